Background: an optimization exercise with open tools, aiming at small area, a short achievable clock period and few clock cycles per item. Do not read the settings as production practice.
RTL that was checked went through simulation tests only; none was proved equivalent to the original.
Runs are listed by start time; runs that overlapped did not see each other's results, and the first one shown may already differ from the original design.
The series may have gaps, and a smaller design here may also do less where the tests do not look.
No functional check of the RTL was part of runs 5 to 7, 10 to 18 and 27.

===== flow/run.sh =====
#!/bin/bash
# synth_recipe.tcl (not shown) runs the flow's synth.tcl, then flattens the netlist and writes it again
# the make line also repeats each setting of config.mk as NAME=value (left out here)
make -C /OpenROAD-flow-scripts/flow DESIGN_CONFIG=/design/flow/config.mk WORK_HOME=/design/flow/orfs CLKGATE_MAP_FILE= SYNTH_SCRIPT=/design/flow/synth_recipe.tcl finish

===== flow/config.mk =====
export PLATFORM = sky130hd
export DESIGN_NAME = peTop
export DESIGN_NICKNAME = peTop
export VERILOG_FILES = /design/flow/design.v
export SDC_FILE = /design/flow/constraint.sdc
export NUM_CORES = 4
export LEC_CHECK = 0
export CAP_MARGIN = 20
export CORE_MARGIN = 2
export CORE_UTILIZATION = 40
export SLEW_MARGIN = 20

===== flow/constraint.sdc =====
create_clock -name core_clock -period 9.0 [get_ports {clk}]
set_input_delay 1.8000 -clock core_clock [delete_from_list [all_inputs] [get_ports {clk}]]
set_output_delay 1.8000 -clock core_clock [all_outputs]
set_load 0.01 [all_outputs]

===== flow/design.v =====
`timescale 1ns/1ps
`default_nettype none
module weightStore (
	input wire clk,
	input wire rstN,
	input wire load,
	input wire advance,
	input wire [16-1:0] loadData,
	output logic [16-1:0] weight
);
	localparam int IdxW = $clog2(16);
	logic [16-1:0] mem [16];
	logic [IdxW-1:0] wrPtr;
	logic [IdxW-1:0] rdPtr;
	logic [IdxW-1:0] wrNext;
	logic [IdxW-1:0] rdNext;
	logic full;
	logic doLoad;
	assign doLoad = load && !full;
	assign wrNext = (wrPtr == IdxW'(16 - 1)) ? '0 : wrPtr + 1'b1;
	assign rdNext = (rdPtr == IdxW'(16 - 1)) ? '0 : rdPtr + 1'b1;
	assign weight = mem[rdPtr];
	always_ff @(posedge clk)
	begin
		if (doLoad)
			mem[wrPtr] <= loadData;
	end
	always_ff @(posedge clk or negedge rstN)
	begin
		if (!rstN)
		begin
			wrPtr <= '0;
			rdPtr <= '0;
			full <= 1'b0;
		end
		else
		begin
			if (doLoad)
				wrPtr <= wrNext;
			if (advance)
			begin
				rdPtr <= rdNext;
				full <= 1'b0;
			end
			else if (doLoad && (wrNext == rdPtr))
				full <= 1'b1;
		end
	end
endmodule
`default_nettype wire
`timescale 1ns/1ps
`default_nettype none
module sampleFifo #(
	parameter int DEPTH = 8
) (
	input wire clk,
	input wire rstN,
	input wire push,
	input wire [16-1:0] pushData,
	input wire pop,
	input wire flush,
	output logic pushReady,
	output logic [16-1:0] popData,
	output logic popValid
);
	localparam int PtrW = (DEPTH > 1) ? $clog2(DEPTH) : 1;
	logic [16-1:0] mem [DEPTH];
	logic [PtrW-1:0] wrPtr;
	logic [PtrW-1:0] rdPtr;
	logic [PtrW-1:0] wrNext;
	logic [PtrW-1:0] rdNext;
	logic full;
	logic empty;
	logic pushOk;
	logic popOk;
	assign pushOk = push && (flush || !full);
	assign popOk = pop && !empty;
	assign wrNext = (wrPtr == PtrW'(DEPTH - 1)) ? '0 : wrPtr + 1'b1;
	assign rdNext = (rdPtr == PtrW'(DEPTH - 1)) ? '0 : rdPtr + 1'b1;
	assign pushReady = !full;
	assign popValid = !empty;
	assign popData = mem[rdPtr];
	always_ff @(posedge clk)
	begin
		if (pushOk)
			mem[wrPtr] <= pushData;
	end
	always_ff @(posedge clk or negedge rstN)
	begin
		if (!rstN)
		begin
			wrPtr <= '0;
			rdPtr <= '0;
			full <= 1'b0;
			empty <= 1'b1;
		end
		else if (flush)
		begin
			rdPtr <= wrPtr;
			full <= 1'b0;
			empty <= !pushOk;
			if (pushOk)
				wrPtr <= wrNext;
		end
		else
		begin
			if (pushOk)
				wrPtr <= wrNext;
			if (popOk)
				rdPtr <= rdNext;
			if (pushOk && !popOk)
			begin
				full <= (wrNext == rdPtr);
				empty <= 1'b0;
			end
			else if (popOk && !pushOk)
			begin
				empty <= (rdNext == wrPtr);
				full <= 1'b0;
			end
		end
	end
endmodule
`default_nettype wire
`timescale 1ns/1ps
`default_nettype none
module macUnit (
	input wire clk,
	input wire rstN,
	input wire start,
	input wire clear,
	input wire signed [16-1:0] opA,
	input wire signed [16-1:0] opB,
	output logic done,
	output logic signed [32-1:0] acc
);
	logic signed [32-1:0] prod;
	logic prodValid;
	always_ff @(posedge clk)
	begin
		if (start)
			prod <= 32'(opA) * 32'(opB);
	end
	always_ff @(posedge clk or negedge rstN)
	begin
		if (!rstN)
		begin
			prodValid <= 1'b0;
			done <= 1'b0;
			acc <= '0;
		end
		else
		begin
			prodValid <= start;
			done <= prodValid;
			if (clear)
				acc <= '0;
			else if (prodValid)
				acc <= acc + prod;
		end
	end
endmodule
`default_nettype wire
`timescale 1ns/1ps
`default_nettype none
module sigmoidUnit (
	input wire clk,
	input wire rstN,
	input wire start,
	input wire signed [32-1:0] x,
	output logic done,
	output logic signed [16-1:0] y
);
	localparam int Iter = 16;
	localparam logic signed [32-1:0] SatHi = (32'(1) <<< (16 - 1)) - 32'(1);
	localparam logic signed [32-1:0] SatLo = -(32'(1) <<< (16 - 1));
	logic signed [32-1:0] shifted;
	logic signed [16-1:0] xSat;
	logic [16-1:0] mag;
	logic [16-1:0] divisor;
	logic [16-1:0] rem;
	logic [16-1:0] dvd;
	logic [16-1:0] quoNext;
	logic [16:0] shiftRem;
	logic [$clog2(Iter)-1:0] cnt;
	logic qBit;
	logic busy;
	logic neg;
	logic lastStep;
	always_comb
	begin
		shifted = x >>> 8;
		if (shifted > SatHi)
			xSat = SatHi[16-1:0];
		else if (shifted < SatLo)
			xSat = SatLo[16-1:0];
		else
			xSat = shifted[16-1:0];
		mag = xSat[16-1] ? -xSat : xSat;
	end
	assign shiftRem = {rem, dvd[16-1]};
	assign qBit = (shiftRem >= {1'b0, divisor});
	assign quoNext = {dvd[16-2:0], qBit};
	assign lastStep = (cnt == ($clog2(Iter))'(Iter - 1));
	always_ff @(posedge clk or negedge rstN)
	begin
		if (!rstN)
		begin
			busy <= 1'b0;
			cnt <= '0;
			done <= 1'b0;
		end
		else
		begin
			done <= busy && lastStep;
			if (start)
			begin
				busy <= 1'b1;
				cnt <= '0;
			end
			else if (busy)
			begin
				cnt <= cnt + 1'b1;
				if (lastStep)
					busy <= 1'b0;
			end
		end
	end
	always_ff @(posedge clk)
	begin
		if (start)
		begin
			neg <= xSat[16-1];
			divisor <= mag + 16'(1 << 8);
			rem <= mag >> (16 - 8);
			dvd <= mag << 8;
		end
		else if (busy)
		begin
			rem <= qBit ? 16'(shiftRem - {1'b0, divisor}) : shiftRem[16-1:0];
			dvd <= quoNext;
			if (lastStep)
				y <= neg ? -quoNext : quoNext;
		end
	end
endmodule
`default_nettype wire
`timescale 1ns/1ps
`default_nettype none
module peSequencer (
	input wire clk,
	input wire rstN,
	input wire cmdValid,
	input wire [2:0] cmdOp,
	input wire [16-1:0] cmdData,
	output logic cmdReady,
	output logic macStart,
	output logic macClear,
	output logic [16-1:0] macOpA,
	output logic [16-1:0] macOpB,
	input wire macDone,
	input wire [32-1:0] macAcc,
	output logic actStart,
	output logic [32-1:0] actX,
	input wire actDone,
	input wire [16-1:0] actY,
	output logic wgtLoad,
	output logic wgtAdvance,
	output logic [16-1:0] wgtLoadData,
	input wire [16-1:0] wgtWeight,
	output logic inPush,
	output logic [16-1:0] inPushData,
	output logic inPop,
	output logic inFlush,
	input wire [16-1:0] inPopData,
	input wire inPopValid,
	output logic outPush,
	output logic [16-1:0] outPushData,
	input wire outPushReady
);
	localparam logic [2:0] MA = 3'd0;
	localparam logic [2:0] MAB = 3'd1;
	localparam logic [2:0] BIAS = 3'd2;
	localparam logic [2:0] ACT = 3'd3;
	localparam logic [2:0] ACTCLR = 3'd4;
	localparam logic [2:0] LOAD = 3'd5;
	localparam logic [1:0] READY = 2'd0;
	localparam logic [1:0] MACWAIT = 2'd1;
	localparam logic [1:0] ACTWAIT = 2'd2;
	localparam logic [1:0] PUSH = 2'd3;
	logic [1:0] state;
	logic [1:0] stateNext;
	logic [16-1:0] bufHead;
	logic accept;
	logic macOp;
	logic actOp;
	logic pushDone;
	logic isClr;
	assign cmdReady = (state == READY);
	assign accept = cmdValid && cmdReady;
	assign macOp = accept && ((cmdOp == MA) || (cmdOp == MAB) || (cmdOp == BIAS));
	assign actOp = accept && ((cmdOp == ACT) || (cmdOp == ACTCLR));
	assign pushDone = (state == PUSH) && outPushReady;
	assign bufHead = inPopValid ? inPopData : '0;
	assign macStart = macOp;
	assign macOpA = (cmdOp == MAB) ? bufHead : cmdData;
	assign macOpB = wgtWeight;
	assign macClear = pushDone;
	assign wgtLoad = accept && (cmdOp == LOAD);
	assign wgtLoadData = cmdData;
	assign wgtAdvance = macOp;
	assign inPop = accept && (cmdOp == MAB) && inPopValid;
	assign inFlush = pushDone && isClr;
	assign inPush = (accept && ((cmdOp == MA) || (cmdOp == MAB))) || inFlush;
	assign inPushData = (state == PUSH) ? actY : cmdData;
	assign actStart = actOp;
	assign actX = macAcc;
	assign outPush = (state == PUSH);
	assign outPushData = actY;
	always_comb
	begin
		stateNext = state;
		case (state)
			READY:
				if (macOp)
					stateNext = MACWAIT;
				else if (actOp)
					stateNext = ACTWAIT;
			MACWAIT:
				if (macDone)
					stateNext = READY;
			ACTWAIT:
				if (actDone)
					stateNext = PUSH;
			PUSH:
				if (outPushReady)
					stateNext = READY;
			default:
				stateNext = READY;
		endcase
	end
	always_ff @(posedge clk or negedge rstN)
	begin
		if (!rstN)
		begin
			state <= READY;
			isClr <= 1'b0;
		end
		else
		begin
			state <= stateNext;
			if (actOp)
				isClr <= (cmdOp == ACTCLR);
		end
	end
endmodule
`default_nettype wire
`timescale 1ns/1ps
`default_nettype none
module peTop (
	input wire clk,
	input wire rstN,
	input wire cmdValid,
	input wire [2:0] cmdOp,
	input wire [16-1:0] cmdData,
	output logic cmdReady,
	output logic outValid,
	output logic [16-1:0] outData,
	input wire outReady
);
	logic macStart;
	logic macClear;
	logic macDone;
	logic [16-1:0] macOpA;
	logic [16-1:0] macOpB;
	logic [32-1:0] macAcc;
	logic actStart;
	logic actDone;
	logic [32-1:0] actX;
	logic [16-1:0] actY;
	logic wgtLoad;
	logic wgtAdvance;
	logic [16-1:0] wgtLoadData;
	logic [16-1:0] wgtWeight;
	logic inPush;
	logic inPop;
	logic inFlush;
	logic inPopValid;
	logic inPushReady;
	logic [16-1:0] inPushData;
	logic [16-1:0] inPopData;
	logic outPush;
	logic outPushReady;
	logic [16-1:0] outPushData;
	peSequencer seq (
		.clk(clk),
		.rstN(rstN),
		.cmdValid(cmdValid),
		.cmdOp(cmdOp),
		.cmdData(cmdData),
		.cmdReady(cmdReady),
		.macStart(macStart),
		.macClear(macClear),
		.macOpA(macOpA),
		.macOpB(macOpB),
		.macDone(macDone),
		.macAcc(macAcc),
		.actStart(actStart),
		.actX(actX),
		.actDone(actDone),
		.actY(actY),
		.wgtLoad(wgtLoad),
		.wgtAdvance(wgtAdvance),
		.wgtLoadData(wgtLoadData),
		.wgtWeight(wgtWeight),
		.inPush(inPush),
		.inPushData(inPushData),
		.inPop(inPop),
		.inFlush(inFlush),
		.inPopData(inPopData),
		.inPopValid(inPopValid),
		.outPush(outPush),
		.outPushData(outPushData),
		.outPushReady(outPushReady)
	);
	macUnit macU (
		.clk(clk), .rstN(rstN),
		.start(macStart), .clear(macClear),
		.opA(macOpA), .opB(macOpB),
		.done(macDone), .acc(macAcc)
	);
	sigmoidUnit sigU (
		.clk(clk), .rstN(rstN),
		.start(actStart), .x(actX),
		.done(actDone), .y(actY)
	);
	weightStore wgtS (
		.clk(clk), .rstN(rstN),
		.load(wgtLoad), .advance(wgtAdvance),
		.loadData(wgtLoadData), .weight(wgtWeight)
	);
	sampleFifo #(.DEPTH(8)) inBuf (
		.clk(clk), .rstN(rstN),
		.push(inPush), .pushData(inPushData),
		.pop(inPop), .flush(inFlush),
		.pushReady(inPushReady), .popData(inPopData), .popValid(inPopValid)
	);
	sampleFifo #(.DEPTH(4)) outBuf (
		.clk(clk), .rstN(rstN),
		.push(outPush), .pushData(outPushData),
		.pop(outReady), .flush(1'b0),
		.pushReady(outPushReady), .popData(outData), .popValid(outValid)
	);
endmodule
`default_nettype wire

==> results of run 1 <==
through the flow:
stage | TNS (ns) | utilization (%) | setup WS (ns) | cells
6_report | 0 | 45.8 | 0.475 | 4282
5_1_grt | 0 | 45.8 | 0.0550 | 4280
4_1_cts | 0 | 45.7 | 0.312 | 4280
3_5_place_dp | -0.510 | 43.4 | -0.269 | 4162
3_3_place_gp | -0.201 | 43.4 | -0.139 | 4162
2_1_floorplan | 0 | - | 0.374 | 2877
metal layers:
layer  share of wire (%)  wire length, um  GRT usage [%]
met1                  43            37700           25.7
met2                  49            43200           32.3
met3                 5.9             5200           2.91
met4                 2.7             2360           5.75
met5                   0                0              0
cell usage in the layout (no fill, tap or decap), types with 61 or more instances in the layout:
cell type and n:
a21oi_1 107, buf_4 165, clkbuf_16 68, dfrtp_1 61
edfxtp_1 529, fa_1 265, ha_1 148, inv_1 366
mux4_2 118, nand2_1 168, nor2_1 258, o21ai_0 85
xnor2_1 80
sequential cells by signal, indices dropped and copies added (netlist names), 16 cells and up:
| signal | flops |
|---|---|
| macU.acc | 32 |
| sigU.rem | 16 |
| macU.prod | 32 |
| outBuf.mem | 64 |
| sigU.dvd | 16 |
| wgtS.mem | 256 |
| sigU.y | 16 |
| inBuf.mem | 128 |
| sigU.divisor | 16 |
cells by family after synthesis:
logic type | count (synthesis) | share of synthesized area [%]
and+or+nand+nor | 697 | 8.84
muxes | 210 | 9.82
adders and majority gates | 413 | 19.4
xor gates and xnor gates | 99 | 2.35
buffers and inverters | 475 | 4.87
AOI/OAI and AO/OA | 372 | 6.30
DFF | 611 | 48.4
final timing paths:
check / slack (ns) / cells past startpoint / endpoint
hold reg to reg: 0.48 / 2 / sigU.rem[15]
setup / recovery: 0.47 / 25 / macU.prod[31]
max in group asynchronous: 6.94 / 1 / wgtS.rdPtr[0]
setup reg to reg: 0.83 / 25 / macU.prod[31]
min in group asynchronous: 1.33 / 1 / outBuf.rdPtr[0]
hold / removal: 0.48 / 2 / sigU.rem[15]
cell type report:
cell class | count | area, um2
diodes | 2 | 5.00
clock buffers | 91 | 1840
clock inverters | 27 | 317
fillers | 8120 | 49600
inverters | 367 | 1380
multi-input cells | 1791 | 17300
flip-flops and latches | 611 | 17900
well taps | 1186 | 1480
repair buffers | 207 | 1690
tightest hold or removal path, cell delays in order (launching register included):
cell and delay [ns]:
dfxtp_1 0.32, nand2_1 0.05, a21oi_1 0.05
==> results_dict.tcl, run 1 <==
set metrics [dict create \
    status "complete, no violations" \
    grt_use_total_pct 19.2 \
    rows 111 \
    cts-buffers-inserted 66 \
    port_buffers 40 \
    max_stage_delay_ns 0.57 \
    syn_area_per_cell_um2 12.8 \
    dp_hpwl_mm 63.9 \
    min_path_type "flop to flop" \
    ys.flop_type "edfxtp_1" \
    cts_tree "built" \
    synth_top_area_share_pct 43.1 \
    ioPinCount 41 \
    fin_crit_ns 8.53 \
    die_area_um2 94700 \
    htreeDepth 3 \
    synth_edf_count 529 \
    clock_skew_ns 0.0229 \
    worstHoldStart "sigU.rem[15]" \
    cts_hold_buf 0 \
    grt_pass1_wl_mm 140 \
    dr_total_vias 23075 \
    initialDrtViolationCount 1863 \
    yosysTopAreaCell "edfxtp_1" \
    area_growth_syn_to_layout_pct 13.5 \
    clock_path_buffers 3 \
    final_nets 3480 \
    crit_type "input port to flop" \
    grt_start_max_net_pins 67 \
    clk_pin_slew_ns 0.06 \
    slew_viol_final 0 \
    finalSetupViolCount 0 \
    synth.most_common_cell "edfxtp_1" \
    initial_utilization_pct 40.3 \
    placed_cell_area_um2 39700 \
    slew_headroom_pct 28.5 \
    end_kind "flop" \
    async_flop_share_pct 10.8 \
    ant_nets 0 \
    die_w_um 308 \
    crit_fanout 8 \
    synthCells 2877 \
    cp.arrival_ns 8.88 \
    final_area_um2 41900 \
    whs_ns 0.475 \
    viasPerCell 5.39 \
    crit-reg2reg-launch "inBuf.rdPtr[0]" \
    worst_slew_pin_slew_ns 1.07 \
    cp.required_ns 9.35 \
    grt_overflow 0 \
    yosysWarnings 6 \
    dr.pass1.iters 6 \
    yosys.cell_types.count 77 \
    drive_gt1_share_pct 15.1 \
    coreArea_um2 91500 \
    cap_viol_max_count 0 \
    timing.critical_path.from "cmdOp[2]" \
    hold_viol_final 0 \
    grt_pass1_vias 24486 \
    routed_wirelength_mm 88.4 \
    fmax_mhz 117 \
    crit_family "adder cells" \
    synth.top_cells.by_count "529 x edfxtp_1, 366 x inv_1, 265 x fa_1" \
    crit_path_top_delay_cell "fa_1" \
    insertion_delay_ns 0.62 \
    cts_setup_buffers 0 \
    ys_ff_latch 611 \
    cpMostUsedCell "fa_1" \
    start_kind "input port" \
    synth.cell_area_um2 36900 \
    drc 0 \
    die_h_um 308 \
    wire_per_inst_um 20.6 \
    place.gp.congestion 0.871 \
    min_period_over_period_pct 94.7 \
    antenna_found_initial 3 \
    post_cts_resized 0 \
    cts_sinks 611 \
    yosysSeqAreaShare_pct 48.4 \
    synthTopCellsByArea "edfxtp_1 43%, fa_1 14%, mux4_2 7.2%" \
    rsz0062_at_grt "no" \
    ctsRootBufferMaster "clkbuf_16" \
    syn-num-nets 3313 \
    path_buf_inv 5 \
]
Testbench counts, summed over its fixed seeds: cycles 21,512, results 384.
Power of run 1 is left out: the tool's default activity adds up to more than one toggle a clock period on the data nets, which glitch-free logic cannot reach.
==> run 2, diff against run 1 <==
==> flow/design.v (replaced) <==
`timescale 1ns/1ps
`default_nettype none
module peTop (
	input wire clk,
	input wire rstN,
	input wire cmdValid,
	input wire [2:0] cmdOp,
	input wire [16-1:0] cmdData,
	output logic cmdReady,
	output logic outValid,
	output logic [16-1:0] outData,
	input wire outReady
);
	localparam logic [2:0] MA = 3'd0;
	localparam logic [2:0] MAB = 3'd1;
	localparam logic [2:0] BIAS = 3'd2;
	localparam logic [2:0] ACT = 3'd3;
	localparam logic [2:0] ACTCLR = 3'd4;
	localparam logic [2:0] LOAD = 3'd5;
	logic stall;
	logic v1;
	logic [2:0] op1;
	logic [15:0] d1;
	logic [15:0] wmem [16];
	logic [3:0] wRd;
	logic [3:0] wWr;
	logic wFull;
	logic [15:0] bmem [8];
	logic [2:0] bRd;
	logic [2:0] bWr;
	logic [3:0] bCnt;
	logic headIsR;
	logic rValid;
	logic [7:0] rQ;
	logic rNeg;
	logic m2;
	logic act2;
	logic clr2;
	logic signed [15:0] a2;
	logic signed [15:0] b2;
	logic m3;
	logic act3;
	logic clr3;
	logic signed [31:0] p3;
	logic signed [31:0] acc;
	logic busy;
	logic [3:0] cnt;
	logic dNeg;
	logic dClr;
	logic [15:0] rem;
	logic [15:0] dvs;
	logic [7:0] quo;
	wire go1 = v1 && !stall;
	wire isMA1 = (op1 == MA);
	wire isMAB1 = (op1 == MAB);
	wire isBIAS1 = (op1 == BIAS);
	wire isCLR1 = (op1 == ACTCLR);
	wire isLOAD1 = (op1 == LOAD);
	wire isAct1 = (op1 == ACT) || (op1 == ACTCLR);
	wire isMac1 = isMA1 || isMAB1 || isBIAS1;
	wire wLoad = go1 && isLOAD1 && !wFull;
	wire wAdv = go1 && isMac1;
	wire [3:0] wWrNext = wWr + 4'd1;
	always_ff @(posedge clk)
	begin
		if (wLoad)
			wmem[wWr] <= d1;
	end
	always_ff @(posedge clk or negedge rstN)
	begin
		if (!rstN)
		begin
			wRd <= '0;
			wWr <= '0;
			wFull <= 1'b0;
		end
		else
		begin
			if (wLoad)
				wWr <= wWrNext;
			if (wAdv)
			begin
				wRd <= wRd + 4'd1;
				wFull <= 1'b0;
			end
			else if (wLoad && (wWrNext == wRd))
				wFull <= 1'b1;
		end
	end
	wire bEmpty = (bCnt == 4'd0);
	wire bFull = bCnt[3];
	wire bPush = go1 && (isMA1 || isMAB1) && !bFull;
	wire bPop = go1 && isMAB1 && !bEmpty;
	wire bFlush = go1 && isCLR1;
	always_ff @(posedge clk)
	begin
		if (bPush)
			bmem[bWr] <= d1;
	end
	wire outFree = !outValid || outReady;
	wire lastStep = busy && (cnt == 4'd7);
	wire waitOut = busy && cnt[3];
	wire divFinish = (lastStep || waitOut) && outFree;
	logic busyN;
	logic [3:0] cntN;
	always_comb
	begin
		busyN = busy;
		cntN = cnt;
		if (act3)
		begin
			busyN = 1'b1;
			cntN = '0;
		end
		else if (busy)
		begin
			if (divFinish)
				busyN = 1'b0;
			if (!cnt[3])
				cntN = cnt + 4'd1;
		end
	end
	wire outValidN = divFinish || (outValid && !outReady);
	wire rDone = lastStep && dClr;
	wire headIsRN = bFlush ? 1'b1 : (bPop ? 1'b0 : headIsR);
	wire rValidN = bFlush ? 1'b0 : (rDone ? 1'b1 : rValid);
	wire act2N = go1 && isAct1;
	wire actOkN = !act2N && !act2 && (!busyN || (!cntN[3] && cntN[2] && cntN[1] && !outValidN));
	wire pendRN = headIsRN && !rValidN;
	wire acceptNow = cmdValid && !stall;
	wire v1N = stall ? v1 : acceptNow;
	wire [2:0] op1N = stall ? op1 : cmdOp;
	wire stallN = v1N && (
		(((op1N == ACT) || (op1N == ACTCLR)) && !actOkN) ||
		(((op1N == MAB) || (op1N == ACTCLR)) && pendRN));
	assign cmdReady = !stall;
	always_ff @(posedge clk or negedge rstN)
	begin
		if (!rstN)
		begin
			stall <= 1'b0;
			v1 <= 1'b0;
			bRd <= '0;
			bWr <= '0;
			bCnt <= '0;
			headIsR <= 1'b0;
			rValid <= 1'b0;
		end
		else
		begin
			stall <= stallN;
			v1 <= v1N;
			headIsR <= headIsRN;
			rValid <= rValidN;
			if (bFlush)
			begin
				bRd <= bWr;
				bWr <= bWr + 3'd1;
				bCnt <= 4'd1;
			end
			else
			begin
				if (bPush)
					bWr <= bWr + 3'd1;
				if (bPop)
					bRd <= bRd + 3'd1;
				bCnt <= bCnt + {3'd0, bPush} - {3'd0, bPop};
			end
		end
	end
	always_ff @(posedge clk)
	begin
		if (!stall)
		begin
			op1 <= cmdOp;
			d1 <= cmdData;
		end
	end
	wire [15:0] rVal = rNeg ? -{8'd0, rQ} : {8'd0, rQ};
	wire [15:0] head = headIsR ? rVal : bmem[bRd];
	wire [15:0] opA = isMAB1 ? (bEmpty ? 16'd0 : head) : d1;
	always_ff @(posedge clk)
	begin
		a2 <= opA;
		b2 <= wmem[wRd];
		p3 <= a2 * b2;
	end
	always_ff @(posedge clk or negedge rstN)
	begin
		if (!rstN)
		begin
			m2 <= 1'b0;
			act2 <= 1'b0;
			clr2 <= 1'b0;
			m3 <= 1'b0;
			act3 <= 1'b0;
			clr3 <= 1'b0;
			acc <= '0;
		end
		else
		begin
			m2 <= wAdv;
			act2 <= act2N;
			clr2 <= isCLR1;
			m3 <= m2;
			act3 <= act2;
			clr3 <= clr2;
			if (act3)
				acc <= '0;
			else if (m3)
				acc <= acc + p3;
		end
	end
	wire ovf = !((&acc[31:23]) || !(|acc[31:23]));
	wire [15:0] xSat = ovf ? (acc[31] ? 16'h8000 : 16'h7fff) : acc[23:8];
	wire [15:0] mag = xSat[15] ? -xSat : xSat;
	wire [17:0] trial = {1'b0, rem, 1'b0} - {2'b0, dvs};
	wire qBit = !trial[17];
	wire [7:0] quoStep = {quo[6:0], qBit};
	wire [7:0] quoFin = cnt[3] ? quo : quoStep;
	wire [15:0] yFin = dNeg ? -{8'd0, quoFin} : {8'd0, quoFin};
	always_ff @(posedge clk)
	begin
		if (act3)
		begin
			rem <= mag;
			dvs <= mag + 16'd256;
			dNeg <= xSat[15];
			dClr <= clr3;
		end
		else if (busy && !cnt[3])
		begin
			rem <= qBit ? trial[15:0] : {rem[14:0], 1'b0};
			quo <= quoStep;
		end
		if (rDone)
		begin
			rQ <= quoStep;
			rNeg <= dNeg;
		end
		if (divFinish)
			outData <= yFin;
	end
	always_ff @(posedge clk or negedge rstN)
	begin
		if (!rstN)
		begin
			busy <= 1'b0;
			cnt <= '0;
			outValid <= 1'b0;
		end
		else
		begin
			busy <= busyN;
			cnt <= cntN;
			outValid <= outValidN;
		end
	end
endmodule
`default_nettype wire
==> run 2 against run 1 <==
  * Fmax increased by 29%
  * Synthesized area decreased by 3.6%
  * Sequential share of layout area increased by 0.40 points
  * Highest routed layer is now met5
  * Setup slack improved by 1.9 ns
  * Still clean
  * Sequential cell count decreased by 11
  * Register-to-register slack improved by 1.6 ns
==> results_dict.tcl, run 2 <==
set metrics [dict create \
    ctsRootBufferMaster "clkbuf_16" \
    synth.most_common_cell "edfxtp_1" \
    initialDrtViolationCount 1654 \
    syn_area_per_cell_um2 13.0 \
    wire_per_inst_um 20.4 \
    hold_viol_final 0 \
    rsz0062_at_grt "no" \
    synth.cell_area_um2 35600 \
    start_kind "flop" \
    dr.pass1.iters 16 \
    cts-buffers-inserted 69 \
    yosys.cell_types.count 94 \
    fin_crit_ns 6.62 \
    synthTopCellsByArea "edfxtp_1 39%, fa_1 15%, mux4_2 7.1%" \
    finalSetupTns_ns 0 \
    layout_commonest_cell "edfxtp_1" \
    grt_overflow 0 \
    viasPerCell 5.34 \
    slew_viol_final 0 \
    fillers 7866 \
    post_cts_resized 0 \
    yosysSeqAreaShare_pct 47.8 \
    synth.top_cells.by_count "466 x edfxtp_1, 359 x inv_1, 265 x fa_1" \
    yosysTopAreaCell "edfxtp_1" \
    slew_headroom_pct 21.4 \
    cap_viol_max_count 0 \
    drc 0 \
    antenna_found_initial 2 \
    grt_start_max_net_pins 69 \
    n_antenna_cell 0 \
    synth_top_area_share_pct 39.4 \
    final_nets 3220 \
    largest-register "wmem" \
    grt_pass1_vias 22660 \
    min_path_type "flop to flop" \
    grt_use_total_pct 18.4 \
    ioPinCount 41 \
    crit_fanout 16 \
    coreArea_um2 88200 \
    async_flop_share_pct 11.2 \
    clk_pin_slew_ns 0.06 \
    place.gp.congestion 0.874 \
    worst_slew_pin_slew_ns 1.18 \
    layout_common_cells "466 x edfxtp_1, 359 x inv_1, 265 x fa_1" \
    clock_skew_ns 0.0551 \
    cp.required_ns 9.55 \
    routed_wirelength_mm 81.5 \
    die_area_um2 91300 \
    cts_setup_buffers 0 \
    synth_edf_count 466 \
    grt_pass1_wl_mm 129 \
    dr_total_vias 21371 \
    final_area_um2 39500 \
    finalSetupViolCount 0 \
    cts_hold_buf 0 \
    ys_ff_latch 600 \
    ant_nets 0 \
    final_core_util_pct 44.8 \
    placed_cell_area_um2 37300 \
    dp_hpwl_mm 56.1 \
    reg_top3 "wmem: 256 flops, bmem: 128 flops" \
    largest_register_ffs 256 \
    area_growth_syn_to_layout_pct 11.2 \
    fmax_mhz 151 \
    ys.flop_type "edfxtp_1" \
    htreeDepth 3 \
    insertion_delay_ns 0.63 \
    rows 109 \
    drive_gt1_share_pct 10.8 \
    die_w_um 302 \
    cp.arrival_ns 7.17 \
    yosysWarnings 1 \
    crit_type "flop to flop" \
    synthCells 2745 \
    syn-num-nets 3180 \
    cts_sinks 600 \
    port_buffers 40 \
    min_period_over_period_pct 73.5 \
    status "complete, no violations" \
    initial_utilization_pct 40.3 \
    cts_tree "built" \
    clock_path_buffers 3 \
    end_kind "flop" \
    die_h_um 302 \
]
-- run 2: changes by cell type in the layout (fill, tap and decap cells not counted), sizes merged, moves of 45 or more --
cell / previous run / this run
buf: 168 / 36
edfxtp: 529 / 466
nor2: 259 / 136
nand2: 168 / 213
and2: 11 / 130
dfxtp: 16 / 67
-- run 2: cells by family after synthesis --
logic type               count (synthesis)  synth area share [%]
AND/OR/NAND/NOR                        640                  8.94
flip-flops                             600                  47.8
buffers and inverters                  467                  5.07
adder cells (fa/ha/maj)                412                  20.1
AO/OA/AOI/OAI                          352                  6.70
multiplexers                           167                  8.70
XOR/XNOR                               107                  2.64
-- run 2: final timing paths --
check                      start      to  slack, ns  depth (start not counted)
max                        b2[2]  p3[29]       2.38                         20
min                         clr2    clr3       0.35                          0
max reg2reg                b2[2]  p3[29]       2.38                         20
min reg2reg                 clr2    clr3       0.35                          0
max in group asynchronous   rstN  bRd[0]       6.85                          2
min in group asynchronous   rstN  wWr[3]       1.08                          1
-- run 2: metrics by stage --
step / cells / hold WS [ns] / worst slack [ns]
6_report: 4004 / 0.353 / 2.38
5_1_grt: 4004 / 0.363 / 1.92
4_1_cts: 4004 / 0.352 / 2.39
3_5_place_dp: 3879 / 0.339 / 2.36
3_3_place_gp: 3879 / 0.335 / 2.47
2_1_floorplan: 2745 / 0.331 / 3.17
-- run 2: layer usage --
layer	wire length, um	part of all wire [%]	vias to the layer above	track usage [%]
met5	13	0.016	-	0
met3	3870	4.7	145	2.45
met4	2280	2.8	2	5.78
li1	-	-	9645	-
met1	35600	44	10997	24.6
met2	39800	49	582	31.0
-- run 2: cell type report --
class                   count  area [um2]  area share [%]
repair buffers             75         661            1.67
clock inverters            28         362           0.915
well taps                1165        1460            3.69
multi-input cells        1678       16800            42.5
inverters                 361        1360            3.43
clock buffers              97        1890            4.77
flip-flops and latches    600       17000            43.1
-- run 2: worst max-delay path: stages, from the launching register on --
cell and delay [ns]:
dfxtp_1 0.81, nand2_1 0.19, inv_1 0.12, fa_1 0.57, fa_1 0.57, fa_1 0.47, fa_1 0.52, fa_1 0.49
inv_1 0.05, fa_1 0.47, inv_1 0.04, ha_1 0.35, a21o_1 0.19, a21o_1 0.17, a21oi_1 0.13, o21ai_0 0.12
o21ai_0 0.52, o21ai_0 0.21, a31o_2 0.27, a21oi_1 0.16, xnor2_1 0.14
Testbench counts for the RTL of run 2, summed over its fixed seeds: cycles 7,668, results 384.
Power of run 2 is left out for the same reason.
==> run 3, diff against run 2 <==
--- a/flow/design.v
+++ b/flow/design.v
@@ -1,4 +1,521 @@
 `timescale 1ns/1ps
 `default_nettype none
+module boothRows (
+	input wire [15:0] a,
+	input wire [7:0] bNeg,
+	input wire [7:0] bOne,
+	input wire [7:0] bTwo,
+	output wire [31:0] row0,
+	output wire [31:0] row1
+);
+	wire pp0_0 = ((a[0] & bOne[0])) ^ bNeg[0];
+	wire pp0_1 = ((a[1] & bOne[0]) | (a[0] & bTwo[0])) ^ bNeg[0];
+	wire pp0_2 = ((a[2] & bOne[0]) | (a[1] & bTwo[0])) ^ bNeg[0];
+	wire pp0_3 = ((a[3] & bOne[0]) | (a[2] & bTwo[0])) ^ bNeg[0];
+	wire pp0_4 = ((a[4] & bOne[0]) | (a[3] & bTwo[0])) ^ bNeg[0];
+	wire pp0_5 = ((a[5] & bOne[0]) | (a[4] & bTwo[0])) ^ bNeg[0];
+	wire pp0_6 = ((a[6] & bOne[0]) | (a[5] & bTwo[0])) ^ bNeg[0];
+	wire pp0_7 = ((a[7] & bOne[0]) | (a[6] & bTwo[0])) ^ bNeg[0];
+	wire pp0_8 = ((a[8] & bOne[0]) | (a[7] & bTwo[0])) ^ bNeg[0];
+	wire pp0_9 = ((a[9] & bOne[0]) | (a[8] & bTwo[0])) ^ bNeg[0];
+	wire pp0_10 = ((a[10] & bOne[0]) | (a[9] & bTwo[0])) ^ bNeg[0];
+	wire pp0_11 = ((a[11] & bOne[0]) | (a[10] & bTwo[0])) ^ bNeg[0];
+	wire pp0_12 = ((a[12] & bOne[0]) | (a[11] & bTwo[0])) ^ bNeg[0];
+	wire pp0_13 = ((a[13] & bOne[0]) | (a[12] & bTwo[0])) ^ bNeg[0];
+	wire pp0_14 = ((a[14] & bOne[0]) | (a[13] & bTwo[0])) ^ bNeg[0];
+	wire pp0_15 = ((a[15] & bOne[0]) | (a[14] & bTwo[0])) ^ bNeg[0];
+	wire pp0_16 = ((a[15] & bOne[0]) | (a[15] & bTwo[0])) ^ bNeg[0];
+	wire pp1_0 = ((a[0] & bOne[1])) ^ bNeg[1];
+	wire pp1_1 = ((a[1] & bOne[1]) | (a[0] & bTwo[1])) ^ bNeg[1];
+	wire pp1_2 = ((a[2] & bOne[1]) | (a[1] & bTwo[1])) ^ bNeg[1];
+	wire pp1_3 = ((a[3] & bOne[1]) | (a[2] & bTwo[1])) ^ bNeg[1];
+	wire pp1_4 = ((a[4] & bOne[1]) | (a[3] & bTwo[1])) ^ bNeg[1];
+	wire pp1_5 = ((a[5] & bOne[1]) | (a[4] & bTwo[1])) ^ bNeg[1];
+	wire pp1_6 = ((a[6] & bOne[1]) | (a[5] & bTwo[1])) ^ bNeg[1];
+	wire pp1_7 = ((a[7] & bOne[1]) | (a[6] & bTwo[1])) ^ bNeg[1];
+	wire pp1_8 = ((a[8] & bOne[1]) | (a[7] & bTwo[1])) ^ bNeg[1];
+	wire pp1_9 = ((a[9] & bOne[1]) | (a[8] & bTwo[1])) ^ bNeg[1];
+	wire pp1_10 = ((a[10] & bOne[1]) | (a[9] & bTwo[1])) ^ bNeg[1];
+	wire pp1_11 = ((a[11] & bOne[1]) | (a[10] & bTwo[1])) ^ bNeg[1];
+	wire pp1_12 = ((a[12] & bOne[1]) | (a[11] & bTwo[1])) ^ bNeg[1];
+	wire pp1_13 = ((a[13] & bOne[1]) | (a[12] & bTwo[1])) ^ bNeg[1];
+	wire pp1_14 = ((a[14] & bOne[1]) | (a[13] & bTwo[1])) ^ bNeg[1];
+	wire pp1_15 = ((a[15] & bOne[1]) | (a[14] & bTwo[1])) ^ bNeg[1];
+	wire pp1_16 = ((a[15] & bOne[1]) | (a[15] & bTwo[1])) ^ bNeg[1];
+	wire pp2_0 = ((a[0] & bOne[2])) ^ bNeg[2];
+	wire pp2_1 = ((a[1] & bOne[2]) | (a[0] & bTwo[2])) ^ bNeg[2];
+	wire pp2_2 = ((a[2] & bOne[2]) | (a[1] & bTwo[2])) ^ bNeg[2];
+	wire pp2_3 = ((a[3] & bOne[2]) | (a[2] & bTwo[2])) ^ bNeg[2];
+	wire pp2_4 = ((a[4] & bOne[2]) | (a[3] & bTwo[2])) ^ bNeg[2];
+	wire pp2_5 = ((a[5] & bOne[2]) | (a[4] & bTwo[2])) ^ bNeg[2];
+	wire pp2_6 = ((a[6] & bOne[2]) | (a[5] & bTwo[2])) ^ bNeg[2];
+	wire pp2_7 = ((a[7] & bOne[2]) | (a[6] & bTwo[2])) ^ bNeg[2];
+	wire pp2_8 = ((a[8] & bOne[2]) | (a[7] & bTwo[2])) ^ bNeg[2];
+	wire pp2_9 = ((a[9] & bOne[2]) | (a[8] & bTwo[2])) ^ bNeg[2];
+	wire pp2_10 = ((a[10] & bOne[2]) | (a[9] & bTwo[2])) ^ bNeg[2];
+	wire pp2_11 = ((a[11] & bOne[2]) | (a[10] & bTwo[2])) ^ bNeg[2];
+	wire pp2_12 = ((a[12] & bOne[2]) | (a[11] & bTwo[2])) ^ bNeg[2];
+	wire pp2_13 = ((a[13] & bOne[2]) | (a[12] & bTwo[2])) ^ bNeg[2];
+	wire pp2_14 = ((a[14] & bOne[2]) | (a[13] & bTwo[2])) ^ bNeg[2];
+	wire pp2_15 = ((a[15] & bOne[2]) | (a[14] & bTwo[2])) ^ bNeg[2];
+	wire pp2_16 = ((a[15] & bOne[2]) | (a[15] & bTwo[2])) ^ bNeg[2];
+	wire pp3_0 = ((a[0] & bOne[3])) ^ bNeg[3];
+	wire pp3_1 = ((a[1] & bOne[3]) | (a[0] & bTwo[3])) ^ bNeg[3];
+	wire pp3_2 = ((a[2] & bOne[3]) | (a[1] & bTwo[3])) ^ bNeg[3];
+	wire pp3_3 = ((a[3] & bOne[3]) | (a[2] & bTwo[3])) ^ bNeg[3];
+	wire pp3_4 = ((a[4] & bOne[3]) | (a[3] & bTwo[3])) ^ bNeg[3];
+	wire pp3_5 = ((a[5] & bOne[3]) | (a[4] & bTwo[3])) ^ bNeg[3];
+	wire pp3_6 = ((a[6] & bOne[3]) | (a[5] & bTwo[3])) ^ bNeg[3];
+	wire pp3_7 = ((a[7] & bOne[3]) | (a[6] & bTwo[3])) ^ bNeg[3];
+	wire pp3_8 = ((a[8] & bOne[3]) | (a[7] & bTwo[3])) ^ bNeg[3];
+	wire pp3_9 = ((a[9] & bOne[3]) | (a[8] & bTwo[3])) ^ bNeg[3];
+	wire pp3_10 = ((a[10] & bOne[3]) | (a[9] & bTwo[3])) ^ bNeg[3];
+	wire pp3_11 = ((a[11] & bOne[3]) | (a[10] & bTwo[3])) ^ bNeg[3];
+	wire pp3_12 = ((a[12] & bOne[3]) | (a[11] & bTwo[3])) ^ bNeg[3];
+	wire pp3_13 = ((a[13] & bOne[3]) | (a[12] & bTwo[3])) ^ bNeg[3];
+	wire pp3_14 = ((a[14] & bOne[3]) | (a[13] & bTwo[3])) ^ bNeg[3];
+	wire pp3_15 = ((a[15] & bOne[3]) | (a[14] & bTwo[3])) ^ bNeg[3];
+	wire pp3_16 = ((a[15] & bOne[3]) | (a[15] & bTwo[3])) ^ bNeg[3];
+	wire pp4_0 = ((a[0] & bOne[4])) ^ bNeg[4];
+	wire pp4_1 = ((a[1] & bOne[4]) | (a[0] & bTwo[4])) ^ bNeg[4];
+	wire pp4_2 = ((a[2] & bOne[4]) | (a[1] & bTwo[4])) ^ bNeg[4];
+	wire pp4_3 = ((a[3] & bOne[4]) | (a[2] & bTwo[4])) ^ bNeg[4];
+	wire pp4_4 = ((a[4] & bOne[4]) | (a[3] & bTwo[4])) ^ bNeg[4];
+	wire pp4_5 = ((a[5] & bOne[4]) | (a[4] & bTwo[4])) ^ bNeg[4];
+	wire pp4_6 = ((a[6] & bOne[4]) | (a[5] & bTwo[4])) ^ bNeg[4];
+	wire pp4_7 = ((a[7] & bOne[4]) | (a[6] & bTwo[4])) ^ bNeg[4];
+	wire pp4_8 = ((a[8] & bOne[4]) | (a[7] & bTwo[4])) ^ bNeg[4];
+	wire pp4_9 = ((a[9] & bOne[4]) | (a[8] & bTwo[4])) ^ bNeg[4];
+	wire pp4_10 = ((a[10] & bOne[4]) | (a[9] & bTwo[4])) ^ bNeg[4];
+	wire pp4_11 = ((a[11] & bOne[4]) | (a[10] & bTwo[4])) ^ bNeg[4];
+	wire pp4_12 = ((a[12] & bOne[4]) | (a[11] & bTwo[4])) ^ bNeg[4];
+	wire pp4_13 = ((a[13] & bOne[4]) | (a[12] & bTwo[4])) ^ bNeg[4];
+	wire pp4_14 = ((a[14] & bOne[4]) | (a[13] & bTwo[4])) ^ bNeg[4];
+	wire pp4_15 = ((a[15] & bOne[4]) | (a[14] & bTwo[4])) ^ bNeg[4];
+	wire pp4_16 = ((a[15] & bOne[4]) | (a[15] & bTwo[4])) ^ bNeg[4];
+	wire pp5_0 = ((a[0] & bOne[5])) ^ bNeg[5];
+	wire pp5_1 = ((a[1] & bOne[5]) | (a[0] & bTwo[5])) ^ bNeg[5];
+	wire pp5_2 = ((a[2] & bOne[5]) | (a[1] & bTwo[5])) ^ bNeg[5];
+	wire pp5_3 = ((a[3] & bOne[5]) | (a[2] & bTwo[5])) ^ bNeg[5];
+	wire pp5_4 = ((a[4] & bOne[5]) | (a[3] & bTwo[5])) ^ bNeg[5];
+	wire pp5_5 = ((a[5] & bOne[5]) | (a[4] & bTwo[5])) ^ bNeg[5];
+	wire pp5_6 = ((a[6] & bOne[5]) | (a[5] & bTwo[5])) ^ bNeg[5];
+	wire pp5_7 = ((a[7] & bOne[5]) | (a[6] & bTwo[5])) ^ bNeg[5];
+	wire pp5_8 = ((a[8] & bOne[5]) | (a[7] & bTwo[5])) ^ bNeg[5];
+	wire pp5_9 = ((a[9] & bOne[5]) | (a[8] & bTwo[5])) ^ bNeg[5];
+	wire pp5_10 = ((a[10] & bOne[5]) | (a[9] & bTwo[5])) ^ bNeg[5];
+	wire pp5_11 = ((a[11] & bOne[5]) | (a[10] & bTwo[5])) ^ bNeg[5];
+	wire pp5_12 = ((a[12] & bOne[5]) | (a[11] & bTwo[5])) ^ bNeg[5];
+	wire pp5_13 = ((a[13] & bOne[5]) | (a[12] & bTwo[5])) ^ bNeg[5];
+	wire pp5_14 = ((a[14] & bOne[5]) | (a[13] & bTwo[5])) ^ bNeg[5];
+	wire pp5_15 = ((a[15] & bOne[5]) | (a[14] & bTwo[5])) ^ bNeg[5];
+	wire pp5_16 = ((a[15] & bOne[5]) | (a[15] & bTwo[5])) ^ bNeg[5];
+	wire pp6_0 = ((a[0] & bOne[6])) ^ bNeg[6];
+	wire pp6_1 = ((a[1] & bOne[6]) | (a[0] & bTwo[6])) ^ bNeg[6];
+	wire pp6_2 = ((a[2] & bOne[6]) | (a[1] & bTwo[6])) ^ bNeg[6];
+	wire pp6_3 = ((a[3] & bOne[6]) | (a[2] & bTwo[6])) ^ bNeg[6];
+	wire pp6_4 = ((a[4] & bOne[6]) | (a[3] & bTwo[6])) ^ bNeg[6];
+	wire pp6_5 = ((a[5] & bOne[6]) | (a[4] & bTwo[6])) ^ bNeg[6];
+	wire pp6_6 = ((a[6] & bOne[6]) | (a[5] & bTwo[6])) ^ bNeg[6];
+	wire pp6_7 = ((a[7] & bOne[6]) | (a[6] & bTwo[6])) ^ bNeg[6];
+	wire pp6_8 = ((a[8] & bOne[6]) | (a[7] & bTwo[6])) ^ bNeg[6];
+	wire pp6_9 = ((a[9] & bOne[6]) | (a[8] & bTwo[6])) ^ bNeg[6];
+	wire pp6_10 = ((a[10] & bOne[6]) | (a[9] & bTwo[6])) ^ bNeg[6];
+	wire pp6_11 = ((a[11] & bOne[6]) | (a[10] & bTwo[6])) ^ bNeg[6];
+	wire pp6_12 = ((a[12] & bOne[6]) | (a[11] & bTwo[6])) ^ bNeg[6];
+	wire pp6_13 = ((a[13] & bOne[6]) | (a[12] & bTwo[6])) ^ bNeg[6];
+	wire pp6_14 = ((a[14] & bOne[6]) | (a[13] & bTwo[6])) ^ bNeg[6];
+	wire pp6_15 = ((a[15] & bOne[6]) | (a[14] & bTwo[6])) ^ bNeg[6];
+	wire pp6_16 = ((a[15] & bOne[6]) | (a[15] & bTwo[6])) ^ bNeg[6];
+	wire pp7_0 = ((a[0] & bOne[7])) ^ bNeg[7];
+	wire pp7_1 = ((a[1] & bOne[7]) | (a[0] & bTwo[7])) ^ bNeg[7];
+	wire pp7_2 = ((a[2] & bOne[7]) | (a[1] & bTwo[7])) ^ bNeg[7];
+	wire pp7_3 = ((a[3] & bOne[7]) | (a[2] & bTwo[7])) ^ bNeg[7];
+	wire pp7_4 = ((a[4] & bOne[7]) | (a[3] & bTwo[7])) ^ bNeg[7];
+	wire pp7_5 = ((a[5] & bOne[7]) | (a[4] & bTwo[7])) ^ bNeg[7];
+	wire pp7_6 = ((a[6] & bOne[7]) | (a[5] & bTwo[7])) ^ bNeg[7];
+	wire pp7_7 = ((a[7] & bOne[7]) | (a[6] & bTwo[7])) ^ bNeg[7];
+	wire pp7_8 = ((a[8] & bOne[7]) | (a[7] & bTwo[7])) ^ bNeg[7];
+	wire pp7_9 = ((a[9] & bOne[7]) | (a[8] & bTwo[7])) ^ bNeg[7];
+	wire pp7_10 = ((a[10] & bOne[7]) | (a[9] & bTwo[7])) ^ bNeg[7];
+	wire pp7_11 = ((a[11] & bOne[7]) | (a[10] & bTwo[7])) ^ bNeg[7];
+	wire pp7_12 = ((a[12] & bOne[7]) | (a[11] & bTwo[7])) ^ bNeg[7];
+	wire pp7_13 = ((a[13] & bOne[7]) | (a[12] & bTwo[7])) ^ bNeg[7];
+	wire pp7_14 = ((a[14] & bOne[7]) | (a[13] & bTwo[7])) ^ bNeg[7];
+	wire pp7_15 = ((a[15] & bOne[7]) | (a[14] & bTwo[7])) ^ bNeg[7];
+	wire pp7_16 = ((a[15] & bOne[7]) | (a[15] & bTwo[7])) ^ bNeg[7];
+	wire ha1_s = pp0_10 ^ pp1_8;
+	wire ha1_c = pp0_10 & pp1_8;
+	wire ha2_s = pp0_11 ^ pp1_9;
+	wire ha2_c = pp0_11 & pp1_9;
+	wire fa1_s = pp0_12 ^ pp1_10 ^ pp2_8;
+	wire fa1_c = (pp0_12 & pp1_10) | (pp0_12 & pp2_8) | (pp1_10 & pp2_8);
+	wire ha3_s = pp3_6 ^ pp4_4;
+	wire ha3_c = pp3_6 & pp4_4;
+	wire fa2_s = pp0_13 ^ pp1_11 ^ pp2_9;
+	wire fa2_c = (pp0_13 & pp1_11) | (pp0_13 & pp2_9) | (pp1_11 & pp2_9);
+	wire ha4_s = pp3_7 ^ pp4_5;
+	wire ha4_c = pp3_7 & pp4_5;
+	wire fa3_s = pp0_14 ^ pp1_12 ^ pp2_10;
+	wire fa3_c = (pp0_14 & pp1_12) | (pp0_14 & pp2_10) | (pp1_12 & pp2_10);
+	wire fa4_s = pp3_8 ^ pp4_6 ^ pp5_4;
+	wire fa4_c = (pp3_8 & pp4_6) | (pp3_8 & pp5_4) | (pp4_6 & pp5_4);
+	wire ha5_s = pp6_2 ^ pp7_0;
+	wire ha5_c = pp6_2 & pp7_0;
+	wire fa5_s = pp0_15 ^ pp1_13 ^ pp2_11;
+	wire fa5_c = (pp0_15 & pp1_13) | (pp0_15 & pp2_11) | (pp1_13 & pp2_11);
+	wire fa6_s = pp3_9 ^ pp4_7 ^ pp5_5;
+	wire fa6_c = (pp3_9 & pp4_7) | (pp3_9 & pp5_5) | (pp4_7 & pp5_5);
+	wire ha6_s = pp6_3 ^ pp7_1;
+	wire ha6_c = pp6_3 & pp7_1;
+	wire fa7_s = ~pp0_16 ^ pp1_14 ^ pp2_12;
+	wire fa7_c = (~pp0_16 & pp1_14) | (~pp0_16 & pp2_12) | (pp1_14 & pp2_12);
+	wire fa8_s = pp3_10 ^ pp4_8 ^ pp5_6;
+	wire fa8_c = (pp3_10 & pp4_8) | (pp3_10 & pp5_6) | (pp4_8 & pp5_6);
+	wire fa9_s = pp6_4 ^ pp7_2 ^ 1'b1;
+	wire fa9_c = (pp6_4 & pp7_2) | (pp6_4 & 1'b1) | (pp7_2 & 1'b1);
+	wire fa10_s = pp1_15 ^ pp2_13 ^ pp3_11;
+	wire fa10_c = (pp1_15 & pp2_13) | (pp1_15 & pp3_11) | (pp2_13 & pp3_11);
+	wire fa11_s = pp4_9 ^ pp5_7 ^ pp6_5;
+	wire fa11_c = (pp4_9 & pp5_7) | (pp4_9 & pp6_5) | (pp5_7 & pp6_5);
+	wire ha7_s = pp7_3 ^ 1'b1;
+	wire ha7_c = pp7_3 & 1'b1;
+	wire fa12_s = ~pp1_16 ^ pp2_14 ^ pp3_12;
+	wire fa12_c = (~pp1_16 & pp2_14) | (~pp1_16 & pp3_12) | (pp2_14 & pp3_12);
+	wire fa13_s = pp4_10 ^ pp5_8 ^ pp6_6;
+	wire fa13_c = (pp4_10 & pp5_8) | (pp4_10 & pp6_6) | (pp5_8 & pp6_6);
+	wire fa14_s = pp2_15 ^ pp3_13 ^ pp4_11;
+	wire fa14_c = (pp2_15 & pp3_13) | (pp2_15 & pp4_11) | (pp3_13 & pp4_11);
+	wire ha8_s = pp5_9 ^ pp6_7;
+	wire ha8_c = pp5_9 & pp6_7;
+	wire fa15_s = ~pp2_16 ^ pp3_14 ^ pp4_12;
+	wire fa15_c = (~pp2_16 & pp3_14) | (~pp2_16 & pp4_12) | (pp3_14 & pp4_12);
+	wire ha9_s = pp3_15 ^ pp4_13;
+	wire ha9_c = pp3_15 & pp4_13;
+	wire ha10_s = pp0_6 ^ pp1_4;
+	wire ha10_c = pp0_6 & pp1_4;
+	wire ha11_s = pp0_7 ^ pp1_5;
+	wire ha11_c = pp0_7 & pp1_5;
+	wire fa16_s = pp0_8 ^ pp1_6 ^ pp2_4;
+	wire fa16_c = (pp0_8 & pp1_6) | (pp0_8 & pp2_4) | (pp1_6 & pp2_4);
+	wire ha12_s = pp3_2 ^ pp4_0;
+	wire ha12_c = pp3_2 & pp4_0;
+	wire fa17_s = pp0_9 ^ pp1_7 ^ pp2_5;
+	wire fa17_c = (pp0_9 & pp1_7) | (pp0_9 & pp2_5) | (pp1_7 & pp2_5);
+	wire ha13_s = pp3_3 ^ pp4_1;
+	wire ha13_c = pp3_3 & pp4_1;
+	wire fa18_s = pp2_6 ^ pp3_4 ^ pp4_2;
+	wire fa18_c = (pp2_6 & pp3_4) | (pp2_6 & pp4_2) | (pp3_4 & pp4_2);
+	wire fa19_s = pp5_0 ^ bNeg[5] ^ ha1_s;
+	wire fa19_c = (pp5_0 & bNeg[5]) | (pp5_0 & ha1_s) | (bNeg[5] & ha1_s);
+	wire fa20_s = pp2_7 ^ pp3_5 ^ pp4_3;
+	wire fa20_c = (pp2_7 & pp3_5) | (pp2_7 & pp4_3) | (pp3_5 & pp4_3);
+	wire fa21_s = pp5_1 ^ ha1_c ^ ha2_s;
+	wire fa21_c = (pp5_1 & ha1_c) | (pp5_1 & ha2_s) | (ha1_c & ha2_s);
+	wire fa22_s = pp5_2 ^ pp6_0 ^ bNeg[6];
+	wire fa22_c = (pp5_2 & pp6_0) | (pp5_2 & bNeg[6]) | (pp6_0 & bNeg[6]);
+	wire fa23_s = ha2_c ^ fa1_s ^ ha3_s;
+	wire fa23_c = (ha2_c & fa1_s) | (ha2_c & ha3_s) | (fa1_s & ha3_s);
+	wire fa24_s = pp5_3 ^ pp6_1 ^ fa1_c;
+	wire fa24_c = (pp5_3 & pp6_1) | (pp5_3 & fa1_c) | (pp6_1 & fa1_c);
+	wire fa25_s = ha3_c ^ fa2_s ^ ha4_s;
+	wire fa25_c = (ha3_c & fa2_s) | (ha3_c & ha4_s) | (fa2_s & ha4_s);
+	wire fa26_s = bNeg[7] ^ fa2_c ^ ha4_c;
+	wire fa26_c = (bNeg[7] & fa2_c) | (bNeg[7] & ha4_c) | (fa2_c & ha4_c);
+	wire fa27_s = fa3_s ^ fa4_s ^ ha5_s;
+	wire fa27_c = (fa3_s & fa4_s) | (fa3_s & ha5_s) | (fa4_s & ha5_s);
+	wire fa28_s = fa3_c ^ fa4_c ^ ha5_c;
+	wire fa28_c = (fa3_c & fa4_c) | (fa3_c & ha5_c) | (fa4_c & ha5_c);
+	wire fa29_s = fa5_s ^ fa6_s ^ ha6_s;
+	wire fa29_c = (fa5_s & fa6_s) | (fa5_s & ha6_s) | (fa6_s & ha6_s);
+	wire fa30_s = fa5_c ^ fa6_c ^ ha6_c;
+	wire fa30_c = (fa5_c & fa6_c) | (fa5_c & ha6_c) | (fa6_c & ha6_c);
+	wire fa31_s = fa7_s ^ fa8_s ^ fa9_s;
+	wire fa31_c = (fa7_s & fa8_s) | (fa7_s & fa9_s) | (fa8_s & fa9_s);
+	wire fa32_s = fa7_c ^ fa8_c ^ fa9_c;
+	wire fa32_c = (fa7_c & fa8_c) | (fa7_c & fa9_c) | (fa8_c & fa9_c);
+	wire fa33_s = fa10_s ^ fa11_s ^ ha7_s;
+	wire fa33_c = (fa10_s & fa11_s) | (fa10_s & ha7_s) | (fa11_s & ha7_s);
+	wire fa34_s = pp7_4 ^ fa10_c ^ fa11_c;
+	wire fa34_c = (pp7_4 & fa10_c) | (pp7_4 & fa11_c) | (fa10_c & fa11_c);
+	wire fa35_s = ha7_c ^ fa12_s ^ fa13_s;
+	wire fa35_c = (ha7_c & fa12_s) | (ha7_c & fa13_s) | (fa12_s & fa13_s);
+	wire fa36_s = pp7_5 ^ 1'b1 ^ fa12_c;
+	wire fa36_c = (pp7_5 & 1'b1) | (pp7_5 & fa12_c) | (1'b1 & fa12_c);
+	wire fa37_s = fa13_c ^ fa14_s ^ ha8_s;
+	wire fa37_c = (fa13_c & fa14_s) | (fa13_c & ha8_s) | (fa14_s & ha8_s);
+	wire fa38_s = pp5_10 ^ pp6_8 ^ pp7_6;
+	wire fa38_c = (pp5_10 & pp6_8) | (pp5_10 & pp7_6) | (pp6_8 & pp7_6);
+	wire fa39_s = fa14_c ^ ha8_c ^ fa15_s;
+	wire fa39_c = (fa14_c & ha8_c) | (fa14_c & fa15_s) | (ha8_c & fa15_s);
+	wire fa40_s = pp5_11 ^ pp6_9 ^ pp7_7;
+	wire fa40_c = (pp5_11 & pp6_9) | (pp5_11 & pp7_7) | (pp6_9 & pp7_7);
+	wire fa41_s = 1'b1 ^ fa15_c ^ ha9_s;
+	wire fa41_c = (1'b1 & fa15_c) | (1'b1 & ha9_s) | (fa15_c & ha9_s);
+	wire fa42_s = ~pp3_16 ^ pp4_14 ^ pp5_12;
+	wire fa42_c = (~pp3_16 & pp4_14) | (~pp3_16 & pp5_12) | (pp4_14 & pp5_12);
+	wire fa43_s = pp6_10 ^ pp7_8 ^ ha9_c;
+	wire fa43_c = (pp6_10 & pp7_8) | (pp6_10 & ha9_c) | (pp7_8 & ha9_c);
+	wire fa44_s = pp4_15 ^ pp5_13 ^ pp6_11;
+	wire fa44_c = (pp4_15 & pp5_13) | (pp4_15 & pp6_11) | (pp5_13 & pp6_11);
+	wire ha14_s = pp7_9 ^ 1'b1;
+	wire ha14_c = pp7_9 & 1'b1;
+	wire fa45_s = ~pp4_16 ^ pp5_14 ^ pp6_12;
+	wire fa45_c = (~pp4_16 & pp5_14) | (~pp4_16 & pp6_12) | (pp5_14 & pp6_12);
+	wire ha15_s = pp5_15 ^ pp6_13;
+	wire ha15_c = pp5_15 & pp6_13;
+	wire ha16_s = pp0_4 ^ pp1_2;
+	wire ha16_c = pp0_4 & pp1_2;
+	wire ha17_s = pp0_5 ^ pp1_3;
+	wire ha17_c = pp0_5 & pp1_3;
+	wire fa46_s = pp2_2 ^ pp3_0 ^ bNeg[3];
+	wire fa46_c = (pp2_2 & pp3_0) | (pp2_2 & bNeg[3]) | (pp3_0 & bNeg[3]);
+	wire fa47_s = pp2_3 ^ pp3_1 ^ ha10_c;
+	wire fa47_c = (pp2_3 & pp3_1) | (pp2_3 & ha10_c) | (pp3_1 & ha10_c);
+	wire fa48_s = bNeg[4] ^ ha11_c ^ fa16_s;
+	wire fa48_c = (bNeg[4] & ha11_c) | (bNeg[4] & fa16_s) | (ha11_c & fa16_s);
+	wire fa49_s = fa16_c ^ ha12_c ^ fa17_s;
+	wire fa49_c = (fa16_c & ha12_c) | (fa16_c & fa17_s) | (ha12_c & fa17_s);
+	wire fa50_s = fa17_c ^ ha13_c ^ fa18_s;
+	wire fa50_c = (fa17_c & ha13_c) | (fa17_c & fa18_s) | (ha13_c & fa18_s);
+	wire fa51_s = fa18_c ^ fa19_c ^ fa20_s;
+	wire fa51_c = (fa18_c & fa19_c) | (fa18_c & fa20_s) | (fa19_c & fa20_s);
+	wire fa52_s = fa20_c ^ fa21_c ^ fa22_s;
+	wire fa52_c = (fa20_c & fa21_c) | (fa20_c & fa22_s) | (fa21_c & fa22_s);
+	wire fa53_s = fa22_c ^ fa23_c ^ fa24_s;
+	wire fa53_c = (fa22_c & fa23_c) | (fa22_c & fa24_s) | (fa23_c & fa24_s);
+	wire fa54_s = fa24_c ^ fa25_c ^ fa26_s;
+	wire fa54_c = (fa24_c & fa25_c) | (fa24_c & fa26_s) | (fa25_c & fa26_s);
+	wire fa55_s = fa26_c ^ fa27_c ^ fa28_s;
+	wire fa55_c = (fa26_c & fa27_c) | (fa26_c & fa28_s) | (fa27_c & fa28_s);
+	wire fa56_s = fa28_c ^ fa29_c ^ fa30_s;
+	wire fa56_c = (fa28_c & fa29_c) | (fa28_c & fa30_s) | (fa29_c & fa30_s);
+	wire fa57_s = fa30_c ^ fa31_c ^ fa32_s;
+	wire fa57_c = (fa30_c & fa31_c) | (fa30_c & fa32_s) | (fa31_c & fa32_s);
+	wire fa58_s = fa32_c ^ fa33_c ^ fa34_s;
+	wire fa58_c = (fa32_c & fa33_c) | (fa32_c & fa34_s) | (fa33_c & fa34_s);
+	wire fa59_s = fa34_c ^ fa35_c ^ fa36_s;
+	wire fa59_c = (fa34_c & fa35_c) | (fa34_c & fa36_s) | (fa35_c & fa36_s);
+	wire fa60_s = fa36_c ^ fa37_c ^ fa38_s;
+	wire fa60_c = (fa36_c & fa37_c) | (fa36_c & fa38_s) | (fa37_c & fa38_s);
+	wire fa61_s = fa38_c ^ fa39_c ^ fa40_s;
+	wire fa61_c = (fa38_c & fa39_c) | (fa38_c & fa40_s) | (fa39_c & fa40_s);
+	wire fa62_s = fa40_c ^ fa41_c ^ fa42_s;
+	wire fa62_c = (fa40_c & fa41_c) | (fa40_c & fa42_s) | (fa41_c & fa42_s);
+	wire fa63_s = fa42_c ^ fa43_c ^ fa44_s;
+	wire fa63_c = (fa42_c & fa43_c) | (fa42_c & fa44_s) | (fa43_c & fa44_s);
+	wire fa64_s = pp7_10 ^ fa44_c ^ ha14_c;
+	wire fa64_c = (pp7_10 & fa44_c) | (pp7_10 & ha14_c) | (fa44_c & ha14_c);
+	wire fa65_s = pp7_11 ^ 1'b1 ^ fa45_c;
+	wire fa65_c = (pp7_11 & 1'b1) | (pp7_11 & fa45_c) | (1'b1 & fa45_c);
+	wire fa66_s = ~pp5_16 ^ pp6_14 ^ pp7_12;
+	wire fa66_c = (~pp5_16 & pp6_14) | (~pp5_16 & pp7_12) | (pp6_14 & pp7_12);
+	wire ha18_s = pp6_15 ^ pp7_13;
+	wire ha18_c = pp6_15 & pp7_13;
+	wire ha19_s = pp0_2 ^ pp1_0;
+	wire ha19_c = pp0_2 & pp1_0;
+	wire ha20_s = pp0_3 ^ pp1_1;
+	wire ha20_c = pp0_3 & pp1_1;
+	wire fa67_s = pp2_0 ^ bNeg[2] ^ ha16_s;
+	wire fa67_c = (pp2_0 & bNeg[2]) | (pp2_0 & ha16_s) | (bNeg[2] & ha16_s);
+	wire fa68_s = pp2_1 ^ ha16_c ^ ha17_s;
+	wire fa68_c = (pp2_1 & ha16_c) | (pp2_1 & ha17_s) | (ha16_c & ha17_s);
+	wire fa69_s = ha10_s ^ ha17_c ^ fa46_s;
+	wire fa69_c = (ha10_s & ha17_c) | (ha10_s & fa46_s) | (ha17_c & fa46_s);
+	wire fa70_s = ha11_s ^ fa46_c ^ fa47_s;
+	wire fa70_c = (ha11_s & fa46_c) | (ha11_s & fa47_s) | (fa46_c & fa47_s);
+	wire fa71_s = ha12_s ^ fa47_c ^ fa48_s;
+	wire fa71_c = (ha12_s & fa47_c) | (ha12_s & fa48_s) | (fa47_c & fa48_s);
+	wire fa72_s = ha13_s ^ fa48_c ^ fa49_s;
+	wire fa72_c = (ha13_s & fa48_c) | (ha13_s & fa49_s) | (fa48_c & fa49_s);
+	wire fa73_s = fa19_s ^ fa49_c ^ fa50_s;
+	wire fa73_c = (fa19_s & fa49_c) | (fa19_s & fa50_s) | (fa49_c & fa50_s);
+	wire fa74_s = fa21_s ^ fa50_c ^ fa51_s;
+	wire fa74_c = (fa21_s & fa50_c) | (fa21_s & fa51_s) | (fa50_c & fa51_s);
+	wire fa75_s = fa23_s ^ fa51_c ^ fa52_s;
+	wire fa75_c = (fa23_s & fa51_c) | (fa23_s & fa52_s) | (fa51_c & fa52_s);
+	wire fa76_s = fa25_s ^ fa52_c ^ fa53_s;
+	wire fa76_c = (fa25_s & fa52_c) | (fa25_s & fa53_s) | (fa52_c & fa53_s);
+	wire fa77_s = fa27_s ^ fa53_c ^ fa54_s;
+	wire fa77_c = (fa27_s & fa53_c) | (fa27_s & fa54_s) | (fa53_c & fa54_s);
+	wire fa78_s = fa29_s ^ fa54_c ^ fa55_s;
+	wire fa78_c = (fa29_s & fa54_c) | (fa29_s & fa55_s) | (fa54_c & fa55_s);
+	wire fa79_s = fa31_s ^ fa55_c ^ fa56_s;
+	wire fa79_c = (fa31_s & fa55_c) | (fa31_s & fa56_s) | (fa55_c & fa56_s);
+	wire fa80_s = fa33_s ^ fa56_c ^ fa57_s;
+	wire fa80_c = (fa33_s & fa56_c) | (fa33_s & fa57_s) | (fa56_c & fa57_s);
+	wire fa81_s = fa35_s ^ fa57_c ^ fa58_s;
+	wire fa81_c = (fa35_s & fa57_c) | (fa35_s & fa58_s) | (fa57_c & fa58_s);
+	wire fa82_s = fa37_s ^ fa58_c ^ fa59_s;
+	wire fa82_c = (fa37_s & fa58_c) | (fa37_s & fa59_s) | (fa58_c & fa59_s);
+	wire fa83_s = fa39_s ^ fa59_c ^ fa60_s;
+	wire fa83_c = (fa39_s & fa59_c) | (fa39_s & fa60_s) | (fa59_c & fa60_s);
+	wire fa84_s = fa41_s ^ fa60_c ^ fa61_s;
+	wire fa84_c = (fa41_s & fa60_c) | (fa41_s & fa61_s) | (fa60_c & fa61_s);
+	wire fa85_s = fa43_s ^ fa61_c ^ fa62_s;
+	wire fa85_c = (fa43_s & fa61_c) | (fa43_s & fa62_s) | (fa61_c & fa62_s);
+	wire fa86_s = ha14_s ^ fa62_c ^ fa63_s;
+	wire fa86_c = (ha14_s & fa62_c) | (ha14_s & fa63_s) | (fa62_c & fa63_s);
+	wire fa87_s = fa45_s ^ fa63_c ^ fa64_s;
+	wire fa87_c = (fa45_s & fa63_c) | (fa45_s & fa64_s) | (fa63_c & fa64_s);
+	wire fa88_s = ha15_s ^ fa64_c ^ fa65_s;
+	wire fa88_c = (ha15_s & fa64_c) | (ha15_s & fa65_s) | (fa64_c & fa65_s);
+	wire fa89_s = ha15_c ^ fa65_c ^ fa66_s;
+	wire fa89_c = (ha15_c & fa65_c) | (ha15_c & fa66_s) | (fa65_c & fa66_s);
+	wire fa90_s = 1'b1 ^ fa66_c ^ ha18_s;
+	wire fa90_c = (1'b1 & fa66_c) | (1'b1 & ha18_s) | (fa66_c & ha18_s);
+	wire fa91_s = ~pp6_16 ^ pp7_14 ^ ha18_c;
+	wire fa91_c = (~pp6_16 & pp7_14) | (~pp6_16 & ha18_c) | (pp7_14 & ha18_c);
+	wire ha21_s = pp7_15 ^ 1'b1;
+	wire ha21_c = pp7_15 & 1'b1;
+	assign row0 = {1'b1, ~pp7_16, fa91_c, fa90_c, fa89_c, fa88_c, fa87_c, fa86_c, fa85_c, fa84_c, fa83_c, fa82_c, fa81_c, fa80_c, fa79_c, fa78_c, fa77_c, fa76_c, fa75_c, fa74_c, fa73_c, fa72_c, fa71_c, fa70_c, fa69_c, fa68_c, fa67_c, ha20_c, ha19_c, bNeg[1], pp0_1, pp0_0};
+	assign row1 = {1'b0, ha21_c, ha21_s, fa91_s, fa90_s, fa89_s, fa88_s, fa87_s, fa86_s, fa85_s, fa84_s, fa83_s, fa82_s, fa81_s, fa80_s, fa79_s, fa78_s, fa77_s, fa76_s, fa75_s, fa74_s, fa73_s, fa72_s, fa71_s, fa70_s, fa69_s, fa68_s, fa67_s, ha20_s, ha19_s, 1'b0, bNeg[0]};
+endmodule
+module csaAcc (
+	input wire [31:0] row0,
+	input wire [31:0] row1,
+	input wire [31:0] sIn,
+	input wire [31:0] cIn,
+	output wire [31:0] sOut,
+	output wire [31:0] cOut
+);
+	wire [31:0] acc0;
+	wire [31:0] acc1;
+	wire ha22_s = row0[0] ^ row1[0];
+	wire ha22_c = row0[0] & row1[0];
+	wire fa92_s = row0[1] ^ row1[1] ^ sIn[1];
+	wire fa92_c = (row0[1] & row1[1]) | (row0[1] & sIn[1]) | (row1[1] & sIn[1]);
+	wire fa93_s = row0[2] ^ row1[2] ^ sIn[2];
+	wire fa93_c = (row0[2] & row1[2]) | (row0[2] & sIn[2]) | (row1[2] & sIn[2]);
+	wire fa94_s = row0[3] ^ row1[3] ^ sIn[3];
+	wire fa94_c = (row0[3] & row1[3]) | (row0[3] & sIn[3]) | (row1[3] & sIn[3]);
+	wire fa95_s = row0[4] ^ row1[4] ^ sIn[4];
+	wire fa95_c = (row0[4] & row1[4]) | (row0[4] & sIn[4]) | (row1[4] & sIn[4]);
+	wire fa96_s = row0[5] ^ row1[5] ^ sIn[5];
+	wire fa96_c = (row0[5] & row1[5]) | (row0[5] & sIn[5]) | (row1[5] & sIn[5]);
+	wire fa97_s = row0[6] ^ row1[6] ^ sIn[6];
+	wire fa97_c = (row0[6] & row1[6]) | (row0[6] & sIn[6]) | (row1[6] & sIn[6]);
+	wire fa98_s = row0[7] ^ row1[7] ^ sIn[7];
+	wire fa98_c = (row0[7] & row1[7]) | (row0[7] & sIn[7]) | (row1[7] & sIn[7]);
+	wire fa99_s = row0[8] ^ row1[8] ^ sIn[8];
+	wire fa99_c = (row0[8] & row1[8]) | (row0[8] & sIn[8]) | (row1[8] & sIn[8]);
+	wire fa100_s = row0[9] ^ row1[9] ^ sIn[9];
+	wire fa100_c = (row0[9] & row1[9]) | (row0[9] & sIn[9]) | (row1[9] & sIn[9]);
+	wire fa101_s = row0[10] ^ row1[10] ^ sIn[10];
+	wire fa101_c = (row0[10] & row1[10]) | (row0[10] & sIn[10]) | (row1[10] & sIn[10]);
+	wire fa102_s = row0[11] ^ row1[11] ^ sIn[11];
+	wire fa102_c = (row0[11] & row1[11]) | (row0[11] & sIn[11]) | (row1[11] & sIn[11]);
+	wire fa103_s = row0[12] ^ row1[12] ^ sIn[12];
+	wire fa103_c = (row0[12] & row1[12]) | (row0[12] & sIn[12]) | (row1[12] & sIn[12]);
+	wire fa104_s = row0[13] ^ row1[13] ^ sIn[13];
+	wire fa104_c = (row0[13] & row1[13]) | (row0[13] & sIn[13]) | (row1[13] & sIn[13]);
+	wire fa105_s = row0[14] ^ row1[14] ^ sIn[14];
+	wire fa105_c = (row0[14] & row1[14]) | (row0[14] & sIn[14]) | (row1[14] & sIn[14]);
+	wire fa106_s = row0[15] ^ row1[15] ^ sIn[15];
+	wire fa106_c = (row0[15] & row1[15]) | (row0[15] & sIn[15]) | (row1[15] & sIn[15]);
+	wire fa107_s = row0[16] ^ row1[16] ^ sIn[16];
+	wire fa107_c = (row0[16] & row1[16]) | (row0[16] & sIn[16]) | (row1[16] & sIn[16]);
+	wire fa108_s = row0[17] ^ row1[17] ^ sIn[17];
+	wire fa108_c = (row0[17] & row1[17]) | (row0[17] & sIn[17]) | (row1[17] & sIn[17]);
+	wire fa109_s = row0[18] ^ row1[18] ^ sIn[18];
+	wire fa109_c = (row0[18] & row1[18]) | (row0[18] & sIn[18]) | (row1[18] & sIn[18]);
+	wire fa110_s = row0[19] ^ row1[19] ^ sIn[19];
+	wire fa110_c = (row0[19] & row1[19]) | (row0[19] & sIn[19]) | (row1[19] & sIn[19]);
+	wire fa111_s = row0[20] ^ row1[20] ^ sIn[20];
+	wire fa111_c = (row0[20] & row1[20]) | (row0[20] & sIn[20]) | (row1[20] & sIn[20]);
+	wire fa112_s = row0[21] ^ row1[21] ^ sIn[21];
+	wire fa112_c = (row0[21] & row1[21]) | (row0[21] & sIn[21]) | (row1[21] & sIn[21]);
+	wire fa113_s = row0[22] ^ row1[22] ^ sIn[22];
+	wire fa113_c = (row0[22] & row1[22]) | (row0[22] & sIn[22]) | (row1[22] & sIn[22]);
+	wire fa114_s = row0[23] ^ row1[23] ^ sIn[23];
+	wire fa114_c = (row0[23] & row1[23]) | (row0[23] & sIn[23]) | (row1[23] & sIn[23]);
+	wire fa115_s = row0[24] ^ row1[24] ^ sIn[24];
+	wire fa115_c = (row0[24] & row1[24]) | (row0[24] & sIn[24]) | (row1[24] & sIn[24]);
+	wire fa116_s = row0[25] ^ row1[25] ^ sIn[25];
+	wire fa116_c = (row0[25] & row1[25]) | (row0[25] & sIn[25]) | (row1[25] & sIn[25]);
+	wire fa117_s = row0[26] ^ row1[26] ^ sIn[26];
+	wire fa117_c = (row0[26] & row1[26]) | (row0[26] & sIn[26]) | (row1[26] & sIn[26]);
+	wire fa118_s = row0[27] ^ row1[27] ^ sIn[27];
+	wire fa118_c = (row0[27] & row1[27]) | (row0[27] & sIn[27]) | (row1[27] & sIn[27]);
+	wire fa119_s = row0[28] ^ row1[28] ^ sIn[28];
+	wire fa119_c = (row0[28] & row1[28]) | (row0[28] & sIn[28]) | (row1[28] & sIn[28]);
+	wire fa120_s = row0[29] ^ row1[29] ^ sIn[29];
+	wire fa120_c = (row0[29] & row1[29]) | (row0[29] & sIn[29]) | (row1[29] & sIn[29]);
+	wire fa121_s = row0[30] ^ row1[30] ^ sIn[30];
+	wire fa121_c = (row0[30] & row1[30]) | (row0[30] & sIn[30]) | (row1[30] & sIn[30]);
+	wire fa122_s = row0[31] ^ row1[31] ^ sIn[31];
+	wire fa122_c = (row0[31] & row1[31]) | (row0[31] & sIn[31]) | (row1[31] & sIn[31]);
+	wire ha23_s = sIn[0] ^ cIn[0];
+	wire ha23_c = sIn[0] & cIn[0];
+	wire fa123_s = cIn[1] ^ ha22_c ^ fa92_s;
+	wire fa123_c = (cIn[1] & ha22_c) | (cIn[1] & fa92_s) | (ha22_c & fa92_s);
+	wire fa124_s = cIn[2] ^ fa92_c ^ fa93_s;
+	wire fa124_c = (cIn[2] & fa92_c) | (cIn[2] & fa93_s) | (fa92_c & fa93_s);
+	wire fa125_s = cIn[3] ^ fa93_c ^ fa94_s;
+	wire fa125_c = (cIn[3] & fa93_c) | (cIn[3] & fa94_s) | (fa93_c & fa94_s);
+	wire fa126_s = cIn[4] ^ fa94_c ^ fa95_s;
+	wire fa126_c = (cIn[4] & fa94_c) | (cIn[4] & fa95_s) | (fa94_c & fa95_s);
+	wire fa127_s = cIn[5] ^ fa95_c ^ fa96_s;
+	wire fa127_c = (cIn[5] & fa95_c) | (cIn[5] & fa96_s) | (fa95_c & fa96_s);
+	wire fa128_s = cIn[6] ^ fa96_c ^ fa97_s;
+	wire fa128_c = (cIn[6] & fa96_c) | (cIn[6] & fa97_s) | (fa96_c & fa97_s);
+	wire fa129_s = cIn[7] ^ fa97_c ^ fa98_s;
+	wire fa129_c = (cIn[7] & fa97_c) | (cIn[7] & fa98_s) | (fa97_c & fa98_s);
+	wire fa130_s = cIn[8] ^ fa98_c ^ fa99_s;
+	wire fa130_c = (cIn[8] & fa98_c) | (cIn[8] & fa99_s) | (fa98_c & fa99_s);
+	wire fa131_s = cIn[9] ^ fa99_c ^ fa100_s;
+	wire fa131_c = (cIn[9] & fa99_c) | (cIn[9] & fa100_s) | (fa99_c & fa100_s);
+	wire fa132_s = cIn[10] ^ fa100_c ^ fa101_s;
+	wire fa132_c = (cIn[10] & fa100_c) | (cIn[10] & fa101_s) | (fa100_c & fa101_s);
+	wire fa133_s = cIn[11] ^ fa101_c ^ fa102_s;
+	wire fa133_c = (cIn[11] & fa101_c) | (cIn[11] & fa102_s) | (fa101_c & fa102_s);
+	wire fa134_s = cIn[12] ^ fa102_c ^ fa103_s;
+	wire fa134_c = (cIn[12] & fa102_c) | (cIn[12] & fa103_s) | (fa102_c & fa103_s);
+	wire fa135_s = cIn[13] ^ fa103_c ^ fa104_s;
+	wire fa135_c = (cIn[13] & fa103_c) | (cIn[13] & fa104_s) | (fa103_c & fa104_s);
+	wire fa136_s = cIn[14] ^ fa104_c ^ fa105_s;
+	wire fa136_c = (cIn[14] & fa104_c) | (cIn[14] & fa105_s) | (fa104_c & fa105_s);
+	wire fa137_s = cIn[15] ^ fa105_c ^ fa106_s;
+	wire fa137_c = (cIn[15] & fa105_c) | (cIn[15] & fa106_s) | (fa105_c & fa106_s);
+	wire fa138_s = cIn[16] ^ fa106_c ^ fa107_s;
+	wire fa138_c = (cIn[16] & fa106_c) | (cIn[16] & fa107_s) | (fa106_c & fa107_s);
+	wire fa139_s = cIn[17] ^ fa107_c ^ fa108_s;
+	wire fa139_c = (cIn[17] & fa107_c) | (cIn[17] & fa108_s) | (fa107_c & fa108_s);
+	wire fa140_s = cIn[18] ^ fa108_c ^ fa109_s;
+	wire fa140_c = (cIn[18] & fa108_c) | (cIn[18] & fa109_s) | (fa108_c & fa109_s);
+	wire fa141_s = cIn[19] ^ fa109_c ^ fa110_s;
+	wire fa141_c = (cIn[19] & fa109_c) | (cIn[19] & fa110_s) | (fa109_c & fa110_s);
+	wire fa142_s = cIn[20] ^ fa110_c ^ fa111_s;
+	wire fa142_c = (cIn[20] & fa110_c) | (cIn[20] & fa111_s) | (fa110_c & fa111_s);
+	wire fa143_s = cIn[21] ^ fa111_c ^ fa112_s;
+	wire fa143_c = (cIn[21] & fa111_c) | (cIn[21] & fa112_s) | (fa111_c & fa112_s);
+	wire fa144_s = cIn[22] ^ fa112_c ^ fa113_s;
+	wire fa144_c = (cIn[22] & fa112_c) | (cIn[22] & fa113_s) | (fa112_c & fa113_s);
+	wire fa145_s = cIn[23] ^ fa113_c ^ fa114_s;
+	wire fa145_c = (cIn[23] & fa113_c) | (cIn[23] & fa114_s) | (fa113_c & fa114_s);
+	wire fa146_s = cIn[24] ^ fa114_c ^ fa115_s;
+	wire fa146_c = (cIn[24] & fa114_c) | (cIn[24] & fa115_s) | (fa114_c & fa115_s);
+	wire fa147_s = cIn[25] ^ fa115_c ^ fa116_s;
+	wire fa147_c = (cIn[25] & fa115_c) | (cIn[25] & fa116_s) | (fa115_c & fa116_s);
+	wire fa148_s = cIn[26] ^ fa116_c ^ fa117_s;
+	wire fa148_c = (cIn[26] & fa116_c) | (cIn[26] & fa117_s) | (fa116_c & fa117_s);
+	wire fa149_s = cIn[27] ^ fa117_c ^ fa118_s;
+	wire fa149_c = (cIn[27] & fa117_c) | (cIn[27] & fa118_s) | (fa117_c & fa118_s);
+	wire fa150_s = cIn[28] ^ fa118_c ^ fa119_s;
+	wire fa150_c = (cIn[28] & fa118_c) | (cIn[28] & fa119_s) | (fa118_c & fa119_s);
+	wire fa151_s = cIn[29] ^ fa119_c ^ fa120_s;
+	wire fa151_c = (cIn[29] & fa119_c) | (cIn[29] & fa120_s) | (fa119_c & fa120_s);
+	wire fa152_s = cIn[30] ^ fa120_c ^ fa121_s;
+	wire fa152_c = (cIn[30] & fa120_c) | (cIn[30] & fa121_s) | (fa120_c & fa121_s);
+	wire fa153_s = cIn[31] ^ fa121_c ^ fa122_s;
+	wire fa153_c = (cIn[31] & fa121_c) | (cIn[31] & fa122_s) | (fa121_c & fa122_s);
+	assign acc0 = {fa152_c, fa151_c, fa150_c, fa149_c, fa148_c, fa147_c, fa146_c, fa145_c, fa144_c, fa143_c, fa142_c, fa141_c, fa140_c, fa139_c, fa138_c, fa137_c, fa136_c, fa135_c, fa134_c, fa133_c, fa132_c, fa131_c, fa130_c, fa129_c, fa128_c, fa127_c, fa126_c, fa125_c, fa124_c, fa123_c, ha23_c, ha22_s};
+	assign acc1 = {fa153_s, fa152_s, fa151_s, fa150_s, fa149_s, fa148_s, fa147_s, fa146_s, fa145_s, fa144_s, fa143_s, fa142_s, fa141_s, fa140_s, fa139_s, fa138_s, fa137_s, fa136_s, fa135_s, fa134_s, fa133_s, fa132_s, fa131_s, fa130_s, fa129_s, fa128_s, fa127_s, fa126_s, fa125_s, fa124_s, fa123_s, ha23_s};
+	assign sOut = acc0;
+	assign cOut = acc1;
+endmodule
+`default_nettype wire
+`timescale 1ns/1ps
+`default_nettype none
 module peTop (
 	input wire clk,
@@ -34,14 +551,16 @@
 	logic [7:0] rQ;
 	logic rNeg;
-	logic m2;
 	logic act2;
 	logic clr2;
-	logic signed [15:0] a2;
-	logic signed [15:0] b2;
-	logic m3;
+	logic [15:0] a2;
+	logic [7:0] bNeg2;
+	logic [7:0] bOne2;
+	logic [7:0] bTwo2;
 	logic act3;
 	logic clr3;
-	logic signed [31:0] p3;
-	logic signed [31:0] acc;
+	logic [31:0] row0;
+	logic [31:0] row1;
+	logic [31:0] accS;
+	logic [31:0] accC;
 	logic busy;
 	logic [3:0] cnt;
@@ -99,6 +618,6 @@
 	end
 	wire outFree = !outValid || outReady;
-	wire lastStep = busy && (cnt == 4'd7);
-	wire waitOut = busy && cnt[3];
+	wire lastStep = busy && (cnt == 4'd8);
+	wire waitOut = busy && (cnt == 4'd9);
 	wire divFinish = (lastStep || waitOut) && outFree;
 	logic busyN;
@@ -117,5 +636,5 @@
 			if (divFinish)
 				busyN = 1'b0;
-			if (!cnt[3])
+			if (!waitOut)
 				cntN = cnt + 4'd1;
 		end
@@ -126,5 +645,5 @@
 	wire rValidN = bFlush ? 1'b0 : (rDone ? 1'b1 : rValid);
 	wire act2N = go1 && isAct1;
-	wire actOkN = !act2N && !act2 && (!busyN || (!cntN[3] && cntN[2] && cntN[1] && !outValidN));
+	wire actOkN = !act2N && !act2 && (!busyN || (((cntN == 4'd7) || (cntN == 4'd8)) && !outValidN));
 	wire pendRN = headIsRN && !rValidN;
 	wire acceptNow = cmdValid && !stall;
@@ -179,10 +698,38 @@
 	wire [15:0] rVal = rNeg ? -{8'd0, rQ} : {8'd0, rQ};
 	wire [15:0] head = headIsR ? rVal : bmem[bRd];
-	wire [15:0] opA = isMAB1 ? (bEmpty ? 16'd0 : head) : d1;
+	wire [15:0] opA = !wAdv ? 16'd0 : (isMAB1 ? (bEmpty ? 16'd0 : head) : d1);
+	wire [15:0] w = wmem[wRd];
+	wire [16:0] wx = {w, 1'b0};
+	logic [7:0] bNeg;
+	logic [7:0] bOne;
+	logic [7:0] bTwo;
+	always_comb
+	begin
+		for (int j = 0; j < 8; j++)
+		begin
+			bNeg[j] = wx[2*j+2];
+			bOne[j] = wx[2*j+1] ^ wx[2*j];
+			bTwo[j] = (wx[2*j+2] && !wx[2*j+1] && !wx[2*j]) || (!wx[2*j+2] && wx[2*j+1] && wx[2*j]);
+		end
+	end
+	wire [31:0] prodRow0;
+	wire [31:0] prodRow1;
+	boothRows mulU (
+		.a(a2), .bNeg(bNeg2), .bOne(bOne2), .bTwo(bTwo2),
+		.row0(prodRow0), .row1(prodRow1)
+	);
+	wire [31:0] accSNext;
+	wire [31:0] accCNext;
+	csaAcc accU (
+		.row0(row0), .row1(row1), .sIn(accS), .cIn(accC),
+		.sOut(accSNext), .cOut(accCNext)
+	);
 	always_ff @(posedge clk)
 	begin
-		a2 <= opA;
-		b2 <= wmem[wRd];
-		p3 <= a2 * b2;
+		bNeg2 <= bNeg;
+		bOne2 <= bOne;
+		bTwo2 <= bTwo;
+		row0 <= prodRow0;
+		row1 <= prodRow1;
 	end
 	always_ff @(posedge clk or negedge rstN)
@@ -190,33 +737,31 @@
 		if (!rstN)
 		begin
-			m2 <= 1'b0;
 			act2 <= 1'b0;
 			clr2 <= 1'b0;
-			m3 <= 1'b0;
 			act3 <= 1'b0;
 			clr3 <= 1'b0;
-			acc <= '0;
+			a2 <= '0;
+			accS <= '0;
+			accC <= '0;
 		end
 		else
 		begin
-			m2 <= wAdv;
 			act2 <= act2N;
 			clr2 <= isCLR1;
-			m3 <= m2;
 			act3 <= act2;
 			clr3 <= clr2;
-			if (act3)
-				acc <= '0;
-			else if (m3)
-				acc <= acc + p3;
+			a2 <= opA;
+			accS <= act3 ? 32'd0 : accSNext;
+			accC <= act3 ? 32'd0 : accCNext;
 		end
 	end
+	wire [31:0] acc = accS + accC;
 	wire ovf = !((&acc[31:23]) || !(|acc[31:23]));
 	wire [15:0] xSat = ovf ? (acc[31] ? 16'h8000 : 16'h7fff) : acc[23:8];
-	wire [15:0] mag = xSat[15] ? -xSat : xSat;
+	wire [15:0] mag = dNeg ? -rem : rem;
 	wire [17:0] trial = {1'b0, rem, 1'b0} - {2'b0, dvs};
 	wire qBit = !trial[17];
 	wire [7:0] quoStep = {quo[6:0], qBit};
-	wire [7:0] quoFin = cnt[3] ? quo : quoStep;
+	wire [7:0] quoFin = waitOut ? quo : quoStep;
 	wire [15:0] yFin = dNeg ? -{8'd0, quoFin} : {8'd0, quoFin};
 	always_ff @(posedge clk)
@@ -224,10 +769,14 @@
 		if (act3)
 		begin
-			rem <= mag;
-			dvs <= mag + 16'd256;
+			rem <= xSat;
 			dNeg <= xSat[15];
 			dClr <= clr3;
 		end
-		else if (busy && !cnt[3])
+		else if (busy && (cnt == 4'd0))
+		begin
+			rem <= mag;
+			dvs <= mag + 16'd256;
+		end
+		else if (busy && !waitOut)
 		begin
 			rem <= qBit ? trial[15:0] : {rem[14:0], 1'b0};
==> run 3 against run 2 <==
  * Routed wire length down 6.3%
  * Still clean on timing, DRC and antenna
  * Global-route usage decreased by 0.43 points
  * Critical path depth shrank 3
==> results_dict.tcl, run 3 <==
set metrics [dict create \
    yosysWarnings 1 \
    viasPerCell 5.50 \
    insertion_delay_ns 0.63 \
    yosysSeqAreaShare_pct 55.4 \
    clock_skew_ns 0.0380 \
    grt_pass1_wl_mm 119 \
    clock_path_buffers 3 \
    die_w_um 294 \
    multiInputGateArea_um2 13900 \
    crit_fanout 28 \
    synth.cell_area_um2 33500 \
    synth-compound-area-share_pct 8.89 \
    synth_xor_xnor_area_share_pct 5.72 \
    layout_common_cells "466 x edfxtp_1, 143 x fa_1, 141 x inv_1" \
    synth_top_area_share_pct 41.7 \
    cp.arrival_ns 4.40 \
    largest_register_ffs 256 \
    start_kind "flop" \
    synthTopCellsByArea "edfxtp_1 42%, fa_1 8.5%, dfrtp_1 8.4%" \
    slew_headroom_pct 22.5 \
    min_path_type "flop to flop" \
    fmax_mhz 255 \
    syn-num-nets 2661 \
    dp_hpwl_mm 50.8 \
    layout_commonest_cell "edfxtp_1" \
    yosysTopAreaCell "edfxtp_1" \
    routed_wirelength_mm 76.4 \
    initial_utilization_pct 40.3 \
    n_antenna_cell 0 \
    final_nets 2668 \
    htreeDepth 3 \
    largest-register "wmem" \
    synth_fa_ha_area_share_pct 12.0 \
    cts-buffers-inserted 74 \
    grt_pass1_vias 20164 \
    cts_sinks 667 \
    crit_type "flop to flop" \
    clk_pin_slew_ns 0.06 \
    post_cts_resized 0 \
    die_area_um2 86100 \
    hold_viol_final 0 \
    ys.flop_type "edfxtp_1" \
    async_flop_share_pct 16.9 \
    synth.top_cells.by_count "466 x edfxtp_1, 143 x fa_1, 141 x inv_1" \
    initialDrtViolationCount 1777 \
    fillers 7330 \
    yosys.cell_types.count 78 \
    reg_top3 "wmem: 256 flops, bmem: 128 flops" \
    antenna_found_initial 0 \
    wire_per_inst_um 21.5 \
    grt_use_total_pct 17.9 \
    cap_viol_max_count 0 \
    ctsRootBufferMaster "clkbuf_16" \
    dr_total_vias 19538 \
    finalSetupTns_ns 0 \
    fin_crit_ns 3.92 \
    finalSetupViolCount 0 \
    drc 0 \
    synthMuxAreaShare_pct 8.53 \
    ys_ff_latch 667 \
    drive_gt1_share_pct 12.8 \
    ioPinCount 41 \
    place.gp.congestion 0.873 \
    port_buffers 40 \
    coreArea_um2 83300 \
    worst_slew_pin_slew_ns 1.16 \
    ant_nets 0 \
    dr.pass1.iters 6 \
    synth_edf_count 466 \
    end_kind "flop" \
    synthCells 2403 \
    rsz0062_at_grt "no" \
    rows 106 \
    synth_comb_area_leader "adder cells" \
    die_h_um 294 \
    slew_viol_final 0 \
    syn_area_per_cell_um2 14.0 \
    grt_overflow 0 \
    cp.required_ns 9.48 \
    yosys.area_share.simple_pct 6.14 \
    synth.most_common_cell "edfxtp_1" \
    cts_setup_buffers 0 \
    grt_start_max_net_pins 69 \
    status "complete, no violations" \
    cts_tree "built" \
    min_period_over_period_pct 43.6 \
    cts_hold_buf 0 \
    register_area_um2 18600 \
    area_growth_syn_to_layout_pct 12.0 \
]
==> run 3: cell count changes after synthesis, sizes merged, moves of 31 or more <==
cell and delta:
o21ai +33, nor2b +50, xor2 +68, nor2 -31, and2 -125, inv -217, xnor2 +44, clkbuf +37
ha -55, nand2 -98, fa -122, a22oi +129, dfrtp +46
==> run 3: worst paths after layout <==
path                         from    endpoint  slack, ns  cells past startpoint
min                          clr2        clr3       0.36                      0
max reg2reg                rem[0]  outData[6]       5.08                     17
max in group asynchronous    rstN      wRd[0]       6.42                      2
min in group asynchronous    rstN      cnt[3]       1.26                      1
max                        rem[0]  outData[6]       5.08                     17
min reg2reg                  clr2        clr3       0.36                      0
==> run 3: final cells by class <==
class	instances	share of cell area, %
multi-input cells	1447	37.0
repair buffers	77	1.80
clock inverters	35	1.04
well taps	1080	3.60
flip-flops and latches	667	49.5
inverters	143	1.43
clock buffers	102	5.68
==> run 3: per-layer routing <==
layer	share of wire, %	global-route usage [%]	vias to the layer above
met5	0	0	-
met4	2.6	5.97	0
met3	4.4	2.60	126
met2	49	29.7	550
met1	44	24.2	10059
li1	-	-	8803
==> run 3: cells by family after synthesis <==
group	after synthesis
flip-flops	667
AO/OA/AOI/OAI	437
AND/OR/NAND/NOR	412
buffers and inverters	289
adder cells (fa/ha/maj)	235
XOR/XNOR	219
multiplexers	144
==> run 3: stage by stage <==
stage          instance area, um2  setup slack [ns]  instances  hold WS [ns]  utilization, %
2_1_floorplan               33500              5.10       2403         0.329               -
3_3_place_gp                35000              5.24       3414         0.343            42.1
3_5_place_dp                35000              5.15       3414         0.340            42.1
4_1_cts                     37600              5.05       3551         0.359            45.1
5_1_grt                     37600              4.83       3551         0.373            45.1
6_report                    37600              5.08       3551         0.358            45.1
==> run 3: worst max-delay path, stage by stage (launching register included) <==
cell and delay [ns]:
edfxtp_1 0.45, ha_1 0.30, nor2b_1 0.14, o31a_1 0.30
o311ai_1 0.45, nand4_1 0.20, nand2_1 0.11, buf_4 0.29
nand2_1 0.11, o21ai_0 0.13, ha_1 0.22, nand2b_1 0.10
a211o_1 0.29, nor2_1 0.18, o21ai_0 0.12, nand2_1 0.12
o21ai_0 0.10, a21oi_1 0.17
Testbench counts for the RTL of run 3, summed over its fixed seeds: cycles 7,706, results 384.
Power of run 3 is not shown: the default activity estimate is doubtful for this run.
==> run 4, diff against run 3 <==
--- a/flow/config.mk
+++ b/flow/config.mk
@@ -6,6 +6,8 @@
 export NUM_CORES = 4
 export LEC_CHECK = 0
+export ABC_CLOCK_PERIOD_IN_PS = 3000
 export CAP_MARGIN = 20
 export CORE_MARGIN = 2
 export CORE_UTILIZATION = 40
+export SETUP_SLACK_MARGIN = 5
 export SLEW_MARGIN = 20
==> run 4 against run 3 <==
  * Global-route usage is the same
  * Sequential share of layout area about the same
  * Routed wire length barely moved
  * Still clean
  * Fmax grew 0.40%
  * Clock skew decreased by 0.00089 ns
  * Cell area hardly changed
  * Hold slack about the same
  * Non-clock buffer count stayed put
  * Via count decreased by 0.31%
  * Synthesized area is the same
==> results_dict.tcl, run 4 <==
set metrics [dict create \
    fillers 7333 \
    finalSetupViolCount 0 \
    crit_fanout 18 \
    ctsRootBufferMaster "clkbuf_16" \
    yosysWarnings 1 \
    grt_pass1_vias 20164 \
    cp.arrival_ns 2.11 \
    start_kind "flop" \
    place_ws_ns 5.15 \
    grt_pass1_wl_mm 119 \
    die_area_um2 86100 \
    min_path_type "flop to flop" \
    coreArea_um2 83300 \
    yosys.cell_types.count 78 \
    synthCells 2403 \
    register_area_um2 18600 \
    syn-num-nets 2661 \
    fin_crit_ns 3.91 \
    slew_viol_final 0 \
    grt_start_max_net_pins 69 \
    routed_wirelength_mm 76.4 \
    synth_top_area_share_pct 41.7 \
    finalSetupTns_ns 0 \
    place.gp.congestion 0.873 \
    cts_tree "built" \
    synthTopCellsByArea "edfxtp_1 42%, fa_1 8.5%, dfrtp_1 8.4%" \
    antenna_found_initial 0 \
    fmax_mhz 256 \
    worst_slew_pin_slew_ns 1.15 \
    largest-register "wmem" \
    synth.cell_area_um2 33500 \
    cap_viol_max_count 0 \
    grt_util_met2_pct 29.7 \
    viasPerCell 5.48 \
    end_kind "output port" \
    n_antenna_cell 0 \
    busiest_layer "met2" \
    rows 106 \
    htreeDepth 3 \
    met3_usage_pct 2.60 \
    ant_nets 0 \
    layout_commonest_cell "edfxtp_1" \
    synth.top_cells.by_count "466 x edfxtp_1, 143 x fa_1, 141 x inv_1" \
    ioPinCount 41 \
    rsz0062_at_grt "no" \
    dr.pass1.iters 6 \
    clk_pin_slew_ns 0.06 \
    initialDrtViolationCount 1830 \
    status "complete, no violations" \
    drc 0 \
    area_growth_syn_to_layout_pct 12.1 \
    wire_per_inst_um 21.5 \
    dp_hpwl_mm 50.8 \
    syn_area_per_cell_um2 14.0 \
    slew_headroom_pct 23.1 \
    multiInputGateArea_um2 13900 \
    reg_top3 "wmem: 256 flops, bmem: 128 flops" \
    cp.required_ns 7.20 \
    die_w_um 294 \
    drive_gt1_share_pct 12.9 \
    clock_path_buffers 3 \
    synth_edf_count 466 \
    largest_register_ffs 256 \
    clock_skew_ns 0.0371 \
    grt_overflow 0 \
    yosysTopAreaCell "edfxtp_1" \
    min_period_over_period_pct 43.4 \
    die_h_um 294 \
    ys.flop_type "edfxtp_1" \
    rrSetupSlack_ns 5.24 \
    insertion_delay_ns 0.63 \
    whs_ns 0.358 \
    met1_usage_pct 24.2 \
    synth.most_common_cell "edfxtp_1" \
    yosysSeqAreaShare_pct 55.4 \
    finalWorstSetupSlack_ns 5.09 \
    dr_total_vias 19477 \
    async_flop_share_pct 16.9 \
    layout_common_cells "466 x edfxtp_1, 143 x fa_1, 141 x inv_1" \
    initial_utilization_pct 40.3 \
    cts-buffers-inserted 74 \
    hold_viol_final 0 \
    crit_type "flop to output port" \
    final_nets 2668 \
    port_buffers 40 \
    cts_sinks 667 \
    grt_use_total_pct 17.9 \
    ys_ff_latch 667 \
]
-- run 4: cell counts after synthesis --
No cell type changed its count.
-- run 4: worst max-delay path: stages, from the launching register on --
cell and delay (ns):
dfrtp_1 0.47, inv_1 0.09, buf_4 0.29, clkdlybuf4s50_1 0.60
-- run 4: area by class of cell --
type	count	share of cell area (%)
well taps	1080	3.60
inverters	143	1.43
clock buffers	102	5.68
repair buffers	77	1.81
flip-flops and latches	667	49.5
multi-input cells	1447	37.0
clock inverters	35	1.04
-- run 4: worst paths after layout --
| kind | from | endpoint | depth (start not counted) |
|---|---|---|---|
| worst max-delay path | stall | cmdReady | 3 |
| worst min-delay path | clr2 | clr3 | 0 |
| worst max register to register | rem[5] | outData[6] | 17 |
| worst min register to register | clr2 | clr3 | 0 |
| max in group asynchronous | rstN | wRd[0] | 2 |
| min in group asynchronous | rstN | cnt[3] | 1 |
-- run 4: metal layers --
layer / vias to the layer above / wire, um
met1: 10040 / 33500
met3: 126 / 3270
li1: 8800 / -
met4: 0 / 2050
met2: 511 / 37600
met5: - / 0
-- run 4: timing repair --
action                     4_1_cts  5_1_grt
gates resized for setup          0        3
hold endpoints to repair         0        0
setup endpoints to repair        0        4
hold buffers                     0        0
setup buffers                    0        0
-- run 4: per-stage QoR --
stage | utilization, % | cells | instance area, um2
floorplan | - | 2403 | 33500
CTS | 45.1 | 3551 | 37600
finish | 45.1 | 3551 | 37600
detailed placement | 42.1 | 3414 | 35000
global route | 45.1 | 3551 | 37600
global placement | 42.1 | 3414 | 35000
-- run 4: cell families (layout without fill, tap and decap cells) --
logic type	Yosys count	count (layout)	share of synthesized area (%)
fa+ha+maj	235	235	12.0
xor+xnor	219	219	5.72
simple gates	412	412	6.14
compound gates	437	437	8.89
mux	144	144	8.53
buf+inv	289	357	3.33
flops	667	667	55.4
Power of run 4 is not shown: the default activity estimate is doubtful for this run.
==> run 5, diff against run 4 <==
--- a/flow/design.v
+++ b/flow/design.v
@@ -563,4 +563,7 @@
 	logic [31:0] accS;
 	logic [31:0] accC;
+	logic outVal;
+	logic outValidQ;
+	assign outValid = outValidQ;
 	logic busy;
 	logic [3:0] cnt;
@@ -617,8 +620,8 @@
 			bmem[bWr] <= d1;
 	end
-	wire outFree = !outValid || outReady;
-	wire lastStep = busy && (cnt == 4'd8);
-	wire waitOut = busy && (cnt == 4'd9);
-	wire divFinish = (lastStep || waitOut) && outFree;
+	wire outFree = !outVal || outReady;
+	wire lastStep = busy && (cnt == 4'd9);
+	wire waitOut = busy && (cnt == 4'd10);
+	wire divFinish = waitOut && outFree;
 	logic busyN;
 	logic [3:0] cntN;
@@ -640,10 +643,10 @@
 		end
 	end
-	wire outValidN = divFinish || (outValid && !outReady);
+	wire outValidN = divFinish || (outVal && !outReady);
 	wire rDone = lastStep && dClr;
 	wire headIsRN = bFlush ? 1'b1 : (bPop ? 1'b0 : headIsR);
 	wire rValidN = bFlush ? 1'b0 : (rDone ? 1'b1 : rValid);
 	wire act2N = go1 && isAct1;
-	wire actOkN = !act2N && !act2 && (!busyN || (((cntN == 4'd7) || (cntN == 4'd8)) && !outValidN));
+	wire actOkN = !act2N && !act2 && (!busyN || (((cntN == 4'd9) || (cntN == 4'd10)) && !outValidN));
 	wire pendRN = headIsRN && !rValidN;
 	wire acceptNow = cmdValid && !stall;
@@ -653,5 +656,6 @@
 		(((op1N == ACT) || (op1N == ACTCLR)) && !actOkN) ||
 		(((op1N == MAB) || (op1N == ACTCLR)) && pendRN));
-	assign cmdReady = !stall;
+	logic rdyQ;
+	assign cmdReady = rdyQ;
 	always_ff @(posedge clk or negedge rstN)
 	begin
@@ -659,4 +663,5 @@
 		begin
 			stall <= 1'b0;
+			rdyQ <= 1'b1;
 			v1 <= 1'b0;
 			bRd <= '0;
@@ -669,4 +674,5 @@
 		begin
 			stall <= stallN;
+			rdyQ <= !stallN;
 			v1 <= v1N;
 			headIsR <= headIsRN;
@@ -757,22 +763,25 @@
 	end
 	wire [31:0] acc = accS + accC;
-	wire ovf = !((&acc[31:23]) || !(|acc[31:23]));
-	wire [15:0] xSat = ovf ? (acc[31] ? 16'h8000 : 16'h7fff) : acc[23:8];
+	wire ovf = !((&dvs[15:7]) || !(|dvs[15:7]));
+	wire [15:0] xSat = ovf ? (dvs[15] ? 16'h8000 : 16'h7fff) : {dvs[7:0], rem[15:8]};
 	wire [15:0] mag = dNeg ? -rem : rem;
 	wire [17:0] trial = {1'b0, rem, 1'b0} - {2'b0, dvs};
 	wire qBit = !trial[17];
 	wire [7:0] quoStep = {quo[6:0], qBit};
-	wire [7:0] quoFin = waitOut ? quo : quoStep;
-	wire [15:0] yFin = dNeg ? -{8'd0, quoFin} : {8'd0, quoFin};
+	wire [15:0] yFin = dNeg ? -{8'd0, quo} : {8'd0, quo};
 	always_ff @(posedge clk)
 	begin
 		if (act3)
 		begin
-			rem <= xSat;
-			dNeg <= xSat[15];
+			{dvs, rem} <= acc;
 			dClr <= clr3;
 		end
 		else if (busy && (cnt == 4'd0))
 		begin
+			rem <= xSat;
+			dNeg <= xSat[15];
+		end
+		else if (busy && (cnt == 4'd1))
+		begin
 			rem <= mag;
 			dvs <= mag + 16'd256;
@@ -797,5 +806,6 @@
 			busy <= 1'b0;
 			cnt <= '0;
-			outValid <= 1'b0;
+			outVal <= 1'b0;
+			outValidQ <= 1'b0;
 		end
 		else
@@ -803,5 +813,6 @@
 			busy <= busyN;
 			cnt <= cntN;
-			outValid <= outValidN;
+			outVal <= outValidN;
+			outValidQ <= outValidN;
 		end
 	end
--- a/flow/config.mk
+++ b/flow/config.mk
@@ -6,8 +6,6 @@
 export NUM_CORES = 4
 export LEC_CHECK = 0
-export ABC_CLOCK_PERIOD_IN_PS = 3000
 export CAP_MARGIN = 20
 export CORE_MARGIN = 2
 export CORE_UTILIZATION = 40
-export SETUP_SLACK_MARGIN = 5
 export SLEW_MARGIN = 20
==> run 5 against run 4 <==
  * Count of clock-buffer cells in the layout decreased by 10
  * Critical path depth grew 7
  * First-iteration DRC count down 8.9%
  * Sequential share of layout area about the same
  * Setup slack improved by 0.30 ns
  * Global-route usage decreased by 0.29 points
  * Synthesized area is essentially flat
  * Via count decreased by 0.90%
  * Register-to-register slack improved by 0.15 ns
==> results_dict.tcl, run 5 <==
set metrics [dict create \
    drive_gt1_share_pct 12.6 \
    yosys.area_share.simple_pct 6.32 \
    ys.flop_type "edfxtp_1" \
    register_area_um2 18600 \
    layout_commonest_cell "edfxtp_1" \
    syn-num-nets 2662 \
    yosysTopAreaCell "edfxtp_1" \
    slew_headroom_pct 26.7 \
    cap_viol_max_count 0 \
    viasPerCell 5.42 \
    min_period_over_period_pct 40.1 \
    initial_utilization_pct 40.3 \
    rows 106 \
    synth.top_cells.by_count "466 x edfxtp_1, 144 x fa_1, 144 x inv_1" \
    ys_ff_latch 668 \
    yosysWarnings 1 \
    dr_total_vias 19302 \
    synthCells 2402 \
    reg_top3 "wmem: 256 flops, bmem: 128 flops" \
    multiInputGateArea_um2 13900 \
    area_growth_syn_to_layout_pct 12.3 \
    die_w_um 294 \
    fillers 7399 \
    rsz0062_at_grt "no" \
    die_h_um 294 \
    synth_fa_ha_area_share_pct 12.1 \
    htreeDepth 3 \
    largest-register "wmem" \
    cts-buffers-inserted 75 \
    grt_start_max_net_pins 84 \
    wire_per_inst_um 21.1 \
    whs_ns 0.352 \
    synth_comb_area_leader "adder cells" \
    cts_sinks 668 \
    synth_xor_xnor_area_share_pct 5.80 \
    cts_hold_buf 0 \
    initialDrtViolationCount 1668 \
    synthTopCellsByArea "edfxtp_1 42%, fa_1 8.6%, dfrtp_1 8.4%" \
    synth.cell_area_um2 33500 \
    clock_skew_ns 0.0462 \
    ctsRootBufferMaster "clkbuf_16" \
    synth-compound-area-share_pct 8.50 \
    cp.required_ns 9.54 \
    grt_use_total_pct 17.6 \
    synth_top_area_share_pct 41.7 \
    final_nets 2675 \
    hold_viol_final 0 \
    post_cts_resized 0 \
    largest_register_ffs 256 \
    grt_pass1_wl_mm 117 \
    layout_common_cells "466 x edfxtp_1, 144 x inv_1, 144 x fa_1" \
    fmax_mhz 277 \
    start_kind "flop" \
    place.gp.congestion 0.860 \
    cts_setup_buffers 0 \
    clock_path_buffers 3 \
    dp_hpwl_mm 50.2 \
    synth_edf_count 466 \
    grt_overflow 0 \
    synthMuxAreaShare_pct 8.53 \
    antenna_found_initial 0 \
    async_flop_share_pct 17.1 \
    worst_slew_pin_slew_ns 1.10 \
    crit_fanout 18 \
    yosys.cell_types.count 77 \
    yosysSeqAreaShare_pct 55.5 \
    drc 0 \
    status "complete, no violations" \
    cts_tree "built" \
    coreArea_um2 83300 \
    ant_nets 0 \
    dr.pass1.iters 6 \
    finalSetupTns_ns 0 \
    end_kind "flop" \
    insertion_delay_ns 0.66 \
    die_area_um2 86200 \
    syn_area_per_cell_um2 14.0 \
    crit_type "flop to flop" \
    fin_crit_ns 3.61 \
    synth.most_common_cell "edfxtp_1" \
    grt_pass1_vias 19943 \
    routed_wirelength_mm 75.3 \
    min_path_type "flop to flop" \
    ioPinCount 41 \
    clk_pin_slew_ns 0.06 \
    port_buffers 40 \
    finalSetupViolCount 0 \
    cp.arrival_ns 4.15 \
    slew_viol_final 0 \
]
## run 5: final timing paths
check | startpoint | to | slack, ns | cells past startpoint
max | stall | bCnt[2] | 5.39 | 10
min | clr2 | clr3 | 0.35 | 0
max reg2reg | stall | bCnt[2] | 5.39 | 10
min reg2reg | clr2 | clr3 | 0.35 | 0
max in group asynchronous | rstN | act3 | 6.38 | 2
min in group asynchronous | rstN | accS[1] | 1.29 | 1
## run 5: through the flow
step	setup WS [ns]	utilization, %	std cells	instance area, um2
CTS	5.25	45.2	3558	37600
global placement	4.66	42.1	3418	35100
floorplan	4.90	-	2402	33500
finish	5.39	45.2	3559	37700
detailed placement	4.63	42.1	3418	35100
global route	5.07	45.2	3558	37700
## run 5: worst max-delay path, cell delays in order (launching register included)
cell and delay, ns:
dfrtp_1 0.46, inv_1 0.67, nand2_1 0.33, nor4_1 0.78
inv_1 0.11, ha_1 0.32, inv_1 0.04, ha_1 0.21
fa_1 0.41, xnor2_1 0.15, nor2_1 0.05
## run 5: cell families (layout without fill, tap and decap cells)
| logic type | after synthesis | count (layout) |
|---|---|---|
| buffers and inverters | 289 | 365 |
| flip-flops | 668 | 668 |
| adder cells (fa/ha/maj) | 237 | 237 |
| AO/OA/AOI/OAI | 423 | 423 |
| other | 0 | 1 |
| multiplexers | 144 | 144 |
| AND/OR/NAND/NOR | 419 | 419 |
| XOR/XNOR | 222 | 222 |
## run 5: routing by layer
layer | wire length, um | vias to the layer above | GRT usage, % | share of wire, %
li1 | - | 8795 | - | -
met4 | 2070 | 0 | 5.80 | 2.8
met3 | 3540 | 142 | 2.58 | 4.7
met1 | 32500 | 9830 | 23.5 | 43
met5 | 0 | - | 0 | 0
met2 | 37100 | 535 | 29.7 | 49
## run 5: cell type report
class / instances / share of cell area [%]
clock inverters: 48 / 1.49
clock buffers: 92 / 5.37
repair buffers: 79 / 1.83
flip-flops and latches: 668 / 49.5
well taps: 1080 / 3.59
diodes: 1 / 0.00665
inverters: 146 / 1.46
multi-input cells: 1445 / 36.8
Power of run 5 is not shown: the default activity estimate is doubtful for this run.
==> run 6, diff against run 5 <==
--- a/flow/design.v
+++ b/flow/design.v
@@ -621,7 +621,12 @@
 	end
 	wire outFree = !outVal || outReady;
-	wire lastStep = busy && (cnt == 4'd9);
-	wire waitOut = busy && (cnt == 4'd10);
+	wire lastStep = busy && (cnt == 4'd8);
+	wire waitOut = busy && (cnt == 4'd9);
 	wire divFinish = waitOut && outFree;
+	logic capPend;
+	logic capClr;
+	wire capReq = act3 || capPend;
+	wire capNow = capReq && (!busy || divFinish);
+	wire capPendN = capReq && !capNow;
 	logic busyN;
 	logic [3:0] cntN;
@@ -630,5 +635,5 @@
 		busyN = busy;
 		cntN = cnt;
-		if (act3)
+		if (capNow)
 		begin
 			busyN = 1'b1;
@@ -648,5 +653,8 @@
 	wire rValidN = bFlush ? 1'b0 : (rDone ? 1'b1 : rValid);
 	wire act2N = go1 && isAct1;
-	wire actOkN = !act2N && !act2 && (!busyN || (((cntN == 4'd9) || (cntN == 4'd10)) && !outValidN));
+	wire sumWaitN = capPendN || act2N || act2;
+	wire divSoonN = !busyN || (((cntN == 4'd7) || (cntN == 4'd8) || (cntN == 4'd9)) && !outValidN);
+	wire actOkN = !sumWaitN;
+	wire macOkN = !sumWaitN || divSoonN;
 	wire pendRN = headIsRN && !rValidN;
 	wire acceptNow = cmdValid && !stall;
@@ -655,4 +663,5 @@
 	wire stallN = v1N && (
 		(((op1N == ACT) || (op1N == ACTCLR)) && !actOkN) ||
+		(((op1N == MA) || (op1N == MAB) || (op1N == BIAS)) && !macOkN) ||
 		(((op1N == MAB) || (op1N == ACTCLR)) && pendRN));
 	logic rdyQ;
@@ -728,5 +737,6 @@
 	wire [31:0] accCNext;
 	csaAcc accU (
-		.row0(row0), .row1(row1), .sIn(accS), .cIn(accC),
+		.row0(row0), .row1(row1),
+		.sIn(capNow ? 32'd0 : accS), .cIn(capNow ? 32'd0 : accC),
 		.sOut(accSNext), .cOut(accCNext)
 	);
@@ -750,4 +760,5 @@
 			accS <= '0;
 			accC <= '0;
+			capPend <= 1'b0;
 		end
 		else
@@ -758,6 +769,7 @@
 			clr3 <= clr2;
 			a2 <= opA;
-			accS <= act3 ? 32'd0 : accSNext;
-			accC <= act3 ? 32'd0 : accCNext;
+			accS <= accSNext;
+			accC <= accCNext;
+			capPend <= capPendN;
 		end
 	end
@@ -766,4 +778,5 @@
 	wire [15:0] xSat = ovf ? (dvs[15] ? 16'h8000 : 16'h7fff) : {dvs[7:0], rem[15:8]};
 	wire [15:0] mag = dNeg ? -rem : rem;
+	wire q7 = |mag[15:8];
 	wire [17:0] trial = {1'b0, rem, 1'b0} - {2'b0, dvs};
 	wire qBit = !trial[17];
@@ -773,7 +786,9 @@
 	begin
 		if (act3)
+			capClr <= clr3;
+		if (capNow)
 		begin
 			{dvs, rem} <= acc;
-			dClr <= clr3;
+			dClr <= act3 ? clr3 : capClr;
 		end
 		else if (busy && (cnt == 4'd0))
@@ -784,6 +799,7 @@
 		else if (busy && (cnt == 4'd1))
 		begin
-			rem <= mag;
+			rem <= q7 ? {mag[15:8] - 8'd1, mag[7:0]} : {mag[14:0], 1'b0};
 			dvs <= mag + 16'd256;
+			quo <= {7'd0, q7};
 		end
 		else if (busy && !waitOut)
==> flow/flow/run.sh (new file) <==
#!/bin/bash
set -euo pipefail
MARGIN=$(cat flow/margin.txt)
bash standard.sh synth > synth.log 2>&1
bash standard.sh SETUP_SLACK_MARGIN="$MARGIN" finish > layout.log 2>&1
==> flow/flow/margin.txt (new file) <==
6.0
==> flow/standard.sh (new file) <==
#!/bin/bash
# synth_recipe.tcl (not shown) runs the flow's synth.tcl, then flattens the netlist and writes it again
# the make line also repeats each setting of config.mk as NAME=value (left out here)
make -C /OpenROAD-flow-scripts/flow DESIGN_CONFIG=/design/flow/config.mk WORK_HOME=/design/flow/orfs CLKGATE_MAP_FILE= SYNTH_SCRIPT=/design/flow/synth_recipe.tcl "${@:-finish}"
removed: flow/run.sh
==> run 6 against run 5 <==
  * Still clean
  * Setup slack gained 0.23 ns
  * Routed wire length grew 12%
  * Sequential cell count grew 2
  * Die area grew 1.2%
  * Synthesized cell count grew 2.2%
  * Global-route usage grew 1.8 points
  * Critical path type unchanged
  * Largest cell class unchanged
==> results_dict.tcl, run 6 <==
set metrics [dict create \
    grt_use_total_pct 19.5 \
    layout_common_cells "466 x edfxtp_1, 136 x inv_1, 136 x buf_4" \
    largest_register_ffs 256 \
    synthCells 2456 \
    fillers 7286 \
    antenna_found_initial 0 \
    yosysWarnings 1 \
    cts_sinks 670 \
    grt_pass1_wl_mm 129 \
    dp_hpwl_mm 52.9 \
    start_kind "flop" \
    syn_area_per_cell_um2 13.8 \
    fin_crit_ns 3.38 \
    crit_path_top_delay_cell "or4_4" \
    initial_utilization_pct 40.5 \
    clock_skew_ns 0.0462 \
    slew_viol_final 0 \
    wire_per_inst_um 22.2 \
    crit_family "simple AND/OR/NAND/NOR gates" \
    register_area_um2 18800 \
    drc 0 \
    synthTopCellsByArea "edfxtp_1 41%, fa_1 8.5%, dfrtp_1 8.4%" \
    grt_pass1_vias 21852 \
    min_period_over_period_pct 37.5 \
    worst_slew_pin_slew_ns 1.06 \
    status "complete, no violations" \
    yosys.cell_types.count 77 \
    initialDrtViolationCount 1612 \
    die_area_um2 87200 \
    coreArea_um2 83800 \
    crit_fanout 4 \
    end_kind "flop" \
    slew_headroom_pct 29.6 \
    drive_gt1_share_pct 26.5 \
    hold_viol_final 0 \
    yosysSeqAreaShare_pct 55.0 \
    routed_wirelength_mm 84.0 \
    largest-register "wmem" \
    rows 106 \
    multiInputGateArea_um2 15200 \
    cts_tree "built" \
    path_buf_inv 2 \
    ant_nets 0 \
    ctsRootBufferMaster "clkbuf_16" \
    ys.flop_type "edfxtp_1" \
    synth.cell_area_um2 33900 \
    clk_pin_slew_ns 0.06 \
    grt_overflow 0 \
    synth_top_area_share_pct 41.2 \
    cp.required_ns 9.36 \
    synth_edf_count 466 \
    cts-buffers-inserted 73 \
    grt_start_max_net_pins 72 \
    min_path_type "flop to flop" \
    ioPinCount 41 \
    cts_hold_buf 0 \
    finalSetupTns_ns 0 \
    cpMostUsedCell "buf_4" \
    crit_type "flop to flop" \
    rsz0062_at_grt "yes" \
    clock_path_buffers 3 \
    die_w_um 295 \
    insertion_delay_ns 0.64 \
    place.gp.congestion 0.878 \
    finalSetupViolCount 0 \
    htreeDepth 3 \
    layout_commonest_cell "edfxtp_1" \
    rrSetupSlack_ns 5.62 \
    viasPerCell 5.47 \
    yosysTopAreaCell "edfxtp_1" \
    dr.pass1.iters 5 \
    cp.arrival_ns 3.73 \
    cap_viol_max_count 0 \
    port_buffers 40 \
    ys_ff_latch 670 \
    final_nets 2854 \
    reg_top3 "wmem: 256 flops, bmem: 128 flops" \
    syn-num-nets 2717 \
    async_flop_share_pct 17.2 \
    area_growth_syn_to_layout_pct 19.2 \
    cp_cell_sequence "or4_4 > buf_4 > o41ai_4 > buf_4 > xnor2_2 > nor2_2 > nand3_2 > nor2_4 > mux4_2 > o211ai_1 > o2111ai_1" \
    synth.top_cells.by_count "466 x edfxtp_1, 145 x inv_1, 144 x fa_1" \
    die_h_um 295 \
    synth.most_common_cell "edfxtp_1" \
    dr_total_vias 20708 \
    n_antenna_cell 0 \
    max_stage_delay_ns 0.58 \
    fmax_mhz 296 \
]
## run 6: cell types whose count changed in the layout (fill, tap and decap cells not counted), sizes merged, moves of 19 or more
cell / delta
o21ai: +19
buf: +141
and2: +59
nor2b: -55
xor2: +19
clkdlybuf4s50: -19
## run 6: path summary, 6_finish.rpt
path | start | endpoint | cells past startpoint
max | rem[7] | rem[2] | 11
max reg2reg | rem[7] | rem[2] | 11
min in group asynchronous | rstN | accC[1] | 1
max in group asynchronous | rstN | wRd[0] | 2
min | clr2 | clr3 | 0
min reg2reg | clr2 | clr3 | 0
## run 6: final cells by class
type	count	area share [%]
Multi-Input combinational cell	1493	37.6
Clock inverter	36	1.22
Tap cell	1134	3.51
Sequential cell	670	46.4
Timing Repair Buffer	208	4.78
Inverter	147	1.41
Clock buffer	100	5.07
## run 6: timing repair
action                                  4_1_cts  5_1_grt
setup buffers                                91       32
endpoints found under the setup margin      216      192
pin swaps                                    85      107
endpoints found under the hold margin         0        0
gates cloned                                  9        2
gates resized for setup                     267      133
## run 6: metal layers
metal	GRT usage [%]	vias up	part of all wire, %
met3	3.02	185	5.2
met1	25.5	10718	42
met5	0	-	0
met2	32.6	615	49
li1	-	9190	-
met4	7.66	0	3.6
## run 6: stage by stage
stage	cell area (um2)	setup slack [ns]	hold slack, ns	util, %	cells
detailed placement	35600	4.23	0.343	42.5	3516
finish	40400	5.62	0.352	48.2	3788
global placement	35600	4.27	0.337	42.4	3516
CTS	39600	5.59	0.356	47.2	3752
floorplan	34200	5.35	0.329	-	2456
global route	40400	5.51	0.361	48.2	3788
## run 6: kinds of logic after synthesis
group | share of synthesized area [%]
buffers and inverters | 3.37
xor gates and xnor gates | 6.19
adders and majority gates | 12.0
DFF | 55.0
muxes | 8.67
AOI/OAI and AO/OA | 8.41
and+or+nand+nor | 6.41
Power of run 6 is not shown: the default activity estimate is doubtful for this run.
==> run 7, diff against run 6 <==
--- a/flow/design.v
+++ b/flow/design.v
@@ -563,7 +563,11 @@
 	logic [31:0] accS;
 	logic [31:0] accC;
+	logic accZ;
 	logic outVal;
 	logic outValidQ;
 	assign outValid = outValidQ;
+	logic [7:0] outLo;
+	logic outHi;
+	assign outData = {{8{outHi}}, outLo};
 	logic busy;
 	logic [3:0] cnt;
@@ -627,5 +631,5 @@
 	logic capClr;
 	wire capReq = act3 || capPend;
-	wire capNow = capReq && (!busy || divFinish);
+	wire capNow = capReq && (!busy || (waitOut && !outVal));
 	wire capPendN = capReq && !capNow;
 	logic busyN;
@@ -738,9 +742,11 @@
 	csaAcc accU (
 		.row0(row0), .row1(row1),
-		.sIn(capNow ? 32'd0 : accS), .cIn(capNow ? 32'd0 : accC),
+		.sIn((capNow || accZ) ? 32'd0 : accS), .cIn((capNow || accZ) ? 32'd0 : accC),
 		.sOut(accSNext), .cOut(accCNext)
 	);
 	always_ff @(posedge clk)
 	begin
+		accS <= accSNext;
+		accC <= accCNext;
 		bNeg2 <= bNeg;
 		bOne2 <= bOne;
@@ -758,6 +764,5 @@
 			clr3 <= 1'b0;
 			a2 <= '0;
-			accS <= '0;
-			accC <= '0;
+			accZ <= 1'b1;
 			capPend <= 1'b0;
 		end
@@ -769,6 +774,5 @@
 			clr3 <= clr2;
 			a2 <= opA;
-			accS <= accSNext;
-			accC <= accCNext;
+			accZ <= 1'b0;
 			capPend <= capPendN;
 		end
@@ -777,6 +781,7 @@
 	wire ovf = !((&dvs[15:7]) || !(|dvs[15:7]));
 	wire [15:0] xSat = ovf ? (dvs[15] ? 16'h8000 : 16'h7fff) : {dvs[7:0], rem[15:8]};
-	wire [15:0] mag = dNeg ? -rem : rem;
-	wire q7 = |mag[15:8];
+	wire xNeg = xSat[15];
+	wire q7 = xNeg ? (!(&xSat[15:8]) || (xSat[7:0] == 8'd0)) : (|xSat[15:8]);
+	wire [15:0] mag = rem + {15'd0, dNeg};
 	wire [17:0] trial = {1'b0, rem, 1'b0} - {2'b0, dvs};
 	wire qBit = !trial[17];
@@ -794,12 +799,12 @@
 		else if (busy && (cnt == 4'd0))
 		begin
-			rem <= xSat;
-			dNeg <= xSat[15];
+			rem <= xSat ^ {16{xNeg}};
+			dNeg <= xNeg;
+			quo <= {7'd0, q7};
 		end
 		else if (busy && (cnt == 4'd1))
 		begin
-			rem <= q7 ? {mag[15:8] - 8'd1, mag[7:0]} : {mag[14:0], 1'b0};
+			rem <= quo[0] ? {mag[15:8] - 8'd1, mag[7:0]} : {mag[14:0], 1'b0};
 			dvs <= mag + 16'd256;
-			quo <= {7'd0, q7};
 		end
 		else if (busy && !waitOut)
@@ -814,5 +819,8 @@
 		end
 		if (divFinish)
-			outData <= yFin;
+		begin
+			outLo <= yFin[7:0];
+			outHi <= yFin[15];
+		end
 	end
 	always_ff @(posedge clk or negedge rstN)
==> flow/flow/margin.txt (replaced) <==
5.8
==> run 7 against run 6 <==
  * Still clean
  * Clock skew down 0.0075 ns
  * Routed wire length down 2.2%
  * Final cell count up 1.1%
  * Core utilization down 2.3 points
  * Sequential share of layout area up 0.96 points
  * Cell area down 4.8%
  * Global-route usage down 0.38 points
  * Setup slack better by 0.16 ns
  * Critical path type is now flop to output port
  * Largest cell class unchanged
  * Highest routed layer unchanged
==> results_dict.tcl, run 7 <==
set metrics [dict create \
    status "complete, no violations" \
    grt_use_total_pct 19.1 \
    r2r_cells 9 \
    syn_area_per_cell_um2 13.1 \
    max_stage_delay_ns 0.41 \
    rsz0062_at_grt "yes" \
    synth.cell_area_um2 33900 \
    finalSetupTns_ns 0 \
    ys_ff_latch 665 \
    synthCells 2596 \
    port_buffers 40 \
    cp_cell_sequence "buf_4 > buf_6 > buf_2" \
    cp.required_ns 7.20 \
    timing.critical_path.from "outHi" \
    yosysWarnings 1 \
    place.gp.congestion 0.885 \
    min_period_over_period_pct 35.8 \
    area_growth_syn_to_layout_pct 13.5 \
    slew_headroom_pct 26.7 \
    htreeDepth 3 \
    coreArea_um2 83800 \
    synth_top_area_share_pct 40.7 \
    insertion_delay_ns 0.65 \
    reg_top3 "wmem: 256 flops, bmem: 128 flops" \
    worstHoldStart "clr2" \
    finalSetupViolCount 0 \
    clock_skew_ns 0.0387 \
    die_w_um 295 \
    cp.arrival_ns 1.42 \
    synth.most_common_cell "edfxtp_1" \
    cts-buffers-inserted 71 \
    async_flop_share_pct 7.82 \
    grt_pass1_wl_mm 127 \
    ant_nets 0 \
    ioPinCount 41 \
    multiInputGateArea_um2 14400 \
    viasPerCell 5.37 \
    crit_fanout 4 \
    die_area_um2 87200 \
    yosysTopAreaCell "edfxtp_1" \
    clock_path_buffers 3 \
    layout_common_cells "460 x edfxtp_1, 250 x inv_1, 144 x fa_1" \
    register_area_um2 18300 \
    worst_slew_pin_slew_ns 1.10 \
    dr.pass1.iters 5 \
    grt_pass1_vias 21294 \
    fin_crit_ns 3.22 \
    initial_utilization_pct 40.5 \
    cp_num_cells 3 \
    cts_tree "built" \
    final_nets 2900 \
    grt_overflow 0 \
    synthTopCellsByArea "edfxtp_1 41%, dfxtp_1 9.0%, fa_1 8.5%" \
    drive_gt1_share_pct 15.9 \
    grt_start_max_net_pins 69 \
    synth.top_cells.by_count "460 x edfxtp_1, 252 x inv_1, 153 x dfxtp_1" \
    die_h_um 295 \
    slew_viol_final 0 \
    ctsRootBufferMaster "clkbuf_16" \
    hold_viol_final 0 \
    ys.flop_type "edfxtp_1" \
    crit_path_top_delay_cell "edfxtp_1" \
    end_kind "output port" \
    crit_type "flop to output port" \
    antenna_found_initial 1 \
    syn-num-nets 2860 \
    initialDrtViolationCount 1722 \
    hold_depth 0 \
    start_kind "flop" \
    crit-reg2reg-launch "a2[12]" \
    rows 106 \
    synth_edf_count 460 \
    crit_family "flip-flops" \
    drc 0 \
    layout_commonest_cell "edfxtp_1" \
    yosys.cell_types.count 77 \
    cts_sinks 665 \
    min_path_type "flop to flop" \
    fmax_mhz 311 \
    dr_total_vias 20550 \
    yosysSeqAreaShare_pct 53.6 \
    dp_hpwl_mm 54.9 \
    routed_wirelength_mm 82.2 \
    path_buf_inv 3 \
    cap_viol_max_count 0 \
    wire_per_inst_um 21.5 \
    largest-register "wmem" \
    fillers 7476 \
    largest_register_ffs 256 \
    n_antenna_cell 0 \
    clk_pin_slew_ns 0.06 \
]
==> run 7: cell types whose count changed in the layout (fill, tap and decap cells not counted), sizes merged, moves of 13 or more <==
| cell | delta |
|---|---|
| inv | +105 |
| buf | -84 |
| dfrtp | -64 |
| dfxtp | +64 |
| nand2 | +34 |
| and2 | -27 |
| o21ai | -19 |
| xor2 | -13 |
==> run 7: cells by family (layout without fill, tap and decap cells) <==
kind of cell,Yosys count,count (layout),synth area share (%)
mux,152,152,8.67
compound gates,426,426,8.29
flops,665,665,53.6
other cells,1,1,0.0111
buf+inv,418,516,4.79
simple gates,464,464,6.64
xor+xnor,229,229,5.93
fa+ha+maj,241,241,12.1
==> run 7: final cells by class <==
type,instances,area share [%]
Clock buffer,91,4.91
Clock inverter,40,1.29
Inverter,253,2.48
Multi-Input combinational cell,1513,37.3
Sequential cell,665,47.4
Tap cell,1134,3.68
Timing Repair Buffer,132,2.92
==> run 7: repair_timing <==
action	4_1_cts	5_1_grt
hold buffers	0	0
pin swaps	3	10
setup endpoints to repair	487	82
gates resized for setup	95	54
setup buffers	17	30
==> run 7: per-layer routing <==
metal	global-route usage, %	vias up	wire length [um]
met2	31.4	575	39900
met3	2.92	157	4140
li1	-	9346	-
met5	0	-	0
met1	25.8	10472	35600
met4	6.60	0	2570
==> run 7: worst paths after layout <==
path / slack [ns] / to
setup / recovery: 5.78 / outData[14]
hold / removal: 0.38 / clr3
setup reg to reg: 5.80 / accU.row1[17]
hold reg to reg: 0.38 / clr3
max in group asynchronous: 7.15 / wRd[0]
min in group asynchronous: 1.29 / bWr[2]
==> run 7: metrics by stage <==
step | std cells | hold WS [ns] | cell area [um2] | worst slack, ns | utilization (%)
after floorplan | 2596 | 0.329 | 34000 | 5.82 | -
after global placement | 3647 | 0.341 | 35400 | 5.00 | 42.3
after detailed placement | 3649 | 0.348 | 35500 | 4.94 | 42.3
after CTS | 3797 | 0.388 | 38100 | 5.73 | 45.4
after global routing | 3828 | 0.394 | 38500 | 5.70 | 46.0
final | 3828 | 0.378 | 38500 | 5.78 | 46.0
Power of run 7 is not shown: the default activity estimate is doubtful for this run.
==> run 8, diff against run 7 <==
--- a/flow/design.v
+++ b/flow/design.v
@@ -7,5 +7,6 @@
 	input wire [7:0] bTwo,
 	output wire [31:0] row0,
-	output wire [31:0] row1
+	output wire [31:0] row1,
+	output wire [31:0] row2
 );
 	wire pp0_0 = ((a[0] & bOne[0])) ^ bNeg[0];
@@ -313,66 +314,12 @@
 	wire ha18_s = pp6_15 ^ pp7_13;
 	wire ha18_c = pp6_15 & pp7_13;
-	wire ha19_s = pp0_2 ^ pp1_0;
-	wire ha19_c = pp0_2 & pp1_0;
-	wire ha20_s = pp0_3 ^ pp1_1;
-	wire ha20_c = pp0_3 & pp1_1;
-	wire fa67_s = pp2_0 ^ bNeg[2] ^ ha16_s;
-	wire fa67_c = (pp2_0 & bNeg[2]) | (pp2_0 & ha16_s) | (bNeg[2] & ha16_s);
-	wire fa68_s = pp2_1 ^ ha16_c ^ ha17_s;
-	wire fa68_c = (pp2_1 & ha16_c) | (pp2_1 & ha17_s) | (ha16_c & ha17_s);
-	wire fa69_s = ha10_s ^ ha17_c ^ fa46_s;
-	wire fa69_c = (ha10_s & ha17_c) | (ha10_s & fa46_s) | (ha17_c & fa46_s);
-	wire fa70_s = ha11_s ^ fa46_c ^ fa47_s;
-	wire fa70_c = (ha11_s & fa46_c) | (ha11_s & fa47_s) | (fa46_c & fa47_s);
-	wire fa71_s = ha12_s ^ fa47_c ^ fa48_s;
-	wire fa71_c = (ha12_s & fa47_c) | (ha12_s & fa48_s) | (fa47_c & fa48_s);
-	wire fa72_s = ha13_s ^ fa48_c ^ fa49_s;
-	wire fa72_c = (ha13_s & fa48_c) | (ha13_s & fa49_s) | (fa48_c & fa49_s);
-	wire fa73_s = fa19_s ^ fa49_c ^ fa50_s;
-	wire fa73_c = (fa19_s & fa49_c) | (fa19_s & fa50_s) | (fa49_c & fa50_s);
-	wire fa74_s = fa21_s ^ fa50_c ^ fa51_s;
-	wire fa74_c = (fa21_s & fa50_c) | (fa21_s & fa51_s) | (fa50_c & fa51_s);
-	wire fa75_s = fa23_s ^ fa51_c ^ fa52_s;
-	wire fa75_c = (fa23_s & fa51_c) | (fa23_s & fa52_s) | (fa51_c & fa52_s);
-	wire fa76_s = fa25_s ^ fa52_c ^ fa53_s;
-	wire fa76_c = (fa25_s & fa52_c) | (fa25_s & fa53_s) | (fa52_c & fa53_s);
-	wire fa77_s = fa27_s ^ fa53_c ^ fa54_s;
-	wire fa77_c = (fa27_s & fa53_c) | (fa27_s & fa54_s) | (fa53_c & fa54_s);
-	wire fa78_s = fa29_s ^ fa54_c ^ fa55_s;
-	wire fa78_c = (fa29_s & fa54_c) | (fa29_s & fa55_s) | (fa54_c & fa55_s);
-	wire fa79_s = fa31_s ^ fa55_c ^ fa56_s;
-	wire fa79_c = (fa31_s & fa55_c) | (fa31_s & fa56_s) | (fa55_c & fa56_s);
-	wire fa80_s = fa33_s ^ fa56_c ^ fa57_s;
-	wire fa80_c = (fa33_s & fa56_c) | (fa33_s & fa57_s) | (fa56_c & fa57_s);
-	wire fa81_s = fa35_s ^ fa57_c ^ fa58_s;
-	wire fa81_c = (fa35_s & fa57_c) | (fa35_s & fa58_s) | (fa57_c & fa58_s);
-	wire fa82_s = fa37_s ^ fa58_c ^ fa59_s;
-	wire fa82_c = (fa37_s & fa58_c) | (fa37_s & fa59_s) | (fa58_c & fa59_s);
-	wire fa83_s = fa39_s ^ fa59_c ^ fa60_s;
-	wire fa83_c = (fa39_s & fa59_c) | (fa39_s & fa60_s) | (fa59_c & fa60_s);
-	wire fa84_s = fa41_s ^ fa60_c ^ fa61_s;
-	wire fa84_c = (fa41_s & fa60_c) | (fa41_s & fa61_s) | (fa60_c & fa61_s);
-	wire fa85_s = fa43_s ^ fa61_c ^ fa62_s;
-	wire fa85_c = (fa43_s & fa61_c) | (fa43_s & fa62_s) | (fa61_c & fa62_s);
-	wire fa86_s = ha14_s ^ fa62_c ^ fa63_s;
-	wire fa86_c = (ha14_s & fa62_c) | (ha14_s & fa63_s) | (fa62_c & fa63_s);
-	wire fa87_s = fa45_s ^ fa63_c ^ fa64_s;
-	wire fa87_c = (fa45_s & fa63_c) | (fa45_s & fa64_s) | (fa63_c & fa64_s);
-	wire fa88_s = ha15_s ^ fa64_c ^ fa65_s;
-	wire fa88_c = (ha15_s & fa64_c) | (ha15_s & fa65_s) | (fa64_c & fa65_s);
-	wire fa89_s = ha15_c ^ fa65_c ^ fa66_s;
-	wire fa89_c = (ha15_c & fa65_c) | (ha15_c & fa66_s) | (fa65_c & fa66_s);
-	wire fa90_s = 1'b1 ^ fa66_c ^ ha18_s;
-	wire fa90_c = (1'b1 & fa66_c) | (1'b1 & ha18_s) | (fa66_c & ha18_s);
-	wire fa91_s = ~pp6_16 ^ pp7_14 ^ ha18_c;
-	wire fa91_c = (~pp6_16 & pp7_14) | (~pp6_16 & ha18_c) | (pp7_14 & ha18_c);
-	wire ha21_s = pp7_15 ^ 1'b1;
-	wire ha21_c = pp7_15 & 1'b1;
-	assign row0 = {1'b1, ~pp7_16, fa91_c, fa90_c, fa89_c, fa88_c, fa87_c, fa86_c, fa85_c, fa84_c, fa83_c, fa82_c, fa81_c, fa80_c, fa79_c, fa78_c, fa77_c, fa76_c, fa75_c, fa74_c, fa73_c, fa72_c, fa71_c, fa70_c, fa69_c, fa68_c, fa67_c, ha20_c, ha19_c, bNeg[1], pp0_1, pp0_0};
-	assign row1 = {1'b0, ha21_c, ha21_s, fa91_s, fa90_s, fa89_s, fa88_s, fa87_s, fa86_s, fa85_s, fa84_s, fa83_s, fa82_s, fa81_s, fa80_s, fa79_s, fa78_s, fa77_s, fa76_s, fa75_s, fa74_s, fa73_s, fa72_s, fa71_s, fa70_s, fa69_s, fa68_s, fa67_s, ha20_s, ha19_s, 1'b0, bNeg[0]};
+	assign row0 = {1'b1, ~pp7_16, pp7_15, ~pp6_16, 1'b1, ha15_c, ha15_s, fa45_s, ha14_s, fa43_s, fa41_s, fa39_s, fa37_s, fa35_s, fa33_s, fa31_s, fa29_s, fa27_s, fa25_s, fa23_s, fa21_s, fa19_s, ha13_s, ha12_s, ha11_s, ha10_s, pp2_1, pp2_0, pp0_3, pp0_2, pp0_1, pp0_0};
+	assign row1 = {1'b0, 1'b0, 1'b1, pp7_14, fa66_c, fa65_c, fa64_c, fa63_c, fa62_c, fa61_c, fa60_c, fa59_c, fa58_c, fa57_c, fa56_c, fa55_c, fa54_c, fa53_c, fa52_c, fa51_c, fa50_c, fa49_c, fa48_c, fa47_c, fa46_c, ha17_c, ha16_c, bNeg[2], pp1_1, pp1_0, 1'b0, bNeg[0]};
+	assign row2 = {1'b0, 1'b0, 1'b0, ha18_c, ha18_s, fa66_s, fa65_s, fa64_s, fa63_s, fa62_s, fa61_s, fa60_s, fa59_s, fa58_s, fa57_s, fa56_s, fa55_s, fa54_s, fa53_s, fa52_s, fa51_s, fa50_s, fa49_s, fa48_s, fa47_s, fa46_s, ha17_s, ha16_s, 1'b0, bNeg[1], 1'b0, 1'b0};
 endmodule
 module csaAcc (
 	input wire [31:0] row0,
 	input wire [31:0] row1,
+	input wire [31:0] row2,
 	input wire [31:0] sIn,
 	input wire [31:0] cIn,
@@ -382,134 +329,198 @@
 	wire [31:0] acc0;
 	wire [31:0] acc1;
-	wire ha22_s = row0[0] ^ row1[0];
-	wire ha22_c = row0[0] & row1[0];
-	wire fa92_s = row0[1] ^ row1[1] ^ sIn[1];
-	wire fa92_c = (row0[1] & row1[1]) | (row0[1] & sIn[1]) | (row1[1] & sIn[1]);
-	wire fa93_s = row0[2] ^ row1[2] ^ sIn[2];
-	wire fa93_c = (row0[2] & row1[2]) | (row0[2] & sIn[2]) | (row1[2] & sIn[2]);
-	wire fa94_s = row0[3] ^ row1[3] ^ sIn[3];
-	wire fa94_c = (row0[3] & row1[3]) | (row0[3] & sIn[3]) | (row1[3] & sIn[3]);
-	wire fa95_s = row0[4] ^ row1[4] ^ sIn[4];
-	wire fa95_c = (row0[4] & row1[4]) | (row0[4] & sIn[4]) | (row1[4] & sIn[4]);
-	wire fa96_s = row0[5] ^ row1[5] ^ sIn[5];
-	wire fa96_c = (row0[5] & row1[5]) | (row0[5] & sIn[5]) | (row1[5] & sIn[5]);
-	wire fa97_s = row0[6] ^ row1[6] ^ sIn[6];
-	wire fa97_c = (row0[6] & row1[6]) | (row0[6] & sIn[6]) | (row1[6] & sIn[6]);
-	wire fa98_s = row0[7] ^ row1[7] ^ sIn[7];
-	wire fa98_c = (row0[7] & row1[7]) | (row0[7] & sIn[7]) | (row1[7] & sIn[7]);
-	wire fa99_s = row0[8] ^ row1[8] ^ sIn[8];
-	wire fa99_c = (row0[8] & row1[8]) | (row0[8] & sIn[8]) | (row1[8] & sIn[8]);
-	wire fa100_s = row0[9] ^ row1[9] ^ sIn[9];
-	wire fa100_c = (row0[9] & row1[9]) | (row0[9] & sIn[9]) | (row1[9] & sIn[9]);
-	wire fa101_s = row0[10] ^ row1[10] ^ sIn[10];
-	wire fa101_c = (row0[10] & row1[10]) | (row0[10] & sIn[10]) | (row1[10] & sIn[10]);
-	wire fa102_s = row0[11] ^ row1[11] ^ sIn[11];
-	wire fa102_c = (row0[11] & row1[11]) | (row0[11] & sIn[11]) | (row1[11] & sIn[11]);
-	wire fa103_s = row0[12] ^ row1[12] ^ sIn[12];
-	wire fa103_c = (row0[12] & row1[12]) | (row0[12] & sIn[12]) | (row1[12] & sIn[12]);
-	wire fa104_s = row0[13] ^ row1[13] ^ sIn[13];
-	wire fa104_c = (row0[13] & row1[13]) | (row0[13] & sIn[13]) | (row1[13] & sIn[13]);
-	wire fa105_s = row0[14] ^ row1[14] ^ sIn[14];
-	wire fa105_c = (row0[14] & row1[14]) | (row0[14] & sIn[14]) | (row1[14] & sIn[14]);
-	wire fa106_s = row0[15] ^ row1[15] ^ sIn[15];
-	wire fa106_c = (row0[15] & row1[15]) | (row0[15] & sIn[15]) | (row1[15] & sIn[15]);
-	wire fa107_s = row0[16] ^ row1[16] ^ sIn[16];
-	wire fa107_c = (row0[16] & row1[16]) | (row0[16] & sIn[16]) | (row1[16] & sIn[16]);
-	wire fa108_s = row0[17] ^ row1[17] ^ sIn[17];
-	wire fa108_c = (row0[17] & row1[17]) | (row0[17] & sIn[17]) | (row1[17] & sIn[17]);
-	wire fa109_s = row0[18] ^ row1[18] ^ sIn[18];
-	wire fa109_c = (row0[18] & row1[18]) | (row0[18] & sIn[18]) | (row1[18] & sIn[18]);
-	wire fa110_s = row0[19] ^ row1[19] ^ sIn[19];
-	wire fa110_c = (row0[19] & row1[19]) | (row0[19] & sIn[19]) | (row1[19] & sIn[19]);
-	wire fa111_s = row0[20] ^ row1[20] ^ sIn[20];
-	wire fa111_c = (row0[20] & row1[20]) | (row0[20] & sIn[20]) | (row1[20] & sIn[20]);
-	wire fa112_s = row0[21] ^ row1[21] ^ sIn[21];
-	wire fa112_c = (row0[21] & row1[21]) | (row0[21] & sIn[21]) | (row1[21] & sIn[21]);
-	wire fa113_s = row0[22] ^ row1[22] ^ sIn[22];
-	wire fa113_c = (row0[22] & row1[22]) | (row0[22] & sIn[22]) | (row1[22] & sIn[22]);
-	wire fa114_s = row0[23] ^ row1[23] ^ sIn[23];
-	wire fa114_c = (row0[23] & row1[23]) | (row0[23] & sIn[23]) | (row1[23] & sIn[23]);
-	wire fa115_s = row0[24] ^ row1[24] ^ sIn[24];
-	wire fa115_c = (row0[24] & row1[24]) | (row0[24] & sIn[24]) | (row1[24] & sIn[24]);
-	wire fa116_s = row0[25] ^ row1[25] ^ sIn[25];
-	wire fa116_c = (row0[25] & row1[25]) | (row0[25] & sIn[25]) | (row1[25] & sIn[25]);
-	wire fa117_s = row0[26] ^ row1[26] ^ sIn[26];
-	wire fa117_c = (row0[26] & row1[26]) | (row0[26] & sIn[26]) | (row1[26] & sIn[26]);
-	wire fa118_s = row0[27] ^ row1[27] ^ sIn[27];
-	wire fa118_c = (row0[27] & row1[27]) | (row0[27] & sIn[27]) | (row1[27] & sIn[27]);
-	wire fa119_s = row0[28] ^ row1[28] ^ sIn[28];
-	wire fa119_c = (row0[28] & row1[28]) | (row0[28] & sIn[28]) | (row1[28] & sIn[28]);
-	wire fa120_s = row0[29] ^ row1[29] ^ sIn[29];
-	wire fa120_c = (row0[29] & row1[29]) | (row0[29] & sIn[29]) | (row1[29] & sIn[29]);
-	wire fa121_s = row0[30] ^ row1[30] ^ sIn[30];
-	wire fa121_c = (row0[30] & row1[30]) | (row0[30] & sIn[30]) | (row1[30] & sIn[30]);
-	wire fa122_s = row0[31] ^ row1[31] ^ sIn[31];
-	wire fa122_c = (row0[31] & row1[31]) | (row0[31] & sIn[31]) | (row1[31] & sIn[31]);
-	wire ha23_s = sIn[0] ^ cIn[0];
-	wire ha23_c = sIn[0] & cIn[0];
-	wire fa123_s = cIn[1] ^ ha22_c ^ fa92_s;
-	wire fa123_c = (cIn[1] & ha22_c) | (cIn[1] & fa92_s) | (ha22_c & fa92_s);
-	wire fa124_s = cIn[2] ^ fa92_c ^ fa93_s;
-	wire fa124_c = (cIn[2] & fa92_c) | (cIn[2] & fa93_s) | (fa92_c & fa93_s);
-	wire fa125_s = cIn[3] ^ fa93_c ^ fa94_s;
-	wire fa125_c = (cIn[3] & fa93_c) | (cIn[3] & fa94_s) | (fa93_c & fa94_s);
-	wire fa126_s = cIn[4] ^ fa94_c ^ fa95_s;
-	wire fa126_c = (cIn[4] & fa94_c) | (cIn[4] & fa95_s) | (fa94_c & fa95_s);
-	wire fa127_s = cIn[5] ^ fa95_c ^ fa96_s;
-	wire fa127_c = (cIn[5] & fa95_c) | (cIn[5] & fa96_s) | (fa95_c & fa96_s);
-	wire fa128_s = cIn[6] ^ fa96_c ^ fa97_s;
-	wire fa128_c = (cIn[6] & fa96_c) | (cIn[6] & fa97_s) | (fa96_c & fa97_s);
-	wire fa129_s = cIn[7] ^ fa97_c ^ fa98_s;
-	wire fa129_c = (cIn[7] & fa97_c) | (cIn[7] & fa98_s) | (fa97_c & fa98_s);
-	wire fa130_s = cIn[8] ^ fa98_c ^ fa99_s;
-	wire fa130_c = (cIn[8] & fa98_c) | (cIn[8] & fa99_s) | (fa98_c & fa99_s);
-	wire fa131_s = cIn[9] ^ fa99_c ^ fa100_s;
-	wire fa131_c = (cIn[9] & fa99_c) | (cIn[9] & fa100_s) | (fa99_c & fa100_s);
-	wire fa132_s = cIn[10] ^ fa100_c ^ fa101_s;
-	wire fa132_c = (cIn[10] & fa100_c) | (cIn[10] & fa101_s) | (fa100_c & fa101_s);
-	wire fa133_s = cIn[11] ^ fa101_c ^ fa102_s;
-	wire fa133_c = (cIn[11] & fa101_c) | (cIn[11] & fa102_s) | (fa101_c & fa102_s);
-	wire fa134_s = cIn[12] ^ fa102_c ^ fa103_s;
-	wire fa134_c = (cIn[12] & fa102_c) | (cIn[12] & fa103_s) | (fa102_c & fa103_s);
-	wire fa135_s = cIn[13] ^ fa103_c ^ fa104_s;
-	wire fa135_c = (cIn[13] & fa103_c) | (cIn[13] & fa104_s) | (fa103_c & fa104_s);
-	wire fa136_s = cIn[14] ^ fa104_c ^ fa105_s;
-	wire fa136_c = (cIn[14] & fa104_c) | (cIn[14] & fa105_s) | (fa104_c & fa105_s);
-	wire fa137_s = cIn[15] ^ fa105_c ^ fa106_s;
-	wire fa137_c = (cIn[15] & fa105_c) | (cIn[15] & fa106_s) | (fa105_c & fa106_s);
-	wire fa138_s = cIn[16] ^ fa106_c ^ fa107_s;
-	wire fa138_c = (cIn[16] & fa106_c) | (cIn[16] & fa107_s) | (fa106_c & fa107_s);
-	wire fa139_s = cIn[17] ^ fa107_c ^ fa108_s;
-	wire fa139_c = (cIn[17] & fa107_c) | (cIn[17] & fa108_s) | (fa107_c & fa108_s);
-	wire fa140_s = cIn[18] ^ fa108_c ^ fa109_s;
-	wire fa140_c = (cIn[18] & fa108_c) | (cIn[18] & fa109_s) | (fa108_c & fa109_s);
-	wire fa141_s = cIn[19] ^ fa109_c ^ fa110_s;
-	wire fa141_c = (cIn[19] & fa109_c) | (cIn[19] & fa110_s) | (fa109_c & fa110_s);
-	wire fa142_s = cIn[20] ^ fa110_c ^ fa111_s;
-	wire fa142_c = (cIn[20] & fa110_c) | (cIn[20] & fa111_s) | (fa110_c & fa111_s);
-	wire fa143_s = cIn[21] ^ fa111_c ^ fa112_s;
-	wire fa143_c = (cIn[21] & fa111_c) | (cIn[21] & fa112_s) | (fa111_c & fa112_s);
-	wire fa144_s = cIn[22] ^ fa112_c ^ fa113_s;
-	wire fa144_c = (cIn[22] & fa112_c) | (cIn[22] & fa113_s) | (fa112_c & fa113_s);
-	wire fa145_s = cIn[23] ^ fa113_c ^ fa114_s;
-	wire fa145_c = (cIn[23] & fa113_c) | (cIn[23] & fa114_s) | (fa113_c & fa114_s);
-	wire fa146_s = cIn[24] ^ fa114_c ^ fa115_s;
-	wire fa146_c = (cIn[24] & fa114_c) | (cIn[24] & fa115_s) | (fa114_c & fa115_s);
-	wire fa147_s = cIn[25] ^ fa115_c ^ fa116_s;
-	wire fa147_c = (cIn[25] & fa115_c) | (cIn[25] & fa116_s) | (fa115_c & fa116_s);
-	wire fa148_s = cIn[26] ^ fa116_c ^ fa117_s;
-	wire fa148_c = (cIn[26] & fa116_c) | (cIn[26] & fa117_s) | (fa116_c & fa117_s);
-	wire fa149_s = cIn[27] ^ fa117_c ^ fa118_s;
-	wire fa149_c = (cIn[27] & fa117_c) | (cIn[27] & fa118_s) | (fa117_c & fa118_s);
-	wire fa150_s = cIn[28] ^ fa118_c ^ fa119_s;
-	wire fa150_c = (cIn[28] & fa118_c) | (cIn[28] & fa119_s) | (fa118_c & fa119_s);
-	wire fa151_s = cIn[29] ^ fa119_c ^ fa120_s;
-	wire fa151_c = (cIn[29] & fa119_c) | (cIn[29] & fa120_s) | (fa119_c & fa120_s);
-	wire fa152_s = cIn[30] ^ fa120_c ^ fa121_s;
-	wire fa152_c = (cIn[30] & fa120_c) | (cIn[30] & fa121_s) | (fa120_c & fa121_s);
-	wire fa153_s = cIn[31] ^ fa121_c ^ fa122_s;
-	wire fa153_c = (cIn[31] & fa121_c) | (cIn[31] & fa122_s) | (fa121_c & fa122_s);
-	assign acc0 = {fa152_c, fa151_c, fa150_c, fa149_c, fa148_c, fa147_c, fa146_c, fa145_c, fa144_c, fa143_c, fa142_c, fa141_c, fa140_c, fa139_c, fa138_c, fa137_c, fa136_c, fa135_c, fa134_c, fa133_c, fa132_c, fa131_c, fa130_c, fa129_c, fa128_c, fa127_c, fa126_c, fa125_c, fa124_c, fa123_c, ha23_c, ha22_s};
-	assign acc1 = {fa153_s, fa152_s, fa151_s, fa150_s, fa149_s, fa148_s, fa147_s, fa146_s, fa145_s, fa144_s, fa143_s, fa142_s, fa141_s, fa140_s, fa139_s, fa138_s, fa137_s, fa136_s, fa135_s, fa134_s, fa133_s, fa132_s, fa131_s, fa130_s, fa129_s, fa128_s, fa127_s, fa126_s, fa125_s, fa124_s, fa123_s, ha23_s};
+	wire ha19_s = row0[0] ^ row1[0];
+	wire ha19_c = row0[0] & row1[0];
+	wire fa67_s = row0[1] ^ row1[1] ^ row2[1];
+	wire fa67_c = (row0[1] & row1[1]) | (row0[1] & row2[1]) | (row1[1] & row2[1]);
+	wire fa68_s = row0[2] ^ row1[2] ^ row2[2];
+	wire fa68_c = (row0[2] & row1[2]) | (row0[2] & row2[2]) | (row1[2] & row2[2]);
+	wire fa69_s = row0[3] ^ row1[3] ^ row2[3];
+	wire fa69_c = (row0[3] & row1[3]) | (row0[3] & row2[3]) | (row1[3] & row2[3]);
+	wire fa70_s = row0[4] ^ row1[4] ^ row2[4];
+	wire fa70_c = (row0[4] & row1[4]) | (row0[4] & row2[4]) | (row1[4] & row2[4]);
+	wire fa71_s = row0[5] ^ row1[5] ^ row2[5];
+	wire fa71_c = (row0[5] & row1[5]) | (row0[5] & row2[5]) | (row1[5] & row2[5]);
+	wire fa72_s = row0[6] ^ row1[6] ^ row2[6];
+	wire fa72_c = (row0[6] & row1[6]) | (row0[6] & row2[6]) | (row1[6] & row2[6]);
+	wire fa73_s = row0[7] ^ row1[7] ^ row2[7];
+	wire fa73_c = (row0[7] & row1[7]) | (row0[7] & row2[7]) | (row1[7] & row2[7]);
+	wire fa74_s = row0[8] ^ row1[8] ^ row2[8];
+	wire fa74_c = (row0[8] & row1[8]) | (row0[8] & row2[8]) | (row1[8] & row2[8]);
+	wire fa75_s = row0[9] ^ row1[9] ^ row2[9];
+	wire fa75_c = (row0[9] & row1[9]) | (row0[9] & row2[9]) | (row1[9] & row2[9]);
+	wire fa76_s = row0[10] ^ row1[10] ^ row2[10];
+	wire fa76_c = (row0[10] & row1[10]) | (row0[10] & row2[10]) | (row1[10] & row2[10]);
+	wire fa77_s = row0[11] ^ row1[11] ^ row2[11];
+	wire fa77_c = (row0[11] & row1[11]) | (row0[11] & row2[11]) | (row1[11] & row2[11]);
+	wire fa78_s = row0[12] ^ row1[12] ^ row2[12];
+	wire fa78_c = (row0[12] & row1[12]) | (row0[12] & row2[12]) | (row1[12] & row2[12]);
+	wire fa79_s = row0[13] ^ row1[13] ^ row2[13];
+	wire fa79_c = (row0[13] & row1[13]) | (row0[13] & row2[13]) | (row1[13] & row2[13]);
+	wire fa80_s = row0[14] ^ row1[14] ^ row2[14];
+	wire fa80_c = (row0[14] & row1[14]) | (row0[14] & row2[14]) | (row1[14] & row2[14]);
+	wire fa81_s = row0[15] ^ row1[15] ^ row2[15];
+	wire fa81_c = (row0[15] & row1[15]) | (row0[15] & row2[15]) | (row1[15] & row2[15]);
+	wire fa82_s = row0[16] ^ row1[16] ^ row2[16];
+	wire fa82_c = (row0[16] & row1[16]) | (row0[16] & row2[16]) | (row1[16] & row2[16]);
+	wire fa83_s = row0[17] ^ row1[17] ^ row2[17];
+	wire fa83_c = (row0[17] & row1[17]) | (row0[17] & row2[17]) | (row1[17] & row2[17]);
+	wire fa84_s = row0[18] ^ row1[18] ^ row2[18];
+	wire fa84_c = (row0[18] & row1[18]) | (row0[18] & row2[18]) | (row1[18] & row2[18]);
+	wire fa85_s = row0[19] ^ row1[19] ^ row2[19];
+	wire fa85_c = (row0[19] & row1[19]) | (row0[19] & row2[19]) | (row1[19] & row2[19]);
+	wire fa86_s = row0[20] ^ row1[20] ^ row2[20];
+	wire fa86_c = (row0[20] & row1[20]) | (row0[20] & row2[20]) | (row1[20] & row2[20]);
+	wire fa87_s = row0[21] ^ row1[21] ^ row2[21];
+	wire fa87_c = (row0[21] & row1[21]) | (row0[21] & row2[21]) | (row1[21] & row2[21]);
+	wire fa88_s = row0[22] ^ row1[22] ^ row2[22];
+	wire fa88_c = (row0[22] & row1[22]) | (row0[22] & row2[22]) | (row1[22] & row2[22]);
+	wire fa89_s = row0[23] ^ row1[23] ^ row2[23];
+	wire fa89_c = (row0[23] & row1[23]) | (row0[23] & row2[23]) | (row1[23] & row2[23]);
+	wire fa90_s = row0[24] ^ row1[24] ^ row2[24];
+	wire fa90_c = (row0[24] & row1[24]) | (row0[24] & row2[24]) | (row1[24] & row2[24]);
+	wire fa91_s = row0[25] ^ row1[25] ^ row2[25];
+	wire fa91_c = (row0[25] & row1[25]) | (row0[25] & row2[25]) | (row1[25] & row2[25]);
+	wire fa92_s = row0[26] ^ row1[26] ^ row2[26];
+	wire fa92_c = (row0[26] & row1[26]) | (row0[26] & row2[26]) | (row1[26] & row2[26]);
+	wire fa93_s = row0[27] ^ row1[27] ^ row2[27];
+	wire fa93_c = (row0[27] & row1[27]) | (row0[27] & row2[27]) | (row1[27] & row2[27]);
+	wire fa94_s = row0[28] ^ row1[28] ^ row2[28];
+	wire fa94_c = (row0[28] & row1[28]) | (row0[28] & row2[28]) | (row1[28] & row2[28]);
+	wire fa95_s = row0[29] ^ row1[29] ^ row2[29];
+	wire fa95_c = (row0[29] & row1[29]) | (row0[29] & row2[29]) | (row1[29] & row2[29]);
+	wire fa96_s = row0[30] ^ row1[30] ^ row2[30];
+	wire fa96_c = (row0[30] & row1[30]) | (row0[30] & row2[30]) | (row1[30] & row2[30]);
+	wire fa97_s = row0[31] ^ row1[31] ^ row2[31];
+	wire fa97_c = (row0[31] & row1[31]) | (row0[31] & row2[31]) | (row1[31] & row2[31]);
+	wire ha20_s = row2[0] ^ sIn[0];
+	wire ha20_c = row2[0] & sIn[0];
+	wire fa98_s = sIn[1] ^ cIn[1] ^ ha19_c;
+	wire fa98_c = (sIn[1] & cIn[1]) | (sIn[1] & ha19_c) | (cIn[1] & ha19_c);
+	wire fa99_s = sIn[2] ^ cIn[2] ^ fa67_c;
+	wire fa99_c = (sIn[2] & cIn[2]) | (sIn[2] & fa67_c) | (cIn[2] & fa67_c);
+	wire fa100_s = sIn[3] ^ cIn[3] ^ fa68_c;
+	wire fa100_c = (sIn[3] & cIn[3]) | (sIn[3] & fa68_c) | (cIn[3] & fa68_c);
+	wire fa101_s = sIn[4] ^ cIn[4] ^ fa69_c;
+	wire fa101_c = (sIn[4] & cIn[4]) | (sIn[4] & fa69_c) | (cIn[4] & fa69_c);
+	wire fa102_s = sIn[5] ^ cIn[5] ^ fa70_c;
+	wire fa102_c = (sIn[5] & cIn[5]) | (sIn[5] & fa70_c) | (cIn[5] & fa70_c);
+	wire fa103_s = sIn[6] ^ cIn[6] ^ fa71_c;
+	wire fa103_c = (sIn[6] & cIn[6]) | (sIn[6] & fa71_c) | (cIn[6] & fa71_c);
+	wire fa104_s = sIn[7] ^ cIn[7] ^ fa72_c;
+	wire fa104_c = (sIn[7] & cIn[7]) | (sIn[7] & fa72_c) | (cIn[7] & fa72_c);
+	wire fa105_s = sIn[8] ^ cIn[8] ^ fa73_c;
+	wire fa105_c = (sIn[8] & cIn[8]) | (sIn[8] & fa73_c) | (cIn[8] & fa73_c);
+	wire fa106_s = sIn[9] ^ cIn[9] ^ fa74_c;
+	wire fa106_c = (sIn[9] & cIn[9]) | (sIn[9] & fa74_c) | (cIn[9] & fa74_c);
+	wire fa107_s = sIn[10] ^ cIn[10] ^ fa75_c;
+	wire fa107_c = (sIn[10] & cIn[10]) | (sIn[10] & fa75_c) | (cIn[10] & fa75_c);
+	wire fa108_s = sIn[11] ^ cIn[11] ^ fa76_c;
+	wire fa108_c = (sIn[11] & cIn[11]) | (sIn[11] & fa76_c) | (cIn[11] & fa76_c);
+	wire fa109_s = sIn[12] ^ cIn[12] ^ fa77_c;
+	wire fa109_c = (sIn[12] & cIn[12]) | (sIn[12] & fa77_c) | (cIn[12] & fa77_c);
+	wire fa110_s = sIn[13] ^ cIn[13] ^ fa78_c;
+	wire fa110_c = (sIn[13] & cIn[13]) | (sIn[13] & fa78_c) | (cIn[13] & fa78_c);
+	wire fa111_s = sIn[14] ^ cIn[14] ^ fa79_c;
+	wire fa111_c = (sIn[14] & cIn[14]) | (sIn[14] & fa79_c) | (cIn[14] & fa79_c);
+	wire fa112_s = sIn[15] ^ cIn[15] ^ fa80_c;
+	wire fa112_c = (sIn[15] & cIn[15]) | (sIn[15] & fa80_c) | (cIn[15] & fa80_c);
+	wire fa113_s = sIn[16] ^ cIn[16] ^ fa81_c;
+	wire fa113_c = (sIn[16] & cIn[16]) | (sIn[16] & fa81_c) | (cIn[16] & fa81_c);
+	wire fa114_s = sIn[17] ^ cIn[17] ^ fa82_c;
+	wire fa114_c = (sIn[17] & cIn[17]) | (sIn[17] & fa82_c) | (cIn[17] & fa82_c);
+	wire fa115_s = sIn[18] ^ cIn[18] ^ fa83_c;
+	wire fa115_c = (sIn[18] & cIn[18]) | (sIn[18] & fa83_c) | (cIn[18] & fa83_c);
+	wire fa116_s = sIn[19] ^ cIn[19] ^ fa84_c;
+	wire fa116_c = (sIn[19] & cIn[19]) | (sIn[19] & fa84_c) | (cIn[19] & fa84_c);
+	wire fa117_s = sIn[20] ^ cIn[20] ^ fa85_c;
+	wire fa117_c = (sIn[20] & cIn[20]) | (sIn[20] & fa85_c) | (cIn[20] & fa85_c);
+	wire fa118_s = sIn[21] ^ cIn[21] ^ fa86_c;
+	wire fa118_c = (sIn[21] & cIn[21]) | (sIn[21] & fa86_c) | (cIn[21] & fa86_c);
+	wire fa119_s = sIn[22] ^ cIn[22] ^ fa87_c;
+	wire fa119_c = (sIn[22] & cIn[22]) | (sIn[22] & fa87_c) | (cIn[22] & fa87_c);
+	wire fa120_s = sIn[23] ^ cIn[23] ^ fa88_c;
+	wire fa120_c = (sIn[23] & cIn[23]) | (sIn[23] & fa88_c) | (cIn[23] & fa88_c);
+	wire fa121_s = sIn[24] ^ cIn[24] ^ fa89_c;
+	wire fa121_c = (sIn[24] & cIn[24]) | (sIn[24] & fa89_c) | (cIn[24] & fa89_c);
+	wire fa122_s = sIn[25] ^ cIn[25] ^ fa90_c;
+	wire fa122_c = (sIn[25] & cIn[25]) | (sIn[25] & fa90_c) | (cIn[25] & fa90_c);
+	wire fa123_s = sIn[26] ^ cIn[26] ^ fa91_c;
+	wire fa123_c = (sIn[26] & cIn[26]) | (sIn[26] & fa91_c) | (cIn[26] & fa91_c);
+	wire fa124_s = sIn[27] ^ cIn[27] ^ fa92_c;
+	wire fa124_c = (sIn[27] & cIn[27]) | (sIn[27] & fa92_c) | (cIn[27] & fa92_c);
+	wire fa125_s = sIn[28] ^ cIn[28] ^ fa93_c;
+	wire fa125_c = (sIn[28] & cIn[28]) | (sIn[28] & fa93_c) | (cIn[28] & fa93_c);
+	wire fa126_s = sIn[29] ^ cIn[29] ^ fa94_c;
+	wire fa126_c = (sIn[29] & cIn[29]) | (sIn[29] & fa94_c) | (cIn[29] & fa94_c);
+	wire fa127_s = sIn[30] ^ cIn[30] ^ fa95_c;
+	wire fa127_c = (sIn[30] & cIn[30]) | (sIn[30] & fa95_c) | (cIn[30] & fa95_c);
+	wire fa128_s = sIn[31] ^ cIn[31] ^ fa96_c;
+	wire fa128_c = (sIn[31] & cIn[31]) | (sIn[31] & fa96_c) | (cIn[31] & fa96_c);
+	wire ha21_s = cIn[0] ^ ha19_s;
+	wire ha21_c = cIn[0] & ha19_s;
+	wire fa129_s = fa67_s ^ ha20_c ^ fa98_s;
+	wire fa129_c = (fa67_s & ha20_c) | (fa67_s & fa98_s) | (ha20_c & fa98_s);
+	wire fa130_s = fa68_s ^ fa98_c ^ fa99_s;
+	wire fa130_c = (fa68_s & fa98_c) | (fa68_s & fa99_s) | (fa98_c & fa99_s);
+	wire fa131_s = fa69_s ^ fa99_c ^ fa100_s;
+	wire fa131_c = (fa69_s & fa99_c) | (fa69_s & fa100_s) | (fa99_c & fa100_s);
+	wire fa132_s = fa70_s ^ fa100_c ^ fa101_s;
+	wire fa132_c = (fa70_s & fa100_c) | (fa70_s & fa101_s) | (fa100_c & fa101_s);
+	wire fa133_s = fa71_s ^ fa101_c ^ fa102_s;
+	wire fa133_c = (fa71_s & fa101_c) | (fa71_s & fa102_s) | (fa101_c & fa102_s);
+	wire fa134_s = fa72_s ^ fa102_c ^ fa103_s;
+	wire fa134_c = (fa72_s & fa102_c) | (fa72_s & fa103_s) | (fa102_c & fa103_s);
+	wire fa135_s = fa73_s ^ fa103_c ^ fa104_s;
+	wire fa135_c = (fa73_s & fa103_c) | (fa73_s & fa104_s) | (fa103_c & fa104_s);
+	wire fa136_s = fa74_s ^ fa104_c ^ fa105_s;
+	wire fa136_c = (fa74_s & fa104_c) | (fa74_s & fa105_s) | (fa104_c & fa105_s);
+	wire fa137_s = fa75_s ^ fa105_c ^ fa106_s;
+	wire fa137_c = (fa75_s & fa105_c) | (fa75_s & fa106_s) | (fa105_c & fa106_s);
+	wire fa138_s = fa76_s ^ fa106_c ^ fa107_s;
+	wire fa138_c = (fa76_s & fa106_c) | (fa76_s & fa107_s) | (fa106_c & fa107_s);
+	wire fa139_s = fa77_s ^ fa107_c ^ fa108_s;
+	wire fa139_c = (fa77_s & fa107_c) | (fa77_s & fa108_s) | (fa107_c & fa108_s);
+	wire fa140_s = fa78_s ^ fa108_c ^ fa109_s;
+	wire fa140_c = (fa78_s & fa108_c) | (fa78_s & fa109_s) | (fa108_c & fa109_s);
+	wire fa141_s = fa79_s ^ fa109_c ^ fa110_s;
+	wire fa141_c = (fa79_s & fa109_c) | (fa79_s & fa110_s) | (fa109_c & fa110_s);
+	wire fa142_s = fa80_s ^ fa110_c ^ fa111_s;
+	wire fa142_c = (fa80_s & fa110_c) | (fa80_s & fa111_s) | (fa110_c & fa111_s);
+	wire fa143_s = fa81_s ^ fa111_c ^ fa112_s;
+	wire fa143_c = (fa81_s & fa111_c) | (fa81_s & fa112_s) | (fa111_c & fa112_s);
+	wire fa144_s = fa82_s ^ fa112_c ^ fa113_s;
+	wire fa144_c = (fa82_s & fa112_c) | (fa82_s & fa113_s) | (fa112_c & fa113_s);
+	wire fa145_s = fa83_s ^ fa113_c ^ fa114_s;
+	wire fa145_c = (fa83_s & fa113_c) | (fa83_s & fa114_s) | (fa113_c & fa114_s);
+	wire fa146_s = fa84_s ^ fa114_c ^ fa115_s;
+	wire fa146_c = (fa84_s & fa114_c) | (fa84_s & fa115_s) | (fa114_c & fa115_s);
+	wire fa147_s = fa85_s ^ fa115_c ^ fa116_s;
+	wire fa147_c = (fa85_s & fa115_c) | (fa85_s & fa116_s) | (fa115_c & fa116_s);
+	wire fa148_s = fa86_s ^ fa116_c ^ fa117_s;
+	wire fa148_c = (fa86_s & fa116_c) | (fa86_s & fa117_s) | (fa116_c & fa117_s);
+	wire fa149_s = fa87_s ^ fa117_c ^ fa118_s;
+	wire fa149_c = (fa87_s & fa117_c) | (fa87_s & fa118_s) | (fa117_c & fa118_s);
+	wire fa150_s = fa88_s ^ fa118_c ^ fa119_s;
+	wire fa150_c = (fa88_s & fa118_c) | (fa88_s & fa119_s) | (fa118_c & fa119_s);
+	wire fa151_s = fa89_s ^ fa119_c ^ fa120_s;
+	wire fa151_c = (fa89_s & fa119_c) | (fa89_s & fa120_s) | (fa119_c & fa120_s);
+	wire fa152_s = fa90_s ^ fa120_c ^ fa121_s;
+	wire fa152_c = (fa90_s & fa120_c) | (fa90_s & fa121_s) | (fa120_c & fa121_s);
+	wire fa153_s = fa91_s ^ fa121_c ^ fa122_s;
+	wire fa153_c = (fa91_s & fa121_c) | (fa91_s & fa122_s) | (fa121_c & fa122_s);
+	wire fa154_s = fa92_s ^ fa122_c ^ fa123_s;
+	wire fa154_c = (fa92_s & fa122_c) | (fa92_s & fa123_s) | (fa122_c & fa123_s);
+	wire fa155_s = fa93_s ^ fa123_c ^ fa124_s;
+	wire fa155_c = (fa93_s & fa123_c) | (fa93_s & fa124_s) | (fa123_c & fa124_s);
+	wire fa156_s = fa94_s ^ fa124_c ^ fa125_s;
+	wire fa156_c = (fa94_s & fa124_c) | (fa94_s & fa125_s) | (fa124_c & fa125_s);
+	wire fa157_s = fa95_s ^ fa125_c ^ fa126_s;
+	wire fa157_c = (fa95_s & fa125_c) | (fa95_s & fa126_s) | (fa125_c & fa126_s);
+	wire fa158_s = fa96_s ^ fa126_c ^ fa127_s;
+	wire fa158_c = (fa96_s & fa126_c) | (fa96_s & fa127_s) | (fa126_c & fa127_s);
+	wire fa159_s = fa97_s ^ fa127_c ^ fa128_s;
+	wire fa159_c = (fa97_s & fa127_c) | (fa97_s & fa128_s) | (fa127_c & fa128_s);
+	assign acc0 = {fa158_c, fa157_c, fa156_c, fa155_c, fa154_c, fa153_c, fa152_c, fa151_c, fa150_c, fa149_c, fa148_c, fa147_c, fa146_c, fa145_c, fa144_c, fa143_c, fa142_c, fa141_c, fa140_c, fa139_c, fa138_c, fa137_c, fa136_c, fa135_c, fa134_c, fa133_c, fa132_c, fa131_c, fa130_c, fa129_c, ha21_c, ha20_s};
+	assign acc1 = {fa159_s, fa158_s, fa157_s, fa156_s, fa155_s, fa154_s, fa153_s, fa152_s, fa151_s, fa150_s, fa149_s, fa148_s, fa147_s, fa146_s, fa145_s, fa144_s, fa143_s, fa142_s, fa141_s, fa140_s, fa139_s, fa138_s, fa137_s, fa136_s, fa135_s, fa134_s, fa133_s, fa132_s, fa131_s, fa130_s, fa129_s, ha21_s};
 	assign sOut = acc0;
 	assign cOut = acc1;
@@ -561,4 +572,5 @@
 	logic [31:0] row0;
 	logic [31:0] row1;
+	logic [31:0] row2;
 	logic [31:0] accS;
 	logic [31:0] accC;
@@ -734,12 +746,13 @@
 	wire [31:0] prodRow0;
 	wire [31:0] prodRow1;
+	wire [31:0] prodRow2;
 	boothRows mulU (
 		.a(a2), .bNeg(bNeg2), .bOne(bOne2), .bTwo(bTwo2),
-		.row0(prodRow0), .row1(prodRow1)
+		.row0(prodRow0), .row1(prodRow1), .row2(prodRow2)
 	);
 	wire [31:0] accSNext;
 	wire [31:0] accCNext;
 	csaAcc accU (
-		.row0(row0), .row1(row1),
+		.row0(row0), .row1(row1), .row2(row2),
 		.sIn((capNow || accZ) ? 32'd0 : accS), .cIn((capNow || accZ) ? 32'd0 : accC),
 		.sOut(accSNext), .cOut(accCNext)
@@ -754,4 +767,5 @@
 		row0 <= prodRow0;
 		row1 <= prodRow1;
+		row2 <= prodRow2;
 	end
 	always_ff @(posedge clk or negedge rstN)
==> run 8 against run 7 <==
  * Critical endpoint is now cmdReady
  * First-iteration DRC count grew 9.8%
  * Highest routed layer unchanged
  * Synthesized area rose by 1.1%
  * Routed wire length increased by 1.4%
  * Count of clock-buffer cells in the layout grew 16
  * Critical path type unchanged
  * Non-clock buffer count is 30 lower
  * Sequential cell count grew 22
  * Hold slack improved by 0.0096 ns
  * Final cell count is 0.42% higher
  * Clock skew shrank 0.0066 ns
==> results_dict.tcl, run 8 <==
set metrics [dict create \
    largest-register "wmem" \
    synthCells 2611 \
    clock_skew_ns 0.0322 \
    ys_ff_latch 687 \
    dr.pass1.iters 6 \
    fin_crit_ns 3.15 \
    viasPerCell 5.40 \
    crit_path_top_delay_cell "dfstp_2" \
    clock_path_buffers 3 \
    synthTopCellsByArea "edfxtp_1 40%, dfxtp_1 10%, fa_1 8.5%" \
    synth.most_common_cell "edfxtp_1" \
    dp_hpwl_mm 54.1 \
    worst_slew_pin_slew_ns 1.12 \
    fillers 7587 \
    finalNonFillerCells 3844 \
    yosysWarnings 1 \
    insertion_delay_ns 0.63 \
    cts_hold_buf 0 \
    ant_nets 0 \
    clk_pin_slew_ns 0.06 \
    n_antenna_cell 0 \
    hold_viol_final 0 \
    htreeDepth 3 \
    crit_type "flop to output port" \
    fmax_mhz 317 \
    die_w_um 297 \
    slew_headroom_pct 25.2 \
    yosysSeqAreaShare_pct 54.3 \
    crit_fanout 1 \
    cts-buffers-inserted 76 \
    slew_viol_final 0 \
    largest_register_ffs 256 \
    grt_util_met2_pct 31.6 \
    start_kind "flop" \
    layout_commonest_cell "edfxtp_1" \
    max_stage_delay_ns 0.51 \
    final_nets 2902 \
    area_growth_syn_to_layout_pct 12.6 \
    finalSetupViolCount 0 \
    status "complete, no violations" \
    final_core_util_pct 45.4 \
    rows 107 \
    yosysTopAreaCell "edfxtp_1" \
    ctsRootBufferMaster "clkbuf_16" \
    synth.cell_area_um2 34300 \
    finalSetupTns_ns 0 \
    synth.top_cells.by_count "460 x edfxtp_1, 267 x inv_1, 179 x nand2_1" \
    busiest_layer "met2" \
    syn_area_per_cell_um2 13.1 \
    dr_total_vias 20741 \
    min_path_type "flop to flop" \
    grt_overflow 0 \
    drive_gt1_share_pct 13.5 \
    grt_start_max_net_pins 69 \
    layout_common_cells "460 x edfxtp_1, 266 x inv_1, 175 x nand2_1" \
    async_flop_share_pct 7.57 \
    reg_top3 "wmem: 256 flops, bmem: 128 flops, accC: 32 flops" \
    initialDrtViolationCount 1891 \
    met3_usage_pct 3.18 \
    end_kind "output port" \
    initial_utilization_pct 40.3 \
    finalWorstSetupSlack_ns 5.85 \
    place.gp.congestion 0.927 \
    die_area_um2 88100 \
    cts_sinks 687 \
    port_buffers 40 \
    cp.arrival_ns 1.35 \
    synth_edf_count 460 \
    grt_pass1_vias 21268 \
    cts_tree "built" \
    min_period_over_period_pct 35.0 \
    met1_usage_pct 24.3 \
    routed_wirelength_mm 83.3 \
    rsz0062_at_grt "yes" \
    wire_per_inst_um 21.7 \
    crit_family "flip-flops" \
    place_inst 3682 \
    place_ws_ns 4.96 \
    coreArea_um2 85000 \
    die_h_um 297 \
    ys.flop_type "edfxtp_1" \
    grt_pass1_wl_mm 128 \
    cap_viol_max_count 0 \
    cp_cell_sequence "clkdlybuf4s15_2" \
    antenna_found_initial 0 \
    drc 0 \
    grt_use_total_pct 18.7 \
    ioPinCount 41 \
    path_buf_inv 1 \
    yosys.cell_types.count 90 \
    synth_top_area_share_pct 40.3 \
    syn-num-nets 2875 \
    cp.required_ns 7.20 \
]
run 8: area by class of cell:
type	instances	area, um2	share of cell area (%)
clock inverters	33	322	0.833
well taps	1144	1430	3.71
inverters	271	1020	2.63
flip-flops and latches	687	18600	48.3
clock buffers	107	2080	5.39
repair buffers	102	948	2.46
multi-input cells	1500	14200	36.7
run 8: worst paths after layout:
check	depth (start not counted)	slack, ns	from	endpoint
worst min-delay path	0	0.39	act2	act3
min in group asynchronous	2	1.29	rstN	bWr[1]
worst min register to register	0	0.39	act2	act3
worst max-delay path	1	5.85	rdyQ	cmdReady
max in group asynchronous	2	7.18	rstN	wRd[0]
worst max register to register	12	5.93	accS[1]	dvs[15]
run 8: cells by family (layout without fill, tap and decap cells):
kind of cell | count (synthesis) | after routing | synth area share [%]
DFF | 687 | 687 | 54.3
xor gates and xnor gates | 230 | 230 | 5.90
AOI/OAI and AO/OA | 426 | 426 | 8.30
adders and majority gates | 241 | 241 | 12.0
buffers and inverters | 425 | 513 | 4.87
muxes | 147 | 147 | 8.44
other | 1 | 1 | 0.0109
and+or+nand+nor | 454 | 455 | 6.24
run 8: stage by stage:
stage	hold WS, ns	instance area [um2]
2_1_floorplan	0.329	34300
3_3_place_gp	0.374	35800
3_5_place_dp	0.373	35800
4_1_cts	0.383	38300
5_1_grt	0.403	38600
6_report	0.388	38600
run 8: metal layers:
| layer | wire (um) | part of all wire (%) |
|---|---|---|
| met1 | 34700 | 42 |
| met2 | 41400 | 50 |
| met3 | 4430 | 5.3 |
| met4 | 2730 | 3.3 |
| met5 | 0 | 0 |
run 8: timing repair:
action,4_1_cts,5_1_grt
gates resized for setup,62,20
pin swaps,1,6
setup buffers,5,11
setup endpoints to repair,150,101
cloned,1,4
Testbench counts for the RTL of run 8, summed over its fixed seeds: cycles 7,708, results 384.
Power of run 8 is not shown: the default activity estimate is doubtful for this run.
==> run 9, diff against run 8 <==
--- a/flow/config.mk
+++ b/flow/config.mk
@@ -9,3 +9,4 @@
 export CORE_MARGIN = 2
 export CORE_UTILIZATION = 40
+export CTS_BUF_LIST = sky130_fd_sc_hd__clkbuf_4 sky130_fd_sc_hd__clkbuf_8
 export SLEW_MARGIN = 20
==> run 9 against run 8 <==
  * Still clean on timing, DRC and antenna
  * Highest routed layer unchanged
  * Global-route usage rose by 0.092 points
  * Routed wire length rose by 0.41%
  * Clock skew rose by 0.043 ns
  * Count of clock-buffer cells in the layout rose by 63
  * Via count rose by 0.96%
==> results_dict.tcl, run 9 <==
set metrics [dict create \
    met3_usage_pct 3.05 \
    grt_pass1_vias 21531 \
    crit-reg2reg-launch "rem[1]" \
    slew_headroom_pct 23.8 \
    syn-num-nets 2875 \
    routed_wirelength_mm 83.7 \
    rsz0062_at_grt "yes" \
    hold_viol_final 0 \
    largest-register "wmem" \
    timing.critical_path.from "outHi" \
    grt_overflow 0 \
    grt_util_met2_pct 31.9 \
    synth.top_cells.by_count "460 x edfxtp_1, 267 x inv_1, 179 x nand2_1" \
    clock_path_buffers 3 \
    antenna_found_initial 1 \
    yosysSeqAreaShare_pct 54.3 \
    whs_ns 0.380 \
    rrSetupSlack_ns 5.93 \
    reg_top3 "wmem: 256 flops, bmem: 128 flops, accC: 32 flops" \
    die_h_um 297 \
    end_kind "output port" \
    status "complete, no violations" \
    grt_use_total_pct 18.8 \
    drive_gt1_share_pct 17.0 \
    syn_area_per_cell_um2 13.1 \
    yosysTopAreaCell "edfxtp_1" \
    final_nets 2941 \
    cpMostUsedCell "buf_6" \
    initialDrtViolationCount 1727 \
    htreeDepth 3 \
    ys.flop_type "edfxtp_1" \
    crit_path_top_delay_cell "edfxtp_1" \
    fin_crit_ns 3.30 \
    wire_per_inst_um 21.4 \
    cp.required_ns 7.20 \
    clk_pin_slew_ns 0.06 \
    start_kind "flop" \
    cts_hold_buf 0 \
    crit_family "flip-flops" \
    yosysWarnings 1 \
    cp_num_cells 3 \
    min_path_type "flop to flop" \
    cp.arrival_ns 1.50 \
    yosys.cell_types.count 90 \
    ys_ff_latch 687 \
    dr.pass1.iters 5 \
    cts_sinks 687 \
    busiest_layer "met2" \
    cap_viol_max_count 0 \
    synth_edf_count 460 \
    place.gp.congestion 0.927 \
    coreArea_um2 85000 \
    worst_slew_pin_slew_ns 1.14 \
    min_period_over_period_pct 36.7 \
    synthCells 2611 \
    grt_pass1_wl_mm 129 \
    finalSetupViolCount 0 \
    dp_hpwl_mm 54.1 \
    dr_total_vias 20940 \
    r2r_cells 11 \
    cts-buffers-inserted 113 \
    met1_usage_pct 24.1 \
    area_growth_syn_to_layout_pct 12.8 \
    die_w_um 297 \
    viasPerCell 5.34 \
    finalSetupTns_ns 0 \
    rows 107 \
    grt_start_max_net_pins 69 \
    layout_commonest_cell "edfxtp_1" \
    layout_common_cells "460 x edfxtp_1, 267 x inv_1, 175 x nand2_1" \
    ctsRootBufferMaster "clkbuf_8" \
    max_stage_delay_ns 0.41 \
    synthTopCellsByArea "edfxtp_1 40%, dfxtp_1 10%, fa_1 8.5%" \
    synth_top_area_share_pct 40.3 \
    crit_path_end "outData[9]" \
    insertion_delay_ns 0.77 \
    clock_skew_ns 0.0748 \
    timing.rr.end "rem[14]" \
    fmax_mhz 303 \
    drc 0 \
    place_ws_ns 4.96 \
    largest_register_ffs 256 \
    ant_nets 0 \
    ioPinCount 41 \
    synth.most_common_cell "edfxtp_1" \
    cts_tree "built" \
    initial_utilization_pct 40.3 \
    async_flop_share_pct 7.57 \
    finalWorstSetupSlack_ns 5.70 \
    slew_viol_final 0 \
    path_buf_inv 3 \
    die_area_um2 88100 \
    crit_type "flop to output port" \
    cp_cell_sequence "buf_6 > buf_6 > buf_6" \
    port_buffers 40 \
    crit_fanout 2 \
    synth.cell_area_um2 34300 \
]
## run 9: worst register-to-register path, stage by stage, from the launching register on
cell,delay [ns]
edfxtp_1,0.49
ha_4,0.30
nor2b_1,0.15
o21ai_2,0.18
a21boi_2,0.11
o41ai_2,0.33
buf_4,0.17
o21ai_2,0.10
a311oi_2,0.31
xor2_1,0.19
o21ai_0,0.16
a211o_1,0.33
## run 9: routing by layer
layer / routed length, um / up-vias
met5: 0 / -
met4: 2740 / 0
met3: 4580 / 182
met2: 41700 / 670
met1: 34700 / 10677
li1: - / 9411
## run 9: worst min-delay path by stage
| stage | startpoint | end | slack (ns) | cells after the start |
|---|---|---|---|---|
| 2_1_floorplan | bNeg2[0] | accU.row1[0] | 0.33 | 0 |
| 3_3_place_gp | act2 | act3 | 0.37 | 0 |
| 3_5_place_dp | act2 | act3 | 0.37 | 0 |
| 4_1_cts | clr2 | clr3 | 0.38 | 0 |
| 5_1_grt | clr2 | clr3 | 0.40 | 0 |
| 6_report | clr2 | clr3 | 0.38 | 0 |
## run 9: cell type report
class | count | area, um2
tap | 1144 | 1430
clock inverter | 41 | 355
antenna | 1 | 2.50
clock buffer | 170 | 2070
timing repair buffer | 104 | 1010
multi-input combinational | 1500 | 14200
fill | 7612 | 46300
sequential | 687 | 18600
inverter | 271 | 1020
## run 9: through the flow
stage / utilization, % / instances / instance area, um2
after floorplan: - / 2611 / 34300
after global placement: 42.1 / 3682 / 35800
after detailed placement: 42.1 / 3682 / 35800
after CTS: 45.2 / 3901 / 38400
after global routing: 45.5 / 3918 / 38700
final: 45.5 / 3918 / 38700
## run 9: what timing repair did
action | in CTS | in global routing
gates cloned | 1 | 4
setup endpoints to repair | 137 | 117
setup buffers | 7 | 11
resized for setup | 71 | 41
pin swaps | 1 | 5
## run 9: logic make-up (layout without fill, tap and decap cells)
logic type,count (synthesis),after routing,synth area share [%]
xor gates and xnor gates,230,230,5.90
and+or+nand+nor,454,455,6.24
other,1,2,0.0109
buffers and inverters,425,586,4.87
DFF,687,687,54.3
adders and majority gates,241,241,12.0
muxes,147,147,8.44
AOI/OAI and AO/OA,426,426,8.30
Power of run 9 is not shown: the default activity estimate is doubtful for this run.
==> run 10, diff against run 9 <==
--- a/flow/design.v
+++ b/flow/design.v
@@ -639,9 +639,9 @@
 	wire lastStep = busy && (cnt == 4'd8);
 	wire waitOut = busy && (cnt == 4'd9);
-	wire divFinish = waitOut && outFree;
+	wire divFinish = (lastStep || waitOut) && outFree;
 	logic capPend;
 	logic capClr;
 	wire capReq = act3 || capPend;
-	wire capNow = capReq && (!busy || (waitOut && !outVal));
+	wire capNow = capReq && (!busy || ((lastStep || waitOut) && !outVal));
 	wire capPendN = capReq && !capNow;
 	logic busyN;
@@ -670,5 +670,5 @@
 	wire act2N = go1 && isAct1;
 	wire sumWaitN = capPendN || act2N || act2;
-	wire divSoonN = !busyN || (((cntN == 4'd7) || (cntN == 4'd8) || (cntN == 4'd9)) && !outValidN);
+	wire divSoonN = !busyN || (((cntN == 4'd6) || (cntN == 4'd7) || (cntN == 4'd8) || (cntN == 4'd9)) && !outValidN);
 	wire actOkN = !sumWaitN;
 	wire macOkN = !sumWaitN || divSoonN;
@@ -801,5 +801,10 @@
 	wire qBit = !trial[17];
 	wire [7:0] quoStep = {quo[6:0], qBit};
-	wire [15:0] yFin = dNeg ? -{8'd0, quo} : {8'd0, quo};
+	wire [7:0] quoNeg = -quo;
+	wire [6:0] negQ = -quo[6:0];
+	wire [7:0] yLoWait = dNeg ? quoNeg : quo;
+	wire [7:0] yLoStep = !dNeg ? quoStep : (qBit ? {~quo[6:0], 1'b1} : {negQ, 1'b0});
+	wire [7:0] yLo = waitOut ? yLoWait : yLoStep;
+	wire yHi = dNeg && (waitOut ? (|quo) : ((|quo[6:0]) || qBit));
 	always_ff @(posedge clk)
 	begin
@@ -807,24 +812,25 @@
 			capClr <= clr3;
 		if (capNow)
+			rem <= acc[15:0];
+		else if (cnt == 4'd0)
+			rem <= xSat ^ {16{xNeg}};
+		else if (cnt == 4'd1)
+			rem <= quo[0] ? {mag[15:8] - 8'd1, mag[7:0]} : {mag[14:0], 1'b0};
+		else
+			rem <= qBit ? trial[15:0] : {rem[14:0], 1'b0};
+		if (capNow)
 		begin
-			{dvs, rem} <= acc;
+			dvs <= acc[31:16];
 			dClr <= act3 ? clr3 : capClr;
 		end
 		else if (busy && (cnt == 4'd0))
 		begin
-			rem <= xSat ^ {16{xNeg}};
 			dNeg <= xNeg;
 			quo <= {7'd0, q7};
 		end
 		else if (busy && (cnt == 4'd1))
-		begin
-			rem <= quo[0] ? {mag[15:8] - 8'd1, mag[7:0]} : {mag[14:0], 1'b0};
 			dvs <= mag + 16'd256;
-		end
 		else if (busy && !waitOut)
-		begin
-			rem <= qBit ? trial[15:0] : {rem[14:0], 1'b0};
 			quo <= quoStep;
-		end
 		if (rDone)
 		begin
@@ -834,6 +840,6 @@
 		if (divFinish)
 		begin
-			outLo <= yFin[7:0];
-			outHi <= yFin[15];
+			outLo <= yLo;
+			outHi <= yHi;
 		end
 	end
--- a/flow/config.mk
+++ b/flow/config.mk
@@ -9,4 +9,3 @@
 export CORE_MARGIN = 2
 export CORE_UTILIZATION = 40
-export CTS_BUF_LIST = sky130_fd_sc_hd__clkbuf_4 sky130_fd_sc_hd__clkbuf_8
 export SLEW_MARGIN = 20
==> run 10 against run 9 <==
  * Critical path depth is 1 lower
  * Die area is 1.2% higher
  * Setup slack better by 0.032 ns
  * Critical path type unchanged
  * Hold slack worse by 0.014 ns
  * Highest routed layer unchanged
  * Final cell count is 0.18% higher
  * Sequential cell count stayed put
  * Cell area is 1.7% higher
  * Sequential share of layout area is 1.2 points lower
  * Still clean
  * Via count is 1.5% higher
==> results_dict.tcl, run 10 <==
set metrics [dict create \
    status "complete, no violations" \
    crit_fanout 3 \
    synthTopCellsByArea "edfxtp_1 38%, dfxtp_1 11%, fa_1 8.4%" \
    final_nets 2972 \
    finalSetupTns_ns 0 \
    grt_start_max_net_pins 69 \
    grt_pass1_vias 22173 \
    reg_top3 "wmem: 256 flops, bmem: 128 flops, accC: 32 flops" \
    cp.arrival_ns 1.47 \
    min_period_over_period_pct 36.3 \
    place.gp.congestion 0.858 \
    viasPerCell 5.42 \
    grt_overflow 0 \
    initialDrtViolationCount 1611 \
    ys.flop_type "edfxtp_1" \
    min_path_type "flop to flop" \
    start_kind "flop" \
    hold_viol_final 0 \
    rows 108 \
    ant_nets 0 \
    drc 0 \
    cts_hold_buf 0 \
    slew_headroom_pct 29.5 \
    synth.cell_area_um2 34700 \
    die_h_um 299 \
    layout_common_cells "444 x edfxtp_1, 265 x inv_1, 185 x dfxtp_1" \
    worst_slew_pin_slew_ns 1.06 \
    wire_per_inst_um 21.4 \
    grt_pass1_wl_mm 131 \
    finalWorstSetupSlack_ns 5.73 \
    synth_top_area_share_pct 38.4 \
    grt_use_total_pct 18.9 \
    cp_cell_sequence "buf_4 > dlygate4sd2_1" \
    placed_cell_area_um2 36300 \
    rsz0062_at_grt "yes" \
    yosys.cell_types.count 90 \
    cap_viol_max_count 0 \
    ys_ff_latch 687 \
    synth.most_common_cell "edfxtp_1" \
    die_w_um 299 \
    cp.required_ns 7.20 \
    final_area_um2 39300 \
    largest_register_ffs 256 \
    finalSetupViolCount 0 \
    cts_tree "built" \
    place_ws_ns 4.46 \
    area_growth_syn_to_layout_pct 13.3 \
    cts-buffers-inserted 75 \
    routed_wirelength_mm 83.8 \
    yosysTopAreaCell "edfxtp_1" \
    clock_skew_ns 0.0557 \
    fmax_mhz 306 \
    slew_viol_final 0 \
    register_area_um2 18500 \
    ctsRootBufferMaster "clkbuf_16" \
    coreArea_um2 86300 \
    ioPinCount 41 \
    die_area_um2 89200 \
    largest-register "wmem" \
    clock_path_buffers 3 \
    max_stage_delay_ns 0.42 \
    cts_sinks 687 \
    yosysSeqAreaShare_pct 53.2 \
    clk_pin_slew_ns 0.06 \
    r2r_cells 14 \
    fin_crit_ns 3.27 \
    port_buffers 40 \
    synthCells 2680 \
    syn-num-nets 2943 \
    end_kind "output port" \
    fillers 7616 \
    synth.top_cells.by_count "444 x edfxtp_1, 266 x inv_1, 191 x dfxtp_1" \
    insertion_delay_ns 0.64 \
    hold_depth 0 \
    syn_area_per_cell_um2 13.0 \
    multiInputGateArea_um2 14800 \
    async_flop_share_pct 7.57 \
    dr_total_vias 21258 \
    layout_commonest_cell "edfxtp_1" \
    n_antenna_cell 0 \
    htreeDepth 3 \
    drive_gt1_share_pct 13.9 \
    antenna_found_initial 0 \
    crit_path_top_delay_cell "edfxtp_1" \
    yosysWarnings 1 \
    crit_type "flop to output port" \
    dp_hpwl_mm 55.9 \
    synth_edf_count 444 \
    dr.pass1.iters 5 \
    initial_utilization_pct 40.2 \
]
## run 10: changes by cell type after synthesis, moves of 10 or more
cell      change
nand2_1      -25
a31oi_1      +10
nor2_1       +12
a21o_1       +15
xnor2_1      -12
dfxtp_1      +16
edfxtp_1     -16
or3_1        +14
## run 10: kinds of logic (layout without fill, tap and decap cells)
| group | Yosys count | after routing | synth area share (%) |
|---|---|---|---|
| xor gates and xnor gates | 219 | 219 | 5.63 |
| adders and majority gates | 240 | 240 | 11.8 |
| muxes | 147 | 147 | 8.33 |
| and+or+nand+nor | 481 | 485 | 6.91 |
| other | 1 | 1 | 0.0108 |
| AOI/OAI and AO/OA | 479 | 479 | 9.37 |
| buffers and inverters | 426 | 512 | 4.79 |
| DFF | 687 | 687 | 53.2 |
## run 10: routing by layer
layer / wire length, um / track usage, % / vias up / part of all wire (%)
met5: 0 / 0 / - / 0
met4: 2260 / 6.21 / 0 / 2.7
met3: 4920 / 3.24 / 128 / 5.9
met2: 39800 / 30.5 / 663 / 47
met1: 36800 / 26.0 / 10802 / 44
li1: - / - / 9665 / -
## run 10: what timing repair did
action,CTS,global route
setup buffers,13,6
pin swaps,6,4
setup endpoints to repair,508,73
gates cloned,6,2
resized for setup,54,29
## run 10: path summary, 6_finish.rpt
check	start	to	slack (ns)
setup / recovery	outHi	outData[11]	5.73
hold / removal	clr2	clr3	0.37
setup reg to reg	cnt[1]	accC[11]	5.88
hold reg to reg	clr2	clr3	0.37
max in group asynchronous	rstN	wRd[0]	7.13
min in group asynchronous	rstN	bWr[2]	1.30
## run 10: worst max-delay path: cells and delay by family (launching register included)
kind                   cells  cell delay (ns)
buffers and inverters      2             0.43
DFF                        1             0.42
## run 10: final cells by class
class	instances	area share (%)
sequential	687	47.0
tap	1155	3.67
clock buffer	97	5.19
timing repair buffer	105	2.72
clock inverter	41	1.22
inverter	269	2.59
multi-input combinational	1571	37.6
## run 10: through the flow
stage	hold WS, ns	utilization [%]	std cells
final	0.366	45.6	3925
after global placement	0.339	42.0	3757
after detailed placement	0.339	42.0	3757
after CTS	0.366	45.3	3914
after global routing	0.371	45.6	3925
after floorplan	0.329	-	2680
Power of run 10 is not shown: the default activity estimate is doubtful for this run.
==> run 11, diff against run 10 <==
==> flow/design.v (replaced) <==
`timescale 1ns/1ps
`default_nettype none
module csaFA (
	input wire a,
	input wire b,
	input wire ci,
	output wire s,
	output wire co
);
	assign s = a ^ b ^ ci;
	assign co = (a & b) | (a & ci) | (b & ci);
endmodule
module csaHA (
	input wire a,
	input wire b,
	output wire s,
	output wire co
);
	assign s = a ^ b;
	assign co = a & b;
endmodule
`default_nettype wire
`timescale 1ns/1ps
`default_nettype none
module peTop (
	input wire clk,
	input wire rstN,
	input wire cmdValid,
	input wire [2:0] cmdOp,
	input wire [16-1:0] cmdData,
	output logic cmdReady,
	output logic outValid,
	output logic [16-1:0] outData,
	input wire outReady
);
	localparam logic [2:0] MA = 3'd0;
	localparam logic [2:0] MAB = 3'd1;
	localparam logic [2:0] BIAS = 3'd2;
	localparam logic [2:0] ACT = 3'd3;
	localparam logic [2:0] ACTCLR = 3'd4;
	localparam logic [2:0] LOAD = 3'd5;
	logic stall;
	logic v1;
	logic [2:0] op1;
	logic [15:0] d1;
	logic [15:0] wmem [16];
	logic [3:0] wRd;
	logic [3:0] wWr;
	logic wFull;
	logic [15:0] bmem [8];
	logic [2:0] bRd;
	logic [2:0] bWr;
	logic [3:0] bCnt;
	logic headIsR;
	logic rValid;
	logic [7:0] rQ;
	logic rNeg;
	logic act2;
	logic clr2;
	logic [15:0] a2;
	logic [7:0] bNeg2;
	logic [7:0] bOne2;
	logic [7:0] bTwo2;
	logic act3;
	logic clr3;
	logic [31:0] row0;
	logic [31:0] row1;
	logic [31:0] row2;
	logic [31:0] accS;
	logic [31:0] accC;
	logic accZ;
	logic outVal;
	logic outValidQ;
	assign outValid = outValidQ;
	logic [7:0] outLo;
	logic outHi;
	assign outData = {{8{outHi}}, outLo};
	logic busy;
	logic [3:0] cnt;
	logic dNeg;
	logic dClr;
	logic [15:0] rem;
	logic [15:0] dvs;
	logic [7:0] quo;
	wire go1 = v1 && !stall;
	wire isMA1 = (op1 == MA);
	wire isMAB1 = (op1 == MAB);
	wire isBIAS1 = (op1 == BIAS);
	wire isCLR1 = (op1 == ACTCLR);
	wire isLOAD1 = (op1 == LOAD);
	wire isAct1 = (op1 == ACT) || (op1 == ACTCLR);
	wire isMac1 = isMA1 || isMAB1 || isBIAS1;
	wire wLoad = go1 && isLOAD1 && !wFull;
	wire wAdv = go1 && isMac1;
	wire [3:0] wWrNext = wWr + 4'd1;
	always_ff @(posedge clk)
	begin
		if (wLoad)
			wmem[wWr] <= d1;
	end
	always_ff @(posedge clk or negedge rstN)
	begin
		if (!rstN)
		begin
			wRd <= '0;
			wWr <= '0;
			wFull <= 1'b0;
		end
		else
		begin
			if (wLoad)
				wWr <= wWrNext;
			if (wAdv)
			begin
				wRd <= wRd + 4'd1;
				wFull <= 1'b0;
			end
			else if (wLoad && (wWrNext == wRd))
				wFull <= 1'b1;
		end
	end
	wire bEmpty = (bCnt == 4'd0);
	wire bFull = bCnt[3];
	wire bPush = go1 && (isMA1 || isMAB1) && !bFull;
	wire bPop = go1 && isMAB1 && !bEmpty;
	wire bFlush = go1 && isCLR1;
	always_ff @(posedge clk)
	begin
		if (bPush)
			bmem[bWr] <= d1;
	end
	wire outFree = !outVal || outReady;
	wire lastStep = busy && (cnt == 4'd8);
	wire waitOut = busy && (cnt == 4'd9);
	wire divFinish = (lastStep || waitOut) && outFree;
	logic capPend;
	logic capClr;
	wire capReq = act3 || capPend;
	wire capNow = capReq && (!busy || ((lastStep || waitOut) && !outVal));
	wire capPendN = capReq && !capNow;
	logic busyN;
	logic [3:0] cntN;
	always_comb
	begin
		busyN = busy;
		cntN = cnt;
		if (capNow)
		begin
			busyN = 1'b1;
			cntN = '0;
		end
		else if (busy)
		begin
			if (divFinish)
				busyN = 1'b0;
			if (!waitOut)
				cntN = cnt + 4'd1;
		end
	end
	wire outValidN = divFinish || (outVal && !outReady);
	wire rDone = lastStep && dClr;
	wire headIsRN = bFlush ? 1'b1 : (bPop ? 1'b0 : headIsR);
	wire rValidN = bFlush ? 1'b0 : (rDone ? 1'b1 : rValid);
	wire act2N = go1 && isAct1;
	wire sumWaitN = capPendN || act2N || act2;
	wire divSoonN = !busyN || (((cntN == 4'd6) || (cntN == 4'd7) || (cntN == 4'd8) || (cntN == 4'd9)) && !outValidN);
	wire actOkN = !sumWaitN;
	wire macOkN = !sumWaitN || divSoonN;
	wire pendRN = headIsRN && !rValidN;
	wire acceptNow = cmdValid && !stall;
	wire v1N = stall ? v1 : acceptNow;
	wire [2:0] op1N = stall ? op1 : cmdOp;
	wire stallN = v1N && (
		(((op1N == ACT) || (op1N == ACTCLR)) && !actOkN) ||
		(((op1N == MA) || (op1N == MAB) || (op1N == BIAS)) && !macOkN) ||
		(((op1N == MAB) || (op1N == ACTCLR)) && pendRN));
	logic rdyQ;
	assign cmdReady = rdyQ;
	always_ff @(posedge clk or negedge rstN)
	begin
		if (!rstN)
		begin
			stall <= 1'b0;
			rdyQ <= 1'b1;
			v1 <= 1'b0;
			bRd <= '0;
			bWr <= '0;
			bCnt <= '0;
			headIsR <= 1'b0;
			rValid <= 1'b0;
		end
		else
		begin
			stall <= stallN;
			rdyQ <= !stallN;
			v1 <= v1N;
			headIsR <= headIsRN;
			rValid <= rValidN;
			if (bFlush)
			begin
				bRd <= bWr;
				bWr <= bWr + 3'd1;
				bCnt <= 4'd1;
			end
			else
			begin
				if (bPush)
					bWr <= bWr + 3'd1;
				if (bPop)
					bRd <= bRd + 3'd1;
				bCnt <= bCnt + {3'd0, bPush} - {3'd0, bPop};
			end
		end
	end
	always_ff @(posedge clk)
	begin
		if (!stall)
		begin
			op1 <= cmdOp;
			d1 <= cmdData;
		end
	end
	wire [15:0] rVal = rNeg ? -{8'd0, rQ} : {8'd0, rQ};
	wire [15:0] head = headIsR ? rVal : bmem[bRd];
	wire [15:0] opA = !wAdv ? 16'd0 : (isMAB1 ? (bEmpty ? 16'd0 : head) : d1);
	wire [15:0] w = wmem[wRd];
	wire [16:0] wx = {w, 1'b0};
	logic [7:0] bNeg;
	logic [7:0] bOne;
	logic [7:0] bTwo;
	always_comb
	begin
		for (int j = 0; j < 8; j++)
		begin
			bNeg[j] = wx[2*j+2];
			bOne[j] = wx[2*j+1] ^ wx[2*j];
			bTwo[j] = (wx[2*j+2] && !wx[2*j+1] && !wx[2*j]) || (!wx[2*j+2] && wx[2*j+1] && wx[2*j]);
		end
	end
	wire [31:0] prodRow0;
	wire [31:0] prodRow1;
	wire [31:0] prodRow2;
	wire m_pp0_0 = ((a2[0] & bOne2[0])) ^ bNeg2[0];
	wire m_pp0_1 = ((a2[1] & bOne2[0]) | (a2[0] & bTwo2[0])) ^ bNeg2[0];
	wire m_pp0_2 = ((a2[2] & bOne2[0]) | (a2[1] & bTwo2[0])) ^ bNeg2[0];
	wire m_pp0_3 = ((a2[3] & bOne2[0]) | (a2[2] & bTwo2[0])) ^ bNeg2[0];
	wire m_pp0_4 = ((a2[4] & bOne2[0]) | (a2[3] & bTwo2[0])) ^ bNeg2[0];
	wire m_pp0_5 = ((a2[5] & bOne2[0]) | (a2[4] & bTwo2[0])) ^ bNeg2[0];
	wire m_pp0_6 = ((a2[6] & bOne2[0]) | (a2[5] & bTwo2[0])) ^ bNeg2[0];
	wire m_pp0_7 = ((a2[7] & bOne2[0]) | (a2[6] & bTwo2[0])) ^ bNeg2[0];
	wire m_pp0_8 = ((a2[8] & bOne2[0]) | (a2[7] & bTwo2[0])) ^ bNeg2[0];
	wire m_pp0_9 = ((a2[9] & bOne2[0]) | (a2[8] & bTwo2[0])) ^ bNeg2[0];
	wire m_pp0_10 = ((a2[10] & bOne2[0]) | (a2[9] & bTwo2[0])) ^ bNeg2[0];
	wire m_pp0_11 = ((a2[11] & bOne2[0]) | (a2[10] & bTwo2[0])) ^ bNeg2[0];
	wire m_pp0_12 = ((a2[12] & bOne2[0]) | (a2[11] & bTwo2[0])) ^ bNeg2[0];
	wire m_pp0_13 = ((a2[13] & bOne2[0]) | (a2[12] & bTwo2[0])) ^ bNeg2[0];
	wire m_pp0_14 = ((a2[14] & bOne2[0]) | (a2[13] & bTwo2[0])) ^ bNeg2[0];
	wire m_pp0_15 = ((a2[15] & bOne2[0]) | (a2[14] & bTwo2[0])) ^ bNeg2[0];
	wire m_pp0_16 = ((a2[15] & bOne2[0]) | (a2[15] & bTwo2[0])) ^ bNeg2[0];
	wire m_pp1_0 = ((a2[0] & bOne2[1])) ^ bNeg2[1];
	wire m_pp1_1 = ((a2[1] & bOne2[1]) | (a2[0] & bTwo2[1])) ^ bNeg2[1];
	wire m_pp1_2 = ((a2[2] & bOne2[1]) | (a2[1] & bTwo2[1])) ^ bNeg2[1];
	wire m_pp1_3 = ((a2[3] & bOne2[1]) | (a2[2] & bTwo2[1])) ^ bNeg2[1];
	wire m_pp1_4 = ((a2[4] & bOne2[1]) | (a2[3] & bTwo2[1])) ^ bNeg2[1];
	wire m_pp1_5 = ((a2[5] & bOne2[1]) | (a2[4] & bTwo2[1])) ^ bNeg2[1];
	wire m_pp1_6 = ((a2[6] & bOne2[1]) | (a2[5] & bTwo2[1])) ^ bNeg2[1];
	wire m_pp1_7 = ((a2[7] & bOne2[1]) | (a2[6] & bTwo2[1])) ^ bNeg2[1];
	wire m_pp1_8 = ((a2[8] & bOne2[1]) | (a2[7] & bTwo2[1])) ^ bNeg2[1];
	wire m_pp1_9 = ((a2[9] & bOne2[1]) | (a2[8] & bTwo2[1])) ^ bNeg2[1];
	wire m_pp1_10 = ((a2[10] & bOne2[1]) | (a2[9] & bTwo2[1])) ^ bNeg2[1];
	wire m_pp1_11 = ((a2[11] & bOne2[1]) | (a2[10] & bTwo2[1])) ^ bNeg2[1];
	wire m_pp1_12 = ((a2[12] & bOne2[1]) | (a2[11] & bTwo2[1])) ^ bNeg2[1];
	wire m_pp1_13 = ((a2[13] & bOne2[1]) | (a2[12] & bTwo2[1])) ^ bNeg2[1];
	wire m_pp1_14 = ((a2[14] & bOne2[1]) | (a2[13] & bTwo2[1])) ^ bNeg2[1];
	wire m_pp1_15 = ((a2[15] & bOne2[1]) | (a2[14] & bTwo2[1])) ^ bNeg2[1];
	wire m_pp1_16 = ((a2[15] & bOne2[1]) | (a2[15] & bTwo2[1])) ^ bNeg2[1];
	wire m_pp2_0 = ((a2[0] & bOne2[2])) ^ bNeg2[2];
	wire m_pp2_1 = ((a2[1] & bOne2[2]) | (a2[0] & bTwo2[2])) ^ bNeg2[2];
	wire m_pp2_2 = ((a2[2] & bOne2[2]) | (a2[1] & bTwo2[2])) ^ bNeg2[2];
	wire m_pp2_3 = ((a2[3] & bOne2[2]) | (a2[2] & bTwo2[2])) ^ bNeg2[2];
	wire m_pp2_4 = ((a2[4] & bOne2[2]) | (a2[3] & bTwo2[2])) ^ bNeg2[2];
	wire m_pp2_5 = ((a2[5] & bOne2[2]) | (a2[4] & bTwo2[2])) ^ bNeg2[2];
	wire m_pp2_6 = ((a2[6] & bOne2[2]) | (a2[5] & bTwo2[2])) ^ bNeg2[2];
	wire m_pp2_7 = ((a2[7] & bOne2[2]) | (a2[6] & bTwo2[2])) ^ bNeg2[2];
	wire m_pp2_8 = ((a2[8] & bOne2[2]) | (a2[7] & bTwo2[2])) ^ bNeg2[2];
	wire m_pp2_9 = ((a2[9] & bOne2[2]) | (a2[8] & bTwo2[2])) ^ bNeg2[2];
	wire m_pp2_10 = ((a2[10] & bOne2[2]) | (a2[9] & bTwo2[2])) ^ bNeg2[2];
	wire m_pp2_11 = ((a2[11] & bOne2[2]) | (a2[10] & bTwo2[2])) ^ bNeg2[2];
	wire m_pp2_12 = ((a2[12] & bOne2[2]) | (a2[11] & bTwo2[2])) ^ bNeg2[2];
	wire m_pp2_13 = ((a2[13] & bOne2[2]) | (a2[12] & bTwo2[2])) ^ bNeg2[2];
	wire m_pp2_14 = ((a2[14] & bOne2[2]) | (a2[13] & bTwo2[2])) ^ bNeg2[2];
	wire m_pp2_15 = ((a2[15] & bOne2[2]) | (a2[14] & bTwo2[2])) ^ bNeg2[2];
	wire m_pp2_16 = ((a2[15] & bOne2[2]) | (a2[15] & bTwo2[2])) ^ bNeg2[2];
	wire m_pp3_0 = ((a2[0] & bOne2[3])) ^ bNeg2[3];
	wire m_pp3_1 = ((a2[1] & bOne2[3]) | (a2[0] & bTwo2[3])) ^ bNeg2[3];
	wire m_pp3_2 = ((a2[2] & bOne2[3]) | (a2[1] & bTwo2[3])) ^ bNeg2[3];
	wire m_pp3_3 = ((a2[3] & bOne2[3]) | (a2[2] & bTwo2[3])) ^ bNeg2[3];
	wire m_pp3_4 = ((a2[4] & bOne2[3]) | (a2[3] & bTwo2[3])) ^ bNeg2[3];
	wire m_pp3_5 = ((a2[5] & bOne2[3]) | (a2[4] & bTwo2[3])) ^ bNeg2[3];
	wire m_pp3_6 = ((a2[6] & bOne2[3]) | (a2[5] & bTwo2[3])) ^ bNeg2[3];
	wire m_pp3_7 = ((a2[7] & bOne2[3]) | (a2[6] & bTwo2[3])) ^ bNeg2[3];
	wire m_pp3_8 = ((a2[8] & bOne2[3]) | (a2[7] & bTwo2[3])) ^ bNeg2[3];
	wire m_pp3_9 = ((a2[9] & bOne2[3]) | (a2[8] & bTwo2[3])) ^ bNeg2[3];
	wire m_pp3_10 = ((a2[10] & bOne2[3]) | (a2[9] & bTwo2[3])) ^ bNeg2[3];
	wire m_pp3_11 = ((a2[11] & bOne2[3]) | (a2[10] & bTwo2[3])) ^ bNeg2[3];
	wire m_pp3_12 = ((a2[12] & bOne2[3]) | (a2[11] & bTwo2[3])) ^ bNeg2[3];
	wire m_pp3_13 = ((a2[13] & bOne2[3]) | (a2[12] & bTwo2[3])) ^ bNeg2[3];
	wire m_pp3_14 = ((a2[14] & bOne2[3]) | (a2[13] & bTwo2[3])) ^ bNeg2[3];
	wire m_pp3_15 = ((a2[15] & bOne2[3]) | (a2[14] & bTwo2[3])) ^ bNeg2[3];
	wire m_pp3_16 = ((a2[15] & bOne2[3]) | (a2[15] & bTwo2[3])) ^ bNeg2[3];
	wire m_pp4_0 = ((a2[0] & bOne2[4])) ^ bNeg2[4];
	wire m_pp4_1 = ((a2[1] & bOne2[4]) | (a2[0] & bTwo2[4])) ^ bNeg2[4];
	wire m_pp4_2 = ((a2[2] & bOne2[4]) | (a2[1] & bTwo2[4])) ^ bNeg2[4];
	wire m_pp4_3 = ((a2[3] & bOne2[4]) | (a2[2] & bTwo2[4])) ^ bNeg2[4];
	wire m_pp4_4 = ((a2[4] & bOne2[4]) | (a2[3] & bTwo2[4])) ^ bNeg2[4];
	wire m_pp4_5 = ((a2[5] & bOne2[4]) | (a2[4] & bTwo2[4])) ^ bNeg2[4];
	wire m_pp4_6 = ((a2[6] & bOne2[4]) | (a2[5] & bTwo2[4])) ^ bNeg2[4];
	wire m_pp4_7 = ((a2[7] & bOne2[4]) | (a2[6] & bTwo2[4])) ^ bNeg2[4];
	wire m_pp4_8 = ((a2[8] & bOne2[4]) | (a2[7] & bTwo2[4])) ^ bNeg2[4];
	wire m_pp4_9 = ((a2[9] & bOne2[4]) | (a2[8] & bTwo2[4])) ^ bNeg2[4];
	wire m_pp4_10 = ((a2[10] & bOne2[4]) | (a2[9] & bTwo2[4])) ^ bNeg2[4];
	wire m_pp4_11 = ((a2[11] & bOne2[4]) | (a2[10] & bTwo2[4])) ^ bNeg2[4];
	wire m_pp4_12 = ((a2[12] & bOne2[4]) | (a2[11] & bTwo2[4])) ^ bNeg2[4];
	wire m_pp4_13 = ((a2[13] & bOne2[4]) | (a2[12] & bTwo2[4])) ^ bNeg2[4];
	wire m_pp4_14 = ((a2[14] & bOne2[4]) | (a2[13] & bTwo2[4])) ^ bNeg2[4];
	wire m_pp4_15 = ((a2[15] & bOne2[4]) | (a2[14] & bTwo2[4])) ^ bNeg2[4];
	wire m_pp4_16 = ((a2[15] & bOne2[4]) | (a2[15] & bTwo2[4])) ^ bNeg2[4];
	wire m_pp5_0 = ((a2[0] & bOne2[5])) ^ bNeg2[5];
	wire m_pp5_1 = ((a2[1] & bOne2[5]) | (a2[0] & bTwo2[5])) ^ bNeg2[5];
	wire m_pp5_2 = ((a2[2] & bOne2[5]) | (a2[1] & bTwo2[5])) ^ bNeg2[5];
	wire m_pp5_3 = ((a2[3] & bOne2[5]) | (a2[2] & bTwo2[5])) ^ bNeg2[5];
	wire m_pp5_4 = ((a2[4] & bOne2[5]) | (a2[3] & bTwo2[5])) ^ bNeg2[5];
	wire m_pp5_5 = ((a2[5] & bOne2[5]) | (a2[4] & bTwo2[5])) ^ bNeg2[5];
	wire m_pp5_6 = ((a2[6] & bOne2[5]) | (a2[5] & bTwo2[5])) ^ bNeg2[5];
	wire m_pp5_7 = ((a2[7] & bOne2[5]) | (a2[6] & bTwo2[5])) ^ bNeg2[5];
	wire m_pp5_8 = ((a2[8] & bOne2[5]) | (a2[7] & bTwo2[5])) ^ bNeg2[5];
	wire m_pp5_9 = ((a2[9] & bOne2[5]) | (a2[8] & bTwo2[5])) ^ bNeg2[5];
	wire m_pp5_10 = ((a2[10] & bOne2[5]) | (a2[9] & bTwo2[5])) ^ bNeg2[5];
	wire m_pp5_11 = ((a2[11] & bOne2[5]) | (a2[10] & bTwo2[5])) ^ bNeg2[5];
	wire m_pp5_12 = ((a2[12] & bOne2[5]) | (a2[11] & bTwo2[5])) ^ bNeg2[5];
	wire m_pp5_13 = ((a2[13] & bOne2[5]) | (a2[12] & bTwo2[5])) ^ bNeg2[5];
	wire m_pp5_14 = ((a2[14] & bOne2[5]) | (a2[13] & bTwo2[5])) ^ bNeg2[5];
	wire m_pp5_15 = ((a2[15] & bOne2[5]) | (a2[14] & bTwo2[5])) ^ bNeg2[5];
	wire m_pp5_16 = ((a2[15] & bOne2[5]) | (a2[15] & bTwo2[5])) ^ bNeg2[5];
	wire m_pp6_0 = ((a2[0] & bOne2[6])) ^ bNeg2[6];
	wire m_pp6_1 = ((a2[1] & bOne2[6]) | (a2[0] & bTwo2[6])) ^ bNeg2[6];
	wire m_pp6_2 = ((a2[2] & bOne2[6]) | (a2[1] & bTwo2[6])) ^ bNeg2[6];
	wire m_pp6_3 = ((a2[3] & bOne2[6]) | (a2[2] & bTwo2[6])) ^ bNeg2[6];
	wire m_pp6_4 = ((a2[4] & bOne2[6]) | (a2[3] & bTwo2[6])) ^ bNeg2[6];
	wire m_pp6_5 = ((a2[5] & bOne2[6]) | (a2[4] & bTwo2[6])) ^ bNeg2[6];
	wire m_pp6_6 = ((a2[6] & bOne2[6]) | (a2[5] & bTwo2[6])) ^ bNeg2[6];
	wire m_pp6_7 = ((a2[7] & bOne2[6]) | (a2[6] & bTwo2[6])) ^ bNeg2[6];
	wire m_pp6_8 = ((a2[8] & bOne2[6]) | (a2[7] & bTwo2[6])) ^ bNeg2[6];
	wire m_pp6_9 = ((a2[9] & bOne2[6]) | (a2[8] & bTwo2[6])) ^ bNeg2[6];
	wire m_pp6_10 = ((a2[10] & bOne2[6]) | (a2[9] & bTwo2[6])) ^ bNeg2[6];
	wire m_pp6_11 = ((a2[11] & bOne2[6]) | (a2[10] & bTwo2[6])) ^ bNeg2[6];
	wire m_pp6_12 = ((a2[12] & bOne2[6]) | (a2[11] & bTwo2[6])) ^ bNeg2[6];
	wire m_pp6_13 = ((a2[13] & bOne2[6]) | (a2[12] & bTwo2[6])) ^ bNeg2[6];
	wire m_pp6_14 = ((a2[14] & bOne2[6]) | (a2[13] & bTwo2[6])) ^ bNeg2[6];
	wire m_pp6_15 = ((a2[15] & bOne2[6]) | (a2[14] & bTwo2[6])) ^ bNeg2[6];
	wire m_pp6_16 = ((a2[15] & bOne2[6]) | (a2[15] & bTwo2[6])) ^ bNeg2[6];
	wire m_pp7_0 = ((a2[0] & bOne2[7])) ^ bNeg2[7];
	wire m_pp7_1 = ((a2[1] & bOne2[7]) | (a2[0] & bTwo2[7])) ^ bNeg2[7];
	wire m_pp7_2 = ((a2[2] & bOne2[7]) | (a2[1] & bTwo2[7])) ^ bNeg2[7];
	wire m_pp7_3 = ((a2[3] & bOne2[7]) | (a2[2] & bTwo2[7])) ^ bNeg2[7];
	wire m_pp7_4 = ((a2[4] & bOne2[7]) | (a2[3] & bTwo2[7])) ^ bNeg2[7];
	wire m_pp7_5 = ((a2[5] & bOne2[7]) | (a2[4] & bTwo2[7])) ^ bNeg2[7];
	wire m_pp7_6 = ((a2[6] & bOne2[7]) | (a2[5] & bTwo2[7])) ^ bNeg2[7];
	wire m_pp7_7 = ((a2[7] & bOne2[7]) | (a2[6] & bTwo2[7])) ^ bNeg2[7];
	wire m_pp7_8 = ((a2[8] & bOne2[7]) | (a2[7] & bTwo2[7])) ^ bNeg2[7];
	wire m_pp7_9 = ((a2[9] & bOne2[7]) | (a2[8] & bTwo2[7])) ^ bNeg2[7];
	wire m_pp7_10 = ((a2[10] & bOne2[7]) | (a2[9] & bTwo2[7])) ^ bNeg2[7];
	wire m_pp7_11 = ((a2[11] & bOne2[7]) | (a2[10] & bTwo2[7])) ^ bNeg2[7];
	wire m_pp7_12 = ((a2[12] & bOne2[7]) | (a2[11] & bTwo2[7])) ^ bNeg2[7];
	wire m_pp7_13 = ((a2[13] & bOne2[7]) | (a2[12] & bTwo2[7])) ^ bNeg2[7];
	wire m_pp7_14 = ((a2[14] & bOne2[7]) | (a2[13] & bTwo2[7])) ^ bNeg2[7];
	wire m_pp7_15 = ((a2[15] & bOne2[7]) | (a2[14] & bTwo2[7])) ^ bNeg2[7];
	wire m_pp7_16 = ((a2[15] & bOne2[7]) | (a2[15] & bTwo2[7])) ^ bNeg2[7];
	wire m_ha1_s, m_ha1_c;
	csaHA u_m_ha1 (.a(m_pp0_10), .b(m_pp1_8), .s(m_ha1_s), .co(m_ha1_c));
	wire m_ha2_s, m_ha2_c;
	csaHA u_m_ha2 (.a(m_pp0_11), .b(m_pp1_9), .s(m_ha2_s), .co(m_ha2_c));
	wire m_fa1_s, m_fa1_c;
	csaFA u_m_fa1 (.a(m_pp0_12), .b(m_pp1_10), .ci(m_pp2_8), .s(m_fa1_s), .co(m_fa1_c));
	wire m_ha3_s, m_ha3_c;
	csaHA u_m_ha3 (.a(m_pp3_6), .b(m_pp4_4), .s(m_ha3_s), .co(m_ha3_c));
	wire m_fa2_s, m_fa2_c;
	csaFA u_m_fa2 (.a(m_pp0_13), .b(m_pp1_11), .ci(m_pp2_9), .s(m_fa2_s), .co(m_fa2_c));
	wire m_ha4_s, m_ha4_c;
	csaHA u_m_ha4 (.a(m_pp3_7), .b(m_pp4_5), .s(m_ha4_s), .co(m_ha4_c));
	wire m_fa3_s, m_fa3_c;
	csaFA u_m_fa3 (.a(m_pp0_14), .b(m_pp1_12), .ci(m_pp2_10), .s(m_fa3_s), .co(m_fa3_c));
	wire m_fa4_s, m_fa4_c;
	csaFA u_m_fa4 (.a(m_pp3_8), .b(m_pp4_6), .ci(m_pp5_4), .s(m_fa4_s), .co(m_fa4_c));
	wire m_ha5_s, m_ha5_c;
	csaHA u_m_ha5 (.a(m_pp6_2), .b(m_pp7_0), .s(m_ha5_s), .co(m_ha5_c));
	wire m_fa5_s, m_fa5_c;
	csaFA u_m_fa5 (.a(m_pp0_15), .b(m_pp1_13), .ci(m_pp2_11), .s(m_fa5_s), .co(m_fa5_c));
	wire m_fa6_s, m_fa6_c;
	csaFA u_m_fa6 (.a(m_pp3_9), .b(m_pp4_7), .ci(m_pp5_5), .s(m_fa6_s), .co(m_fa6_c));
	wire m_ha6_s, m_ha6_c;
	csaHA u_m_ha6 (.a(m_pp6_3), .b(m_pp7_1), .s(m_ha6_s), .co(m_ha6_c));
	wire m_fa7_s, m_fa7_c;
	csaFA u_m_fa7 (.a(~m_pp0_16), .b(m_pp1_14), .ci(m_pp2_12), .s(m_fa7_s), .co(m_fa7_c));
	wire m_fa8_s, m_fa8_c;
	csaFA u_m_fa8 (.a(m_pp3_10), .b(m_pp4_8), .ci(m_pp5_6), .s(m_fa8_s), .co(m_fa8_c));
	wire m_fc1_s = ~(m_pp6_4 ^ m_pp7_2);
	wire m_fc1_c = m_pp6_4 | m_pp7_2;
	wire m_fa9_s, m_fa9_c;
	csaFA u_m_fa9 (.a(m_pp1_15), .b(m_pp2_13), .ci(m_pp3_11), .s(m_fa9_s), .co(m_fa9_c));
	wire m_fa10_s, m_fa10_c;
	csaFA u_m_fa10 (.a(m_pp4_9), .b(m_pp5_7), .ci(m_pp6_5), .s(m_fa10_s), .co(m_fa10_c));
	wire m_fc2_s = ~m_pp7_3;
	wire m_fa11_s, m_fa11_c;
	csaFA u_m_fa11 (.a(~m_pp1_16), .b(m_pp2_14), .ci(m_pp3_12), .s(m_fa11_s), .co(m_fa11_c));
	wire m_fa12_s, m_fa12_c;
	csaFA u_m_fa12 (.a(m_pp4_10), .b(m_pp5_8), .ci(m_pp6_6), .s(m_fa12_s), .co(m_fa12_c));
	wire m_fa13_s, m_fa13_c;
	csaFA u_m_fa13 (.a(m_pp2_15), .b(m_pp3_13), .ci(m_pp4_11), .s(m_fa13_s), .co(m_fa13_c));
	wire m_ha7_s, m_ha7_c;
	csaHA u_m_ha7 (.a(m_pp5_9), .b(m_pp6_7), .s(m_ha7_s), .co(m_ha7_c));
	wire m_fa14_s, m_fa14_c;
	csaFA u_m_fa14 (.a(~m_pp2_16), .b(m_pp3_14), .ci(m_pp4_12), .s(m_fa14_s), .co(m_fa14_c));
	wire m_ha8_s, m_ha8_c;
	csaHA u_m_ha8 (.a(m_pp3_15), .b(m_pp4_13), .s(m_ha8_s), .co(m_ha8_c));
	wire m_ha9_s, m_ha9_c;
	csaHA u_m_ha9 (.a(m_pp0_6), .b(m_pp1_4), .s(m_ha9_s), .co(m_ha9_c));
	wire m_ha10_s, m_ha10_c;
	csaHA u_m_ha10 (.a(m_pp0_7), .b(m_pp1_5), .s(m_ha10_s), .co(m_ha10_c));
	wire m_fa15_s, m_fa15_c;
	csaFA u_m_fa15 (.a(m_pp0_8), .b(m_pp1_6), .ci(m_pp2_4), .s(m_fa15_s), .co(m_fa15_c));
	wire m_ha11_s, m_ha11_c;
	csaHA u_m_ha11 (.a(m_pp3_2), .b(m_pp4_0), .s(m_ha11_s), .co(m_ha11_c));
	wire m_fa16_s, m_fa16_c;
	csaFA u_m_fa16 (.a(m_pp0_9), .b(m_pp1_7), .ci(m_pp2_5), .s(m_fa16_s), .co(m_fa16_c));
	wire m_ha12_s, m_ha12_c;
	csaHA u_m_ha12 (.a(m_pp3_3), .b(m_pp4_1), .s(m_ha12_s), .co(m_ha12_c));
	wire m_fa17_s, m_fa17_c;
	csaFA u_m_fa17 (.a(m_pp2_6), .b(m_pp3_4), .ci(m_pp4_2), .s(m_fa17_s), .co(m_fa17_c));
	wire m_fa18_s, m_fa18_c;
	csaFA u_m_fa18 (.a(m_pp5_0), .b(bNeg2[5]), .ci(m_ha1_s), .s(m_fa18_s), .co(m_fa18_c));
	wire m_fa19_s, m_fa19_c;
	csaFA u_m_fa19 (.a(m_pp2_7), .b(m_pp3_5), .ci(m_pp4_3), .s(m_fa19_s), .co(m_fa19_c));
	wire m_fa20_s, m_fa20_c;
	csaFA u_m_fa20 (.a(m_pp5_1), .b(m_ha1_c), .ci(m_ha2_s), .s(m_fa20_s), .co(m_fa20_c));
	wire m_fa21_s, m_fa21_c;
	csaFA u_m_fa21 (.a(m_pp5_2), .b(m_pp6_0), .ci(bNeg2[6]), .s(m_fa21_s), .co(m_fa21_c));
	wire m_fa22_s, m_fa22_c;
	csaFA u_m_fa22 (.a(m_ha2_c), .b(m_fa1_s), .ci(m_ha3_s), .s(m_fa22_s), .co(m_fa22_c));
	wire m_fa23_s, m_fa23_c;
	csaFA u_m_fa23 (.a(m_pp5_3), .b(m_pp6_1), .ci(m_fa1_c), .s(m_fa23_s), .co(m_fa23_c));
	wire m_fa24_s, m_fa24_c;
	csaFA u_m_fa24 (.a(m_ha3_c), .b(m_fa2_s), .ci(m_ha4_s), .s(m_fa24_s), .co(m_fa24_c));
	wire m_fa25_s, m_fa25_c;
	csaFA u_m_fa25 (.a(bNeg2[7]), .b(m_fa2_c), .ci(m_ha4_c), .s(m_fa25_s), .co(m_fa25_c));
	wire m_fa26_s, m_fa26_c;
	csaFA u_m_fa26 (.a(m_fa3_s), .b(m_fa4_s), .ci(m_ha5_s), .s(m_fa26_s), .co(m_fa26_c));
	wire m_fa27_s, m_fa27_c;
	csaFA u_m_fa27 (.a(m_fa3_c), .b(m_fa4_c), .ci(m_ha5_c), .s(m_fa27_s), .co(m_fa27_c));
	wire m_fa28_s, m_fa28_c;
	csaFA u_m_fa28 (.a(m_fa5_s), .b(m_fa6_s), .ci(m_ha6_s), .s(m_fa28_s), .co(m_fa28_c));
	wire m_fa29_s, m_fa29_c;
	csaFA u_m_fa29 (.a(m_fa5_c), .b(m_fa6_c), .ci(m_ha6_c), .s(m_fa29_s), .co(m_fa29_c));
	wire m_fa30_s, m_fa30_c;
	csaFA u_m_fa30 (.a(m_fa7_s), .b(m_fa8_s), .ci(m_fc1_s), .s(m_fa30_s), .co(m_fa30_c));
	wire m_fa31_s, m_fa31_c;
	csaFA u_m_fa31 (.a(m_fa7_c), .b(m_fa8_c), .ci(m_fc1_c), .s(m_fa31_s), .co(m_fa31_c));
	wire m_fa32_s, m_fa32_c;
	csaFA u_m_fa32 (.a(m_fa9_s), .b(m_fa10_s), .ci(m_fc2_s), .s(m_fa32_s), .co(m_fa32_c));
	wire m_fa33_s, m_fa33_c;
	csaFA u_m_fa33 (.a(m_pp7_4), .b(m_fa9_c), .ci(m_fa10_c), .s(m_fa33_s), .co(m_fa33_c));
	wire m_fa34_s, m_fa34_c;
	csaFA u_m_fa34 (.a(m_pp7_3), .b(m_fa11_s), .ci(m_fa12_s), .s(m_fa34_s), .co(m_fa34_c));
	wire m_fa35_s, m_fa35_c;
	csaFA u_m_fa35 (.a(m_pp7_5), .b(m_fa11_c), .ci(m_fa12_c), .s(m_fa35_s), .co(m_fa35_c));
	wire m_fc3_s = ~(m_fa13_s ^ m_ha7_s);
	wire m_fc3_c = m_fa13_s | m_ha7_s;
	wire m_fa36_s, m_fa36_c;
	csaFA u_m_fa36 (.a(m_pp5_10), .b(m_pp6_8), .ci(m_pp7_6), .s(m_fa36_s), .co(m_fa36_c));
	wire m_fa37_s, m_fa37_c;
	csaFA u_m_fa37 (.a(m_fa13_c), .b(m_ha7_c), .ci(m_fa14_s), .s(m_fa37_s), .co(m_fa37_c));
	wire m_fa38_s, m_fa38_c;
	csaFA u_m_fa38 (.a(m_pp5_11), .b(m_pp6_9), .ci(m_pp7_7), .s(m_fa38_s), .co(m_fa38_c));
	wire m_fc4_s = ~(m_fa14_c ^ m_ha8_s);
	wire m_fc4_c = m_fa14_c | m_ha8_s;
	wire m_fa39_s, m_fa39_c;
	csaFA u_m_fa39 (.a(~m_pp3_16), .b(m_pp4_14), .ci(m_pp5_12), .s(m_fa39_s), .co(m_fa39_c));
	wire m_fa40_s, m_fa40_c;
	csaFA u_m_fa40 (.a(m_pp6_10), .b(m_pp7_8), .ci(m_ha8_c), .s(m_fa40_s), .co(m_fa40_c));
	wire m_fa41_s, m_fa41_c;
	csaFA u_m_fa41 (.a(m_pp4_15), .b(m_pp5_13), .ci(m_pp6_11), .s(m_fa41_s), .co(m_fa41_c));
	wire m_fc5_s = ~m_pp7_9;
	wire m_fa42_s, m_fa42_c;
	csaFA u_m_fa42 (.a(~m_pp4_16), .b(m_pp5_14), .ci(m_pp6_12), .s(m_fa42_s), .co(m_fa42_c));
	wire m_ha13_s, m_ha13_c;
	csaHA u_m_ha13 (.a(m_pp5_15), .b(m_pp6_13), .s(m_ha13_s), .co(m_ha13_c));
	wire m_ha14_s, m_ha14_c;
	csaHA u_m_ha14 (.a(m_pp0_4), .b(m_pp1_2), .s(m_ha14_s), .co(m_ha14_c));
	wire m_ha15_s, m_ha15_c;
	csaHA u_m_ha15 (.a(m_pp0_5), .b(m_pp1_3), .s(m_ha15_s), .co(m_ha15_c));
	wire m_fa43_s, m_fa43_c;
	csaFA u_m_fa43 (.a(m_pp2_2), .b(m_pp3_0), .ci(bNeg2[3]), .s(m_fa43_s), .co(m_fa43_c));
	wire m_fa44_s, m_fa44_c;
	csaFA u_m_fa44 (.a(m_pp2_3), .b(m_pp3_1), .ci(m_ha9_c), .s(m_fa44_s), .co(m_fa44_c));
	wire m_fa45_s, m_fa45_c;
	csaFA u_m_fa45 (.a(bNeg2[4]), .b(m_ha10_c), .ci(m_fa15_s), .s(m_fa45_s), .co(m_fa45_c));
	wire m_fa46_s, m_fa46_c;
	csaFA u_m_fa46 (.a(m_fa15_c), .b(m_ha11_c), .ci(m_fa16_s), .s(m_fa46_s), .co(m_fa46_c));
	wire m_fa47_s, m_fa47_c;
	csaFA u_m_fa47 (.a(m_fa16_c), .b(m_ha12_c), .ci(m_fa17_s), .s(m_fa47_s), .co(m_fa47_c));
	wire m_fa48_s, m_fa48_c;
	csaFA u_m_fa48 (.a(m_fa17_c), .b(m_fa18_c), .ci(m_fa19_s), .s(m_fa48_s), .co(m_fa48_c));
	wire m_fa49_s, m_fa49_c;
	csaFA u_m_fa49 (.a(m_fa19_c), .b(m_fa20_c), .ci(m_fa21_s), .s(m_fa49_s), .co(m_fa49_c));
	wire m_fa50_s, m_fa50_c;
	csaFA u_m_fa50 (.a(m_fa21_c), .b(m_fa22_c), .ci(m_fa23_s), .s(m_fa50_s), .co(m_fa50_c));
	wire m_fa51_s, m_fa51_c;
	csaFA u_m_fa51 (.a(m_fa23_c), .b(m_fa24_c), .ci(m_fa25_s), .s(m_fa51_s), .co(m_fa51_c));
	wire m_fa52_s, m_fa52_c;
	csaFA u_m_fa52 (.a(m_fa25_c), .b(m_fa26_c), .ci(m_fa27_s), .s(m_fa52_s), .co(m_fa52_c));
	wire m_fa53_s, m_fa53_c;
	csaFA u_m_fa53 (.a(m_fa27_c), .b(m_fa28_c), .ci(m_fa29_s), .s(m_fa53_s), .co(m_fa53_c));
	wire m_fa54_s, m_fa54_c;
	csaFA u_m_fa54 (.a(m_fa29_c), .b(m_fa30_c), .ci(m_fa31_s), .s(m_fa54_s), .co(m_fa54_c));
	wire m_fa55_s, m_fa55_c;
	csaFA u_m_fa55 (.a(m_fa31_c), .b(m_fa32_c), .ci(m_fa33_s), .s(m_fa55_s), .co(m_fa55_c));
	wire m_fa56_s, m_fa56_c;
	csaFA u_m_fa56 (.a(m_fa33_c), .b(m_fa34_c), .ci(m_fa35_s), .s(m_fa56_s), .co(m_fa56_c));
	wire m_fa57_s, m_fa57_c;
	csaFA u_m_fa57 (.a(m_fa35_c), .b(m_fc3_c), .ci(m_fa36_s), .s(m_fa57_s), .co(m_fa57_c));
	wire m_fa58_s, m_fa58_c;
	csaFA u_m_fa58 (.a(m_fa36_c), .b(m_fa37_c), .ci(m_fa38_s), .s(m_fa58_s), .co(m_fa58_c));
	wire m_fa59_s, m_fa59_c;
	csaFA u_m_fa59 (.a(m_fa38_c), .b(m_fc4_c), .ci(m_fa39_s), .s(m_fa59_s), .co(m_fa59_c));
	wire m_fa60_s, m_fa60_c;
	csaFA u_m_fa60 (.a(m_fa39_c), .b(m_fa40_c), .ci(m_fa41_s), .s(m_fa60_s), .co(m_fa60_c));
	wire m_fa61_s, m_fa61_c;
	csaFA u_m_fa61 (.a(m_pp7_10), .b(m_fa41_c), .ci(m_pp7_9), .s(m_fa61_s), .co(m_fa61_c));
	wire m_fa62_s, m_fa62_c;
	csaFA u_m_fa62 (.a(m_pp7_11), .b(m_fa42_c), .ci(m_ha13_s), .s(m_fa62_s), .co(m_fa62_c));
	wire m_fa63_s, m_fa63_c;
	csaFA u_m_fa63 (.a(~m_pp5_16), .b(m_pp6_14), .ci(m_pp7_12), .s(m_fa63_s), .co(m_fa63_c));
	wire m_ha16_s, m_ha16_c;
	csaHA u_m_ha16 (.a(m_pp6_15), .b(m_pp7_13), .s(m_ha16_s), .co(m_ha16_c));
	assign prodRow0 = {1'b1, ~m_pp7_16, m_pp7_15, ~m_pp6_16, 1'b1, m_ha13_c, 1'b1, m_fa42_s, m_fc5_s, m_fa40_s, m_fc4_s, m_fa37_s, m_fc3_s, m_fa34_s, m_fa32_s, m_fa30_s, m_fa28_s, m_fa26_s, m_fa24_s, m_fa22_s, m_fa20_s, m_fa18_s, m_ha12_s, m_ha11_s, m_ha10_s, m_ha9_s, m_pp2_1, m_pp2_0, m_pp0_3, m_pp0_2, m_pp0_1, m_pp0_0};
	assign prodRow1 = {1'b0, 1'b0, 1'b1, m_pp7_14, m_fa63_c, m_fa62_c, m_fa61_c, m_fa60_c, m_fa59_c, m_fa58_c, m_fa57_c, m_fa56_c, m_fa55_c, m_fa54_c, m_fa53_c, m_fa52_c, m_fa51_c, m_fa50_c, m_fa49_c, m_fa48_c, m_fa47_c, m_fa46_c, m_fa45_c, m_fa44_c, m_fa43_c, m_ha15_c, m_ha14_c, bNeg2[2], m_pp1_1, m_pp1_0, 1'b0, bNeg2[0]};
	assign prodRow2 = {1'b0, 1'b0, 1'b0, m_ha16_c, m_ha16_s, m_fa63_s, m_fa62_s, m_fa61_s, m_fa60_s, m_fa59_s, m_fa58_s, m_fa57_s, m_fa56_s, m_fa55_s, m_fa54_s, m_fa53_s, m_fa52_s, m_fa51_s, m_fa50_s, m_fa49_s, m_fa48_s, m_fa47_s, m_fa46_s, m_fa45_s, m_fa44_s, m_fa43_s, m_ha15_s, m_ha14_s, 1'b0, bNeg2[1], 1'b0, 1'b0};
	wire [31:0] accSNext;
	wire [31:0] accCNext;
	wire [31:0] accSIn = (capNow || accZ) ? 32'd0 : accS;
	wire [31:0] accCIn = (capNow || accZ) ? 32'd0 : accC;
	wire m_ha17_s, m_ha17_c;
	csaHA u_m_ha17 (.a(row0[2]), .b(row1[2]), .s(m_ha17_s), .co(m_ha17_c));
	wire m_ha18_s, m_ha18_c;
	csaHA u_m_ha18 (.a(row0[3]), .b(row1[3]), .s(m_ha18_s), .co(m_ha18_c));
	wire m_fa64_s, m_fa64_c;
	csaFA u_m_fa64 (.a(row0[4]), .b(row1[4]), .ci(row2[4]), .s(m_fa64_s), .co(m_fa64_c));
	wire m_fa65_s, m_fa65_c;
	csaFA u_m_fa65 (.a(row0[5]), .b(row1[5]), .ci(row2[5]), .s(m_fa65_s), .co(m_fa65_c));
	wire m_fa66_s, m_fa66_c;
	csaFA u_m_fa66 (.a(row0[6]), .b(row1[6]), .ci(row2[6]), .s(m_fa66_s), .co(m_fa66_c));
	wire m_fa67_s, m_fa67_c;
	csaFA u_m_fa67 (.a(row0[7]), .b(row1[7]), .ci(row2[7]), .s(m_fa67_s), .co(m_fa67_c));
	wire m_fa68_s, m_fa68_c;
	csaFA u_m_fa68 (.a(row0[8]), .b(row1[8]), .ci(row2[8]), .s(m_fa68_s), .co(m_fa68_c));
	wire m_fa69_s, m_fa69_c;
	csaFA u_m_fa69 (.a(row0[9]), .b(row1[9]), .ci(row2[9]), .s(m_fa69_s), .co(m_fa69_c));
	wire m_fa70_s, m_fa70_c;
	csaFA u_m_fa70 (.a(row0[10]), .b(row1[10]), .ci(row2[10]), .s(m_fa70_s), .co(m_fa70_c));
	wire m_fa71_s, m_fa71_c;
	csaFA u_m_fa71 (.a(row0[11]), .b(row1[11]), .ci(row2[11]), .s(m_fa71_s), .co(m_fa71_c));
	wire m_fa72_s, m_fa72_c;
	csaFA u_m_fa72 (.a(row0[12]), .b(row1[12]), .ci(row2[12]), .s(m_fa72_s), .co(m_fa72_c));
	wire m_fa73_s, m_fa73_c;
	csaFA u_m_fa73 (.a(row0[13]), .b(row1[13]), .ci(row2[13]), .s(m_fa73_s), .co(m_fa73_c));
	wire m_fa74_s, m_fa74_c;
	csaFA u_m_fa74 (.a(row0[14]), .b(row1[14]), .ci(row2[14]), .s(m_fa74_s), .co(m_fa74_c));
	wire m_fa75_s, m_fa75_c;
	csaFA u_m_fa75 (.a(row0[15]), .b(row1[15]), .ci(row2[15]), .s(m_fa75_s), .co(m_fa75_c));
	wire m_fa76_s, m_fa76_c;
	csaFA u_m_fa76 (.a(row0[16]), .b(row1[16]), .ci(row2[16]), .s(m_fa76_s), .co(m_fa76_c));
	wire m_fa77_s, m_fa77_c;
	csaFA u_m_fa77 (.a(row0[17]), .b(row1[17]), .ci(row2[17]), .s(m_fa77_s), .co(m_fa77_c));
	wire m_fa78_s, m_fa78_c;
	csaFA u_m_fa78 (.a(row0[18]), .b(row1[18]), .ci(row2[18]), .s(m_fa78_s), .co(m_fa78_c));
	wire m_fa79_s, m_fa79_c;
	csaFA u_m_fa79 (.a(row0[19]), .b(row1[19]), .ci(row2[19]), .s(m_fa79_s), .co(m_fa79_c));
	wire m_fa80_s, m_fa80_c;
	csaFA u_m_fa80 (.a(row0[20]), .b(row1[20]), .ci(row2[20]), .s(m_fa80_s), .co(m_fa80_c));
	wire m_fa81_s, m_fa81_c;
	csaFA u_m_fa81 (.a(row0[21]), .b(row1[21]), .ci(row2[21]), .s(m_fa81_s), .co(m_fa81_c));
	wire m_fa82_s, m_fa82_c;
	csaFA u_m_fa82 (.a(row0[22]), .b(row1[22]), .ci(row2[22]), .s(m_fa82_s), .co(m_fa82_c));
	wire m_fa83_s, m_fa83_c;
	csaFA u_m_fa83 (.a(row0[23]), .b(row1[23]), .ci(row2[23]), .s(m_fa83_s), .co(m_fa83_c));
	wire m_fa84_s, m_fa84_c;
	csaFA u_m_fa84 (.a(row0[24]), .b(row1[24]), .ci(row2[24]), .s(m_fa84_s), .co(m_fa84_c));
	wire m_fa85_s, m_fa85_c;
	csaFA u_m_fa85 (.a(row1[25]), .b(row2[25]), .ci(accSIn[25]), .s(m_fa85_s), .co(m_fa85_c));
	wire m_fa86_s, m_fa86_c;
	csaFA u_m_fa86 (.a(row0[26]), .b(row1[26]), .ci(row2[26]), .s(m_fa86_s), .co(m_fa86_c));
	wire m_fa87_s, m_fa87_c;
	csaFA u_m_fa87 (.a(row1[27]), .b(row2[27]), .ci(accSIn[27]), .s(m_fa87_s), .co(m_fa87_c));
	wire m_fa88_s, m_fa88_c;
	csaFA u_m_fa88 (.a(row0[28]), .b(row1[28]), .ci(row2[28]), .s(m_fa88_s), .co(m_fa88_c));
	wire m_ha19_s, m_ha19_c;
	csaHA u_m_ha19 (.a(row0[29]), .b(accSIn[29]), .s(m_ha19_s), .co(m_ha19_c));
	wire m_ha20_s, m_ha20_c;
	csaHA u_m_ha20 (.a(row0[0]), .b(row1[0]), .s(m_ha20_s), .co(m_ha20_c));
	wire m_ha21_s, m_ha21_c;
	csaHA u_m_ha21 (.a(row0[1]), .b(accSIn[1]), .s(m_ha21_s), .co(m_ha21_c));
	wire m_fa89_s, m_fa89_c;
	csaFA u_m_fa89 (.a(row2[2]), .b(accSIn[2]), .ci(accCIn[2]), .s(m_fa89_s), .co(m_fa89_c));
	wire m_fa90_s, m_fa90_c;
	csaFA u_m_fa90 (.a(accSIn[3]), .b(accCIn[3]), .ci(m_ha17_c), .s(m_fa90_s), .co(m_fa90_c));
	wire m_fa91_s, m_fa91_c;
	csaFA u_m_fa91 (.a(accSIn[4]), .b(accCIn[4]), .ci(m_ha18_c), .s(m_fa91_s), .co(m_fa91_c));
	wire m_fa92_s, m_fa92_c;
	csaFA u_m_fa92 (.a(accSIn[5]), .b(accCIn[5]), .ci(m_fa64_c), .s(m_fa92_s), .co(m_fa92_c));
	wire m_fa93_s, m_fa93_c;
	csaFA u_m_fa93 (.a(accSIn[6]), .b(accCIn[6]), .ci(m_fa65_c), .s(m_fa93_s), .co(m_fa93_c));
	wire m_fa94_s, m_fa94_c;
	csaFA u_m_fa94 (.a(accSIn[7]), .b(accCIn[7]), .ci(m_fa66_c), .s(m_fa94_s), .co(m_fa94_c));
	wire m_fa95_s, m_fa95_c;
	csaFA u_m_fa95 (.a(accSIn[8]), .b(accCIn[8]), .ci(m_fa67_c), .s(m_fa95_s), .co(m_fa95_c));
	wire m_fa96_s, m_fa96_c;
	csaFA u_m_fa96 (.a(accSIn[9]), .b(accCIn[9]), .ci(m_fa68_c), .s(m_fa96_s), .co(m_fa96_c));
	wire m_fa97_s, m_fa97_c;
	csaFA u_m_fa97 (.a(accSIn[10]), .b(accCIn[10]), .ci(m_fa69_c), .s(m_fa97_s), .co(m_fa97_c));
	wire m_fa98_s, m_fa98_c;
	csaFA u_m_fa98 (.a(accSIn[11]), .b(accCIn[11]), .ci(m_fa70_c), .s(m_fa98_s), .co(m_fa98_c));
	wire m_fa99_s, m_fa99_c;
	csaFA u_m_fa99 (.a(accSIn[12]), .b(accCIn[12]), .ci(m_fa71_c), .s(m_fa99_s), .co(m_fa99_c));
	wire m_fa100_s, m_fa100_c;
	csaFA u_m_fa100 (.a(accSIn[13]), .b(accCIn[13]), .ci(m_fa72_c), .s(m_fa100_s), .co(m_fa100_c));
	wire m_fa101_s, m_fa101_c;
	csaFA u_m_fa101 (.a(accSIn[14]), .b(accCIn[14]), .ci(m_fa73_c), .s(m_fa101_s), .co(m_fa101_c));
	wire m_fa102_s, m_fa102_c;
	csaFA u_m_fa102 (.a(accSIn[15]), .b(accCIn[15]), .ci(m_fa74_c), .s(m_fa102_s), .co(m_fa102_c));
	wire m_fa103_s, m_fa103_c;
	csaFA u_m_fa103 (.a(accSIn[16]), .b(accCIn[16]), .ci(m_fa75_c), .s(m_fa103_s), .co(m_fa103_c));
	wire m_fa104_s, m_fa104_c;
	csaFA u_m_fa104 (.a(accSIn[17]), .b(accCIn[17]), .ci(m_fa76_c), .s(m_fa104_s), .co(m_fa104_c));
	wire m_fa105_s, m_fa105_c;
	csaFA u_m_fa105 (.a(accSIn[18]), .b(accCIn[18]), .ci(m_fa77_c), .s(m_fa105_s), .co(m_fa105_c));
	wire m_fa106_s, m_fa106_c;
	csaFA u_m_fa106 (.a(accSIn[19]), .b(accCIn[19]), .ci(m_fa78_c), .s(m_fa106_s), .co(m_fa106_c));
	wire m_fa107_s, m_fa107_c;
	csaFA u_m_fa107 (.a(accSIn[20]), .b(accCIn[20]), .ci(m_fa79_c), .s(m_fa107_s), .co(m_fa107_c));
	wire m_fa108_s, m_fa108_c;
	csaFA u_m_fa108 (.a(accSIn[21]), .b(accCIn[21]), .ci(m_fa80_c), .s(m_fa108_s), .co(m_fa108_c));
	wire m_fa109_s, m_fa109_c;
	csaFA u_m_fa109 (.a(accSIn[22]), .b(accCIn[22]), .ci(m_fa81_c), .s(m_fa109_s), .co(m_fa109_c));
	wire m_fa110_s, m_fa110_c;
	csaFA u_m_fa110 (.a(accSIn[23]), .b(accCIn[23]), .ci(m_fa82_c), .s(m_fa110_s), .co(m_fa110_c));
	wire m_fa111_s, m_fa111_c;
	csaFA u_m_fa111 (.a(accSIn[24]), .b(accCIn[24]), .ci(m_fa83_c), .s(m_fa111_s), .co(m_fa111_c));
	wire m_fa112_s, m_fa112_c;
	csaFA u_m_fa112 (.a(accCIn[25]), .b(m_fa84_c), .ci(m_fa85_s), .s(m_fa112_s), .co(m_fa112_c));
	wire m_fa113_s, m_fa113_c;
	csaFA u_m_fa113 (.a(accSIn[26]), .b(accCIn[26]), .ci(m_fa85_c), .s(m_fa113_s), .co(m_fa113_c));
	wire m_fa114_s, m_fa114_c;
	csaFA u_m_fa114 (.a(accCIn[27]), .b(m_fa86_c), .ci(m_fa87_s), .s(m_fa114_s), .co(m_fa114_c));
	wire m_fa115_s, m_fa115_c;
	csaFA u_m_fa115 (.a(accSIn[28]), .b(accCIn[28]), .ci(m_fa87_c), .s(m_fa115_s), .co(m_fa115_c));
	wire m_fa116_s, m_fa116_c;
	csaFA u_m_fa116 (.a(accCIn[29]), .b(m_fa88_c), .ci(m_ha19_s), .s(m_fa116_s), .co(m_fa116_c));
	wire m_fa117_s, m_fa117_c;
	csaFA u_m_fa117 (.a(row0[30]), .b(accSIn[30]), .ci(accCIn[30]), .s(m_fa117_s), .co(m_fa117_c));
	wire m_ha22_s, m_ha22_c;
	csaHA u_m_ha22 (.a(accSIn[31]), .b(accCIn[31]), .s(m_ha22_s), .co(m_ha22_c));
	wire m_ha23_s, m_ha23_c;
	csaHA u_m_ha23 (.a(accSIn[0]), .b(accCIn[0]), .s(m_ha23_s), .co(m_ha23_c));
	wire m_fa118_s, m_fa118_c;
	csaFA u_m_fa118 (.a(accCIn[1]), .b(m_ha20_c), .ci(m_ha21_s), .s(m_fa118_s), .co(m_fa118_c));
	wire m_fa119_s, m_fa119_c;
	csaFA u_m_fa119 (.a(m_ha17_s), .b(m_ha21_c), .ci(m_fa89_s), .s(m_fa119_s), .co(m_fa119_c));
	wire m_fa120_s, m_fa120_c;
	csaFA u_m_fa120 (.a(m_ha18_s), .b(m_fa89_c), .ci(m_fa90_s), .s(m_fa120_s), .co(m_fa120_c));
	wire m_fa121_s, m_fa121_c;
	csaFA u_m_fa121 (.a(m_fa64_s), .b(m_fa90_c), .ci(m_fa91_s), .s(m_fa121_s), .co(m_fa121_c));
	wire m_fa122_s, m_fa122_c;
	csaFA u_m_fa122 (.a(m_fa65_s), .b(m_fa91_c), .ci(m_fa92_s), .s(m_fa122_s), .co(m_fa122_c));
	wire m_fa123_s, m_fa123_c;
	csaFA u_m_fa123 (.a(m_fa66_s), .b(m_fa92_c), .ci(m_fa93_s), .s(m_fa123_s), .co(m_fa123_c));
	wire m_fa124_s, m_fa124_c;
	csaFA u_m_fa124 (.a(m_fa67_s), .b(m_fa93_c), .ci(m_fa94_s), .s(m_fa124_s), .co(m_fa124_c));
	wire m_fa125_s, m_fa125_c;
	csaFA u_m_fa125 (.a(m_fa68_s), .b(m_fa94_c), .ci(m_fa95_s), .s(m_fa125_s), .co(m_fa125_c));
	wire m_fa126_s, m_fa126_c;
	csaFA u_m_fa126 (.a(m_fa69_s), .b(m_fa95_c), .ci(m_fa96_s), .s(m_fa126_s), .co(m_fa126_c));
	wire m_fa127_s, m_fa127_c;
	csaFA u_m_fa127 (.a(m_fa70_s), .b(m_fa96_c), .ci(m_fa97_s), .s(m_fa127_s), .co(m_fa127_c));
	wire m_fa128_s, m_fa128_c;
	csaFA u_m_fa128 (.a(m_fa71_s), .b(m_fa97_c), .ci(m_fa98_s), .s(m_fa128_s), .co(m_fa128_c));
	wire m_fa129_s, m_fa129_c;
	csaFA u_m_fa129 (.a(m_fa72_s), .b(m_fa98_c), .ci(m_fa99_s), .s(m_fa129_s), .co(m_fa129_c));
	wire m_fa130_s, m_fa130_c;
	csaFA u_m_fa130 (.a(m_fa73_s), .b(m_fa99_c), .ci(m_fa100_s), .s(m_fa130_s), .co(m_fa130_c));
	wire m_fa131_s, m_fa131_c;
	csaFA u_m_fa131 (.a(m_fa74_s), .b(m_fa100_c), .ci(m_fa101_s), .s(m_fa131_s), .co(m_fa131_c));
	wire m_fa132_s, m_fa132_c;
	csaFA u_m_fa132 (.a(m_fa75_s), .b(m_fa101_c), .ci(m_fa102_s), .s(m_fa132_s), .co(m_fa132_c));
	wire m_fa133_s, m_fa133_c;
	csaFA u_m_fa133 (.a(m_fa76_s), .b(m_fa102_c), .ci(m_fa103_s), .s(m_fa133_s), .co(m_fa133_c));
	wire m_fa134_s, m_fa134_c;
	csaFA u_m_fa134 (.a(m_fa77_s), .b(m_fa103_c), .ci(m_fa104_s), .s(m_fa134_s), .co(m_fa134_c));
	wire m_fa135_s, m_fa135_c;
	csaFA u_m_fa135 (.a(m_fa78_s), .b(m_fa104_c), .ci(m_fa105_s), .s(m_fa135_s), .co(m_fa135_c));
	wire m_fa136_s, m_fa136_c;
	csaFA u_m_fa136 (.a(m_fa79_s), .b(m_fa105_c), .ci(m_fa106_s), .s(m_fa136_s), .co(m_fa136_c));
	wire m_fa137_s, m_fa137_c;
	csaFA u_m_fa137 (.a(m_fa80_s), .b(m_fa106_c), .ci(m_fa107_s), .s(m_fa137_s), .co(m_fa137_c));
	wire m_fa138_s, m_fa138_c;
	csaFA u_m_fa138 (.a(m_fa81_s), .b(m_fa107_c), .ci(m_fa108_s), .s(m_fa138_s), .co(m_fa138_c));
	wire m_fa139_s, m_fa139_c;
	csaFA u_m_fa139 (.a(m_fa82_s), .b(m_fa108_c), .ci(m_fa109_s), .s(m_fa139_s), .co(m_fa139_c));
	wire m_fa140_s, m_fa140_c;
	csaFA u_m_fa140 (.a(m_fa83_s), .b(m_fa109_c), .ci(m_fa110_s), .s(m_fa140_s), .co(m_fa140_c));
	wire m_fa141_s, m_fa141_c;
	csaFA u_m_fa141 (.a(m_fa84_s), .b(m_fa110_c), .ci(m_fa111_s), .s(m_fa141_s), .co(m_fa141_c));
	wire m_fc6_s = ~(m_fa111_c ^ m_fa112_s);
	wire m_fc6_c = m_fa111_c | m_fa112_s;
	wire m_fa142_s, m_fa142_c;
	csaFA u_m_fa142 (.a(m_fa86_s), .b(m_fa112_c), .ci(m_fa113_s), .s(m_fa142_s), .co(m_fa142_c));
	wire m_fc7_s = ~(m_fa113_c ^ m_fa114_s);
	wire m_fc7_c = m_fa113_c | m_fa114_s;
	wire m_fa143_s, m_fa143_c;
	csaFA u_m_fa143 (.a(m_fa88_s), .b(m_fa114_c), .ci(m_fa115_s), .s(m_fa143_s), .co(m_fa143_c));
	wire m_fc8_s = ~(m_fa115_c ^ m_fa116_s);
	wire m_fc8_c = m_fa115_c | m_fa116_s;
	wire m_fa144_s, m_fa144_c;
	csaFA u_m_fa144 (.a(m_ha19_c), .b(m_fa116_c), .ci(m_fa117_s), .s(m_fa144_s), .co(m_fa144_c));
	wire m_fc9_s = ~(m_fa117_c ^ m_ha22_s);
	wire m_fc9_c = m_fa117_c | m_ha22_s;
	assign accSNext = {m_fa144_c, m_fc8_c, m_fa143_c, m_fc7_c, m_fa142_c, m_fc6_c, m_fa141_c, m_fa140_c, m_fa139_c, m_fa138_c, m_fa137_c, m_fa136_c, m_fa135_c, m_fa134_c, m_fa133_c, m_fa132_c, m_fa131_c, m_fa130_c, m_fa129_c, m_fa128_c, m_fa127_c, m_fa126_c, m_fa125_c, m_fa124_c, m_fa123_c, m_fa122_c, m_fa121_c, m_fa120_c, m_fa119_c, m_fa118_c, m_ha23_c, m_ha20_s};
	assign accCNext = {m_fc9_s, m_fa144_s, m_fc8_s, m_fa143_s, m_fc7_s, m_fa142_s, m_fc6_s, m_fa141_s, m_fa140_s, m_fa139_s, m_fa138_s, m_fa137_s, m_fa136_s, m_fa135_s, m_fa134_s, m_fa133_s, m_fa132_s, m_fa131_s, m_fa130_s, m_fa129_s, m_fa128_s, m_fa127_s, m_fa126_s, m_fa125_s, m_fa124_s, m_fa123_s, m_fa122_s, m_fa121_s, m_fa120_s, m_fa119_s, m_fa118_s, m_ha23_s};
	always_ff @(posedge clk)
	begin
		accS <= accSNext;
		accC <= accCNext;
		bNeg2 <= bNeg;
		bOne2 <= bOne;
		bTwo2 <= bTwo;
		row0 <= prodRow0;
		row1 <= prodRow1;
		row2 <= prodRow2;
	end
	always_ff @(posedge clk or negedge rstN)
	begin
		if (!rstN)
		begin
			act2 <= 1'b0;
			clr2 <= 1'b0;
			act3 <= 1'b0;
			clr3 <= 1'b0;
			a2 <= '0;
			accZ <= 1'b1;
			capPend <= 1'b0;
		end
		else
		begin
			act2 <= act2N;
			clr2 <= isCLR1;
			act3 <= act2;
			clr3 <= clr2;
			a2 <= opA;
			accZ <= 1'b0;
			capPend <= capPendN;
		end
	end
	wire [31:0] acc = accS + accC;
	wire ovf = !((&dvs[15:7]) || !(|dvs[15:7]));
	wire [15:0] xSat = ovf ? (dvs[15] ? 16'h8000 : 16'h7fff) : {dvs[7:0], rem[15:8]};
	wire xNeg = xSat[15];
	wire q7 = xNeg ? (!(&xSat[15:8]) || (xSat[7:0] == 8'd0)) : (|xSat[15:8]);
	wire [15:0] mag = rem + {15'd0, dNeg};
	wire [17:0] trial = {1'b0, rem, 1'b0} - {2'b0, dvs};
	wire qBit = !trial[17];
	wire [7:0] quoStep = {quo[6:0], qBit};
	wire [7:0] quoNeg = -quo;
	wire [6:0] negQ = -quo[6:0];
	wire [7:0] yLoWait = dNeg ? quoNeg : quo;
	wire [7:0] yLoStep = !dNeg ? quoStep : (qBit ? {~quo[6:0], 1'b1} : {negQ, 1'b0});
	wire [7:0] yLo = waitOut ? yLoWait : yLoStep;
	wire yHi = dNeg && (waitOut ? (|quo) : ((|quo[6:0]) || qBit));
	always_ff @(posedge clk)
	begin
		if (act3)
			capClr <= clr3;
		if (capNow)
			rem <= acc[15:0];
		else if (cnt == 4'd0)
			rem <= xSat ^ {16{xNeg}};
		else if (cnt == 4'd1)
			rem <= quo[0] ? {mag[15:8] - 8'd1, mag[7:0]} : {mag[14:0], 1'b0};
		else
			rem <= qBit ? trial[15:0] : {rem[14:0], 1'b0};
		if (capNow)
		begin
			dvs <= acc[31:16];
			dClr <= act3 ? clr3 : capClr;
		end
		else if (busy && (cnt == 4'd0))
		begin
			dNeg <= xNeg;
			quo <= {7'd0, q7};
		end
		else if (busy && (cnt == 4'd1))
			dvs <= mag + 16'd256;
		else if (busy && !waitOut)
			quo <= quoStep;
		if (rDone)
		begin
			rQ <= quoStep;
			rNeg <= dNeg;
		end
		if (divFinish)
		begin
			outLo <= yLo;
			outHi <= yHi;
		end
	end
	always_ff @(posedge clk or negedge rstN)
	begin
		if (!rstN)
		begin
			busy <= 1'b0;
			cnt <= '0;
			outVal <= 1'b0;
			outValidQ <= 1'b0;
		end
		else
		begin
			busy <= busyN;
			cnt <= cntN;
			outVal <= outValidN;
			outValidQ <= outValidN;
		end
	end
endmodule
`default_nettype wire
--- a/flow/config.mk
+++ b/flow/config.mk
@@ -10,2 +10,3 @@
 export CORE_UTILIZATION = 40
 export SLEW_MARGIN = 20
+export SYNTH_HIERARCHICAL = 1
==> run 11 against run 10 <==
  * Critical path depth increased by 1
  * Sequential cell count unchanged
  * Die area decreased by 2.3%
  * Setup slack got worse by 0.027 ns
  * Synthesized cell count decreased by 7.5%
  * Non-clock buffer count increased by 7
  * Sequential share of layout area increased by 1.1 points
==> results_dict.tcl, run 11 <==
set metrics [dict create \
    hold_depth 0 \
    synth_top_area_share_pct 39.3 \
    antenna_found_initial 1 \
    n_antenna_cell 0 \
    largest-register "wmem" \
    ioPinCount 41 \
    timing.rr.end "accC[18]" \
    grt_pass1_vias 21058 \
    cts_hold_buf 0 \
    layout_commonest_cell "edfxtp_1" \
    cts_tree "built" \
    synthMuxAreaShare_pct 8.73 \
    ctsRootBufferMaster "clkbuf_16" \
    finalNonFillerCells 3704 \
    place.gp.congestion 0.891 \
    end_kind "output port" \
    cp.arrival_ns 1.49 \
    cap_viol_max_count 0 \
    ys.flop_type "edfxtp_1" \
    yosys.area_share.simple_pct 6.89 \
    dr_total_vias 20464 \
    ant_nets 0 \
    rsz0062_at_grt "yes" \
    holdPathEnd "clr3" \
    grt_overflow 0 \
    cts_sinks 687 \
    initialDrtViolationCount 1674 \
    multiInputGateArea_um2 14700 \
    cts-buffers-inserted 74 \
    r2r_cells 13 \
    die_w_um 295 \
    synthTopCellsByArea "edfxtp_1 39%, dfxtp_1 11%, fa_1 8.7%" \
    crit-reg2reg-launch "cnt[0]" \
    synthCells 2479 \
    yosysTopAreaCell "edfxtp_1" \
    grt_use_total_pct 18.7 \
    worstHoldStart "clr2" \
    largest_register_ffs 256 \
    area_growth_syn_to_layout_pct 13.5 \
    syn-num-nets 2748 \
    synth_edf_count 444 \
    dr.pass1.iters 7 \
    cp.required_ns 7.20 \
    port_buffers 40 \
    fin_crit_ns 3.29 \
    place_inst 3533 \
    routed_wirelength_mm 81.0 \
    slew_viol_final 0 \
    dp_hpwl_mm 53.1 \
    die_h_um 295 \
    fmax_mhz 304 \
    die_area_um2 87100 \
    ys_ff_latch 687 \
    slew_headroom_pct 23.8 \
    rrSetupSlack_ns 5.82 \
    synth_xor_xnor_area_share_pct 6.09 \
    clock_path_buffers 3 \
    viasPerCell 5.52 \
    syn_area_per_cell_um2 13.7 \
    register_area_um2 18500 \
    min_period_over_period_pct 36.6 \
    finalSetupViolCount 0 \
    insertion_delay_ns 0.65 \
    finalSetupTns_ns 0 \
    yosysWarnings 7 \
    crit_type "flop to output port" \
    coreArea_um2 83800 \
    synth.cell_area_um2 33900 \
    reg_top3 "wmem: 256 flops, bmem: 128 flops" \
    worst_slew_pin_slew_ns 1.14 \
    rows 106 \
    layout_common_cells "444 x edfxtp_1, 187 x dfxtp_1, 184 x xnor2_1" \
    grt_start_max_net_pins 53 \
    synth_fa_ha_area_share_pct 12.3 \
    min_path_type "flop to flop" \
    yosys.cell_types.count 81 \
    synth.top_cells.by_count "444 x edfxtp_1, 191 x dfxtp_1, 184 x xnor2_1" \
    hold_viol_final 0 \
    wire_per_inst_um 21.9 \
    initial_utilization_pct 40.4 \
    synth-compound-area-share_pct 8.63 \
    synth_comb_area_leader "adder cells" \
    yosysSeqAreaShare_pct 54.5 \
    start_kind "flop" \
    fillers 7465 \
    async_flop_share_pct 7.57 \
    crit_fanout 6 \
    htreeDepth 3 \
    synth.most_common_cell "edfxtp_1" \
    clock_skew_ns 0.0531 \
    drc 0 \
    clk_pin_slew_ns 0.06 \
    drive_gt1_share_pct 14.6 \
    status "complete, no violations" \
    grt_pass1_wl_mm 125 \
    final_nets 2780 \
]
## run 11: area by class of cell
| cell class | count | share of cell area (%) |
|---|---|---|
| clock buffers | 94 | 5.25 |
| clock inverters | 41 | 1.23 |
| inverters | 85 | 0.878 |
| multi-input cells | 1550 | 38.1 |
| flip-flops and latches | 687 | 48.0 |
| well taps | 1134 | 3.69 |
| repair buffers | 112 | 2.77 |
| repair inverters | 1 | 0.0228 |
## run 11: per-module statistics from Yosys (local to each module, per instance)
module | copies in the design | cells inside | flip-flops and latches
csaFA | 144 | 1 | 0
csaHA | 23 | 1 | 0
peTop | 1 | 2312 | 687
## run 11: cell families (layout without fill, tap and decap cells)
family | after synthesis | count (layout)
XOR/XNOR | 235 | 235
flip-flops | 687 | 687
multiplexers | 154 | 154
AO/OA/AOI/OAI | 440 | 440
adder cells (fa/ha/maj) | 246 | 246
buffers and inverters | 242 | 333
other | 1 | 1
AND/OR/NAND/NOR | 474 | 474
## run 11: how the worst max path moves through the flow
stage / end / slack [ns] / startpoint
finish: outData[15] / 5.71 / outHi
global route: outData[15] / 5.65 / outHi
CTS: wmem[6][10] / 5.58 / stall
detailed placement: accC[27] / 4.78 / cnt[1]
global placement: accC[25] / 4.92 / cnt[0]
floorplan: accC[25] / 5.80 / cnt[0]
## run 11: per-layer routing
metal,track usage (%),vias up,wire [um]
li1,-,9152,-
met1,25.4,10586,35400
met2,31.1,588,39200
met3,2.85,138,4320
met4,5.89,0,2180
met5,0,-,0
## run 11: timing repair
item                                    CTS  global route
pin swaps                                 3             8
cloned                                    5             0
setup buffers                            14            17
gates resized for setup                  57            33
endpoints found under the setup margin  150            96
## run 11: critical path, stage by stage, from the launching register on
cell      delay (ns)
edfxtp_1        0.48
buf_6           0.17
buf_6           0.10
buf_6           0.11
## run 11: metrics by stage
stage,instance area (um2),utilization (%),hold WS (ns),worst slack (ns)
final,38500,45.9,0.362,5.71
after detailed placement,35400,42.2,0.350,4.78
after global placement,35400,42.2,0.336,4.92
after CTS,38200,45.6,0.366,5.58
after global routing,38500,45.9,0.367,5.65
after floorplan,33900,-,0.329,5.80
Power of run 11 is not shown: the default activity estimate is doubtful for this run.
==> run 12, diff against run 11 <==
--- a/flow/config.mk
+++ b/flow/config.mk
@@ -9,4 +9,6 @@
 export CORE_MARGIN = 2
 export CORE_UTILIZATION = 40
+export CTS_CLUSTER_DIAMETER = 80
+export CTS_CLUSTER_SIZE = 25
 export SLEW_MARGIN = 20
 export SYNTH_HIERARCHICAL = 1
==> run 12 against run 11 <==
  * Global-route usage is 0.28 points lower
  * Count of clock-buffer cells in the layout is 41 lower
  * Hold slack better by 0.0058 ns
  * Final cell count is 1.7% lower
  * Non-clock buffer count stayed put
  * Via count is 1.7% lower
==> results_dict.tcl, run 12 <==
set metrics [dict create \
    fillers 7563 \
    dp_hpwl_mm 53.1 \
    hold_viol_final 0 \
    die_w_um 295 \
    rsz0062_at_grt "yes" \
    ys_ff_latch 687 \
    grt_use_total_pct 18.5 \
    yosysWarnings 7 \
    crit-reg2reg-launch "cnt[0]" \
    yosysSeqAreaShare_pct 54.5 \
    syn_area_per_cell_um2 13.7 \
    initialDrtViolationCount 1680 \
    timing.rr.end "accC[17]" \
    dr_total_vias 20121 \
    routed_wirelength_mm 80.3 \
    whs_ns 0.368 \
    coreArea_um2 83800 \
    crit_type "flop to output port" \
    clk_pin_slew_ns 0.10 \
    synth.cell_area_um2 33900 \
    ys.flop_type "edfxtp_1" \
    antenna_found_initial 0 \
    place.gp.congestion 0.891 \
    worst_slew_pin_slew_ns 1.16 \
    synth.top_cells.by_count "444 x edfxtp_1, 191 x dfxtp_1, 184 x xnor2_1" \
    min_path_type "flop to flop" \
    cp.required_ns 7.20 \
    grt_start_max_net_pins 53 \
    initial_utilization_pct 40.4 \
    ioPinCount 41 \
    slew_viol_final 0 \
    clock_skew_ns 0.0772 \
    drive_gt1_share_pct 13.2 \
    cts_hold_buf 0 \
    yosys.cell_types.count 81 \
    grt_pass1_wl_mm 124 \
    area_growth_syn_to_layout_pct 10.1 \
    slew_headroom_pct 22.8 \
    cp.arrival_ns 1.51 \
    die_h_um 295 \
    ctsRootBufferMaster "clkbuf_16" \
    synth_top_area_share_pct 39.3 \
    final_nets 2746 \
    grt_overflow 0 \
    synth_edf_count 444 \
    viasPerCell 5.53 \
    crit_fanout 3 \
    clock_path_buffers 3 \
    synthCells 2479 \
    reg_top3 "wmem: 256 flops, bmem: 128 flops" \
    layout_commonest_cell "edfxtp_1" \
    insertion_delay_ns 0.62 \
    syn-num-nets 2748 \
    synth.most_common_cell "edfxtp_1" \
    die_area_um2 87100 \
    port_buffers 40 \
    grt_pass1_vias 20588 \
    ant_nets 0 \
    r2r_cells 13 \
    cts-buffers-inserted 40 \
    finalSetupViolCount 0 \
    cts_sinks 687 \
    finalSetupTns_ns 0 \
    fmax_mhz 302 \
    rrSetupSlack_ns 5.91 \
    rows 106 \
    fin_crit_ns 3.31 \
    dr.pass1.iters 7 \
    largest_register_ffs 256 \
    status "complete, no violations" \
    largest-register "wmem" \
    yosysTopAreaCell "edfxtp_1" \
    async_flop_share_pct 7.57 \
    cts_tree "built" \
    htreeDepth 2 \
    n_antenna_cell 0 \
    synthTopCellsByArea "edfxtp_1 39%, dfxtp_1 11%, fa_1 8.7%" \
    drc 0 \
    layout_common_cells "444 x edfxtp_1, 187 x dfxtp_1, 184 x xnor2_1" \
    wire_per_inst_um 22.1 \
    end_kind "output port" \
    timing.critical_path.from "outHi" \
    cap_viol_max_count 0 \
    start_kind "flop" \
    crit_path_end "outData[15]" \
    min_period_over_period_pct 36.7 \
]
[run 12: changes by cell type in the layout (fill, tap and decap cells not counted), sizes merged, moves of 3 or more]
cell / delta
bufinv: -3
clkbuf: -41
clkinv: -21
inv: +3
[run 12: worst min path at each step]
stage | from | end | cells past startpoint
floorplan | bNeg2[0] | row1[0] | 0
global placement | clr2 | clr3 | 0
detailed placement | clr2 | clr3 | 0
CTS | clr2 | clr3 | 0
global route | clr2 | clr3 | 0
finish | clr2 | clr3 | 0
[run 12: area by class of cell]
cell class / count / area, um2 / area share (%)
flip-flops and latches: 687 / 18500 / 49.5
multi-input cells: 1550 / 14700 / 39.3
inverters: 85 / 342 / 0.915
repair inverters: 1 / 8.76 / 0.0235
clock buffers: 53 / 1050 / 2.81
clock inverters: 19 / 322 / 0.861
repair buffers: 112 / 1050 / 2.82
well taps: 1134 / 1420 / 3.80
[run 12: logic make-up (layout without fill, tap and decap cells)]
family	count (synthesis)	after routing	synth area share (%)
XOR/XNOR	235	235	6.09
multiplexers	154	154	8.73
flip-flops	687	687	54.5
AO/OA/AOI/OAI	440	440	8.63
AND/OR/NAND/NOR	474	474	6.89
buffers and inverters	242	270	2.85
adder cells (fa/ha/maj)	246	246	12.3
other	1	1	0.0111
[run 12: layer usage]
| metal | part of all wire (%) | wire, um | GRT usage (%) |
|---|---|---|---|
| met4 | 2.4 | 1960 | 5.32 |
| met3 | 5.2 | 4170 | 2.40 |
| met2 | 48 | 38800 | 30.7 |
| met1 | 44 | 35400 | 25.4 |
| met5 | 0 | 0 | 0 |
[run 12: Yosys stat by module, one instance, submodules excluded]
module,area [um2],flops+latches,times used,cells inside
csaFA,20.0,0,144,1
csaHA,12.5,0,23,1
peTop,30700,687,1,2312
[run 12: critical path: stages (launching register included)]
cell	delay, ns
edfxtp_1	0.44
buf_6	0.14
buf_6	0.11
buf_6	0.11
buf_6	0.11
[run 12: through the flow]
stage	cell area [um2]	worst slack, ns	std cells	utilization [%]
after floorplan	33900	5.80	2479	-
after global placement	35400	4.92	3533	42.2
after detailed placement	35400	4.78	3533	42.2
after CTS	37200	5.64	3629	44.3
after global routing	37300	5.63	3641	44.6
final	37300	5.69	3641	44.6
[run 12: what timing repair did]
action / CTS / global route
pin swaps: 5 / 8
setup buffers: 19 / 12
cloned: 5 / 0
setup endpoints to repair: 154 / 118
resized for setup: 70 / 27
Power of run 12 is not shown: the default activity estimate is doubtful for this run.
==> run 13, diff against run 12 <==
--- a/flow/design.v
+++ b/flow/design.v
@@ -73,7 +73,6 @@
 	logic outValidQ;
 	assign outValid = outValidQ;
-	logic [7:0] outLo;
-	logic outHi;
-	assign outData = {{8{outHi}}, outLo};
+	logic [15:0] outQ;
+	assign outData = outQ;
 	logic busy;
 	logic [3:0] cnt;
@@ -784,5 +783,7 @@
 	wire [7:0] yLoStep = !dNeg ? quoStep : (qBit ? {~quo[6:0], 1'b1} : {negQ, 1'b0});
 	wire [7:0] yLo = waitOut ? yLoWait : yLoStep;
-	wire yHi = dNeg && (waitOut ? (|quo) : ((|quo[6:0]) || qBit));
+	wire [15:0] yWait = dNeg ? -{8'd0, quo} : {8'd0, quo};
+	wire [15:0] yStep = dNeg ? -{8'd0, quoStep} : {8'd0, quoStep};
+	wire [7:0] yHi = waitOut ? yWait[15:8] : yStep[15:8];
 	always_ff @(posedge clk)
 	begin
@@ -818,6 +819,5 @@
 		if (divFinish)
 		begin
-			outLo <= yLo;
-			outHi <= yHi;
+			outQ <= {yHi, yLo};
 		end
 	end
==> run 13 against run 12 <==
  * Still clean on timing, DRC and antenna
  * Register-to-register slack worse by 0.06 ns
  * First-iteration DRC count is 13% higher
  * Core utilization is 0.11 points higher
  * Highest routed layer unchanged
==> results_dict.tcl, run 13 <==
set metrics [dict create \
    hold_viol_final 0 \
    clk_pin_slew_ns 0.10 \
    place.gp.congestion 0.886 \
    crit_fanout 25 \
    rsz0062_at_grt "yes" \
    cts-buffers-inserted 40 \
    register_area_um2 18700 \
    worst_slew_pin_slew_ns 1.12 \
    initialDrtViolationCount 1898 \
    crit-reg2reg-launch "dvs[10]" \
    rrSetupSlack_ns 5.85 \
    dr.pass1.iters 6 \
    synth_edf_count 450 \
    min_path_type "flop to flop" \
    coreArea_um2 84000 \
    synthTopCellsByArea "edfxtp_1 40%, dfxtp_1 11%, fa_1 8.6%" \
    worstHoldStart "clr2" \
    finalSetupViolCount 0 \
    finalWorstSetupSlack_ns 5.85 \
    synth.top_cells.by_count "450 x edfxtp_1, 198 x xnor2_1, 191 x dfxtp_1" \
    timing.critical_path.from "dvs[10]" \
    start_kind "flop" \
    reg_top3 "wmem: 256 flops, bmem: 128 flops" \
    slew_headroom_pct 25.5 \
    cts_hold_buf 0 \
    largest_register_ffs 256 \
    layout_common_cells "450 x edfxtp_1, 197 x xnor2_1, 184 x dfxtp_1" \
    syn_area_per_cell_um2 13.8 \
    synth.cell_area_um2 34000 \
    port_buffers 40 \
    finalSetupTns_ns 0 \
    insertion_delay_ns 0.61 \
    grt_overflow 0 \
    die_area_um2 87500 \
    synth.most_common_cell "edfxtp_1" \
    wire_per_inst_um 22.3 \
    yosysSeqAreaShare_pct 54.8 \
    ioPinCount 41 \
    clock_path_buffers 3 \
    yosysWarnings 7 \
    fmax_mhz 318 \
    grt_start_max_net_pins 69 \
    fillers 7453 \
    min_period_over_period_pct 35.0 \
    ant_nets 0 \
    status "complete, no violations" \
    cts_tree "built" \
    r2r_cells 11 \
    multiInputGateArea_um2 14700 \
    grt_use_total_pct 18.6 \
    place_ws_ns 4.53 \
    final_nets 2742 \
    dr_total_vias 20021 \
    antenna_found_initial 0 \
    htreeDepth 2 \
    die_h_um 296 \
    ys_ff_latch 693 \
    synth_top_area_share_pct 39.7 \
    area_growth_syn_to_layout_pct 10.1 \
    yosys.cell_types.count 91 \
    viasPerCell 5.50 \
    crit_type "flop to flop" \
    cap_viol_max_count 0 \
    largest-register "wmem" \
    ys.flop_type "edfxtp_1" \
    slew_viol_final 0 \
    drc 0 \
    async_flop_share_pct 7.50 \
    syn-num-nets 2731 \
    rows 106 \
    ctsRootBufferMaster "clkbuf_16" \
    routed_wirelength_mm 81.3 \
    hold_depth 0 \
    holdPathEnd "clr3" \
    die_w_um 296 \
    clock_skew_ns 0.0392 \
    cts_sinks 693 \
    drive_gt1_share_pct 13.5 \
    dp_hpwl_mm 54.4 \
    end_kind "flop" \
    layout_commonest_cell "edfxtp_1" \
    cp.arrival_ns 3.50 \
    synthCells 2460 \
    fin_crit_ns 3.15 \
    timing.rr.end "outQ[1]" \
    yosysTopAreaCell "edfxtp_1" \
    cp.required_ns 9.35 \
    grt_pass1_wl_mm 126 \
    initial_utilization_pct 40.5 \
    grt_pass1_vias 20524 \
]
==> run 13: cell count changes in the layout (fill, tap and decap cells not counted), moves of 8 or more <==
cell | before | now
and2_4 | 10 | 0
buf_6 | 8 | 0
o21ai_0 | 89 | 71
o21ai_1 | 4 | 17
xnor2_1 | 184 | 197
xor2_1 | 48 | 39
==> run 13: kinds of logic after synthesis <==
family	after synthesis	synth area share, %
AOI/OAI and AO/OA	433	8.33
xor gates and xnor gates	241	6.28
adders and majority gates	248	12.4
buffers and inverters	222	2.63
DFF	693	54.8
muxes	153	8.71
other	1	0.0110
and+or+nand+nor	469	6.92
==> run 13: cell type report <==
class	count	share of cell area, %
multi-input cells	1546	39.2
diodes	1	0.00667
flip-flops and latches	693	49.8
clock inverters	18	0.671
clock buffers	56	2.90
well taps	1134	3.78
inverters	78	0.901
repair buffers	112	2.78
==> run 13: modules after synthesis, one instance, submodules excluded <==
module / flip-flops and latches / cells / times used / area (um2)
csaHA: 0 / 1 / 23 / 12.5
peTop: 693 / 2293 / 1 / 30900
csaFA: 0 / 1 / 144 / 20.0
==> run 13: worst max path at each step <==
stage,slack [ns],cells past startpoint,to
after global routing,5.76,11,bCnt[3]
after global placement,4.77,13,accC[26]
after floorplan,5.82,12,accC[26]
final,5.85,11,outQ[1]
after CTS,5.76,13,accC[28]
after detailed placement,4.53,13,accC[28]
==> run 13: repair_timing <==
action / CTS / global route
gates resized for setup: 51 / 21
pin swaps: 3 / 5
setup buffers: 12 / 18
setup endpoints to repair: 520 / 94
cloned: 4 / 1
==> run 13: routing by layer <==
metal | global-route usage [%] | part of all wire, %
met1 | 26.0 | 44
met2 | 31.1 | 49
met3 | 2.12 | 4.8
met4 | 4.66 | 2.1
met5 | 0 | 0
==> run 13: stage by stage <==
step	utilization (%)	hold WS (ns)	cells	area (um2)
after floorplan	-	0.329	2460	34100
after global placement	42.4	0.339	3528	35600
after detailed placement	42.4	0.336	3528	35600
after CTS	44.4	0.356	3618	37300
after global routing	44.7	0.380	3637	37500
final	44.7	0.354	3638	37500
==> run 13: critical path: stages, from the launching register on <==
cell and delay (ns):
edfxtp_1 0.45, inv_1 0.07, ha_1 0.36, a21oi_2 0.21, o21bai_1 0.08, a21o_1 0.21
a21oi_2 0.20, o21ai_4 0.13, a31o_4 0.33, inv_12 0.15, ha_1 0.26, mux4_2 0.45
Power of run 13 is not shown: the default activity estimate is doubtful for this run.
==> run 14, diff against run 13 <==
==> flow/flow/margin.txt (replaced) <==
6.0
==> run 14 against run 13 <==
  * Clock skew is 0.019 ns lower
  * Die area is the same
  * Largest cell class unchanged
  * Non-clock buffer count rose by 17
  * Fmax is 3.6% higher
  * Critical path depth is 10 lower
  * Still clean
  * First-iteration DRC count is 5.8% lower
  * Register-to-register slack better by 0.13 ns
  * Highest routed layer unchanged
  * Setup slack improved by 0.11 ns
  * Sequential cell count unchanged
==> results_dict.tcl, run 14 <==
set metrics [dict create \
    yosys.cell_types.count 91 \
    syn-num-nets 2731 \
    synth_edf_count 450 \
    synthTopCellsByArea "edfxtp_1 40%, dfxtp_1 11%, fa_1 8.6%" \
    rrSetupSlack_ns 5.98 \
    holdPathEnd "clr3" \
    clock_path_buffers 3 \
    crit-reg2reg-launch "cnt[0]" \
    ys_ff_latch 693 \
    async_flop_share_pct 7.50 \
    synth.top_cells.by_count "450 x edfxtp_1, 198 x xnor2_1, 191 x dfxtp_1" \
    worst_slew_pin_slew_ns 1.10 \
    crit_fanout 1 \
    yosysTopAreaCell "edfxtp_1" \
    clock_skew_ns 0.0207 \
    initialDrtViolationCount 1787 \
    ioPinCount 41 \
    die_area_um2 87500 \
    worstHoldStart "clr2" \
    grt_pass1_vias 20635 \
    end_kind "output port" \
    r2r_cells 13 \
    crit_type "flop to output port" \
    htreeDepth 2 \
    yosys.area_share.simple_pct 6.92 \
    dr.pass1.iters 6 \
    max_stage_delay_ns 0.54 \
    insertion_delay_ns 0.61 \
    cts_sinks 693 \
    crit_path_top_delay_cell "dfstp_2" \
    placed_cell_area_um2 35600 \
    dp_hpwl_mm 54.2 \
    cp_cell_sequence "buf_6" \
    start_kind "flop" \
    drc 0 \
    synth.most_common_cell "edfxtp_1" \
    dr_total_vias 20119 \
    yosysWarnings 7 \
    cap_viol_max_count 0 \
    largest_register_ffs 256 \
    synthMuxAreaShare_pct 8.71 \
    place.gp.congestion 0.892 \
    cp.required_ns 7.20 \
    hold_viol_final 0 \
    ys.flop_type "edfxtp_1" \
    cts_hold_buf 0 \
    grt_start_max_net_pins 63 \
    synthCells 2460 \
    port_buffers 40 \
    reg_top3 "wmem: 256 flops, bmem: 128 flops" \
    fmax_mhz 329 \
    finalSetupTns_ns 0 \
    initial_utilization_pct 40.5 \
    ctsRootBufferMaster "clkbuf_16" \
    status "complete, no violations" \
    grt_overflow 0 \
    layout_common_cells "450 x edfxtp_1, 197 x xnor2_1, 179 x dfxtp_1" \
    min_period_over_period_pct 33.7 \
    synth.cell_area_um2 34000 \
    wire_per_inst_um 22.4 \
    coreArea_um2 84000 \
    n_antenna_cell 0 \
    path_buf_inv 1 \
    die_w_um 296 \
    min_path_type "flop to flop" \
    routed_wirelength_mm 81.9 \
    largest-register "wmem" \
    hold_depth 0 \
    synth-compound-area-share_pct 8.33 \
    viasPerCell 5.50 \
    finalSetupViolCount 0 \
    area_growth_syn_to_layout_pct 11.5 \
    ant_nets 0 \
    synth_top_area_share_pct 39.7 \
    layout_commonest_cell "edfxtp_1" \
    grt_pass1_wl_mm 126 \
    synth_comb_area_leader "adder cells" \
    rsz0062_at_grt "yes" \
    fillers 7411 \
    synth_fa_ha_area_share_pct 12.4 \
    clk_pin_slew_ns 0.10 \
    syn_area_per_cell_um2 13.8 \
    cts-buffers-inserted 40 \
    final_nets 2763 \
    crit_family "flip-flops" \
    synth_xor_xnor_area_share_pct 6.28 \
    drive_gt1_share_pct 16.4 \
    final_area_um2 38000 \
    die_h_um 296 \
    cp.arrival_ns 1.24 \
    slew_headroom_pct 26.6 \
    rows 106 \
    timing.rr.end "accC[27]" \
    slew_viol_final 0 \
    grt_use_total_pct 18.8 \
    cts_tree "built" \
    fin_crit_ns 3.04 \
    yosysSeqAreaShare_pct 54.8 \
    antenna_found_initial 0 \
]
## run 14: cell families after synthesis
kind of cell    Yosys count
compound gates          433
xor+xnor                241
buf+inv                 222
simple gates            469
mux                     153
fa+ha+maj               248
flops                   693
other cells               1
## run 14: per-stage QoR
step	hold slack [ns]	instances	setup slack (ns)	utilization [%]
after floorplan	0.329	2460	5.87	-
after global placement	0.343	3519	4.42	42.4
after detailed placement	0.339	3520	4.27	42.4
after CTS	0.362	3633	5.93	44.7
after global routing	0.370	3658	5.92	45.2
final	0.362	3658	5.96	45.2
## run 14: what timing repair did
action / in CTS / in global routing
gates cloned: 7 / 0
hold endpoints to repair: 0 / 0
gates resized for setup: 116 / 56
pin swaps: 16 / 23
setup endpoints to repair: 552 / 296
setup buffers: 32 / 25
## run 14: area by class of cell
class                   instances  area (um2)  share of cell area, %
inverters                      78         335                  0.883
repair inverters                2        25.0                 0.0659
well taps                    1134        1420                   3.74
clock inverters                18         272                  0.715
multi-input cells            1548       14900                   39.3
repair buffers                129        1230                   3.23
clock buffers                  56        1080                   2.85
flip-flops and latches        693       18700                   49.2
## run 14: worst max path at each step
stage            from          end  slack (ns)  cells after the start
2_1_floorplan   stall  wmem[15][0]        5.87                      6
3_3_place_gp   cnt[0]     accC[25]        4.42                     14
3_5_place_dp   cnt[0]     accC[27]        4.27                     14
4_1_cts          rdyQ     cmdReady        5.93                      1
5_1_grt          rdyQ     cmdReady        5.92                      1
6_report         rdyQ     cmdReady        5.96                      1
## run 14: per-layer routing
layer  global-route usage, %  wire [um]  up-vias
li1                        -          -     9042
met1                    26.3      36200    10386
met2                    31.1      39900      590
met3                    2.10       3890      101
met4                    5.11       1890        0
met5                       0          0        -
## run 14: Yosys stat by module, one instance, submodules excluded
| module | area, um2 | copies in the design | flip-flops and latches |
|---|---|---|---|
| csaHA | 12.5 | 23 | 0 |
| csaFA | 20.0 | 144 | 0 |
| peTop | 30900 | 1 | 693 |
Power of run 14 is not shown: the default activity estimate is doubtful for this run.
==> run 15, diff against run 14 <==
--- a/flow/design.v
+++ b/flow/design.v
@@ -67,6 +67,5 @@
 	logic [31:0] row1;
 	logic [31:0] row2;
-	logic [31:0] accS;
-	logic [31:0] accC;
+	logic [31:0] acc;
 	logic accZ;
 	logic outVal;
@@ -545,8 +544,7 @@
 	assign prodRow1 = {1'b0, 1'b0, 1'b1, m_pp7_14, m_fa63_c, m_fa62_c, m_fa61_c, m_fa60_c, m_fa59_c, m_fa58_c, m_fa57_c, m_fa56_c, m_fa55_c, m_fa54_c, m_fa53_c, m_fa52_c, m_fa51_c, m_fa50_c, m_fa49_c, m_fa48_c, m_fa47_c, m_fa46_c, m_fa45_c, m_fa44_c, m_fa43_c, m_ha15_c, m_ha14_c, bNeg2[2], m_pp1_1, m_pp1_0, 1'b0, bNeg2[0]};
 	assign prodRow2 = {1'b0, 1'b0, 1'b0, m_ha16_c, m_ha16_s, m_fa63_s, m_fa62_s, m_fa61_s, m_fa60_s, m_fa59_s, m_fa58_s, m_fa57_s, m_fa56_s, m_fa55_s, m_fa54_s, m_fa53_s, m_fa52_s, m_fa51_s, m_fa50_s, m_fa49_s, m_fa48_s, m_fa47_s, m_fa46_s, m_fa45_s, m_fa44_s, m_fa43_s, m_ha15_s, m_ha14_s, 1'b0, bNeg2[1], 1'b0, 1'b0};
-	wire [31:0] accSNext;
-	wire [31:0] accCNext;
-	wire [31:0] accSIn = (capNow || accZ) ? 32'd0 : accS;
-	wire [31:0] accCIn = (capNow || accZ) ? 32'd0 : accC;
+	wire [31:0] accIn = (capNow || accZ) ? 32'd0 : acc;
+	wire [31:0] accT0;
+	wire [31:0] accT1;
 	wire m_ha17_s, m_ha17_c;
 	csaHA u_m_ha17 (.a(row0[2]), .b(row1[2]), .s(m_ha17_s), .co(m_ha17_c));
@@ -596,147 +594,81 @@
 	csaFA u_m_fa84 (.a(row0[24]), .b(row1[24]), .ci(row2[24]), .s(m_fa84_s), .co(m_fa84_c));
 	wire m_fa85_s, m_fa85_c;
-	csaFA u_m_fa85 (.a(row1[25]), .b(row2[25]), .ci(accSIn[25]), .s(m_fa85_s), .co(m_fa85_c));
+	csaFA u_m_fa85 (.a(row1[25]), .b(row2[25]), .ci(accIn[25]), .s(m_fa85_s), .co(m_fa85_c));
 	wire m_fa86_s, m_fa86_c;
 	csaFA u_m_fa86 (.a(row0[26]), .b(row1[26]), .ci(row2[26]), .s(m_fa86_s), .co(m_fa86_c));
 	wire m_fa87_s, m_fa87_c;
-	csaFA u_m_fa87 (.a(row1[27]), .b(row2[27]), .ci(accSIn[27]), .s(m_fa87_s), .co(m_fa87_c));
+	csaFA u_m_fa87 (.a(row1[27]), .b(row2[27]), .ci(accIn[27]), .s(m_fa87_s), .co(m_fa87_c));
 	wire m_fa88_s, m_fa88_c;
 	csaFA u_m_fa88 (.a(row0[28]), .b(row1[28]), .ci(row2[28]), .s(m_fa88_s), .co(m_fa88_c));
 	wire m_ha19_s, m_ha19_c;
-	csaHA u_m_ha19 (.a(row0[29]), .b(accSIn[29]), .s(m_ha19_s), .co(m_ha19_c));
+	csaHA u_m_ha19 (.a(row0[29]), .b(accIn[29]), .s(m_ha19_s), .co(m_ha19_c));
 	wire m_ha20_s, m_ha20_c;
 	csaHA u_m_ha20 (.a(row0[0]), .b(row1[0]), .s(m_ha20_s), .co(m_ha20_c));
 	wire m_ha21_s, m_ha21_c;
-	csaHA u_m_ha21 (.a(row0[1]), .b(accSIn[1]), .s(m_ha21_s), .co(m_ha21_c));
+	csaHA u_m_ha21 (.a(row0[1]), .b(accIn[1]), .s(m_ha21_s), .co(m_ha21_c));
 	wire m_fa89_s, m_fa89_c;
-	csaFA u_m_fa89 (.a(row2[2]), .b(accSIn[2]), .ci(accCIn[2]), .s(m_fa89_s), .co(m_fa89_c));
+	csaFA u_m_fa89 (.a(row2[2]), .b(accIn[2]), .ci(m_ha17_s), .s(m_fa89_s), .co(m_fa89_c));
 	wire m_fa90_s, m_fa90_c;
-	csaFA u_m_fa90 (.a(accSIn[3]), .b(accCIn[3]), .ci(m_ha17_c), .s(m_fa90_s), .co(m_fa90_c));
+	csaFA u_m_fa90 (.a(accIn[3]), .b(m_ha17_c), .ci(m_ha18_s), .s(m_fa90_s), .co(m_fa90_c));
 	wire m_fa91_s, m_fa91_c;
-	csaFA u_m_fa91 (.a(accSIn[4]), .b(accCIn[4]), .ci(m_ha18_c), .s(m_fa91_s), .co(m_fa91_c));
+	csaFA u_m_fa91 (.a(accIn[4]), .b(m_ha18_c), .ci(m_fa64_s), .s(m_fa91_s), .co(m_fa91_c));
 	wire m_fa92_s, m_fa92_c;
-	csaFA u_m_fa92 (.a(accSIn[5]), .b(accCIn[5]), .ci(m_fa64_c), .s(m_fa92_s), .co(m_fa92_c));
+	csaFA u_m_fa92 (.a(accIn[5]), .b(m_fa64_c), .ci(m_fa65_s), .s(m_fa92_s), .co(m_fa92_c));
 	wire m_fa93_s, m_fa93_c;
-	csaFA u_m_fa93 (.a(accSIn[6]), .b(accCIn[6]), .ci(m_fa65_c), .s(m_fa93_s), .co(m_fa93_c));
+	csaFA u_m_fa93 (.a(accIn[6]), .b(m_fa65_c), .ci(m_fa66_s), .s(m_fa93_s), .co(m_fa93_c));
 	wire m_fa94_s, m_fa94_c;
-	csaFA u_m_fa94 (.a(accSIn[7]), .b(accCIn[7]), .ci(m_fa66_c), .s(m_fa94_s), .co(m_fa94_c));
+	csaFA u_m_fa94 (.a(accIn[7]), .b(m_fa66_c), .ci(m_fa67_s), .s(m_fa94_s), .co(m_fa94_c));
 	wire m_fa95_s, m_fa95_c;
-	csaFA u_m_fa95 (.a(accSIn[8]), .b(accCIn[8]), .ci(m_fa67_c), .s(m_fa95_s), .co(m_fa95_c));
+	csaFA u_m_fa95 (.a(accIn[8]), .b(m_fa67_c), .ci(m_fa68_s), .s(m_fa95_s), .co(m_fa95_c));
 	wire m_fa96_s, m_fa96_c;
-	csaFA u_m_fa96 (.a(accSIn[9]), .b(accCIn[9]), .ci(m_fa68_c), .s(m_fa96_s), .co(m_fa96_c));
+	csaFA u_m_fa96 (.a(accIn[9]), .b(m_fa68_c), .ci(m_fa69_s), .s(m_fa96_s), .co(m_fa96_c));
 	wire m_fa97_s, m_fa97_c;
-	csaFA u_m_fa97 (.a(accSIn[10]), .b(accCIn[10]), .ci(m_fa69_c), .s(m_fa97_s), .co(m_fa97_c));
+	csaFA u_m_fa97 (.a(accIn[10]), .b(m_fa69_c), .ci(m_fa70_s), .s(m_fa97_s), .co(m_fa97_c));
 	wire m_fa98_s, m_fa98_c;
-	csaFA u_m_fa98 (.a(accSIn[11]), .b(accCIn[11]), .ci(m_fa70_c), .s(m_fa98_s), .co(m_fa98_c));
+	csaFA u_m_fa98 (.a(accIn[11]), .b(m_fa70_c), .ci(m_fa71_s), .s(m_fa98_s), .co(m_fa98_c));
 	wire m_fa99_s, m_fa99_c;
-	csaFA u_m_fa99 (.a(accSIn[12]), .b(accCIn[12]), .ci(m_fa71_c), .s(m_fa99_s), .co(m_fa99_c));
+	csaFA u_m_fa99 (.a(accIn[12]), .b(m_fa71_c), .ci(m_fa72_s), .s(m_fa99_s), .co(m_fa99_c));
 	wire m_fa100_s, m_fa100_c;
-	csaFA u_m_fa100 (.a(accSIn[13]), .b(accCIn[13]), .ci(m_fa72_c), .s(m_fa100_s), .co(m_fa100_c));
+	csaFA u_m_fa100 (.a(accIn[13]), .b(m_fa72_c), .ci(m_fa73_s), .s(m_fa100_s), .co(m_fa100_c));
 	wire m_fa101_s, m_fa101_c;
-	csaFA u_m_fa101 (.a(accSIn[14]), .b(accCIn[14]), .ci(m_fa73_c), .s(m_fa101_s), .co(m_fa101_c));
+	csaFA u_m_fa101 (.a(accIn[14]), .b(m_fa73_c), .ci(m_fa74_s), .s(m_fa101_s), .co(m_fa101_c));
 	wire m_fa102_s, m_fa102_c;
-	csaFA u_m_fa102 (.a(accSIn[15]), .b(accCIn[15]), .ci(m_fa74_c), .s(m_fa102_s), .co(m_fa102_c));
+	csaFA u_m_fa102 (.a(accIn[15]), .b(m_fa74_c), .ci(m_fa75_s), .s(m_fa102_s), .co(m_fa102_c));
 	wire m_fa103_s, m_fa103_c;
-	csaFA u_m_fa103 (.a(accSIn[16]), .b(accCIn[16]), .ci(m_fa75_c), .s(m_fa103_s), .co(m_fa103_c));
+	csaFA u_m_fa103 (.a(accIn[16]), .b(m_fa75_c), .ci(m_fa76_s), .s(m_fa103_s), .co(m_fa103_c));
 	wire m_fa104_s, m_fa104_c;
-	csaFA u_m_fa104 (.a(accSIn[17]), .b(accCIn[17]), .ci(m_fa76_c), .s(m_fa104_s), .co(m_fa104_c));
+	csaFA u_m_fa104 (.a(accIn[17]), .b(m_fa76_c), .ci(m_fa77_s), .s(m_fa104_s), .co(m_fa104_c));
 	wire m_fa105_s, m_fa105_c;
-	csaFA u_m_fa105 (.a(accSIn[18]), .b(accCIn[18]), .ci(m_fa77_c), .s(m_fa105_s), .co(m_fa105_c));
+	csaFA u_m_fa105 (.a(accIn[18]), .b(m_fa77_c), .ci(m_fa78_s), .s(m_fa105_s), .co(m_fa105_c));
 	wire m_fa106_s, m_fa106_c;
-	csaFA u_m_fa106 (.a(accSIn[19]), .b(accCIn[19]), .ci(m_fa78_c), .s(m_fa106_s), .co(m_fa106_c));
+	csaFA u_m_fa106 (.a(accIn[19]), .b(m_fa78_c), .ci(m_fa79_s), .s(m_fa106_s), .co(m_fa106_c));
 	wire m_fa107_s, m_fa107_c;
-	csaFA u_m_fa107 (.a(accSIn[20]), .b(accCIn[20]), .ci(m_fa79_c), .s(m_fa107_s), .co(m_fa107_c));
+	csaFA u_m_fa107 (.a(accIn[20]), .b(m_fa79_c), .ci(m_fa80_s), .s(m_fa107_s), .co(m_fa107_c));
 	wire m_fa108_s, m_fa108_c;
-	csaFA u_m_fa108 (.a(accSIn[21]), .b(accCIn[21]), .ci(m_fa80_c), .s(m_fa108_s), .co(m_fa108_c));
+	csaFA u_m_fa108 (.a(accIn[21]), .b(m_fa80_c), .ci(m_fa81_s), .s(m_fa108_s), .co(m_fa108_c));
 	wire m_fa109_s, m_fa109_c;
-	csaFA u_m_fa109 (.a(accSIn[22]), .b(accCIn[22]), .ci(m_fa81_c), .s(m_fa109_s), .co(m_fa109_c));
+	csaFA u_m_fa109 (.a(accIn[22]), .b(m_fa81_c), .ci(m_fa82_s), .s(m_fa109_s), .co(m_fa109_c));
 	wire m_fa110_s, m_fa110_c;
-	csaFA u_m_fa110 (.a(accSIn[23]), .b(accCIn[23]), .ci(m_fa82_c), .s(m_fa110_s), .co(m_fa110_c));
+	csaFA u_m_fa110 (.a(accIn[23]), .b(m_fa82_c), .ci(m_fa83_s), .s(m_fa110_s), .co(m_fa110_c));
 	wire m_fa111_s, m_fa111_c;
-	csaFA u_m_fa111 (.a(accSIn[24]), .b(accCIn[24]), .ci(m_fa83_c), .s(m_fa111_s), .co(m_fa111_c));
+	csaFA u_m_fa111 (.a(accIn[24]), .b(m_fa83_c), .ci(m_fa84_s), .s(m_fa111_s), .co(m_fa111_c));
+	wire m_fc6_s = ~(m_fa84_c ^ m_fa85_s);
+	wire m_fc6_c = m_fa84_c | m_fa85_s;
 	wire m_fa112_s, m_fa112_c;
-	csaFA u_m_fa112 (.a(accCIn[25]), .b(m_fa84_c), .ci(m_fa85_s), .s(m_fa112_s), .co(m_fa112_c));
+	csaFA u_m_fa112 (.a(accIn[26]), .b(m_fa85_c), .ci(m_fa86_s), .s(m_fa112_s), .co(m_fa112_c));
+	wire m_fc7_s = ~(m_fa86_c ^ m_fa87_s);
+	wire m_fc7_c = m_fa86_c | m_fa87_s;
 	wire m_fa113_s, m_fa113_c;
-	csaFA u_m_fa113 (.a(accSIn[26]), .b(accCIn[26]), .ci(m_fa85_c), .s(m_fa113_s), .co(m_fa113_c));
+	csaFA u_m_fa113 (.a(accIn[28]), .b(m_fa87_c), .ci(m_fa88_s), .s(m_fa113_s), .co(m_fa113_c));
+	wire m_fc8_s = ~(m_fa88_c ^ m_ha19_s);
+	wire m_fc8_c = m_fa88_c | m_ha19_s;
 	wire m_fa114_s, m_fa114_c;
-	csaFA u_m_fa114 (.a(accCIn[27]), .b(m_fa86_c), .ci(m_fa87_s), .s(m_fa114_s), .co(m_fa114_c));
-	wire m_fa115_s, m_fa115_c;
-	csaFA u_m_fa115 (.a(accSIn[28]), .b(accCIn[28]), .ci(m_fa87_c), .s(m_fa115_s), .co(m_fa115_c));
-	wire m_fa116_s, m_fa116_c;
-	csaFA u_m_fa116 (.a(accCIn[29]), .b(m_fa88_c), .ci(m_ha19_s), .s(m_fa116_s), .co(m_fa116_c));
-	wire m_fa117_s, m_fa117_c;
-	csaFA u_m_fa117 (.a(row0[30]), .b(accSIn[30]), .ci(accCIn[30]), .s(m_fa117_s), .co(m_fa117_c));
-	wire m_ha22_s, m_ha22_c;
-	csaHA u_m_ha22 (.a(accSIn[31]), .b(accCIn[31]), .s(m_ha22_s), .co(m_ha22_c));
-	wire m_ha23_s, m_ha23_c;
-	csaHA u_m_ha23 (.a(accSIn[0]), .b(accCIn[0]), .s(m_ha23_s), .co(m_ha23_c));
-	wire m_fa118_s, m_fa118_c;
-	csaFA u_m_fa118 (.a(accCIn[1]), .b(m_ha20_c), .ci(m_ha21_s), .s(m_fa118_s), .co(m_fa118_c));
-	wire m_fa119_s, m_fa119_c;
-	csaFA u_m_fa119 (.a(m_ha17_s), .b(m_ha21_c), .ci(m_fa89_s), .s(m_fa119_s), .co(m_fa119_c));
-	wire m_fa120_s, m_fa120_c;
-	csaFA u_m_fa120 (.a(m_ha18_s), .b(m_fa89_c), .ci(m_fa90_s), .s(m_fa120_s), .co(m_fa120_c));
-	wire m_fa121_s, m_fa121_c;
-	csaFA u_m_fa121 (.a(m_fa64_s), .b(m_fa90_c), .ci(m_fa91_s), .s(m_fa121_s), .co(m_fa121_c));
-	wire m_fa122_s, m_fa122_c;
-	csaFA u_m_fa122 (.a(m_fa65_s), .b(m_fa91_c), .ci(m_fa92_s), .s(m_fa122_s), .co(m_fa122_c));
-	wire m_fa123_s, m_fa123_c;
-	csaFA u_m_fa123 (.a(m_fa66_s), .b(m_fa92_c), .ci(m_fa93_s), .s(m_fa123_s), .co(m_fa123_c));
-	wire m_fa124_s, m_fa124_c;
-	csaFA u_m_fa124 (.a(m_fa67_s), .b(m_fa93_c), .ci(m_fa94_s), .s(m_fa124_s), .co(m_fa124_c));
-	wire m_fa125_s, m_fa125_c;
-	csaFA u_m_fa125 (.a(m_fa68_s), .b(m_fa94_c), .ci(m_fa95_s), .s(m_fa125_s), .co(m_fa125_c));
-	wire m_fa126_s, m_fa126_c;
-	csaFA u_m_fa126 (.a(m_fa69_s), .b(m_fa95_c), .ci(m_fa96_s), .s(m_fa126_s), .co(m_fa126_c));
-	wire m_fa127_s, m_fa127_c;
-	csaFA u_m_fa127 (.a(m_fa70_s), .b(m_fa96_c), .ci(m_fa97_s), .s(m_fa127_s), .co(m_fa127_c));
-	wire m_fa128_s, m_fa128_c;
-	csaFA u_m_fa128 (.a(m_fa71_s), .b(m_fa97_c), .ci(m_fa98_s), .s(m_fa128_s), .co(m_fa128_c));
-	wire m_fa129_s, m_fa129_c;
-	csaFA u_m_fa129 (.a(m_fa72_s), .b(m_fa98_c), .ci(m_fa99_s), .s(m_fa129_s), .co(m_fa129_c));
-	wire m_fa130_s, m_fa130_c;
-	csaFA u_m_fa130 (.a(m_fa73_s), .b(m_fa99_c), .ci(m_fa100_s), .s(m_fa130_s), .co(m_fa130_c));
-	wire m_fa131_s, m_fa131_c;
-	csaFA u_m_fa131 (.a(m_fa74_s), .b(m_fa100_c), .ci(m_fa101_s), .s(m_fa131_s), .co(m_fa131_c));
-	wire m_fa132_s, m_fa132_c;
-	csaFA u_m_fa132 (.a(m_fa75_s), .b(m_fa101_c), .ci(m_fa102_s), .s(m_fa132_s), .co(m_fa132_c));
-	wire m_fa133_s, m_fa133_c;
-	csaFA u_m_fa133 (.a(m_fa76_s), .b(m_fa102_c), .ci(m_fa103_s), .s(m_fa133_s), .co(m_fa133_c));
-	wire m_fa134_s, m_fa134_c;
-	csaFA u_m_fa134 (.a(m_fa77_s), .b(m_fa103_c), .ci(m_fa104_s), .s(m_fa134_s), .co(m_fa134_c));
-	wire m_fa135_s, m_fa135_c;
-	csaFA u_m_fa135 (.a(m_fa78_s), .b(m_fa104_c), .ci(m_fa105_s), .s(m_fa135_s), .co(m_fa135_c));
-	wire m_fa136_s, m_fa136_c;
-	csaFA u_m_fa136 (.a(m_fa79_s), .b(m_fa105_c), .ci(m_fa106_s), .s(m_fa136_s), .co(m_fa136_c));
-	wire m_fa137_s, m_fa137_c;
-	csaFA u_m_fa137 (.a(m_fa80_s), .b(m_fa106_c), .ci(m_fa107_s), .s(m_fa137_s), .co(m_fa137_c));
-	wire m_fa138_s, m_fa138_c;
-	csaFA u_m_fa138 (.a(m_fa81_s), .b(m_fa107_c), .ci(m_fa108_s), .s(m_fa138_s), .co(m_fa138_c));
-	wire m_fa139_s, m_fa139_c;
-	csaFA u_m_fa139 (.a(m_fa82_s), .b(m_fa108_c), .ci(m_fa109_s), .s(m_fa139_s), .co(m_fa139_c));
-	wire m_fa140_s, m_fa140_c;
-	csaFA u_m_fa140 (.a(m_fa83_s), .b(m_fa109_c), .ci(m_fa110_s), .s(m_fa140_s), .co(m_fa140_c));
-	wire m_fa141_s, m_fa141_c;
-	csaFA u_m_fa141 (.a(m_fa84_s), .b(m_fa110_c), .ci(m_fa111_s), .s(m_fa141_s), .co(m_fa141_c));
-	wire m_fc6_s = ~(m_fa111_c ^ m_fa112_s);
-	wire m_fc6_c = m_fa111_c | m_fa112_s;
-	wire m_fa142_s, m_fa142_c;
-	csaFA u_m_fa142 (.a(m_fa86_s), .b(m_fa112_c), .ci(m_fa113_s), .s(m_fa142_s), .co(m_fa142_c));
-	wire m_fc7_s = ~(m_fa113_c ^ m_fa114_s);
-	wire m_fc7_c = m_fa113_c | m_fa114_s;
-	wire m_fa143_s, m_fa143_c;
-	csaFA u_m_fa143 (.a(m_fa88_s), .b(m_fa114_c), .ci(m_fa115_s), .s(m_fa143_s), .co(m_fa143_c));
-	wire m_fc8_s = ~(m_fa115_c ^ m_fa116_s);
-	wire m_fc8_c = m_fa115_c | m_fa116_s;
-	wire m_fa144_s, m_fa144_c;
-	csaFA u_m_fa144 (.a(m_ha19_c), .b(m_fa116_c), .ci(m_fa117_s), .s(m_fa144_s), .co(m_fa144_c));
-	wire m_fc9_s = ~(m_fa117_c ^ m_ha22_s);
-	wire m_fc9_c = m_fa117_c | m_ha22_s;
-	assign accSNext = {m_fa144_c, m_fc8_c, m_fa143_c, m_fc7_c, m_fa142_c, m_fc6_c, m_fa141_c, m_fa140_c, m_fa139_c, m_fa138_c, m_fa137_c, m_fa136_c, m_fa135_c, m_fa134_c, m_fa133_c, m_fa132_c, m_fa131_c, m_fa130_c, m_fa129_c, m_fa128_c, m_fa127_c, m_fa126_c, m_fa125_c, m_fa124_c, m_fa123_c, m_fa122_c, m_fa121_c, m_fa120_c, m_fa119_c, m_fa118_c, m_ha23_c, m_ha20_s};
-	assign accCNext = {m_fc9_s, m_fa144_s, m_fc8_s, m_fa143_s, m_fc7_s, m_fa142_s, m_fc6_s, m_fa141_s, m_fa140_s, m_fa139_s, m_fa138_s, m_fa137_s, m_fa136_s, m_fa135_s, m_fa134_s, m_fa133_s, m_fa132_s, m_fa131_s, m_fa130_s, m_fa129_s, m_fa128_s, m_fa127_s, m_fa126_s, m_fa125_s, m_fa124_s, m_fa123_s, m_fa122_s, m_fa121_s, m_fa120_s, m_fa119_s, m_fa118_s, m_ha23_s};
+	csaFA u_m_fa114 (.a(row0[30]), .b(accIn[30]), .ci(m_ha19_c), .s(m_fa114_s), .co(m_fa114_c));
+	wire m_fc9_s = ~accIn[31];
+	assign accT0 = {m_fa114_c, m_fc8_c, m_fa113_c, m_fc7_c, m_fa112_c, m_fc6_c, m_fa111_c, m_fa110_c, m_fa109_c, m_fa108_c, m_fa107_c, m_fa106_c, m_fa105_c, m_fa104_c, m_fa103_c, m_fa102_c, m_fa101_c, m_fa100_c, m_fa99_c, m_fa98_c, m_fa97_c, m_fa96_c, m_fa95_c, m_fa94_c, m_fa93_c, m_fa92_c, m_fa91_c, m_fa90_c, m_fa89_c, m_ha21_c, m_ha20_c, accIn[0]};
+	assign accT1 = {m_fc9_s, m_fa114_s, m_fc8_s, m_fa113_s, m_fc7_s, m_fa112_s, m_fc6_s, m_fa111_s, m_fa110_s, m_fa109_s, m_fa108_s, m_fa107_s, m_fa106_s, m_fa105_s, m_fa104_s, m_fa103_s, m_fa102_s, m_fa101_s, m_fa100_s, m_fa99_s, m_fa98_s, m_fa97_s, m_fa96_s, m_fa95_s, m_fa94_s, m_fa93_s, m_fa92_s, m_fa91_s, m_fa90_s, m_fa89_s, m_ha21_s, m_ha20_s};
 	always_ff @(posedge clk)
 	begin
-		accS <= accSNext;
-		accC <= accCNext;
+		acc <= accT0 + accT1;
 		bNeg2 <= bNeg;
 		bOne2 <= bOne;
@@ -769,5 +701,4 @@
 		end
 	end
-	wire [31:0] acc = accS + accC;
 	wire ovf = !((&dvs[15:7]) || !(|dvs[15:7]));
 	wire [15:0] xSat = ovf ? (dvs[15] ? 16'h8000 : 16'h7fff) : {dvs[7:0], rem[15:8]};
==> run 15 against run 14 <==
  * Count of clock-buffer cells in the layout down 1
  * Global-route usage increased by 0.23 points
  * Clock skew is 0.020 ns higher
  * Fmax down 27%
  * Via count is 0.24% lower
  * Core utilization increased by 0.21 points
  * Non-clock buffer count increased by 13
  * Die area is 3.4% lower
==> results_dict.tcl, run 15 <==
set metrics [dict create \
    async_flop_share_pct 7.87 \
    end_kind "flop" \
    cp_cell_sequence "inv_2 > ha_4 > nor2_2 > o41ai_4 > a21oi_4 > buf_12 > buf_16 > and2_1 > fa_1 > ha_4 > nor3_1 > o21a_1 > nor3_4 > o2111ai_4 > a31oi_4 > or4b_1 > a31oi_1 > xnor2_1" \
    syn_area_per_cell_um2 13.5 \
    crit_fanout 8 \
    dr.pass1.iters 6 \
    layout_commonest_cell "edfxtp_1" \
    timing.rr.end "acc[29]" \
    crit_type "flop to flop" \
    cp.arrival_ns 4.69 \
    clock_path_buffers 3 \
    yosysTopAreaCell "edfxtp_1" \
    ctsRootBufferMaster "clkbuf_16" \
    grt_pass1_vias 20672 \
    cts-buffers-inserted 39 \
    reg_top3 "wmem: 256 flops, bmem: 128 flops, acc: 32 flops" \
    whs_ns 0.381 \
    final_nets 2704 \
    fin_crit_ns 4.15 \
    largest-register "wmem" \
    clock_skew_ns 0.0405 \
    min_period_over_period_pct 46.1 \
    status "complete, no violations" \
    final_area_um2 37100 \
    layout_common_cells "450 x edfxtp_1, 191 x xnor2_1, 152 x nand2_1" \
    coreArea_um2 81700 \
    cts_tree "built" \
    wire_per_inst_um 22.8 \
    drc 0 \
    yosysSeqAreaShare_pct 54.8 \
    r2r_cells 18 \
    crit_path_top_delay_cell "fa_1" \
    finalSetupTns_ns 0 \
    synth.most_common_cell "edfxtp_1" \
    die_w_um 291 \
    syn-num-nets 2672 \
    slew_headroom_pct 23.2 \
    crit_family "compound AO/OA/AOI/OAI gates" \
    grt_pass1_wl_mm 125 \
    area_growth_syn_to_layout_pct 13.0 \
    rrSetupSlack_ns 4.85 \
    place.gp.congestion 0.885 \
    placed_cell_area_um2 34500 \
    synth_top_area_share_pct 41.1 \
    ys_ff_latch 661 \
    synth_edf_count 450 \
    place_inst 3425 \
    fillers 7193 \
    largest_register_ffs 256 \
    die_area_um2 84500 \
    htreeDepth 2 \
    initialDrtViolationCount 1963 \
    clk_pin_slew_ns 0.09 \
    holdPathEnd "clr3" \
    max_stage_delay_ns 0.48 \
    cts_hold_buf 0 \
    min_path_type "flop to flop" \
    ys.flop_type "edfxtp_1" \
    worstHoldStart "clr2" \
    rsz0062_at_grt "yes" \
    crit-reg2reg-launch "cnt[1]" \
    hold_viol_final 0 \
    grt_start_max_net_pins 69 \
    grt_overflow 0 \
    worst_slew_pin_slew_ns 1.15 \
    rows 105 \
    port_buffers 40 \
    synthCells 2433 \
    path_buf_inv 3 \
    yosys.cell_types.count 89 \
    cp.required_ns 9.54 \
    routed_wirelength_mm 81.3 \
    dr_total_vias 20070 \
    ant_nets 0 \
    drive_gt1_share_pct 19.4 \
    yosysWarnings 7 \
    viasPerCell 5.63 \
    insertion_delay_ns 0.62 \
    synth.cell_area_um2 32900 \
    dp_hpwl_mm 53.0 \
    fmax_mhz 241 \
    cts_sinks 661 \
    finalSetupViolCount 0 \
    cap_viol_max_count 0 \
    synth.top_cells.by_count "450 x edfxtp_1, 193 x xnor2_1, 159 x dfxtp_1" \
    initial_utilization_pct 40.2 \
    finalNonFillerCells 3566 \
    ioPinCount 41 \
    antenna_found_initial 0 \
    die_h_um 291 \
    start_kind "flop" \
    hold_depth 0 \
    cpMostUsedCell "ha_4" \
    n_antenna_cell 0 \
    slew_viol_final 0 \
    grt_use_total_pct 19.0 \
    synthTopCellsByArea "edfxtp_1 41%, dfxtp_1 9.7%, mux4_2 7.7%" \
]
==> run 15: cell count changes after synthesis, moves of 18 or more <==
cell,delta
dfxtp_1,-32
o21ai_1,-18
and2_1,-33
nand2_1,+24
o21ai_0,+18
fa_1,-30
==> run 15: Yosys stat by module (local to each module, per instance) <==
module | flip-flops and latches | cells inside | times used | area, um2
csaHA | 0 | 1 | 21 | 12.5
peTop | 661 | 2298 | 1 | 30300
csaFA | 0 | 1 | 114 | 20.0
==> run 15: worst max-delay path by stage <==
stage,startpoint,to,cells after the start
after floorplan,cnt[0],acc[29],18
after global placement,cnt[0],acc[29],17
after detailed placement,cnt[0],acc[29],17
after CTS,cnt[1],acc[29],18
after global routing,cnt[1],acc[29],17
final,cnt[1],acc[29],18
==> run 15: logic make-up (layout without fill, tap and decap cells) <==
kind of cell	Yosys count	in the layout	synth area share [%]
AOI/OAI and AO/OA	459	459	9.43
xor gates and xnor gates	237	237	6.32
adders and majority gates	216	216	10.9
buffers and inverters	238	300	2.84
DFF	661	661	54.8
muxes	144	144	8.74
other	1	1	0.0114
and+or+nand+nor	477	478	7.00
==> run 15: stage by stage <==
step	setup slack (ns)	util (%)
2_1_floorplan	4.88	-
3_3_place_gp	4.51	42.2
3_5_place_dp	4.49	42.2
4_1_cts	4.89	44.8
5_1_grt	4.70	45.4
6_report	4.85	45.4
==> run 15: worst reg2reg max path, stage by stage, from the launching register on <==
cell and delay, ns:
dfrtp_1 0.41, inv_2 0.12, ha_4 0.15, nor2_2 0.04, o41ai_4 0.29, a21oi_4 0.16, buf_12 0.17, buf_16 0.14
and2_1 0.17, fa_1 0.48, ha_4 0.20, nor3_1 0.21, o21a_1 0.23, nor3_4 0.08, o2111ai_4 0.26, a31oi_4 0.14
or4b_1 0.48, a31oi_1 0.20, xnor2_1 0.13
==> run 15: what timing repair did <==
action	CTS	global route
endpoints found under the setup margin	493	62
gates resized for setup	146	78
setup buffers	43	22
pin swaps	43	30
cloned	4	0
==> run 15: area by class of cell <==
| type | instances | area (um2) | share of cell area, % |
|---|---|---|---|
| Inverter | 85 | 327 | 0.880 |
| Timing Repair inverter | 1 | 7.51 | 0.0202 |
| Tap cell | 1070 | 1340 | 3.61 |
| Timing Repair Buffer | 142 | 1190 | 3.21 |
| Sequential cell | 661 | 18000 | 48.6 |
| Clock buffer | 55 | 1070 | 2.87 |
| Clock inverter | 17 | 258 | 0.694 |
| Multi-Input combinational cell | 1535 | 14900 | 40.1 |
==> run 15: per-layer routing <==
metal	share of wire (%)	track usage (%)	up-vias
met5	0	0	-
met4	2.9	5.98	0
met3	4.8	2.03	145
met2	49	32.5	624
met1	43	25.5	10271
li1	-	-	9030
Power of run 15 is left out: the tool's default activity adds up to more than one toggle a clock period on the data nets, which glitch-free logic cannot reach.
==> run 16, diff against run 15 <==
==> flow/flow/margin.txt (replaced) <==
6.2
==> run 16 against run 15 <==
  * Register-to-register slack worse by 0.05 ns
  * Via count rose by 1.1%
  * Core utilization is 0.67 points higher
  * Fmax fell by 1.1%
  * Routed wire length grew 2.8%
  * Highest routed layer unchanged
==> results_dict.tcl, run 16 <==
set metrics [dict create \
    area_growth_syn_to_layout_pct 14.6 \
    largest-register "wmem" \
    largest_register_ffs 256 \
    n_antenna_cell 0 \
    synthTopCellsByArea "edfxtp_1 41%, dfxtp_1 9.7%, mux4_2 7.7%" \
    ys_ff_latch 661 \
    viasPerCell 5.67 \
    start_kind "flop" \
    die_h_um 291 \
    rows 105 \
    slew_viol_final 0 \
    grt_pass1_vias 20759 \
    end_kind "flop" \
    cts_sinks 661 \
    cp.required_ns 9.54 \
    dr.pass1.iters 5 \
    ctsRootBufferMaster "clkbuf_16" \
    htreeDepth 2 \
    reg_top3 "wmem: 256 flops, bmem: 128 flops, acc: 32 flops" \
    ant_nets 0 \
    die_w_um 291 \
    dr_total_vias 20295 \
    cts_hold_buf 0 \
    clock_path_buffers 3 \
    synth_top_area_share_pct 41.1 \
    fin_crit_ns 4.20 \
    yosysWarnings 7 \
    grt_overflow 0 \
    synth.most_common_cell "edfxtp_1" \
    synth.top_cells.by_count "450 x edfxtp_1, 193 x xnor2_1, 159 x dfxtp_1" \
    finalSetupViolCount 0 \
    hold_viol_final 0 \
    drc 0 \
    async_flop_share_pct 7.87 \
    ioPinCount 41 \
    port_buffers 40 \
    place.gp.congestion 0.873 \
    antenna_found_initial 0 \
    cap_viol_max_count 0 \
    wl_met2_mm 42.1 \
    cts-buffers-inserted 38 \
    synthCells 2433 \
    rsz0062_at_grt "yes" \
    min_path_type "flop to flop" \
    routed_wirelength_mm 83.5 \
    synth_edf_count 450 \
    crit_type "flop to flop" \
    synth.cell_area_um2 32900 \
    wl_met3_mm 3.92 \
    layout_commonest_cell "edfxtp_1" \
    yosys.cell_types.count 89 \
    slew_headroom_pct 28.0 \
    insertion_delay_ns 0.61 \
    yosysSeqAreaShare_pct 54.8 \
    initialDrtViolationCount 1772 \
    grt_start_max_net_pins 53 \
    drive_gt1_share_pct 22.6 \
    route.top_layer_used "met4" \
    syn_area_per_cell_um2 13.5 \
    yosysTopAreaCell "edfxtp_1" \
    wire_per_inst_um 23.3 \
    final_nets 2720 \
    ys.flop_type "edfxtp_1" \
    clock_skew_ns 0.0640 \
    grt_use_total_pct 19.5 \
    min_period_over_period_pct 46.6 \
    clk_pin_slew_ns 0.10 \
    status "complete, no violations" \
    wl_met1_mm 35.4 \
    initial_utilization_pct 40.2 \
    crit_fanout 8 \
    dp_hpwl_mm 53.1 \
    die_area_um2 84500 \
    layout_common_cells "450 x edfxtp_1, 190 x xnor2_1, 150 x nand2_1" \
    fmax_mhz 238 \
    cp.arrival_ns 4.74 \
    finalSetupTns_ns 0 \
    fillers 7153 \
    worst_slew_pin_slew_ns 1.08 \
    cts_tree "built" \
    grt_pass1_wl_mm 127 \
    coreArea_um2 81700 \
    syn-num-nets 2672 \
]
## run 16: cell counts after synthesis
Identical to the previous run, type by type.
## run 16: cells by family after synthesis
family          share of synthesized area, %
flops                                   54.8
simple gates                            7.00
compound gates                          9.43
buf+inv                                 2.84
xor+xnor                                6.32
fa+ha+maj                               10.9
mux                                     8.74
other cells                           0.0114
## run 16: final timing paths
kind / slack [ns] / endpoint / startpoint / cells after the start
max: 4.80 / acc[29] / cnt[1] / 18
max in group asynchronous: 7.16 / wRd[0] / rstN / 2
max reg2reg: 4.80 / acc[29] / cnt[1] / 18
min reg2reg: 0.36 / clr3 / clr2 / 0
min in group asynchronous: 1.29 / stall / rstN / 2
min: 0.36 / clr3 / clr2 / 0
## run 16: per-module statistics from Yosys (local to each module, per instance)
module	area (um2)	flip-flops and latches	cells inside	copies in the design
csaHA	12.5	0	1	21
peTop	30300	661	2298	1
csaFA	20.0	0	1	114
## run 16: layer usage
layer / global-route usage (%) / vias up
met5: 0 / -
met4: 5.99 / 0
met3: 2.06 / 132
met2: 33.5 / 629
met1: 26.0 / 10484
li1: - / 9050
## run 16: critical path, stage by stage (launching register included)
cell and delay (ns):
dfrtp_1 0.42, inv_2 0.12, ha_4 0.16, nor2_4 0.05, o41ai_4 0.30, a21oi_4 0.18, buf_12 0.17, buf_16 0.14
and2_4 0.14, fa_1 0.53, ha_4 0.23, o21ai_4 0.20, o21a_1 0.20, nor3_4 0.07, o2111ai_4 0.27, a31oi_4 0.14
or4b_1 0.48, a31oi_1 0.21, xnor2_1 0.13
## run 16: timing repair
| action | in CTS | in global routing |
|---|---|---|
| setup buffers | 56 | 39 |
| endpoints found under the setup margin | 513 | 120 |
| resized for setup | 227 | 100 |
| gates cloned | 4 | 0 |
| pin swaps | 65 | 71 |
## run 16: layout make-up
| type | count | area, um2 | area share (%) |
|---|---|---|---|
| timing repair inverter | 1 | 7.51 | 0.0199 |
| inverter | 85 | 333 | 0.884 |
| sequential | 661 | 18100 | 47.9 |
| clock inverter | 16 | 199 | 0.528 |
| tap | 1070 | 1340 | 3.55 |
| clock buffer | 54 | 1030 | 2.74 |
| timing repair buffer | 159 | 1420 | 3.76 |
| multi-input combinational | 1535 | 15300 | 40.6 |
## run 16: metrics by stage
step | hold WS [ns] | utilization [%] | area [um2] | worst slack (ns) | cells
final | 0.357 | 46.1 | 37700 | 4.80 | 3581
after global routing | 0.380 | 46.1 | 37700 | 4.63 | 3581
after CTS | 0.359 | 45.2 | 37000 | 4.85 | 3542
after detailed placement | 0.336 | 42.3 | 34600 | 4.48 | 3412
after global placement | 0.341 | 42.3 | 34600 | 4.54 | 3412
after floorplan | 0.329 | - | 33300 | 4.88 | 2433
Power of run 16 is left out for the same reason.
==> run 17, diff against run 16 <==
--- a/flow/design.v
+++ b/flow/design.v
@@ -68,5 +68,6 @@
 	logic [31:0] row2;
 	logic [31:0] acc;
-	logic accZ;
+	logic [3:1] accC;
+	logic accClr;
 	logic outVal;
 	logic outValidQ;
@@ -135,5 +136,6 @@
 	logic capClr;
 	wire capReq = act3 || capPend;
-	wire capNow = capReq && (!busy || ((lastStep || waitOut) && !outVal));
+	logic capNowQ;
+	wire capNow = capNowQ;
 	wire capPendN = capReq && !capNow;
 	logic busyN;
@@ -146,5 +148,5 @@
 		begin
 			busyN = 1'b1;
-			cntN = '0;
+			cntN = 4'd1;
 		end
 		else if (busy)
@@ -157,4 +159,6 @@
 	end
 	wire outValidN = divFinish || (outVal && !outReady);
+	wire capNowN = (act2 || capPendN) &&
+		(!busyN || (((cntN == 4'd8) || (cntN == 4'd9)) && !outValidN));
 	wire rDone = lastStep && dClr;
 	wire headIsRN = bFlush ? 1'b1 : (bPop ? 1'b0 : headIsR);
@@ -544,5 +548,6 @@
 	assign prodRow1 = {1'b0, 1'b0, 1'b1, m_pp7_14, m_fa63_c, m_fa62_c, m_fa61_c, m_fa60_c, m_fa59_c, m_fa58_c, m_fa57_c, m_fa56_c, m_fa55_c, m_fa54_c, m_fa53_c, m_fa52_c, m_fa51_c, m_fa50_c, m_fa49_c, m_fa48_c, m_fa47_c, m_fa46_c, m_fa45_c, m_fa44_c, m_fa43_c, m_ha15_c, m_ha14_c, bNeg2[2], m_pp1_1, m_pp1_0, 1'b0, bNeg2[0]};
 	assign prodRow2 = {1'b0, 1'b0, 1'b0, m_ha16_c, m_ha16_s, m_fa63_s, m_fa62_s, m_fa61_s, m_fa60_s, m_fa59_s, m_fa58_s, m_fa57_s, m_fa56_s, m_fa55_s, m_fa54_s, m_fa53_s, m_fa52_s, m_fa51_s, m_fa50_s, m_fa49_s, m_fa48_s, m_fa47_s, m_fa46_s, m_fa45_s, m_fa44_s, m_fa43_s, m_ha15_s, m_ha14_s, 1'b0, bNeg2[1], 1'b0, 1'b0};
-	wire [31:0] accIn = (capNow || accZ) ? 32'd0 : acc;
+	wire [31:0] accIn = accClr ? 32'd0 : acc;
+	wire [3:1] accCIn = accClr ? 3'd0 : accC;
 	wire [31:0] accT0;
 	wire [31:0] accT1;
@@ -668,7 +673,13 @@
 	assign accT0 = {m_fa114_c, m_fc8_c, m_fa113_c, m_fc7_c, m_fa112_c, m_fc6_c, m_fa111_c, m_fa110_c, m_fa109_c, m_fa108_c, m_fa107_c, m_fa106_c, m_fa105_c, m_fa104_c, m_fa103_c, m_fa102_c, m_fa101_c, m_fa100_c, m_fa99_c, m_fa98_c, m_fa97_c, m_fa96_c, m_fa95_c, m_fa94_c, m_fa93_c, m_fa92_c, m_fa91_c, m_fa90_c, m_fa89_c, m_ha21_c, m_ha20_c, accIn[0]};
 	assign accT1 = {m_fc9_s, m_fa114_s, m_fc8_s, m_fa113_s, m_fc7_s, m_fa112_s, m_fc6_s, m_fa111_s, m_fa110_s, m_fa109_s, m_fa108_s, m_fa107_s, m_fa106_s, m_fa105_s, m_fa104_s, m_fa103_s, m_fa102_s, m_fa101_s, m_fa100_s, m_fa99_s, m_fa98_s, m_fa97_s, m_fa96_s, m_fa95_s, m_fa94_s, m_fa93_s, m_fa92_s, m_fa91_s, m_fa90_s, m_fa89_s, m_ha21_s, m_ha20_s};
+	wire [8:0] accB0 = {1'b0, accT0[7:0]} + {1'b0, accT1[7:0]};
+	wire [8:0] accB1 = {1'b0, accT0[15:8]} + {1'b0, accT1[15:8]} + {8'd0, accCIn[1]};
+	wire [8:0] accB2 = {1'b0, accT0[23:16]} + {1'b0, accT1[23:16]} + {8'd0, accCIn[2]};
+	wire [7:0] accB3 = accT0[31:24] + accT1[31:24] + {7'd0, accCIn[3]};
+	wire [31:0] accSum = acc + {accC[3], 7'd0, accC[2], 7'd0, accC[1], 8'd0};
 	always_ff @(posedge clk)
 	begin
-		acc <= accT0 + accT1;
+		acc <= {accB3, accB2[7:0], accB1[7:0], accB0[7:0]};
+		accC <= {accB2[8], accB1[8], accB0[8]};
 		bNeg2 <= bNeg;
 		bOne2 <= bOne;
@@ -687,5 +698,6 @@
 			clr3 <= 1'b0;
 			a2 <= '0;
-			accZ <= 1'b1;
+			accClr <= 1'b1;
+			capNowQ <= 1'b0;
 			capPend <= 1'b0;
 		end
@@ -697,10 +709,11 @@
 			clr3 <= clr2;
 			a2 <= opA;
-			accZ <= 1'b0;
+			accClr <= capNowN;
+			capNowQ <= capNowN;
 			capPend <= capPendN;
 		end
 	end
-	wire ovf = !((&dvs[15:7]) || !(|dvs[15:7]));
-	wire [15:0] xSat = ovf ? (dvs[15] ? 16'h8000 : 16'h7fff) : {dvs[7:0], rem[15:8]};
+	wire ovf = !((&accSum[31:23]) || !(|accSum[31:23]));
+	wire [15:0] xSat = ovf ? (accSum[31] ? 16'h8000 : 16'h7fff) : accSum[23:8];
 	wire xNeg = xSat[15];
 	wire q7 = xNeg ? (!(&xSat[15:8]) || (xSat[7:0] == 8'd0)) : (|xSat[15:8]);
@@ -722,6 +735,4 @@
 			capClr <= clr3;
 		if (capNow)
-			rem <= acc[15:0];
-		else if (cnt == 4'd0)
 			rem <= xSat ^ {16{xNeg}};
 		else if (cnt == 4'd1)
@@ -731,9 +742,5 @@
 		if (capNow)
 		begin
-			dvs <= acc[31:16];
 			dClr <= act3 ? clr3 : capClr;
-		end
-		else if (busy && (cnt == 4'd0))
-		begin
 			dNeg <= xNeg;
 			quo <= {7'd0, q7};
==> flow/flow/margin.txt (replaced) <==
6.0
==> run 17 against run 16 <==
  * Clock skew decreased by 0.040 ns
  * Still clean on timing, DRC and antenna
  * Register-to-register slack improved by 1.0 ns
  * Global-route usage down 1.8 points
  * Fmax up 32%
  * Critical endpoint is now quo[0]
  * Critical path depth shrank 5
  * Highest routed layer unchanged
  * Final cell count fell by 2.2%
  * Sequential share of layout area up 1.6 points
  * Hold slack worse by 0.0024 ns
  * Synthesized cell count shrank 1.8%
  * Core utilization shrank 0.93 points
==> results_dict.tcl, run 17 <==
set metrics [dict create \
    status "complete, no violations" \
    reg_top3 "wmem: 256 flops, bmem: 128 flops, acc: 32 flops" \
    cts_sinks 665 \
    start_kind "flop" \
    syn_area_per_cell_um2 13.7 \
    wire_per_inst_um 21.8 \
    synth.top_cells.by_count "443 x edfxtp_1, 201 x xnor2_1, 169 x dfxtp_1" \
    dp_hpwl_mm 49.2 \
    hold_depth 0 \
    path_buf_inv 0 \
    port_buffers 40 \
    largest_register_ffs 256 \
    cp_cell_sequence "ha_4 > nand4_1 > o31ai_4 > a21oi_4 > or4_4 > nand3_2 > nand3_2 > a21oi_2 > ha_2 > nand4_1 > or4_1 > nor3_2 > a211oi_1" \
    max_stage_delay_ns 0.44 \
    synthTopCellsByArea "edfxtp_1 41%, dfxtp_1 10%, mux4_2 7.8%" \
    syn-num-nets 2635 \
    drive_gt1_share_pct 18.3 \
    synth.most_common_cell "edfxtp_1" \
    place_ws_ns 5.24 \
    area_growth_syn_to_layout_pct 11.5 \
    crit_family "simple AND/OR/NAND/NOR gates" \
    cap_viol_max_count 0 \
    routed_wirelength_mm 76.3 \
    fin_crit_ns 3.17 \
    synthCells 2389 \
    hold_viol_final 0 \
    n_antenna_cell 0 \
    largest-register "wmem" \
    place.gp.congestion 0.822 \
    finalSetupTns_ns 0 \
    synth.cell_area_um2 32700 \
    finalSetupViolCount 0 \
    min_period_over_period_pct 35.2 \
    grt_overflow 0 \
    initial_utilization_pct 40.5 \
    synth_edf_count 443 \
    dr.pass1.iters 6 \
    ant_nets 0 \
    finalWorstSetupSlack_ns 5.83 \
    drc 0 \
    die_h_um 290 \
    cp.arrival_ns 3.50 \
    cp.required_ns 9.33 \
    dr_total_vias 19413 \
    cp_num_cells 13 \
    grt_start_max_net_pins 54 \
    clock_skew_ns 0.0241 \
    crit_fanout 4 \
    crit_type "flop to flop" \
    min_path_type "flop to flop" \
    ctsRootBufferMaster "clkbuf_16" \
    register_area_um2 18100 \
    async_flop_share_pct 7.97 \
    clk_pin_slew_ns 0.09 \
    slew_headroom_pct 25.3 \
    worst_slew_pin_slew_ns 1.12 \
    ys.flop_type "edfxtp_1" \
    viasPerCell 5.54 \
    r2r_cells 13 \
    fmax_mhz 316 \
    cts-buffers-inserted 36 \
    final_nets 2661 \
    clock_path_buffers 3 \
    grt_use_total_pct 17.7 \
    layout_commonest_cell "edfxtp_1" \
    yosysTopAreaCell "edfxtp_1" \
    slew_viol_final 0 \
    antenna_found_initial 0 \
    multiInputGateArea_um2 14300 \
    yosysWarnings 7 \
    end_kind "flop" \
    fillers 7159 \
    initialDrtViolationCount 1614 \
    rsz0062_at_grt "yes" \
    die_w_um 290 \
    rows 104 \
    yosys.cell_types.count 80 \
    synth_top_area_share_pct 40.7 \
    whs_ns 0.355 \
    coreArea_um2 80700 \
    grt_pass1_vias 19628 \
    cts_tree "built" \
    ioPinCount 41 \
    insertion_delay_ns 0.60 \
    die_area_um2 84000 \
    yosysSeqAreaShare_pct 55.1 \
    layout_common_cells "443 x edfxtp_1, 199 x xnor2_1, 149 x dfxtp_1" \
    htreeDepth 2 \
    ys_ff_latch 665 \
    crit_path_top_delay_cell "or4_4" \
    grt_pass1_wl_mm 117 \
]
[run 17: changes by cell type after synthesis, moves of 10 or more]
| cell | previous run | this run |
|---|---|---|
| a21o_1 | 27 | 15 |
| a21oi_1 | 79 | 67 |
| a31oi_1 | 24 | 10 |
| and2_1 | 40 | 2 |
| dfxtp_1 | 159 | 169 |
| inv_1 | 84 | 103 |
| mux2i_1 | 18 | 28 |
| nand2_1 | 155 | 122 |
| nand2b_1 | 19 | 31 |
| nor2_1 | 119 | 134 |
| nor2b_1 | 16 | 44 |
| nor3_1 | 24 | 35 |
| o21ai_0 | 92 | 73 |
[run 17: final timing paths]
check	from	endpoint	slack [ns]
max	accC[2]	quo[0]	5.83
min	clr2	clr3	0.35
max reg2reg	accC[2]	quo[0]	5.83
min reg2reg	clr2	clr3	0.35
max in group asynchronous	rstN	wRd[1]	7.16
min in group asynchronous	rstN	bWr[2]	1.30
[run 17: modules after synthesis, one instance, submodules excluded]
module	flip-flops and latches	cell area (um2)	times used	cells inside
peTop	665	30100	1	2254
csaFA	0	20.0	114	1
csaHA	0	12.5	21	1
[run 17: metal layers]
metal | share of wire, % | vias to the layer above | GRT usage, %
met5 | 0 | - | 0
met4 | 2.4 | 0 | 4.60
met3 | 4.8 | 120 | 2.05
met2 | 49 | 567 | 30.0
met1 | 43 | 9975 | 24.2
li1 | - | 8751 | -
[run 17: kinds of logic (layout without fill, tap and decap cells)]
logic type                 Yosys count  count (layout)  synth area share (%)
muxes                              151             151                  8.99
and+or+nand+nor                    467             467                  6.92
AOI/OAI and AO/OA                  389             389                  8.14
xor gates and xnor gates           244             244                  6.54
buffers and inverters              250             303                  2.96
adders and majority gates          223             223                  11.4
DFF                                665             665                  55.1
[run 17: repair_timing]
action / CTS / global route
endpoints found under the setup margin: 366 / 179
resized for setup: 151 / 91
setup buffers: 21 / 34
cloned: 1 / 2
hold buffers: 0 / 0
pin swaps: 28 / 64
[run 17: final cells by class]
cell class | instances | share of cell area (%)
clock inverter | 12 | 0.477
sequential | 665 | 49.6
tap | 1060 | 3.64
timing repair buffer | 132 | 3.12
inverter | 105 | 1.13
clock buffer | 53 | 2.73
multi-input combinational | 1474 | 39.3
timing repair inverter | 1 | 0.0240
[run 17: through the flow]
step                std cells  util [%]  cell area, um2
floorplan                2389         -           32800
global placement         3378      42.4           34200
detailed placement       3379      42.4           34200
CTS                      3466      44.3           35800
global route             3502      45.2           36400
finish                   3502      45.2           36400
Power of run 17 is not shown: the default activity estimate is doubtful for this run.
==> run 18, diff against run 17 <==
==> flow/flow/margin.txt (replaced) <==
5.8
==> run 18 against run 17 <==
  * Non-clock buffer count down 29
  * Synthesized area unchanged
  * Setup slack worse by 0.022 ns
  * Hold slack better by 0.0028 ns
  * Final cell count down 0.89%
  * Sequential cell count unchanged
  * Cell area down 1.7%
==> results_dict.tcl, run 18 <==
set metrics [dict create \
    cap_viol_max_count 0 \
    die_w_um 290 \
    yosysSeqAreaShare_pct 55.1 \
    grt_overflow 0 \
    slew_viol_final 0 \
    initialDrtViolationCount 1785 \
    htreeDepth 2 \
    place.gp.congestion 0.827 \
    viasPerCell 5.53 \
    fmax_mhz 313 \
    antenna_found_initial 0 \
    clk_pin_slew_ns 0.10 \
    synth_top_area_share_pct 40.7 \
    dp_hpwl_mm 48.9 \
    syn_area_per_cell_um2 13.7 \
    reg_top3 "wmem: 256 flops, bmem: 128 flops, acc: 32 flops" \
    finalSetupViolCount 0 \
    hold_viol_final 0 \
    async_flop_share_pct 7.97 \
    ioPinCount 41 \
    clock_path_buffers 3 \
    ctsRootBufferMaster "clkbuf_16" \
    routed_wirelength_mm 74.7 \
    layout_commonest_cell "edfxtp_1" \
    synth_edf_count 443 \
    yosys.cell_types.count 80 \
    rows 104 \
    cts_sinks 665 \
    dr_total_vias 19203 \
    final_nets 2631 \
    grt_pass1_vias 19576 \
    drive_gt1_share_pct 13.5 \
    n_antenna_cell 0 \
    grt_start_max_net_pins 69 \
    crit_fanout 16 \
    cp.arrival_ns 3.51 \
    largest-register "wmem" \
    synthCells 2389 \
    crit_type "flop to flop" \
    port_buffers 40 \
    insertion_delay_ns 0.59 \
    cts-buffers-inserted 35 \
    fin_crit_ns 3.19 \
    coreArea_um2 80700 \
    clock_skew_ns 0.0361 \
    min_path_type "flop to flop" \
    layout_common_cells "443 x edfxtp_1, 201 x xnor2_1, 156 x dfxtp_1" \
    syn-num-nets 2635 \
    ys_ff_latch 665 \
    die_h_um 290 \
    rsz0062_at_grt "yes" \
    cts_tree "built" \
    synthTopCellsByArea "edfxtp_1 41%, dfxtp_1 10%, mux4_2 7.8%" \
    area_growth_syn_to_layout_pct 9.55 \
    finalSetupTns_ns 0 \
    yosysWarnings 7 \
    cts_hold_buf 0 \
    drc 0 \
    ant_nets 0 \
    cp.required_ns 9.32 \
    synth.top_cells.by_count "443 x edfxtp_1, 201 x xnor2_1, 169 x dfxtp_1" \
    end_kind "flop" \
    yosysTopAreaCell "edfxtp_1" \
    dr.pass1.iters 5 \
    initial_utilization_pct 40.5 \
    die_area_um2 84000 \
    synth.most_common_cell "edfxtp_1" \
    largest_register_ffs 256 \
    fillers 7171 \
    worst_slew_pin_slew_ns 1.12 \
    grt_pass1_wl_mm 116 \
    start_kind "flop" \
    slew_headroom_pct 25.1 \
    synth.cell_area_um2 32700 \
    wire_per_inst_um 21.5 \
    grt_use_total_pct 17.6 \
    ys.flop_type "edfxtp_1" \
    status "complete, no violations" \
    min_period_over_period_pct 35.5 \
]
[run 18: changes by cell type in the layout (fill, tap and decap cells not counted), sizes merged]
| cell | change |
|---|---|
| inv | +1 |
| buf | -45 |
| dlygate4sd2 | +17 |
| clkinvlp | -2 |
| clkbuf | -3 |
| bufinv | +1 |
| clkinv | -1 |
| clkdlybuf4s15 | +1 |
[run 18: cells by family (layout without fill, tap and decap cells)]
kind of cell / count (synthesis) / after routing / share of synthesized area (%)
DFF: 665 / 665 / 55.1
and+or+nand+nor: 467 / 467 / 6.92
AOI/OAI and AO/OA: 389 / 389 / 8.14
buffers and inverters: 250 / 272 / 2.96
xor gates and xnor gates: 244 / 244 / 6.54
adders and majority gates: 223 / 223 / 11.4
muxes: 151 / 151 / 8.99
[run 18: area by class of cell]
| cell class | instances | area (um2) | area share (%) |
|---|---|---|---|
| repair inverters | 1 | 6.26 | 0.0175 |
| multi-input cells | 1474 | 14000 | 39.2 |
| flip-flops and latches | 665 | 18000 | 50.4 |
| clock buffers | 52 | 940 | 2.62 |
| clock inverters | 11 | 143 | 0.398 |
| inverters | 105 | 410 | 1.15 |
| repair buffers | 103 | 900 | 2.51 |
| well taps | 1060 | 1330 | 3.70 |
[run 18: metrics by stage]
step / worst slack, ns / cell area, um2 / utilization [%] / hold slack, ns / instances
2_1_floorplan: 5.81 / 32700 / - / 0.329 / 2389
3_3_place_gp: 5.22 / 34100 / 42.3 / 0.342 / 3376
3_5_place_dp: 5.15 / 34200 / 42.3 / 0.343 / 3377
4_1_cts: 5.69 / 35500 / 44.0 / 0.363 / 3452
5_1_grt: 5.65 / 35800 / 44.4 / 0.374 / 3471
6_report: 5.81 / 35800 / 44.4 / 0.357 / 3471
[run 18: timing repair]
action                                  in CTS  in global routing
endpoints found under the setup margin     323                 40
cloned                                       1                  0
setup buffers                               11                 19
pin swaps                                    7                 19
resized for setup                           57                 43
[run 18: path summary, 6_finish.rpt]
check                            start       to  slack [ns]  cells past startpoint
worst max-delay path            rem[5]  outQ[1]        5.81                     11
min in group asynchronous         rstN   bWr[0]        1.32                      2
worst max register to register  rem[5]  outQ[1]        5.81                     11
worst min-delay path              clr2     clr3        0.36                      0
max in group asynchronous         rstN   wRd[0]        7.13                      2
worst min register to register    clr2     clr3        0.36                      0
[run 18: worst max-delay path: stages, from the launching register on]
cell and delay (ns):
dfxtp_2 0.37, ha_1 0.36, a21o_1 0.20, or3_1 0.33, o211ai_1 0.18, buf_4 0.16, a31oi_4 0.13, a21boi_2 0.23
nand2_4 0.13, clkinv_8 0.13, ha_1 0.23, mux4_2 0.46
[run 18: modules after synthesis (local to each module, per instance)]
| module | area, um2 | flip-flops and latches | times used | cells |
|---|---|---|---|---|
| csaHA | 12.5 | 0 | 21 | 1 |
| csaFA | 20.0 | 0 | 114 | 1 |
| peTop | 30100 | 665 | 1 | 2254 |
[run 18: routing by layer]
layer / routed length [um] / global-route usage, % / up-vias
li1: - / - / 8703
met1: 33000 / 24.1 / 9862
met2: 36800 / 29.9 / 536
met3: 3210 / 1.71 / 102
met4: 1690 / 4.97 / 0
met5: 0 / 0 / -
Power of run 18 is not shown: the default activity estimate is doubtful for this run.
==> run 19, diff against run 18 <==
--- a/flow/design.v
+++ b/flow/design.v
@@ -42,5 +42,10 @@
 	logic stall;
 	logic v1;
-	logic [2:0] op1;
+	logic fMA1;
+	logic fMAB1;
+	logic fBIAS1;
+	logic fACT1;
+	logic fCLR1;
+	logic fLOAD1;
 	logic [15:0] d1;
 	logic [15:0] wmem [16];
@@ -69,5 +74,5 @@
 	logic [31:0] acc;
 	logic [3:1] accC;
-	logic accClr;
+	logic accKeep;
 	logic outVal;
 	logic outValidQ;
@@ -83,11 +88,11 @@
 	logic [7:0] quo;
 	wire go1 = v1 && !stall;
-	wire isMA1 = (op1 == MA);
-	wire isMAB1 = (op1 == MAB);
-	wire isBIAS1 = (op1 == BIAS);
-	wire isCLR1 = (op1 == ACTCLR);
-	wire isLOAD1 = (op1 == LOAD);
-	wire isAct1 = (op1 == ACT) || (op1 == ACTCLR);
-	wire isMac1 = isMA1 || isMAB1 || isBIAS1;
+	wire isMA1 = fMA1;
+	wire isMAB1 = fMAB1;
+	wire isBIAS1 = fBIAS1;
+	wire isCLR1 = fCLR1;
+	wire isLOAD1 = fLOAD1;
+	wire isAct1 = fACT1 || fCLR1;
+	wire isMac1 = fMA1 || fMAB1 || fBIAS1;
 	wire wLoad = go1 && isLOAD1 && !wFull;
 	wire wAdv = go1 && isMac1;
@@ -148,5 +153,5 @@
 		begin
 			busyN = 1'b1;
-			cntN = 4'd1;
+			cntN = 4'd0;
 		end
 		else if (busy)
@@ -172,9 +177,17 @@
 	wire acceptNow = cmdValid && !stall;
 	wire v1N = stall ? v1 : acceptNow;
-	wire [2:0] op1N = stall ? op1 : cmdOp;
+	wire inMA = (cmdOp == MA);
+	wire inMAB = (cmdOp == MAB);
+	wire inBIAS = (cmdOp == BIAS);
+	wire inACT = (cmdOp == ACT);
+	wire inCLR = (cmdOp == ACTCLR);
+	wire inLOAD = (cmdOp == LOAD);
+	wire isMacN = stall ? isMac1 : (inMA || inMAB || inBIAS);
+	wire isActN = stall ? isAct1 : (inACT || inCLR);
+	wire isRN = stall ? (isMAB1 || isCLR1) : (inMAB || inCLR);
 	wire stallN = v1N && (
-		(((op1N == ACT) || (op1N == ACTCLR)) && !actOkN) ||
-		(((op1N == MA) || (op1N == MAB) || (op1N == BIAS)) && !macOkN) ||
-		(((op1N == MAB) || (op1N == ACTCLR)) && pendRN));
+		(isActN && !actOkN) ||
+		(isMacN && !macOkN) ||
+		(isRN && pendRN));
 	logic rdyQ;
 	assign cmdReady = rdyQ;
@@ -219,5 +232,10 @@
 		if (!stall)
 		begin
-			op1 <= cmdOp;
+			fMA1 <= inMA;
+			fMAB1 <= inMAB;
+			fBIAS1 <= inBIAS;
+			fACT1 <= inACT;
+			fCLR1 <= inCLR;
+			fLOAD1 <= inLOAD;
 			d1 <= cmdData;
 		end
@@ -548,6 +566,6 @@
 	assign prodRow1 = {1'b0, 1'b0, 1'b1, m_pp7_14, m_fa63_c, m_fa62_c, m_fa61_c, m_fa60_c, m_fa59_c, m_fa58_c, m_fa57_c, m_fa56_c, m_fa55_c, m_fa54_c, m_fa53_c, m_fa52_c, m_fa51_c, m_fa50_c, m_fa49_c, m_fa48_c, m_fa47_c, m_fa46_c, m_fa45_c, m_fa44_c, m_fa43_c, m_ha15_c, m_ha14_c, bNeg2[2], m_pp1_1, m_pp1_0, 1'b0, bNeg2[0]};
 	assign prodRow2 = {1'b0, 1'b0, 1'b0, m_ha16_c, m_ha16_s, m_fa63_s, m_fa62_s, m_fa61_s, m_fa60_s, m_fa59_s, m_fa58_s, m_fa57_s, m_fa56_s, m_fa55_s, m_fa54_s, m_fa53_s, m_fa52_s, m_fa51_s, m_fa50_s, m_fa49_s, m_fa48_s, m_fa47_s, m_fa46_s, m_fa45_s, m_fa44_s, m_fa43_s, m_ha15_s, m_ha14_s, 1'b0, bNeg2[1], 1'b0, 1'b0};
-	wire [31:0] accIn = accClr ? 32'd0 : acc;
-	wire [3:1] accCIn = accClr ? 3'd0 : accC;
+	wire [31:0] accIn = accKeep ? acc : 32'd0;
+	wire [3:1] accCIn = accKeep ? accC : 3'd0;
 	wire [31:0] accT0;
 	wire [31:0] accT1;
@@ -698,5 +716,5 @@
 			clr3 <= 1'b0;
 			a2 <= '0;
-			accClr <= 1'b1;
+			accKeep <= 1'b0;
 			capNowQ <= 1'b0;
 			capPend <= 1'b0;
@@ -709,11 +727,11 @@
 			clr3 <= clr2;
 			a2 <= opA;
-			accClr <= capNowN;
+			accKeep <= !capNowN;
 			capNowQ <= capNowN;
 			capPend <= capPendN;
 		end
 	end
-	wire ovf = !((&accSum[31:23]) || !(|accSum[31:23]));
-	wire [15:0] xSat = ovf ? (accSum[31] ? 16'h8000 : 16'h7fff) : accSum[23:8];
+	wire ovf = !((&dvs[15:7]) || !(|dvs[15:7]));
+	wire [15:0] xSat = ovf ? (dvs[15] ? 16'h8000 : 16'h7fff) : {dvs[7:0], rem[15:8]};
 	wire xNeg = xSat[15];
 	wire q7 = xNeg ? (!(&xSat[15:8]) || (xSat[7:0] == 8'd0)) : (|xSat[15:8]);
@@ -722,12 +740,11 @@
 	wire qBit = !trial[17];
 	wire [7:0] quoStep = {quo[6:0], qBit};
-	wire [7:0] quoNeg = -quo;
-	wire [6:0] negQ = -quo[6:0];
-	wire [7:0] yLoWait = dNeg ? quoNeg : quo;
-	wire [7:0] yLoStep = !dNeg ? quoStep : (qBit ? {~quo[6:0], 1'b1} : {negQ, 1'b0});
-	wire [7:0] yLo = waitOut ? yLoWait : yLoStep;
 	wire [15:0] yWait = dNeg ? -{8'd0, quo} : {8'd0, quo};
-	wire [15:0] yStep = dNeg ? -{8'd0, quoStep} : {8'd0, quoStep};
-	wire [7:0] yHi = waitOut ? yWait[15:8] : yStep[15:8];
+	wire [6:0] negQ = -quo[6:0];
+	wire [15:0] yStep1 = dNeg ? {{8{1'b1}}, ~quo[6:0], 1'b1} : {8'd0, quo[6:0], 1'b1};
+	wire [15:0] yStep0 = dNeg ? {{8{|quo[6:0]}}, negQ, 1'b0} : {8'd0, quo[6:0], 1'b0};
+	wire [15:0] yIf1 = waitOut ? yWait : yStep1;
+	wire [15:0] yIf0 = waitOut ? yWait : yStep0;
+	wire [15:0] yOut = qBit ? yIf1 : yIf0;
 	always_ff @(posedge clk)
 	begin
@@ -735,4 +752,6 @@
 			capClr <= clr3;
 		if (capNow)
+			rem <= accSum[15:0];
+		else if (cnt == 4'd0)
 			rem <= xSat ^ {16{xNeg}};
 		else if (cnt == 4'd1)
@@ -742,5 +761,9 @@
 		if (capNow)
 		begin
+			dvs <= accSum[31:16];
 			dClr <= act3 ? clr3 : capClr;
+		end
+		else if (busy && (cnt == 4'd0))
+		begin
 			dNeg <= xNeg;
 			quo <= {7'd0, q7};
@@ -757,5 +780,5 @@
 		if (divFinish)
 		begin
-			outQ <= {yHi, yLo};
+			outQ <= yOut;
 		end
 	end
==> run 19 against run 18 <==
  * Via count is 1.3% higher
  * First-iteration DRC count is 17% lower
  * Synthesized area is 1.1% higher
  * Die area is 1.1% higher
  * Sequential cell count is 3 higher
  * Non-clock buffer count is 28 lower
  * Core utilization is 0.63 points lower
  * Routed wire length is 4.0% higher
  * Sequential share of layout area is 0.40 points higher
  * Critical path type is now flop to output port
==> results_dict.tcl, run 19 <==
set metrics [dict create \
    yosysSeqAreaShare_pct 55.1 \
    die_area_um2 85000 \
    crit_type "flop to output port" \
    yosysTopAreaCell "edfxtp_1" \
    synthTopCellsByArea "edfxtp_1 41%, dfxtp_1 9.6%, mux4_2 7.6%" \
    cp.arrival_ns 1.33 \
    finalSetupTns_ns 0 \
    coreArea_um2 82000 \
    ant_nets 0 \
    grt_overflow 0 \
    grt_start_max_net_pins 69 \
    yosys.area_share.simple_pct 7.31 \
    place.gp.congestion 0.878 \
    synth_top_area_share_pct 41.4 \
    synth_xor_xnor_area_share_pct 6.72 \
    n_antenna_cell 0 \
    grt_pass1_vias 19871 \
    path_buf_inv 1 \
    dr.pass1.iters 6 \
    reg_top3 "wmem: 256 flops, bmem: 128 flops, acc: 32 flops" \
    layout_commonest_cell "edfxtp_1" \
    ys_ff_latch 668 \
    clk_pin_slew_ns 0.09 \
    min_path_type "flop to flop" \
    cp_num_cells 1 \
    ctsRootBufferMaster "clkbuf_16" \
    crit_fanout 2 \
    max_stage_delay_ns 0.41 \
    slew_viol_final 0 \
    layout_common_cells "456 x edfxtp_1, 190 x xnor2_1, 155 x dfxtp_1" \
    synth_edf_count 456 \
    slew_headroom_pct 23.7 \
    end_kind "output port" \
    ioPinCount 41 \
    clock_path_buffers 3 \
    synthCells 2433 \
    initialDrtViolationCount 1478 \
    htreeDepth 2 \
    drc 0 \
    fmax_mhz 319 \
    synth_fa_ha_area_share_pct 11.2 \
    grt_pass1_wl_mm 119 \
    viasPerCell 5.57 \
    die_h_um 291 \
    hold_viol_final 0 \
    dp_hpwl_mm 50.7 \
    synth_comb_area_leader "adder cells" \
    yosys.cell_types.count 79 \
    crit_family "flip-flops" \
    cp_cell_sequence "dlygate4sd2_1" \
    synth.cell_area_um2 33100 \
    start_kind "flop" \
    rsz0062_at_grt "yes" \
    finalSetupViolCount 0 \
    crit_path_top_delay_cell "edfxtp_1" \
    insertion_delay_ns 0.61 \
    r2r_cells 14 \
    clock_skew_ns 0.0573 \
    status "complete, no violations" \
    grt_use_total_pct 18.1 \
    cap_viol_max_count 0 \
    hold_depth 0 \
    ys.flop_type "edfxtp_1" \
    dr_total_vias 19458 \
    syn-num-nets 2678 \
    antenna_found_initial 1 \
    synth.most_common_cell "edfxtp_1" \
    cts_tree "built" \
    async_flop_share_pct 7.93 \
    area_growth_syn_to_layout_pct 8.53 \
    port_buffers 40 \
    cts_sinks 668 \
    die_w_um 291 \
    synthMuxAreaShare_pct 8.56 \
    wire_per_inst_um 22.2 \
    rows 105 \
    cts-buffers-inserted 39 \
    largest-register "wmem" \
    synth.top_cells.by_count "456 x edfxtp_1, 190 x xnor2_1, 159 x dfxtp_1" \
    syn_area_per_cell_um2 13.6 \
    yosysWarnings 7 \
    cp.required_ns 7.20 \
    largest_register_ffs 256 \
    min_period_over_period_pct 34.8 \
    final_nets 2641 \
    worst_slew_pin_slew_ns 1.14 \
    routed_wirelength_mm 77.7 \
    drive_gt1_share_pct 10.8 \
    fin_crit_ns 3.13 \
    initial_utilization_pct 40.3 \
    synth-compound-area-share_pct 8.11 \
]
==> run 19: cell count changes after synthesis, moves of 10 or more <==
| cell | before | now |
|---|---|---|
| nor2_1 | 134 | 118 |
| and2_1 | 2 | 57 |
| xor2_1 | 43 | 60 |
| nor2b_1 | 44 | 22 |
| a21oi_1 | 67 | 96 |
| edfxtp_1 | 443 | 456 |
| a211oi_1 | 18 | 3 |
| xnor2_1 | 201 | 190 |
| dfxtp_1 | 169 | 159 |
| mux2i_1 | 28 | 15 |
==> run 19: what timing repair did <==
item,4_1_cts,5_1_grt
gates resized for setup,24,19
pin swaps,1,1
hold buffers,0,0
setup endpoints to repair,55,30
setup buffers,3,8
==> run 19: modules after synthesis (local to each module, per instance) <==
module / flops+latches / copies in the design / area [um2]
csaHA: 0 / 21 / 12.5
csaFA: 0 / 114 / 20.0
peTop: 668 / 1 / 30500
==> run 19: per-layer routing <==
metal	vias to the layer above	global-route usage, %	part of all wire (%)
met5	-	0	0
li1	8764	-	-
met4	0	4.73	2.3
met1	10029	24.2	44
met2	549	31.0	49
met3	116	2.45	4.7
==> run 19: cell families (layout without fill, tap and decap cells) <==
logic type	after synthesis	in the layout
xor gates and xnor gates	252	252
AOI/OAI and AO/OA	406	406
DFF	668	668
buffers and inverters	254	247
and+or+nand+nor	490	490
adders and majority gates	222	222
muxes	141	141
==> run 19: worst paths after layout <==
| path | start | endpoint | slack [ns] |
|---|---|---|---|
| worst min-delay path | clr2 | clr3 | 0.36 |
| worst max-delay path | outQ[12] | outData[8] | 5.87 |
| worst min register to register | clr2 | clr3 | 0.36 |
| min in group asynchronous | rstN | bCnt[3] | 1.30 |
| worst max register to register | accKeep | acc[31] | 5.94 |
| max in group asynchronous | rstN | wRd[0] | 7.16 |
==> run 19: layout make-up <==
| cell class | count | area (um2) |
|---|---|---|
| sequential | 668 | 18200 |
| multi-input combinational | 1511 | 13900 |
| tap | 1070 | 1340 |
| clock inverter | 16 | 262 |
| fill | 7422 | 46100 |
| timing repair buffer | 75 | 658 |
| clock buffer | 55 | 1090 |
| inverter | 101 | 382 |
==> run 19: worst reg2reg max path: stages (launching register included) <==
cell and delay, ns:
dfrtp_4 0.50, and2_1 0.15, fa_1 0.47, inv_1 0.04
ha_1 0.27, inv_1 0.11, ha_1 0.23, nor2b_1 0.13
o21ai_0 0.24, a21boi_1 0.13, o21ai_1 0.13, nand2b_1 0.11
a21o_1 0.19, a21oi_1 0.17, xnor2_1 0.13
==> run 19: per-stage QoR <==
step	instance area, um2	setup slack (ns)	cells	util (%)	hold slack (ns)
finish	35900	5.87	3496	43.8	0.361
global route	35900	5.75	3496	43.8	0.365
CTS	35800	5.71	3487	43.6	0.360
detailed placement	34400	5.29	3413	42.0	0.338
global placement	34400	5.33	3413	41.9	0.334
floorplan	33100	5.97	2433	-	0.329
Testbench counts for the RTL of run 19, summed over its fixed seeds: cycles 7,701, results 384.
Power of run 19 is not shown: the default activity estimate is doubtful for this run.
==> run 20, diff against run 19 <==
==> flow/flow/margin.txt (replaced) <==
6.0
==> run 20 against run 19 <==
  * Core utilization grew 0.31 points
  * Non-clock buffer count increased by 17
  * Global-route usage grew 0.22 points
  * Synthesized cell count is the same
  * Synthesized area stayed put
  * Register-to-register slack improved by 0.09 ns
  * Final cell count increased by 0.57%
  * Via count decreased by 0.60%
  * Cell area increased by 0.71%
  * Clock skew down 0.0099 ns
  * Highest routed layer unchanged
==> results_dict.tcl, run 20 <==
set metrics [dict create \
    clock_skew_ns 0.0474 \
    die_h_um 291 \
    cp.required_ns 7.20 \
    grt_overflow 0 \
    status "complete, no violations" \
    fmax_mhz 328 \
    layout_common_cells "456 x edfxtp_1, 189 x xnor2_1, 146 x dfxtp_1" \
    insertion_delay_ns 0.62 \
    crit_type "flop to output port" \
    synthCells 2433 \
    initial_utilization_pct 40.3 \
    ioPinCount 41 \
    cap_viol_max_count 0 \
    cts-buffers-inserted 40 \
    finalSetupTns_ns 0 \
    fillers 7406 \
    finalSetupViolCount 0 \
    cts_sinks 668 \
    synth.most_common_cell "edfxtp_1" \
    max_stage_delay_ns 0.53 \
    ctsRootBufferMaster "clkbuf_16" \
    synth.cell_area_um2 33100 \
    rsz0062_at_grt "yes" \
    syn-num-nets 2678 \
    fin_crit_ns 3.05 \
    drc 0 \
    n_antenna_cell 0 \
    hold_viol_final 0 \
    clk_pin_slew_ns 0.09 \
    start_kind "flop" \
    dr.pass1.iters 6 \
    path_buf_inv 1 \
    cts_hold_buf 0 \
    rows 105 \
    die_area_um2 85000 \
    layout_commonest_cell "edfxtp_1" \
    end_kind "output port" \
    synth_top_area_share_pct 41.4 \
    yosysSeqAreaShare_pct 55.1 \
    synthTopCellsByArea "edfxtp_1 41%, dfxtp_1 9.6%, mux4_2 7.6%" \
    grt_use_total_pct 18.3 \
    synth_edf_count 456 \
    slew_viol_final 0 \
    crit_fanout 1 \
    antenna_found_initial 0 \
    crit_path_top_delay_cell "dfstp_2" \
    async_flop_share_pct 7.93 \
    grt_pass1_wl_mm 120 \
    port_buffers 40 \
    dp_hpwl_mm 50.4 \
    die_w_um 291 \
    cts_tree "built" \
    clock_path_buffers 3 \
    yosys.cell_types.count 79 \
    final_nets 2659 \
    coreArea_um2 82000 \
    grt_pass1_vias 19998 \
    yosysTopAreaCell "edfxtp_1" \
    cp.arrival_ns 1.25 \
    multiInputGateArea_um2 14000 \
    ant_nets 0 \
    htreeDepth 2 \
    dr_total_vias 19342 \
    largest-register "wmem" \
    ys.flop_type "edfxtp_1" \
    ys_ff_latch 668 \
    routed_wirelength_mm 77.8 \
    synth.top_cells.by_count "456 x edfxtp_1, 190 x xnor2_1, 159 x dfxtp_1" \
    drive_gt1_share_pct 13.8 \
    reg_top3 "wmem: 256 flops, bmem: 128 flops, acc: 32 flops" \
    largest_register_ffs 256 \
    cp_cell_sequence "clkbuf_2" \
    register_area_um2 18200 \
    grt_start_max_net_pins 69 \
    min_path_type "flop to flop" \
    worst_slew_pin_slew_ns 1.10 \
    min_period_over_period_pct 33.9 \
    area_growth_syn_to_layout_pct 9.31 \
    syn_area_per_cell_um2 13.6 \
    place.gp.congestion 0.857 \
    yosysWarnings 7 \
    initialDrtViolationCount 1723 \
    final_core_util_pct 44.1 \
    wire_per_inst_um 22.1 \
    slew_headroom_pct 26.4 \
    crit_family "flip-flops" \
    viasPerCell 5.50 \
]
run 20: cell counts after synthesis:
No cell type changed its count.
run 20: logic make-up after synthesis:
family	after synthesis	share of synthesized area, %
adders and majority gates	222	11.2
buffers and inverters	254	3.05
DFF	668	55.1
AOI/OAI and AO/OA	406	8.11
xor gates and xnor gates	252	6.72
and+or+nand+nor	490	7.31
muxes	141	8.56
run 20: modules after synthesis (local to each module, per instance):
module / cells / copies in the design
csaHA: 1 / 21
csaFA: 1 / 114
peTop: 2298 / 1
run 20: path summary, 6_finish.rpt:
path / end / slack (ns) / cells past startpoint / from
worst max-delay path: cmdReady / 5.95 / 1 / rdyQ
worst min-delay path: clr3 / 0.37 / 0 / clr2
worst max register to register: acc[31] / 6.03 / 15 / accKeep
worst min register to register: clr3 / 0.37 / 0 / clr2
max in group asynchronous: wRd[0] / 7.18 / 2 / rstN
min in group asynchronous: bWr[2] / 1.30 / 2 / rstN
run 20: layout make-up:
type / count / share of cell area, %
Clock buffer: 53 / 2.96
Clock inverter: 21 / 0.834
Inverter: 101 / 1.08
Multi-Input combinational cell: 1511 / 38.8
Sequential cell: 668 / 50.5
Tap cell: 1070 / 3.70
Timing Repair Buffer: 92 / 2.15
run 20: per-stage QoR:
stage	area [um2]	std cells	setup slack [ns]	hold WS, ns
after floorplan	33100	2433	5.97	0.329
after global placement	34400	3413	5.29	0.335
after detailed placement	34400	3413	5.23	0.350
after CTS	35900	3497	5.77	0.372
after global routing	36100	3516	5.88	0.377
final	36100	3516	5.95	0.369
run 20: timing repair:
action | CTS | global route
gates cloned | 1 | 1
setup buffers | 9 | 18
pin swaps | 5 | 14
setup endpoints to repair | 116 | 79
resized for setup | 94 | 51
run 20: layer usage:
layer	track usage (%)	up-vias	part of all wire [%]
met1	24.8	10001	45
met5	0	-	0
met3	2.09	108	3.7
li1	-	8809	-
met2	31.3	424	50
met4	4.65	0	2.1
Power of run 20 is not shown: the default activity estimate is doubtful for this run.
==> run 21, diff against run 20 <==
--- a/flow/design.v
+++ b/flow/design.v
@@ -197,5 +197,5 @@
 		begin
 			stall <= 1'b0;
-			rdyQ <= 1'b1;
+			rdyQ <= 1'b0;
 			v1 <= 1'b0;
 			bRd <= '0;
==> flow/flow/margin.txt (replaced) <==
6.2
==> run 21 against run 20 <==
  * Still clean on timing, DRC and antenna
  * Non-clock buffer count is 24 higher
  * Setup slack better by 0.12 ns
  * Synthesized cell count unchanged
  * Count of clock-buffer cells in the layout stayed put
  * Cell area increased by 1.4%
  * Core utilization is 0.62 points higher
  * Fmax increased by 4.1%
  * Synthesized area barely moved
  * Sequential cell count unchanged
  * Critical path type unchanged
==> results_dict.tcl, run 21 <==
set metrics [dict create \
    max_stage_delay_ns 0.39 \
    area_growth_syn_to_layout_pct 10.9 \
    largest_register_ffs 256 \
    crit_type "flop to output port" \
    yosys.cell_types.count 78 \
    antenna_found_initial 0 \
    ant_nets 0 \
    clock_path_buffers 3 \
    synth_edf_count 456 \
    cp_cell_sequence "buf_2" \
    hold_viol_final 0 \
    finalSetupViolCount 0 \
    place.gp.congestion 0.900 \
    viasPerCell 5.54 \
    grt_use_total_pct 18.6 \
    finalSetupTns_ns 0 \
    die_w_um 291 \
    largest-register "wmem" \
    clk_pin_slew_ns 0.10 \
    cp.arrival_ns 1.13 \
    ys.flop_type "edfxtp_1" \
    grt_pass1_vias 20207 \
    cts_sinks 668 \
    synth.cell_area_um2 33100 \
    fin_crit_ns 2.93 \
    cp.required_ns 7.20 \
    synthTopCellsByArea "edfxtp_1 41%, dfxtp_1 9.6%, mux4_2 7.6%" \
    ioPinCount 41 \
    reg_top3 "wmem: 256 flops, bmem: 128 flops, acc: 32 flops" \
    dr.pass1.iters 6 \
    drive_gt1_share_pct 17.6 \
    yosysSeqAreaShare_pct 55.1 \
    synth_top_area_share_pct 41.4 \
    cts_tree "built" \
    worst_slew_pin_slew_ns 1.06 \
    min_path_type "flop to flop" \
    crit_path_top_delay_cell "edfxtp_1" \
    die_area_um2 85000 \
    synth.top_cells.by_count "456 x edfxtp_1, 190 x xnor2_1, 159 x dfxtp_1" \
    ys_ff_latch 668 \
    cts-buffers-inserted 38 \
    grt_pass1_wl_mm 122 \
    crit_fanout 2 \
    initialDrtViolationCount 1691 \
    layout_commonest_cell "edfxtp_1" \
    min_period_over_period_pct 32.6 \
    rows 105 \
    crit_family "flip-flops" \
    routed_wirelength_mm 79.9 \
    start_kind "flop" \
    async_flop_share_pct 7.93 \
    slew_headroom_pct 29.2 \
    synthCells 2433 \
    final_nets 2682 \
    status "complete, no violations" \
    end_kind "output port" \
    cap_viol_max_count 0 \
    layout_common_cells "456 x edfxtp_1, 189 x xnor2_1, 134 x dfxtp_1" \
    yosysTopAreaCell "edfxtp_1" \
    rsz0062_at_grt "yes" \
    ctsRootBufferMaster "clkbuf_16" \
    slew_viol_final 0 \
    coreArea_um2 82000 \
    insertion_delay_ns 0.61 \
    n_antenna_cell 0 \
    grt_start_max_net_pins 69 \
    path_buf_inv 1 \
    die_h_um 291 \
    dr_total_vias 19587 \
    htreeDepth 2 \
    grt_overflow 0 \
    drc 0 \
    fmax_mhz 341 \
    port_buffers 40 \
    cts_hold_buf 0 \
    syn_area_per_cell_um2 13.6 \
    yosysWarnings 7 \
    clock_skew_ns 0.0479 \
    dp_hpwl_mm 51.3 \
    synth.most_common_cell "edfxtp_1" \
    syn-num-nets 2678 \
    wire_per_inst_um 22.6 \
    initial_utilization_pct 40.3 \
]
==> run 21: stage by stage <==
step                hold slack, ns  setup WS [ns]  area, um2  utilization (%)  instances
global route                 0.370           5.98      36600             44.7       3537
CTS                          0.359           6.03      36200             44.1       3515
global placement             0.340           5.37      34500             42.1       3425
floorplan                    0.329           6.04      33100                -       2433
detailed placement           0.341           5.31      34500             42.1       3425
finish                       0.353           6.07      36600             44.7       3537
==> run 21: modules after synthesis, one instance, submodules excluded <==
module	flops+latches	cells inside	cell area [um2]
csaFA	0	1	20.0
csaHA	0	1	12.5
peTop	668	2298	30500
==> run 21: kinds of logic after synthesis <==
logic type	share of synthesized area, %
XOR/XNOR	6.72
AND/OR/NAND/NOR	7.31
buffers and inverters	3.05
flip-flops	55.1
adder cells (fa/ha/maj)	11.2
AO/OA/AOI/OAI	8.11
multiplexers	8.56
==> run 21: layout make-up <==
cell class              instances  area (um2)
repair buffers                116        1010
well taps                    1070        1340
flip-flops and latches        668       18300
clock buffers                  53        1040
multi-input cells            1511       14400
inverters                     101         389
fillers                      7388       45300
clock inverters                17         234
repair inverters                1        6.26
==> run 21: worst paths after layout <==
path                                to      from  slack [ns]  cells past startpoint
max                        outData[12]  outQ[12]        6.07                      1
min                               clr3      clr2        0.35                      0
max reg2reg                    acc[31]   accKeep        6.11                     14
min reg2reg                       clr3      clr2        0.35                      0
max in group asynchronous       wRd[0]      rstN        7.14                      2
min in group asynchronous      bCnt[1]      rstN        1.31                      2
==> run 21: what timing repair did <==
action	CTS	global route
hold endpoints to repair	0	0
setup buffers	20	19
setup endpoints to repair	216	180
pin swaps	28	47
gates resized for setup	169	70
gates cloned	0	2
==> run 21: layer usage <==
layer | vias up | wire (um) | share of wire (%) | GRT usage [%]
met5 | - | 0 | 0 | 0
met4 | 0 | 1610 | 2.0 | 4.59
met3 | 103 | 3480 | 4.4 | 1.97
met2 | 534 | 40300 | 50 | 32.5
met1 | 10097 | 34500 | 43 | 24.9
li1 | 8853 | - | - | -
Testbench counts for the RTL of run 21, summed over its fixed seeds: cycles 7,701, results 384.
Power of run 21 is not shown: the default activity estimate is doubtful for this run.
==> run 22, diff against run 21 <==
==> flow/flow/margin.txt (replaced) <==
6.4
==> run 22 against run 21 <==
  * Count of clock-buffer cells in the layout is 1 higher
  * Largest cell class unchanged
  * Critical path type unchanged
  * Highest routed layer unchanged
  * Non-clock buffer count is 78 higher
  * First-iteration DRC count is 5.0% lower
  * Routed wire length is 1.6% higher
  * Synthesized area stayed put
  * Fmax is 0.24% lower
  * Final cell count is 2.2% higher
  * Setup slack worse by 0.0072 ns
  * Via count is 1.4% higher
  * Register-to-register slack worse by 0.05 ns
==> results_dict.tcl, run 22 <==
set metrics [dict create \
    synth_fa_ha_area_share_pct 11.2 \
    r2r_cells 15 \
    cts-buffers-inserted 38 \
    final_nets 2759 \
    routed_wirelength_mm 81.2 \
    crit_fanout 2 \
    synthCells 2433 \
    synthMuxAreaShare_pct 8.56 \
    slew_headroom_pct 29.5 \
    antenna_found_initial 0 \
    yosysWarnings 7 \
    cp.arrival_ns 1.14 \
    clk_pin_slew_ns 0.10 \
    dr_total_vias 19858 \
    min_period_over_period_pct 32.7 \
    reg_top3 "wmem: 256 flops, bmem: 128 flops, acc: 32 flops" \
    cts_sinks 668 \
    synth_edf_count 456 \
    clock_skew_ns 0.0502 \
    synth_xor_xnor_area_share_pct 6.72 \
    die_w_um 291 \
    async_flop_share_pct 7.93 \
    die_h_um 291 \
    worst_slew_pin_slew_ns 1.06 \
    crit_path_top_delay_cell "dfrtp_1" \
    htreeDepth 2 \
    crit-reg2reg-launch "accKeep" \
    hold_depth 0 \
    synth.most_common_cell "edfxtp_1" \
    finalSetupTns_ns 0 \
    synth_top_area_share_pct 41.4 \
    fmax_mhz 340 \
    dp_hpwl_mm 50.5 \
    grt_pass1_wl_mm 124 \
    timing.rr.end "acc[31]" \
    finalSetupViolCount 0 \
    grt_use_total_pct 18.8 \
    fin_crit_ns 2.94 \
    clock_path_buffers 3 \
    fillers 7221 \
    syn-num-nets 2678 \
    whs_ns 0.352 \
    hold_viol_final 0 \
    rrSetupSlack_ns 6.06 \
    start_kind "flop" \
    cts_tree "built" \
    coreArea_um2 82000 \
    crit_family "flip-flops" \
    viasPerCell 5.49 \
    yosysSeqAreaShare_pct 55.1 \
    cp.required_ns 7.20 \
    place.gp.congestion 0.863 \
    syn_area_per_cell_um2 13.6 \
    path_buf_inv 1 \
    cp_cell_sequence "buf_2" \
    initialDrtViolationCount 1607 \
    initial_utilization_pct 40.3 \
    synthTopCellsByArea "edfxtp_1 41%, dfxtp_1 9.6%, mux4_2 7.6%" \
    drc 0 \
    grt_pass1_vias 20324 \
    dr.pass1.iters 5 \
    layout_common_cells "456 x edfxtp_1, 182 x xnor2_1, 127 x dfxtp_1" \
    ctsRootBufferMaster "clkbuf_16" \
    slew_viol_final 0 \
    ant_nets 0 \
    synth.top_cells.by_count "456 x edfxtp_1, 190 x xnor2_1, 159 x dfxtp_1" \
    ys.flop_type "edfxtp_1" \
    crit_type "flop to output port" \
    grt_start_max_net_pins 69 \
    status "complete, no violations" \
    max_stage_delay_ns 0.39 \
    yosys.area_share.simple_pct 7.31 \
    die_area_um2 85000 \
    ioPinCount 41 \
    rsz0062_at_grt "yes" \
    wire_per_inst_um 22.5 \
    min_path_type "flop to flop" \
    yosysTopAreaCell "edfxtp_1" \
    grt_overflow 0 \
    synth_comb_area_leader "adder cells" \
    yosys.cell_types.count 78 \
    drive_gt1_share_pct 24.4 \
    end_kind "output port" \
    largest-register "wmem" \
    worstHoldStart "clr2" \
    synth.cell_area_um2 33100 \
    ys_ff_latch 668 \
    synth-compound-area-share_pct 8.11 \
    layout_commonest_cell "edfxtp_1" \
    cap_viol_max_count 0 \
    insertion_delay_ns 0.61 \
    port_buffers 40 \
    largest_register_ffs 256 \
    holdPathEnd "clr3" \
    area_growth_syn_to_layout_pct 14.9 \
    rows 105 \
]
run 22: cell counts after synthesis:
Identical to the previous run, type by type.
run 22: worst max-delay path by stage:
stage,from,endpoint,slack [ns],depth (start not counted)
final,outValidQ,outValid,6.06,1
after floorplan,outReady,stall,6.04,7
after detailed placement,cmdOp[2],rdyQ,5.27,5
after global routing,accKeep,acc[31],5.88,15
after CTS,accKeep,acc[31],6.01,15
after global placement,cmdOp[2],rdyQ,5.38,5
run 22: layout make-up:
| cell class | instances | area, um2 | share of cell area, % |
|---|---|---|---|
| antenna | 1 | 2.50 | 0.00659 |
| clock buffer | 54 | 1030 | 2.72 |
| clock inverter | 15 | 204 | 0.537 |
| inverter | 101 | 400 | 1.05 |
| multi-input combinational | 1511 | 14900 | 39.3 |
| sequential | 668 | 18300 | 48.2 |
| tap | 1070 | 1340 | 3.52 |
| timing repair buffer | 194 | 1760 | 4.62 |
run 22: logic make-up after synthesis:
group	count (synthesis)
AOI/OAI and AO/OA	406
DFF	668
adders and majority gates	222
xor gates and xnor gates	252
muxes	141
and+or+nand+nor	490
buffers and inverters	254
run 22: repair_timing:
item | in CTS | in global routing
resized for setup | 231 | 169
endpoints found under the setup margin | 313 | 164
cloned | 4 | 0
setup buffers | 53 | 69
hold buffers | 0 | 0
pin swaps | 53 | 95
run 22: modules after synthesis (local to each module, per instance):
module / cells inside / flip-flops and latches
csaFA: 1 / 0
csaHA: 1 / 0
peTop: 2298 / 668
run 22: per-stage QoR:
| step | setup slack, ns | std cells | utilization (%) | instance area [um2] |
|---|---|---|---|---|
| finish | 6.06 | 3614 | 46.3 | 38000 |
| global route | 5.88 | 3613 | 46.3 | 38000 |
| CTS | 6.01 | 3544 | 44.8 | 36800 |
| detailed placement | 5.27 | 3418 | 42.1 | 34500 |
| global placement | 5.38 | 3417 | 42.0 | 34500 |
| floorplan | 6.04 | 2433 | - | 33200 |
run 22: per-layer routing:
layer / track usage [%] / wire (um) / up-vias
li1: - / - / 9007
met5: 0 / 0 / -
met3: 2.25 / 3760 / 102
met1: 25.4 / 35100 / 10234
met4: 4.26 / 1620 / 0
met2: 32.3 / 40600 / 515
Power of run 22 is not shown: default switching activity piles up to over one toggle a cycle in this logic, so the estimate is an artifact.
==> run 23, diff against run 22 <==
==> flow/flow/margin.txt (replaced) <==
6.0
--- a/flow/config.mk
+++ b/flow/config.mk
@@ -9,6 +9,6 @@
 export CORE_MARGIN = 2
 export CORE_UTILIZATION = 40
-export CTS_CLUSTER_DIAMETER = 80
-export CTS_CLUSTER_SIZE = 25
+export CTS_CLUSTER_DIAMETER = 100
+export CTS_CLUSTER_SIZE = 32
 export SLEW_MARGIN = 20
 export SYNTH_HIERARCHICAL = 1
==> run 23 against run 22 <==
  * Sequential share of layout area rose by 2.7 points
  * Die area unchanged
  * Via count fell by 2.5%
  * Register-to-register slack is essentially flat
  * Final cell count decreased by 3.3%
  * Hold slack improved by 0.011 ns
  * Clock skew is 0.011 ns higher
  * Fmax fell by 1.5%
  * Sequential cell count unchanged
  * Critical path depth unchanged
  * Non-clock buffer count fell by 100
  * Still clean
==> results_dict.tcl, run 23 <==
set metrics [dict create \
    status "complete, no violations" \
    final_core_util_pct 43.7 \
    clock_skew_ns 0.0608 \
    r2r_cells 15 \
    place_ws_ns 5.25 \
    largest_register_ffs 256 \
    path_buf_inv 1 \
    crit_path_top_delay_cell "dfrtp_1" \
    grt_overflow 0 \
    largest-register "wmem" \
    insertion_delay_ns 0.67 \
    grt_pass1_wl_mm 120 \
    n_antenna_cell 0 \
    fin_crit_ns 2.99 \
    dr.pass1.iters 5 \
    ant_nets 0 \
    finalWorstSetupSlack_ns 6.01 \
    layout_commonest_cell "edfxtp_1" \
    crit_fanout 1 \
    clk_pin_slew_ns 0.12 \
    async_flop_share_pct 7.93 \
    hold_depth 0 \
    dr_total_vias 19371 \
    hold_viol_final 0 \
    ctsRootBufferMaster "clkbuf_16" \
    reg_top3 "wmem: 256 flops, bmem: 128 flops, acc: 32 flops" \
    min_path_type "flop to flop" \
    synth_top_area_share_pct 41.4 \
    ys_ff_latch 668 \
    yosys.cell_types.count 78 \
    max_stage_delay_ns 0.38 \
    synth_edf_count 456 \
    crit_family "flip-flops" \
    cp.arrival_ns 1.19 \
    worst_slew_pin_slew_ns 1.14 \
    fmax_mhz 335 \
    syn-num-nets 2678 \
    syn_area_per_cell_um2 13.6 \
    start_kind "flop" \
    rows 105 \
    cts_sinks 668 \
    slew_headroom_pct 24.2 \
    yosysWarnings 7 \
    finalSetupTns_ns 0 \
    antenna_found_initial 0 \
    yosysSeqAreaShare_pct 55.1 \
    initialDrtViolationCount 1540 \
    cts-buffers-inserted 28 \
    dp_hpwl_mm 50.5 \
    routed_wirelength_mm 78.1 \
    ys.flop_type "edfxtp_1" \
    cp.required_ns 7.20 \
    crit_type "flop to output port" \
    grt_use_total_pct 18.3 \
    final_nets 2649 \
    finalSetupViolCount 0 \
    drc 0 \
    drive_gt1_share_pct 14.0 \
    die_h_um 291 \
    end_kind "output port" \
    grt_start_max_net_pins 69 \
    synthCells 2433 \
    cap_viol_max_count 0 \
    wire_per_inst_um 22.3 \
    initial_utilization_pct 40.3 \
    place_inst 3416 \
    port_buffers 40 \
    die_w_um 291 \
    area_growth_syn_to_layout_pct 8.25 \
    layout_common_cells "456 x edfxtp_1, 189 x xnor2_1, 144 x dfxtp_1" \
    place.gp.congestion 0.904 \
    synth.cell_area_um2 33100 \
    synth.top_cells.by_count "456 x edfxtp_1, 190 x xnor2_1, 159 x dfxtp_1" \
    finalNonFillerCells 3496 \
    yosysTopAreaCell "edfxtp_1" \
    min_period_over_period_pct 33.2 \
    coreArea_um2 82000 \
    slew_viol_final 0 \
    grt_pass1_vias 20094 \
    synthTopCellsByArea "edfxtp_1 41%, dfxtp_1 9.6%, mux4_2 7.6%" \
    htreeDepth 1 \
    rsz0062_at_grt "yes" \
    synth.most_common_cell "edfxtp_1" \
    die_area_um2 85000 \
    viasPerCell 5.54 \
    cp_cell_sequence "buf_2" \
    clock_path_buffers 3 \
    cp_num_cells 1 \
    ioPinCount 41 \
    cts_tree "built" \
]
## run 23: logic make-up after synthesis
group	share of synthesized area, %
AOI/OAI and AO/OA	8.11
xor gates and xnor gates	6.72
adders and majority gates	11.2
buffers and inverters	3.05
DFF	55.1
muxes	8.56
and+or+nand+nor	7.31
## run 23: per-module statistics from Yosys (local to each module, per instance)
module	copies in the design	area, um2	cells inside
csaHA	21	12.5	1
peTop	1	30500	2298
csaFA	114	20.0	1
## run 23: worst paths after layout
| check | slack, ns | startpoint | endpoint |
|---|---|---|---|
| max in group asynchronous | 7.24 | rstN | accKeep |
| worst min register to register | 0.36 | clr2 | clr3 |
| worst min-delay path | 0.36 | clr2 | clr3 |
| worst max register to register | 6.05 | accKeep | acc[31] |
| worst max-delay path | 6.01 | rdyQ | cmdReady |
| min in group asynchronous | 1.22 | rstN | bCnt[1] |
## run 23: metal layers
layer | vias to the layer above | wire [um] | global-route usage [%]
met5 | - | 0 | 0
met4 | 0 | 1640 | 4.25
met3 | 108 | 3650 | 1.94
met2 | 561 | 39300 | 31.9
met1 | 9933 | 33500 | 24.5
li1 | 8769 | - | -
## run 23: area by class of cell
| type | instances | area, um2 |
|---|---|---|
| timing repair buffer | 94 | 788 |
| sequential | 668 | 18200 |
| clock buffer | 40 | 746 |
| clock inverter | 12 | 198 |
| fill | 7348 | 46200 |
| tap | 1070 | 1340 |
| inverter | 101 | 384 |
| multi-input combinational | 1511 | 14100 |
## run 23: stage by stage
stage                     hold slack [ns]  area (um2)
after global placement              0.338       34400
final                               0.363       35800
after global routing                0.373       35800
after CTS                           0.365       35500
after detailed placement            0.336       34400
after floorplan                     0.329       33100
## run 23: timing repair
action                     CTS  global route
setup endpoints to repair   89            81
setup buffers               11            15
pin swaps                    5            32
gates resized for setup     99            66
hold buffers                 0             0
gates cloned                 2             0
Power of run 23 is not shown: the default activity estimate is doubtful for this run.
==> run 24, diff against run 23 <==
--- a/flow/config.mk
+++ b/flow/config.mk
@@ -8,7 +8,7 @@
 export CAP_MARGIN = 20
 export CORE_MARGIN = 2
-export CORE_UTILIZATION = 40
-export CTS_CLUSTER_DIAMETER = 100
-export CTS_CLUSTER_SIZE = 32
+export CORE_UTILIZATION = 55
+export CTS_CLUSTER_DIAMETER = 80
+export CTS_CLUSTER_SIZE = 25
 export SLEW_MARGIN = 20
 export SYNTH_HIERARCHICAL = 1
==> run 24 against run 23 <==
  * Synthesized cell count is the same
  * Critical path depth grew 14
  * Largest cell class unchanged
  * Via count shrank 0.74%
  * Still clean
  * Highest routed layer unchanged
==> results_dict.tcl, run 24 <==
set metrics [dict create \
    status "complete, no violations" \
    clk_pin_slew_ns 0.09 \
    finalSetupTns_ns 0 \
    final_nets 2655 \
    wire_per_inst_um 24.0 \
    async_flop_share_pct 7.93 \
    yosysSeqAreaShare_pct 55.1 \
    rrSetupSlack_ns 5.91 \
    yosys.area_share.simple_pct 7.31 \
    synthTopCellsByArea "edfxtp_1 41%, dfxtp_1 9.6%, mux4_2 7.6%" \
    crit_path_top_delay_cell "fa_1" \
    grt_start_max_net_pins 69 \
    dp_hpwl_mm 50.4 \
    n_antenna_cell 0 \
    synth_comb_area_leader "adder cells" \
    reg_top3 "wmem: 256 flops, bmem: 128 flops, acc: 32 flops" \
    whs_ns 0.367 \
    largest_register_ffs 256 \
    synth.top_cells.by_count "456 x edfxtp_1, 190 x xnor2_1, 159 x dfxtp_1" \
    grt_use_total_pct 24.7 \
    final_area_um2 35800 \
    holdPathEnd "clr3" \
    cp_cell_sequence "buf_12 > and2_4 > fa_1 > inv_2 > ha_4 > inv_4 > ha_4 > nor2b_4 > o21ai_2 > a21boi_2 > o21ai_1 > nand2b_1 > a21o_1 > a21oi_2 > xnor2_1" \
    yosys.cell_types.count 78 \
    ant_nets 0 \
    synth-compound-area-share_pct 8.11 \
    grt_pass1_wl_mm 118 \
    crit_type "flop to flop" \
    fmax_mhz 324 \
    grt_pass1_vias 19610 \
    die_w_um 249 \
    layout_commonest_cell "edfxtp_1" \
    crit_family "adder cells" \
    end_kind "flop" \
    grt_overflow 0 \
    synthCells 2433 \
    cts_tree "built" \
    port_buffers 40 \
    ys_ff_latch 668 \
    clock_path_buffers 3 \
    viasPerCell 5.99 \
    place.gp.congestion 0.869 \
    cp.arrival_ns 3.58 \
    antenna_found_initial 0 \
    finalSetupViolCount 0 \
    hold_viol_final 0 \
    htreeDepth 2 \
    min_period_over_period_pct 34.3 \
    r2r_cells 15 \
    synth_edf_count 456 \
    slew_headroom_pct 27.0 \
    met1_usage_pct 34.4 \
    layout_common_cells "456 x edfxtp_1, 188 x xnor2_1, 153 x dfxtp_1" \
    synth.cell_area_um2 33100 \
    synth_top_area_share_pct 41.4 \
    timing.rr.end "acc[31]" \
    rsz0062_at_grt "yes" \
    synthMuxAreaShare_pct 8.56 \
    drc 0 \
    coreArea_um2 59200 \
    worstHoldStart "clr2" \
    min_path_type "flop to flop" \
    die_area_um2 62100 \
    placed_cell_area_um2 34100 \
    drive_gt1_share_pct 14.2 \
    fin_crit_ns 3.09 \
    synth_fa_ha_area_share_pct 11.2 \
    dr_total_vias 19228 \
    grt_util_met2_pct 42.0 \
    initial_utilization_pct 55.8 \
    rows 89 \
    worst_slew_pin_slew_ns 1.09 \
    synth_xor_xnor_area_share_pct 6.72 \
    largest-register "wmem" \
    syn_area_per_cell_um2 13.6 \
    syn-num-nets 2678 \
    cp.required_ns 9.49 \
    crit_fanout 5 \
    start_kind "flop" \
    yosysWarnings 7 \
    busiest_layer "met2" \
    clock_skew_ns 0.0526 \
    ys.flop_type "edfxtp_1" \
    cts_sinks 668 \
    met3_usage_pct 2.95 \
    area_growth_syn_to_layout_pct 8.15 \
    cap_viol_max_count 0 \
    synth.most_common_cell "edfxtp_1" \
    yosysTopAreaCell "edfxtp_1" \
    die_h_um 249 \
    insertion_delay_ns 0.60 \
    path_buf_inv 3 \
    max_stage_delay_ns 0.51 \
    dr.pass1.iters 6 \
    cpMostUsedCell "ha_4" \
    initialDrtViolationCount 1504 \
    ctsRootBufferMaster "clkbuf_16" \
    fillers 4600 \
    ioPinCount 41 \
    routed_wirelength_mm 77.2 \
    slew_viol_final 0 \
    crit-reg2reg-launch "accKeep" \
    hold_depth 0 \
    cts_hold_buf 0 \
    cts-buffers-inserted 38 \
]
run 24: cell counts after synthesis:
Identical to the previous run, type by type.
run 24: what timing repair did:
action | CTS | global route
setup endpoints to repair | 125 | 64
pin swaps | 4 | 31
resized for setup | 97 | 70
setup buffers | 6 | 13
cloned | 1 | 2
run 24: through the flow:
step,util (%),setup WS [ns],instances
after floorplan,-,5.97,2433
after global placement,57.5,5.30,3119
after detailed placement,57.5,5.25,3120
after CTS,59.6,5.80,3196
after global routing,60.4,5.80,3212
final,60.4,5.91,3212
run 24: worst max-delay path by stage:
| stage | startpoint | end | slack, ns | cells past startpoint |
|---|---|---|---|---|
| 3_3_place_gp | outReady | stall | 5.30 | 8 |
| 3_5_place_dp | outReady | stall | 5.25 | 8 |
| 4_1_cts | accKeep | acc[31] | 5.80 | 15 |
| 2_1_floorplan | outReady | stall | 5.97 | 7 |
| 6_report | accKeep | acc[31] | 5.91 | 15 |
| 5_1_grt | accKeep | acc[31] | 5.80 | 15 |
run 24: area by class of cell:
type	count	area [um2]	area share [%]
inverter	101	388	1.08
multi-input combinational	1511	14100	39.5
clock buffer	52	1010	2.82
timing repair buffer	90	821	2.30
sequential	668	18200	51.0
tap	773	967	2.71
clock inverter	17	215	0.602
run 24: routing by layer:
layer | routed length (um) | vias up
met5 | 0 | -
met4 | 1340 | 0
met3 | 3120 | 75
met2 | 38400 | 422
li1 | - | 8792
met1 | 34300 | 9939
run 24: modules after synthesis (local to each module, per instance):
module | copies in the design | cell area [um2]
csaFA | 114 | 20.0
csaHA | 21 | 12.5
peTop | 1 | 30500
run 24: logic make-up (layout without fill, tap and decap cells):
group / count (synthesis) / after routing
DFF: 668 / 668
AOI/OAI and AO/OA: 406 / 406
buffers and inverters: 254 / 260
adders and majority gates: 222 / 222
and+or+nand+nor: 490 / 490
muxes: 141 / 141
xor gates and xnor gates: 252 / 252
Power of run 24 is not shown: the default activity estimate is doubtful for this run.
==> run 25, diff against run 24 <==
--- a/flow/config.mk
+++ b/flow/config.mk
@@ -8,5 +8,5 @@
 export CAP_MARGIN = 20
 export CORE_MARGIN = 2
-export CORE_UTILIZATION = 55
+export CORE_UTILIZATION = 40
 export CTS_CLUSTER_DIAMETER = 80
 export CTS_CLUSTER_SIZE = 25
==> run 25 against run 24 <==
  * Count of clock-buffer cells in the layout decreased by 1
  * Core utilization decreased by 16 points
  * Global-route usage decreased by 6.2 points
  * Register-to-register slack improved by 0.13 ns
  * Critical path depth unchanged
  * Routed wire length increased by 2.1%
  * Still clean
  * Sequential cell count unchanged
  * Fmax increased by 4.5%
  * Largest cell class unchanged
  * Hold slack got worse by 0.012 ns
  * Die area increased by 37%
  * Via count increased by 0.95%
  * Synthesized area unchanged
  * Highest routed layer unchanged
  * Critical endpoint unchanged
==> results_dict.tcl, run 25 <==
set metrics [dict create \
    yosysTopAreaCell "edfxtp_1" \
    syn_area_per_cell_um2 13.6 \
    synth_xor_xnor_area_share_pct 6.72 \
    antenna_found_initial 0 \
    clock_skew_ns 0.0308 \
    timing.rr.end "acc[31]" \
    fillers 7342 \
    end_kind "flop" \
    ant_nets 0 \
    clock_path_buffers 3 \
    port_buffers 40 \
    finalNonFillerCells 3515 \
    synthCells 2433 \
    ys_ff_latch 668 \
    final_nets 2660 \
    cts_hold_buf 0 \
    layout_commonest_cell "edfxtp_1" \
    fmax_mhz 338 \
    r2r_cells 15 \
    register_area_um2 18200 \
    multiInputGateArea_um2 14100 \
    die_area_um2 85000 \
    grt_use_total_pct 18.5 \
    n_antenna_cell 0 \
    hold_depth 0 \
    clk_pin_slew_ns 0.09 \
    rows 105 \
    dr_total_vias 19410 \
    routed_wirelength_mm 78.8 \
    coreArea_um2 82000 \
    die_h_um 291 \
    wire_per_inst_um 22.4 \
    largest-register "wmem" \
    min_period_over_period_pct 32.8 \
    final_core_util_pct 44.1 \
    synth.most_common_cell "edfxtp_1" \
    synthMuxAreaShare_pct 8.56 \
    async_flop_share_pct 7.93 \
    dp_hpwl_mm 50.5 \
    synth_edf_count 456 \
    area_growth_syn_to_layout_pct 9.36 \
    viasPerCell 5.52 \
    dr.pass1.iters 5 \
    ctsRootBufferMaster "clkbuf_16" \
    ys.flop_type "edfxtp_1" \
    synth.top_cells.by_count "456 x edfxtp_1, 190 x xnor2_1, 159 x dfxtp_1" \
    grt_overflow 0 \
    initialDrtViolationCount 1550 \
    synth_fa_ha_area_share_pct 11.2 \
    cts_tree "built" \
    hold_viol_final 0 \
    insertion_delay_ns 0.61 \
    grt_pass1_vias 20247 \
    fin_crit_ns 2.96 \
    slew_viol_final 0 \
    yosysWarnings 7 \
    htreeDepth 2 \
    worstHoldStart "clr2" \
    whs_ns 0.355 \
    min_path_type "flop to flop" \
    reg_top3 "wmem: 256 flops, bmem: 128 flops, acc: 32 flops" \
    cts_sinks 668 \
    synth-compound-area-share_pct 8.11 \
    synth_comb_area_leader "adder cells" \
    holdPathEnd "clr3" \
    yosysSeqAreaShare_pct 55.1 \
    worst_slew_pin_slew_ns 1.11 \
    crit_type "flop to flop" \
    largest_register_ffs 256 \
    yosys.area_share.simple_pct 7.31 \
    cp.arrival_ns 3.49 \
    syn-num-nets 2678 \
    layout_common_cells "456 x edfxtp_1, 189 x xnor2_1, 150 x dfxtp_1" \
    initial_utilization_pct 40.3 \
    yosys.cell_types.count 78 \
    drc 0 \
    rrSetupSlack_ns 6.04 \
    place_inst 3416 \
    crit_fanout 8 \
    finalSetupTns_ns 0 \
    grt_pass1_wl_mm 121 \
    die_w_um 291 \
    synth_top_area_share_pct 41.4 \
    cp.required_ns 9.54 \
    rsz0062_at_grt "yes" \
    place.gp.congestion 0.904 \
    grt_start_max_net_pins 69 \
    slew_headroom_pct 25.9 \
    ioPinCount 41 \
    cts-buffers-inserted 39 \
    synth.cell_area_um2 33100 \
    crit-reg2reg-launch "accKeep" \
    start_kind "flop" \
    status "complete, no violations" \
    drive_gt1_share_pct 13.9 \
    cap_viol_max_count 0 \
    finalSetupViolCount 0 \
    synthTopCellsByArea "edfxtp_1 41%, dfxtp_1 9.6%, mux4_2 7.6%" \
]
==> run 25: worst max path at each step <==
stage | from | endpoint | slack (ns) | depth (start not counted)
5_1_grt | accKeep | acc[30] | 5.89 | 15
2_1_floorplan | outReady | stall | 5.97 | 7
3_3_place_gp | outReady | stall | 5.28 | 8
6_report | accKeep | acc[31] | 6.04 | 15
3_5_place_dp | outReady | stall | 5.25 | 8
4_1_cts | outQ[12] | outData[12] | 5.86 | 1
==> run 25: cells by family after synthesis <==
group / Yosys count
mux: 141
flops: 668
buf+inv: 254
xor+xnor: 252
compound gates: 406
simple gates: 490
fa+ha+maj: 222
==> run 25: through the flow <==
stage	setup slack (ns)	cell area [um2]
2_1_floorplan	5.97	33100
3_3_place_gp	5.28	34400
3_5_place_dp	5.25	34400
4_1_cts	5.86	35900
5_1_grt	5.89	36200
6_report	6.04	36200
==> run 25: per-module statistics from Yosys (local to each module, per instance) <==
module	cells inside	flops+latches	cell area [um2]	times used
csaFA	1	0	20.0	114
csaHA	1	0	12.5	21
peTop	2298	668	30500	1
==> run 25: repair_timing <==
item | in CTS | in global routing
setup buffers | 11 | 14
endpoints found under the setup margin | 89 | 82
gates resized for setup | 91 | 54
gates cloned | 2 | 0
pin swaps | 9 | 22
==> run 25: critical path: stages, from the launching register on <==
cell	delay [ns]
dfrtp_2	0.44
buf_4	0.14
buf_6	0.13
buf_16	0.14
and2_4	0.14
fa_1	0.51
inv_2	0.04
ha_4	0.25
inv_2	0.04
ha_4	0.21
a21boi_2	0.16
o21ai_1	0.12
nand2b_1	0.09
a21o_1	0.19
a21oi_2	0.15
xnor2_1	0.12
==> run 25: metal layers <==
metal | GRT usage (%) | vias to the layer above | part of all wire [%]
met5 | 0 | - | 0
met4 | 4.64 | 0 | 2.0
met3 | 2.71 | 117 | 4.8
met2 | 32.0 | 526 | 50
met1 | 24.5 | 9963 | 43
li1 | - | 8804 | -
==> run 25: final cells by class <==
cell class	count	area share, %
inverter	101	1.06
sequential	668	50.4
clock buffer	51	2.88
tap	1070	3.70
clock inverter	20	0.834
timing repair buffer	94	2.19
multi-input combinational	1511	38.9
Power of run 25 is not shown: the default activity estimate is doubtful for this run.
==> run 26, diff against run 25 <==
--- a/flow/config.mk
+++ b/flow/config.mk
@@ -9,6 +9,6 @@
 export CORE_MARGIN = 2
 export CORE_UTILIZATION = 40
-export CTS_CLUSTER_DIAMETER = 80
-export CTS_CLUSTER_SIZE = 25
+export CTS_CLUSTER_DIAMETER = 90
+export CTS_CLUSTER_SIZE = 28
 export SLEW_MARGIN = 20
 export SYNTH_HIERARCHICAL = 1
==> run 26 against run 25 <==
  * Critical path depth shrank 14
  * Hold slack improved by 0.0034 ns
  * Final cell count fell by 0.34%
  * Register-to-register slack better by 0.06 ns
  * Non-clock buffer count decreased by 2
  * First-iteration DRC count down 6.2%
  * Count of clock-buffer cells in the layout is 2 lower
  * Critical endpoint is now cmdReady
  * Highest routed layer unchanged
==> results_dict.tcl, run 26 <==
set metrics [dict create \
    timing.rr.end "row2[21]" \
    drc 0 \
    yosysSeqAreaShare_pct 55.1 \
    final_nets 2653 \
    synthTopCellsByArea "edfxtp_1 41%, dfxtp_1 9.6%, mux4_2 7.6%" \
    clock_skew_ns 0.0696 \
    hold_depth 0 \
    fillers 7364 \
    grt_pass1_wl_mm 121 \
    crit_fanout 1 \
    path_buf_inv 1 \
    final_area_um2 35900 \
    slew_viol_final 0 \
    rows 105 \
    register_area_um2 18200 \
    dp_hpwl_mm 50.5 \
    worstHoldStart "clr2" \
    reg_top3 "wmem: 256 flops, bmem: 128 flops, acc: 32 flops" \
    multiInputGateArea_um2 14100 \
    crit_type "flop to output port" \
    cts_tree "built" \
    r2r_cells 5 \
    routed_wirelength_mm 78.4 \
    finalSetupViolCount 0 \
    yosys.cell_types.count 78 \
    place_inst 3416 \
    end_kind "output port" \
    drive_gt1_share_pct 13.8 \
    layout_common_cells "456 x edfxtp_1, 189 x xnor2_1, 146 x dfxtp_1" \
    viasPerCell 5.54 \
    initialDrtViolationCount 1454 \
    area_growth_syn_to_layout_pct 8.56 \
    ys.flop_type "edfxtp_1" \
    port_buffers 40 \
    largest_register_ffs 256 \
    finalNonFillerCells 3503 \
    cp.arrival_ns 1.12 \
    place.gp.congestion 0.904 \
    min_period_over_period_pct 32.4 \
    crit_path_top_delay_cell "dfrtp_1" \
    cap_viol_max_count 0 \
    ctsRootBufferMaster "clkbuf_16" \
    cp.required_ns 7.20 \
    largest-register "wmem" \
    initial_utilization_pct 40.3 \
    final_core_util_pct 43.8 \
    cts_hold_buf 0 \
    rsz0062_at_grt "yes" \
    synth_edf_count 456 \
    hold_viol_final 0 \
    die_w_um 291 \
    syn_area_per_cell_um2 13.6 \
    clk_pin_slew_ns 0.10 \
    min_path_type "flop to flop" \
    grt_use_total_pct 18.4 \
    finalSetupTns_ns 0 \
    synth_top_area_share_pct 41.4 \
    fin_crit_ns 2.92 \
    coreArea_um2 82000 \
    die_area_um2 85000 \
    grt_start_max_net_pins 69 \
    wire_per_inst_um 22.4 \
    ant_nets 0 \
    max_stage_delay_ns 0.38 \
    n_antenna_cell 0 \
    fmax_mhz 343 \
    syn-num-nets 2678 \
    cts-buffers-inserted 34 \
    worst_slew_pin_slew_ns 1.14 \
    cp_cell_sequence "buf_2" \
    status "complete, no violations" \
    start_kind "flop" \
    ys_ff_latch 668 \
    ioPinCount 41 \
    crit_family "flip-flops" \
    crit-reg2reg-launch "bTwo2[3]" \
    htreeDepth 2 \
    holdPathEnd "clr3" \
    placed_cell_area_um2 34400 \
    cts_sinks 668 \
    clock_path_buffers 3 \
    synth.top_cells.by_count "456 x edfxtp_1, 190 x xnor2_1, 159 x dfxtp_1" \
    layout_commonest_cell "edfxtp_1" \
    yosysTopAreaCell "edfxtp_1" \
    synth.cell_area_um2 33100 \
    rrSetupSlack_ns 6.10 \
    dr_total_vias 19400 \
    insertion_delay_ns 0.61 \
    slew_headroom_pct 24.3 \
    grt_pass1_vias 20164 \
    yosysWarnings 7 \
    async_flop_share_pct 7.93 \
    die_h_um 291 \
    antenna_found_initial 0 \
    grt_overflow 0 \
    dr.pass1.iters 5 \
    synthCells 2433 \
    synth.most_common_cell "edfxtp_1" \
]
## run 26: logic make-up (layout without fill, tap and decap cells)
logic type / count (synthesis) / count (layout) / synth area share, %
multiplexers: 141 / 141 / 8.56
flip-flops: 668 / 668 / 55.1
AND/OR/NAND/NOR: 490 / 490 / 7.31
AO/OA/AOI/OAI: 406 / 406 / 8.11
adder cells (fa/ha/maj): 222 / 222 / 11.2
buffers and inverters: 254 / 254 / 3.05
XOR/XNOR: 252 / 252 / 6.72
## run 26: layer usage
metal  vias up  wire, um  global-route usage [%]
met5         -         0                       0
met1      9968     33500                    24.5
met4         0      1600                    4.61
met2       539     39400                    31.9
li1       8789         -                       -
met3       104      3970                    2.32
## run 26: what timing repair did
action / in CTS / in global routing
pin swaps: 5 / 17
gates cloned: 2 / 0
endpoints found under the setup margin: 89 / 88
setup buffers: 10 / 13
resized for setup: 94 / 61
## run 26: final cells by class
class	instances	share of cell area (%)
Clock inverter	12	0.499
Sequential cell	668	50.8
Timing Repair Buffer	92	2.18
Clock buffer	49	2.54
Multi-Input combinational cell	1511	39.2
Inverter	101	1.07
Tap cell	1070	3.73
## run 26: worst max path at each step
stage                        start        to  slack [ns]  cells after the start
after floorplan           outReady     stall        5.97                      7
after global placement    outReady     stall        5.28                      8
after detailed placement  outReady     stall        5.25                      8
after CTS                  accKeep    acc[7]        5.95                     12
after global routing       row0[8]   accC[2]        5.89                     14
final                         rdyQ  cmdReady        6.08                      1
## run 26: modules after synthesis, one instance, submodules excluded
module  cell area (um2)  times used  cells
csaFA              20.0         114      1
csaHA              12.5          21      1
peTop             30500           1   2298
## run 26: through the flow
stage	hold slack, ns	setup slack, ns
floorplan	0.329	5.97
global placement	0.338	5.28
detailed placement	0.336	5.25
CTS	0.360	5.95
global route	0.368	5.89
finish	0.359	6.08
Power of run 26 is not shown: the default activity estimate is doubtful for this run.
==> run 27, diff against run 26 <==
--- a/flow/design.v
+++ b/flow/design.v
@@ -71,5 +71,4 @@
 	logic [31:0] row0;
 	logic [31:0] row1;
-	logic [31:0] row2;
 	logic [31:0] acc;
 	logic [3:1] accC;
@@ -260,5 +259,4 @@
 	wire [31:0] prodRow0;
 	wire [31:0] prodRow1;
-	wire [31:0] prodRow2;
 	wire m_pp0_0 = ((a2[0] & bOne2[0])) ^ bNeg2[0];
 	wire m_pp0_1 = ((a2[1] & bOne2[0]) | (a2[0] & bTwo2[0])) ^ bNeg2[0];
@@ -563,132 +561,130 @@
 	wire m_ha16_s, m_ha16_c;
 	csaHA u_m_ha16 (.a(m_pp6_15), .b(m_pp7_13), .s(m_ha16_s), .co(m_ha16_c));
-	assign prodRow0 = {1'b1, ~m_pp7_16, m_pp7_15, ~m_pp6_16, 1'b1, m_ha13_c, 1'b1, m_fa42_s, m_fc5_s, m_fa40_s, m_fc4_s, m_fa37_s, m_fc3_s, m_fa34_s, m_fa32_s, m_fa30_s, m_fa28_s, m_fa26_s, m_fa24_s, m_fa22_s, m_fa20_s, m_fa18_s, m_ha12_s, m_ha11_s, m_ha10_s, m_ha9_s, m_pp2_1, m_pp2_0, m_pp0_3, m_pp0_2, m_pp0_1, m_pp0_0};
-	assign prodRow1 = {1'b0, 1'b0, 1'b1, m_pp7_14, m_fa63_c, m_fa62_c, m_fa61_c, m_fa60_c, m_fa59_c, m_fa58_c, m_fa57_c, m_fa56_c, m_fa55_c, m_fa54_c, m_fa53_c, m_fa52_c, m_fa51_c, m_fa50_c, m_fa49_c, m_fa48_c, m_fa47_c, m_fa46_c, m_fa45_c, m_fa44_c, m_fa43_c, m_ha15_c, m_ha14_c, bNeg2[2], m_pp1_1, m_pp1_0, 1'b0, bNeg2[0]};
-	assign prodRow2 = {1'b0, 1'b0, 1'b0, m_ha16_c, m_ha16_s, m_fa63_s, m_fa62_s, m_fa61_s, m_fa60_s, m_fa59_s, m_fa58_s, m_fa57_s, m_fa56_s, m_fa55_s, m_fa54_s, m_fa53_s, m_fa52_s, m_fa51_s, m_fa50_s, m_fa49_s, m_fa48_s, m_fa47_s, m_fa46_s, m_fa45_s, m_fa44_s, m_fa43_s, m_ha15_s, m_ha14_s, 1'b0, bNeg2[1], 1'b0, 1'b0};
-	wire [31:0] accIn = accKeep ? acc : 32'd0;
-	wire [3:1] accCIn = accKeep ? accC : 3'd0;
-	wire [31:0] accT0;
-	wire [31:0] accT1;
 	wire m_ha17_s, m_ha17_c;
-	csaHA u_m_ha17 (.a(row0[2]), .b(row1[2]), .s(m_ha17_s), .co(m_ha17_c));
+	csaHA u_m_ha17 (.a(m_pp0_2), .b(m_pp1_0), .s(m_ha17_s), .co(m_ha17_c));
 	wire m_ha18_s, m_ha18_c;
-	csaHA u_m_ha18 (.a(row0[3]), .b(row1[3]), .s(m_ha18_s), .co(m_ha18_c));
+	csaHA u_m_ha18 (.a(m_pp0_3), .b(m_pp1_1), .s(m_ha18_s), .co(m_ha18_c));
 	wire m_fa64_s, m_fa64_c;
-	csaFA u_m_fa64 (.a(row0[4]), .b(row1[4]), .ci(row2[4]), .s(m_fa64_s), .co(m_fa64_c));
+	csaFA u_m_fa64 (.a(m_pp2_0), .b(bNeg2[2]), .ci(m_ha14_s), .s(m_fa64_s), .co(m_fa64_c));
 	wire m_fa65_s, m_fa65_c;
-	csaFA u_m_fa65 (.a(row0[5]), .b(row1[5]), .ci(row2[5]), .s(m_fa65_s), .co(m_fa65_c));
+	csaFA u_m_fa65 (.a(m_pp2_1), .b(m_ha14_c), .ci(m_ha15_s), .s(m_fa65_s), .co(m_fa65_c));
 	wire m_fa66_s, m_fa66_c;
-	csaFA u_m_fa66 (.a(row0[6]), .b(row1[6]), .ci(row2[6]), .s(m_fa66_s), .co(m_fa66_c));
+	csaFA u_m_fa66 (.a(m_ha9_s), .b(m_ha15_c), .ci(m_fa43_s), .s(m_fa66_s), .co(m_fa66_c));
 	wire m_fa67_s, m_fa67_c;
-	csaFA u_m_fa67 (.a(row0[7]), .b(row1[7]), .ci(row2[7]), .s(m_fa67_s), .co(m_fa67_c));
+	csaFA u_m_fa67 (.a(m_ha10_s), .b(m_fa43_c), .ci(m_fa44_s), .s(m_fa67_s), .co(m_fa67_c));
 	wire m_fa68_s, m_fa68_c;
-	csaFA u_m_fa68 (.a(row0[8]), .b(row1[8]), .ci(row2[8]), .s(m_fa68_s), .co(m_fa68_c));
+	csaFA u_m_fa68 (.a(m_ha11_s), .b(m_fa44_c), .ci(m_fa45_s), .s(m_fa68_s), .co(m_fa68_c));
 	wire m_fa69_s, m_fa69_c;
-	csaFA u_m_fa69 (.a(row0[9]), .b(row1[9]), .ci(row2[9]), .s(m_fa69_s), .co(m_fa69_c));
+	csaFA u_m_fa69 (.a(m_ha12_s), .b(m_fa45_c), .ci(m_fa46_s), .s(m_fa69_s), .co(m_fa69_c));
 	wire m_fa70_s, m_fa70_c;
-	csaFA u_m_fa70 (.a(row0[10]), .b(row1[10]), .ci(row2[10]), .s(m_fa70_s), .co(m_fa70_c));
+	csaFA u_m_fa70 (.a(m_fa18_s), .b(m_fa46_c), .ci(m_fa47_s), .s(m_fa70_s), .co(m_fa70_c));
 	wire m_fa71_s, m_fa71_c;
-	csaFA u_m_fa71 (.a(row0[11]), .b(row1[11]), .ci(row2[11]), .s(m_fa71_s), .co(m_fa71_c));
+	csaFA u_m_fa71 (.a(m_fa20_s), .b(m_fa47_c), .ci(m_fa48_s), .s(m_fa71_s), .co(m_fa71_c));
 	wire m_fa72_s, m_fa72_c;
-	csaFA u_m_fa72 (.a(row0[12]), .b(row1[12]), .ci(row2[12]), .s(m_fa72_s), .co(m_fa72_c));
+	csaFA u_m_fa72 (.a(m_fa22_s), .b(m_fa48_c), .ci(m_fa49_s), .s(m_fa72_s), .co(m_fa72_c));
 	wire m_fa73_s, m_fa73_c;
-	csaFA u_m_fa73 (.a(row0[13]), .b(row1[13]), .ci(row2[13]), .s(m_fa73_s), .co(m_fa73_c));
+	csaFA u_m_fa73 (.a(m_fa24_s), .b(m_fa49_c), .ci(m_fa50_s), .s(m_fa73_s), .co(m_fa73_c));
 	wire m_fa74_s, m_fa74_c;
-	csaFA u_m_fa74 (.a(row0[14]), .b(row1[14]), .ci(row2[14]), .s(m_fa74_s), .co(m_fa74_c));
+	csaFA u_m_fa74 (.a(m_fa26_s), .b(m_fa50_c), .ci(m_fa51_s), .s(m_fa74_s), .co(m_fa74_c));
 	wire m_fa75_s, m_fa75_c;
-	csaFA u_m_fa75 (.a(row0[15]), .b(row1[15]), .ci(row2[15]), .s(m_fa75_s), .co(m_fa75_c));
+	csaFA u_m_fa75 (.a(m_fa28_s), .b(m_fa51_c), .ci(m_fa52_s), .s(m_fa75_s), .co(m_fa75_c));
 	wire m_fa76_s, m_fa76_c;
-	csaFA u_m_fa76 (.a(row0[16]), .b(row1[16]), .ci(row2[16]), .s(m_fa76_s), .co(m_fa76_c));
+	csaFA u_m_fa76 (.a(m_fa30_s), .b(m_fa52_c), .ci(m_fa53_s), .s(m_fa76_s), .co(m_fa76_c));
 	wire m_fa77_s, m_fa77_c;
-	csaFA u_m_fa77 (.a(row0[17]), .b(row1[17]), .ci(row2[17]), .s(m_fa77_s), .co(m_fa77_c));
+	csaFA u_m_fa77 (.a(m_fa32_s), .b(m_fa53_c), .ci(m_fa54_s), .s(m_fa77_s), .co(m_fa77_c));
 	wire m_fa78_s, m_fa78_c;
-	csaFA u_m_fa78 (.a(row0[18]), .b(row1[18]), .ci(row2[18]), .s(m_fa78_s), .co(m_fa78_c));
+	csaFA u_m_fa78 (.a(m_fa34_s), .b(m_fa54_c), .ci(m_fa55_s), .s(m_fa78_s), .co(m_fa78_c));
 	wire m_fa79_s, m_fa79_c;
-	csaFA u_m_fa79 (.a(row0[19]), .b(row1[19]), .ci(row2[19]), .s(m_fa79_s), .co(m_fa79_c));
+	csaFA u_m_fa79 (.a(m_fc3_s), .b(m_fa55_c), .ci(m_fa56_s), .s(m_fa79_s), .co(m_fa79_c));
 	wire m_fa80_s, m_fa80_c;
-	csaFA u_m_fa80 (.a(row0[20]), .b(row1[20]), .ci(row2[20]), .s(m_fa80_s), .co(m_fa80_c));
+	csaFA u_m_fa80 (.a(m_fa37_s), .b(m_fa56_c), .ci(m_fa57_s), .s(m_fa80_s), .co(m_fa80_c));
 	wire m_fa81_s, m_fa81_c;
-	csaFA u_m_fa81 (.a(row0[21]), .b(row1[21]), .ci(row2[21]), .s(m_fa81_s), .co(m_fa81_c));
+	csaFA u_m_fa81 (.a(m_fc4_s), .b(m_fa57_c), .ci(m_fa58_s), .s(m_fa81_s), .co(m_fa81_c));
 	wire m_fa82_s, m_fa82_c;
-	csaFA u_m_fa82 (.a(row0[22]), .b(row1[22]), .ci(row2[22]), .s(m_fa82_s), .co(m_fa82_c));
+	csaFA u_m_fa82 (.a(m_fa40_s), .b(m_fa58_c), .ci(m_fa59_s), .s(m_fa82_s), .co(m_fa82_c));
 	wire m_fa83_s, m_fa83_c;
-	csaFA u_m_fa83 (.a(row0[23]), .b(row1[23]), .ci(row2[23]), .s(m_fa83_s), .co(m_fa83_c));
+	csaFA u_m_fa83 (.a(m_fc5_s), .b(m_fa59_c), .ci(m_fa60_s), .s(m_fa83_s), .co(m_fa83_c));
 	wire m_fa84_s, m_fa84_c;
-	csaFA u_m_fa84 (.a(row0[24]), .b(row1[24]), .ci(row2[24]), .s(m_fa84_s), .co(m_fa84_c));
+	csaFA u_m_fa84 (.a(m_fa42_s), .b(m_fa60_c), .ci(m_fa61_s), .s(m_fa84_s), .co(m_fa84_c));
+	wire m_fc6_s = ~(m_fa61_c ^ m_fa62_s);
+	wire m_fc6_c = m_fa61_c | m_fa62_s;
 	wire m_fa85_s, m_fa85_c;
-	csaFA u_m_fa85 (.a(row1[25]), .b(row2[25]), .ci(accIn[25]), .s(m_fa85_s), .co(m_fa85_c));
+	csaFA u_m_fa85 (.a(m_ha13_c), .b(m_fa62_c), .ci(m_fa63_s), .s(m_fa85_s), .co(m_fa85_c));
+	wire m_fc7_s = ~(m_fa63_c ^ m_ha16_s);
+	wire m_fc7_c = m_fa63_c | m_ha16_s;
 	wire m_fa86_s, m_fa86_c;
-	csaFA u_m_fa86 (.a(row0[26]), .b(row1[26]), .ci(row2[26]), .s(m_fa86_s), .co(m_fa86_c));
-	wire m_fa87_s, m_fa87_c;
-	csaFA u_m_fa87 (.a(row1[27]), .b(row2[27]), .ci(accIn[27]), .s(m_fa87_s), .co(m_fa87_c));
-	wire m_fa88_s, m_fa88_c;
-	csaFA u_m_fa88 (.a(row0[28]), .b(row1[28]), .ci(row2[28]), .s(m_fa88_s), .co(m_fa88_c));
+	csaFA u_m_fa86 (.a(~m_pp6_16), .b(m_pp7_14), .ci(m_ha16_c), .s(m_fa86_s), .co(m_fa86_c));
+	wire m_fc8_s = ~m_pp7_15;
+	assign prodRow0 = {1'b1, ~m_pp7_16, m_fa86_c, m_fc7_c, m_fa85_c, m_fc6_c, m_fa84_c, m_fa83_c, m_fa82_c, m_fa81_c, m_fa80_c, m_fa79_c, m_fa78_c, m_fa77_c, m_fa76_c, m_fa75_c, m_fa74_c, m_fa73_c, m_fa72_c, m_fa71_c, m_fa70_c, m_fa69_c, m_fa68_c, m_fa67_c, m_fa66_c, m_fa65_c, m_fa64_c, m_ha18_c, m_ha17_c, bNeg2[1], m_pp0_1, m_pp0_0};
+	assign prodRow1 = {1'b0, m_pp7_15, m_fc8_s, m_fa86_s, m_fc7_s, m_fa85_s, m_fc6_s, m_fa84_s, m_fa83_s, m_fa82_s, m_fa81_s, m_fa80_s, m_fa79_s, m_fa78_s, m_fa77_s, m_fa76_s, m_fa75_s, m_fa74_s, m_fa73_s, m_fa72_s, m_fa71_s, m_fa70_s, m_fa69_s, m_fa68_s, m_fa67_s, m_fa66_s, m_fa65_s, m_fa64_s, m_ha18_s, m_ha17_s, 1'b0, bNeg2[0]};
+	wire [31:0] accIn = accKeep ? acc : 32'd0;
+	wire [3:1] accCIn = accKeep ? accC : 3'd0;
+	wire [31:0] accT0;
+	wire [31:0] accT1;
 	wire m_ha19_s, m_ha19_c;
-	csaHA u_m_ha19 (.a(row0[29]), .b(accIn[29]), .s(m_ha19_s), .co(m_ha19_c));
+	csaHA u_m_ha19 (.a(row0[0]), .b(row1[0]), .s(m_ha19_s), .co(m_ha19_c));
 	wire m_ha20_s, m_ha20_c;
-	csaHA u_m_ha20 (.a(row0[0]), .b(row1[0]), .s(m_ha20_s), .co(m_ha20_c));
-	wire m_ha21_s, m_ha21_c;
-	csaHA u_m_ha21 (.a(row0[1]), .b(accIn[1]), .s(m_ha21_s), .co(m_ha21_c));
+	csaHA u_m_ha20 (.a(row0[1]), .b(accIn[1]), .s(m_ha20_s), .co(m_ha20_c));
+	wire m_fa87_s, m_fa87_c;
+	csaFA u_m_fa87 (.a(row0[2]), .b(row1[2]), .ci(accIn[2]), .s(m_fa87_s), .co(m_fa87_c));
+	wire m_fa88_s, m_fa88_c;
+	csaFA u_m_fa88 (.a(row0[3]), .b(row1[3]), .ci(accIn[3]), .s(m_fa88_s), .co(m_fa88_c));
 	wire m_fa89_s, m_fa89_c;
-	csaFA u_m_fa89 (.a(row2[2]), .b(accIn[2]), .ci(m_ha17_s), .s(m_fa89_s), .co(m_fa89_c));
+	csaFA u_m_fa89 (.a(row0[4]), .b(row1[4]), .ci(accIn[4]), .s(m_fa89_s), .co(m_fa89_c));
 	wire m_fa90_s, m_fa90_c;
-	csaFA u_m_fa90 (.a(accIn[3]), .b(m_ha17_c), .ci(m_ha18_s), .s(m_fa90_s), .co(m_fa90_c));
+	csaFA u_m_fa90 (.a(row0[5]), .b(row1[5]), .ci(accIn[5]), .s(m_fa90_s), .co(m_fa90_c));
 	wire m_fa91_s, m_fa91_c;
-	csaFA u_m_fa91 (.a(accIn[4]), .b(m_ha18_c), .ci(m_fa64_s), .s(m_fa91_s), .co(m_fa91_c));
+	csaFA u_m_fa91 (.a(row0[6]), .b(row1[6]), .ci(accIn[6]), .s(m_fa91_s), .co(m_fa91_c));
 	wire m_fa92_s, m_fa92_c;
-	csaFA u_m_fa92 (.a(accIn[5]), .b(m_fa64_c), .ci(m_fa65_s), .s(m_fa92_s), .co(m_fa92_c));
+	csaFA u_m_fa92 (.a(row0[7]), .b(row1[7]), .ci(accIn[7]), .s(m_fa92_s), .co(m_fa92_c));
 	wire m_fa93_s, m_fa93_c;
-	csaFA u_m_fa93 (.a(accIn[6]), .b(m_fa65_c), .ci(m_fa66_s), .s(m_fa93_s), .co(m_fa93_c));
+	csaFA u_m_fa93 (.a(row0[8]), .b(row1[8]), .ci(accIn[8]), .s(m_fa93_s), .co(m_fa93_c));
 	wire m_fa94_s, m_fa94_c;
-	csaFA u_m_fa94 (.a(accIn[7]), .b(m_fa66_c), .ci(m_fa67_s), .s(m_fa94_s), .co(m_fa94_c));
+	csaFA u_m_fa94 (.a(row0[9]), .b(row1[9]), .ci(accIn[9]), .s(m_fa94_s), .co(m_fa94_c));
 	wire m_fa95_s, m_fa95_c;
-	csaFA u_m_fa95 (.a(accIn[8]), .b(m_fa67_c), .ci(m_fa68_s), .s(m_fa95_s), .co(m_fa95_c));
+	csaFA u_m_fa95 (.a(row0[10]), .b(row1[10]), .ci(accIn[10]), .s(m_fa95_s), .co(m_fa95_c));
 	wire m_fa96_s, m_fa96_c;
-	csaFA u_m_fa96 (.a(accIn[9]), .b(m_fa68_c), .ci(m_fa69_s), .s(m_fa96_s), .co(m_fa96_c));
+	csaFA u_m_fa96 (.a(row0[11]), .b(row1[11]), .ci(accIn[11]), .s(m_fa96_s), .co(m_fa96_c));
 	wire m_fa97_s, m_fa97_c;
-	csaFA u_m_fa97 (.a(accIn[10]), .b(m_fa69_c), .ci(m_fa70_s), .s(m_fa97_s), .co(m_fa97_c));
+	csaFA u_m_fa97 (.a(row0[12]), .b(row1[12]), .ci(accIn[12]), .s(m_fa97_s), .co(m_fa97_c));
 	wire m_fa98_s, m_fa98_c;
-	csaFA u_m_fa98 (.a(accIn[11]), .b(m_fa70_c), .ci(m_fa71_s), .s(m_fa98_s), .co(m_fa98_c));
+	csaFA u_m_fa98 (.a(row0[13]), .b(row1[13]), .ci(accIn[13]), .s(m_fa98_s), .co(m_fa98_c));
 	wire m_fa99_s, m_fa99_c;
-	csaFA u_m_fa99 (.a(accIn[12]), .b(m_fa71_c), .ci(m_fa72_s), .s(m_fa99_s), .co(m_fa99_c));
+	csaFA u_m_fa99 (.a(row0[14]), .b(row1[14]), .ci(accIn[14]), .s(m_fa99_s), .co(m_fa99_c));
 	wire m_fa100_s, m_fa100_c;
-	csaFA u_m_fa100 (.a(accIn[13]), .b(m_fa72_c), .ci(m_fa73_s), .s(m_fa100_s), .co(m_fa100_c));
+	csaFA u_m_fa100 (.a(row0[15]), .b(row1[15]), .ci(accIn[15]), .s(m_fa100_s), .co(m_fa100_c));
 	wire m_fa101_s, m_fa101_c;
-	csaFA u_m_fa101 (.a(accIn[14]), .b(m_fa73_c), .ci(m_fa74_s), .s(m_fa101_s), .co(m_fa101_c));
+	csaFA u_m_fa101 (.a(row0[16]), .b(row1[16]), .ci(accIn[16]), .s(m_fa101_s), .co(m_fa101_c));
 	wire m_fa102_s, m_fa102_c;
-	csaFA u_m_fa102 (.a(accIn[15]), .b(m_fa74_c), .ci(m_fa75_s), .s(m_fa102_s), .co(m_fa102_c));
+	csaFA u_m_fa102 (.a(row0[17]), .b(row1[17]), .ci(accIn[17]), .s(m_fa102_s), .co(m_fa102_c));
 	wire m_fa103_s, m_fa103_c;
-	csaFA u_m_fa103 (.a(accIn[16]), .b(m_fa75_c), .ci(m_fa76_s), .s(m_fa103_s), .co(m_fa103_c));
+	csaFA u_m_fa103 (.a(row0[18]), .b(row1[18]), .ci(accIn[18]), .s(m_fa103_s), .co(m_fa103_c));
 	wire m_fa104_s, m_fa104_c;
-	csaFA u_m_fa104 (.a(accIn[17]), .b(m_fa76_c), .ci(m_fa77_s), .s(m_fa104_s), .co(m_fa104_c));
+	csaFA u_m_fa104 (.a(row0[19]), .b(row1[19]), .ci(accIn[19]), .s(m_fa104_s), .co(m_fa104_c));
 	wire m_fa105_s, m_fa105_c;
-	csaFA u_m_fa105 (.a(accIn[18]), .b(m_fa77_c), .ci(m_fa78_s), .s(m_fa105_s), .co(m_fa105_c));
+	csaFA u_m_fa105 (.a(row0[20]), .b(row1[20]), .ci(accIn[20]), .s(m_fa105_s), .co(m_fa105_c));
 	wire m_fa106_s, m_fa106_c;
-	csaFA u_m_fa106 (.a(accIn[19]), .b(m_fa78_c), .ci(m_fa79_s), .s(m_fa106_s), .co(m_fa106_c));
+	csaFA u_m_fa106 (.a(row0[21]), .b(row1[21]), .ci(accIn[21]), .s(m_fa106_s), .co(m_fa106_c));
 	wire m_fa107_s, m_fa107_c;
-	csaFA u_m_fa107 (.a(accIn[20]), .b(m_fa79_c), .ci(m_fa80_s), .s(m_fa107_s), .co(m_fa107_c));
+	csaFA u_m_fa107 (.a(row0[22]), .b(row1[22]), .ci(accIn[22]), .s(m_fa107_s), .co(m_fa107_c));
 	wire m_fa108_s, m_fa108_c;
-	csaFA u_m_fa108 (.a(accIn[21]), .b(m_fa80_c), .ci(m_fa81_s), .s(m_fa108_s), .co(m_fa108_c));
+	csaFA u_m_fa108 (.a(row0[23]), .b(row1[23]), .ci(accIn[23]), .s(m_fa108_s), .co(m_fa108_c));
 	wire m_fa109_s, m_fa109_c;
-	csaFA u_m_fa109 (.a(accIn[22]), .b(m_fa81_c), .ci(m_fa82_s), .s(m_fa109_s), .co(m_fa109_c));
+	csaFA u_m_fa109 (.a(row0[24]), .b(row1[24]), .ci(accIn[24]), .s(m_fa109_s), .co(m_fa109_c));
 	wire m_fa110_s, m_fa110_c;
-	csaFA u_m_fa110 (.a(accIn[23]), .b(m_fa82_c), .ci(m_fa83_s), .s(m_fa110_s), .co(m_fa110_c));
+	csaFA u_m_fa110 (.a(row0[25]), .b(row1[25]), .ci(accIn[25]), .s(m_fa110_s), .co(m_fa110_c));
 	wire m_fa111_s, m_fa111_c;
-	csaFA u_m_fa111 (.a(accIn[24]), .b(m_fa83_c), .ci(m_fa84_s), .s(m_fa111_s), .co(m_fa111_c));
-	wire m_fc6_s = ~(m_fa84_c ^ m_fa85_s);
-	wire m_fc6_c = m_fa84_c | m_fa85_s;
+	csaFA u_m_fa111 (.a(row0[26]), .b(row1[26]), .ci(accIn[26]), .s(m_fa111_s), .co(m_fa111_c));
 	wire m_fa112_s, m_fa112_c;
-	csaFA u_m_fa112 (.a(accIn[26]), .b(m_fa85_c), .ci(m_fa86_s), .s(m_fa112_s), .co(m_fa112_c));
-	wire m_fc7_s = ~(m_fa86_c ^ m_fa87_s);
-	wire m_fc7_c = m_fa86_c | m_fa87_s;
+	csaFA u_m_fa112 (.a(row0[27]), .b(row1[27]), .ci(accIn[27]), .s(m_fa112_s), .co(m_fa112_c));
 	wire m_fa113_s, m_fa113_c;
-	csaFA u_m_fa113 (.a(accIn[28]), .b(m_fa87_c), .ci(m_fa88_s), .s(m_fa113_s), .co(m_fa113_c));
-	wire m_fc8_s = ~(m_fa88_c ^ m_ha19_s);
-	wire m_fc8_c = m_fa88_c | m_ha19_s;
+	csaFA u_m_fa113 (.a(row0[28]), .b(row1[28]), .ci(accIn[28]), .s(m_fa113_s), .co(m_fa113_c));
 	wire m_fa114_s, m_fa114_c;
-	csaFA u_m_fa114 (.a(row0[30]), .b(accIn[30]), .ci(m_ha19_c), .s(m_fa114_s), .co(m_fa114_c));
+	csaFA u_m_fa114 (.a(row0[29]), .b(row1[29]), .ci(accIn[29]), .s(m_fa114_s), .co(m_fa114_c));
+	wire m_fa115_s, m_fa115_c;
+	csaFA u_m_fa115 (.a(row0[30]), .b(row1[30]), .ci(accIn[30]), .s(m_fa115_s), .co(m_fa115_c));
 	wire m_fc9_s = ~accIn[31];
-	assign accT0 = {m_fa114_c, m_fc8_c, m_fa113_c, m_fc7_c, m_fa112_c, m_fc6_c, m_fa111_c, m_fa110_c, m_fa109_c, m_fa108_c, m_fa107_c, m_fa106_c, m_fa105_c, m_fa104_c, m_fa103_c, m_fa102_c, m_fa101_c, m_fa100_c, m_fa99_c, m_fa98_c, m_fa97_c, m_fa96_c, m_fa95_c, m_fa94_c, m_fa93_c, m_fa92_c, m_fa91_c, m_fa90_c, m_fa89_c, m_ha21_c, m_ha20_c, accIn[0]};
-	assign accT1 = {m_fc9_s, m_fa114_s, m_fc8_s, m_fa113_s, m_fc7_s, m_fa112_s, m_fc6_s, m_fa111_s, m_fa110_s, m_fa109_s, m_fa108_s, m_fa107_s, m_fa106_s, m_fa105_s, m_fa104_s, m_fa103_s, m_fa102_s, m_fa101_s, m_fa100_s, m_fa99_s, m_fa98_s, m_fa97_s, m_fa96_s, m_fa95_s, m_fa94_s, m_fa93_s, m_fa92_s, m_fa91_s, m_fa90_s, m_fa89_s, m_ha21_s, m_ha20_s};
+	assign accT0 = {m_fa115_c, m_fa114_c, m_fa113_c, m_fa112_c, m_fa111_c, m_fa110_c, m_fa109_c, m_fa108_c, m_fa107_c, m_fa106_c, m_fa105_c, m_fa104_c, m_fa103_c, m_fa102_c, m_fa101_c, m_fa100_c, m_fa99_c, m_fa98_c, m_fa97_c, m_fa96_c, m_fa95_c, m_fa94_c, m_fa93_c, m_fa92_c, m_fa91_c, m_fa90_c, m_fa89_c, m_fa88_c, m_fa87_c, m_ha20_c, m_ha19_c, accIn[0]};
+	assign accT1 = {m_fc9_s, m_fa115_s, m_fa114_s, m_fa113_s, m_fa112_s, m_fa111_s, m_fa110_s, m_fa109_s, m_fa108_s, m_fa107_s, m_fa106_s, m_fa105_s, m_fa104_s, m_fa103_s, m_fa102_s, m_fa101_s, m_fa100_s, m_fa99_s, m_fa98_s, m_fa97_s, m_fa96_s, m_fa95_s, m_fa94_s, m_fa93_s, m_fa92_s, m_fa91_s, m_fa90_s, m_fa89_s, m_fa88_s, m_fa87_s, m_ha20_s, m_ha19_s};
 	wire [8:0] accB0 = {1'b0, accT0[7:0]} + {1'b0, accT1[7:0]};
 	wire [8:0] accB1 = {1'b0, accT0[15:8]} + {1'b0, accT1[15:8]} + {8'd0, accCIn[1]};
@@ -705,5 +701,4 @@
 		row0 <= prodRow0;
 		row1 <= prodRow1;
-		row2 <= prodRow2;
 	end
 	always_ff @(posedge clk or negedge rstN)
==> run 27 against run 26 <==
  * Setup slack worse by 0.095 ns
  * Synthesized cell count is 2.1% lower
  * Synthesized area is 1.4% lower
  * Final cell count is 0.91% lower
  * Fmax is 3.1% lower
  * Clock skew is 0.049 ns lower
  * Count of clock-buffer cells in the layout is 5 lower
  * Hold slack hardly changed
  * Global-route usage is 0.31 points lower
  * Highest routed layer unchanged
==> results_dict.tcl, run 27 <==
set metrics [dict create \
    cap_viol_max_count 0 \
    synthTopCellsByArea "edfxtp_1 42%, dfxtp_1 8.4%, mux4_2 7.7%" \
    layout_common_cells "456 x edfxtp_1, 190 x xnor2_1, 130 x nand2_1" \
    synth.most_common_cell "edfxtp_1" \
    syn_area_per_cell_um2 13.7 \
    synth_edf_count 456 \
    layout_commonest_cell "edfxtp_1" \
    rsz0062_at_grt "yes" \
    ant_nets 0 \
    whs_ns 0.359 \
    yosysWarnings 7 \
    port_buffers 40 \
    hold_depth 0 \
    end_kind "flop" \
    dr.pass1.iters 5 \
    initialDrtViolationCount 1657 \
    min_period_over_period_pct 33.5 \
    dp_hpwl_mm 49.3 \
    final_nets 2633 \
    antenna_found_initial 0 \
    area_growth_syn_to_layout_pct 9.77 \
    rows 104 \
    largest-register "wmem" \
    wire_per_inst_um 22.1 \
    yosysSeqAreaShare_pct 54.5 \
    syn-num-nets 2626 \
    cts_hold_buf 0 \
    coreArea_um2 80700 \
    die_area_um2 83800 \
    crit_type "flop to flop" \
    async_flop_share_pct 8.20 \
    clock_path_buffers 3 \
    ioPinCount 41 \
    drc 0 \
    synth.top_cells.by_count "456 x edfxtp_1, 200 x xnor2_1, 137 x dfxtp_1" \
    slew_headroom_pct 30.6 \
    synth_top_area_share_pct 42.0 \
    drive_gt1_share_pct 17.9 \
    grt_pass1_wl_mm 117 \
    start_kind "flop" \
    viasPerCell 5.54 \
    clk_pin_slew_ns 0.11 \
    slew_viol_final 0 \
    cts_sinks 646 \
    synth.cell_area_um2 32600 \
    cts-buffers-inserted 29 \
    routed_wirelength_mm 76.6 \
    grt_pass1_vias 19633 \
    worst_slew_pin_slew_ns 1.04 \
    reg_top3 "wmem: 256 flops, bmem: 128 flops, acc: 32 flops" \
    dr_total_vias 19223 \
    htreeDepth 1 \
    hold_viol_final 0 \
    die_h_um 290 \
    crit_fanout 16 \
    n_antenna_cell 0 \
    final_core_util_pct 44.4 \
    place.gp.congestion 0.877 \
    die_w_um 290 \
    grt_use_total_pct 18.1 \
    grt_start_max_net_pins 69 \
    insertion_delay_ns 0.61 \
    grt_overflow 0 \
    cp.required_ns 9.49 \
    finalSetupTns_ns 0 \
    cts_tree "built" \
    fillers 7183 \
    status "complete, no violations" \
    yosysTopAreaCell "edfxtp_1" \
    initial_utilization_pct 40.4 \
    finalSetupViolCount 0 \
    clock_skew_ns 0.0205 \
    r2r_cells 6 \
    cp.arrival_ns 3.50 \
    yosys.cell_types.count 77 \
    fmax_mhz 332 \
    largest_register_ffs 256 \
    fin_crit_ns 3.01 \
    ys_ff_latch 646 \
    ctsRootBufferMaster "clkbuf_16" \
    synthCells 2382 \
    ys.flop_type "edfxtp_1" \
    min_path_type "flop to flop" \
]
[run 27: metrics by stage]
stage	instance area [um2]	setup WS (ns)	std cells
2_1_floorplan	32700	5.97	2382
3_3_place_gp	34000	5.31	3367
3_5_place_dp	34000	5.26	3367
4_1_cts	35300	5.97	3456
5_1_grt	35800	5.88	3471
6_report	35800	5.99	3471
[run 27: cell type report]
cell class	instances	area, um2	area share, %
multi-input cells	1494	14300	40.0
inverters	95	362	1.01
clock buffers	44	817	2.28
well taps	1060	1330	3.70
flip-flops and latches	646	17900	49.9
repair buffers	123	1000	2.81
clock inverters	9	92.6	0.259
[run 27: cells by family after synthesis]
| family | synth area share (%) |
|---|---|
| XOR/XNOR | 6.79 |
| multiplexers | 9.32 |
| AND/OR/NAND/NOR | 7.16 |
| adder cells (fa/ha/maj) | 11.3 |
| buffers and inverters | 2.88 |
| AO/OA/AOI/OAI | 8.06 |
| flip-flops | 54.5 |
[run 27: per-layer routing]
metal | up-vias | global-route usage (%) | routed length, um
met3 | 109 | 1.91 | 3400
met2 | 526 | 32.0 | 38300
met4 | 0 | 4.00 | 1590
met5 | - | 0 | 0
li1 | 8691 | - | -
met1 | 9897 | 24.1 | 33300
[run 27: critical path, stage by stage (launching register included)]
cell,delay [ns]
dfxtp_2,0.58
a22oi_1,0.15
xnor2_1,0.27
fa_1,0.48
fa_1,0.45
fa_1,0.55
fa_1,0.42
[run 27: what timing repair did]
action / CTS / global route
gates resized for setup: 156 / 90
setup buffers: 36 / 14
pin swaps: 10 / 49
setup endpoints to repair: 100 / 75
gates cloned: 0 / 1
[run 27: Yosys stat by module, one instance, submodules excluded]
module | cell area (um2) | times used
csaHA | 12.5 | 20
peTop | 30100 | 1
csaFA | 20.0 | 115
[run 27: path summary, 6_finish.rpt]
check,slack [ns],to,from
max,5.99,row1[16],bTwo2[0]
min,0.36,clr3,clr2
max reg2reg,5.99,row1[16],bTwo2[0]
min reg2reg,0.36,clr3,clr2
max in group asynchronous,7.12,wRd[0],rstN
min in group asynchronous,1.31,rdyQ,rstN
Power of run 27 is not shown: the default activity estimate is doubtful for this run.

==> port drivers added, routing unchanged <==
The results above use ideal ports. As a check the final layouts listed here were re-extracted and re-timed, cells and wires unchanged.
Step 1 assumes that a clkbuf_16 drives the clock port and a buf_2 every other input.
Step 2 adds t to the input delays and takes it off the output delays; t is the mean of the earliest and latest rising clock arrival at the registers after step 1. Input paths then give back, and output paths get back, about the clock's delay inside the block.
Slacks: no drivers / after step 1 / after step 2; pairs: no drivers / after step 1.
run | shift t [ns] | setup slack, ns | latest minus earliest clock arrival (ns) | worst register clock-pin slew, ns
run 1 | 0.672 | 0.475 / 0.513 / -0.159 | 0.027 / 0.026 | 0.07 / 0.07
run 2 | 0.669 | 2.384 / 2.384 / 2.384 | 0.061 / 0.060 | 0.07 / 0.07
run 3 | 0.676 | 5.078 / 5.033 / 5.078 | 0.040 / 0.040 | 0.06 / 0.06
run 4 | 0.679 | 5.093 / 5.029 / 5.244 | 0.039 / 0.040 | 0.06 / 0.06
run 5 | 0.699 | 5.392 / 5.392 / 4.881 | 0.050 / 0.050 | 0.07 / 0.07
run 6 | 0.683 | 5.623 / 5.623 / 5.120 | 0.046 / 0.046 | 0.06 / 0.06
run 7 | 0.689 | 5.781 / 5.718 / 5.324 | 0.045 / 0.045 | 0.06 / 0.06
run 8 | 0.687 | 5.850 / 5.786 / 5.445 | 0.047 / 0.048 | 0.06 / 0.06
run 9 | 0.785 | 5.701 / 5.644 / 5.405 | 0.079 / 0.079 | 0.07 / 0.07
run 10 | 0.679 | 5.733 / 5.670 / 5.386 | 0.063 / 0.062 | 0.06 / 0.06
run 11 | 0.684 | 5.706 / 5.645 / 5.395 | 0.060 / 0.060 | 0.07 / 0.07
run 12 | 0.645 | 5.693 / 5.632 / 5.445 | 0.079 / 0.079 | 0.10 / 0.10
run 13 | 0.655 | 5.854 / 5.809 / 5.547 | 0.041 / 0.041 | 0.10 / 0.10
run 14 | 0.660 | 5.964 / 5.902 / 5.485 | 0.028 / 0.028 | 0.10 / 0.10
run 15 | 0.664 | 4.848 / 4.848 / 4.848 | 0.044 / 0.044 | 0.10 / 0.10
run 16 | 0.651 | 4.803 / 4.803 / 4.803 | 0.070 / 0.069 | 0.10 / 0.10
run 17 | 0.647 | 5.830 / 5.830 / 5.679 | 0.027 / 0.027 | 0.10 / 0.10
run 18 | 0.632 | 5.809 / 5.801 / 5.575 | 0.039 / 0.040 | 0.10 / 0.10
run 19 | 0.649 | 5.865 / 5.801 / 5.354 | 0.061 / 0.061 | 0.10 / 0.10
run 20 | 0.656 | 5.947 / 5.885 / 5.519 | 0.050 / 0.050 | 0.10 / 0.10
run 21 | 0.655 | 6.066 / 6.001 / 5.646 | 0.049 / 0.049 | 0.10 / 0.10
run 22 | 0.649 | 6.059 / 5.999 / 5.861 | 0.051 / 0.051 | 0.10 / 0.10
run 23 | 0.702 | 6.013 / 5.950 / 5.531 | 0.066 / 0.066 | 0.12 / 0.12
run 24 | 0.642 | 5.910 / 5.910 / 5.504 | 0.056 / 0.056 | 0.10 / 0.10
run 25 | 0.659 | 6.044 / 5.984 / 5.503 | 0.033 / 0.032 | 0.10 / 0.10
run 26 | 0.639 | 6.082 / 6.017 / 5.638 | 0.069 / 0.070 | 0.11 / 0.11
run 27 | 0.667 | 5.987 / 5.975 / 5.503 | 0.022 / 0.021 | 0.11 / 0.11
Met with ideal ports but missed after step 2: setup timing in run 1. The setup slack of run 1, which loses most, moves by +0.038 ns with the drivers and by -0.634 ns with both steps.
